What follows belongs to an exercise in optimizing a design on an open flow for small area, a short achievable clock period and few clock cycles per item; a production flow would make more cautious choices.
At most, simulation tests tie the RTL to the original design; equivalence was not proved.
Runs are listed by start time; runs that overlapped did not see each other's results, and the first one shown may already differ from the original design.
The series may have gaps, and a smaller design here may also do less where the tests do not look.
No functional check of the RTL was part of runs 3 to 5.
No activity file was given, so power comes from the tool's default toggle rates.

==> design/flow/design.v <==
package fp_sincos_pkg;
	typedef logic [31:0] fp32_t;
	typedef logic [7:0] exp_t;
	typedef logic [23:0] sig_t;
	typedef logic signed [31:0] fix_t;
	typedef logic [4:0] iter_t;
	typedef struct packed {
		fix_t angle;
		logic sin_neg;
		logic cos_neg;
		logic invalid;
	} prep_t;
	typedef struct packed {
		fix_t sin_v;
		fix_t cos_v;
		logic sin_neg;
		logic cos_neg;
		logic invalid;
	} rot_t;
	typedef enum logic [1:0] {
		IDLE,
		RUN,
		FINISH
	} rot_state_e;
	localparam int FRAC_W = 23;
	localparam int FIX_FRAC = 30;
	localparam int EXP_BIAS = 127;
	localparam exp_t EXP_FIX0 = exp_t'(EXP_BIAS + FRAC_W - FIX_FRAC);
	localparam exp_t EXP_ZERO = exp_t'(EXP_FIX0 - FRAC_W - 1);
	localparam exp_t EXP_MAX = exp_t'(EXP_BIAS + 1);
	localparam fp32_t QNAN = 32'h7FC0_0000;
	localparam int CORDIC_ITER = 30;
	localparam fix_t CORDIC_X0 = 32'sd652032874;
	localparam logic [31:0] PI_FIX = 32'd3373259426;
	localparam fix_t HALF_PI_FIX = 32'sd1686629713;
	localparam logic [CORDIC_ITER*32-1:0] ATAN_TABLE = {
		32'sd2, 32'sd4, 32'sd8, 32'sd16, 32'sd32,
		32'sd64, 32'sd128, 32'sd256, 32'sd512, 32'sd1024,
		32'sd2048, 32'sd4096, 32'sd8192, 32'sd16384, 32'sd32768,
		32'sd65536, 32'sd131072, 32'sd262144, 32'sd524288, 32'sd1048576,
		32'sd2097149, 32'sd4194283, 32'sd8388437, 32'sd16775851, 32'sd33543516,
		32'sd67021687, 32'sd133525159, 32'sd263043837, 32'sd497837829, 32'sd843314857
	};
	localparam int PREP_DEPTH = 2;
	localparam int PACK_DEPTH = 2;
	localparam int SINCOS_LATENCY = PREP_DEPTH + 1 + CORDIC_ITER + PACK_DEPTH;
endpackage
module fp_angle_prep (
	input  logic                 clk,
	input  logic                 rst,
	input  logic                 ld_i,
	input  fp_sincos_pkg::fp32_t a_i,
	output fp_sincos_pkg::prep_t prep_o,
	output logic                 prep_vld_o
);
	fp_sincos_pkg::exp_t        a_exp;
	fp_sincos_pkg::sig_t        a_sig;
	logic [31:0] a_mag;
	logic        a_bad;
	logic        s1_vld;
	logic        s1_sign;
	logic        s1_bad;
	logic [31:0] s1_mag;
	logic        over_pi;
	logic        over_half;
	always_comb begin
		a_exp = a_i[30:23];
		a_sig = {a_exp != 8'd0, a_i[22:0]};
		if (a_exp < fp_sincos_pkg::EXP_ZERO)
			a_mag = '0;
		else if (a_exp >= fp_sincos_pkg::EXP_FIX0)
			a_mag = {8'd0, a_sig} << (a_exp - fp_sincos_pkg::EXP_FIX0);
		else
			a_mag = {8'd0, a_sig} >> (fp_sincos_pkg::EXP_FIX0 - a_exp);
		a_bad = (a_exp > fp_sincos_pkg::EXP_MAX);
	end
	assign over_pi = (s1_mag > fp_sincos_pkg::PI_FIX);
	assign over_half = (s1_mag > $unsigned(fp_sincos_pkg::HALF_PI_FIX));
	always_ff @(posedge clk) begin
		if (rst) begin
			s1_vld     <= 1'b0;
			prep_vld_o <= 1'b0;
		end else begin
			s1_vld     <= ld_i;
			prep_vld_o <= s1_vld;
		end
	end
	always_ff @(posedge clk) begin
		if (ld_i) begin
			s1_sign <= a_i[31];
			s1_bad  <= a_bad;
			s1_mag  <= a_mag;
		end
		if (s1_vld) begin
			prep_o.invalid <= s1_bad | over_pi;
			prep_o.sin_neg <= s1_sign;
			prep_o.cos_neg <= over_half;
			if (s1_bad || over_pi)
				prep_o.angle <= '0;
			else if (over_half)
				prep_o.angle <= fp_sincos_pkg::fix_t'(fp_sincos_pkg::PI_FIX - s1_mag);
			else
				prep_o.angle <= fp_sincos_pkg::fix_t'(s1_mag);
		end
	end
endmodule
module cordic_rotator (
	input  logic                 clk,
	input  logic                 rst,
	input  fp_sincos_pkg::prep_t prep_i,
	input  logic                 prep_vld_i,
	output fp_sincos_pkg::rot_t  rot_o,
	output logic                 rot_vld_o,
	output logic                 busy_o
);
	fp_sincos_pkg::rot_state_e state;
	fp_sincos_pkg::iter_t      cnt;
	fp_sincos_pkg::fix_t x_r;
	fp_sincos_pkg::fix_t y_r;
	fp_sincos_pkg::fix_t z_r;
	fp_sincos_pkg::fix_t x_sh;
	fp_sincos_pkg::fix_t y_sh;
	logic sin_neg_r;
	logic cos_neg_r;
	logic invalid_r;
	assign x_sh = x_r >>> cnt;
	assign y_sh = y_r >>> cnt;
	always_ff @(posedge clk) begin
		if (rst) begin
			state     <= fp_sincos_pkg::IDLE;
			cnt       <= '0;
			rot_vld_o <= 1'b0;
		end else begin
			rot_vld_o <= 1'b0;
			case (state)
				fp_sincos_pkg::IDLE: begin
					if (prep_vld_i) begin
						state <= fp_sincos_pkg::RUN;
						cnt   <= '0;
					end
				end
				fp_sincos_pkg::RUN: begin
					if (cnt == fp_sincos_pkg::iter_t'(fp_sincos_pkg::CORDIC_ITER - 1)) begin
						state     <= fp_sincos_pkg::FINISH;
						cnt       <= '0;
						rot_vld_o <= 1'b1;
					end else begin
						cnt <= cnt + 1'b1;
					end
				end
				fp_sincos_pkg::FINISH: begin
					if (cnt == fp_sincos_pkg::iter_t'(fp_sincos_pkg::PACK_DEPTH))
						state <= fp_sincos_pkg::IDLE;
					else
						cnt <= cnt + 1'b1;
				end
				default: state <= fp_sincos_pkg::IDLE;
			endcase
		end
	end
	always_ff @(posedge clk) begin
		if (state == fp_sincos_pkg::IDLE && prep_vld_i) begin
			x_r       <= fp_sincos_pkg::CORDIC_X0;
			y_r       <= '0;
			z_r       <= prep_i.angle;
			sin_neg_r <= prep_i.sin_neg;
			cos_neg_r <= prep_i.cos_neg;
			invalid_r <= prep_i.invalid;
		end else if (state == fp_sincos_pkg::RUN) begin
			if (!z_r[31]) begin
				x_r <= x_r - y_sh;
				y_r <= y_r + x_sh;
				z_r <= z_r - fp_sincos_pkg::fix_t'(fp_sincos_pkg::ATAN_TABLE[32*cnt +: 32]);
			end else begin
				x_r <= x_r + y_sh;
				y_r <= y_r - x_sh;
				z_r <= z_r + fp_sincos_pkg::fix_t'(fp_sincos_pkg::ATAN_TABLE[32*cnt +: 32]);
			end
		end
	end
	assign rot_o.sin_v   = y_r;
	assign rot_o.cos_v   = x_r;
	assign rot_o.sin_neg = sin_neg_r;
	assign rot_o.cos_neg = cos_neg_r;
	assign rot_o.invalid = invalid_r;
	assign busy_o = (state != fp_sincos_pkg::IDLE);
endmodule
module fp_pack_round (
	input  logic                 clk,
	input  logic                 rst,
	input  fp_sincos_pkg::rot_t  rot_i,
	input  logic                 rot_vld_i,
	output fp_sincos_pkg::fp32_t sin_o,
	output fp_sincos_pkg::fp32_t cos_o,
	output logic                 done_o
);
	typedef struct packed {
		logic        sign;
		logic        zero;
		fp_sincos_pkg::exp_t        exp;
		logic [31:0] sig;
	} norm_t;
	logic  s1_vld;
	logic  s1_bad;
	norm_t sin_n;
	norm_t cos_n;
	function automatic logic [41:0] normalize(fp_sincos_pkg::fix_t v, logic neg);
		logic [31:0] mag;
		logic [5:0]  lz;
		norm_t       n;
		mag = v[31] ? 32'(-v) : 32'(v);
		lz  = 6'd32;
		for (int i = 0; i < 32; i++) begin
			if (mag[i])
				lz = 6'(31 - i);
		end
		n.sign = neg ^ v[31];
		n.zero = (lz == 6'd32);
		n.exp  = fp_sincos_pkg::exp_t'(9'd128 - {3'd0, lz});
		n.sig  = mag << lz;
		normalize = n;
	endfunction
	function automatic logic [31:0] round_pack(norm_t n);
		logic [22:0] frac;
		logic        rnd;
		logic        stk;
		logic        up;
		logic [23:0] sum;
		fp_sincos_pkg::exp_t        e;
		fp_sincos_pkg::fp32_t       r;
		frac = n.sig[30:8];
		rnd  = n.sig[7];
		stk  = |n.sig[6:0];
		up   = rnd & (stk | frac[0]);
		sum  = {1'b0, frac} + 24'(up);
		e    = n.exp + fp_sincos_pkg::exp_t'(sum[23]);
		if (n.zero)
			r = {n.sign, 31'd0};
		else
			r = {n.sign, e, sum[22:0]};
		round_pack = r;
	endfunction
	always_ff @(posedge clk) begin
		if (rst) begin
			s1_vld <= 1'b0;
			done_o <= 1'b0;
		end else begin
			s1_vld <= rot_vld_i;
			done_o <= s1_vld;
		end
	end
	always_ff @(posedge clk) begin
		if (rot_vld_i) begin
			s1_bad <= rot_i.invalid;
			sin_n  <= normalize(rot_i.sin_v, rot_i.sin_neg);
			cos_n  <= normalize(rot_i.cos_v, rot_i.cos_neg);
		end
		if (s1_vld) begin
			sin_o <= s1_bad ? fp_sincos_pkg::QNAN : round_pack(sin_n);
			cos_o <= s1_bad ? fp_sincos_pkg::QNAN : round_pack(cos_n);
		end
	end
endmodule
module fp_sincos (
	input  logic                 clk,
	input  logic                 rst,
	input  logic                 ld_i,
	input  fp_sincos_pkg::fp32_t a_i,
	output fp_sincos_pkg::fp32_t sin_o,
	output fp_sincos_pkg::fp32_t cos_o,
	output logic                 done_o,
	output logic                 busy_o
);
	fp_sincos_pkg::prep_t prep;
	logic  prep_vld;
	fp_sincos_pkg::rot_t  rot;
	logic  rot_vld;
	logic  rot_busy;
	logic  ld_go;
	logic  ld_pend;
	assign ld_go  = ld_i & ~busy_o;
	assign busy_o = ld_pend | rot_busy;
	always_ff @(posedge clk) begin
		if (rst)
			ld_pend <= 1'b0;
		else if (ld_go)
			ld_pend <= 1'b1;
		else if (prep_vld)
			ld_pend <= 1'b0;
	end
	fp_angle_prep u_prep (
		.clk       (clk),
		.rst       (rst),
		.ld_i      (ld_go),
		.a_i       (a_i),
		.prep_o    (prep),
		.prep_vld_o(prep_vld)
	);
	cordic_rotator u_rot (
		.clk       (clk),
		.rst       (rst),
		.prep_i    (prep),
		.prep_vld_i(prep_vld),
		.rot_o     (rot),
		.rot_vld_o (rot_vld),
		.busy_o    (rot_busy)
	);
	fp_pack_round u_pack (
		.clk      (clk),
		.rst      (rst),
		.rot_i    (rot),
		.rot_vld_i(rot_vld),
		.sin_o    (sin_o),
		.cos_o    (cos_o),
		.done_o   (done_o)
	);
endmodule
==> design/flow/run.sh <==
#!/bin/bash
# synth_recipe.tcl (not shown) runs the flow's synth.tcl, then flattens the netlist and writes it again
# the make line also repeats each setting of config.mk as NAME=value (left out here)
make -C /OpenROAD-flow-scripts/flow DESIGN_CONFIG=/design/flow/config.mk WORK_HOME=/design/flow/orfs CLKGATE_MAP_FILE= SYNTH_SCRIPT=/design/flow/synth_recipe.tcl finish
==> design/flow/config.mk <==
export PLATFORM = sky130hd
export DESIGN_NAME = fp_sincos
export DESIGN_NICKNAME = fp_sincos
export VERILOG_FILES = /design/flow/design.v
export SDC_FILE = /design/flow/constraint.sdc
export NUM_CORES = 4
export LEC_CHECK = 0
export CAP_MARGIN = 20
export CORE_MARGIN = 2
export CORE_UTILIZATION = 40
export SLEW_MARGIN = 20
==> design/flow/constraint.sdc <==
create_clock -name core_clock -period 8.5 [get_ports {clk}]
set_input_delay 1.7000 -clock core_clock [delete_from_list [all_inputs] [get_ports {clk}]]
set_output_delay 1.7000 -clock core_clock [all_outputs]
set_load 0.01 [all_outputs]
==> impl_metrics.xml, run 1 <==
<?xml version="1.0" encoding="UTF-8"?>
<metrics>
  <group name="yosys">
    <metric name="synthesis.instances" unit="">4107</metric>
    <metric name="synth_seq_area_share" unit="%">26.7</metric>
    <metric name="yosys.area.top_type_share" unit="%">22.2</metric>
    <metric name="cell_area_after_synthesis" unit="µm²">33900</metric>
    <metric name="syn_nets" unit="">4271</metric>
    <metric name="synth_xor_area_share" unit="%">8.02</metric>
    <metric name="synth_top_flop_cell" unit="">sky130_fd_sc_hd__edfxtp_1</metric>
    <metric name="synthMuxAreaShare" unit="%">13.4</metric>
    <metric name="synth_area_per_cell" unit="µm²">8.26</metric>
    <metric name="synth_largest_area_cell" unit="">sky130_fd_sc_hd__edfxtp_1</metric>
    <metric name="synth_seq_cells" unit="">328</metric>
    <metric name="ys_warn_count" unit="">4</metric>
    <metric name="synth_top_cells_by_area" unit="">sky130_fd_sc_hd__edfxtp_1, sky130_fd_sc_hd__mux2i_1, sky130_fd_sc_hd__mux4_2, sky130_fd_sc_hd__nor2_1, sky130_fd_sc_hd__ha_1</metric>
    <metric name="dominant_combinational_cell_family_by_area_after_synthesis" unit="">compound AO/OA/AOI/OAI gates</metric>
    <metric name="synthArstFlopShare" unit="%">0</metric>
    <metric name="synth-compound-area-share" unit="%">22.6</metric>
    <metric name="synth-simple-area-share" unit="%">19.7</metric>
    <metric name="synth_enable_flop_cells" unit="">251</metric>
    <metric name="yosys.area_share.adder" unit="%">4.82</metric>
    <metric name="synth_cell_type_count" unit="">102</metric>
  </group>
  <group name="timing">
    <metric name="period_needed" unit="ps">7370</metric>
    <metric name="max_clock_freq" unit="MHz">136</metric>
    <metric name="setup_tns" unit="ps">0</metric>
    <metric name="layout_worst_path_cycle_share" unit="%">86.7</metric>
    <metric name="finalSetupViolCount" unit="">0</metric>
    <metric name="max_slew_violation_total_from_the_final_report" unit="">0</metric>
    <metric name="clock_skew" unit="ps">43.4</metric>
    <metric name="slew_headroom" unit="%">28.5</metric>
    <metric name="post-route-worst-setup-slack" unit="ps">1130</metric>
    <metric name="setup_repair_after_global_routing_missed_its_margin" unit="">false</metric>
    <metric name="worst_slew_pin_slew" unit="ps">1070</metric>
    <metric name="final-hold-violation-count" unit="">0</metric>
  </group>
  <group name="clock_tree">
    <metric name="cts_tree" unit="">done</metric>
    <metric name="cts.hold.buffers_added" unit="">0</metric>
    <metric name="post_cts_resized" unit="">0</metric>
    <metric name="cts_sinks" unit="">328</metric>
    <metric name="post-cts-setup-buffer-count" unit="">0</metric>
    <metric name="clk_pin_slew_worst_paths" unit="ps">60</metric>
    <metric name="clock_path_buffers" unit="">3</metric>
    <metric name="cts.htree.levels" unit="">2</metric>
    <metric name="clkLatencyLatePin" unit="ps">590</metric>
    <metric name="cts.root.buffer_cell" unit="">sky130_fd_sc_hd__clkbuf_16</metric>
    <metric name="tritoncts_buffers" unit="">40</metric>
  </group>
  <group name="placement">
    <metric name="post_place_instance_area" unit="µm²">35700</metric>
    <metric name="gp_congestion" unit="">0.949</metric>
    <metric name="dpl.hpwl" unit="µm">79100</metric>
    <metric name="placement.setup.worst_slack" unit="ps">1170</metric>
    <metric name="port_buffers" unit="">100</metric>
    <metric name="placed_cells" unit="">5104</metric>
  </group>
  <group name="setup_path">
    <metric name="timing.critical_path.from" unit="">u_rot.cnt[0]$_SDFFE_PP0P_</metric>
    <metric name="worstPathMaxFanout" unit="">59</metric>
    <metric name="cp.arrival" unit="ps">7800</metric>
    <metric name="worst_r2r_startpoint" unit="">u_rot.cnt[0]$_SDFFE_PP0P_</metric>
    <metric name="worst-r2r-setup-slack" unit="ps">1130</metric>
    <metric name="regToRegEndpoint" unit="">u_rot.y_r[31]$_SDFFE_PP0P_</metric>
    <metric name="worstSetupPathType" unit="">reg2reg</metric>
    <metric name="worstRegToRegCells" unit="">23</metric>
    <metric name="end_kind" unit="">register</metric>
    <metric name="critPathCapture" unit="">u_rot.y_r[31]$_SDFFE_PP0P_</metric>
    <metric name="worstSetupStartpointType" unit="">register</metric>
    <metric name="cp_data_required_time" unit="ps">8940</metric>
  </group>
  <group name="min_path">
    <metric name="hold_path_startpoint" unit="">u_prep.prep_o[2]$_DFFE_PP_</metric>
    <metric name="min_path_cells" unit="">0</metric>
    <metric name="hold_path_class" unit="">reg2reg</metric>
  </group>
  <group name="die">
    <metric name="core_area" unit="µm²">83800</metric>
    <metric name="io_pins" unit="">101</metric>
    <metric name="start_util" unit="%">40.5</metric>
    <metric name="num_rows" unit="">106</metric>
    <metric name="die_area" unit="µm²">87200</metric>
    <metric name="fp.dieW" unit="µm">295</metric>
    <metric name="dieHeight" unit="µm">295</metric>
  </group>
  <group name="grt">
    <metric name="global_route.overflow_total" unit="">0</metric>
    <metric name="number_of_global_route_vias_before_repair" unit="">29526</metric>
    <metric name="global_router_s_overall_resource_usage" unit="%">23.9</metric>
    <metric name="largest_net_degree_at_the_start_of_global_routing" unit="">85</metric>
    <metric name="grt_first_pass_wirelength" unit="µm">168000</metric>
    <metric name="number_of_antenna_violations_at_the_first_check_in_global_routing" unit="">0</metric>
  </group>
  <group name="cells_and_area">
    <metric name="postLayoutCellArea" unit="µm²">37000</metric>
    <metric name="mostFrequentLayoutCells" unit="">sky130_fd_sc_hd__nor2_1, sky130_fd_sc_hd__nand2_1, sky130_fd_sc_hd__a21oi_1</metric>
    <metric name="most_frequent_standard_cell_in_the_layout_excluding_fill_and_tap_cells" unit="">sky130_fd_sc_hd__nor2_1</metric>
    <metric name="n_antenna_cell" unit="">0</metric>
    <metric name="layout.cells.non_filler" unit="">5178</metric>
    <metric name="area_delta_synth_final" unit="%">8.93</metric>
    <metric name="design.final.nets" unit="">4176</metric>
    <metric name="drive_gt1_share" unit="%">8.56</metric>
  </group>
  <group name="routing">
    <metric name="route.detailed.drc" unit="">0</metric>
    <metric name="drtPass1Iterations" unit="">8</metric>
    <metric name="antenna_left" unit="">0</metric>
    <metric name="initial_drc_count" unit="">3593</metric>
    <metric name="wl_per_cell" unit="µm">20.7</metric>
    <metric name="via_per_inst" unit="">6.13</metric>
    <metric name="detail_route.wirelength" unit="µm">107000</metric>
    <metric name="vias" unit="">31735</metric>
  </group>
  <group name="flow_run">
    <metric name="max_cap_violations" unit="">0</metric>
  </group>
  <group name="status">
    <metric name="result_of_the_run" unit="">no timing/DRC/antenna violations</metric>
  </group>
</metrics>
-- state kept, by name, summed over array words and instances, names as in the netlist, 2 cells and up --
name           count
u_rot.state        2
u_rot.cnt          5
u_prep.prep_o     35
u_rot.x_r         32
u_pack.cos_o      32
u_pack.cos_n      41
u_pack.sin_o      32
u_prep.s1_mag     32
u_pack.sin_n      41
u_rot.y_r         32
u_rot.z_r         32
-- critical path, cell delays in order, from the launching register on --
cell and delay (ps):
sky130_fd_sc_hd__dfxtp_4 980, sky130_fd_sc_hd__buf_4 410, sky130_fd_sc_hd__mux4_2 570, sky130_fd_sc_hd__mux2_2 300, sky130_fd_sc_hd__a222oi_1 570, sky130_fd_sc_hd__ha_1 300, sky130_fd_sc_hd__inv_1 60, sky130_fd_sc_hd__nor4_1 640
sky130_fd_sc_hd__a21oi_1 170, sky130_fd_sc_hd__xnor2_1 170, sky130_fd_sc_hd__ha_1 230, sky130_fd_sc_hd__or3_1 430, sky130_fd_sc_hd__o2111ai_1 200, sky130_fd_sc_hd__nor2_1 90, sky130_fd_sc_hd__o311a_1 360, sky130_fd_sc_hd__a31oi_1 270
sky130_fd_sc_hd__o21ai_0 190, sky130_fd_sc_hd__o21ai_0 490, sky130_fd_sc_hd__o311ai_0 220, sky130_fd_sc_hd__o211ai_1 150, sky130_fd_sc_hd__xnor2_1 140, sky130_fd_sc_hd__nor2_1 60, sky130_fd_sc_hd__xnor2_1 150, sky130_fd_sc_hd__nor2_1 50
-- per-stage QoR --
step	util, %	hold slack (ps)
floorplan	-	400
global placement	42.5	409
detailed placement	42.5	424
CTS	44.1	437
global route	44.1	443
finish	44.1	431
-- area by class of cell --
| type | count | area, µm² |
|---|---|---|
| flip-flops and latches | 328 | 9100 |
| fillers | 8402 | 46800 |
| repair buffers | 164 | 1480 |
| multi-input cells | 3378 | 23300 |
| well taps | 1134 | 1420 |
| clock buffers | 54 | 1120 |
| inverters | 100 | 375 |
| clock inverters | 20 | 203 |
-- cell families (layout without fill, tap and decap cells) --
group	count (synthesis)	after routing
and+or+nand+nor	1420	1420
AOI/OAI and AO/OA	1179	1179
adders and majority gates	129	129
xor gates and xnor gates	311	311
DFF	328	328
muxes	339	339
buffers and inverters	401	338
-- how the worst min path moves through the flow --
stage	to	slack, ps
2_1_floorplan	u_pack.s1_bad$_DFFE_PP_	400
3_3_place_gp	u_rot.cos_neg_r$_DFFE_PP_	410
3_5_place_dp	u_rot.sin_neg_r$_DFFE_PP_	420
4_1_cts	u_rot.sin_neg_r$_DFFE_PP_	440
5_1_grt	u_prep.prep_o[2]$_DFFE_PP_	440
6_report	u_rot.sin_neg_r$_DFFE_PP_	430
-- synth_stat cells (34+ instances only) --
library cell,instances
sky130_fd_sc_hd__mux2_2,55
sky130_fd_sc_hd__mux4_2,85
sky130_fd_sc_hd__nor2_1,476
sky130_fd_sc_hd__xor2_1,135
sky130_fd_sc_hd__nor3_1,95
sky130_fd_sc_hd__a21o_1,65
sky130_fd_sc_hd__xnor2_1,176
sky130_fd_sc_hd__a31oi_1,52
sky130_fd_sc_hd__a211oi_1,47
sky130_fd_sc_hd__nand2_1,364
sky130_fd_sc_hd__nor2b_1,46
sky130_fd_sc_hd__clkbuf_1,226
sky130_fd_sc_hd__edfxtp_1,251
sky130_fd_sc_hd__inv_1,89
sky130_fd_sc_hd__nand2b_1,41
sky130_fd_sc_hd__or3_1,42
sky130_fd_sc_hd__buf_1,34
sky130_fd_sc_hd__and3_1,47
sky130_fd_sc_hd__and2_1,47
sky130_fd_sc_hd__o211ai_1,45
sky130_fd_sc_hd__nand3_1,106
sky130_fd_sc_hd__a21oi_1,290
sky130_fd_sc_hd__mux2i_1,197
sky130_fd_sc_hd__ha_1,126
sky130_fd_sc_hd__dfxtp_1,77
sky130_fd_sc_hd__o21ai_0,262
sky130_fd_sc_hd__o22ai_1,41
sky130_fd_sc_hd__o21a_1,48
-- routing by layer --
metal  share of wire (%)  track usage (%)
met3                 6.9             3.16
met2                  46             39.2
met1                  44             32.4
met5                   0                0
met4                 3.3             8.05
Testbench counts, summed over its fixed seeds: cycles 18,424, items 512.
Power of run 1 is not shown: the default activity estimate is doubtful for this run.
==> run 2: changes to the inputs <==
==> design/flow/design.v (replaced) <==
package fp_sincos_pkg;
	typedef logic [31:0] fp32_t;
	typedef logic signed [31:0] fix_t;
	localparam fp32_t QNAN = 32'h7FC0_0000;
	localparam int CORDIC_ITER = 30;
	localparam fix_t CORDIC_X0 = 32'sd652032874;
	localparam logic [31:0] PI_FIX = 32'd3373259426;
	localparam fix_t HALF_PI_FIX = 32'sd1686629713;
	localparam logic [31:0] ATAN0 = 32'd843314857;
	function automatic logic [31:0] atan_of(input logic [4:0] i);
		case (i)
			5'd0: atan_of = 32'd843314857;
			5'd1: atan_of = 32'd497837829;
			5'd2: atan_of = 32'd263043837;
			5'd3: atan_of = 32'd133525159;
			5'd4: atan_of = 32'd67021687;
			5'd5: atan_of = 32'd33543516;
			5'd6: atan_of = 32'd16775851;
			5'd7: atan_of = 32'd8388437;
			5'd8: atan_of = 32'd4194283;
			5'd9: atan_of = 32'd2097149;
			default: atan_of = 32'd1 << (5'd30 - i);
		endcase
	endfunction
endpackage
module fp_sincos (
	input  logic                 clk,
	input  logic                 rst,
	input  logic                 ld_i,
	input  fp_sincos_pkg::fp32_t a_i,
	output fp_sincos_pkg::fp32_t sin_o,
	output fp_sincos_pkg::fp32_t cos_o,
	output logic                 done_o,
	output logic                 busy_o
);
	logic s_prep, s_run, s_pk1, s_pk2;
	logic busy_r, done_r;
	logic [4:0] cnt;
	logic signed [31:0] x_r, y_r, z_r;
	logic sgn_r, half_r, inv_r;
	logic [7:0]  a_exp;
	logic [22:0] a_frac;
	logic        a_e128, a_e127, a_inr, a_bad, a_gt;
	logic [31:0] x_cap;
	logic [4:0]  cnt_cap;
	always_comb begin
		a_exp  = a_i[30:23];
		a_frac = a_i[22:0];
		a_e128 = (a_exp == 8'd128);
		a_e127 = (a_exp == 8'd127);
		a_inr  = (a_exp[7:5] == 3'b011);
		a_bad  = a_exp[7] & (|a_exp[6:0]);
		a_gt   = (a_frac > 23'h490FDA);
		if (a_e128)
			x_cap = {1'b1, a_frac, 8'd0};
		else if (a_inr)
			x_cap = {2'b01, a_frac, 7'd0};
		else
			x_cap = '0;
		cnt_cap = a_exp[7] ? 5'd0 : ~a_exp[4:0];
	end
	logic signed [31:0] x_sh, y_sh;
	logic        rot_pos;
	logic [31:0] x_add, y_add, z_add;
	logic [31:0] ya_op;
	logic        y_sub;
	assign x_sh = x_r >>> cnt;
	assign y_sh = y_r >>> cnt;
	assign rot_pos = ~z_r[31];
	always_comb begin
		if (s_prep) begin
			ya_op = half_r ? (fp_sincos_pkg::PI_FIX - fp_sincos_pkg::ATAN0)
			               : (32'd0 - fp_sincos_pkg::ATAN0);
			y_sub = half_r;
		end else begin
			ya_op = y_r;
			y_sub = ~rot_pos;
		end
	end
	assign x_add = x_r + (y_sh ^ {32{rot_pos}}) + {31'd0, rot_pos};
	assign y_add = ya_op + (x_sh ^ {32{y_sub}}) + {31'd0, y_sub};
	assign z_add = z_r + (fp_sincos_pkg::atan_of(cnt) ^ {32{rot_pos}}) + {31'd0, rot_pos};
	logic [31:0] pk_v;
	logic        pk_neg;
	logic [31:0] pk_mag;
	logic [5:0]  pk_lz;
	logic [31:0] pk_sig;
	logic        pk_sign;
	logic        pk_up;
	logic [23:0] pk_sum;
	logic [7:0]  pk_exp;
	logic [31:0] pk_res;
	always_comb begin
		pk_v   = s_pk1 ? x_r : y_r;
		pk_neg = s_pk1 ? half_r : sgn_r;
		pk_mag = pk_v[31] ? 32'(-pk_v) : pk_v;
		pk_lz  = 6'd32;
		for (int i = 0; i < 32; i++)
			if (pk_mag[i])
				pk_lz = 6'(31 - i);
		pk_sig  = pk_mag << pk_lz[4:0];
		pk_sign = pk_neg ^ pk_v[31];
		pk_up   = pk_sig[7] & ((|pk_sig[6:0]) | pk_sig[8]);
		pk_sum  = {1'b0, pk_sig[30:8]} + 24'(pk_up);
		pk_exp  = 8'(9'd128 - {3'd0, pk_lz}) + 8'(pk_sum[23]);
		if (inv_r)
			pk_res = fp_sincos_pkg::QNAN;
		else if (pk_lz[5])
			pk_res = {pk_sign, 31'd0};
		else
			pk_res = {pk_sign, pk_exp, pk_sum[22:0]};
	end
	logic go;
	assign go = ld_i & ~busy_r;
	always_ff @(posedge clk) begin
		if (rst) begin
			s_prep <= 1'b0;
			s_run  <= 1'b0;
			s_pk1  <= 1'b0;
			s_pk2  <= 1'b0;
			busy_r <= 1'b0;
			done_r <= 1'b0;
		end else begin
			s_prep <= go;
			s_run  <= s_prep | (s_run & (cnt != 5'd29));
			s_pk1  <= s_run & (cnt == 5'd29);
			s_pk2  <= s_pk1;
			done_r <= s_pk2;
			busy_r <= go | (busy_r & ~s_pk2);
		end
	end
	always_ff @(posedge clk) begin
		if (!busy_r) begin
			x_r    <= x_cap;
			cnt    <= cnt_cap;
			sgn_r  <= a_i[31];
			inv_r  <= a_bad | (a_e128 & a_gt);
			half_r <= a_e128 | (a_e127 & a_gt);
		end else if (s_prep) begin
			x_r <= fp_sincos_pkg::CORDIC_X0;
			y_r <= fp_sincos_pkg::CORDIC_X0;
			z_r <= y_add;
			cnt <= 5'd1;
		end else if (s_run) begin
			x_r <= x_add;
			y_r <= y_add;
			z_r <= z_add;
			cnt <= cnt + 5'd1;
		end else if (s_pk1) begin
			x_r <= pk_res;
		end else if (s_pk2) begin
			y_r <= pk_res;
		end
	end
	assign cos_o  = x_r;
	assign sin_o  = y_r;
	assign done_o = done_r;
	assign busy_o = busy_r;
endmodule
==> run 2 against run 1 <==
Area after synthesis decreased by 40%; still clean on timing, DRC and antenna; design area decreased by 37%; largest cell class unchanged; worst hold slack improved by 110 ps; count of clock-buffer cells in the layout decreased by 45.
==> impl_metrics.xml, run 2 <==
<?xml version="1.0" encoding="UTF-8"?>
<metrics>
  <group name="flow_run">
    <metric name="max_cap_violations" unit="">0</metric>
  </group>
  <group name="power_and_ir_drop">
    <metric name="static-leakage-power" unit="µW">0.00861</metric>
    <metric name="power.ir.vdd_worst" unit="mV">0.131</metric>
    <metric name="totalPowerFinal" unit="µW">5460</metric>
    <metric name="p_per_area" unit="nW/µm²">235</metric>
  </group>
  <group name="setup_path">
    <metric name="worstRegToRegCells" unit="">33</metric>
    <metric name="worstSetupPathType" unit="">reg2reg</metric>
    <metric name="worstSetupStartpointType" unit="">register</metric>
    <metric name="cp.arrival" unit="ps">8420</metric>
    <metric name="timing.critical_path.slowest_cell_delay" unit="ps">870</metric>
    <metric name="critical_path.most_common_cell" unit="">sky130_fd_sc_hd__buf_4</metric>
    <metric name="cp_data_required_time" unit="ps">8650</metric>
    <metric name="worstPathMaxFanout" unit="">7</metric>
    <metric name="worst_path_max_delay_cell" unit="">sky130_fd_sc_hd__xnor2_1</metric>
    <metric name="end_kind" unit="">register</metric>
  </group>
  <group name="die">
    <metric name="io_pins" unit="">101</metric>
    <metric name="fp.dieW" unit="µm">229</metric>
    <metric name="start_util" unit="%">40.4</metric>
    <metric name="num_rows" unit="">82</metric>
    <metric name="dieHeight" unit="µm">229</metric>
    <metric name="core_area" unit="µm²">50100</metric>
    <metric name="die_area" unit="µm²">52400</metric>
  </group>
  <group name="timing">
    <metric name="finalSetupViolCount" unit="">0</metric>
    <metric name="setup_tns" unit="ps">0</metric>
    <metric name="clock_skew" unit="ps">21.2</metric>
    <metric name="final-hold-violation-count" unit="">0</metric>
    <metric name="period_needed" unit="ps">8270</metric>
    <metric name="setup_repair_after_global_routing_missed_its_margin" unit="">false</metric>
    <metric name="max_clock_freq" unit="MHz">121</metric>
    <metric name="slew_headroom" unit="%">24.5</metric>
    <metric name="layout_worst_path_cycle_share" unit="%">97.3</metric>
    <metric name="max_slew_violation_total_from_the_final_report" unit="">0</metric>
    <metric name="worst_slew_pin_slew" unit="ps">1130</metric>
  </group>
  <group name="yosys">
    <metric name="synth_enable_flop_cells" unit="">104</metric>
    <metric name="synthArstFlopShare" unit="%">0</metric>
    <metric name="synth_cell_type_count" unit="">114</metric>
    <metric name="synthTopCellsByCount" unit="">sky130_fd_sc_hd__a21oi_1, sky130_fd_sc_hd__nor2_1, sky130_fd_sc_hd__nand2_1</metric>
    <metric name="syn_nets" unit="">2696</metric>
    <metric name="yosys.area.top_type_share" unit="%">15.4</metric>
    <metric name="synth_top_cells_by_area" unit="">sky130_fd_sc_hd__edfxtp_1, sky130_fd_sc_hd__ha_1, sky130_fd_sc_hd__mux4_2, sky130_fd_sc_hd__xnor2_1, sky130_fd_sc_hd__a21oi_1</metric>
    <metric name="ys_warn_count" unit="">1</metric>
    <metric name="synth_seq_area_share" unit="%">16.0</metric>
    <metric name="cell_area_after_synthesis" unit="µm²">20200</metric>
    <metric name="synth_largest_area_cell" unit="">sky130_fd_sc_hd__edfxtp_1</metric>
    <metric name="synthesis.instances" unit="">2557</metric>
    <metric name="synth.most_common_cell" unit="">sky130_fd_sc_hd__a21oi_1</metric>
    <metric name="synth_seq_cells" unit="">110</metric>
    <metric name="synth_top_flop_cell" unit="">sky130_fd_sc_hd__edfxtp_1</metric>
    <metric name="synth_area_per_cell" unit="µm²">7.92</metric>
  </group>
  <group name="grt">
    <metric name="global_route.overflow_total" unit="">0</metric>
    <metric name="largest_net_degree_at_the_start_of_global_routing" unit="">80</metric>
    <metric name="global_router_s_overall_resource_usage" unit="%">38.8</metric>
    <metric name="number_of_antenna_violations_at_the_first_check_in_global_routing" unit="">5</metric>
    <metric name="number_of_global_route_vias_before_repair" unit="">21424</metric>
    <metric name="grt_first_pass_wirelength" unit="µm">151000</metric>
  </group>
  <group name="cells_and_area">
    <metric name="biggestRegsByFlops" unit="">x_r (32), y_r (32), z_r (32)</metric>
    <metric name="drive_gt1_share" unit="%">15.9</metric>
    <metric name="area_delta_synth_final" unit="%">14.9</metric>
    <metric name="most_frequent_standard_cell_in_the_layout_excluding_fill_and_tap_cells" unit="">sky130_fd_sc_hd__a21oi_1</metric>
    <metric name="design.final.nets" unit="">2831</metric>
    <metric name="mostFrequentLayoutCells" unit="">sky130_fd_sc_hd__a21oi_1, sky130_fd_sc_hd__nor2_1, sky130_fd_sc_hd__nand2_1</metric>
    <metric name="final_core_utilization" unit="%">46.4</metric>
    <metric name="layout.cells.non_filler" unit="">3370</metric>
  </group>
  <group name="routing">
    <metric name="detail_route.wirelength" unit="µm">105000</metric>
    <metric name="via_per_inst" unit="">6.86</metric>
    <metric name="route.detailed.drc" unit="">0</metric>
    <metric name="drtPass1Iterations" unit="">6</metric>
    <metric name="wl_per_cell" unit="µm">31.1</metric>
    <metric name="antenna_left" unit="">0</metric>
    <metric name="initial_drc_count" unit="">3466</metric>
    <metric name="vias" unit="">23129</metric>
  </group>
  <group name="placement">
    <metric name="port_buffers" unit="">100</metric>
    <metric name="placed_cells" unit="">3353</metric>
    <metric name="dpl.hpwl" unit="µm">82400</metric>
    <metric name="gp_congestion" unit="">1.02</metric>
  </group>
  <group name="min_path">
    <metric name="min_path_cells" unit="">1</metric>
    <metric name="hold_path_class" unit="">reg2reg</metric>
  </group>
  <group name="clock_tree">
    <metric name="post-cts-setup-buffer-count" unit="">0</metric>
    <metric name="cts.hold.buffers_added" unit="">0</metric>
    <metric name="tritoncts_buffers" unit="">9</metric>
    <metric name="cts.htree.levels" unit="">3</metric>
    <metric name="clkLatencyLatePin" unit="ps">410</metric>
    <metric name="clk_pin_slew_worst_paths" unit="ps">100</metric>
    <metric name="clock_path_buffers" unit="">2</metric>
    <metric name="cts_tree" unit="">done</metric>
    <metric name="cts.root.buffer_cell" unit="">sky130_fd_sc_hd__clkbuf_16</metric>
    <metric name="cts_sinks" unit="">110</metric>
    <metric name="post_cts_resized" unit="">0</metric>
  </group>
  <group name="status">
    <metric name="result_of_the_run" unit="">no timing/DRC/antenna violations</metric>
  </group>
</metrics>
-- run 2: stage by stage --
step	hold WS (ps)	setup slack, ps	cell area, µm²
after detailed placement	541	399	22900
after global routing	556	49.8	23200
final	545	230	23200
after global placement	548	488	22900
after CTS	547	367	23200
after floorplan	452	286	20200
-- run 2: area by class of cell --
cell class / instances / area (µm²)
antenna: 1 / 2.50
clock inverter: 7 / 101
timing repair buffer: 293 / 2490
multi-input combinational: 2218 / 16100
sequential: 110 / 3250
clock buffer: 9 / 225
tap: 672 / 841
fill: 5121 / 26800
inverter: 60 / 225
-- run 2: path summary, 6_finish.rpt --
kind | from | end | slack, ps
worst max-delay path | s_pk1$_SDFF_PP0_ | y_r[27]$_SDFFCE_PP0P_ | 230
worst min-delay path | s_pk2$_SDFF_PP0_ | done_r$_SDFF_PP0_ | 550
worst max register to register | s_pk1$_SDFF_PP0_ | y_r[27]$_SDFFCE_PP0P_ | 230
worst min register to register | s_pk2$_SDFF_PP0_ | done_r$_SDFF_PP0_ | 550
-- run 2: worst max-delay path, delay by kind of cell, from the launching register on --
kind            cells  cell delay [ps]
xor+xnor            1              870
compound gates      6             1330
mux                 1              420
buf+inv             8             1390
simple gates       14             2930
fa+ha+maj           3              680
flops               1              350
-- run 2: metal layers --
layer / share of wire [%] / up-vias / GRT usage, %
met4: 4.4 / 8 / 14.1
met2: 39 / 1603 / 52.8
met1: 43 / 11231 / 56.9
li1: - / 10002 / -
met3: 13 / 285 / 11.9
met5: 0.050 / - / 0
-- run 2: logic make-up (layout without fill, tap and decap cells) --
logic type      after synthesis  after routing  share of synthesized area (%)
mux                         198            198                           13.6
fa+ha+maj                   104            104                           6.54
simple gates                824            824                           20.9
flops                       110            110                           16.0
compound gates              860            860                           28.0
other cells                   0              1                              0
buf+inv                     229            369                           4.76
xor+xnor                    232            232                           10.2
-- run 2: power by group --
part | leakage, µW | total (µW) | switching [µW] | internal (µW)
combinational | 0.00738 | 4140 | 2550 | 1590
sequential | 0.00108 | 831 | 113 | 718
clock | 0.000157 | 497 | 278 | 219
Testbench counts for the RTL of run 2, summed over its fixed seeds: cycles 16,896, items 512.
==> run 3: changes to the inputs <==
--- a/design/flow/design.v
+++ b/design/flow/design.v
@@ -19,7 +19,27 @@
 			5'd7: atan_of = 32'd8388437;
 			5'd8: atan_of = 32'd4194283;
 			5'd9: atan_of = 32'd2097149;
-			default: atan_of = 32'd1 << (5'd30 - i);
+			5'd10: atan_of = 32'd1048576;
+			5'd11: atan_of = 32'd524288;
+			5'd12: atan_of = 32'd262144;
+			5'd13: atan_of = 32'd131072;
+			5'd14: atan_of = 32'd65536;
+			5'd15: atan_of = 32'd32768;
+			5'd16: atan_of = 32'd16384;
+			5'd17: atan_of = 32'd8192;
+			5'd18: atan_of = 32'd4096;
+			5'd19: atan_of = 32'd2048;
+			5'd20: atan_of = 32'd1024;
+			5'd21: atan_of = 32'd512;
+			5'd22: atan_of = 32'd256;
+			5'd23: atan_of = 32'd128;
+			5'd24: atan_of = 32'd64;
+			5'd25: atan_of = 32'd32;
+			5'd26: atan_of = 32'd16;
+			5'd27: atan_of = 32'd8;
+			5'd28: atan_of = 32'd4;
+			5'd29: atan_of = 32'd2;
+			default: atan_of = 32'd0;
 		endcase
 	endfunction
 endpackage
@@ -77,9 +97,13 @@
 			y_sub = ~rot_pos;
 		end
 	end
-	assign x_add = x_r + (y_sh ^ {32{rot_pos}}) + {31'd0, rot_pos};
-	assign y_add = ya_op + (x_sh ^ {32{y_sub}}) + {31'd0, y_sub};
-	assign z_add = z_r + (fp_sincos_pkg::atan_of(cnt) ^ {32{rot_pos}}) + {31'd0, rot_pos};
+	logic [32:0] x_sum, y_sum, z_sum;
+	assign x_sum = {x_r, rot_pos} + {y_sh ^ {32{rot_pos}}, rot_pos};
+	assign y_sum = {ya_op, y_sub} + {x_sh ^ {32{y_sub}}, y_sub};
+	assign z_sum = {z_r, rot_pos} + {fp_sincos_pkg::atan_of(cnt) ^ {32{rot_pos}}, rot_pos};
+	assign x_add = x_sum[32:1];
+	assign y_add = y_sum[32:1];
+	assign z_add = z_sum[32:1];
 	logic [31:0] pk_v;
 	logic        pk_neg;
 	logic [31:0] pk_mag;
--- a/design/flow/config.mk
+++ b/design/flow/config.mk
@@ -8,4 +8,5 @@
 export CAP_MARGIN = 20
 export CORE_MARGIN = 2
 export CORE_UTILIZATION = 40
+export SETUP_SLACK_MARGIN = 5
 export SLEW_MARGIN = 20
==> run 3 against run 2 <==
First-iteration DRC count grew 12%; via count grew 4.5%; clock power grew 55%; synthesized cell count shrank 1.8%; utilization grew 8.9 points; critical path type unchanged; largest cell class unchanged.
==> impl_metrics.xml, run 3 <==
<?xml version="1.0" encoding="UTF-8"?>
<metrics>
  <group name="yosys">
    <metric name="synth_top_cells_by_area" unit="">sky130_fd_sc_hd__edfxtp_1, sky130_fd_sc_hd__xnor2_1, sky130_fd_sc_hd__mux4_2, sky130_fd_sc_hd__ha_1, sky130_fd_sc_hd__mux2i_1</metric>
    <metric name="ys_warn_count" unit="">1</metric>
    <metric name="synth.most_common_cell" unit="">sky130_fd_sc_hd__a21oi_1</metric>
    <metric name="synth_cell_type_count" unit="">108</metric>
    <metric name="cell_area_after_synthesis" unit="µm²">20600</metric>
    <metric name="synthArstFlopShare" unit="%">0</metric>
    <metric name="synth_enable_flop_cells" unit="">104</metric>
    <metric name="synth_largest_area_cell" unit="">sky130_fd_sc_hd__edfxtp_1</metric>
    <metric name="synth_seq_cells" unit="">140</metric>
    <metric name="synthTopCellsByCount" unit="">sky130_fd_sc_hd__a21oi_1, sky130_fd_sc_hd__nand2_1, sky130_fd_sc_hd__nor2_1</metric>
    <metric name="synth_top_flop_cell" unit="">sky130_fd_sc_hd__edfxtp_1</metric>
    <metric name="yosys.area.top_type_share" unit="%">15.2</metric>
    <metric name="syn_nets" unit="">2652</metric>
    <metric name="synthesis.instances" unit="">2510</metric>
    <metric name="synth_area_per_cell" unit="µm²">8.20</metric>
    <metric name="synth_seq_area_share" unit="%">18.7</metric>
  </group>
  <group name="timing">
    <metric name="worst_slew_pin_slew" unit="ps">952</metric>
    <metric name="max_slew_violation_total_from_the_final_report" unit="">0</metric>
    <metric name="finalSetupViolCount" unit="">0</metric>
    <metric name="period_needed" unit="ps">6630</metric>
    <metric name="setup_tns" unit="ps">0</metric>
    <metric name="clock_skew" unit="ps">17.0</metric>
    <metric name="layout_worst_path_cycle_share" unit="%">78.0</metric>
    <metric name="max_clock_freq" unit="MHz">151</metric>
    <metric name="final-hold-violation-count" unit="">0</metric>
    <metric name="setup_repair_after_global_routing_missed_its_margin" unit="">true</metric>
    <metric name="slew_headroom" unit="%">36.5</metric>
  </group>
  <group name="setup_path">
    <metric name="worstPathMaxFanout" unit="">10</metric>
    <metric name="cp_data_required_time" unit="ps">8710</metric>
    <metric name="cp.arrival" unit="ps">6850</metric>
    <metric name="end_kind" unit="">register</metric>
    <metric name="timing.critical_path.slowest_cell_delay" unit="ps">600</metric>
    <metric name="worstSetupStartpointType" unit="">register</metric>
    <metric name="worst_path_max_delay_cell" unit="">sky130_fd_sc_hd__xor2_1</metric>
    <metric name="worstSetupPathType" unit="">reg2reg</metric>
  </group>
  <group name="cells_and_area">
    <metric name="register_area" unit="µm²">3850</metric>
    <metric name="drive_gt1_share" unit="%">32.8</metric>
    <metric name="mostFrequentLayoutCells" unit="">sky130_fd_sc_hd__buf_4, sky130_fd_sc_hd__nand2_1, sky130_fd_sc_hd__nor2_1</metric>
    <metric name="most_frequent_standard_cell_in_the_layout_excluding_fill_and_tap_cells" unit="">sky130_fd_sc_hd__buf_4</metric>
    <metric name="postLayoutCellArea" unit="µm²">28300</metric>
    <metric name="layout.cells.non_filler" unit="">3542</metric>
    <metric name="multi_input_comb_area" unit="µm²">18200</metric>
    <metric name="area_delta_synth_final" unit="%">37.3</metric>
    <metric name="final_core_utilization" unit="%">55.3</metric>
    <metric name="design.final.nets" unit="">2989</metric>
    <metric name="filler_cell_count" unit="">4525</metric>
  </group>
  <group name="grt">
    <metric name="largest_net_degree_at_the_start_of_global_routing" unit="">70</metric>
    <metric name="global_route.overflow_total" unit="">0</metric>
    <metric name="global_router_s_overall_resource_usage" unit="%">37.1</metric>
    <metric name="number_of_antenna_violations_at_the_first_check_in_global_routing" unit="">6</metric>
    <metric name="number_of_global_route_vias_before_repair" unit="">22475</metric>
    <metric name="grt_first_pass_wirelength" unit="µm">148000</metric>
  </group>
  <group name="die">
    <metric name="start_util" unit="%">40.3</metric>
    <metric name="io_pins" unit="">101</metric>
    <metric name="fp.dieW" unit="µm">231</metric>
    <metric name="core_area" unit="µm²">51100</metric>
    <metric name="dieHeight" unit="µm">231</metric>
    <metric name="die_area" unit="µm²">53300</metric>
    <metric name="num_rows" unit="">83</metric>
  </group>
  <group name="clock_tree">
    <metric name="cts.hold.buffers_added" unit="">0</metric>
    <metric name="cts.htree.levels" unit="">4</metric>
    <metric name="cts_tree" unit="">done</metric>
    <metric name="tritoncts_buffers" unit="">17</metric>
    <metric name="clock_path_buffers" unit="">2</metric>
    <metric name="clk_pin_slew_worst_paths" unit="ps">70</metric>
    <metric name="cts_sinks" unit="">140</metric>
    <metric name="clkLatencyLatePin" unit="ps">470</metric>
    <metric name="cts.root.buffer_cell" unit="">sky130_fd_sc_hd__clkbuf_16</metric>
  </group>
  <group name="placement">
    <metric name="placed_cells" unit="">3224</metric>
    <metric name="gp_congestion" unit="">1.11</metric>
    <metric name="post_place_instance_area" unit="µm²">22800</metric>
    <metric name="dpl.hpwl" unit="µm">73000</metric>
    <metric name="port_buffers" unit="">100</metric>
  </group>
  <group name="routing">
    <metric name="initial_drc_count" unit="">3888</metric>
    <metric name="via_per_inst" unit="">6.82</metric>
    <metric name="vias" unit="">24167</metric>
    <metric name="wl_per_cell" unit="µm">29.1</metric>
    <metric name="route.detailed.drc" unit="">0</metric>
    <metric name="antenna_left" unit="">0</metric>
    <metric name="detail_route.wirelength" unit="µm">103000</metric>
    <metric name="drtPass1Iterations" unit="">11</metric>
  </group>
  <group name="min_path">
    <metric name="hold_path_class" unit="">reg2reg</metric>
  </group>
  <group name="power_and_ir_drop">
    <metric name="power.ir.vdd_worst" unit="mV">0.167</metric>
    <metric name="p_per_area" unit="nW/µm²">234</metric>
    <metric name="static-leakage-power" unit="µW">0.0107</metric>
  </group>
  <group name="flow_run">
    <metric name="max_cap_violations" unit="">0</metric>
  </group>
  <group name="status">
    <metric name="result_of_the_run" unit="">no timing/DRC/antenna violations</metric>
  </group>
</metrics>
[run 3: cells by family (layout without fill, tap and decap cells)]
group / after synthesis / count (layout) / synth area share [%]
fa+ha+maj: 107 / 107 / 6.50
xor+xnor: 229 / 229 / 9.74
flops: 140 / 140 / 18.7
compound gates: 802 / 802 / 25.8
buf+inv: 228 / 577 / 4.71
mux: 234 / 234 / 15.7
other cells: 0 / 2 / 0
simple gates: 770 / 771 / 18.9
[run 3: path summary, 6_finish.rpt]
kind / slack (ps) / startpoint / cells past startpoint / end
setup / recovery: 1870 / s_pk1$_SDFF_PP0_ / 29 / x_r[29]$_DFFE_PP_
hold / removal: 590 / s_pk2$_SDFF_PP0_ / 1 / done_r$_SDFF_PP0_
setup reg to reg: 1870 / s_pk1$_SDFF_PP0_ / 29 / x_r[29]$_DFFE_PP_
hold reg to reg: 590 / s_pk2$_SDFF_PP0_ / 1 / done_r$_SDFF_PP0_
[run 3: repair_timing]
item	in CTS	in global routing
pin swaps	111	111
setup buffers	197	76
gates resized for setup	313	205
cloned	10	1
endpoints found under the setup margin	186	127
[run 3: final cells by class]
cell class | count | share of cell area, %
multi-input cells | 2143 | 64.5
well taps | 680 | 3.01
clock inverters | 13 | 0.359
repair inverters | 1 | 0.0133
inverters | 66 | 0.948
repair buffers | 478 | 15.8
clock buffers | 19 | 1.68
diodes | 2 | 0.0177
flip-flops and latches | 140 | 13.6
[run 3: metrics by stage]
step	power, µW	setup slack, ps	hold slack, ps
after floorplan	3620	1920	452
after global placement	4650	793	561
after detailed placement	4700	659	552
after CTS	6050	2170	576
after global routing	6880	1770	605
final	6610	1870	593
[run 3: power by group]
part	internal, µW	switching (µW)	total [µW]	leakage [µW]
Sequential	893	101	994	0.00133
Clock	415	355	770	0.000295
Combinational	2080	2760	4840	0.00913
[run 3: metal layers]
layer | track usage, % | vias to the layer above | part of all wire (%)
met5 | 0 | - | 0.25
met4 | 17.5 | 12 | 6.0
met3 | 14.5 | 405 | 16
met2 | 52.4 | 1956 | 40
met1 | 49.2 | 11609 | 38
li1 | - | 10185 | -
[run 3: critical path: cells and delay by family, from the launching register on]
kind,cells,cell delay (ps)
fa+ha+maj,2,340
buf+inv,7,1100
flops,1,370
compound gates,9,1730
xor+xnor,1,600
simple gates,8,1700
mux,2,530
==> run 4: changes to the inputs <==
--- a/design/flow/design.v
+++ b/design/flow/design.v
@@ -53,7 +53,7 @@
 	output logic                 done_o,
 	output logic                 busy_o
 );
-	logic s_prep, s_run, s_pk1, s_pk2;
+	logic s_prep, s_run, s_pk0, s_pk1, s_pk2;
 	logic busy_r, done_r;
 	logic [4:0] cnt;
 	logic signed [31:0] x_r, y_r, z_r;
@@ -87,25 +87,30 @@
 	assign x_sh = x_r >>> cnt;
 	assign y_sh = y_r >>> cnt;
 	assign rot_pos = ~z_r[31];
+	logic [31:0] xa_op;
+	logic        x_sub;
 	always_comb begin
+		xa_op = s_pk0 ? 32'd0 : x_r;
+		x_sub = s_pk0 ? y_r[31] : rot_pos;
 		if (s_prep) begin
 			ya_op = half_r ? (fp_sincos_pkg::PI_FIX - fp_sincos_pkg::ATAN0)
 			               : (32'd0 - fp_sincos_pkg::ATAN0);
 			y_sub = half_r;
+		end else if (s_pk0) begin
+			ya_op = 32'd0;
+			y_sub = x_r[31];
 		end else begin
 			ya_op = y_r;
 			y_sub = ~rot_pos;
 		end
 	end
 	logic [32:0] x_sum, y_sum, z_sum;
-	assign x_sum = {x_r, rot_pos} + {y_sh ^ {32{rot_pos}}, rot_pos};
+	assign x_sum = {xa_op, x_sub} + {y_sh ^ {32{x_sub}}, x_sub};
 	assign y_sum = {ya_op, y_sub} + {x_sh ^ {32{y_sub}}, y_sub};
 	assign z_sum = {z_r, rot_pos} + {fp_sincos_pkg::atan_of(cnt) ^ {32{rot_pos}}, rot_pos};
 	assign x_add = x_sum[32:1];
 	assign y_add = y_sum[32:1];
 	assign z_add = z_sum[32:1];
-	logic [31:0] pk_v;
-	logic        pk_neg;
 	logic [31:0] pk_mag;
 	logic [5:0]  pk_lz;
 	logic [31:0] pk_sig;
@@ -115,15 +120,13 @@
 	logic [7:0]  pk_exp;
 	logic [31:0] pk_res;
 	always_comb begin
-		pk_v   = s_pk1 ? x_r : y_r;
-		pk_neg = s_pk1 ? half_r : sgn_r;
-		pk_mag = pk_v[31] ? 32'(-pk_v) : pk_v;
+		pk_mag = s_pk1 ? x_r : y_r;
 		pk_lz  = 6'd32;
 		for (int i = 0; i < 32; i++)
 			if (pk_mag[i])
 				pk_lz = 6'(31 - i);
 		pk_sig  = pk_mag << pk_lz[4:0];
-		pk_sign = pk_neg ^ pk_v[31];
+		pk_sign = s_pk1 ? sgn_r : half_r;
 		pk_up   = pk_sig[7] & ((|pk_sig[6:0]) | pk_sig[8]);
 		pk_sum  = {1'b0, pk_sig[30:8]} + 24'(pk_up);
 		pk_exp  = 8'(9'd128 - {3'd0, pk_lz}) + 8'(pk_sum[23]);
@@ -140,6 +143,7 @@
 		if (rst) begin
 			s_prep <= 1'b0;
 			s_run  <= 1'b0;
+			s_pk0  <= 1'b0;
 			s_pk1  <= 1'b0;
 			s_pk2  <= 1'b0;
 			busy_r <= 1'b0;
@@ -147,7 +151,8 @@
 		end else begin
 			s_prep <= go;
 			s_run  <= s_prep | (s_run & (cnt != 5'd29));
-			s_pk1  <= s_run & (cnt == 5'd29);
+			s_pk0  <= s_run & (cnt == 5'd29);
+			s_pk1  <= s_pk0;
 			s_pk2  <= s_pk1;
 			done_r <= s_pk2;
 			busy_r <= go | (busy_r & ~s_pk2);
@@ -169,15 +174,20 @@
 			x_r <= x_add;
 			y_r <= y_add;
 			z_r <= z_add;
-			cnt <= cnt + 5'd1;
+			cnt <= (cnt == 5'd29) ? 5'd0 : cnt + 5'd1;
+		end else if (s_pk0) begin
+			x_r    <= x_add;
+			y_r    <= y_add;
+			sgn_r  <= sgn_r ^ y_r[31];
+			half_r <= half_r ^ x_r[31];
 		end else if (s_pk1) begin
+			z_r <= pk_res;
+		end else if (s_pk2) begin
 			x_r <= pk_res;
-		end else if (s_pk2) begin
-			y_r <= pk_res;
 		end
 	end
 	assign cos_o  = x_r;
-	assign sin_o  = y_r;
+	assign sin_o  = z_r;
 	assign done_o = done_r;
 	assign busy_o = busy_r;
 endmodule
==> run 4 against run 3 <==
Highest routed layer unchanged; combinational power increased by 36%; power increased by 26%; still clean on timing, DRC and antenna; flip-flop and latch count increased by 1; largest power group unchanged; final cell count decreased by 2.5%; first-iteration DRC count decreased by 27%; critical path type unchanged.
==> impl_metrics.xml, run 4 <==
<?xml version="1.0" encoding="UTF-8"?>
<metrics>
  <group name="setup_path">
    <metric name="critical_path.top_delay_family" unit="">simple AND/OR/NAND/NOR gates</metric>
    <metric name="regToRegEndpoint" unit="">z_r[27]$_DFFE_PP_</metric>
    <metric name="worstSetupStartpointType" unit="">register</metric>
    <metric name="cp_data_required_time" unit="ps">8680</metric>
    <metric name="worstPathMaxFanout" unit="">8</metric>
    <metric name="worst_path_max_delay_cell" unit="">sky130_fd_sc_hd__edfxtp_1</metric>
    <metric name="critical_path.cell_chain" unit="">nor3_2 &gt; or2_2 &gt; a311oi_4 &gt; buf_4 &gt; o31a_4 &gt; nor2_8 &gt; buf_4 &gt; o21ai_1 &gt; o21ai_1 &gt; o21ai_0 &gt; o221ai_2 &gt; nand4_1 &gt; nor2_4 &gt; nand2_1 &gt; or4_4 &gt; ha_4 &gt; clkinv_4 &gt; ha_4 &gt; nand3_4 &gt; a211oi_2 &gt; mux2i_1 &gt; nor2_1 &gt; a21oi_1</metric>
    <metric name="worstRegToRegCells" unit="">23</metric>
    <metric name="cp.arrival" unit="ps">5550</metric>
    <metric name="worst_r2r_startpoint" unit="">y_r[7]$_SDFFCE_PP0P_</metric>
    <metric name="worst-path-buf-inv" unit="">3</metric>
    <metric name="worst-r2r-setup-slack" unit="ps">3130</metric>
    <metric name="worstSetupPathType" unit="">reg2reg</metric>
    <metric name="end_kind" unit="">register</metric>
    <metric name="timing.critical_path.slowest_cell_delay" unit="ps">640</metric>
  </group>
  <group name="clock_tree">
    <metric name="clock_path_buffers" unit="">2</metric>
    <metric name="clk_pin_slew_worst_paths" unit="ps">60</metric>
    <metric name="cts.htree.levels" unit="">4</metric>
    <metric name="cts.root.buffer_cell" unit="">sky130_fd_sc_hd__clkbuf_16</metric>
    <metric name="clkLatencyLatePin" unit="ps">450</metric>
    <metric name="cts_sinks" unit="">141</metric>
    <metric name="cts_tree" unit="">done</metric>
    <metric name="cts.hold.buffers_added" unit="">0</metric>
    <metric name="tritoncts_buffers" unit="">17</metric>
  </group>
  <group name="die">
    <metric name="dieHeight" unit="µm">227</metric>
    <metric name="io_pins" unit="">101</metric>
    <metric name="die_area" unit="µm²">51400</metric>
    <metric name="fp.dieW" unit="µm">227</metric>
    <metric name="core_area" unit="µm²">49000</metric>
    <metric name="start_util" unit="%">40.5</metric>
    <metric name="num_rows" unit="">81</metric>
  </group>
  <group name="routing">
    <metric name="initial_drc_count" unit="">2843</metric>
    <metric name="drtPass1Iterations" unit="">6</metric>
    <metric name="via_per_inst" unit="">6.68</metric>
    <metric name="wl_per_cell" unit="µm">30.4</metric>
    <metric name="antenna_left" unit="">0</metric>
    <metric name="vias" unit="">23076</metric>
    <metric name="detail_route.wirelength" unit="µm">105000</metric>
    <metric name="route.detailed.drc" unit="">0</metric>
  </group>
  <group name="timing">
    <metric name="clock_skew" unit="ps">20.9</metric>
    <metric name="setup_tns" unit="ps">0</metric>
    <metric name="worst_slew_pin_slew" unit="ps">1300</metric>
    <metric name="slew_headroom" unit="%">12.9</metric>
    <metric name="max_clock_freq" unit="MHz">186</metric>
    <metric name="finalSetupViolCount" unit="">0</metric>
    <metric name="setup_repair_after_global_routing_missed_its_margin" unit="">true</metric>
    <metric name="period_needed" unit="ps">5370</metric>
    <metric name="max_slew_violation_total_from_the_final_report" unit="">0</metric>
    <metric name="layout_worst_path_cycle_share" unit="%">63.2</metric>
    <metric name="final-hold-violation-count" unit="">0</metric>
  </group>
  <group name="flow_run">
    <metric name="max_cap_violations" unit="">0</metric>
  </group>
  <group name="yosys">
    <metric name="cell_area_after_synthesis" unit="µm²">19800</metric>
    <metric name="synthArstFlopShare" unit="%">0</metric>
    <metric name="synth_top_cells_by_area" unit="">sky130_fd_sc_hd__edfxtp_1, sky130_fd_sc_hd__mux4_2, sky130_fd_sc_hd__ha_1, sky130_fd_sc_hd__xnor2_1, sky130_fd_sc_hd__a21oi_1</metric>
    <metric name="synthesis.instances" unit="">2420</metric>
    <metric name="synth_seq_area_share" unit="%">19.5</metric>
    <metric name="syn_nets" unit="">2561</metric>
    <metric name="ys_warn_count" unit="">1</metric>
    <metric name="synth.most_common_cell" unit="">sky130_fd_sc_hd__nand2_1</metric>
    <metric name="synthTopCellsByCount" unit="">sky130_fd_sc_hd__nand2_1, sky130_fd_sc_hd__nor2_1, sky130_fd_sc_hd__a21oi_1</metric>
    <metric name="yosys.area.top_type_share" unit="%">15.7</metric>
    <metric name="synth_largest_area_cell" unit="">sky130_fd_sc_hd__edfxtp_1</metric>
    <metric name="synth_cell_type_count" unit="">121</metric>
    <metric name="synth_enable_flop_cells" unit="">104</metric>
    <metric name="synth_seq_cells" unit="">141</metric>
    <metric name="synth_top_flop_cell" unit="">sky130_fd_sc_hd__edfxtp_1</metric>
    <metric name="synth_area_per_cell" unit="µm²">8.20</metric>
  </group>
  <group name="power_and_ir_drop">
    <metric name="p_per_area" unit="nW/µm²">292</metric>
    <metric name="power.ir.vdd_worst" unit="mV">0.166</metric>
    <metric name="static-leakage-power" unit="µW">0.0112</metric>
  </group>
  <group name="cells_and_area">
    <metric name="final_core_utilization" unit="%">58.2</metric>
    <metric name="most_frequent_standard_cell_in_the_layout_excluding_fill_and_tap_cells" unit="">sky130_fd_sc_hd__buf_4</metric>
    <metric name="drive_gt1_share" unit="%">35.8</metric>
    <metric name="mostFrequentLayoutCells" unit="">sky130_fd_sc_hd__buf_4, sky130_fd_sc_hd__nand2_1, sky130_fd_sc_hd__nor2_1</metric>
    <metric name="area_delta_synth_final" unit="%">43.5</metric>
    <metric name="layout.cells.non_filler" unit="">3453</metric>
    <metric name="design.final.nets" unit="">2910</metric>
  </group>
  <group name="min_path">
    <metric name="hold_path_class" unit="">reg2reg</metric>
    <metric name="min_path_cells" unit="">2</metric>
    <metric name="hold_end" unit="">busy_r$_SDFF_PP0_</metric>
    <metric name="hold_path_startpoint" unit="">busy_r$_SDFF_PP0_</metric>
  </group>
  <group name="grt">
    <metric name="number_of_antenna_violations_at_the_first_check_in_global_routing" unit="">10</metric>
    <metric name="grt_first_pass_wirelength" unit="µm">148000</metric>
    <metric name="number_of_global_route_vias_before_repair" unit="">21536</metric>
    <metric name="global_router_s_overall_resource_usage" unit="%">39.6</metric>
    <metric name="largest_net_degree_at_the_start_of_global_routing" unit="">65</metric>
    <metric name="global_route.overflow_total" unit="">0</metric>
  </group>
  <group name="placement">
    <metric name="gp_congestion" unit="">1.03</metric>
    <metric name="dpl.hpwl" unit="µm">69600</metric>
    <metric name="placed_cells" unit="">3075</metric>
    <metric name="port_buffers" unit="">100</metric>
  </group>
  <group name="status">
    <metric name="result_of_the_run" unit="">no timing/DRC/antenna violations</metric>
  </group>
</metrics>
==> run 4: final cells by class <==
class | count | area (µm²)
Timing Repair inverter | 2 | 28.8
Multi-Input combinational cell | 2080 | 18300
Clock buffer | 22 | 465
Timing Repair Buffer | 477 | 4630
Clock inverter | 10 | 76.3
Tap cell | 664 | 831
Inverter | 50 | 244
Sequential cell | 141 | 3870
Fill cell | 4217 | 20500
Antenna cell | 7 | 17.5
==> run 4: kinds of logic after synthesis <==
logic type,synth area share [%]
muxes,15.1
buffers and inverters,4.61
DFF,19.5
and+or+nand+nor,20.8
xor gates and xnor gates,8.78
adders and majority gates,6.68
AOI/OAI and AO/OA,24.6
==> run 4: per-stage QoR <==
step	cell area, µm²	hold slack (ps)	setup slack, ps	power (µW)
floorplan	20300	433	3720	4000
global placement	21600	487	2030	5340
detailed placement	21600	488	2000	5350
CTS	26600	496	3220	7390
global route	28500	535	3020	8630
finish	28500	507	3130	8330
==> run 4: worst max-delay path by stage <==
| stage | startpoint | end | slack [ps] | cells past startpoint |
|---|---|---|---|---|
| floorplan | cnt[0]$_DFFE_PN_ | x_r[30]$_DFFE_PP_ | 3720 | 21 |
| global placement | s_pk1$_SDFF_PP0_ | z_r[27]$_DFFE_PP_ | 2030 | 20 |
| detailed placement | s_pk1$_SDFF_PP0_ | z_r[27]$_DFFE_PP_ | 2000 | 22 |
| CTS | s_pk1$_SDFF_PP0_ | x_r[30]$_DFFE_PP_ | 3220 | 19 |
| global route | cnt[0]$_DFFE_PN_ | z_r[24]$_DFFE_PP_ | 3020 | 27 |
| finish | y_r[7]$_SDFFCE_PP0P_ | z_r[27]$_DFFE_PP_ | 3130 | 23 |
==> run 4: metal layers <==
layer	share of wire, %	global-route usage, %
met2	41	57.0
met5	0.024	0
met1	37	50.4
met4	8.7	27.7
met3	13	12.3
==> run 4: power breakdown <==
| group | internal, µW | switching, µW | leakage [µW] |
|---|---|---|---|
| Combinational | 2820 | 3750 | 0.00955 |
| Sequential | 925 | 113 | 0.00134 |
| Clock | 395 | 331 | 0.000270 |
| Total | 4140 | 4190 | 0.0112 |
==> run 4: what timing repair did <==
action                     CTS  global route
setup buffers              242            80
setup endpoints to repair  181           122
pin swaps                  139           143
hold endpoints to repair     0             0
gates resized for setup    422           227
gates cloned                15             2
==> run 4: worst reg2reg max path, cell delays in order (launching register included) <==
cell,delay (ps)
sky130_fd_sc_hd__edfxtp_1,640
sky130_fd_sc_hd__nor3_2,370
sky130_fd_sc_hd__or2_2,190
sky130_fd_sc_hd__a311oi_4,130
sky130_fd_sc_hd__buf_4,180
sky130_fd_sc_hd__o31a_4,380
sky130_fd_sc_hd__nor2_8,200
sky130_fd_sc_hd__buf_4,220
sky130_fd_sc_hd__o21ai_1,110
sky130_fd_sc_hd__o21ai_1,220
sky130_fd_sc_hd__o21ai_0,170
sky130_fd_sc_hd__o221ai_2,270
sky130_fd_sc_hd__nand4_1,240
sky130_fd_sc_hd__nor2_4,170
sky130_fd_sc_hd__nand2_1,60
sky130_fd_sc_hd__or4_4,530
sky130_fd_sc_hd__ha_4,190
sky130_fd_sc_hd__clkinv_4,60
sky130_fd_sc_hd__ha_4,170
sky130_fd_sc_hd__nand3_4,70
sky130_fd_sc_hd__a211oi_2,230
sky130_fd_sc_hd__mux2i_1,130
sky130_fd_sc_hd__nor2_1,120
sky130_fd_sc_hd__a21oi_1,50
==> run 5: changes to the inputs <==
==> design/flow/design.v (replaced) <==
package fp_sincos_pkg;
	typedef logic [31:0] fp32_t;
	typedef logic signed [31:0] fix_t;
	localparam fp32_t QNAN = 32'h7FC0_0000;
	localparam int CORDIC_ITER = 30;
	localparam fix_t CORDIC_X0 = 32'sd652032874;
	localparam logic [31:0] PI_FIX = 32'd3373259426;
	localparam fix_t HALF_PI_FIX = 32'sd1686629713;
	localparam logic [31:0] ATAN0 = 32'd843314857;
endpackage
module fp_sincos (
	input  logic                 clk,
	input  logic                 rst,
	input  logic                 ld_i,
	input  fp_sincos_pkg::fp32_t a_i,
	output fp_sincos_pkg::fp32_t sin_o,
	output fp_sincos_pkg::fp32_t cos_o,
	output logic                 done_o,
	output logic                 busy_o
);
	logic s_prep, s_run, s_pk0, s_pk1, s_pk2, s_pk3;
	logic busy_r, done_r;
	logic [4:0] cnt;
	logic signed [31:0] x_r, y_r, z_r;
	logic sgn_r, half_r, inv_r;
	logic [7:0]  a_exp;
	logic [22:0] a_frac;
	logic        a_e128, a_e127, a_inr, a_bad, a_gt;
	logic [31:0] x_cap;
	logic [4:0]  cnt_cap;
	always_comb begin
		a_exp  = a_i[30:23];
		a_frac = a_i[22:0];
		a_e128 = (a_exp == 8'd128);
		a_e127 = (a_exp == 8'd127);
		a_inr  = (a_exp[7:5] == 3'b011);
		a_bad  = a_exp[7] & (|a_exp[6:0]);
		a_gt   = (a_frac > 23'h490FDA);
		if (a_e128)
			x_cap = {1'b1, a_frac, 8'd0};
		else if (a_inr)
			x_cap = {2'b01, a_frac, 7'd0};
		else
			x_cap = '0;
		cnt_cap = a_exp[7] ? 5'd0 : ~a_exp[4:0];
	end
	logic signed [31:0] x_sh, y_sh;
	logic        rot_pos;
	logic [31:0] x_add, y_add, z_add;
	logic [31:0] ya_op;
	logic        y_sub;
	assign x_sh = x_r >>> cnt;
	assign y_sh = y_r >>> cnt;
	assign rot_pos = ~z_r[31];
	logic [31:0] xa_op;
	logic        x_sub;
	always_comb begin
		xa_op = s_pk0 ? 32'd0 : x_r;
		x_sub = s_pk0 ? y_r[31] : rot_pos;
		if (s_prep) begin
			ya_op = half_r ? (fp_sincos_pkg::PI_FIX - fp_sincos_pkg::ATAN0)
			               : (32'd0 - fp_sincos_pkg::ATAN0);
			y_sub = half_r;
		end else if (s_pk0) begin
			ya_op = 32'd0;
			y_sub = x_r[31];
		end else if (s_pk1) begin
			ya_op = y_r;
			y_sub = 1'b0;
		end else begin
			ya_op = y_r;
			y_sub = ~rot_pos;
		end
	end
	logic [31:0] atan_v;
	always_comb begin
		case (cnt)
			5'd0: atan_v = 32'd843314857;
			5'd1: atan_v = 32'd497837829;
			5'd2: atan_v = 32'd263043837;
			5'd3: atan_v = 32'd133525159;
			5'd4: atan_v = 32'd67021687;
			5'd5: atan_v = 32'd33543516;
			5'd6: atan_v = 32'd16775851;
			5'd7: atan_v = 32'd8388437;
			5'd8: atan_v = 32'd4194283;
			5'd9: atan_v = 32'd2097149;
			5'd10: atan_v = 32'd1048576;
			5'd11: atan_v = 32'd524288;
			5'd12: atan_v = 32'd262144;
			5'd13: atan_v = 32'd131072;
			5'd14: atan_v = 32'd65536;
			5'd15: atan_v = 32'd32768;
			5'd16: atan_v = 32'd16384;
			5'd17: atan_v = 32'd8192;
			5'd18: atan_v = 32'd4096;
			5'd19: atan_v = 32'd2048;
			5'd20: atan_v = 32'd1024;
			5'd21: atan_v = 32'd512;
			5'd22: atan_v = 32'd256;
			5'd23: atan_v = 32'd128;
			5'd24: atan_v = 32'd64;
			5'd25: atan_v = 32'd32;
			5'd26: atan_v = 32'd16;
			5'd27: atan_v = 32'd8;
			5'd28: atan_v = 32'd4;
			5'd29: atan_v = 32'd2;
			default: atan_v = 32'd0;
		endcase
	end
	logic [32:0] x_sum, y_sum, z_sum;
	assign x_sum = {xa_op, x_sub} + {y_sh ^ {32{x_sub}}, x_sub};
	assign y_sum = {ya_op, y_sub} + {x_sh ^ {32{y_sub}}, y_sub};
	assign z_sum = {z_r, rot_pos} + {atan_v ^ {32{rot_pos}}, rot_pos};
	assign x_add = x_sum[32:1];
	assign y_add = y_sum[32:1];
	assign z_add = z_sum[32:1];
	logic [31:0] nm_mag;
	logic [5:0]  nm_lz;
	logic [31:0] nm_sig;
	logic [31:0] nm_out;
	always_comb begin
		nm_mag = s_pk1 ? x_r : y_r;
		nm_lz  = 6'd32;
		for (int i = 0; i < 32; i++)
			if (nm_mag[i])
				nm_lz = 6'(31 - i);
		nm_sig = nm_mag << nm_lz[4:0];
		nm_out = {6'd32 - nm_lz, nm_sig[30:8], nm_sig[7], |nm_sig[6:0], 1'b0};
	end
	logic [31:0] rd_in;
	logic        rd_sign;
	logic [5:0]  rd_p;
	logic [7:0]  rd_exp;
	logic        rd_up;
	logic [30:0] rd_sum;
	logic [31:0] rd_out;
	always_comb begin
		rd_in   = s_pk2 ? z_r : x_r;
		rd_sign = s_pk2 ? sgn_r : half_r;
		rd_p    = rd_in[31:26];
		rd_exp  = rd_p[5] ? 8'd128 : {3'b011, rd_p[4:0]};
		rd_up   = rd_in[2] & (rd_in[1] | rd_in[3]);
		rd_sum  = {rd_exp, rd_in[25:3]} + 31'(rd_up);
		if (inv_r)
			rd_out = fp_sincos_pkg::QNAN;
		else if (rd_p == 6'd0)
			rd_out = {rd_sign, 31'd0};
		else
			rd_out = {rd_sign, rd_sum};
	end
	logic go;
	assign go = ld_i & ~busy_r;
	always_ff @(posedge clk) begin
		if (rst) begin
			s_prep <= 1'b0;
			s_run  <= 1'b0;
			s_pk0  <= 1'b0;
			s_pk3  <= 1'b0;
			s_pk1  <= 1'b0;
			s_pk2  <= 1'b0;
			busy_r <= 1'b0;
			done_r <= 1'b0;
		end else begin
			s_prep <= go;
			s_run  <= s_prep | (s_run & (cnt != 5'd29));
			s_pk0  <= s_run & (cnt == 5'd29);
			s_pk1  <= s_pk0;
			s_pk2  <= s_pk1;
			s_pk3  <= s_pk2;
			done_r <= s_pk3;
			busy_r <= go | (busy_r & ~s_pk3);
		end
	end
	always_ff @(posedge clk) begin
		if (!busy_r) begin
			sgn_r  <= a_i[31];
			inv_r  <= a_bad | (a_e128 & a_gt);
			half_r <= a_e128 | (a_e127 & a_gt);
		end else if (s_pk0) begin
			sgn_r  <= sgn_r ^ y_r[31];
			half_r <= half_r ^ x_r[31];
		end
	end
	always_ff @(posedge clk) begin
		if (!busy_r)
			cnt <= cnt_cap;
		else if (s_prep)
			cnt <= 5'd1;
		else if (s_run)
			cnt <= (cnt == 5'd29) ? 5'd0 : cnt + 5'd1;
		else
			cnt <= 5'd31;
	end
	always_ff @(posedge clk) begin
		if (!busy_r)
			x_r <= x_cap;
		else if (s_prep)
			x_r <= fp_sincos_pkg::CORDIC_X0;
		else if (s_pk2)
			x_r <= nm_out;
		else if (s_pk3)
			x_r <= rd_out;
		else
			x_r <= x_add;
	end
	always_ff @(posedge clk) begin
		if (s_prep)
			y_r <= fp_sincos_pkg::CORDIC_X0;
		else
			y_r <= y_add;
	end
	always_ff @(posedge clk) begin
		if (s_prep)
			z_r <= y_add;
		else if (s_pk1)
			z_r <= nm_out;
		else if (s_pk2)
			z_r <= rd_out;
		else
			z_r <= z_add;
	end
	assign cos_o  = x_r;
	assign sin_o  = z_r;
	assign done_o = done_r;
	assign busy_o = busy_r;
endmodule
--- a/design/flow/config.mk
+++ b/design/flow/config.mk
@@ -8,5 +8,5 @@
 export CAP_MARGIN = 20
 export CORE_MARGIN = 2
 export CORE_UTILIZATION = 40
-export SETUP_SLACK_MARGIN = 5
+export SETUP_SLACK_MARGIN = 4
 export SLEW_MARGIN = 20
==> run 5 against run 4 <==
Clock skew shrank 2.3 ps; non-clock buffer count down 220; still clean; largest cell class unchanged; sequential share of layout area shrank 2.0 points; critical path type unchanged.
==> impl_metrics.xml, run 5 <==
<?xml version="1.0" encoding="UTF-8"?>
<metrics>
  <group name="yosys">
    <metric name="synth_largest_area_cell" unit="">sky130_fd_sc_hd__dfxtp_1</metric>
    <metric name="synth_top_flop_cell" unit="">sky130_fd_sc_hd__dfxtp_1</metric>
    <metric name="synth_seq_area_share" unit="%">13.9</metric>
    <metric name="syn_nets" unit="">2872</metric>
    <metric name="ys_warn_count" unit="">1</metric>
    <metric name="synth_top_cells_by_area" unit="">sky130_fd_sc_hd__dfxtp_1, sky130_fd_sc_hd__ha_1, sky130_fd_sc_hd__mux4_2, sky130_fd_sc_hd__xnor2_1, sky130_fd_sc_hd__mux2i_1</metric>
    <metric name="synthesis.instances" unit="">2733</metric>
    <metric name="synth.most_common_cell" unit="">sky130_fd_sc_hd__nor2_1</metric>
    <metric name="yosys.area.top_type_share" unit="%">13.4</metric>
    <metric name="synth_enable_flop_cells" unit="">3</metric>
    <metric name="synthArstFlopShare" unit="%">0</metric>
    <metric name="synth_cell_type_count" unit="">112</metric>
    <metric name="synth_area_per_cell" unit="µm²">7.59</metric>
    <metric name="cell_area_after_synthesis" unit="µm²">20700</metric>
    <metric name="synthTopCellsByCount" unit="">sky130_fd_sc_hd__nor2_1, sky130_fd_sc_hd__nand2_1, sky130_fd_sc_hd__a21oi_1</metric>
    <metric name="synth_seq_cells" unit="">142</metric>
  </group>
  <group name="setup_path">
    <metric name="end_kind" unit="">register</metric>
    <metric name="worst-path-buf-inv" unit="">4</metric>
    <metric name="worst_path_max_delay_cell" unit="">sky130_fd_sc_hd__a2111oi_4</metric>
    <metric name="worstSetupPathType" unit="">reg2reg</metric>
    <metric name="worstPathMaxFanout" unit="">28</metric>
    <metric name="cp_data_required_time" unit="ps">8900</metric>
    <metric name="cp.arrival" unit="ps">5230</metric>
    <metric name="timing.critical_path.slowest_cell_delay" unit="ps">440</metric>
    <metric name="worstSetupStartpointType" unit="">register</metric>
    <metric name="critical_path.top_delay_family" unit="">compound AO/OA/AOI/OAI gates</metric>
    <metric name="critical_path.cell_chain" unit="">buf_12 &gt; clkinv_8 &gt; a211oi_1 &gt; a21oi_1 &gt; mux2_2 &gt; nand2_1 &gt; o21ai_0 &gt; nand2_1 &gt; o21a_1 &gt; xnor2_1 &gt; ha_1 &gt; and2_4 &gt; a22oi_2 &gt; o211ai_1 &gt; a32oi_2 &gt; a2111oi_4 &gt; buf_4 &gt; a2111oi_4 &gt; buf_4 &gt; o31ai_4 &gt; xor2_1 &gt; nand2_2 &gt; o211ai_1</metric>
  </group>
  <group name="placement">
    <metric name="dpl.hpwl" unit="µm">76300</metric>
    <metric name="port_buffers" unit="">100</metric>
    <metric name="gp_congestion" unit="">1.07</metric>
    <metric name="placed_cells" unit="">3368</metric>
  </group>
  <group name="timing">
    <metric name="period_needed" unit="ps">4830</metric>
    <metric name="setup_tns" unit="ps">0</metric>
    <metric name="finalSetupViolCount" unit="">0</metric>
    <metric name="layout_worst_path_cycle_share" unit="%">56.8</metric>
    <metric name="max_slew_violation_total_from_the_final_report" unit="">0</metric>
    <metric name="worst_slew_pin_slew" unit="ps">1160</metric>
    <metric name="final-hold-violation-count" unit="">0</metric>
    <metric name="setup_repair_after_global_routing_missed_its_margin" unit="">true</metric>
    <metric name="slew_headroom" unit="%">22.7</metric>
    <metric name="max_clock_freq" unit="MHz">207</metric>
    <metric name="clock_skew" unit="ps">18.6</metric>
  </group>
  <group name="die">
    <metric name="start_util" unit="%">40.4</metric>
    <metric name="io_pins" unit="">101</metric>
    <metric name="fp.dieW" unit="µm">232</metric>
    <metric name="die_area" unit="µm²">53700</metric>
    <metric name="dieHeight" unit="µm">232</metric>
    <metric name="core_area" unit="µm²">51300</metric>
    <metric name="num_rows" unit="">83</metric>
  </group>
  <group name="clock_tree">
    <metric name="clock_path_buffers" unit="">2</metric>
    <metric name="cts_tree" unit="">done</metric>
    <metric name="cts.hold.buffers_added" unit="">0</metric>
    <metric name="cts_sinks" unit="">142</metric>
    <metric name="clkLatencyLatePin" unit="ps">490</metric>
    <metric name="clk_pin_slew_worst_paths" unit="ps">70</metric>
    <metric name="cts.root.buffer_cell" unit="">sky130_fd_sc_hd__clkbuf_16</metric>
    <metric name="tritoncts_buffers" unit="">17</metric>
    <metric name="cts.htree.levels" unit="">4</metric>
  </group>
  <group name="cells_and_area">
    <metric name="biggestRegsByFlops" unit="">x_r (32), y_r (32), z_r (32)</metric>
    <metric name="drive_gt1_share" unit="%">20.2</metric>
    <metric name="mostFrequentLayoutCells" unit="">sky130_fd_sc_hd__nand2_1, sky130_fd_sc_hd__nor2_1, sky130_fd_sc_hd__a21oi_1</metric>
    <metric name="filler_cell_count" unit="">5013</metric>
    <metric name="area_delta_synth_final" unit="%">20.6</metric>
    <metric name="design.final.nets" unit="">2945</metric>
    <metric name="layout.cells.non_filler" unit="">3506</metric>
    <metric name="final_core_utilization" unit="%">48.7</metric>
    <metric name="most_frequent_standard_cell_in_the_layout_excluding_fill_and_tap_cells" unit="">sky130_fd_sc_hd__nand2_1</metric>
  </group>
  <group name="grt">
    <metric name="grt_first_pass_wirelength" unit="µm">151000</metric>
    <metric name="number_of_antenna_violations_at_the_first_check_in_global_routing" unit="">9</metric>
    <metric name="largest_net_degree_at_the_start_of_global_routing" unit="">79</metric>
    <metric name="global_router_s_overall_resource_usage" unit="%">38.0</metric>
    <metric name="global_route.overflow_total" unit="">0</metric>
    <metric name="number_of_global_route_vias_before_repair" unit="">22241</metric>
  </group>
  <group name="min_path">
    <metric name="hold_path_class" unit="">reg2reg</metric>
  </group>
  <group name="routing">
    <metric name="initial_drc_count" unit="">3705</metric>
    <metric name="via_per_inst" unit="">6.86</metric>
    <metric name="antenna_left" unit="">0</metric>
    <metric name="detail_route.wirelength" unit="µm">106000</metric>
    <metric name="drtPass1Iterations" unit="">8</metric>
    <metric name="route.detailed.drc" unit="">0</metric>
    <metric name="wl_per_cell" unit="µm">30.2</metric>
    <metric name="vias" unit="">24048</metric>
  </group>
  <group name="status">
    <metric name="result_of_the_run" unit="">no timing/DRC/antenna violations</metric>
  </group>
  <group name="flow_run">
    <metric name="max_cap_violations" unit="">0</metric>
  </group>
</metrics>
run 5: changes by cell type in the layout (fill, tap and decap cells not counted), moves of 22 or more:
cell                       delta
sky130_fd_sc_hd__a211oi_1    +42
sky130_fd_sc_hd__buf_4      -149
sky130_fd_sc_hd__buf_6       -62
sky130_fd_sc_hd__dfxtp_1     +87
sky130_fd_sc_hd__edfxtp_1   -101
sky130_fd_sc_hd__mux2_2      +38
sky130_fd_sc_hd__mux2i_1     +30
sky130_fd_sc_hd__nor2_1      +37
sky130_fd_sc_hd__nor3_1      +54
sky130_fd_sc_hd__nor4_1      +26
sky130_fd_sc_hd__o22ai_1     +22
sky130_fd_sc_hd__xnor2_1     +34
run 5: final timing paths:
| path | start | endpoint | slack (ps) | depth (start not counted) |
|---|---|---|---|---|
| worst max-delay path | cnt[1]$_DFF_P_ | x_r[24]$_DFF_P_ | 3670 | 23 |
| worst min-delay path | s_run$_SDFF_PP0_ | s_pk0$_SDFF_PP0_ | 550 | 2 |
| worst max register to register | cnt[1]$_DFF_P_ | x_r[24]$_DFF_P_ | 3670 | 23 |
| worst min register to register | s_run$_SDFF_PP0_ | s_pk0$_SDFF_PP0_ | 550 | 2 |
run 5: final cells by class:
cell class / count / area, µm² / area share, %
diodes: 7 / 17.5 / 0.0701
well taps: 680 / 851 / 3.40
multi-input cells: 2337 / 17800 / 71.1
flip-flops and latches: 142 / 2910 / 11.6
clock inverters: 14 / 164 / 0.656
clock buffers: 18 / 450 / 1.80
inverters: 51 / 215 / 0.861
repair buffers: 257 / 2620 / 10.5
run 5: worst reg2reg max path: stages, from the launching register on:
cell and delay (ps):
sky130_fd_sc_hd__dfxtp_2 420, sky130_fd_sc_hd__buf_12 210, sky130_fd_sc_hd__clkinv_8 190, sky130_fd_sc_hd__a211oi_1 270, sky130_fd_sc_hd__a21oi_1 120, sky130_fd_sc_hd__mux2_2 300, sky130_fd_sc_hd__nand2_1 60, sky130_fd_sc_hd__o21ai_0 80
sky130_fd_sc_hd__nand2_1 90, sky130_fd_sc_hd__o21a_1 140, sky130_fd_sc_hd__xnor2_1 70, sky130_fd_sc_hd__ha_1 350, sky130_fd_sc_hd__and2_4 190, sky130_fd_sc_hd__a22oi_2 130, sky130_fd_sc_hd__o211ai_1 160, sky130_fd_sc_hd__a32oi_2 350
sky130_fd_sc_hd__a2111oi_4 110, sky130_fd_sc_hd__buf_4 160, sky130_fd_sc_hd__a2111oi_4 440, sky130_fd_sc_hd__buf_4 200, sky130_fd_sc_hd__o31ai_4 60, sky130_fd_sc_hd__xor2_1 290, sky130_fd_sc_hd__nand2_2 170, sky130_fd_sc_hd__o211ai_1 180
run 5: cells by family after synthesis:
kind of cell | Yosys count | share of synthesized area [%]
compound gates | 866 | 28.4
xor+xnor | 202 | 8.53
fa+ha+maj | 104 | 6.27
buf+inv | 254 | 5.52
flops | 142 | 13.9
mux | 244 | 15.6
simple gates | 921 | 21.8
run 5: timing repair:
item | in CTS | in global routing
cloned | 7 | 2
endpoints found under the setup margin | 91 | 85
endpoints found under the hold margin | 0 | 0
gates resized for setup | 134 | 144
pin swaps | 53 | 60
setup buffers | 58 | 32
run 5: layer usage:
metal / global-route usage, % / share of wire, %
met5: 0 / 0.036
met4: 25.2 / 8.2
met3: 11.5 / 12
met2: 54.5 / 41
met1: 49.0 / 39
run 5: stage by stage:
step                cell area, µm²  hold slack [ps]  worst slack [ps]
CTS                          24100              548              3880
global route                 25000              596              3620
detailed placement           22200              531              2830
finish                       25000              555              3670
floorplan                    20900              519              3990
global placement             22200              529              2930
Power of run 5 is not shown: the default activity estimate is doubtful for this run.
==> run 6: changes to the inputs <==
--- a/design/flow/design.v
+++ b/design/flow/design.v
@@ -49,8 +49,6 @@
 	logic [31:0] x_add, y_add, z_add;
 	logic [31:0] ya_op;
 	logic        y_sub;
-	assign x_sh = x_r >>> cnt;
-	assign y_sh = y_r >>> cnt;
 	assign rot_pos = ~z_r[31];
 	logic [31:0] xa_op;
 	logic        x_sub;
@@ -109,8 +107,13 @@
 		endcase
 	end
 	logic [32:0] x_sum, y_sum, z_sum;
-	assign x_sum = {xa_op, x_sub} + {y_sh ^ {32{x_sub}}, x_sub};
-	assign y_sum = {ya_op, y_sub} + {x_sh ^ {32{y_sub}}, y_sub};
+	logic signed [31:0] x_m, y_m;
+	assign y_m  = y_r ^ {32{x_sub}};
+	assign x_m  = x_r ^ {32{y_sub}};
+	assign y_sh = y_m >>> cnt;
+	assign x_sh = x_m >>> cnt;
+	assign x_sum = {xa_op, x_sub} + {y_sh, x_sub};
+	assign y_sum = {ya_op, y_sub} + {x_sh, y_sub};
 	assign z_sum = {z_r, rot_pos} + {atan_v ^ {32{rot_pos}}, rot_pos};
 	assign x_add = x_sum[32:1];
 	assign y_add = y_sum[32:1];
==> run 6 against run 5 <==
Sequential share of layout area increased by 0.40 points; clock skew increased by 3.6 ps; area after synthesis decreased by 4.2%; still clean; register-to-register slack improved by 160 ps; synthesized cell count decreased by 3.0%; non-clock buffer count decreased by 12; setup slack improved by 160 ps; final cell count decreased by 2.8%; global-route usage increased by 0.97 points.
==> impl_metrics.xml, run 6 <==
<?xml version="1.0" encoding="UTF-8"?>
<metrics>
  <group name="status">
    <metric name="result_of_the_run" unit="">no timing/DRC/antenna violations</metric>
  </group>
  <group name="setup_path">
    <metric name="worst-path-buf-inv" unit="">2</metric>
    <metric name="worst_path_max_delay_cell" unit="">sky130_fd_sc_hd__mux4_2</metric>
    <metric name="worstPathMaxFanout" unit="">11</metric>
    <metric name="critical_path.top_delay_family" unit="">compound AO/OA/AOI/OAI gates</metric>
    <metric name="worstSetupPathType" unit="">reg2reg</metric>
    <metric name="critical_path.most_common_cell" unit="">sky130_fd_sc_hd__xor2_1</metric>
    <metric name="cp.arrival" unit="ps">5010</metric>
    <metric name="timing.critical_path.slowest_cell_delay" unit="ps">530</metric>
    <metric name="critical_path.cell_chain" unit="">nand2_1 &gt; a31o_4 &gt; buf_6 &gt; xor2_1 &gt; o21ai_2 &gt; mux2i_2 &gt; mux4_2 &gt; ha_4 &gt; a2111oi_4 &gt; o2111ai_2 &gt; a31oi_2 &gt; o41ai_4 &gt; buf_4 &gt; a41oi_2 &gt; o21ai_1 &gt; xor2_1 &gt; nor2_2 &gt; o22ai_1</metric>
    <metric name="worstSetupStartpointType" unit="">register</metric>
    <metric name="cp_data_required_time" unit="ps">8840</metric>
    <metric name="end_kind" unit="">register</metric>
  </group>
  <group name="cells_and_area">
    <metric name="multi_input_comb_area" unit="µm²">17300</metric>
    <metric name="layout.cells.non_filler" unit="">3407</metric>
    <metric name="mostFrequentLayoutCells" unit="">sky130_fd_sc_hd__nand2_1, sky130_fd_sc_hd__nor2_1, sky130_fd_sc_hd__a21oi_1</metric>
    <metric name="filler_cell_count" unit="">4845</metric>
    <metric name="area_delta_synth_final" unit="%">22.3</metric>
    <metric name="drive_gt1_share" unit="%">20.7</metric>
    <metric name="postLayoutCellArea" unit="µm²">24300</metric>
    <metric name="most_frequent_standard_cell_in_the_layout_excluding_fill_and_tap_cells" unit="">sky130_fd_sc_hd__nand2_1</metric>
    <metric name="register_area" unit="µm²">2930</metric>
    <metric name="biggestRegsByFlops" unit="">x_r (32), y_r (32), z_r (32)</metric>
    <metric name="design.final.nets" unit="">2867</metric>
  </group>
  <group name="clock_tree">
    <metric name="cts_sinks" unit="">142</metric>
    <metric name="tritoncts_buffers" unit="">17</metric>
    <metric name="clk_pin_slew_worst_paths" unit="ps">70</metric>
    <metric name="cts.root.buffer_cell" unit="">sky130_fd_sc_hd__clkbuf_16</metric>
    <metric name="cts_tree" unit="">done</metric>
    <metric name="cts.htree.levels" unit="">4</metric>
    <metric name="clock_path_buffers" unit="">2</metric>
    <metric name="clkLatencyLatePin" unit="ps">480</metric>
  </group>
  <group name="timing">
    <metric name="finalSetupViolCount" unit="">0</metric>
    <metric name="final-hold-violation-count" unit="">0</metric>
    <metric name="max_clock_freq" unit="MHz">214</metric>
    <metric name="layout_worst_path_cycle_share" unit="%">55.0</metric>
    <metric name="period_needed" unit="ps">4670</metric>
    <metric name="slew_headroom" unit="%">26.8</metric>
    <metric name="setup_tns" unit="ps">0</metric>
    <metric name="setup_repair_after_global_routing_missed_its_margin" unit="">true</metric>
    <metric name="worst_slew_pin_slew" unit="ps">1090</metric>
    <metric name="clock_skew" unit="ps">22.1</metric>
    <metric name="max_slew_violation_total_from_the_final_report" unit="">0</metric>
  </group>
  <group name="die">
    <metric name="io_pins" unit="">101</metric>
    <metric name="die_area" unit="µm²">51500</metric>
    <metric name="core_area" unit="µm²">49000</metric>
    <metric name="dieHeight" unit="µm">227</metric>
    <metric name="fp.dieW" unit="µm">227</metric>
    <metric name="start_util" unit="%">40.6</metric>
    <metric name="num_rows" unit="">81</metric>
  </group>
  <group name="yosys">
    <metric name="synth_area_per_cell" unit="µm²">7.49</metric>
    <metric name="synthArstFlopShare" unit="%">0</metric>
    <metric name="synthesis.instances" unit="">2651</metric>
    <metric name="cell_area_after_synthesis" unit="µm²">19900</metric>
    <metric name="synth_seq_area_share" unit="%">14.5</metric>
    <metric name="synth_cell_type_count" unit="">120</metric>
    <metric name="synth_enable_flop_cells" unit="">3</metric>
    <metric name="syn_nets" unit="">2792</metric>
    <metric name="synth_largest_area_cell" unit="">sky130_fd_sc_hd__dfxtp_1</metric>
    <metric name="synth_top_flop_cell" unit="">sky130_fd_sc_hd__dfxtp_1</metric>
    <metric name="synth.most_common_cell" unit="">sky130_fd_sc_hd__nand2_1</metric>
    <metric name="yosys.area.top_type_share" unit="%">14.0</metric>
    <metric name="synth_seq_cells" unit="">142</metric>
    <metric name="synth_top_cells_by_area" unit="">sky130_fd_sc_hd__dfxtp_1, sky130_fd_sc_hd__ha_1, sky130_fd_sc_hd__a21oi_1, sky130_fd_sc_hd__mux2i_1, sky130_fd_sc_hd__xnor2_1</metric>
    <metric name="ys_warn_count" unit="">1</metric>
    <metric name="synthTopCellsByCount" unit="">sky130_fd_sc_hd__nand2_1, sky130_fd_sc_hd__nor2_1, sky130_fd_sc_hd__a21oi_1</metric>
  </group>
  <group name="grt">
    <metric name="grt_first_pass_wirelength" unit="µm">146000</metric>
    <metric name="number_of_global_route_vias_before_repair" unit="">21234</metric>
    <metric name="largest_net_degree_at_the_start_of_global_routing" unit="">70</metric>
    <metric name="number_of_antenna_violations_at_the_first_check_in_global_routing" unit="">1</metric>
    <metric name="global_router_s_overall_resource_usage" unit="%">39.0</metric>
    <metric name="global_route.overflow_total" unit="">0</metric>
  </group>
  <group name="flow_run">
    <metric name="max_cap_violations" unit="">0</metric>
  </group>
  <group name="placement">
    <metric name="dpl.hpwl" unit="µm">75300</metric>
    <metric name="placed_cells" unit="">3269</metric>
    <metric name="port_buffers" unit="">100</metric>
    <metric name="gp_congestion" unit="">1.04</metric>
    <metric name="post_place_instance_area" unit="µm²">21300</metric>
  </group>
  <group name="routing">
    <metric name="wl_per_cell" unit="µm">30.3</metric>
    <metric name="vias" unit="">23176</metric>
    <metric name="initial_drc_count" unit="">2946</metric>
    <metric name="route.detailed.drc" unit="">0</metric>
    <metric name="drtPass1Iterations" unit="">7</metric>
    <metric name="detail_route.wirelength" unit="µm">103000</metric>
    <metric name="antenna_left" unit="">0</metric>
    <metric name="via_per_inst" unit="">6.80</metric>
  </group>
  <group name="min_path">
    <metric name="hold_path_class" unit="">reg2reg</metric>
  </group>
</metrics>
## run 6: cell types whose count changed in the layout (fill, tap and decap cells not counted), moves of 11 or more
cell,change
sky130_fd_sc_hd__mux2_2,-37
sky130_fd_sc_hd__o21ai_0,+23
sky130_fd_sc_hd__xnor2_1,-20
sky130_fd_sc_hd__a21oi_1,+19
sky130_fd_sc_hd__o22ai_1,-15
sky130_fd_sc_hd__and3_1,+14
sky130_fd_sc_hd__a211oi_1,-12
sky130_fd_sc_hd__a21o_1,-12
sky130_fd_sc_hd__mux2i_1,-12
sky130_fd_sc_hd__nor4_1,-12
sky130_fd_sc_hd__o21ai_1,-12
sky130_fd_sc_hd__o21ai_2,+11
## run 6: routing by layer
| metal | vias to the layer above | track usage, % | routed length (µm) |
|---|---|---|---|
| li1 | 10060 | - | - |
| met1 | 11148 | 51.4 | 40200 |
| met2 | 1618 | 56.0 | 42400 |
| met3 | 350 | 9.80 | 12600 |
| met4 | 0 | 25.6 | 7920 |
| met5 | - | 0 | 0 |
## run 6: metrics by stage
stage	worst slack, ps	utilization, %	hold slack, ps
after floorplan	3940	-	482
after global placement	2380	43.5	515
after detailed placement	2230	43.5	529
after CTS	3880	47.6	527
after global routing	3700	49.6	569
final	3830	49.7	552
## run 6: worst register-to-register path: cells and delay by family (launching register included)
family | cells | cell delay, ps
xor+xnor | 2 | 350
simple gates | 2 | 400
fa+ha+maj | 1 | 290
buf+inv | 2 | 340
mux | 2 | 660
compound gates | 9 | 1990
flops | 1 | 510
## run 6: cells by family (layout without fill, tap and decap cells)
kind of cell / count (synthesis) / in the layout / share of synthesized area (%)
adders and majority gates: 106 / 106 / 6.75
xor gates and xnor gates: 200 / 200 / 8.82
AOI/OAI and AO/OA: 889 / 890 / 30.6
other: 0 / 4 / 0
DFF: 142 / 142 / 14.5
muxes: 179 / 179 / 12.1
buffers and inverters: 239 / 324 / 5.15
and+or+nand+nor: 896 / 898 / 22.1
## run 6: cell type report
type                       count  share of cell area (%)
antenna                        4                  0.0412
clock buffer                  19                    1.96
clock inverter                13                   0.391
inverter                      46                   0.818
multi-input combinational   2273                    71.2
sequential                   142                    12.0
tap                          664                    3.42
timing repair buffer         245                    10.1
timing repair inverter         1                  0.0309
## run 6: path summary, 6_finish.rpt
| kind | startpoint | end | slack [ps] | cells after the start |
|---|---|---|---|---|
| max | x_r[31]$_DFF_P_ | z_r[26]$_DFF_P_ | 3830 | 18 |
| min | s_run$_SDFF_PP0_ | s_pk0$_SDFF_PP0_ | 550 | 2 |
| max reg2reg | x_r[31]$_DFF_P_ | z_r[26]$_DFF_P_ | 3830 | 18 |
| min reg2reg | s_run$_SDFF_PP0_ | s_pk0$_SDFF_PP0_ | 550 | 2 |
## run 6: repair_timing
| action | CTS | global route |
|---|---|---|
| hold buffers | 0 | 0 |
| setup endpoints to repair | 111 | 82 |
| setup buffers | 62 | 30 |
| gates resized for setup | 183 | 153 |
| pin swaps | 47 | 73 |
| cloned | 9 | 1 |
Testbench counts for the RTL of run 6, summed over its fixed seeds: cycles 17,920, items 512.
Power of run 6 is not shown: the default activity estimate is doubtful for this run.
==> run 7: changes to the inputs <==
--- a/design/flow/design.v
+++ b/design/flow/design.v
@@ -44,14 +44,10 @@
 			x_cap = '0;
 		cnt_cap = a_exp[7] ? 5'd0 : ~a_exp[4:0];
 	end
-	logic signed [31:0] x_sh, y_sh;
 	logic        rot_pos;
-	logic [31:0] x_add, y_add, z_add;
-	logic [31:0] ya_op;
-	logic        y_sub;
+	logic [31:0] xa_op, ya_op;
+	logic        x_sub, y_sub;
 	assign rot_pos = ~z_r[31];
-	logic [31:0] xa_op;
-	logic        x_sub;
 	always_comb begin
 		xa_op = s_pk0 ? 32'd0 : x_r;
 		x_sub = s_pk0 ? y_r[31] : rot_pos;
@@ -62,12 +58,9 @@
 		end else if (s_pk0) begin
 			ya_op = 32'd0;
 			y_sub = x_r[31];
-		end else if (s_pk1) begin
-			ya_op = y_r;
-			y_sub = 1'b0;
 		end else begin
 			ya_op = y_r;
-			y_sub = ~rot_pos;
+			y_sub = ~rot_pos & s_run;
 		end
 	end
 	logic [31:0] atan_v;
@@ -106,48 +99,63 @@
 			default: atan_v = 32'd0;
 		endcase
 	end
-	logic [32:0] x_sum, y_sum, z_sum;
-	logic signed [31:0] x_m, y_m;
+	logic signed [31:0] x_m, y_m, x_sh, y_sh;
 	assign y_m  = y_r ^ {32{x_sub}};
 	assign x_m  = x_r ^ {32{y_sub}};
 	assign y_sh = y_m >>> cnt;
 	assign x_sh = x_m >>> cnt;
+	logic [32:0] x_sum, y_sum, z_sum;
+	logic [31:0] x_add, y_add, z_add;
 	assign x_sum = {xa_op, x_sub} + {y_sh, x_sub};
 	assign y_sum = {ya_op, y_sub} + {x_sh, y_sub};
 	assign z_sum = {z_r, rot_pos} + {atan_v ^ {32{rot_pos}}, rot_pos};
 	assign x_add = x_sum[32:1];
 	assign y_add = y_sum[32:1];
 	assign z_add = z_sum[32:1];
-	logic [31:0] nm_mag;
-	logic [5:0]  nm_lz;
-	logic [31:0] nm_sig;
+	logic [31:0] x_add_rev, y_rev;
+	always_comb begin
+		x_add_rev[31] = 1'b0;
+		y_rev[31]     = 1'b0;
+		for (int i = 0; i < 31; i++) begin
+			x_add_rev[i] = x_add[30 - i];
+			y_rev[i]     = y_r[30 - i];
+		end
+	end
+	logic [31:0] lz_w;
+	logic [4:0]  lz_raw;
+	logic        lz_pow2;
+	logic [4:0]  lz_y;
+	always_comb begin
+		lz_w   = y_r ^ {32{y_r[31]}};
+		lz_raw = 5'd31;
+		for (int i = 0; i < 31; i++)
+			if (lz_w[i])
+				lz_raw = 5'(30 - i);
+		lz_pow2 = y_r[31] & ~(|(lz_w[31:1] & ~lz_w[30:0]));
+		lz_y    = lz_raw - 5'(lz_pow2);
+	end
+	logic [22:0] nm_frac;
 	logic [31:0] nm_out;
 	always_comb begin
-		nm_mag = s_pk1 ? x_r : y_r;
-		nm_lz  = 6'd32;
-		for (int i = 0; i < 32; i++)
-			if (nm_mag[i])
-				nm_lz = 6'(31 - i);
-		nm_sig = nm_mag << nm_lz[4:0];
-		nm_out = {6'd32 - nm_lz, nm_sig[30:8], nm_sig[7], |nm_sig[6:0], 1'b0};
+		for (int t = 0; t < 23; t++)
+			nm_frac[t] = x_sh[23 - t];
+		nm_out = {2'b00, ~cnt, nm_frac, x_sh[24], |x_sh[30:25]};
 	end
 	logic [31:0] rd_in;
 	logic        rd_sign;
-	logic [5:0]  rd_p;
-	logic [7:0]  rd_exp;
+	logic [4:0]  rd_p;
 	logic        rd_up;
 	logic [30:0] rd_sum;
 	logic [31:0] rd_out;
 	always_comb begin
 		rd_in   = s_pk2 ? z_r : x_r;
 		rd_sign = s_pk2 ? sgn_r : half_r;
-		rd_p    = rd_in[31:26];
-		rd_exp  = rd_p[5] ? 8'd128 : {3'b011, rd_p[4:0]};
-		rd_up   = rd_in[2] & (rd_in[1] | rd_in[3]);
-		rd_sum  = {rd_exp, rd_in[25:3]} + 31'(rd_up);
+		rd_p    = rd_in[29:25];
+		rd_up   = rd_in[1] & (rd_in[0] | rd_in[2]);
+		rd_sum  = {3'b011, rd_p, rd_in[24:2]} + 31'(rd_up);
 		if (inv_r)
 			rd_out = fp_sincos_pkg::QNAN;
-		else if (rd_p == 6'd0)
+		else if (rd_p == 5'd0)
 			rd_out = {rd_sign, 31'd0};
 		else
 			rd_out = {rd_sign, rd_sum};
@@ -159,9 +167,9 @@
 			s_prep <= 1'b0;
 			s_run  <= 1'b0;
 			s_pk0  <= 1'b0;
-			s_pk3  <= 1'b0;
 			s_pk1  <= 1'b0;
 			s_pk2  <= 1'b0;
+			s_pk3  <= 1'b0;
 			busy_r <= 1'b0;
 			done_r <= 1'b0;
 		end else begin
@@ -192,6 +200,8 @@
 			cnt <= 5'd1;
 		else if (s_run)
 			cnt <= (cnt == 5'd29) ? 5'd0 : cnt + 5'd1;
+		else if (s_pk0 | s_pk1)
+			cnt <= lz_y;
 		else
 			cnt <= 5'd31;
 	end
@@ -200,6 +210,10 @@
 			x_r <= x_cap;
 		else if (s_prep)
 			x_r <= fp_sincos_pkg::CORDIC_X0;
+		else if (s_pk0)
+			x_r <= x_add_rev;
+		else if (s_pk1)
+			x_r <= y_rev;
 		else if (s_pk2)
 			x_r <= nm_out;
 		else if (s_pk3)
==> run 7 against run 6 <==
Still clean; global-route usage up 2.0 points; final cell count down 4.2%; clock skew down 2.7 ps; via count down 5.3%; worst hold slack better by 100 ps; setup slack worse by 150 ps; synthesized cell count down 5.8%; largest cell class unchanged.
==> impl_metrics.xml, run 7 <==
<?xml version="1.0" encoding="UTF-8"?>
<metrics>
  <group name="cells_and_area">
    <metric name="design.final.nets" unit="">2786</metric>
    <metric name="register_area" unit="µm²">2930</metric>
    <metric name="most_frequent_standard_cell_in_the_layout_excluding_fill_and_tap_cells" unit="">sky130_fd_sc_hd__nor2_1</metric>
    <metric name="biggestRegsByFlops" unit="">x_r (32), y_r (32), z_r (32)</metric>
    <metric name="area_delta_synth_final" unit="%">32.8</metric>
    <metric name="filler_cell_count" unit="">4353</metric>
    <metric name="drive_gt1_share" unit="%">26.3</metric>
    <metric name="mostFrequentLayoutCells" unit="">sky130_fd_sc_hd__nor2_1, sky130_fd_sc_hd__nand2_1, sky130_fd_sc_hd__buf_4</metric>
    <metric name="multi_input_comb_area" unit="µm²">17000</metric>
  </group>
  <group name="clock_tree">
    <metric name="cts_tree" unit="">done</metric>
    <metric name="cts.htree.levels" unit="">4</metric>
    <metric name="clk_pin_slew_worst_paths" unit="ps">70</metric>
    <metric name="clkLatencyLatePin" unit="ps">490</metric>
    <metric name="cts.root.buffer_cell" unit="">sky130_fd_sc_hd__clkbuf_16</metric>
    <metric name="cts.hold.buffers_added" unit="">0</metric>
    <metric name="tritoncts_buffers" unit="">17</metric>
    <metric name="cts_sinks" unit="">142</metric>
    <metric name="clock_path_buffers" unit="">2</metric>
  </group>
  <group name="min_path">
    <metric name="hold_path_class" unit="">reg2reg</metric>
  </group>
  <group name="grt">
    <metric name="number_of_antenna_violations_at_the_first_check_in_global_routing" unit="">2</metric>
    <metric name="global_route.overflow_total" unit="">0</metric>
    <metric name="global_router_s_overall_resource_usage" unit="%">41.0</metric>
    <metric name="number_of_global_route_vias_before_repair" unit="">20272</metric>
    <metric name="grt_first_pass_wirelength" unit="µm">143000</metric>
    <metric name="largest_net_degree_at_the_start_of_global_routing" unit="">68</metric>
  </group>
  <group name="status">
    <metric name="result_of_the_run" unit="">no timing/DRC/antenna violations</metric>
  </group>
  <group name="yosys">
    <metric name="synth_cell_type_count" unit="">89</metric>
    <metric name="yosys.area.top_type_share" unit="%">15.0</metric>
    <metric name="synth_top_cells_by_area" unit="">sky130_fd_sc_hd__dfxtp_1, sky130_fd_sc_hd__ha_1, sky130_fd_sc_hd__xnor2_1, sky130_fd_sc_hd__mux2i_1, sky130_fd_sc_hd__a21oi_1</metric>
    <metric name="synth_top_flop_cell" unit="">sky130_fd_sc_hd__dfxtp_1</metric>
    <metric name="synth_largest_area_cell" unit="">sky130_fd_sc_hd__dfxtp_1</metric>
    <metric name="synth_enable_flop_cells" unit="">3</metric>
    <metric name="synth_seq_cells" unit="">142</metric>
    <metric name="synth_seq_area_share" unit="%">15.4</metric>
    <metric name="synthArstFlopShare" unit="%">0</metric>
    <metric name="cell_area_after_synthesis" unit="µm²">18600</metric>
    <metric name="ys_warn_count" unit="">1</metric>
    <metric name="synthesis.instances" unit="">2497</metric>
    <metric name="synth.most_common_cell" unit="">sky130_fd_sc_hd__nor2_1</metric>
    <metric name="synthTopCellsByCount" unit="">sky130_fd_sc_hd__nor2_1, sky130_fd_sc_hd__nand2_1, sky130_fd_sc_hd__a21oi_1</metric>
    <metric name="synth_area_per_cell" unit="µm²">7.45</metric>
    <metric name="syn_nets" unit="">2640</metric>
  </group>
  <group name="setup_path">
    <metric name="worstSetupPathType" unit="">reg2reg</metric>
    <metric name="worstPathMaxFanout" unit="">8</metric>
    <metric name="cp_data_required_time" unit="ps">8840</metric>
    <metric name="cp.arrival" unit="ps">5160</metric>
    <metric name="worstSetupStartpointType" unit="">register</metric>
    <metric name="end_kind" unit="">register</metric>
  </group>
  <group name="timing">
    <metric name="worst_slew_pin_slew" unit="ps">1040</metric>
    <metric name="max_slew_violation_total_from_the_final_report" unit="">0</metric>
    <metric name="period_needed" unit="ps">4820</metric>
    <metric name="max_clock_freq" unit="MHz">208</metric>
    <metric name="clock_skew" unit="ps">19.4</metric>
    <metric name="layout_worst_path_cycle_share" unit="%">56.7</metric>
    <metric name="finalSetupViolCount" unit="">0</metric>
    <metric name="setup_tns" unit="ps">0</metric>
    <metric name="slew_headroom" unit="%">30.6</metric>
    <metric name="setup_repair_after_global_routing_missed_its_margin" unit="">true</metric>
    <metric name="final-hold-violation-count" unit="">0</metric>
  </group>
  <group name="die">
    <metric name="fp.dieW" unit="µm">220</metric>
    <metric name="dieHeight" unit="µm">220</metric>
    <metric name="start_util" unit="%">40.2</metric>
    <metric name="die_area" unit="µm²">48300</metric>
    <metric name="core_area" unit="µm²">46300</metric>
    <metric name="num_rows" unit="">79</metric>
    <metric name="io_pins" unit="">101</metric>
  </group>
  <group name="placement">
    <metric name="gp_congestion" unit="">1.05</metric>
    <metric name="dpl.hpwl" unit="µm">73600</metric>
    <metric name="port_buffers" unit="">100</metric>
  </group>
  <group name="flow_run">
    <metric name="max_cap_violations" unit="">0</metric>
  </group>
  <group name="routing">
    <metric name="antenna_left" unit="">0</metric>
    <metric name="route.detailed.drc" unit="">0</metric>
    <metric name="initial_drc_count" unit="">2846</metric>
    <metric name="drtPass1Iterations" unit="">8</metric>
    <metric name="via_per_inst" unit="">6.73</metric>
    <metric name="wl_per_cell" unit="µm">31.4</metric>
    <metric name="detail_route.wirelength" unit="µm">102000</metric>
    <metric name="vias" unit="">21956</metric>
  </group>
</metrics>
run 7: cell types whose count changed after synthesis, moves of 10 or more:
cell,previous run,this run
sky130_fd_sc_hd__inv_1,38,68
sky130_fd_sc_hd__nand3_1,70,58
sky130_fd_sc_hd__a31oi_1,32,45
sky130_fd_sc_hd__a221oi_1,21,32
sky130_fd_sc_hd__buf_2,34,20
sky130_fd_sc_hd__a211oi_1,63,50
sky130_fd_sc_hd__nand2_1,238,217
sky130_fd_sc_hd__o21bai_1,7,17
sky130_fd_sc_hd__xnor2_1,117,135
sky130_fd_sc_hd__a21oi_1,215,190
sky130_fd_sc_hd__nor3_1,94,49
run 7: path summary, 6_finish.rpt:
kind,from,depth (start not counted),end,slack [ps]
hold / removal,s_prep$_SDFF_PP0_,2,y_r[0]$_SDFF_PP0_,660
setup / recovery,cnt[0]$_DFF_P_,20,z_r[16]$_DFF_P_,3680
setup reg to reg,cnt[0]$_DFF_P_,20,z_r[16]$_DFF_P_,3680
hold reg to reg,s_prep$_SDFF_PP0_,2,y_r[0]$_SDFF_PP0_,660
run 7: cell families (layout without fill, tap and decap cells):
group | after synthesis | after routing | share of synthesized area (%)
xor gates and xnor gates | 217 | 217 | 10.2
other | 0 | 1 | 0
buffers and inverters | 255 | 413 | 5.77
DFF | 142 | 142 | 15.4
AOI/OAI and AO/OA | 829 | 830 | 29.7
muxes | 166 | 166 | 11.9
and+or+nand+nor | 780 | 780 | 19.7
adders and majority gates | 108 | 108 | 7.34
run 7: cell type report:
class	instances	share of cell area [%]
multi-input combinational	2101	68.9
timing repair buffer	309	12.5
sequential	142	11.9
tap	607	3.07
clock buffer	17	1.72
inverter	71	1.17
clock inverter	15	0.668
timing repair inverter	1	0.0304
antenna	1	0.0101
run 7: through the flow:
step	util [%]	setup slack, ps	instance area, µm²	hold slack (ps)	instances
3_5_place_dp	43.2	2270	20000	728	3070
2_1_floorplan	-	4010	18700	581	2497
6_report	53.4	3680	24700	656	3264
5_1_grt	53.4	3650	24700	668	3263
4_1_cts	49.1	3810	22700	651	3178
3_3_place_gp	43.2	2160	20000	706	3070
run 7: timing repair:
| action | CTS | global route |
|---|---|---|
| resized for setup | 284 | 256 |
| endpoints found under the setup margin | 121 | 91 |
| setup buffers | 67 | 80 |
| pin swaps | 45 | 155 |
| gates cloned | 9 | 4 |
run 7: layer usage:
metal | global-route usage [%] | routed length (µm) | up-vias
met5 | 0 | 27 | -
met4 | 27.0 | 8400 | 4
met3 | 9.99 | 10800 | 372
met2 | 61.7 | 43800 | 1420
met1 | 52.0 | 39400 | 10632
li1 | - | - | 9528
run 7: worst max-delay path, stage by stage, from the launching register on:
cell                       delay (ps)
sky130_fd_sc_hd__dfxtp_4          380
sky130_fd_sc_hd__buf_12           120
sky130_fd_sc_hd__buf_12           150
sky130_fd_sc_hd__mux4_2           590
sky130_fd_sc_hd__mux2i_4          250
sky130_fd_sc_hd__xor2_2           210
sky130_fd_sc_hd__inv_1             70
sky130_fd_sc_hd__mux4_2           570
sky130_fd_sc_hd__ha_4             340
sky130_fd_sc_hd__and3_4           180
sky130_fd_sc_hd__o211ai_1         130
sky130_fd_sc_hd__buf_4            180
sky130_fd_sc_hd__a31oi_4          250
sky130_fd_sc_hd__buf_6            140
sky130_fd_sc_hd__buf_6             90
sky130_fd_sc_hd__nor2_4            30
sky130_fd_sc_hd__or2_4            250
sky130_fd_sc_hd__a21boi_4         230
sky130_fd_sc_hd__a31oi_4          130
sky130_fd_sc_hd__xor2_2           280
sky130_fd_sc_hd__a211oi_1         110
Testbench counts for the RTL of run 7, summed over its fixed seeds: cycles 17,920, items 512.
Power of run 7 is not shown: the default activity estimate is doubtful for this run.
==> run 8: changes to the inputs <==
--- a/design/flow/design.v
+++ b/design/flow/design.v
@@ -18,7 +18,7 @@
 	output logic                 done_o,
 	output logic                 busy_o
 );
-	logic s_prep, s_run, s_pk0, s_pk1, s_pk2, s_pk3;
+	logic s_prep, s_run, s_pk0, s_pk1, s_pk2;
 	logic busy_r, done_r;
 	logic [4:0] cnt;
 	logic signed [31:0] x_r, y_r, z_r;
@@ -108,7 +108,9 @@
 	logic [31:0] x_add, y_add, z_add;
 	assign x_sum = {xa_op, x_sub} + {y_sh, x_sub};
 	assign y_sum = {ya_op, y_sub} + {x_sh, y_sub};
-	assign z_sum = {z_r, rot_pos} + {atan_v ^ {32{rot_pos}}, rot_pos};
+	logic [31:0] z_op;
+	assign z_op  = atan_v & {32{~s_pk2}};
+	assign z_sum = {z_r, rot_pos} + {z_op ^ {32{rot_pos}}, rot_pos};
 	assign x_add = x_sum[32:1];
 	assign y_add = y_sum[32:1];
 	assign z_add = z_sum[32:1];
@@ -134,31 +136,25 @@
 		lz_pow2 = y_r[31] & ~(|(lz_w[31:1] & ~lz_w[30:0]));
 		lz_y    = lz_raw - 5'(lz_pow2);
 	end
-	logic [22:0] nm_frac;
-	logic [31:0] nm_out;
+	logic [22:0] pk_frac;
+	logic [4:0]  pk_p;
+	logic        pk_sign;
+	logic        pk_up;
+	logic [30:0] pk_sum;
+	logic [31:0] pk_out;
 	always_comb begin
 		for (int t = 0; t < 23; t++)
-			nm_frac[t] = x_sh[23 - t];
-		nm_out = {2'b00, ~cnt, nm_frac, x_sh[24], |x_sh[30:25]};
-	end
-	logic [31:0] rd_in;
-	logic        rd_sign;
-	logic [4:0]  rd_p;
-	logic        rd_up;
-	logic [30:0] rd_sum;
-	logic [31:0] rd_out;
-	always_comb begin
-		rd_in   = s_pk2 ? z_r : x_r;
-		rd_sign = s_pk2 ? sgn_r : half_r;
-		rd_p    = rd_in[29:25];
-		rd_up   = rd_in[1] & (rd_in[0] | rd_in[2]);
-		rd_sum  = {3'b011, rd_p, rd_in[24:2]} + 31'(rd_up);
+			pk_frac[t] = x_sh[23 - t];
+		pk_p    = ~cnt;
+		pk_sign = s_pk1 ? sgn_r : half_r;
+		pk_up   = x_sh[24] & ((|x_sh[30:25]) | pk_frac[0]);
+		pk_sum  = {3'b011, pk_p, pk_frac} + 31'(pk_up);
 		if (inv_r)
-			rd_out = fp_sincos_pkg::QNAN;
-		else if (rd_p == 5'd0)
-			rd_out = {rd_sign, 31'd0};
-		else
-			rd_out = {rd_sign, rd_sum};
+			pk_out = fp_sincos_pkg::QNAN;
+		else if (pk_p == 5'd0)
+			pk_out = {pk_sign, 31'd0};
+		else
+			pk_out = {pk_sign, pk_sum};
 	end
 	logic go;
 	assign go = ld_i & ~busy_r;
@@ -169,7 +165,6 @@
 			s_pk0  <= 1'b0;
 			s_pk1  <= 1'b0;
 			s_pk2  <= 1'b0;
-			s_pk3  <= 1'b0;
 			busy_r <= 1'b0;
 			done_r <= 1'b0;
 		end else begin
@@ -178,9 +173,8 @@
 			s_pk0  <= s_run & (cnt == 5'd29);
 			s_pk1  <= s_pk0;
 			s_pk2  <= s_pk1;
-			s_pk3  <= s_pk2;
-			done_r <= s_pk3;
-			busy_r <= go | (busy_r & ~s_pk3);
+			done_r <= s_pk2;
+			busy_r <= go | (busy_r & ~s_pk2);
 		end
 	end
 	always_ff @(posedge clk) begin
@@ -215,9 +209,7 @@
 		else if (s_pk1)
 			x_r <= y_rev;
 		else if (s_pk2)
-			x_r <= nm_out;
-		else if (s_pk3)
-			x_r <= rd_out;
+			x_r <= pk_out;
 		else
 			x_r <= x_add;
 	end
@@ -231,9 +223,7 @@
 		if (s_prep)
 			z_r <= y_add;
 		else if (s_pk1)
-			z_r <= nm_out;
-		else if (s_pk2)
-			z_r <= rd_out;
+			z_r <= pk_out;
 		else
 			z_r <= z_add;
 	end
==> run 8 against run 7 <==
Global-route usage shrank 2.7 points; utilization grew 0.089 points; die area shrank 0.73%; area after synthesis shrank 0.74%; critical endpoint is now x_r[28]$_DFF_P_; final cell count shrank 1.7%; setup slack lost 68 ps; non-clock buffer count grew 19; register-to-register slack lost 70 ps.
==> impl_metrics.xml, run 8 <==
<?xml version="1.0" encoding="UTF-8"?>
<metrics>
  <group name="yosys">
    <metric name="synth_top_cells_by_area" unit="">sky130_fd_sc_hd__dfxtp_1, sky130_fd_sc_hd__ha_1, sky130_fd_sc_hd__mux4_2, sky130_fd_sc_hd__xnor2_1, sky130_fd_sc_hd__a21oi_1</metric>
    <metric name="synth.most_common_cell" unit="">sky130_fd_sc_hd__nand2_1</metric>
    <metric name="synthArstFlopShare" unit="%">0</metric>
    <metric name="dominant_combinational_cell_family_by_area_after_synthesis" unit="">compound AO/OA/AOI/OAI gates</metric>
    <metric name="syn_nets" unit="">2574</metric>
    <metric name="synth_top_flop_cell" unit="">sky130_fd_sc_hd__dfxtp_1</metric>
    <metric name="yosys.area.top_type_share" unit="%">15.0</metric>
    <metric name="synth_seq_cells" unit="">141</metric>
    <metric name="synth_cell_type_count" unit="">101</metric>
    <metric name="synth_xor_area_share" unit="%">10.0</metric>
    <metric name="synth-simple-area-share" unit="%">21.8</metric>
    <metric name="yosys.area_share.adder" unit="%">7.53</metric>
    <metric name="cell_area_after_synthesis" unit="µm²">18500</metric>
    <metric name="synth_area_per_cell" unit="µm²">7.61</metric>
    <metric name="synth-compound-area-share" unit="%">26.6</metric>
    <metric name="synth_largest_area_cell" unit="">sky130_fd_sc_hd__dfxtp_1</metric>
    <metric name="synthTopCellsByCount" unit="">sky130_fd_sc_hd__nand2_1, sky130_fd_sc_hd__nor2_1, sky130_fd_sc_hd__a21oi_1</metric>
    <metric name="synthMuxAreaShare" unit="%">13.1</metric>
    <metric name="synthesis.instances" unit="">2429</metric>
    <metric name="synth_enable_flop_cells" unit="">3</metric>
    <metric name="synth_seq_area_share" unit="%">15.4</metric>
    <metric name="ys_warn_count" unit="">1</metric>
  </group>
  <group name="timing">
    <metric name="setup_repair_after_global_routing_missed_its_margin" unit="">true</metric>
    <metric name="max_clock_freq" unit="MHz">205</metric>
    <metric name="period_needed" unit="ps">4890</metric>
    <metric name="setup_tns" unit="ps">0</metric>
    <metric name="slew_headroom" unit="%">28.1</metric>
    <metric name="max_slew_violation_total_from_the_final_report" unit="">0</metric>
    <metric name="whs" unit="ps">615</metric>
    <metric name="worst_slew_pin_slew" unit="ps">1070</metric>
    <metric name="final-hold-violation-count" unit="">0</metric>
    <metric name="clock_skew" unit="ps">15.5</metric>
    <metric name="finalSetupViolCount" unit="">0</metric>
    <metric name="layout_worst_path_cycle_share" unit="%">57.5</metric>
  </group>
  <group name="cells_and_area">
    <metric name="biggestRegsByFlops" unit="">x_r (32), y_r (32), z_r (32)</metric>
    <metric name="mostFrequentLayoutCells" unit="">sky130_fd_sc_hd__nand2_1, sky130_fd_sc_hd__nor2_1, sky130_fd_sc_hd__buf_4</metric>
    <metric name="most_frequent_standard_cell_in_the_layout_excluding_fill_and_tap_cells" unit="">sky130_fd_sc_hd__nand2_1</metric>
    <metric name="area_delta_synth_final" unit="%">31.7</metric>
    <metric name="register_area" unit="µm²">2940</metric>
    <metric name="design.final.nets" unit="">2739</metric>
    <metric name="final_core_utilization" unit="%">53.5</metric>
    <metric name="multi_input_comb_area" unit="µm²">16500</metric>
    <metric name="filler_cell_count" unit="">4341</metric>
    <metric name="drive_gt1_share" unit="%">26.2</metric>
  </group>
  <group name="clock_tree">
    <metric name="clock_path_buffers" unit="">2</metric>
    <metric name="clk_pin_slew_worst_paths" unit="ps">80</metric>
    <metric name="clkLatencyLatePin" unit="ps">470</metric>
    <metric name="tritoncts_buffers" unit="">17</metric>
    <metric name="cts.root.buffer_cell" unit="">sky130_fd_sc_hd__clkbuf_16</metric>
    <metric name="cts_sinks" unit="">141</metric>
    <metric name="cts.hold.buffers_added" unit="">0</metric>
    <metric name="cts.htree.levels" unit="">4</metric>
    <metric name="cts_tree" unit="">done</metric>
  </group>
  <group name="grt">
    <metric name="global_route.overflow_total" unit="">0</metric>
    <metric name="number_of_antenna_violations_at_the_first_check_in_global_routing" unit="">1</metric>
    <metric name="number_of_global_route_vias_before_repair" unit="">20312</metric>
    <metric name="grt_first_pass_wirelength" unit="µm">135000</metric>
    <metric name="largest_net_degree_at_the_start_of_global_routing" unit="">81</metric>
    <metric name="global_router_s_overall_resource_usage" unit="%">38.3</metric>
  </group>
  <group name="routing">
    <metric name="detail_route.wirelength" unit="µm">94300</metric>
    <metric name="initial_drc_count" unit="">2551</metric>
    <metric name="wl_per_cell" unit="µm">29.4</metric>
    <metric name="drtPass1Iterations" unit="">6</metric>
    <metric name="vias" unit="">21580</metric>
    <metric name="antenna_left" unit="">0</metric>
    <metric name="route.detailed.drc" unit="">0</metric>
    <metric name="via_per_inst" unit="">6.73</metric>
  </group>
  <group name="die">
    <metric name="dieHeight" unit="µm">219</metric>
    <metric name="start_util" unit="%">40.6</metric>
    <metric name="num_rows" unit="">78</metric>
    <metric name="fp.dieW" unit="µm">219</metric>
    <metric name="io_pins" unit="">101</metric>
    <metric name="core_area" unit="µm²">45500</metric>
    <metric name="die_area" unit="µm²">47900</metric>
  </group>
  <group name="flow_run">
    <metric name="max_cap_violations" unit="">0</metric>
  </group>
  <group name="placement">
    <metric name="dpl.hpwl" unit="µm">66000</metric>
    <metric name="port_buffers" unit="">100</metric>
    <metric name="gp_congestion" unit="">1.04</metric>
  </group>
  <group name="min_path">
    <metric name="hold_path_startpoint" unit="">s_prep$_SDFF_PP0_</metric>
    <metric name="hold_path_class" unit="">reg2reg</metric>
  </group>
  <group name="status">
    <metric name="result_of_the_run" unit="">no timing/DRC/antenna violations</metric>
  </group>
  <group name="setup_path">
    <metric name="worst_path_max_delay_cell" unit="">sky130_fd_sc_hd__dfxtp_4</metric>
    <metric name="timing.critical_path.from" unit="">cnt[3]$_DFF_P_</metric>
    <metric name="cp_data_required_time" unit="ps">8870</metric>
    <metric name="cp.arrival" unit="ps">5250</metric>
    <metric name="worstSetupPathType" unit="">reg2reg</metric>
    <metric name="worst_r2r_startpoint" unit="">cnt[3]$_DFF_P_</metric>
    <metric name="worstSetupStartpointType" unit="">register</metric>
    <metric name="critical_path.cell_chain" unit="">buf_4 &gt; nor2_2 &gt; o21ai_0 &gt; a21oi_2 &gt; ha_4 &gt; a21oi_2 &gt; o21ai_1 &gt; a221o_1 &gt; a41oi_4 &gt; o31ai_4 &gt; o31a_1 &gt; a41o_1 &gt; xor2_2 &gt; o31ai_1 &gt; a31oi_1 &gt; a221o_1</metric>
    <metric name="worst-path-buf-inv" unit="">1</metric>
    <metric name="worstPathMaxFanout" unit="">34</metric>
    <metric name="critical_path.top_delay_family" unit="">compound AO/OA/AOI/OAI gates</metric>
    <metric name="timing.critical_path.slowest_cell_delay" unit="ps">650</metric>
    <metric name="end_kind" unit="">register</metric>
  </group>
</metrics>
run 8: changes by cell type after synthesis, moves of 24 or more:
cell and delta:
sky130_fd_sc_hd__a21o_1 -25, sky130_fd_sc_hd__nand2_1 +38, sky130_fd_sc_hd__nor2_1 -31, sky130_fd_sc_hd__mux2i_1 -27, sky130_fd_sc_hd__o21ai_0 -47, sky130_fd_sc_hd__nor2b_1 +24
run 8: final timing paths:
path / slack, ps / to / cells after the start
setup reg to reg: 3610 / x_r[28]$_DFF_P_ / 16
setup / recovery: 3610 / x_r[28]$_DFF_P_ / 16
hold reg to reg: 610 / s_run$_SDFF_PP0_ / 2
hold / removal: 610 / s_run$_SDFF_PP0_ / 2
run 8: area by class of cell:
class | count | area share, %
flip-flops and latches | 141 | 12.1
repair inverters | 2 | 0.0617
multi-input cells | 2041 | 67.6
well taps | 600 | 3.08
inverters | 63 | 1.18
repair buffers | 328 | 13.6
diodes | 2 | 0.0206
clock buffers | 19 | 1.78
clock inverters | 12 | 0.576
run 8: logic make-up (layout without fill, tap and decap cells):
logic type,after synthesis,in the layout
other cells,0,2
xor+xnor,207,207
flops,141,141
buf+inv,247,424
compound gates,730,730
fa+ha+maj,110,110
mux,163,163
simple gates,831,831
run 8: per-stage QoR:
stage	instance area [µm²]	setup WS [ps]	instances
2_1_floorplan	18700	3820	2429
3_3_place_gp	19900	2120	2987
3_5_place_dp	19900	2220	2987
4_1_cts	22900	3740	3131
5_1_grt	24300	3570	3206
6_report	24300	3610	3208
run 8: routing by layer:
metal | vias to the layer above | global-route usage, % | part of all wire, %
li1 | 9285 | - | -
met1 | 10318 | 47.9 | 38
met2 | 1567 | 58.1 | 42
met3 | 410 | 9.08 | 11
met4 | 0 | 26.3 | 8.4
met5 | - | 0 | 0
run 8: timing repair:
| item | 4_1_cts | 5_1_grt |
|---|---|---|
| setup buffers | 103 | 70 |
| pin swaps | 82 | 116 |
| setup endpoints to repair | 120 | 92 |
| gates resized for setup | 284 | 175 |
| gates cloned | 10 | 5 |
run 8: worst register-to-register path: stages, from the launching register on:
cell,delay (ps)
sky130_fd_sc_hd__dfxtp_4,650
sky130_fd_sc_hd__buf_4,590
sky130_fd_sc_hd__nor2_2,230
sky130_fd_sc_hd__o21ai_0,510
sky130_fd_sc_hd__a21oi_2,180
sky130_fd_sc_hd__ha_4,300
sky130_fd_sc_hd__a21oi_2,120
sky130_fd_sc_hd__o21ai_1,80
sky130_fd_sc_hd__a221o_1,380
sky130_fd_sc_hd__a41oi_4,250
sky130_fd_sc_hd__o31ai_4,100
sky130_fd_sc_hd__o31a_1,290
sky130_fd_sc_hd__a41o_1,230
sky130_fd_sc_hd__xor2_2,170
sky130_fd_sc_hd__o31ai_1,280
sky130_fd_sc_hd__a31oi_1,120
sky130_fd_sc_hd__a221o_1,320
Testbench counts for the RTL of run 8, summed over its fixed seeds: cycles 17,408, items 512.
Power of run 8 is not shown: the default activity estimate is doubtful for this run.
==> run 9: changes to the inputs <==
--- a/design/flow/design.v
+++ b/design/flow/design.v
@@ -7,6 +7,7 @@
 	localparam logic [31:0] PI_FIX = 32'd3373259426;
 	localparam fix_t HALF_PI_FIX = 32'sd1686629713;
 	localparam logic [31:0] ATAN0 = 32'd843314857;
+	localparam logic [31:0] ATAN1 = 32'd497837829;
 endpackage
 module fp_sincos (
 	input  logic                 clk,
@@ -22,10 +23,10 @@
 	logic busy_r, done_r;
 	logic [4:0] cnt;
 	logic signed [31:0] x_r, y_r, z_r;
-	logic sgn_r, half_r, inv_r;
+	logic sgn_r, half_r, inv_r, r1_r;
 	logic [7:0]  a_exp;
 	logic [22:0] a_frac;
-	logic        a_e128, a_e127, a_inr, a_bad, a_gt;
+	logic        a_e128, a_e127, a_inr, a_bad, a_gt, a_half, a_r1;
 	logic [31:0] x_cap;
 	logic [4:0]  cnt_cap;
 	always_comb begin
@@ -36,6 +37,8 @@
 		a_inr  = (a_exp[7:5] == 3'b011);
 		a_bad  = a_exp[7] & (|a_exp[6:0]);
 		a_gt   = (a_frac > 23'h490FDA);
+		a_half = a_e128 | (a_e127 & a_gt);
+		a_r1   = a_half ? (a_i[30:0] < 31'h4016CBE4) : (a_i[30:0] >= 31'h3F490FDB);
 		if (a_e128)
 			x_cap = {1'b1, a_frac, 8'd0};
 		else if (a_inr)
@@ -52,8 +55,12 @@
 		xa_op = s_pk0 ? 32'd0 : x_r;
 		x_sub = s_pk0 ? y_r[31] : rot_pos;
 		if (s_prep) begin
-			ya_op = half_r ? (fp_sincos_pkg::PI_FIX - fp_sincos_pkg::ATAN0)
-			               : (32'd0 - fp_sincos_pkg::ATAN0);
+			case ({half_r, r1_r})
+				2'b00: ya_op = 32'd0 - fp_sincos_pkg::ATAN0 + fp_sincos_pkg::ATAN1;
+				2'b01: ya_op = 32'd0 - fp_sincos_pkg::ATAN0 - fp_sincos_pkg::ATAN1;
+				2'b10: ya_op = fp_sincos_pkg::PI_FIX - fp_sincos_pkg::ATAN0 + fp_sincos_pkg::ATAN1;
+				default: ya_op = fp_sincos_pkg::PI_FIX - fp_sincos_pkg::ATAN0 - fp_sincos_pkg::ATAN1;
+			endcase
 			y_sub = half_r;
 		end else if (s_pk0) begin
 			ya_op = 32'd0;
@@ -181,7 +188,8 @@
 		if (!busy_r) begin
 			sgn_r  <= a_i[31];
 			inv_r  <= a_bad | (a_e128 & a_gt);
-			half_r <= a_e128 | (a_e127 & a_gt);
+			half_r <= a_half;
+			r1_r   <= a_r1;
 		end else if (s_pk0) begin
 			sgn_r  <= sgn_r ^ y_r[31];
 			half_r <= half_r ^ x_r[31];
@@ -191,7 +199,7 @@
 		if (!busy_r)
 			cnt <= cnt_cap;
 		else if (s_prep)
-			cnt <= 5'd1;
+			cnt <= 5'd2;
 		else if (s_run)
 			cnt <= (cnt == 5'd29) ? 5'd0 : cnt + 5'd1;
 		else if (s_pk0 | s_pk1)
@@ -203,7 +211,7 @@
 		if (!busy_r)
 			x_r <= x_cap;
 		else if (s_prep)
-			x_r <= fp_sincos_pkg::CORDIC_X0;
+			x_r <= r1_r ? 32'd326016437 : 32'd978049311;
 		else if (s_pk0)
 			x_r <= x_add_rev;
 		else if (s_pk1)
@@ -215,7 +223,7 @@
 	end
 	always_ff @(posedge clk) begin
 		if (s_prep)
-			y_r <= fp_sincos_pkg::CORDIC_X0;
+			y_r <= r1_r ? 32'd978049311 : 32'd326016437;
 		else
 			y_r <= y_add;
 	end
==> run 9 against run 8 <==
Fmax is 4.0% lower; register-to-register slack got worse by 200 ps; still clean on timing, DRC and antenna; largest cell class unchanged; count of clock-buffer cells in the layout decreased by 1; die area up 0.56%; global-route usage is 0.36 points lower; utilization is 0.11 points higher; design area rose by 0.43%; sequential share of layout area about the same; final cell count down 0.31%; clock skew up 2.5 ps; via count shrank 0.61%; routed wire length increased by 1.1%.
==> impl_metrics.xml, run 9 <==
<?xml version="1.0" encoding="UTF-8"?>
<metrics>
  <group name="status">
    <metric name="result_of_the_run" unit="">no timing/DRC/antenna violations</metric>
  </group>
  <group name="timing">
    <metric name="worst_slew_pin_slew" unit="ps">965</metric>
    <metric name="max_clock_freq" unit="MHz">197</metric>
    <metric name="final-hold-violation-count" unit="">0</metric>
    <metric name="layout_worst_path_cycle_share" unit="%">59.9</metric>
    <metric name="finalSetupViolCount" unit="">0</metric>
    <metric name="setup_tns" unit="ps">0</metric>
    <metric name="post-route-worst-setup-slack" unit="ps">3410</metric>
    <metric name="period_needed" unit="ps">5090</metric>
    <metric name="max_slew_violation_total_from_the_final_report" unit="">0</metric>
    <metric name="setup_repair_after_global_routing_missed_its_margin" unit="">true</metric>
    <metric name="slew_headroom" unit="%">35.5</metric>
    <metric name="clock_skew" unit="ps">18.0</metric>
  </group>
  <group name="routing">
    <metric name="drtPass1Iterations" unit="">7</metric>
    <metric name="via_per_inst" unit="">6.71</metric>
    <metric name="vias" unit="">21448</metric>
    <metric name="wl_per_cell" unit="µm">29.8</metric>
    <metric name="initial_drc_count" unit="">2911</metric>
    <metric name="route.detailed.drc" unit="">0</metric>
    <metric name="detail_route.wirelength" unit="µm">95400</metric>
    <metric name="antenna_left" unit="">0</metric>
  </group>
  <group name="clock_tree">
    <metric name="cts_sinks" unit="">142</metric>
    <metric name="tritoncts_buffers" unit="">17</metric>
    <metric name="cts_tree" unit="">done</metric>
    <metric name="cts.htree.levels" unit="">4</metric>
    <metric name="clkLatencyLatePin" unit="ps">460</metric>
    <metric name="clock_path_buffers" unit="">2</metric>
    <metric name="clk_pin_slew_worst_paths" unit="ps">80</metric>
    <metric name="cts.root.buffer_cell" unit="">sky130_fd_sc_hd__clkbuf_16</metric>
  </group>
  <group name="yosys">
    <metric name="synth_largest_area_cell" unit="">sky130_fd_sc_hd__dfxtp_1</metric>
    <metric name="synth_seq_area_share" unit="%">15.5</metric>
    <metric name="synth_seq_cells" unit="">142</metric>
    <metric name="synth_cell_type_count" unit="">102</metric>
    <metric name="synthesis.instances" unit="">2460</metric>
    <metric name="synth.most_common_cell" unit="">sky130_fd_sc_hd__nand2_1</metric>
    <metric name="syn_nets" unit="">2609</metric>
    <metric name="synth_area_per_cell" unit="µm²">7.55</metric>
    <metric name="ys_warn_count" unit="">1</metric>
    <metric name="synthTopCellsByCount" unit="">sky130_fd_sc_hd__nand2_1, sky130_fd_sc_hd__nor2_1, sky130_fd_sc_hd__a21oi_1</metric>
    <metric name="synthArstFlopShare" unit="%">0</metric>
    <metric name="yosys.area.top_type_share" unit="%">14.9</metric>
    <metric name="synth_enable_flop_cells" unit="">4</metric>
    <metric name="synth_top_cells_by_area" unit="">sky130_fd_sc_hd__dfxtp_1, sky130_fd_sc_hd__ha_1, sky130_fd_sc_hd__xnor2_1, sky130_fd_sc_hd__mux4_2, sky130_fd_sc_hd__mux2i_1</metric>
    <metric name="synth_top_flop_cell" unit="">sky130_fd_sc_hd__dfxtp_1</metric>
    <metric name="cell_area_after_synthesis" unit="µm²">18600</metric>
  </group>
  <group name="setup_path">
    <metric name="worstPathMaxFanout" unit="">7</metric>
    <metric name="worstRegToRegCells" unit="">19</metric>
    <metric name="cp_data_required_time" unit="ps">8840</metric>
    <metric name="worstSetupPathType" unit="">reg2reg</metric>
    <metric name="cp.arrival" unit="ps">5430</metric>
    <metric name="critical_path.cell_chain" unit="">buf_12 &gt; buf_12 &gt; mux2i_2 &gt; mux4_2 &gt; a22o_1 &gt; or3_4 &gt; and2_4 &gt; ha_4 &gt; a21o_1 &gt; a2111o_1 &gt; a211oi_4 &gt; o21ai_1 &gt; a31o_2 &gt; a31o_4 &gt; a221o_1 &gt; a21o_1 &gt; a211oi_2 &gt; xor2_1 &gt; a21oi_1</metric>
    <metric name="worstSetupStartpointType" unit="">register</metric>
    <metric name="end_kind" unit="">register</metric>
    <metric name="worst-path-buf-inv" unit="">2</metric>
    <metric name="timing.critical_path.slowest_cell_delay" unit="ps">560</metric>
    <metric name="worst_r2r_startpoint" unit="">cnt[2]$_DFF_P_</metric>
    <metric name="worst_path_max_delay_cell" unit="">sky130_fd_sc_hd__mux4_2</metric>
    <metric name="worst-r2r-setup-slack" unit="ps">3410</metric>
    <metric name="critical_path.top_delay_family" unit="">compound AO/OA/AOI/OAI gates</metric>
    <metric name="regToRegEndpoint" unit="">z_r[31]$_DFF_P_</metric>
  </group>
  <group name="grt">
    <metric name="global_route.usage.met2" unit="%">59.3</metric>
    <metric name="grt_first_pass_wirelength" unit="µm">134000</metric>
    <metric name="global_router_s_overall_resource_usage" unit="%">37.9</metric>
    <metric name="global_route.overflow_total" unit="">0</metric>
    <metric name="largest_net_degree_at_the_start_of_global_routing" unit="">73</metric>
    <metric name="number_of_global_route_vias_before_repair" unit="">19851</metric>
    <metric name="grt_most_used_layer" unit="">met2</metric>
    <metric name="grtUsageMet3" unit="%">6.67</metric>
    <metric name="number_of_antenna_violations_at_the_first_check_in_global_routing" unit="">3</metric>
    <metric name="gr_util_met1" unit="%">48.9</metric>
  </group>
  <group name="min_path">
    <metric name="hold_end" unit="">s_pk0$_SDFF_PP0_</metric>
    <metric name="hold_path_class" unit="">reg2reg</metric>
    <metric name="hold_path_startpoint" unit="">s_run$_SDFF_PP0_</metric>
    <metric name="min_path_cells" unit="">1</metric>
  </group>
  <group name="placement">
    <metric name="port_buffers" unit="">100</metric>
    <metric name="placement.setup.worst_slack" unit="ps">2300</metric>
    <metric name="dpl.hpwl" unit="µm">68100</metric>
    <metric name="gp_congestion" unit="">0.999</metric>
  </group>
  <group name="cells_and_area">
    <metric name="design.final.nets" unit="">2734</metric>
    <metric name="n_antenna_cell" unit="">0</metric>
    <metric name="most_frequent_standard_cell_in_the_layout_excluding_fill_and_tap_cells" unit="">sky130_fd_sc_hd__nand2_1</metric>
    <metric name="multi_input_comb_area" unit="µm²">16900</metric>
    <metric name="biggestRegsByFlops" unit="">x_r (32), y_r (32), z_r (32)</metric>
    <metric name="area_delta_synth_final" unit="%">31.5</metric>
    <metric name="drive_gt1_share" unit="%">25.5</metric>
    <metric name="mostFrequentLayoutCells" unit="">sky130_fd_sc_hd__nand2_1, sky130_fd_sc_hd__nor2_1, sky130_fd_sc_hd__a21oi_1</metric>
    <metric name="register_area" unit="µm²">2960</metric>
    <metric name="filler_cell_count" unit="">4253</metric>
  </group>
  <group name="die">
    <metric name="fp.dieW" unit="µm">220</metric>
    <metric name="io_pins" unit="">101</metric>
    <metric name="dieHeight" unit="µm">220</metric>
    <metric name="start_util" unit="%">40.8</metric>
    <metric name="core_area" unit="µm²">45600</metric>
    <metric name="die_area" unit="µm²">48200</metric>
    <metric name="num_rows" unit="">78</metric>
  </group>
  <group name="flow_run">
    <metric name="max_cap_violations" unit="">0</metric>
  </group>
</metrics>
==> run 9: cell types whose count changed after synthesis, sizes merged, moves of 10 or more <==
cell,delta
nand2,-35
o21ai,+31
mux2i,+17
mux4,-17
a21o,+13
mux2,-13
nor2,+10
==> run 9: stage by stage <==
stage               hold WS [ps]  cell area (µm²)  instances  utilization, %
global route                 618            24400       3198            53.6
detailed placement           683            20100       3022            44.1
CTS                          626            22500       3131            49.4
finish                       604            24400       3198            53.6
floorplan                    631            18900       2460               -
global placement             664            20100       3022            44.0
==> run 9: repair_timing <==
action / 4_1_cts / 5_1_grt
pin swaps: 59 / 123
gates resized for setup: 209 / 278
cloned: 9 / 6
setup buffers: 68 / 60
endpoints found under the setup margin: 120 / 95
hold buffers: 0 / 0
==> run 9: worst max path at each step <==
| stage | slack, ps | to | from | cells after the start |
|---|---|---|---|---|
| 3_5_place_dp | 2300 | x_r[31]$_DFF_P_ | s_pk0$_SDFF_PP0_ | 20 |
| 5_1_grt | 3280 | z_r[31]$_DFF_P_ | cnt[2]$_DFF_P_ | 20 |
| 3_3_place_gp | 2350 | x_r[30]$_DFF_P_ | s_pk0$_SDFF_PP0_ | 20 |
| 4_1_cts | 3470 | z_r[31]$_DFF_P_ | cnt[2]$_DFF_P_ | 18 |
| 6_report | 3410 | z_r[31]$_DFF_P_ | cnt[2]$_DFF_P_ | 19 |
| 2_1_floorplan | 3810 | z_r[31]$_DFF_P_ | cnt[0]$_DFF_P_ | 20 |
==> run 9: worst reg2reg max path: stages (launching register included) <==
cell and delay (ps):
sky130_fd_sc_hd__dfxtp_4 410, sky130_fd_sc_hd__buf_12 170, sky130_fd_sc_hd__buf_12 130, sky130_fd_sc_hd__mux2i_2 150, sky130_fd_sc_hd__mux4_2 560, sky130_fd_sc_hd__a22o_1 260, sky130_fd_sc_hd__or3_4 410, sky130_fd_sc_hd__and2_4 190
sky130_fd_sc_hd__ha_4 180, sky130_fd_sc_hd__a21o_1 170, sky130_fd_sc_hd__a2111o_1 410, sky130_fd_sc_hd__a211oi_4 250, sky130_fd_sc_hd__o21ai_1 100, sky130_fd_sc_hd__a31o_2 260, sky130_fd_sc_hd__a31o_4 220, sky130_fd_sc_hd__a221o_1 370
sky130_fd_sc_hd__a21o_1 200, sky130_fd_sc_hd__a211oi_2 260, sky130_fd_sc_hd__xor2_1 180, sky130_fd_sc_hd__a21oi_1 80
==> run 9: kinds of logic (layout without fill, tap and decap cells) <==
group           Yosys count  count (layout)  share of synthesized area (%)
compound gates          806             807                           29.3
flops                   142             142                           15.5
buf+inv                 249             385                           5.85
simple gates            804             805                           21.2
mux                     150             150                           11.1
fa+ha+maj               114             114                           7.76
xor+xnor                195             195                           9.31
==> run 9: area by class of cell <==
type	count	area share [%]
multi-input combinational	2071	69.0
timing repair buffer	286	12.2
clock inverter	14	0.635
inverter	67	1.17
tap	600	3.07
clock buffer	18	1.84
sequential	142	12.1
==> run 9: layer usage <==
metal	routed length (µm)	vias up
met4	6770	2
li1	-	9390
met5	37	-
met3	8970	319
met1	37700	10359
met2	41900	1378
Testbench counts for the RTL of run 9, summed over its fixed seeds: cycles 16,896, items 512.
Power of run 9 is not shown: the default activity estimate is doubtful for this run.
==> run 10: changes to the inputs <==
--- a/design/flow/design.v
+++ b/design/flow/design.v
@@ -22,6 +22,7 @@
 	logic s_prep, s_run, s_pk0, s_pk1, s_pk2;
 	logic busy_r, done_r;
 	logic [4:0] cnt;
+	logic [4:0] cnt_y;
 	logic signed [31:0] x_r, y_r, z_r;
 	logic sgn_r, half_r, inv_r, r1_r;
 	logic [7:0]  a_exp;
@@ -72,7 +73,7 @@
 	end
 	logic [31:0] atan_v;
 	always_comb begin
-		case (cnt)
+		case (cnt_y)
 			5'd0: atan_v = 32'd843314857;
 			5'd1: atan_v = 32'd497837829;
 			5'd2: atan_v = 32'd263043837;
@@ -109,7 +110,7 @@
 	logic signed [31:0] x_m, y_m, x_sh, y_sh;
 	assign y_m  = y_r ^ {32{x_sub}};
 	assign x_m  = x_r ^ {32{y_sub}};
-	assign y_sh = y_m >>> cnt;
+	assign y_sh = y_m >>> cnt_y;
 	assign x_sh = x_m >>> cnt;
 	logic [32:0] x_sum, y_sum, z_sum;
 	logic [31:0] x_add, y_add, z_add;
@@ -208,6 +209,14 @@
 			cnt <= 5'd31;
 	end
 	always_ff @(posedge clk) begin
+		if (s_prep)
+			cnt_y <= 5'd2;
+		else if (s_run)
+			cnt_y <= (cnt_y == 5'd29) ? 5'd0 : cnt_y + 5'd1;
+		else
+			cnt_y <= 5'd31;
+	end
+	always_ff @(posedge clk) begin
 		if (!busy_r)
 			x_r <= x_cap;
 		else if (s_prep)
==> run 10 against run 9 <==
Still clean on timing, DRC and antenna; setup slack better by 140 ps; design area is 1.6% higher; fmax is 2.9% higher; count of clock-buffer cells in the layout down 1; sequential share of layout area shrank 2.2 points; via count up 3.5%; first-iteration DRC count is 5.5% lower; utilization grew 1.3 points; flip-flop and latch count decreased by 25; critical path type unchanged; highest routed layer unchanged.
==> impl_metrics.xml, run 10 <==
<?xml version="1.0" encoding="UTF-8"?>
<metrics>
  <group name="yosys">
    <metric name="yosys.area_share.adder" unit="%">8.05</metric>
    <metric name="synth_enable_flop_cells" unit="">4</metric>
    <metric name="synth_area_per_cell" unit="µm²">7.27</metric>
    <metric name="synthMuxAreaShare" unit="%">11.4</metric>
    <metric name="cell_area_after_synthesis" unit="µm²">18200</metric>
    <metric name="synth_xor_area_share" unit="%">9.96</metric>
    <metric name="synth-simple-area-share" unit="%">20.8</metric>
    <metric name="synth_top_cells_by_area" unit="">sky130_fd_sc_hd__dfxtp_1, sky130_fd_sc_hd__ha_1, sky130_fd_sc_hd__xnor2_1, sky130_fd_sc_hd__a21oi_1, sky130_fd_sc_hd__o21ai_0</metric>
    <metric name="ys_warn_count" unit="">1</metric>
    <metric name="dominant_combinational_cell_family_by_area_after_synthesis" unit="">compound AO/OA/AOI/OAI gates</metric>
    <metric name="synth_largest_area_cell" unit="">sky130_fd_sc_hd__dfxtp_1</metric>
    <metric name="synthTopCellsByCount" unit="">sky130_fd_sc_hd__nor2_1, sky130_fd_sc_hd__nand2_1, sky130_fd_sc_hd__a21oi_1</metric>
    <metric name="syn_nets" unit="">2656</metric>
    <metric name="synth_cell_type_count" unit="">98</metric>
    <metric name="synthesis.instances" unit="">2505</metric>
    <metric name="synth_top_flop_cell" unit="">sky130_fd_sc_hd__dfxtp_1</metric>
    <metric name="synthArstFlopShare" unit="%">0</metric>
    <metric name="synth_seq_area_share" unit="%">13.1</metric>
    <metric name="synth-compound-area-share" unit="%">30.7</metric>
    <metric name="synth.most_common_cell" unit="">sky130_fd_sc_hd__nor2_1</metric>
    <metric name="synth_seq_cells" unit="">117</metric>
    <metric name="yosys.area.top_type_share" unit="%">12.4</metric>
  </group>
  <group name="setup_path">
    <metric name="end_kind" unit="">register</metric>
    <metric name="cp.arrival" unit="ps">5280</metric>
    <metric name="timing.critical_path.from" unit="">s_pk0$_SDFF_PP0_</metric>
    <metric name="cp_data_required_time" unit="ps">8840</metric>
    <metric name="worst_r2r_startpoint" unit="">s_pk0$_SDFF_PP0_</metric>
    <metric name="worstSetupPathType" unit="">reg2reg</metric>
    <metric name="worstPathMaxFanout" unit="">6</metric>
    <metric name="worstSetupStartpointType" unit="">register</metric>
  </group>
  <group name="timing">
    <metric name="max_clock_freq" unit="MHz">202</metric>
    <metric name="finalSetupViolCount" unit="">0</metric>
    <metric name="clock_skew" unit="ps">19.6</metric>
    <metric name="setup_tns" unit="ps">0</metric>
    <metric name="max_slew_violation_total_from_the_final_report" unit="">0</metric>
    <metric name="worst_slew_pin_slew" unit="ps">1210</metric>
    <metric name="layout_worst_path_cycle_share" unit="%">58.2</metric>
    <metric name="final-hold-violation-count" unit="">0</metric>
    <metric name="slew_headroom" unit="%">18.8</metric>
    <metric name="period_needed" unit="ps">4950</metric>
    <metric name="setup_repair_after_global_routing_missed_its_margin" unit="">true</metric>
  </group>
  <group name="cells_and_area">
    <metric name="biggestRegsByFlops" unit="">x_r (32), y_r (32), z_r (32)</metric>
    <metric name="mostFrequentLayoutCells" unit="">sky130_fd_sc_hd__nor2_1, sky130_fd_sc_hd__nand2_1, sky130_fd_sc_hd__buf_4</metric>
    <metric name="drive_gt1_share" unit="%">27.0</metric>
    <metric name="design.final.nets" unit="">2851</metric>
    <metric name="area_delta_synth_final" unit="%">36.3</metric>
    <metric name="most_frequent_standard_cell_in_the_layout_excluding_fill_and_tap_cells" unit="">sky130_fd_sc_hd__nor2_1</metric>
  </group>
  <group name="clock_tree">
    <metric name="cts.root.buffer_cell" unit="">sky130_fd_sc_hd__clkbuf_16</metric>
    <metric name="tritoncts_buffers" unit="">17</metric>
    <metric name="cts_sinks" unit="">117</metric>
    <metric name="clock_path_buffers" unit="">2</metric>
    <metric name="clk_pin_slew_worst_paths" unit="ps">80</metric>
    <metric name="cts.htree.levels" unit="">4</metric>
    <metric name="cts_tree" unit="">done</metric>
    <metric name="clkLatencyLatePin" unit="ps">460</metric>
    <metric name="cts.hold.buffers_added" unit="">0</metric>
  </group>
  <group name="routing">
    <metric name="via_per_inst" unit="">6.70</metric>
    <metric name="detail_route.wirelength" unit="µm">94400</metric>
    <metric name="drtPass1Iterations" unit="">6</metric>
    <metric name="route.detailed.drc" unit="">0</metric>
    <metric name="antenna_left" unit="">0</metric>
    <metric name="initial_drc_count" unit="">2751</metric>
    <metric name="vias" unit="">22204</metric>
    <metric name="wl_per_cell" unit="µm">28.5</metric>
  </group>
  <group name="die">
    <metric name="num_rows" unit="">78</metric>
    <metric name="core_area" unit="µm²">45200</metric>
    <metric name="start_util" unit="%">40.3</metric>
    <metric name="dieHeight" unit="µm">217</metric>
    <metric name="fp.dieW" unit="µm">217</metric>
    <metric name="die_area" unit="µm²">47200</metric>
    <metric name="io_pins" unit="">101</metric>
  </group>
  <group name="grt">
    <metric name="grt_first_pass_wirelength" unit="µm">134000</metric>
    <metric name="global_router_s_overall_resource_usage" unit="%">38.0</metric>
    <metric name="global_route.overflow_total" unit="">0</metric>
    <metric name="largest_net_degree_at_the_start_of_global_routing" unit="">64</metric>
    <metric name="number_of_global_route_vias_before_repair" unit="">20454</metric>
    <metric name="number_of_antenna_violations_at_the_first_check_in_global_routing" unit="">5</metric>
  </group>
  <group name="placement">
    <metric name="dpl.hpwl" unit="µm">67600</metric>
    <metric name="port_buffers" unit="">100</metric>
    <metric name="gp_congestion" unit="">1.02</metric>
  </group>
  <group name="status">
    <metric name="result_of_the_run" unit="">no timing/DRC/antenna violations</metric>
  </group>
  <group name="min_path">
    <metric name="hold_path_class" unit="">reg2reg</metric>
    <metric name="hold_path_startpoint" unit="">busy_r$_SDFF_PP0_</metric>
  </group>
  <group name="flow_run">
    <metric name="max_cap_violations" unit="">0</metric>
  </group>
</metrics>
[run 10: cell types whose count changed in the layout (fill, tap and decap cells not counted), moves of 14 or more]
cell | previous run | this run
sky130_fd_sc_hd__buf_4 | 133 | 190
sky130_fd_sc_hd__o21ai_0 | 99 | 152
sky130_fd_sc_hd__nor2_1 | 198 | 232
sky130_fd_sc_hd__a21oi_1 | 151 | 182
sky130_fd_sc_hd__dfxtp_1 | 109 | 81
sky130_fd_sc_hd__nand3_1 | 59 | 38
sky130_fd_sc_hd__nor2b_1 | 73 | 52
sky130_fd_sc_hd__ha_4 | 19 | 36
sky130_fd_sc_hd__ha_1 | 84 | 68
sky130_fd_sc_hd__o22ai_1 | 11 | 27
sky130_fd_sc_hd__nand2_1 | 212 | 226
[run 10: path summary, 6_finish.rpt]
path                                     endpoint  slack [ps]  cells after the start
worst max-delay path              x_r[31]$_DFF_P_        3550                     24
worst min-delay path            busy_r$_SDFF_PP0_         730                      3
worst max register to register    x_r[31]$_DFF_P_        3550                     24
worst min register to register  busy_r$_SDFF_PP0_         730                      3
[run 10: routing by layer]
layer	vias to the layer above	global-route usage (%)	wire length, µm
met3	345	7.84	9740
met4	6	18.6	5300
li1	9677	-	-
met1	10757	50.7	38000
met2	1419	58.3	41400
met5	-	0	41
[run 10: per-stage QoR]
stage               cell area, µm²  util (%)  instances  setup slack (ps)  hold WS, ps
floorplan                    18600         -       2505              3900          601
global placement             19700      43.7       3068              2320          671
detailed placement           19700      43.7       3068              2280          675
CTS                          23200      51.3       3239              3690          675
global route                 24800      54.9       3313              3460          747
finish                       24800      54.9       3315              3550          733
[run 10: cell type report]
| class | count | area (µm²) |
|---|---|---|
| inverter | 85 | 353 |
| clock buffer | 17 | 425 |
| antenna | 2 | 5.00 |
| multi-input combinational | 2125 | 17100 |
| clock inverter | 15 | 193 |
| sequential | 117 | 2450 |
| timing repair inverter | 2 | 10.0 |
| timing repair buffer | 352 | 3530 |
| tap | 600 | 751 |
| fill | 4233 | 20400 |
[run 10: cell families after synthesis]
group | after synthesis
DFF | 117
buffers and inverters | 265
adders and majority gates | 116
xor gates and xnor gates | 207
and+or+nand+nor | 795
muxes | 143
AOI/OAI and AO/OA | 862
[run 10: timing repair]
item                       CTS  global route
setup buffers              126            71
resized for setup          319           214
pin swaps                  101           165
setup endpoints to repair   92            59
gates cloned                13             3
[run 10: worst max-delay path: stages (launching register included)]
cell	delay [ps]
sky130_fd_sc_hd__dfxtp_4	400
sky130_fd_sc_hd__buf_6	110
sky130_fd_sc_hd__buf_6	90
sky130_fd_sc_hd__nor2b_4	40
sky130_fd_sc_hd__nor2_4	250
sky130_fd_sc_hd__buf_6	180
sky130_fd_sc_hd__buf_4	110
sky130_fd_sc_hd__xnor2_1	120
sky130_fd_sc_hd__a21oi_1	150
sky130_fd_sc_hd__a211oi_2	260
sky130_fd_sc_hd__a31oi_1	90
sky130_fd_sc_hd__mux2i_2	340
sky130_fd_sc_hd__ha_4	270
sky130_fd_sc_hd__nor2b_4	140
sky130_fd_sc_hd__o2111ai_4	240
sky130_fd_sc_hd__a21boi_4	100
sky130_fd_sc_hd__o311ai_4	360
sky130_fd_sc_hd__a2111oi_4	130
sky130_fd_sc_hd__buf_4	160
sky130_fd_sc_hd__o41ai_4	390
sky130_fd_sc_hd__o21ai_2	120
sky130_fd_sc_hd__a21o_1	170
sky130_fd_sc_hd__a21oi_2	170
sky130_fd_sc_hd__xnor2_2	100
sky130_fd_sc_hd__o41ai_1	300
Testbench counts for the RTL of run 10, summed over its fixed seeds: cycles 16,896, items 512.
Power of run 10 is not shown: the default activity estimate is doubtful for this run.
==> run 11: changes to the inputs <==
--- a/design/flow/config.mk
+++ b/design/flow/config.mk
@@ -8,5 +8,5 @@
 export CAP_MARGIN = 20
 export CORE_MARGIN = 2
 export CORE_UTILIZATION = 40
-export SETUP_SLACK_MARGIN = 4
+export SETUP_SLACK_MARGIN = 3.5
 export SLEW_MARGIN = 20
==> run 11 against run 10 <==
Worst hold slack got worse by 77 ps; routed wire length down 6.3%; clock skew fell by 9.8 ps; setup slack improved by 3.0 ps; register-to-register slack is essentially flat; first-iteration DRC count up 5.2%; count of clock-buffer cells in the layout increased by 4; critical path depth decreased by 7; die area unchanged; sequential share of layout area is 1.3 points higher; flip-flop and latch count is the same; final cell count fell by 4.4%; largest cell class unchanged; highest routed layer unchanged.
==> impl_metrics.xml, run 11 <==
<?xml version="1.0" encoding="UTF-8"?>
<metrics>
  <group name="setup_path">
    <metric name="regToRegEndpoint" unit="">z_r[30]$_DFF_P_</metric>
    <metric name="worstRegToRegCells" unit="">17</metric>
    <metric name="cp_data_required_time" unit="ps">8780</metric>
    <metric name="worst_r2r_startpoint" unit="">cnt[2]$_DFF_P_</metric>
    <metric name="worst-r2r-setup-slack" unit="ps">3560</metric>
    <metric name="worstPathMaxFanout" unit="">14</metric>
    <metric name="worstSetupStartpointType" unit="">register</metric>
    <metric name="end_kind" unit="">register</metric>
    <metric name="worstSetupPathType" unit="">reg2reg</metric>
    <metric name="cp.arrival" unit="ps">5220</metric>
  </group>
  <group name="cells_and_area">
    <metric name="design.final.nets" unit="">2704</metric>
    <metric name="area_delta_synth_final" unit="%">19.7</metric>
    <metric name="mostFrequentLayoutCells" unit="">sky130_fd_sc_hd__nand2_1, sky130_fd_sc_hd__nor2_1, sky130_fd_sc_hd__a21oi_1</metric>
    <metric name="drive_gt1_share" unit="%">14.8</metric>
    <metric name="most_frequent_standard_cell_in_the_layout_excluding_fill_and_tap_cells" unit="">sky130_fd_sc_hd__nand2_1</metric>
    <metric name="biggestRegsByFlops" unit="">x_r (32), y_r (32), z_r (32)</metric>
  </group>
  <group name="timing">
    <metric name="clock_skew" unit="ps">9.85</metric>
    <metric name="whs" unit="ps">655</metric>
    <metric name="period_needed" unit="ps">4940</metric>
    <metric name="max_clock_freq" unit="MHz">202</metric>
    <metric name="setup_repair_after_global_routing_missed_its_margin" unit="">true</metric>
    <metric name="setup_tns" unit="ps">0</metric>
    <metric name="finalSetupViolCount" unit="">0</metric>
    <metric name="worst_slew_pin_slew" unit="ps">1170</metric>
    <metric name="layout_worst_path_cycle_share" unit="%">58.1</metric>
    <metric name="final-hold-violation-count" unit="">0</metric>
    <metric name="post-route-worst-setup-slack" unit="ps">3560</metric>
    <metric name="max_slew_violation_total_from_the_final_report" unit="">0</metric>
    <metric name="slew_headroom" unit="%">21.7</metric>
  </group>
  <group name="yosys">
    <metric name="synth_seq_area_share" unit="%">13.1</metric>
    <metric name="synth_cell_type_count" unit="">98</metric>
    <metric name="yosys.area.top_type_share" unit="%">12.4</metric>
    <metric name="synth_enable_flop_cells" unit="">4</metric>
    <metric name="ys_warn_count" unit="">1</metric>
    <metric name="synth.most_common_cell" unit="">sky130_fd_sc_hd__nor2_1</metric>
    <metric name="synthTopCellsByCount" unit="">sky130_fd_sc_hd__nor2_1, sky130_fd_sc_hd__nand2_1, sky130_fd_sc_hd__a21oi_1</metric>
    <metric name="synth_largest_area_cell" unit="">sky130_fd_sc_hd__dfxtp_1</metric>
    <metric name="syn_nets" unit="">2656</metric>
    <metric name="synthArstFlopShare" unit="%">0</metric>
    <metric name="synth_seq_cells" unit="">117</metric>
    <metric name="synth_top_cells_by_area" unit="">sky130_fd_sc_hd__dfxtp_1, sky130_fd_sc_hd__ha_1, sky130_fd_sc_hd__xnor2_1, sky130_fd_sc_hd__a21oi_1, sky130_fd_sc_hd__o21ai_0</metric>
    <metric name="cell_area_after_synthesis" unit="µm²">18200</metric>
    <metric name="synth_area_per_cell" unit="µm²">7.27</metric>
    <metric name="synthesis.instances" unit="">2505</metric>
    <metric name="synth_top_flop_cell" unit="">sky130_fd_sc_hd__dfxtp_1</metric>
  </group>
  <group name="clock_tree">
    <metric name="tritoncts_buffers" unit="">17</metric>
    <metric name="cts.root.buffer_cell" unit="">sky130_fd_sc_hd__clkbuf_16</metric>
    <metric name="cts_sinks" unit="">117</metric>
    <metric name="clock_path_buffers" unit="">2</metric>
    <metric name="clkLatencyLatePin" unit="ps">450</metric>
    <metric name="clk_pin_slew_worst_paths" unit="ps">60</metric>
    <metric name="cts.hold.buffers_added" unit="">0</metric>
    <metric name="cts_tree" unit="">done</metric>
    <metric name="cts.htree.levels" unit="">4</metric>
  </group>
  <group name="grt">
    <metric name="global_router_s_overall_resource_usage" unit="%">35.9</metric>
    <metric name="number_of_antenna_violations_at_the_first_check_in_global_routing" unit="">6</metric>
    <metric name="number_of_global_route_vias_before_repair" unit="">19410</metric>
    <metric name="largest_net_degree_at_the_start_of_global_routing" unit="">84</metric>
    <metric name="grt_first_pass_wirelength" unit="µm">127000</metric>
    <metric name="global_route.overflow_total" unit="">0</metric>
  </group>
  <group name="die">
    <metric name="dieHeight" unit="µm">217</metric>
    <metric name="core_area" unit="µm²">45200</metric>
    <metric name="start_util" unit="%">40.3</metric>
    <metric name="num_rows" unit="">78</metric>
    <metric name="die_area" unit="µm²">47200</metric>
    <metric name="fp.dieW" unit="µm">217</metric>
    <metric name="io_pins" unit="">101</metric>
  </group>
  <group name="min_path">
    <metric name="hold_path_startpoint" unit="">s_run$_SDFF_PP0_</metric>
    <metric name="min_path_cells" unit="">2</metric>
    <metric name="hold_end" unit="">cnt_y[1]$_SDFF_PP1_</metric>
    <metric name="hold_path_class" unit="">reg2reg</metric>
  </group>
  <group name="routing">
    <metric name="route.detailed.drc" unit="">0</metric>
    <metric name="via_per_inst" unit="">6.73</metric>
    <metric name="drtPass1Iterations" unit="">8</metric>
    <metric name="vias" unit="">21332</metric>
    <metric name="wl_per_cell" unit="µm">27.9</metric>
    <metric name="initial_drc_count" unit="">2893</metric>
    <metric name="antenna_left" unit="">0</metric>
    <metric name="detail_route.wirelength" unit="µm">88400</metric>
  </group>
  <group name="placement">
    <metric name="dpl.hpwl" unit="µm">66100</metric>
    <metric name="gp_congestion" unit="">1.02</metric>
    <metric name="port_buffers" unit="">100</metric>
    <metric name="placement.setup.worst_slack" unit="ps">2020</metric>
  </group>
  <group name="status">
    <metric name="result_of_the_run" unit="">no timing/DRC/antenna violations</metric>
  </group>
  <group name="flow_run">
    <metric name="max_cap_violations" unit="">0</metric>
  </group>
</metrics>
## run 11: cell counts after synthesis
No cell type changed its count.
## run 11: worst max-delay path by stage
stage                                    from               to  slack, ps  cells after the start
after floorplan           cnt_y[0]$_SDFF_PP0_  z_r[30]$_DFF_P_       3480                     23
after global placement       s_pk0$_SDFF_PP0_  z_r[30]$_DFF_P_       1900                     16
after detailed placement      x_r[31]$_DFF_P_  z_r[30]$_DFF_P_       2020                     18
after CTS                    s_pk0$_SDFF_PP0_  x_r[31]$_DFF_P_       3460                     23
after global routing         s_pk0$_SDFF_PP0_  x_r[18]$_DFF_P_       3380                     23
final                          cnt[2]$_DFF_P_  z_r[30]$_DFF_P_       3560                     17
## run 11: through the flow
step / util (%) / instances / instance area, µm²
2_1_floorplan: - / 2505 / 18300
3_3_place_gp: 43.1 / 3057 / 19500
3_5_place_dp: 43.1 / 3057 / 19500
4_1_cts: 46.4 / 3126 / 21000
5_1_grt: 48.2 / 3166 / 21800
6_report: 48.2 / 3170 / 21800
## run 11: repair_timing
action                                  4_1_cts  5_1_grt
pin swaps                                    15       34
gates resized for setup                     118      102
cloned                                        6        4
setup buffers                                32       35
endpoints found under the setup margin       84       58
## run 11: kinds of logic after synthesis
kind of cell               Yosys count  synth area share [%]
AOI/OAI and AO/OA                  862                  30.7
and+or+nand+nor                    795                  20.8
buffers and inverters              265                  5.99
xor gates and xnor gates           207                  9.96
muxes                              143                  11.4
DFF                                117                  13.1
adders and majority gates          116                  8.05
## run 11: cell type report
type / instances / area, µm²
Fill cell: 4426 / 23400
Multi-Input combinational cell: 2125 / 15600
Sequential cell: 117 / 2430
Timing Repair Buffer: 206 / 2110
Tap cell: 600 / 751
Clock buffer: 21 / 460
Inverter: 85 / 342
Clock inverter: 10 / 129
Antenna cell: 5 / 12.5
Timing Repair inverter: 1 / 5.00
## run 11: layer usage
metal | routed length, µm | global-route usage [%] | vias up
met2 | 38400 | 54.6 | 1391
met5 | 36 | 0 | -
li1 | - | - | 9378
met1 | 35700 | 47.6 | 10255
met3 | 9300 | 7.78 | 302
met4 | 5000 | 18.3 | 6
## run 11: worst max-delay path: stages, from the launching register on
cell                        delay [ps]
sky130_fd_sc_hd__dfxtp_4           400
sky130_fd_sc_hd__bufbuf_16         310
sky130_fd_sc_hd__mux2i_1           310
sky130_fd_sc_hd__mux2i_1           260
sky130_fd_sc_hd__mux4_2            530
sky130_fd_sc_hd__xnor2_1           170
sky130_fd_sc_hd__nor2_1             90
sky130_fd_sc_hd__a21o_1            220
sky130_fd_sc_hd__ha_1              330
sky130_fd_sc_hd__nand3_1           150
sky130_fd_sc_hd__o211a_1           300
sky130_fd_sc_hd__o31ai_4           310
sky130_fd_sc_hd__a311oi_2          160
sky130_fd_sc_hd__a21o_1            230
sky130_fd_sc_hd__a2111oi_2         390
sky130_fd_sc_hd__o21ai_1           140
sky130_fd_sc_hd__xor2_1            300
sky130_fd_sc_hd__a221oi_1          150
Power of run 11 is not shown: the default activity estimate is doubtful for this run.
==> run 12: changes to the inputs <==
--- a/design/flow/config.mk
+++ b/design/flow/config.mk
@@ -5,8 +5,9 @@
 export SDC_FILE = /design/flow/constraint.sdc
 export NUM_CORES = 4
 export LEC_CHECK = 0
+export ABC_AREA = 1
 export CAP_MARGIN = 20
 export CORE_MARGIN = 2
 export CORE_UTILIZATION = 40
-export SETUP_SLACK_MARGIN = 3.5
+export SETUP_SLACK_MARGIN = 4
 export SLEW_MARGIN = 20
==> run 12 against run 11 <==
Still clean; critical path depth rose by 14; critical endpoint is now z_r[29]$_DFF_P_; count of clock-buffer cells in the layout shrank 4; area after synthesis shrank 5.4%; fmax grew 5.7%; setup slack better by 270 ps; largest cell class unchanged; non-clock buffer count rose by 52; routed wire length grew 0.68%.
==> impl_metrics.xml, run 12 <==
<?xml version="1.0" encoding="UTF-8"?>
<metrics>
  <group name="die">
    <metric name="start_util" unit="%">40.3</metric>
    <metric name="core_area" unit="µm²">42800</metric>
    <metric name="dieHeight" unit="µm">212</metric>
    <metric name="die_area" unit="µm²">44700</metric>
    <metric name="io_pins" unit="">101</metric>
    <metric name="num_rows" unit="">76</metric>
    <metric name="fp.dieW" unit="µm">212</metric>
  </group>
  <group name="setup_path">
    <metric name="timing.critical_path.slowest_cell_delay" unit="ps">400</metric>
    <metric name="end_kind" unit="">register</metric>
    <metric name="critical_path.most_common_cell" unit="">sky130_fd_sc_hd__nand3_2</metric>
    <metric name="worst_path_max_delay_cell" unit="">sky130_fd_sc_hd__fa_2</metric>
    <metric name="cp_data_required_time" unit="ps">8870</metric>
    <metric name="worstPathMaxFanout" unit="">6</metric>
    <metric name="worstSetupPathType" unit="">reg2reg</metric>
    <metric name="cp.arrival" unit="ps">5040</metric>
    <metric name="worstSetupStartpointType" unit="">register</metric>
  </group>
  <group name="cells_and_area">
    <metric name="area_delta_synth_final" unit="%">29.5</metric>
    <metric name="drive_gt1_share" unit="%">18.6</metric>
    <metric name="design.final.nets" unit="">3275</metric>
    <metric name="mostFrequentLayoutCells" unit="">sky130_fd_sc_hd__nand2_1, sky130_fd_sc_hd__inv_1, sky130_fd_sc_hd__nor2_1</metric>
    <metric name="multi_input_comb_area" unit="µm²">14500</metric>
    <metric name="filler_cell_count" unit="">4444</metric>
    <metric name="most_frequent_standard_cell_in_the_layout_excluding_fill_and_tap_cells" unit="">sky130_fd_sc_hd__nand2_1</metric>
    <metric name="register_area" unit="µm²">2410</metric>
    <metric name="biggestRegsByFlops" unit="">x_r (32), y_r (32), z_r (32)</metric>
  </group>
  <group name="clock_tree">
    <metric name="clk_pin_slew_worst_paths" unit="ps">70</metric>
    <metric name="tritoncts_buffers" unit="">17</metric>
    <metric name="cts.hold.buffers_added" unit="">0</metric>
    <metric name="cts_sinks" unit="">117</metric>
    <metric name="cts.root.buffer_cell" unit="">sky130_fd_sc_hd__clkbuf_16</metric>
    <metric name="clock_path_buffers" unit="">2</metric>
    <metric name="cts_tree" unit="">done</metric>
    <metric name="cts.htree.levels" unit="">4</metric>
    <metric name="clkLatencyLatePin" unit="ps">450</metric>
  </group>
  <group name="yosys">
    <metric name="ys_warn_count" unit="">1</metric>
    <metric name="syn_nets" unit="">3113</metric>
    <metric name="dominant_combinational_cell_family_by_area_after_synthesis" unit="">simple AND/OR/NAND/NOR gates</metric>
    <metric name="synth_largest_area_cell" unit="">sky130_fd_sc_hd__nand2_1</metric>
    <metric name="synthArstFlopShare" unit="%">0</metric>
    <metric name="synth-simple-area-share" unit="%">33.8</metric>
    <metric name="synthTopCellsByCount" unit="">sky130_fd_sc_hd__nand2_1, sky130_fd_sc_hd__inv_1, sky130_fd_sc_hd__nor2_1</metric>
    <metric name="synthMuxAreaShare" unit="%">0.523</metric>
    <metric name="synth_top_flop_cell" unit="">sky130_fd_sc_hd__dfxtp_1</metric>
    <metric name="synth-compound-area-share" unit="%">21.4</metric>
    <metric name="yosys.area_share.adder" unit="%">8.51</metric>
    <metric name="synth.most_common_cell" unit="">sky130_fd_sc_hd__nand2_1</metric>
    <metric name="synth_seq_area_share" unit="%">13.8</metric>
    <metric name="synthesis.instances" unit="">2962</metric>
    <metric name="synth_area_per_cell" unit="µm²">5.82</metric>
    <metric name="yosys.area.top_type_share" unit="%">17.6</metric>
    <metric name="synth_seq_cells" unit="">117</metric>
    <metric name="synth_xor_area_share" unit="%">10.4</metric>
    <metric name="synth_top_cells_by_area" unit="">sky130_fd_sc_hd__nand2_1, sky130_fd_sc_hd__dfxtp_1, sky130_fd_sc_hd__ha_1, sky130_fd_sc_hd__inv_1, sky130_fd_sc_hd__nand3_1</metric>
    <metric name="synth_cell_type_count" unit="">66</metric>
    <metric name="synth_enable_flop_cells" unit="">4</metric>
    <metric name="cell_area_after_synthesis" unit="µm²">17200</metric>
  </group>
  <group name="routing">
    <metric name="drtPass1Iterations" unit="">6</metric>
    <metric name="detail_route.wirelength" unit="µm">89000</metric>
    <metric name="antenna_left" unit="">0</metric>
    <metric name="via_per_inst" unit="">5.94</metric>
    <metric name="vias" unit="">21892</metric>
    <metric name="route.detailed.drc" unit="">0</metric>
    <metric name="wl_per_cell" unit="µm">24.2</metric>
    <metric name="initial_drc_count" unit="">2657</metric>
  </group>
  <group name="grt">
    <metric name="global_route.overflow_total" unit="">0</metric>
    <metric name="global_router_s_overall_resource_usage" unit="%">38.3</metric>
    <metric name="global_route.usage.met2" unit="%">58.7</metric>
    <metric name="largest_net_degree_at_the_start_of_global_routing" unit="">64</metric>
    <metric name="grt_most_used_layer" unit="">met2</metric>
    <metric name="grtUsageMet3" unit="%">6.63</metric>
    <metric name="number_of_global_route_vias_before_repair" unit="">19847</metric>
    <metric name="grt_first_pass_wirelength" unit="µm">126000</metric>
    <metric name="gr_util_met1" unit="%">52.5</metric>
    <metric name="number_of_antenna_violations_at_the_first_check_in_global_routing" unit="">0</metric>
  </group>
  <group name="placement">
    <metric name="gp_congestion" unit="">1.03</metric>
    <metric name="port_buffers" unit="">100</metric>
    <metric name="placement.setup.worst_slack" unit="ps">2140</metric>
    <metric name="dpl.hpwl" unit="µm">67900</metric>
  </group>
  <group name="timing">
    <metric name="max_clock_freq" unit="MHz">214</metric>
    <metric name="slew_headroom" unit="%">31.6</metric>
    <metric name="setup_tns" unit="ps">0</metric>
    <metric name="layout_worst_path_cycle_share" unit="%">55.0</metric>
    <metric name="setup_repair_after_global_routing_missed_its_margin" unit="">true</metric>
    <metric name="post-route-worst-setup-slack" unit="ps">3830</metric>
    <metric name="worst_slew_pin_slew" unit="ps">1020</metric>
    <metric name="clock_skew" unit="ps">15.4</metric>
    <metric name="finalSetupViolCount" unit="">0</metric>
    <metric name="final-hold-violation-count" unit="">0</metric>
    <metric name="max_slew_violation_total_from_the_final_report" unit="">0</metric>
    <metric name="period_needed" unit="ps">4670</metric>
  </group>
  <group name="flow_run">
    <metric name="max_cap_violations" unit="">0</metric>
  </group>
  <group name="min_path">
    <metric name="hold_path_class" unit="">reg2reg</metric>
  </group>
  <group name="status">
    <metric name="result_of_the_run" unit="">no timing/DRC/antenna violations</metric>
  </group>
</metrics>
==> run 12: routing by layer <==
metal / share of wire, % / vias up / wire length, µm
li1: - / 10037 / -
met1: 42 / 10337 / 37400
met2: 43 / 1284 / 38600
met3: 9.5 / 234 / 8480
met4: 5.1 / 0 / 4510
met5: 0 / - / 0
==> run 12: worst max-delay path, delay by kind of cell (launching register included) <==
family	cells	cell delay (ps)
DFF	1	390
and+or+nand+nor	14	1320
buffers and inverters	5	690
adders and majority gates	1	400
AOI/OAI and AO/OA	9	1420
xor gates and xnor gates	2	370
==> run 12: final timing paths <==
check | depth (start not counted) | to | start | slack [ps]
max | 31 | z_r[29]$_DFF_P_ | s_pk0$_SDFF_PP0_ | 3830
min | 1 | cnt_y[0]$_SDFF_PP0_ | s_run$_SDFF_PP0_ | 560
max reg2reg | 31 | z_r[29]$_DFF_P_ | s_pk0$_SDFF_PP0_ | 3830
min reg2reg | 1 | cnt_y[0]$_SDFF_PP0_ | s_run$_SDFF_PP0_ | 560
==> run 12: through the flow <==
stage | cell area (µm²) | utilization [%] | instances | hold slack [ps]
after global placement | 18600 | 43.4 | 3513 | 641
final | 22300 | 52.1 | 3684 | 555
after global routing | 22300 | 52.1 | 3683 | 568
after detailed placement | 18600 | 43.4 | 3513 | 658
after CTS | 21000 | 49.1 | 3641 | 551
after floorplan | 17200 | - | 2962 | 497
==> run 12: logic make-up after synthesis <==
| group | count (synthesis) |
|---|---|
| adders and majority gates | 116 |
| muxes | 9 |
| xor gates and xnor gates | 196 |
| buffers and inverters | 498 |
| DFF | 117 |
| and+or+nand+nor | 1395 |
| AOI/OAI and AO/OA | 631 |
==> run 12: cell type report <==
type                            count  area share, %
Antenna cell                        1         0.0112
Inverter                          376           6.64
Timing Repair inverter              5          0.157
Tap cell                          546           3.06
Clock inverter                     15          0.808
Clock buffer                       17           1.91
Multi-Input combinational cell   2349           65.2
Timing Repair Buffer              258           11.4
Sequential cell                   117           10.8
==> run 12: repair_timing <==
action,4_1_cts,5_1_grt
cloned,13,3
setup buffers,83,39
gates resized for setup,283,232
endpoints found under the setup margin,87,69
pin swaps,97,102
Power of run 12 is not shown: the default activity estimate is doubtful for this run.
==> run 13: changes to the inputs <==
--- a/design/flow/config.mk
+++ b/design/flow/config.mk
@@ -9,5 +9,5 @@
 export CAP_MARGIN = 20
 export CORE_MARGIN = 2
 export CORE_UTILIZATION = 40
-export SETUP_SLACK_MARGIN = 4
+export SETUP_SLACK_MARGIN = 3.5
 export SLEW_MARGIN = 20
==> run 13 against run 12 <==
Flip-flop and latch count unchanged; routed wire length down 4.9%; highest routed layer unchanged; via count down 3.4%; final cell count down 1.8%.
==> impl_metrics.xml, run 13 <==
<?xml version="1.0" encoding="UTF-8"?>
<metrics>
  <group name="routing">
    <metric name="via_per_inst" unit="">5.84</metric>
    <metric name="wl_per_cell" unit="µm">23.4</metric>
    <metric name="initial_drc_count" unit="">2756</metric>
    <metric name="antenna_left" unit="">0</metric>
    <metric name="drtPass1Iterations" unit="">8</metric>
    <metric name="route.detailed.drc" unit="">0</metric>
    <metric name="vias" unit="">21142</metric>
    <metric name="detail_route.wirelength" unit="µm">84700</metric>
  </group>
  <group name="clock_tree">
    <metric name="clk_pin_slew_worst_paths" unit="ps">60</metric>
    <metric name="clock_path_buffers" unit="">2</metric>
    <metric name="cts_tree" unit="">done</metric>
    <metric name="cts_sinks" unit="">117</metric>
    <metric name="clkLatencyLatePin" unit="ps">460</metric>
    <metric name="tritoncts_buffers" unit="">17</metric>
    <metric name="cts.root.buffer_cell" unit="">sky130_fd_sc_hd__clkbuf_16</metric>
    <metric name="cts.htree.levels" unit="">4</metric>
    <metric name="cts.hold.buffers_added" unit="">0</metric>
  </group>
  <group name="cells_and_area">
    <metric name="mostFrequentLayoutCells" unit="">sky130_fd_sc_hd__nand2_1, sky130_fd_sc_hd__inv_1, sky130_fd_sc_hd__nor2_1</metric>
    <metric name="multi_input_comb_area" unit="µm²">13500</metric>
    <metric name="biggestRegsByFlops" unit="">x_r (32), y_r (32), z_r (32)</metric>
    <metric name="most_frequent_standard_cell_in_the_layout_excluding_fill_and_tap_cells" unit="">sky130_fd_sc_hd__nand2_1</metric>
    <metric name="filler_cell_count" unit="">4565</metric>
    <metric name="final_core_utilization" unit="%">48.3</metric>
    <metric name="drive_gt1_share" unit="%">10.7</metric>
    <metric name="postLayoutCellArea" unit="µm²">20700</metric>
    <metric name="area_delta_synth_final" unit="%">20.0</metric>
    <metric name="design.final.nets" unit="">3209</metric>
    <metric name="register_area" unit="µm²">2400</metric>
  </group>
  <group name="die">
    <metric name="fp.dieW" unit="µm">212</metric>
    <metric name="core_area" unit="µm²">42800</metric>
    <metric name="io_pins" unit="">101</metric>
    <metric name="dieHeight" unit="µm">212</metric>
    <metric name="start_util" unit="%">40.3</metric>
    <metric name="die_area" unit="µm²">44700</metric>
    <metric name="num_rows" unit="">76</metric>
  </group>
  <group name="grt">
    <metric name="number_of_antenna_violations_at_the_first_check_in_global_routing" unit="">0</metric>
    <metric name="global_route.overflow_total" unit="">0</metric>
    <metric name="global_router_s_overall_resource_usage" unit="%">36.8</metric>
    <metric name="number_of_global_route_vias_before_repair" unit="">19205</metric>
    <metric name="grt_first_pass_wirelength" unit="µm">122000</metric>
    <metric name="largest_net_degree_at_the_start_of_global_routing" unit="">64</metric>
  </group>
  <group name="yosys">
    <metric name="cell_area_after_synthesis" unit="µm²">17200</metric>
    <metric name="synth_area_per_cell" unit="µm²">5.82</metric>
    <metric name="synth_seq_area_share" unit="%">13.8</metric>
    <metric name="synth_largest_area_cell" unit="">sky130_fd_sc_hd__nand2_1</metric>
    <metric name="synth_seq_cells" unit="">117</metric>
    <metric name="syn_nets" unit="">3113</metric>
    <metric name="synth.most_common_cell" unit="">sky130_fd_sc_hd__nand2_1</metric>
    <metric name="synthTopCellsByCount" unit="">sky130_fd_sc_hd__nand2_1, sky130_fd_sc_hd__inv_1, sky130_fd_sc_hd__nor2_1</metric>
    <metric name="yosys.area.top_type_share" unit="%">17.6</metric>
    <metric name="synth-compound-area-share" unit="%">21.4</metric>
    <metric name="synth_top_flop_cell" unit="">sky130_fd_sc_hd__dfxtp_1</metric>
    <metric name="ys_warn_count" unit="">1</metric>
    <metric name="synthArstFlopShare" unit="%">0</metric>
    <metric name="synth_enable_flop_cells" unit="">4</metric>
    <metric name="synth_top_cells_by_area" unit="">sky130_fd_sc_hd__nand2_1, sky130_fd_sc_hd__dfxtp_1, sky130_fd_sc_hd__ha_1, sky130_fd_sc_hd__inv_1, sky130_fd_sc_hd__nand3_1</metric>
    <metric name="synth-simple-area-share" unit="%">33.8</metric>
    <metric name="yosys.area_share.adder" unit="%">8.51</metric>
    <metric name="synthMuxAreaShare" unit="%">0.523</metric>
    <metric name="synthesis.instances" unit="">2962</metric>
    <metric name="dominant_combinational_cell_family_by_area_after_synthesis" unit="">simple AND/OR/NAND/NOR gates</metric>
    <metric name="synth_xor_area_share" unit="%">10.4</metric>
    <metric name="synth_cell_type_count" unit="">66</metric>
  </group>
  <group name="setup_path">
    <metric name="timing.critical_path.slowest_cell_delay" unit="ps">390</metric>
    <metric name="cp.arrival" unit="ps">5210</metric>
    <metric name="worst-path-buf-inv" unit="">7</metric>
    <metric name="end_kind" unit="">register</metric>
    <metric name="worstSetupPathType" unit="">reg2reg</metric>
    <metric name="critical_path.top_delay_family" unit="">compound AO/OA/AOI/OAI gates</metric>
    <metric name="worstPathMaxFanout" unit="">13</metric>
    <metric name="worstRegToRegCells" unit="">32</metric>
    <metric name="cp.depth" unit="">32</metric>
    <metric name="critical_path.most_common_cell" unit="">sky130_fd_sc_hd__nand2_1</metric>
    <metric name="worst_path_max_delay_cell" unit="">sky130_fd_sc_hd__dfxtp_4</metric>
    <metric name="worstSetupStartpointType" unit="">register</metric>
    <metric name="cp_data_required_time" unit="ps">8810</metric>
  </group>
  <group name="timing">
    <metric name="worst_slew_pin_slew" unit="ps">1220</metric>
    <metric name="final-hold-violation-count" unit="">0</metric>
    <metric name="setup_tns" unit="ps">0</metric>
    <metric name="finalSetupViolCount" unit="">0</metric>
    <metric name="max_slew_violation_total_from_the_final_report" unit="">0</metric>
    <metric name="clock_skew" unit="ps">11.8</metric>
    <metric name="whs" unit="ps">614</metric>
    <metric name="setup_repair_after_global_routing_missed_its_margin" unit="">false</metric>
    <metric name="period_needed" unit="ps">4890</metric>
    <metric name="max_clock_freq" unit="MHz">204</metric>
    <metric name="slew_headroom" unit="%">17.8</metric>
    <metric name="layout_worst_path_cycle_share" unit="%">57.6</metric>
  </group>
  <group name="status">
    <metric name="result_of_the_run" unit="">no timing/DRC/antenna violations</metric>
  </group>
  <group name="placement">
    <metric name="port_buffers" unit="">100</metric>
    <metric name="post_place_instance_area" unit="µm²">18600</metric>
    <metric name="gp_congestion" unit="">1.04</metric>
    <metric name="dpl.hpwl" unit="µm">67000</metric>
  </group>
  <group name="flow_run">
    <metric name="max_cap_violations" unit="">0</metric>
  </group>
  <group name="min_path">
    <metric name="min_path_cells" unit="">2</metric>
    <metric name="hold_path_class" unit="">reg2reg</metric>
  </group>
</metrics>
run 13: cell counts after synthesis:
Identical to the previous run, type by type.
run 13: metal layers:
layer / vias to the layer above / GRT usage [%] / part of all wire, % / wire, µm
li1: 9927 / - / - / -
met1: 9912 / 51.6 / 43 / 36600
met2: 1108 / 55.8 / 43 / 36500
met3: 195 / 6.38 / 9.4 / 8010
met4: 0 / 14.5 / 4.3 / 3650
met5: - / 0 / 0 / 0
run 13: worst paths after layout:
path                    startpoint          endpoint  slack, ps
setup reg to reg  s_pk0$_SDFF_PP0_    x_r[8]$_DFF_P_       3610
hold reg to reg   s_run$_SDFF_PP0_  s_pk0$_SDFF_PP0_        610
setup / recovery  s_pk0$_SDFF_PP0_    x_r[8]$_DFF_P_       3610
hold / removal    s_run$_SDFF_PP0_  s_pk0$_SDFF_PP0_        610
run 13: stage by stage:
step,cells,setup WS [ps]
after floorplan,2962,3870
after global placement,3516,1980
after detailed placement,3516,2000
after CTS,3579,3500
after global routing,3617,3440
final,3618,3610
run 13: kinds of logic (layout without fill, tap and decap cells):
family          after synthesis  count (layout)
other cells                   0               1
xor+xnor                    196             196
fa+ha+maj                   116             116
buf+inv                     498             607
compound gates              631             631
mux                           9               9
simple gates               1395            1395
flops                       117             117
run 13: timing repair:
action	4_1_cts	5_1_grt
setup buffers	23	34
cloned	8	4
resized for setup	106	139
endpoints found under the setup margin	76	75
pin swaps	13	40
run 13: layout make-up:
class                   instances  share of cell area, %
multi-input cells            2347                   65.3
flip-flops and latches        117                   11.6
repair buffers                195                   9.78
inverters                     376                   7.18
well taps                     546                   3.30
clock buffers                  18                   2.12
clock inverters                14                  0.575
repair inverters                4                  0.139
diodes                          1                 0.0121
run 13: worst min-delay path, cell delays in order (launching register included):
cell	delay (ps)
sky130_fd_sc_hd__dfxtp_2	410
sky130_fd_sc_hd__inv_4	110
sky130_fd_sc_hd__nor3_1	50
Power of run 13 is not shown: the default activity estimate is doubtful for this run.
==> run 14: changes to the inputs <==
--- a/design/flow/design.v
+++ b/design/flow/design.v
@@ -52,9 +52,11 @@
 	logic [31:0] xa_op, ya_op;
 	logic        x_sub, y_sub;
 	assign rot_pos = ~z_r[31];
+	logic xs_r, ys_r;
+	assign x_sub = xs_r;
+	assign y_sub = ys_r;
 	always_comb begin
 		xa_op = s_pk0 ? 32'd0 : x_r;
-		x_sub = s_pk0 ? y_r[31] : rot_pos;
 		if (s_prep) begin
 			case ({half_r, r1_r})
 				2'b00: ya_op = 32'd0 - fp_sincos_pkg::ATAN0 + fp_sincos_pkg::ATAN1;
@@ -62,13 +64,10 @@
 				2'b10: ya_op = fp_sincos_pkg::PI_FIX - fp_sincos_pkg::ATAN0 + fp_sincos_pkg::ATAN1;
 				default: ya_op = fp_sincos_pkg::PI_FIX - fp_sincos_pkg::ATAN0 - fp_sincos_pkg::ATAN1;
 			endcase
-			y_sub = half_r;
 		end else if (s_pk0) begin
 			ya_op = 32'd0;
-			y_sub = x_r[31];
 		end else begin
 			ya_op = y_r;
-			y_sub = ~rot_pos & s_run;
 		end
 	end
 	logic [31:0] atan_v;
@@ -236,13 +235,27 @@
 		else
 			y_r <= y_add;
 	end
-	always_ff @(posedge clk) begin
+	logic [31:0] z_d;
+	always_comb begin
 		if (s_prep)
-			z_r <= y_add;
+			z_d = y_add;
 		else if (s_pk1)
-			z_r <= pk_out;
-		else
-			z_r <= z_add;
+			z_d = pk_out;
+		else
+			z_d = z_add;
+	end
+	always_ff @(posedge clk)
+		z_r <= z_d;
+	logic run_last;
+	assign run_last = s_run & (cnt == 5'd29);
+	always_ff @(posedge clk) begin
+		xs_r <= run_last ? y_add[31] : ~z_d[31];
+		if (go)
+			ys_r <= a_half;
+		else if (run_last)
+			ys_r <= x_add[31];
+		else
+			ys_r <= (s_prep | s_run) & z_d[31];
 	end
 	assign cos_o  = x_r;
 	assign sin_o  = z_r;
--- a/design/flow/config.mk
+++ b/design/flow/config.mk
@@ -9,5 +9,5 @@
 export CAP_MARGIN = 20
 export CORE_MARGIN = 2
 export CORE_UTILIZATION = 40
-export SETUP_SLACK_MARGIN = 3.5
+export SETUP_SLACK_MARGIN = 4
 export SLEW_MARGIN = 20
==> run 14 against run 13 <==
Critical path type unchanged; first-iteration DRC count is 16% lower; critical path depth is 5 lower; die area is 2.8% lower; synthesized cell count is 5.1% lower; highest routed layer is now met5; utilization is 0.70 points higher; clock skew is 3.6 ps higher; non-clock buffer count is 11 lower; still clean.
==> impl_metrics.xml, run 14 <==
<?xml version="1.0" encoding="UTF-8"?>
<metrics>
  <group name="yosys">
    <metric name="synth.most_common_cell" unit="">sky130_fd_sc_hd__nand2_1</metric>
    <metric name="synth_area_per_cell" unit="µm²">5.95</metric>
    <metric name="synthesis.instances" unit="">2812</metric>
    <metric name="synth_largest_area_cell" unit="">sky130_fd_sc_hd__nand2_1</metric>
    <metric name="synth_top_flop_cell" unit="">sky130_fd_sc_hd__dfxtp_1</metric>
    <metric name="synth_seq_area_share" unit="%">14.5</metric>
    <metric name="synth_cell_type_count" unit="">65</metric>
    <metric name="synth_top_cells_by_area" unit="">sky130_fd_sc_hd__nand2_1, sky130_fd_sc_hd__dfxtp_1, sky130_fd_sc_hd__ha_1, sky130_fd_sc_hd__inv_1, sky130_fd_sc_hd__o21ai_0</metric>
    <metric name="cell_area_after_synthesis" unit="µm²">16700</metric>
    <metric name="ys_warn_count" unit="">1</metric>
    <metric name="yosys.area.top_type_share" unit="%">15.1</metric>
    <metric name="synth_enable_flop_cells" unit="">4</metric>
    <metric name="synthArstFlopShare" unit="%">0</metric>
    <metric name="synthTopCellsByCount" unit="">sky130_fd_sc_hd__nand2_1, sky130_fd_sc_hd__inv_1, sky130_fd_sc_hd__nor2_1</metric>
    <metric name="synth_seq_cells" unit="">119</metric>
    <metric name="syn_nets" unit="">2963</metric>
  </group>
  <group name="timing">
    <metric name="finalSetupViolCount" unit="">0</metric>
    <metric name="clock_skew" unit="ps">15.4</metric>
    <metric name="worst_slew_pin_slew" unit="ps">1030</metric>
    <metric name="final-hold-violation-count" unit="">0</metric>
    <metric name="max_clock_freq" unit="MHz">229</metric>
    <metric name="setup_repair_after_global_routing_missed_its_margin" unit="">true</metric>
    <metric name="layout_worst_path_cycle_share" unit="%">51.4</metric>
    <metric name="setup_tns" unit="ps">0</metric>
    <metric name="period_needed" unit="ps">4370</metric>
    <metric name="slew_headroom" unit="%">30.6</metric>
    <metric name="max_slew_violation_total_from_the_final_report" unit="">0</metric>
  </group>
  <group name="die">
    <metric name="fp.dieW" unit="µm">209</metric>
    <metric name="io_pins" unit="">101</metric>
    <metric name="die_area" unit="µm²">43500</metric>
    <metric name="start_util" unit="%">40.7</metric>
    <metric name="dieHeight" unit="µm">209</metric>
    <metric name="num_rows" unit="">74</metric>
    <metric name="core_area" unit="µm²">41100</metric>
  </group>
  <group name="routing">
    <metric name="route.detailed.drc" unit="">0</metric>
    <metric name="detail_route.wirelength.met1" unit="µm">36000</metric>
    <metric name="initial_drc_count" unit="">2306</metric>
    <metric name="via_per_inst" unit="">5.89</metric>
    <metric name="wl_met3" unit="µm">8320</metric>
    <metric name="drtPass1Iterations" unit="">6</metric>
    <metric name="detail_route.wirelength" unit="µm">83800</metric>
    <metric name="top_layer" unit="">met5</metric>
    <metric name="wl_per_cell" unit="µm">24.3</metric>
    <metric name="wl_met2" unit="µm">35900</metric>
    <metric name="vias" unit="">20318</metric>
    <metric name="antenna_left" unit="">0</metric>
  </group>
  <group name="grt">
    <metric name="number_of_global_route_vias_before_repair" unit="">18833</metric>
    <metric name="largest_net_degree_at_the_start_of_global_routing" unit="">52</metric>
    <metric name="global_route.overflow_total" unit="">0</metric>
    <metric name="global_router_s_overall_resource_usage" unit="%">36.8</metric>
    <metric name="grt_first_pass_wirelength" unit="µm">120000</metric>
    <metric name="number_of_antenna_violations_at_the_first_check_in_global_routing" unit="">2</metric>
  </group>
  <group name="cells_and_area">
    <metric name="layout.cells.non_filler" unit="">3450</metric>
    <metric name="design.final.nets" unit="">3056</metric>
    <metric name="area_delta_synth_final" unit="%">20.4</metric>
    <metric name="mostFrequentLayoutCells" unit="">sky130_fd_sc_hd__nand2_1, sky130_fd_sc_hd__inv_1, sky130_fd_sc_hd__nor2_1</metric>
    <metric name="filler_cell_count" unit="">4437</metric>
    <metric name="drive_gt1_share" unit="%">12.0</metric>
    <metric name="most_frequent_standard_cell_in_the_layout_excluding_fill_and_tap_cells" unit="">sky130_fd_sc_hd__nand2_1</metric>
    <metric name="biggestRegsByFlops" unit="">x_r (32), y_r (32), z_r (32)</metric>
    <metric name="n_antenna_cell" unit="">0</metric>
  </group>
  <group name="min_path">
    <metric name="hold_path_class" unit="">reg2reg</metric>
  </group>
  <group name="clock_tree">
    <metric name="clock_path_buffers" unit="">2</metric>
    <metric name="cts.hold.buffers_added" unit="">0</metric>
    <metric name="clk_pin_slew_worst_paths" unit="ps">70</metric>
    <metric name="clkLatencyLatePin" unit="ps">450</metric>
    <metric name="cts_tree" unit="">done</metric>
    <metric name="cts_sinks" unit="">119</metric>
    <metric name="cts.root.buffer_cell" unit="">sky130_fd_sc_hd__clkbuf_16</metric>
    <metric name="tritoncts_buffers" unit="">17</metric>
    <metric name="cts.htree.levels" unit="">4</metric>
  </group>
  <group name="setup_path">
    <metric name="end_kind" unit="">register</metric>
    <metric name="worstPathMaxFanout" unit="">4</metric>
    <metric name="worstSetupStartpointType" unit="">register</metric>
    <metric name="cp_data_required_time" unit="ps">8830</metric>
    <metric name="worstSetupPathType" unit="">reg2reg</metric>
    <metric name="worst-r2r-setup-slack" unit="ps">4130</metric>
    <metric name="cp.arrival" unit="ps">4710</metric>
  </group>
  <group name="flow_run">
    <metric name="max_cap_violations" unit="">0</metric>
  </group>
  <group name="placement">
    <metric name="port_buffers" unit="">100</metric>
    <metric name="dpl.hpwl" unit="µm">67800</metric>
    <metric name="placed_cells" unit="">3356</metric>
    <metric name="gp_congestion" unit="">1.02</metric>
  </group>
  <group name="status">
    <metric name="result_of_the_run" unit="">no timing/DRC/antenna violations</metric>
  </group>
</metrics>
[run 14: cell types whose count changed in the layout (fill, tap and decap cells not counted), moves of 15 or more]
cell,change
sky130_fd_sc_hd__xor2_2,-18
sky130_fd_sc_hd__o21ai_2,+21
sky130_fd_sc_hd__o21ai_1,+32
sky130_fd_sc_hd__xor2_1,-15
sky130_fd_sc_hd__nand2_1,-128
sky130_fd_sc_hd__or2_2,+15
sky130_fd_sc_hd__mux2i_1,+21
sky130_fd_sc_hd__xnor2_1,+26
sky130_fd_sc_hd__inv_1,-32
sky130_fd_sc_hd__nand3_1,-115
sky130_fd_sc_hd__a21oi_1,+43
[run 14: critical path: stages, from the launching register on]
cell and delay [ps]:
sky130_fd_sc_hd__dfxtp_1 630, sky130_fd_sc_hd__xnor2_2 150, sky130_fd_sc_hd__mux2i_1 210, sky130_fd_sc_hd__nand2_1 70
sky130_fd_sc_hd__o21ai_1 100, sky130_fd_sc_hd__nand2_1 90, sky130_fd_sc_hd__o21ai_2 80, sky130_fd_sc_hd__mux2i_2 110
sky130_fd_sc_hd__a221oi_2 330, sky130_fd_sc_hd__ha_1 340, sky130_fd_sc_hd__a21oi_1 160, sky130_fd_sc_hd__nand2_1 100
sky130_fd_sc_hd__a21oi_2 160, sky130_fd_sc_hd__inv_1 80, sky130_fd_sc_hd__a21o_1 170, sky130_fd_sc_hd__nand2_1 80
sky130_fd_sc_hd__nand2_2 80, sky130_fd_sc_hd__nand2_2 70, sky130_fd_sc_hd__nand2_2 60, sky130_fd_sc_hd__a21boi_2 190
sky130_fd_sc_hd__o21ai_2 100, sky130_fd_sc_hd__nand2_1 70, sky130_fd_sc_hd__nand2_1 70, sky130_fd_sc_hd__nand4_1 90
sky130_fd_sc_hd__nand2_2 100, sky130_fd_sc_hd__xor2_4 180, sky130_fd_sc_hd__o211ai_1 310, sky130_fd_sc_hd__nand2_1 80
[run 14: kinds of logic after synthesis]
logic type / share of synthesized area, %
AOI/OAI and AO/OA: 24.7
xor gates and xnor gates: 10.5
adders and majority gates: 8.76
buffers and inverters: 10.7
DFF: 14.5
muxes: 1.91
and+or+nand+nor: 28.9
[run 14: repair_timing]
item / CTS / global route
hold endpoints to repair: 0 / 0
setup buffers: 16 / 39
pin swaps: 3 / 39
endpoints found under the setup margin: 76 / 69
resized for setup: 65 / 193
cloned: 3 / 4
[run 14: path summary, 6_finish.rpt]
kind	start	to	cells after the start
max	y_r[21]$_DFF_P_	x_r[30]$_DFF_P_	27
min	s_prep$_SDFF_PP0_	y_r[31]$_SDFF_PP0_	1
max reg2reg	y_r[21]$_DFF_P_	x_r[30]$_DFF_P_	27
min reg2reg	s_prep$_SDFF_PP0_	y_r[31]$_SDFF_PP0_	1
[run 14: per-stage QoR]
stage	util, %	setup slack, ps	area, µm²	hold WS, ps
CTS	46.5	3950	19100	617
global route	49.0	3880	20200	641
detailed placement	44.1	2700	18100	606
finish	49.0	4130	20200	639
floorplan	-	4020	16700	571
global placement	44.0	2740	18100	603
[run 14: layout make-up]
type | count | area, µm² | share of cell area, %
repair inverters | 5 | 38.8 | 0.192
clock buffers | 19 | 453 | 2.25
well taps | 532 | 666 | 3.30
clock inverters | 13 | 166 | 0.826
multi-input cells | 2232 | 13200 | 65.6
repair buffers | 184 | 1810 | 8.98
flip-flops and latches | 119 | 2460 | 12.2
inverters | 346 | 1350 | 6.71
[run 14: per-layer routing]
metal / vias to the layer above / global-route usage [%]
met5: - / 0
met3: 195 / 8.09
met4: 2 / 14.9
met2: 1036 / 55.8
met1: 9541 / 50.6
li1: 9544 / -
Testbench counts for the RTL of run 14, summed over its fixed seeds: cycles 16,896, items 512.
Power of run 14 is not shown: the default activity estimate is doubtful for this run.
==> run 15: changes to the inputs <==
--- a/design/flow/config.mk
+++ b/design/flow/config.mk
@@ -9,5 +9,5 @@
 export CAP_MARGIN = 20
 export CORE_MARGIN = 2
 export CORE_UTILIZATION = 40
-export SETUP_SLACK_MARGIN = 4
+export SETUP_SLACK_MARGIN = 3.5
 export SLEW_MARGIN = 20
==> run 15 against run 14 <==
Final cell count shrank 1.3%; sequential share of layout area up 0.63 points; non-clock buffer count is 43 lower; count of clock-buffer cells in the layout shrank 2; clock skew is 2.3 ps higher; first-iteration DRC count shrank 12%; still clean; largest cell class unchanged.
==> impl_metrics.xml, run 15 <==
<?xml version="1.0" encoding="UTF-8"?>
<metrics>
  <group name="setup_path">
    <metric name="critical_path.most_common_cell" unit="">sky130_fd_sc_hd__nand2_1</metric>
    <metric name="cp_data_required_time" unit="ps">8800</metric>
    <metric name="worst_r2r_startpoint" unit="">cnt_y[4]$_SDFF_PP0_</metric>
    <metric name="worstSetupStartpointType" unit="">register</metric>
    <metric name="worstSetupPathType" unit="">reg2reg</metric>
    <metric name="cp.arrival" unit="ps">4980</metric>
    <metric name="critical_path.cell_chain" unit="">buf_4 &gt; clkinvlp_4 &gt; nand2_1 &gt; nand3_1 &gt; xor2_1 &gt; ha_1 &gt; inv_1 &gt; o21bai_1 &gt; a21oi_1 &gt; o221ai_1 &gt; a21oi_2 &gt; o21ai_1 &gt; nand3_1 &gt; o211ai_1 &gt; nand2_1 &gt; nand2_1 &gt; o211ai_1 &gt; nand2_1 &gt; nand2_1 &gt; o21ai_0</metric>
    <metric name="worst-path-buf-inv" unit="">3</metric>
    <metric name="timing.critical_path.slowest_cell_delay" unit="ps">550</metric>
    <metric name="critical_path.top_delay_family" unit="">compound AO/OA/AOI/OAI gates</metric>
    <metric name="worst_path_max_delay_cell" unit="">sky130_fd_sc_hd__clkinvlp_4</metric>
    <metric name="worstPathMaxFanout" unit="">26</metric>
    <metric name="end_kind" unit="">register</metric>
    <metric name="timing.critical_path.from" unit="">cnt_y[4]$_SDFF_PP0_</metric>
  </group>
  <group name="yosys">
    <metric name="synth_area_per_cell" unit="µm²">5.95</metric>
    <metric name="synthTopCellsByCount" unit="">sky130_fd_sc_hd__nand2_1, sky130_fd_sc_hd__inv_1, sky130_fd_sc_hd__nor2_1</metric>
    <metric name="cell_area_after_synthesis" unit="µm²">16700</metric>
    <metric name="syn_nets" unit="">2963</metric>
    <metric name="synthesis.instances" unit="">2812</metric>
    <metric name="synth_seq_cells" unit="">119</metric>
    <metric name="yosys.area.top_type_share" unit="%">15.1</metric>
    <metric name="synthArstFlopShare" unit="%">0</metric>
    <metric name="synth.most_common_cell" unit="">sky130_fd_sc_hd__nand2_1</metric>
    <metric name="synth_top_cells_by_area" unit="">sky130_fd_sc_hd__nand2_1, sky130_fd_sc_hd__dfxtp_1, sky130_fd_sc_hd__ha_1, sky130_fd_sc_hd__inv_1, sky130_fd_sc_hd__o21ai_0</metric>
    <metric name="synth_enable_flop_cells" unit="">4</metric>
    <metric name="synth_top_flop_cell" unit="">sky130_fd_sc_hd__dfxtp_1</metric>
    <metric name="ys_warn_count" unit="">1</metric>
    <metric name="synth_largest_area_cell" unit="">sky130_fd_sc_hd__nand2_1</metric>
    <metric name="synth_seq_area_share" unit="%">14.5</metric>
    <metric name="synth_cell_type_count" unit="">65</metric>
  </group>
  <group name="routing">
    <metric name="detail_route.wirelength" unit="µm">81100</metric>
    <metric name="antenna_left" unit="">0</metric>
    <metric name="vias" unit="">19774</metric>
    <metric name="wl_per_cell" unit="µm">23.8</metric>
    <metric name="via_per_inst" unit="">5.81</metric>
    <metric name="drtPass1Iterations" unit="">5</metric>
    <metric name="initial_drc_count" unit="">2040</metric>
    <metric name="route.detailed.drc" unit="">0</metric>
  </group>
  <group name="clock_tree">
    <metric name="cts_tree" unit="">done</metric>
    <metric name="clock_path_buffers" unit="">2</metric>
    <metric name="cts.hold.buffers_added" unit="">0</metric>
    <metric name="clk_pin_slew_worst_paths" unit="ps">70</metric>
    <metric name="tritoncts_buffers" unit="">17</metric>
    <metric name="cts.root.buffer_cell" unit="">sky130_fd_sc_hd__clkbuf_16</metric>
    <metric name="cts.htree.levels" unit="">4</metric>
    <metric name="cts_sinks" unit="">119</metric>
    <metric name="clkLatencyLatePin" unit="ps">450</metric>
  </group>
  <group name="die">
    <metric name="fp.dieW" unit="µm">209</metric>
    <metric name="core_area" unit="µm²">41100</metric>
    <metric name="io_pins" unit="">101</metric>
    <metric name="num_rows" unit="">74</metric>
    <metric name="start_util" unit="%">40.7</metric>
    <metric name="die_area" unit="µm²">43500</metric>
    <metric name="dieHeight" unit="µm">209</metric>
  </group>
  <group name="grt">
    <metric name="number_of_antenna_violations_at_the_first_check_in_global_routing" unit="">0</metric>
    <metric name="grt_first_pass_wirelength" unit="µm">119000</metric>
    <metric name="grtUsageMet3" unit="%">5.80</metric>
    <metric name="grt_most_used_layer" unit="">met2</metric>
    <metric name="global_router_s_overall_resource_usage" unit="%">36.3</metric>
    <metric name="gr_util_met1" unit="%">51.4</metric>
    <metric name="global_route.overflow_total" unit="">0</metric>
    <metric name="number_of_global_route_vias_before_repair" unit="">18607</metric>
    <metric name="global_route.usage.met2" unit="%">55.7</metric>
    <metric name="largest_net_degree_at_the_start_of_global_routing" unit="">65</metric>
  </group>
  <group name="cells_and_area">
    <metric name="drive_gt1_share" unit="%">6.30</metric>
    <metric name="biggestRegsByFlops" unit="">x_r (32), y_r (32), z_r (32)</metric>
    <metric name="area_delta_synth_final" unit="%">13.8</metric>
    <metric name="most_frequent_standard_cell_in_the_layout_excluding_fill_and_tap_cells" unit="">sky130_fd_sc_hd__nand2_1</metric>
    <metric name="mostFrequentLayoutCells" unit="">sky130_fd_sc_hd__nand2_1, sky130_fd_sc_hd__inv_1, sky130_fd_sc_hd__nor2_1</metric>
    <metric name="design.final.nets" unit="">3011</metric>
    <metric name="layout.cells.non_filler" unit="">3405</metric>
    <metric name="n_antenna_cell" unit="">0</metric>
  </group>
  <group name="flow_run">
    <metric name="max_cap_violations" unit="">0</metric>
  </group>
  <group name="timing">
    <metric name="final-hold-violation-count" unit="">0</metric>
    <metric name="layout_worst_path_cycle_share" unit="%">55.1</metric>
    <metric name="clock_skew" unit="ps">17.7</metric>
    <metric name="setup_repair_after_global_routing_missed_its_margin" unit="">true</metric>
    <metric name="max_clock_freq" unit="MHz">214</metric>
    <metric name="finalSetupViolCount" unit="">0</metric>
    <metric name="setup_tns" unit="ps">0</metric>
    <metric name="max_slew_violation_total_from_the_final_report" unit="">0</metric>
    <metric name="worst_slew_pin_slew" unit="ps">1090</metric>
    <metric name="slew_headroom" unit="%">26.8</metric>
    <metric name="period_needed" unit="ps">4680</metric>
  </group>
  <group name="min_path">
    <metric name="hold_path_startpoint" unit="">sgn_r$_DFFE_PP_</metric>
    <metric name="hold_path_class" unit="">reg2reg</metric>
  </group>
  <group name="placement">
    <metric name="dpl.hpwl" unit="µm">66900</metric>
    <metric name="port_buffers" unit="">100</metric>
    <metric name="gp_congestion" unit="">1.01</metric>
    <metric name="placed_cells" unit="">3350</metric>
  </group>
  <group name="status">
    <metric name="result_of_the_run" unit="">no timing/DRC/antenna violations</metric>
  </group>
</metrics>
==> run 15: cell counts after synthesis <==
Identical to the previous run, type by type.
==> run 15: final cells by class <==
cell class / count / area (µm²)
clock buffers: 17 / 425
clock inverters: 15 / 144
fillers: 4487 / 22100
inverters: 346 / 1330
multi-input cells: 2232 / 12600
flip-flops and latches: 119 / 2440
well taps: 532 / 666
repair buffers: 141 / 1390
repair inverters: 3 / 17.5
==> run 15: per-layer routing <==
layer	routed length [µm]	part of all wire, %
met1	36300	45
met5	0	0
met4	2700	3.3
met2	34900	43
met3	7250	8.9
==> run 15: cells by family after synthesis <==
group	share of synthesized area, %
adders and majority gates	8.76
muxes	1.91
AOI/OAI and AO/OA	24.7
xor gates and xnor gates	10.5
and+or+nand+nor	28.9
buffers and inverters	10.7
DFF	14.5
==> run 15: worst min-delay path, delay by kind of cell (launching register included) <==
| family | cells | cell delay [ps] |
|---|---|---|
| flops | 1 | 360 |
| xor+xnor | 1 | 70 |
| compound gates | 1 | 130 |
==> run 15: stage by stage <==
step / area [µm²] / utilization, % / setup WS, ps / hold WS [ps]
finish: 19100 / 46.3 / 3820 / 667
CTS: 18800 / 45.7 / 3530 / 661
floorplan: 16700 / - / 3780 / 571
detailed placement: 18100 / 44.0 / 2360 / 644
global placement: 18100 / 44.0 / 2430 / 645
global route: 19100 / 46.3 / 3480 / 667
==> run 15: what timing repair did <==
| item | CTS | global route |
|---|---|---|
| endpoints found under the setup margin | 62 | 59 |
| setup buffers | 9 | 11 |
| pin swaps | 1 | 2 |
| gates resized for setup | 17 | 55 |
| gates cloned | 0 | 3 |
==> run 15: final timing paths <==
| check | end | slack (ps) | cells after the start |
|---|---|---|---|
| worst max-delay path | xs_r$_DFF_P_ | 3820 | 20 |
| worst min-delay path | sgn_r$_DFFE_PP_ | 670 | 2 |
| worst max register to register | xs_r$_DFF_P_ | 3820 | 20 |
| worst min register to register | sgn_r$_DFFE_PP_ | 670 | 2 |
Power of run 15 is not shown: the default activity estimate is doubtful for this run.
==> run 16: changes to the inputs <==
--- a/design/flow/config.mk
+++ b/design/flow/config.mk
@@ -9,5 +9,5 @@
 export CAP_MARGIN = 20
 export CORE_MARGIN = 2
 export CORE_UTILIZATION = 40
-export SETUP_SLACK_MARGIN = 3.5
+export SETUP_SLACK_MARGIN = 4.5
 export SLEW_MARGIN = 20
==> run 16 against run 15 <==
Via count grew 6.1%; flip-flop and latch count is the same; critical path type unchanged; design area grew 19%; count of clock-buffer cells in the layout grew 1; fmax grew 6.5%; final cell count grew 4.9%; non-clock buffer count grew 162; critical endpoint is now x_r[21]$_DFF_P_; critical path depth grew 5; utilization grew 8.7 points; global-route usage grew 0.43 points; highest routed layer is now met5; largest cell class unchanged; setup slack gained 280 ps; register-to-register slack gained 280 ps.
==> impl_metrics.xml, run 16 <==
<?xml version="1.0" encoding="UTF-8"?>
<metrics>
  <group name="status">
    <metric name="result_of_the_run" unit="">no timing/DRC/antenna violations</metric>
  </group>
  <group name="setup_path">
    <metric name="worstSetupStartpointType" unit="">register</metric>
    <metric name="worstSetupPathType" unit="">reg2reg</metric>
    <metric name="worstPathMaxFanout" unit="">8</metric>
    <metric name="cp.arrival" unit="ps">4710</metric>
    <metric name="end_kind" unit="">register</metric>
    <metric name="cp_data_required_time" unit="ps">8820</metric>
  </group>
  <group name="routing">
    <metric name="drtPass1Iterations" unit="">6</metric>
    <metric name="route.detailed.drc" unit="">0</metric>
    <metric name="wl_per_cell" unit="µm">23.4</metric>
    <metric name="detail_route.wirelength" unit="µm">83600</metric>
    <metric name="antenna_left" unit="">0</metric>
    <metric name="via_per_inst" unit="">5.87</metric>
    <metric name="initial_drc_count" unit="">1999</metric>
    <metric name="vias" unit="">20976</metric>
  </group>
  <group name="clock_tree">
    <metric name="cts.root.buffer_cell" unit="">sky130_fd_sc_hd__clkbuf_16</metric>
    <metric name="cts.htree.levels" unit="">4</metric>
    <metric name="cts.hold.buffers_added" unit="">0</metric>
    <metric name="tritoncts_buffers" unit="">17</metric>
    <metric name="clkLatencyLatePin" unit="ps">440</metric>
    <metric name="clk_pin_slew_worst_paths" unit="ps">70</metric>
    <metric name="cts_tree" unit="">done</metric>
    <metric name="cts_sinks" unit="">119</metric>
    <metric name="clock_path_buffers" unit="">2</metric>
  </group>
  <group name="grt">
    <metric name="largest_net_degree_at_the_start_of_global_routing" unit="">65</metric>
    <metric name="number_of_global_route_vias_before_repair" unit="">19537</metric>
    <metric name="global_route.overflow_total" unit="">0</metric>
    <metric name="number_of_antenna_violations_at_the_first_check_in_global_routing" unit="">1</metric>
    <metric name="global_router_s_overall_resource_usage" unit="%">36.7</metric>
    <metric name="grt_first_pass_wirelength" unit="µm">122000</metric>
  </group>
  <group name="timing">
    <metric name="setup_repair_after_global_routing_missed_its_margin" unit="">true</metric>
    <metric name="period_needed" unit="ps">4400</metric>
    <metric name="setup_tns" unit="ps">0</metric>
    <metric name="final-hold-violation-count" unit="">0</metric>
    <metric name="max_clock_freq" unit="MHz">227</metric>
    <metric name="slew_headroom" unit="%">28.6</metric>
    <metric name="worst_slew_pin_slew" unit="ps">1060</metric>
    <metric name="max_slew_violation_total_from_the_final_report" unit="">0</metric>
    <metric name="layout_worst_path_cycle_share" unit="%">51.7</metric>
    <metric name="clock_skew" unit="ps">14.4</metric>
    <metric name="finalSetupViolCount" unit="">0</metric>
  </group>
  <group name="cells_and_area">
    <metric name="drive_gt1_share" unit="%">21.9</metric>
    <metric name="design.final.nets" unit="">3177</metric>
    <metric name="most_frequent_standard_cell_in_the_layout_excluding_fill_and_tap_cells" unit="">sky130_fd_sc_hd__nand2_1</metric>
    <metric name="final_core_utilization" unit="%">55.1</metric>
    <metric name="area_delta_synth_final" unit="%">35.2</metric>
    <metric name="biggestRegsByFlops" unit="">x_r (32), y_r (32), z_r (32)</metric>
    <metric name="n_antenna_cell" unit="">0</metric>
    <metric name="mostFrequentLayoutCells" unit="">sky130_fd_sc_hd__nand2_1, sky130_fd_sc_hd__inv_1, sky130_fd_sc_hd__nor2_1</metric>
  </group>
  <group name="die">
    <metric name="core_area" unit="µm²">41100</metric>
    <metric name="io_pins" unit="">101</metric>
    <metric name="start_util" unit="%">40.7</metric>
    <metric name="die_area" unit="µm²">43500</metric>
    <metric name="num_rows" unit="">74</metric>
    <metric name="fp.dieW" unit="µm">209</metric>
    <metric name="dieHeight" unit="µm">209</metric>
  </group>
  <group name="yosys">
    <metric name="synth.most_common_cell" unit="">sky130_fd_sc_hd__nand2_1</metric>
    <metric name="ys_warn_count" unit="">1</metric>
    <metric name="synth_top_cells_by_area" unit="">sky130_fd_sc_hd__nand2_1, sky130_fd_sc_hd__dfxtp_1, sky130_fd_sc_hd__ha_1, sky130_fd_sc_hd__inv_1, sky130_fd_sc_hd__o21ai_0</metric>
    <metric name="yosys.area.top_type_share" unit="%">15.1</metric>
    <metric name="synth_area_per_cell" unit="µm²">5.95</metric>
    <metric name="synthArstFlopShare" unit="%">0</metric>
    <metric name="cell_area_after_synthesis" unit="µm²">16700</metric>
    <metric name="synthTopCellsByCount" unit="">sky130_fd_sc_hd__nand2_1, sky130_fd_sc_hd__inv_1, sky130_fd_sc_hd__nor2_1</metric>
    <metric name="synth_enable_flop_cells" unit="">4</metric>
    <metric name="synth_largest_area_cell" unit="">sky130_fd_sc_hd__nand2_1</metric>
    <metric name="syn_nets" unit="">2963</metric>
    <metric name="synthesis.instances" unit="">2812</metric>
    <metric name="synth_seq_cells" unit="">119</metric>
    <metric name="synth_cell_type_count" unit="">65</metric>
    <metric name="synth_top_flop_cell" unit="">sky130_fd_sc_hd__dfxtp_1</metric>
    <metric name="synth_seq_area_share" unit="%">14.5</metric>
  </group>
  <group name="flow_run">
    <metric name="max_cap_violations" unit="">0</metric>
  </group>
  <group name="placement">
    <metric name="dpl.hpwl" unit="µm">65000</metric>
    <metric name="port_buffers" unit="">100</metric>
    <metric name="gp_congestion" unit="">1.04</metric>
  </group>
  <group name="min_path">
    <metric name="hold_path_class" unit="">reg2reg</metric>
  </group>
</metrics>
run 16: final cells by class:
class                           instances  area (µm²)
Fill cell                            4083       18500
Multi-Input combinational cell       2232       14500
Timing Repair Buffer                  303        2970
Sequential cell                       119        2460
Inverter                              346        1360
Tap cell                              532         666
Clock buffer                           18         429
Clock inverter                         14         176
Timing Repair inverter                  7        52.6
run 16: final timing paths:
check,start,to,slack (ps),cells past startpoint
worst max-delay path,xs_r$_DFF_P_,x_r[21]$_DFF_P_,4100,25
worst min-delay path,s_pk2$_SDFF_PP0_,x_r[31]$_DFF_P_,670,2
worst max register to register,xs_r$_DFF_P_,x_r[21]$_DFF_P_,4100,25
worst min register to register,s_pk2$_SDFF_PP0_,x_r[31]$_DFF_P_,670,2
run 16: per-layer routing:
layer / vias up / routed length, µm / part of all wire [%] / global-route usage, %
li1: 9780 / - / - / -
met5: - / 11 / 0.013 / 0
met2: 1019 / 36900 / 44 / 58.4
met1: 9963 / 35500 / 43 / 50.0
met3: 212 / 7620 / 9.1 / 6.06
met4: 2 / 3510 / 4.2 / 13.2
run 16: critical path, cell delays in order (launching register included):
cell                       delay, ps
sky130_fd_sc_hd__dfxtp_4         390
sky130_fd_sc_hd__buf_4           160
sky130_fd_sc_hd__buf_16          140
sky130_fd_sc_hd__xnor2_1         150
sky130_fd_sc_hd__o21ai_0         370
sky130_fd_sc_hd__o221ai_1        230
sky130_fd_sc_hd__a221oi_2        390
sky130_fd_sc_hd__ha_1            340
sky130_fd_sc_hd__nand2_1         100
sky130_fd_sc_hd__o21ai_2          70
sky130_fd_sc_hd__a21oi_2         180
sky130_fd_sc_hd__o21ai_2          70
sky130_fd_sc_hd__nand2_1          90
sky130_fd_sc_hd__nand2_2          60
sky130_fd_sc_hd__nand2_2          60
sky130_fd_sc_hd__nand2_2          70
sky130_fd_sc_hd__a21boi_4        210
sky130_fd_sc_hd__o21ai_4          80
sky130_fd_sc_hd__a21boi_2        240
sky130_fd_sc_hd__buf_4           150
sky130_fd_sc_hd__buf_4           120
sky130_fd_sc_hd__xnor2_4         100
sky130_fd_sc_hd__nand2_1          80
sky130_fd_sc_hd__o211ai_1         90
sky130_fd_sc_hd__o21ai_1         240
sky130_fd_sc_hd__nand2_1          70
run 16: logic make-up (layout without fill, tap and decap cells):
logic type | after synthesis | count (layout) | share of synthesized area, %
AO/OA/AOI/OAI | 715 | 715 | 24.7
buffers and inverters | 461 | 688 | 10.7
XOR/XNOR | 200 | 200 | 10.5
AND/OR/NAND/NOR | 1169 | 1169 | 28.9
multiplexers | 32 | 32 | 1.91
flip-flops | 119 | 119 | 14.5
adder cells (fa/ha/maj) | 116 | 116 | 8.76
run 16: stage by stage:
step | cells | hold WS (ps) | instance area [µm²] | worst slack [ps]
2_1_floorplan | 2812 | 571 | 16800 | 4440
3_3_place_gp | 3354 | 645 | 18100 | 2990
3_5_place_dp | 3354 | 654 | 18100 | 3040
4_1_cts | 3492 | 658 | 20700 | 4270
5_1_grt | 3571 | 691 | 22600 | 3940
6_report | 3571 | 673 | 22600 | 4100
run 16: repair_timing:
item | CTS | global route
gates resized for setup | 277 | 291
setup endpoints to repair | 86 | 83
cloned | 13 | 3
pin swaps | 82 | 136
setup buffers | 93 | 76
Power of run 16 is not shown: the default activity estimate is doubtful for this run.
==> run 17: changes to the inputs <==
--- a/design/flow/design.v
+++ b/design/flow/design.v
@@ -24,10 +24,10 @@
 	logic [4:0] cnt;
 	logic [4:0] cnt_y;
 	logic signed [31:0] x_r, y_r, z_r;
-	logic sgn_r, half_r, inv_r, r1_r;
+	logic sgn_r, half_r, inv_r, r1_r, r2_r;
 	logic [7:0]  a_exp;
 	logic [22:0] a_frac;
-	logic        a_e128, a_e127, a_inr, a_bad, a_gt, a_half, a_r1;
+	logic        a_e128, a_e127, a_inr, a_bad, a_gt, a_half, a_r1, a_r2;
 	logic [31:0] x_cap;
 	logic [4:0]  cnt_cap;
 	always_comb begin
@@ -40,6 +40,10 @@
 		a_gt   = (a_frac > 23'h490FDA);
 		a_half = a_e128 | (a_e127 & a_gt);
 		a_r1   = a_half ? (a_i[30:0] < 31'h4016CBE4) : (a_i[30:0] >= 31'h3F490FDB);
+		if (a_half)
+			a_r2 = a_r1 ? (a_i[30:0] < 31'h3FF23EFA) : (a_i[30:0] < 31'h4034784B);
+		else
+			a_r2 = a_r1 ? (a_i[30:0] >= 31'h3F9FE0BC) : (a_i[30:0] >= 31'h3EA4BC7E);
 		if (a_e128)
 			x_cap = {1'b1, a_frac, 8'd0};
 		else if (a_inr)
@@ -58,11 +62,15 @@
 	always_comb begin
 		xa_op = s_pk0 ? 32'd0 : x_r;
 		if (s_prep) begin
-			case ({half_r, r1_r})
-				2'b00: ya_op = 32'd0 - fp_sincos_pkg::ATAN0 + fp_sincos_pkg::ATAN1;
-				2'b01: ya_op = 32'd0 - fp_sincos_pkg::ATAN0 - fp_sincos_pkg::ATAN1;
-				2'b10: ya_op = fp_sincos_pkg::PI_FIX - fp_sincos_pkg::ATAN0 + fp_sincos_pkg::ATAN1;
-				default: ya_op = fp_sincos_pkg::PI_FIX - fp_sincos_pkg::ATAN0 - fp_sincos_pkg::ATAN1;
+			case ({half_r, r1_r, r2_r})
+				3'b000: ya_op = 32'd4212534105;
+				3'b001: ya_op = 32'd3686446431;
+				3'b010: ya_op = 32'd3216858447;
+				3'b011: ya_op = 32'd2690770773;
+				3'b100: ya_op = 32'd3290826235;
+				3'b101: ya_op = 32'd2764738561;
+				3'b110: ya_op = 32'd2295150577;
+				default: ya_op = 32'd1769062903;
 			endcase
 		end else if (s_pk0) begin
 			ya_op = 32'd0;
@@ -190,6 +198,7 @@
 			inv_r  <= a_bad | (a_e128 & a_gt);
 			half_r <= a_half;
 			r1_r   <= a_r1;
+			r2_r   <= a_r2;
 		end else if (s_pk0) begin
 			sgn_r  <= sgn_r ^ y_r[31];
 			half_r <= half_r ^ x_r[31];
@@ -199,7 +208,7 @@
 		if (!busy_r)
 			cnt <= cnt_cap;
 		else if (s_prep)
-			cnt <= 5'd2;
+			cnt <= 5'd3;
 		else if (s_run)
 			cnt <= (cnt == 5'd29) ? 5'd0 : cnt + 5'd1;
 		else if (s_pk0 | s_pk1)
@@ -209,7 +218,7 @@
 	end
 	always_ff @(posedge clk) begin
 		if (s_prep)
-			cnt_y <= 5'd2;
+			cnt_y <= 5'd3;
 		else if (s_run)
 			cnt_y <= (cnt_y == 5'd29) ? 5'd0 : cnt_y + 5'd1;
 		else
@@ -219,7 +228,12 @@
 		if (!busy_r)
 			x_r <= x_cap;
 		else if (s_prep)
-			x_r <= r1_r ? 32'd326016437 : 32'd978049311;
+			case ({r1_r, r2_r})
+				2'b11: x_r <= 32'd81504110;
+				2'b10: x_r <= 32'd570528764;
+				2'b01: x_r <= 32'd896545202;
+				default: x_r <= 32'd1059553420;
+			endcase
 		else if (s_pk0)
 			x_r <= x_add_rev;
 		else if (s_pk1)
@@ -231,7 +245,12 @@
 	end
 	always_ff @(posedge clk) begin
 		if (s_prep)
-			y_r <= r1_r ? 32'd978049311 : 32'd326016437;
+			case ({r1_r, r2_r})
+				2'b11: y_r <= 32'd1059553420;
+				2'b10: y_r <= 32'd896545202;
+				2'b01: y_r <= 32'd570528764;
+				default: y_r <= 32'd81504110;
+			endcase
 		else
 			y_r <= y_add;
 	end
--- a/design/flow/config.mk
+++ b/design/flow/config.mk
@@ -9,5 +9,5 @@
 export CAP_MARGIN = 20
 export CORE_MARGIN = 2
 export CORE_UTILIZATION = 40
-export SETUP_SLACK_MARGIN = 4.5
+export SETUP_SLACK_MARGIN = 4
 export SLEW_MARGIN = 20
==> run 17 against run 16 <==
Largest cell class unchanged; area after synthesis up 4.2%; synthesized cell count up 6.7%; critical path depth down 13; still clean on timing, DRC and antenna; design area down 5.7%.
==> impl_metrics.xml, run 17 <==
<?xml version="1.0" encoding="UTF-8"?>
<metrics>
  <group name="flow_run">
    <metric name="max_cap_violations" unit="">0</metric>
  </group>
  <group name="grt">
    <metric name="number_of_antenna_violations_at_the_first_check_in_global_routing" unit="">5</metric>
    <metric name="largest_net_degree_at_the_start_of_global_routing" unit="">73</metric>
    <metric name="grt_first_pass_wirelength" unit="µm">129000</metric>
    <metric name="global_router_s_overall_resource_usage" unit="%">38.9</metric>
    <metric name="global_route.overflow_total" unit="">0</metric>
    <metric name="number_of_global_route_vias_before_repair" unit="">20041</metric>
  </group>
  <group name="routing">
    <metric name="drtPass1Iterations" unit="">6</metric>
    <metric name="via_per_inst" unit="">5.90</metric>
    <metric name="route.detailed.drc" unit="">0</metric>
    <metric name="detail_route.wirelength" unit="µm">90400</metric>
    <metric name="antenna_left" unit="">0</metric>
    <metric name="vias" unit="">21774</metric>
    <metric name="wl_per_cell" unit="µm">24.5</metric>
    <metric name="initial_drc_count" unit="">2594</metric>
  </group>
  <group name="die">
    <metric name="start_util" unit="%">40.5</metric>
    <metric name="io_pins" unit="">101</metric>
    <metric name="dieHeight" unit="µm">213</metric>
    <metric name="core_area" unit="µm²">43100</metric>
    <metric name="fp.dieW" unit="µm">213</metric>
    <metric name="num_rows" unit="">76</metric>
    <metric name="die_area" unit="µm²">45300</metric>
  </group>
  <group name="yosys">
    <metric name="syn_nets" unit="">3154</metric>
    <metric name="ys_warn_count" unit="">1</metric>
    <metric name="synth_top_cells_by_area" unit="">sky130_fd_sc_hd__nand2_1, sky130_fd_sc_hd__dfxtp_1, sky130_fd_sc_hd__ha_1, sky130_fd_sc_hd__o21ai_0, sky130_fd_sc_hd__inv_1</metric>
    <metric name="synth_cell_type_count" unit="">65</metric>
    <metric name="synth_area_per_cell" unit="µm²">5.82</metric>
    <metric name="synth_seq_area_share" unit="%">14.1</metric>
    <metric name="synth_seq_cells" unit="">120</metric>
    <metric name="synthesis.instances" unit="">2999</metric>
    <metric name="yosys.area.top_type_share" unit="%">16.9</metric>
    <metric name="synth.most_common_cell" unit="">sky130_fd_sc_hd__nand2_1</metric>
    <metric name="synth_top_flop_cell" unit="">sky130_fd_sc_hd__dfxtp_1</metric>
    <metric name="synthTopCellsByCount" unit="">sky130_fd_sc_hd__nand2_1, sky130_fd_sc_hd__inv_1, sky130_fd_sc_hd__nor2_1</metric>
    <metric name="cell_area_after_synthesis" unit="µm²">17400</metric>
    <metric name="synth_enable_flop_cells" unit="">5</metric>
    <metric name="synthArstFlopShare" unit="%">0</metric>
    <metric name="synth_largest_area_cell" unit="">sky130_fd_sc_hd__nand2_1</metric>
  </group>
  <group name="setup_path">
    <metric name="critical_path.most_common_cell" unit="">sky130_fd_sc_hd__nand2_1</metric>
    <metric name="worstPathMaxFanout" unit="">5</metric>
    <metric name="cp_data_required_time" unit="ps">8810</metric>
    <metric name="worstSetupPathType" unit="">in2reg</metric>
    <metric name="cp.arrival" unit="ps">4710</metric>
    <metric name="critical_path.top_delay_family" unit="">simple AND/OR/NAND/NOR gates</metric>
    <metric name="end_kind" unit="">register</metric>
    <metric name="worstSetupStartpointType" unit="">input port</metric>
    <metric name="critical_path.cell_chain" unit="">clkdlybuf4s50_1 &gt; or2_2 &gt; nor3_1 &gt; nand3_1 &gt; o21ai_0 &gt; a21oi_1 &gt; a41oi_1 &gt; nand2_1 &gt; nand2_1 &gt; nand2_1 &gt; o31ai_1 &gt; a22o_1</metric>
    <metric name="worst-path-buf-inv" unit="">1</metric>
    <metric name="worst_path_max_delay_cell" unit="">sky130_fd_sc_hd__clkdlybuf4s50_1</metric>
    <metric name="timing.critical_path.slowest_cell_delay" unit="ps">520</metric>
  </group>
  <group name="min_path">
    <metric name="hold_path_class" unit="">reg2reg</metric>
  </group>
  <group name="timing">
    <metric name="finalSetupViolCount" unit="">0</metric>
    <metric name="max_slew_violation_total_from_the_final_report" unit="">0</metric>
    <metric name="final-hold-violation-count" unit="">0</metric>
    <metric name="setup_repair_after_global_routing_missed_its_margin" unit="">true</metric>
    <metric name="period_needed" unit="ps">4400</metric>
    <metric name="slew_headroom" unit="%">28.4</metric>
    <metric name="worst_slew_pin_slew" unit="ps">1060</metric>
    <metric name="setup_tns" unit="ps">0</metric>
    <metric name="layout_worst_path_cycle_share" unit="%">51.8</metric>
    <metric name="max_clock_freq" unit="MHz">227</metric>
    <metric name="clock_skew" unit="ps">14.4</metric>
  </group>
  <group name="clock_tree">
    <metric name="cts.hold.buffers_added" unit="">0</metric>
    <metric name="clkLatencyLatePin" unit="ps">460</metric>
    <metric name="clock_path_buffers" unit="">2</metric>
    <metric name="clk_pin_slew_worst_paths" unit="ps">60</metric>
    <metric name="cts.root.buffer_cell" unit="">sky130_fd_sc_hd__clkbuf_16</metric>
    <metric name="cts_sinks" unit="">120</metric>
    <metric name="tritoncts_buffers" unit="">17</metric>
    <metric name="cts_tree" unit="">done</metric>
    <metric name="cts.htree.levels" unit="">4</metric>
  </group>
  <group name="cells_and_area">
    <metric name="biggestRegsByFlops" unit="">x_r (32), y_r (32), z_r (32)</metric>
    <metric name="design.final.nets" unit="">3244</metric>
    <metric name="most_frequent_standard_cell_in_the_layout_excluding_fill_and_tap_cells" unit="">sky130_fd_sc_hd__nand2_1</metric>
    <metric name="register_area" unit="µm²">2480</metric>
    <metric name="filler_cell_count" unit="">4607</metric>
    <metric name="mostFrequentLayoutCells" unit="">sky130_fd_sc_hd__nand2_1, sky130_fd_sc_hd__inv_1, sky130_fd_sc_hd__nor2_1</metric>
    <metric name="area_delta_synth_final" unit="%">22.4</metric>
    <metric name="final_core_utilization" unit="%">49.6</metric>
    <metric name="drive_gt1_share" unit="%">13.0</metric>
    <metric name="multi_input_comb_area" unit="µm²">14300</metric>
  </group>
  <group name="status">
    <metric name="result_of_the_run" unit="">no timing/DRC/antenna violations</metric>
  </group>
  <group name="placement">
    <metric name="port_buffers" unit="">100</metric>
    <metric name="gp_congestion" unit="">1.05</metric>
    <metric name="dpl.hpwl" unit="µm">73200</metric>
  </group>
</metrics>
==> run 17: path summary, 6_finish.rpt <==
check	start	depth (start not counted)	slack, ps	end
setup reg to reg	y_r[30]$_SDFF_PP0_	26	4130	x_r[18]$_DFF_P_
hold reg to reg	s_prep$_SDFF_PP0_	2	690	x_r[5]$_SDFF_PN0_
hold / removal	s_prep$_SDFF_PP0_	2	690	x_r[5]$_SDFF_PN0_
setup / recovery	a_i[13]	12	4100	r2_r$_DFFE_PN_
==> run 17: cells by family (layout without fill, tap and decap cells) <==
logic type               after synthesis  in the layout  share of synthesized area (%)
multiplexers                          22             22                           1.33
other                                  0              1                              0
AND/OR/NAND/NOR                     1318           1318                           30.8
AO/OA/AOI/OAI                        752            752                           24.5
buffers and inverters                466            569                           10.4
adder cells (fa/ha/maj)              120            120                           8.69
XOR/XNOR                             201            201                           10.2
flip-flops                           120            120                           14.1
==> run 17: final cells by class <==
class	instances	share of cell area, %
Timing Repair Buffer	187	8.79
Multi-Input combinational cell	2413	67.1
Timing Repair inverter	3	0.0820
Inverter	347	6.25
Antenna cell	1	0.0117
Sequential cell	120	11.6
Clock buffer	19	2.07
Tap cell	585	3.43
Clock inverter	13	0.680
==> run 17: through the flow <==
step | worst slack (ps) | cell area, µm² | std cells | hold WS, ps
after global placement | 2600 | 18900 | 3590 | 598
after CTS | 3900 | 20100 | 3644 | 628
final | 4100 | 21400 | 3688 | 688
after floorplan | 4060 | 17400 | 2999 | 495
after global routing | 3920 | 21300 | 3687 | 687
after detailed placement | 2490 | 18900 | 3590 | 587
==> run 17: repair_timing <==
item | CTS | global route
pin swaps | 12 | 60
endpoints found under the setup margin | 79 | 67
gates resized for setup | 132 | 236
gates cloned | 3 | 5
setup buffers | 19 | 38
==> run 17: worst register-to-register path: cells and delay by family (launching register included) <==
kind,cells,cell delay (ps)
compound gates,12,1880
fa+ha+maj,1,270
xor+xnor,2,410
simple gates,8,580
flops,1,720
buf+inv,3,360
==> run 17: metal layers <==
layer / track usage [%] / wire (µm) / vias up
met4: 18.0 / 4450 / 4
li1: - / - / 10139
met1: 53.8 / 38800 / 10256
met5: 0 / 61 / -
met3: 8.90 / 9210 / 223
met2: 56.8 / 37900 / 1152
Testbench counts for the RTL of run 17, summed over its fixed seeds: cycles 16,384, items 512.
Power of run 17 is not shown: the default activity estimate is doubtful for this run.
==> run 18: changes to the inputs <==
==> design/flow/design.v: back to that of run 14 <==
--- a/design/flow/config.mk
+++ b/design/flow/config.mk
@@ -6,8 +6,8 @@
 export NUM_CORES = 4
 export LEC_CHECK = 0
 export ABC_AREA = 1
-export CAP_MARGIN = 20
+export CAP_MARGIN = 10
 export CORE_MARGIN = 2
 export CORE_UTILIZATION = 40
 export SETUP_SLACK_MARGIN = 4
-export SLEW_MARGIN = 20
+export SLEW_MARGIN = 10
==> run 18 against run 17 <==
Via count down 5.9%; global-route usage down 2.0 points; die area down 4.0%; register-to-register slack worse by 20 ps; non-clock buffer count up 11; synthesized cell count down 6.2%; first-iteration DRC count down 9.4%; sequential share of layout area up 0.38 points; still clean; setup slack better by 11 ps.
==> impl_metrics.xml, run 18 <==
<?xml version="1.0" encoding="UTF-8"?>
<metrics>
  <group name="status">
    <metric name="result_of_the_run" unit="">no timing/DRC/antenna violations</metric>
  </group>
  <group name="cells_and_area">
    <metric name="most_frequent_standard_cell_in_the_layout_excluding_fill_and_tap_cells" unit="">sky130_fd_sc_hd__nand2_1</metric>
    <metric name="mostFrequentLayoutCells" unit="">sky130_fd_sc_hd__nand2_1, sky130_fd_sc_hd__inv_1, sky130_fd_sc_hd__nor2_1</metric>
    <metric name="design.final.nets" unit="">3069</metric>
    <metric name="area_delta_synth_final" unit="%">22.5</metric>
    <metric name="biggestRegsByFlops" unit="">x_r (32), y_r (32), z_r (32)</metric>
    <metric name="drive_gt1_share" unit="%">13.0</metric>
    <metric name="layout.cells.non_filler" unit="">3465</metric>
  </group>
  <group name="timing">
    <metric name="max_clock_freq" unit="MHz">228</metric>
    <metric name="clock_skew" unit="ps">20.1</metric>
    <metric name="slew_headroom" unit="%">27.4</metric>
    <metric name="final-hold-violation-count" unit="">0</metric>
    <metric name="worst_slew_pin_slew" unit="ps">1080</metric>
    <metric name="layout_worst_path_cycle_share" unit="%">51.7</metric>
    <metric name="setup_repair_after_global_routing_missed_its_margin" unit="">true</metric>
    <metric name="post-route-worst-setup-slack" unit="ps">4110</metric>
    <metric name="finalSetupViolCount" unit="">0</metric>
    <metric name="max_slew_violation_total_from_the_final_report" unit="">0</metric>
    <metric name="period_needed" unit="ps">4390</metric>
    <metric name="setup_tns" unit="ps">0</metric>
  </group>
  <group name="clock_tree">
    <metric name="clkLatencyLatePin" unit="ps">450</metric>
    <metric name="cts.htree.levels" unit="">4</metric>
    <metric name="clock_path_buffers" unit="">2</metric>
    <metric name="cts_tree" unit="">done</metric>
    <metric name="cts.root.buffer_cell" unit="">sky130_fd_sc_hd__clkbuf_16</metric>
    <metric name="clk_pin_slew_worst_paths" unit="ps">70</metric>
    <metric name="cts.hold.buffers_added" unit="">0</metric>
    <metric name="cts_sinks" unit="">119</metric>
    <metric name="tritoncts_buffers" unit="">17</metric>
  </group>
  <group name="yosys">
    <metric name="synth_seq_area_share" unit="%">14.5</metric>
    <metric name="synth_seq_cells" unit="">119</metric>
    <metric name="ys_warn_count" unit="">1</metric>
    <metric name="synth_largest_area_cell" unit="">sky130_fd_sc_hd__nand2_1</metric>
    <metric name="synth_area_per_cell" unit="µm²">5.95</metric>
    <metric name="synth.most_common_cell" unit="">sky130_fd_sc_hd__nand2_1</metric>
    <metric name="synthesis.instances" unit="">2812</metric>
    <metric name="syn_nets" unit="">2963</metric>
    <metric name="synth_cell_type_count" unit="">65</metric>
    <metric name="synth_top_cells_by_area" unit="">sky130_fd_sc_hd__nand2_1, sky130_fd_sc_hd__dfxtp_1, sky130_fd_sc_hd__ha_1, sky130_fd_sc_hd__inv_1, sky130_fd_sc_hd__o21ai_0</metric>
    <metric name="synthArstFlopShare" unit="%">0</metric>
    <metric name="cell_area_after_synthesis" unit="µm²">16700</metric>
    <metric name="yosys.area.top_type_share" unit="%">15.1</metric>
    <metric name="synth_top_flop_cell" unit="">sky130_fd_sc_hd__dfxtp_1</metric>
    <metric name="synthTopCellsByCount" unit="">sky130_fd_sc_hd__nand2_1, sky130_fd_sc_hd__inv_1, sky130_fd_sc_hd__nor2_1</metric>
    <metric name="synth_enable_flop_cells" unit="">4</metric>
  </group>
  <group name="min_path">
    <metric name="hold_path_startpoint" unit="">s_prep$_SDFF_PP0_</metric>
    <metric name="hold_path_class" unit="">reg2reg</metric>
  </group>
  <group name="setup_path">
    <metric name="critical_path.most_common_cell" unit="">sky130_fd_sc_hd__nand2_1</metric>
    <metric name="timing.critical_path.from" unit="">xs_r$_DFF_P_</metric>
    <metric name="cp.arrival" unit="ps">4710</metric>
    <metric name="cp_data_required_time" unit="ps">8820</metric>
    <metric name="worst_path_max_delay_cell" unit="">sky130_fd_sc_hd__dfxtp_4</metric>
    <metric name="worstSetupPathType" unit="">reg2reg</metric>
    <metric name="worstSetupStartpointType" unit="">register</metric>
    <metric name="worstPathMaxFanout" unit="">8</metric>
    <metric name="timing.critical_path.slowest_cell_delay" unit="ps">390</metric>
    <metric name="worst_r2r_startpoint" unit="">xs_r$_DFF_P_</metric>
    <metric name="worst-r2r-setup-slack" unit="ps">4110</metric>
    <metric name="end_kind" unit="">register</metric>
  </group>
  <group name="routing">
    <metric name="antenna_left" unit="">0</metric>
    <metric name="initial_drc_count" unit="">2349</metric>
    <metric name="detail_route.wirelength" unit="µm">84500</metric>
    <metric name="route.detailed.drc" unit="">0</metric>
    <metric name="wl_per_cell" unit="µm">24.4</metric>
    <metric name="vias" unit="">20488</metric>
    <metric name="drtPass1Iterations" unit="">6</metric>
    <metric name="via_per_inst" unit="">5.91</metric>
  </group>
  <group name="flow_run">
    <metric name="max_cap_violations" unit="">0</metric>
  </group>
  <group name="placement">
    <metric name="placement.setup.worst_slack" unit="ps">2760</metric>
    <metric name="port_buffers" unit="">100</metric>
    <metric name="placed_cells" unit="">3354</metric>
    <metric name="dpl.hpwl" unit="µm">67700</metric>
    <metric name="gp_congestion" unit="">1.02</metric>
  </group>
  <group name="die">
    <metric name="start_util" unit="%">40.7</metric>
    <metric name="dieHeight" unit="µm">209</metric>
    <metric name="num_rows" unit="">74</metric>
    <metric name="core_area" unit="µm²">41100</metric>
    <metric name="die_area" unit="µm²">43500</metric>
    <metric name="fp.dieW" unit="µm">209</metric>
    <metric name="io_pins" unit="">101</metric>
  </group>
  <group name="grt">
    <metric name="global_route.overflow_total" unit="">0</metric>
    <metric name="grt_first_pass_wirelength" unit="µm">120000</metric>
    <metric name="number_of_global_route_vias_before_repair" unit="">18608</metric>
    <metric name="number_of_antenna_violations_at_the_first_check_in_global_routing" unit="">2</metric>
    <metric name="largest_net_degree_at_the_start_of_global_routing" unit="">52</metric>
    <metric name="global_router_s_overall_resource_usage" unit="%">36.9</metric>
  </group>
</metrics>
run 18: changes by cell type after synthesis, sizes merged, moves of 6 or more:
cell,delta
o31ai,-10
o21ai,-16
a21oi,-14
nand2,-111
o22ai,-6
nand3,-16
nand4,+6
nor2,-28
mux2i,+10
run 18: repair_timing:
item / in CTS / in global routing
hold endpoints to repair: 0 / 0
setup buffers: 19 / 49
resized for setup: 74 / 214
gates cloned: 4 / 5
pin swaps: 3 / 53
endpoints found under the setup margin: 76 / 67
run 18: critical path: cells and delay by family, from the launching register on:
kind	cells	cell delay [ps]
compound gates	9	1580
xor+xnor	2	320
fa+ha+maj	1	330
buf+inv	3	360
flops	1	390
mux	2	310
simple gates	12	970
run 18: cell families (layout without fill, tap and decap cells):
logic type	Yosys count	after routing	synth area share, %
AOI/OAI and AO/OA	715	715	24.7
xor gates and xnor gates	200	200	10.5
buffers and inverters	461	580	10.7
adders and majority gates	116	116	8.76
other	0	2	0
muxes	32	32	1.91
and+or+nand+nor	1169	1169	28.9
DFF	119	119	14.5
run 18: area by class of cell:
cell class / instances / area (µm²)
fill: 4441 / 20600
multi-input combinational: 2232 / 13300
sequential: 119 / 2460
timing repair buffer: 198 / 2010
inverter: 346 / 1370
tap: 532 / 666
clock buffer: 19 / 464
clock inverter: 13 / 164
timing repair inverter: 4 / 30.0
antenna: 2 / 5.00
run 18: worst paths after layout:
check,to,depth (start not counted)
hold / removal,y_r[31]$_SDFF_PP0_,1
hold reg to reg,y_r[31]$_SDFF_PP0_,1
setup reg to reg,x_r[30]$_DFF_P_,29
setup / recovery,x_r[30]$_DFF_P_,29
run 18: stage by stage:
stage / utilization [%] / cell area (µm²) / hold WS, ps
floorplan: - / 16700 / 571
global placement: 44.0 / 18100 / 603
detailed placement: 44.0 / 18100 / 597
CTS: 46.5 / 19100 / 622
global route: 49.9 / 20500 / 644
finish: 49.9 / 20500 / 675
run 18: metal layers:
| metal | part of all wire (%) | up-vias | track usage, % |
|---|---|---|---|
| met3 | 10 | 183 | 7.50 |
| li1 | - | 9566 | - |
| met4 | 4.0 | 2 | 13.4 |
| met5 | 0.014 | - | 0 |
| met2 | 43 | 1060 | 56.5 |
| met1 | 43 | 9677 | 51.1 |
Testbench counts for the RTL of run 18, summed over its fixed seeds: cycles 16,896, items 512.
Power of run 18 is not shown: the default activity estimate is doubtful for this run.
==> run 19: changes to the inputs <==
--- a/design/flow/config.mk
+++ b/design/flow/config.mk
@@ -6,8 +6,9 @@
 export NUM_CORES = 4
 export LEC_CHECK = 0
 export ABC_AREA = 1
-export CAP_MARGIN = 10
+export CAP_MARGIN = 20
 export CORE_MARGIN = 2
 export CORE_UTILIZATION = 40
+export GPL_ROUTABILITY_DRIVEN = 0
 export SETUP_SLACK_MARGIN = 4
-export SLEW_MARGIN = 10
+export SLEW_MARGIN = 20
==> run 19 against run 18 <==
Routed wire length shrank 11%; via count is 1.0% lower; area after synthesis did not move; count of clock-buffer cells in the layout rose by 1.
==> impl_metrics.xml, run 19 <==
<?xml version="1.0" encoding="UTF-8"?>
<metrics>
  <group name="yosys">
    <metric name="synthTopCellsByCount" unit="">sky130_fd_sc_hd__nand2_1, sky130_fd_sc_hd__inv_1, sky130_fd_sc_hd__nor2_1</metric>
    <metric name="synth_cell_type_count" unit="">65</metric>
    <metric name="cell_area_after_synthesis" unit="µm²">16700</metric>
    <metric name="synth_largest_area_cell" unit="">sky130_fd_sc_hd__nand2_1</metric>
    <metric name="yosys.area.top_type_share" unit="%">15.1</metric>
    <metric name="synth.most_common_cell" unit="">sky130_fd_sc_hd__nand2_1</metric>
    <metric name="syn_nets" unit="">2963</metric>
    <metric name="synthesis.instances" unit="">2812</metric>
    <metric name="synth_area_per_cell" unit="µm²">5.95</metric>
    <metric name="synth_top_flop_cell" unit="">sky130_fd_sc_hd__dfxtp_1</metric>
    <metric name="synth_top_cells_by_area" unit="">sky130_fd_sc_hd__nand2_1, sky130_fd_sc_hd__dfxtp_1, sky130_fd_sc_hd__ha_1, sky130_fd_sc_hd__inv_1, sky130_fd_sc_hd__o21ai_0</metric>
    <metric name="synth_seq_cells" unit="">119</metric>
    <metric name="synth_enable_flop_cells" unit="">4</metric>
    <metric name="synth_seq_area_share" unit="%">14.5</metric>
    <metric name="synthArstFlopShare" unit="%">0</metric>
    <metric name="ys_warn_count" unit="">1</metric>
  </group>
  <group name="routing">
    <metric name="via_per_inst" unit="">5.88</metric>
    <metric name="drtPass1Iterations" unit="">6</metric>
    <metric name="initial_drc_count" unit="">2567</metric>
    <metric name="detail_route.wirelength" unit="µm">75100</metric>
    <metric name="vias" unit="">20273</metric>
    <metric name="route.detailed.drc" unit="">0</metric>
    <metric name="antenna_left" unit="">0</metric>
    <metric name="wl_per_cell" unit="µm">21.8</metric>
  </group>
  <group name="placement">
    <metric name="placement.setup.worst_slack" unit="ps">2930</metric>
    <metric name="port_buffers" unit="">100</metric>
    <metric name="dpl.hpwl" unit="µm">59700</metric>
    <metric name="post_place_instance_area" unit="µm²">18000</metric>
  </group>
  <group name="grt">
    <metric name="global_route.overflow_total" unit="">0</metric>
    <metric name="number_of_global_route_vias_before_repair" unit="">18442</metric>
    <metric name="number_of_antenna_violations_at_the_first_check_in_global_routing" unit="">1</metric>
    <metric name="largest_net_degree_at_the_start_of_global_routing" unit="">70</metric>
    <metric name="grt_first_pass_wirelength" unit="µm">110000</metric>
    <metric name="global_router_s_overall_resource_usage" unit="%">32.9</metric>
  </group>
  <group name="min_path">
    <metric name="hold_path_startpoint" unit="">s_run$_SDFF_PP0_</metric>
    <metric name="hold_path_class" unit="">reg2reg</metric>
  </group>
  <group name="setup_path">
    <metric name="end_kind" unit="">register</metric>
    <metric name="worstSetupPathType" unit="">reg2reg</metric>
    <metric name="cp.arrival" unit="ps">4660</metric>
    <metric name="timing.critical_path.from" unit="">s_pk2$_SDFF_PP0_</metric>
    <metric name="worstSetupStartpointType" unit="">register</metric>
    <metric name="worst_r2r_startpoint" unit="">s_pk2$_SDFF_PP0_</metric>
    <metric name="worstPathMaxFanout" unit="">17</metric>
    <metric name="cp_data_required_time" unit="ps">8810</metric>
  </group>
  <group name="cells_and_area">
    <metric name="postLayoutCellArea" unit="µm²">20100</metric>
    <metric name="area_delta_synth_final" unit="%">19.8</metric>
    <metric name="mostFrequentLayoutCells" unit="">sky130_fd_sc_hd__nand2_1, sky130_fd_sc_hd__inv_1, sky130_fd_sc_hd__nor2_1</metric>
    <metric name="biggestRegsByFlops" unit="">x_r (32), y_r (32), z_r (32)</metric>
    <metric name="filler_cell_count" unit="">4320</metric>
    <metric name="register_area" unit="µm²">2460</metric>
    <metric name="drive_gt1_share" unit="%">11.6</metric>
    <metric name="multi_input_comb_area" unit="µm²">13200</metric>
    <metric name="design.final.nets" unit="">3052</metric>
    <metric name="most_frequent_standard_cell_in_the_layout_excluding_fill_and_tap_cells" unit="">sky130_fd_sc_hd__nand2_1</metric>
  </group>
  <group name="clock_tree">
    <metric name="clk_pin_slew_worst_paths" unit="ps">60</metric>
    <metric name="clkLatencyLatePin" unit="ps">440</metric>
    <metric name="cts_tree" unit="">done</metric>
    <metric name="cts_sinks" unit="">119</metric>
    <metric name="tritoncts_buffers" unit="">17</metric>
    <metric name="clock_path_buffers" unit="">2</metric>
    <metric name="cts.root.buffer_cell" unit="">sky130_fd_sc_hd__clkbuf_16</metric>
    <metric name="cts.htree.levels" unit="">4</metric>
  </group>
  <group name="timing">
    <metric name="post-route-worst-setup-slack" unit="ps">4140</metric>
    <metric name="max_clock_freq" unit="MHz">230</metric>
    <metric name="worst_slew_pin_slew" unit="ps">1110</metric>
    <metric name="slew_headroom" unit="%">25.2</metric>
    <metric name="final-hold-violation-count" unit="">0</metric>
    <metric name="setup_repair_after_global_routing_missed_its_margin" unit="">true</metric>
    <metric name="layout_worst_path_cycle_share" unit="%">51.3</metric>
    <metric name="period_needed" unit="ps">4360</metric>
    <metric name="setup_tns" unit="ps">0</metric>
    <metric name="max_slew_violation_total_from_the_final_report" unit="">0</metric>
    <metric name="finalSetupViolCount" unit="">0</metric>
    <metric name="clock_skew" unit="ps">11.1</metric>
  </group>
  <group name="die">
    <metric name="start_util" unit="%">40.7</metric>
    <metric name="core_area" unit="µm²">41100</metric>
    <metric name="num_rows" unit="">74</metric>
    <metric name="fp.dieW" unit="µm">209</metric>
    <metric name="die_area" unit="µm²">43500</metric>
    <metric name="dieHeight" unit="µm">209</metric>
    <metric name="io_pins" unit="">101</metric>
  </group>
  <group name="flow_run">
    <metric name="max_cap_violations" unit="">0</metric>
  </group>
  <group name="status">
    <metric name="result_of_the_run" unit="">no timing/DRC/antenna violations</metric>
  </group>
</metrics>
## run 19: cell counts after synthesis
No cell type changed its count.
## run 19: final cells by class
type / instances / share of cell area (%)
antenna: 1 / 0.0125
clock buffer: 20 / 2.33
clock inverter: 12 / 0.455
inverter: 346 / 6.81
multi-input combinational: 2232 / 65.9
sequential: 119 / 12.3
tap: 532 / 3.32
timing repair buffer: 179 / 8.66
timing repair inverter: 6 / 0.212
## run 19: metrics by stage
stage | hold WS, ps | utilization [%] | std cells
after floorplan | 571 | - | 2812
after global placement | 652 | 43.9 | 3344
after global routing | 708 | 48.8 | 3446
after CTS | 670 | 46.1 | 3398
final | 677 | 48.8 | 3447
after detailed placement | 663 | 43.9 | 3344
## run 19: final timing paths
path              depth (start not counted)  slack [ps]             endpoint
setup / recovery                         15        4140         xs_r$_DFF_P_
hold / removal                            1         680  cnt_y[1]$_SDFF_PP1_
setup reg to reg                         15        4140         xs_r$_DFF_P_
hold reg to reg                           1         680  cnt_y[1]$_SDFF_PP1_
## run 19: what timing repair did
item | CTS | global route
gates resized for setup | 67 | 185
setup endpoints to repair | 80 | 69
setup buffers | 16 | 47
gates cloned | 6 | 1
hold buffers | 0 | 0
pin swaps | 3 | 45
## run 19: cells by family after synthesis
group           Yosys count  synth area share [%]
buf+inv                 461                  10.7
fa+ha+maj               116                  8.76
xor+xnor                200                  10.5
flops                   119                  14.5
mux                      32                  1.91
simple gates           1169                  28.9
compound gates          715                  24.7
## run 19: critical path: stages, from the launching register on
cell and delay [ps]:
sky130_fd_sc_hd__dfxtp_1 490, sky130_fd_sc_hd__nor2_2 380, sky130_fd_sc_hd__inv_1 320, sky130_fd_sc_hd__nor2_1 360, sky130_fd_sc_hd__nand3_1 140, sky130_fd_sc_hd__xor2_1 450, sky130_fd_sc_hd__ha_1 380, sky130_fd_sc_hd__a21o_1 200
sky130_fd_sc_hd__a31oi_1 220, sky130_fd_sc_hd__nor2_1 70, sky130_fd_sc_hd__a2111oi_0 450, sky130_fd_sc_hd__nand2_1 290, sky130_fd_sc_hd__o211ai_1 190, sky130_fd_sc_hd__nand2_1 130, sky130_fd_sc_hd__nand2_1 70, sky130_fd_sc_hd__o21ai_1 90
## run 19: per-layer routing
metal | part of all wire, % | global-route usage, % | vias to the layer above
met5 | 0 | 0 | -
met4 | 5.1 | 15.7 | 0
met3 | 11 | 6.28 | 254
met2 | 43 | 50.4 | 1186
met1 | 41 | 44.5 | 9297
li1 | - | - | 9536
Power of run 19 is not shown: the default activity estimate is doubtful for this run.
==> run 20: changes to the inputs <==
--- a/design/flow/config.mk
+++ b/design/flow/config.mk
@@ -10,5 +10,6 @@
 export CORE_MARGIN = 2
 export CORE_UTILIZATION = 40
 export GPL_ROUTABILITY_DRIVEN = 0
+export PLACE_DENSITY = 0.75
 export SETUP_SLACK_MARGIN = 4
 export SLEW_MARGIN = 20
==> run 20 against run 19 <==
Still clean on timing, DRC and antenna; design area increased by 0.21%; final cell count about the same; flip-flop and latch count unchanged; first-iteration DRC count increased by 20%; global-route usage decreased by 2.1 points; worst hold slack got worse by 6.0 ps; highest routed layer unchanged.
==> impl_metrics.xml, run 20 <==
<?xml version="1.0" encoding="UTF-8"?>
<metrics>
  <group name="status">
    <metric name="result_of_the_run" unit="">no timing/DRC/antenna violations</metric>
  </group>
  <group name="setup_path">
    <metric name="end_kind" unit="">register</metric>
    <metric name="timing.critical_path.slowest_cell_delay" unit="ps">450</metric>
    <metric name="worst_path_max_delay_cell" unit="">sky130_fd_sc_hd__dfxtp_4</metric>
    <metric name="cp.arrival" unit="ps">4680</metric>
    <metric name="critical_path.most_common_cell" unit="">sky130_fd_sc_hd__nand2_1</metric>
    <metric name="worstSetupStartpointType" unit="">register</metric>
    <metric name="worstSetupPathType" unit="">reg2reg</metric>
    <metric name="cp_data_required_time" unit="ps">8800</metric>
    <metric name="worstPathMaxFanout" unit="">8</metric>
    <metric name="worstRegToRegCells" unit="">30</metric>
  </group>
  <group name="cells_and_area">
    <metric name="n_antenna_cell" unit="">0</metric>
    <metric name="filler_cell_count" unit="">4123</metric>
    <metric name="register_area" unit="µm²">2460</metric>
    <metric name="mostFrequentLayoutCells" unit="">sky130_fd_sc_hd__nand2_1, sky130_fd_sc_hd__inv_1, sky130_fd_sc_hd__nor2_1</metric>
    <metric name="drive_gt1_share" unit="%">11.2</metric>
    <metric name="design.final.nets" unit="">3051</metric>
    <metric name="area_delta_synth_final" unit="%">20.1</metric>
    <metric name="multi_input_comb_area" unit="µm²">13100</metric>
    <metric name="biggestRegsByFlops" unit="">x_r (32), y_r (32), z_r (32)</metric>
    <metric name="most_frequent_standard_cell_in_the_layout_excluding_fill_and_tap_cells" unit="">sky130_fd_sc_hd__nand2_1</metric>
  </group>
  <group name="clock_tree">
    <metric name="cts.hold.buffers_added" unit="">0</metric>
    <metric name="clkLatencyLatePin" unit="ps">430</metric>
    <metric name="clk_pin_slew_worst_paths" unit="ps">60</metric>
    <metric name="cts.htree.levels" unit="">4</metric>
    <metric name="tritoncts_buffers" unit="">17</metric>
    <metric name="cts_sinks" unit="">119</metric>
    <metric name="cts.root.buffer_cell" unit="">sky130_fd_sc_hd__clkbuf_16</metric>
    <metric name="cts_tree" unit="">done</metric>
    <metric name="clock_path_buffers" unit="">2</metric>
  </group>
  <group name="timing">
    <metric name="period_needed" unit="ps">4380</metric>
    <metric name="max_slew_violation_total_from_the_final_report" unit="">0</metric>
    <metric name="finalSetupViolCount" unit="">0</metric>
    <metric name="worst_slew_pin_slew" unit="ps">1020</metric>
    <metric name="layout_worst_path_cycle_share" unit="%">51.6</metric>
    <metric name="setup_repair_after_global_routing_missed_its_margin" unit="">true</metric>
    <metric name="clock_skew" unit="ps">7.43</metric>
    <metric name="max_clock_freq" unit="MHz">228</metric>
    <metric name="final-hold-violation-count" unit="">0</metric>
    <metric name="setup_tns" unit="ps">0</metric>
    <metric name="slew_headroom" unit="%">31.9</metric>
  </group>
  <group name="grt">
    <metric name="number_of_antenna_violations_at_the_first_check_in_global_routing" unit="">0</metric>
    <metric name="number_of_global_route_vias_before_repair" unit="">18070</metric>
    <metric name="largest_net_degree_at_the_start_of_global_routing" unit="">69</metric>
    <metric name="global_route.overflow_total" unit="">0</metric>
    <metric name="global_router_s_overall_resource_usage" unit="%">30.8</metric>
    <metric name="grt_first_pass_wirelength" unit="µm">104000</metric>
  </group>
  <group name="placement">
    <metric name="port_buffers" unit="">100</metric>
    <metric name="dpl.hpwl" unit="µm">54600</metric>
  </group>
  <group name="die">
    <metric name="dieHeight" unit="µm">209</metric>
    <metric name="start_util" unit="%">40.7</metric>
    <metric name="core_area" unit="µm²">41100</metric>
    <metric name="fp.dieW" unit="µm">209</metric>
    <metric name="die_area" unit="µm²">43500</metric>
    <metric name="io_pins" unit="">101</metric>
    <metric name="num_rows" unit="">74</metric>
  </group>
  <group name="routing">
    <metric name="route.detailed.drc" unit="">0</metric>
    <metric name="drtPass1Iterations" unit="">8</metric>
    <metric name="wl_per_cell" unit="µm">20.6</metric>
    <metric name="via_per_inst" unit="">5.94</metric>
    <metric name="vias" unit="">20447</metric>
    <metric name="antenna_left" unit="">0</metric>
    <metric name="initial_drc_count" unit="">3090</metric>
    <metric name="detail_route.wirelength" unit="µm">70900</metric>
  </group>
  <group name="min_path">
    <metric name="hold_path_class" unit="">reg2reg</metric>
    <metric name="min_path_cells" unit="">2</metric>
  </group>
  <group name="yosys">
    <metric name="synth_largest_area_cell" unit="">sky130_fd_sc_hd__nand2_1</metric>
    <metric name="synth_top_flop_cell" unit="">sky130_fd_sc_hd__dfxtp_1</metric>
    <metric name="ys_warn_count" unit="">1</metric>
    <metric name="synth_area_per_cell" unit="µm²">5.95</metric>
    <metric name="synth_cell_type_count" unit="">65</metric>
    <metric name="synth.most_common_cell" unit="">sky130_fd_sc_hd__nand2_1</metric>
    <metric name="synthesis.instances" unit="">2812</metric>
    <metric name="yosys.area.top_type_share" unit="%">15.1</metric>
    <metric name="synth_seq_cells" unit="">119</metric>
    <metric name="syn_nets" unit="">2963</metric>
    <metric name="synth_enable_flop_cells" unit="">4</metric>
    <metric name="synthArstFlopShare" unit="%">0</metric>
    <metric name="synth_top_cells_by_area" unit="">sky130_fd_sc_hd__nand2_1, sky130_fd_sc_hd__dfxtp_1, sky130_fd_sc_hd__ha_1, sky130_fd_sc_hd__inv_1, sky130_fd_sc_hd__o21ai_0</metric>
    <metric name="synth_seq_area_share" unit="%">14.5</metric>
    <metric name="synthTopCellsByCount" unit="">sky130_fd_sc_hd__nand2_1, sky130_fd_sc_hd__inv_1, sky130_fd_sc_hd__nor2_1</metric>
    <metric name="cell_area_after_synthesis" unit="µm²">16700</metric>
  </group>
  <group name="flow_run">
    <metric name="max_cap_violations" unit="">0</metric>
  </group>
</metrics>
==> run 20: through the flow <==
stage	area, µm²	std cells	hold slack (ps)	setup WS (ps)	utilization (%)
final	20100	3445	671	4120	48.9
after global routing	20100	3445	699	3870	48.9
after CTS	19000	3396	661	3990	46.3
after detailed placement	18000	3343	644	3160	43.8
after global placement	18000	3343	616	3160	43.8
after floorplan	16700	2812	571	4020	-
==> run 20: worst max-delay path, delay by kind of cell (launching register included) <==
family	cells	cell delay (ps)
simple gates	14	1140
compound gates	11	1620
buf+inv	2	240
mux	2	390
flops	1	450
fa+ha+maj	1	380
==> run 20: worst paths after layout <==
path                                 startpoint               to  slack, ps
worst max-delay path               xs_r$_DFF_P_  x_r[29]$_DFF_P_       4120
worst min-delay path            sgn_r$_DFFE_PP_  sgn_r$_DFFE_PP_        670
worst max register to register     xs_r$_DFF_P_  x_r[29]$_DFF_P_       4120
worst min register to register  sgn_r$_DFFE_PP_  sgn_r$_DFFE_PP_        670
==> run 20: kinds of logic after synthesis <==
group	count (synthesis)	share of synthesized area, %
xor gates and xnor gates	200	10.5
buffers and inverters	461	10.7
and+or+nand+nor	1169	28.9
adders and majority gates	116	8.76
muxes	32	1.91
DFF	119	14.5
AOI/OAI and AO/OA	715	24.7
==> run 20: area by class of cell <==
type	count	share of cell area, %
Clock buffer	20	2.27
Clock inverter	12	1.10
Inverter	346	6.72
Multi-Input combinational cell	2232	65.3
Sequential cell	119	12.2
Tap cell	532	3.31
Timing Repair Buffer	177	8.86
Timing Repair inverter	7	0.243
==> run 20: per-layer routing <==
| metal | track usage [%] | up-vias | wire [µm] |
|---|---|---|---|
| li1 | - | 9537 | - |
| met1 | 39.2 | 9099 | 26800 |
| met2 | 47.2 | 1444 | 29700 |
| met3 | 7.95 | 367 | 9300 |
| met4 | 17.3 | 0 | 5140 |
| met5 | 0 | - | 0 |
==> run 20: repair_timing <==
item,in CTS,in global routing
gates cloned,3,7
setup buffers,18,42
gates resized for setup,46,194
pin swaps,0,47
setup endpoints to repair,73,67
Power of run 20 is not shown: the default activity estimate is doubtful for this run.
==> run 21: changes to the inputs <==
--- a/design/flow/config.mk
+++ b/design/flow/config.mk
@@ -10,6 +10,5 @@
 export CORE_MARGIN = 2
 export CORE_UTILIZATION = 40
 export GPL_ROUTABILITY_DRIVEN = 0
-export PLACE_DENSITY = 0.75
-export SETUP_SLACK_MARGIN = 4
+export SETUP_SLACK_MARGIN = 3.75
 export SLEW_MARGIN = 20
==> run 21 against run 20 <==
Clock skew is 3.5 ps higher; design area is 3.2% lower; die area stayed put; final cell count is 0.61% lower.
==> impl_metrics.xml, run 21 <==
<?xml version="1.0" encoding="UTF-8"?>
<metrics>
  <group name="routing">
    <metric name="vias" unit="">20329</metric>
    <metric name="route.detailed.drc" unit="">0</metric>
    <metric name="antenna_left" unit="">0</metric>
    <metric name="wl_per_cell" unit="µm">21.8</metric>
    <metric name="drtPass1Iterations" unit="">7</metric>
    <metric name="via_per_inst" unit="">5.94</metric>
    <metric name="detail_route.wirelength" unit="µm">74600</metric>
    <metric name="initial_drc_count" unit="">2525</metric>
  </group>
  <group name="flow_run">
    <metric name="max_cap_violations" unit="">0</metric>
  </group>
  <group name="cells_and_area">
    <metric name="most_frequent_standard_cell_in_the_layout_excluding_fill_and_tap_cells" unit="">sky130_fd_sc_hd__nand2_1</metric>
    <metric name="mostFrequentLayoutCells" unit="">sky130_fd_sc_hd__nand2_1, sky130_fd_sc_hd__inv_1, sky130_fd_sc_hd__nor2_1</metric>
    <metric name="design.final.nets" unit="">3030</metric>
    <metric name="n_antenna_cell" unit="">0</metric>
    <metric name="area_delta_synth_final" unit="%">16.2</metric>
    <metric name="filler_cell_count" unit="">4381</metric>
    <metric name="biggestRegsByFlops" unit="">x_r (32), y_r (32), z_r (32)</metric>
    <metric name="final_core_utilization" unit="%">47.3</metric>
    <metric name="drive_gt1_share" unit="%">8.33</metric>
  </group>
  <group name="yosys">
    <metric name="synth-compound-area-share" unit="%">24.7</metric>
    <metric name="yosys.area_share.adder" unit="%">8.76</metric>
    <metric name="synthTopCellsByCount" unit="">sky130_fd_sc_hd__nand2_1, sky130_fd_sc_hd__inv_1, sky130_fd_sc_hd__nor2_1</metric>
    <metric name="synth.most_common_cell" unit="">sky130_fd_sc_hd__nand2_1</metric>
    <metric name="cell_area_after_synthesis" unit="µm²">16700</metric>
    <metric name="ys_warn_count" unit="">1</metric>
    <metric name="synth-simple-area-share" unit="%">28.9</metric>
    <metric name="dominant_combinational_cell_family_by_area_after_synthesis" unit="">simple AND/OR/NAND/NOR gates</metric>
    <metric name="synthArstFlopShare" unit="%">0</metric>
    <metric name="yosys.area.top_type_share" unit="%">15.1</metric>
    <metric name="synth_area_per_cell" unit="µm²">5.95</metric>
    <metric name="synth_top_flop_cell" unit="">sky130_fd_sc_hd__dfxtp_1</metric>
    <metric name="synth_seq_cells" unit="">119</metric>
    <metric name="syn_nets" unit="">2963</metric>
    <metric name="synth_top_cells_by_area" unit="">sky130_fd_sc_hd__nand2_1, sky130_fd_sc_hd__dfxtp_1, sky130_fd_sc_hd__ha_1, sky130_fd_sc_hd__inv_1, sky130_fd_sc_hd__o21ai_0</metric>
    <metric name="synth_seq_area_share" unit="%">14.5</metric>
    <metric name="synth_cell_type_count" unit="">65</metric>
    <metric name="synthesis.instances" unit="">2812</metric>
    <metric name="synth_largest_area_cell" unit="">sky130_fd_sc_hd__nand2_1</metric>
    <metric name="synth_xor_area_share" unit="%">10.5</metric>
    <metric name="synthMuxAreaShare" unit="%">1.91</metric>
    <metric name="synth_enable_flop_cells" unit="">4</metric>
  </group>
  <group name="timing">
    <metric name="max_clock_freq" unit="MHz">222</metric>
    <metric name="clock_skew" unit="ps">10.9</metric>
    <metric name="setup_repair_after_global_routing_missed_its_margin" unit="">true</metric>
    <metric name="worst_slew_pin_slew" unit="ps">1010</metric>
    <metric name="slew_headroom" unit="%">32.3</metric>
    <metric name="max_slew_violation_total_from_the_final_report" unit="">0</metric>
    <metric name="layout_worst_path_cycle_share" unit="%">53.0</metric>
    <metric name="setup_tns" unit="ps">0</metric>
    <metric name="period_needed" unit="ps">4510</metric>
    <metric name="finalSetupViolCount" unit="">0</metric>
    <metric name="final-hold-violation-count" unit="">0</metric>
  </group>
  <group name="setup_path">
    <metric name="cp.arrival" unit="ps">4800</metric>
    <metric name="end_kind" unit="">register</metric>
    <metric name="cp_data_required_time" unit="ps">8800</metric>
    <metric name="worstSetupStartpointType" unit="">register</metric>
    <metric name="worstPathMaxFanout" unit="">7</metric>
    <metric name="worstSetupPathType" unit="">reg2reg</metric>
  </group>
  <group name="die">
    <metric name="fp.dieW" unit="µm">209</metric>
    <metric name="num_rows" unit="">74</metric>
    <metric name="io_pins" unit="">101</metric>
    <metric name="start_util" unit="%">40.7</metric>
    <metric name="core_area" unit="µm²">41100</metric>
    <metric name="die_area" unit="µm²">43500</metric>
    <metric name="dieHeight" unit="µm">209</metric>
  </group>
  <group name="clock_tree">
    <metric name="clock_path_buffers" unit="">2</metric>
    <metric name="cts.htree.levels" unit="">4</metric>
    <metric name="clkLatencyLatePin" unit="ps">440</metric>
    <metric name="cts_sinks" unit="">119</metric>
    <metric name="clk_pin_slew_worst_paths" unit="ps">70</metric>
    <metric name="cts_tree" unit="">done</metric>
    <metric name="cts.hold.buffers_added" unit="">0</metric>
    <metric name="tritoncts_buffers" unit="">17</metric>
    <metric name="cts.root.buffer_cell" unit="">sky130_fd_sc_hd__clkbuf_16</metric>
  </group>
  <group name="grt">
    <metric name="number_of_global_route_vias_before_repair" unit="">18300</metric>
    <metric name="number_of_antenna_violations_at_the_first_check_in_global_routing" unit="">1</metric>
    <metric name="global_router_s_overall_resource_usage" unit="%">32.7</metric>
    <metric name="largest_net_degree_at_the_start_of_global_routing" unit="">69</metric>
    <metric name="global_route.overflow_total" unit="">0</metric>
    <metric name="grt_first_pass_wirelength" unit="µm">110000</metric>
  </group>
  <group name="placement">
    <metric name="port_buffers" unit="">100</metric>
    <metric name="dpl.hpwl" unit="µm">59600</metric>
  </group>
  <group name="status">
    <metric name="result_of_the_run" unit="">no timing/DRC/antenna violations</metric>
  </group>
  <group name="min_path">
    <metric name="hold_path_class" unit="">reg2reg</metric>
  </group>
</metrics>
-- run 21: cell count changes in the layout (fill, tap and decap cells not counted), sizes merged --
| cell | previous run | this run |
|---|---|---|
| bufinv | 6 | 3 |
| buf | 74 | 56 |
| clkinvlp | 14 | 15 |
| clkbuf | 23 | 19 |
| inv | 338 | 341 |
-- run 21: metrics by stage --
| stage | hold slack (ps) | std cells | worst slack (ps) | area, µm² |
|---|---|---|---|---|
| floorplan | 571 | 2812 | 3780 | 16700 |
| global placement | 669 | 3345 | 2980 | 18000 |
| detailed placement | 677 | 3345 | 2930 | 18000 |
| CTS | 691 | 3392 | 3720 | 18900 |
| global route | 723 | 3424 | 3670 | 19500 |
| finish | 712 | 3424 | 3990 | 19500 |
-- run 21: area by class of cell --
type / count / area, µm² / share of cell area (%)
Clock buffer: 18 / 429 / 2.21
Clock inverter: 14 / 173 / 0.888
Inverter: 346 / 1340 / 6.90
Multi-Input combinational cell: 2232 / 12800 / 65.8
Sequential cell: 119 / 2450 / 12.6
Tap cell: 532 / 666 / 3.42
Timing Repair Buffer: 157 / 1550 / 7.99
Timing Repair inverter: 6 / 40.0 / 0.206
-- run 21: kinds of logic after synthesis --
logic type,count (synthesis)
simple gates,1169
xor+xnor,200
fa+ha+maj,116
flops,119
buf+inv,461
mux,32
compound gates,715
-- run 21: final timing paths --
check | startpoint | end | slack (ps) | cells after the start
setup / recovery | ys_r$_DFF_P_ | z_r[26]$_DFF_P_ | 3990 | 25
setup reg to reg | ys_r$_DFF_P_ | z_r[26]$_DFF_P_ | 3990 | 25
hold / removal | sgn_r$_DFFE_PP_ | sgn_r$_DFFE_PP_ | 710 | 2
hold reg to reg | sgn_r$_DFFE_PP_ | sgn_r$_DFFE_PP_ | 710 | 2
-- run 21: routing by layer --
layer | vias to the layer above | GRT usage [%] | part of all wire [%]
li1 | 9476 | - | -
met3 | 246 | 7.05 | 11
met4 | 2 | 15.0 | 5.2
met2 | 1216 | 50.0 | 43
met1 | 9389 | 44.1 | 41
met5 | - | 0 | 0.021
-- run 21: worst max-delay path, cell delays in order, from the launching register on --
cell and delay (ps):
sky130_fd_sc_hd__dfxtp_4 400, sky130_fd_sc_hd__buf_4 160, sky130_fd_sc_hd__xnor2_1 230, sky130_fd_sc_hd__nand2_1 80, sky130_fd_sc_hd__o21ai_1 130, sky130_fd_sc_hd__o21ai_1 120, sky130_fd_sc_hd__o21ai_0 310, sky130_fd_sc_hd__nand2_1 120
sky130_fd_sc_hd__o211ai_1 140, sky130_fd_sc_hd__inv_1 70, sky130_fd_sc_hd__nand2_1 160, sky130_fd_sc_hd__inv_1 110, sky130_fd_sc_hd__ha_1 330, sky130_fd_sc_hd__inv_1 100, sky130_fd_sc_hd__nor3_1 60, sky130_fd_sc_hd__nand2_1 60
sky130_fd_sc_hd__nand3_1 130, sky130_fd_sc_hd__a31oi_2 240, sky130_fd_sc_hd__o21ai_2 110, sky130_fd_sc_hd__a21boi_2 270, sky130_fd_sc_hd__o21ai_2 110, sky130_fd_sc_hd__a21boi_2 220, sky130_fd_sc_hd__o21ai_2 110, sky130_fd_sc_hd__a21oi_1 180
sky130_fd_sc_hd__xor2_1 300, sky130_fd_sc_hd__o211ai_1 120
-- run 21: timing repair --
| item | 4_1_cts | 5_1_grt |
|---|---|---|
| resized for setup | 26 | 109 |
| setup buffers | 12 | 28 |
| pin swaps | 0 | 13 |
| gates cloned | 3 | 4 |
| setup endpoints to repair | 74 | 68 |
Power of run 21 is not shown: the default activity estimate is doubtful for this run.
==> run 22: changes to the inputs <==
--- a/design/flow/config.mk
+++ b/design/flow/config.mk
@@ -10,5 +10,5 @@
 export CORE_MARGIN = 2
 export CORE_UTILIZATION = 40
 export GPL_ROUTABILITY_DRIVEN = 0
-export SETUP_SLACK_MARGIN = 3.75
+export SETUP_SLACK_MARGIN = 4.25
 export SLEW_MARGIN = 20
==> run 22 against run 21 <==
Still clean on timing, DRC and antenna; count of clock-buffer cells in the layout grew 3; non-clock buffer count grew 68; utilization grew 4.7 points; die area is the same; fmax grew 4.2%; clock skew grew 2.7 ps; design area grew 10%; routed wire length grew 3.1%; critical endpoint is now z_r[19]$_DFF_P_; highest routed layer is now met4.
==> impl_metrics.xml, run 22 <==
<?xml version="1.0" encoding="UTF-8"?>
<metrics>
  <group name="setup_path">
    <metric name="timing.critical_path.slowest_cell_delay" unit="ps">430</metric>
    <metric name="cp.depth" unit="">26</metric>
    <metric name="regToRegEndpoint" unit="">z_r[19]$_DFF_P_</metric>
    <metric name="worst-r2r-setup-slack" unit="ps">4170</metric>
    <metric name="cp_data_required_time" unit="ps">8830</metric>
    <metric name="cp.arrival" unit="ps">4650</metric>
    <metric name="worst_r2r_startpoint" unit="">ys_r$_DFF_P_</metric>
    <metric name="worstSetupStartpointType" unit="">register</metric>
    <metric name="critical_path.top_delay_family" unit="">compound AO/OA/AOI/OAI gates</metric>
    <metric name="worst_path_max_delay_cell" unit="">sky130_fd_sc_hd__fa_2</metric>
    <metric name="worst-path-buf-inv" unit="">4</metric>
    <metric name="worstPathMaxFanout" unit="">8</metric>
    <metric name="end_kind" unit="">register</metric>
    <metric name="worstRegToRegCells" unit="">26</metric>
    <metric name="critPathCapture" unit="">z_r[19]$_DFF_P_</metric>
    <metric name="timing.critical_path.from" unit="">ys_r$_DFF_P_</metric>
    <metric name="critical_path.most_common_cell" unit="">sky130_fd_sc_hd__o21ai_2</metric>
    <metric name="worstSetupPathType" unit="">reg2reg</metric>
  </group>
  <group name="timing">
    <metric name="final-hold-violation-count" unit="">0</metric>
    <metric name="layout_worst_path_cycle_share" unit="%">50.9</metric>
    <metric name="worst_slew_pin_slew" unit="ps">1130</metric>
    <metric name="max_clock_freq" unit="MHz">231</metric>
    <metric name="setup_repair_after_global_routing_missed_its_margin" unit="">true</metric>
    <metric name="post-route-worst-setup-slack" unit="ps">4170</metric>
    <metric name="max_slew_violation_total_from_the_final_report" unit="">0</metric>
    <metric name="slew_headroom" unit="%">23.8</metric>
    <metric name="clock_skew" unit="ps">13.7</metric>
    <metric name="period_needed" unit="ps">4330</metric>
    <metric name="finalSetupViolCount" unit="">0</metric>
    <metric name="setup_tns" unit="ps">0</metric>
  </group>
  <group name="yosys">
    <metric name="synth_area_per_cell" unit="µm²">5.95</metric>
    <metric name="synthesis.instances" unit="">2812</metric>
    <metric name="synth_seq_area_share" unit="%">14.5</metric>
    <metric name="synth_enable_flop_cells" unit="">4</metric>
    <metric name="synth_top_cells_by_area" unit="">sky130_fd_sc_hd__nand2_1, sky130_fd_sc_hd__dfxtp_1, sky130_fd_sc_hd__ha_1, sky130_fd_sc_hd__inv_1, sky130_fd_sc_hd__o21ai_0</metric>
    <metric name="synth.most_common_cell" unit="">sky130_fd_sc_hd__nand2_1</metric>
    <metric name="synthArstFlopShare" unit="%">0</metric>
    <metric name="cell_area_after_synthesis" unit="µm²">16700</metric>
    <metric name="synth_top_flop_cell" unit="">sky130_fd_sc_hd__dfxtp_1</metric>
    <metric name="synth_cell_type_count" unit="">65</metric>
    <metric name="synthTopCellsByCount" unit="">sky130_fd_sc_hd__nand2_1, sky130_fd_sc_hd__inv_1, sky130_fd_sc_hd__nor2_1</metric>
    <metric name="yosys.area.top_type_share" unit="%">15.1</metric>
    <metric name="syn_nets" unit="">2963</metric>
    <metric name="synth_largest_area_cell" unit="">sky130_fd_sc_hd__nand2_1</metric>
    <metric name="ys_warn_count" unit="">1</metric>
    <metric name="synth_seq_cells" unit="">119</metric>
  </group>
  <group name="clock_tree">
    <metric name="cts_sinks" unit="">119</metric>
    <metric name="cts_tree" unit="">done</metric>
    <metric name="clock_path_buffers" unit="">2</metric>
    <metric name="cts.hold.buffers_added" unit="">0</metric>
    <metric name="clk_pin_slew_worst_paths" unit="ps">60</metric>
    <metric name="cts.htree.levels" unit="">4</metric>
    <metric name="clkLatencyLatePin" unit="ps">440</metric>
    <metric name="cts.root.buffer_cell" unit="">sky130_fd_sc_hd__clkbuf_16</metric>
    <metric name="tritoncts_buffers" unit="">17</metric>
  </group>
  <group name="cells_and_area">
    <metric name="n_antenna_cell" unit="">0</metric>
    <metric name="drive_gt1_share" unit="%">17.4</metric>
    <metric name="design.final.nets" unit="">3096</metric>
    <metric name="area_delta_synth_final" unit="%">27.8</metric>
    <metric name="biggestRegsByFlops" unit="">x_r (32), y_r (32), z_r (32)</metric>
    <metric name="multi_input_comb_area" unit="µm²">14000</metric>
    <metric name="mostFrequentLayoutCells" unit="">sky130_fd_sc_hd__nand2_1, sky130_fd_sc_hd__inv_1, sky130_fd_sc_hd__nor2_1</metric>
    <metric name="postLayoutCellArea" unit="µm²">21400</metric>
    <metric name="register_area" unit="µm²">2460</metric>
    <metric name="most_frequent_standard_cell_in_the_layout_excluding_fill_and_tap_cells" unit="">sky130_fd_sc_hd__nand2_1</metric>
    <metric name="filler_cell_count" unit="">4094</metric>
  </group>
  <group name="routing">
    <metric name="drtPass1Iterations" unit="">8</metric>
    <metric name="antenna_left" unit="">0</metric>
    <metric name="route.detailed.drc" unit="">0</metric>
    <metric name="wl_per_cell" unit="µm">22.0</metric>
    <metric name="vias" unit="">20802</metric>
    <metric name="initial_drc_count" unit="">2837</metric>
    <metric name="detail_route.wirelength" unit="µm">76900</metric>
    <metric name="via_per_inst" unit="">5.96</metric>
  </group>
  <group name="grt">
    <metric name="number_of_global_route_vias_before_repair" unit="">18582</metric>
    <metric name="grt_first_pass_wirelength" unit="µm">112000</metric>
    <metric name="number_of_antenna_violations_at_the_first_check_in_global_routing" unit="">0</metric>
    <metric name="global_router_s_overall_resource_usage" unit="%">33.3</metric>
    <metric name="global_route.overflow_total" unit="">0</metric>
    <metric name="largest_net_degree_at_the_start_of_global_routing" unit="">65</metric>
  </group>
  <group name="status">
    <metric name="result_of_the_run" unit="">no timing/DRC/antenna violations</metric>
  </group>
  <group name="placement">
    <metric name="dpl.hpwl" unit="µm">59900</metric>
    <metric name="post_place_instance_area" unit="µm²">18100</metric>
    <metric name="port_buffers" unit="">100</metric>
    <metric name="placement.setup.worst_slack" unit="ps">3090</metric>
  </group>
  <group name="die">
    <metric name="die_area" unit="µm²">43500</metric>
    <metric name="start_util" unit="%">40.7</metric>
    <metric name="core_area" unit="µm²">41100</metric>
    <metric name="dieHeight" unit="µm">209</metric>
    <metric name="fp.dieW" unit="µm">209</metric>
    <metric name="io_pins" unit="">101</metric>
    <metric name="num_rows" unit="">74</metric>
  </group>
  <group name="flow_run">
    <metric name="max_cap_violations" unit="">0</metric>
  </group>
  <group name="min_path">
    <metric name="hold_path_class" unit="">reg2reg</metric>
  </group>
</metrics>
## run 22: cell counts after synthesis
Identical to the previous run, type by type.
## run 22: final cells by class
type	instances	share of cell area, %
Tap cell	532	3.11
Timing Repair inverter	4	0.140
Sequential cell	119	11.5
Clock buffer	21	2.25
Timing Repair Buffer	225	10.2
Clock inverter	11	0.790
Inverter	346	6.40
Multi-Input combinational cell	2232	65.6
## run 22: cells by family (layout without fill, tap and decap cells)
| kind of cell | Yosys count | in the layout | synth area share, % |
|---|---|---|---|
| and+or+nand+nor | 1169 | 1169 | 28.9 |
| AOI/OAI and AO/OA | 715 | 715 | 24.7 |
| buffers and inverters | 461 | 607 | 10.7 |
| xor gates and xnor gates | 200 | 200 | 10.5 |
| DFF | 119 | 119 | 14.5 |
| adders and majority gates | 116 | 116 | 8.76 |
| muxes | 32 | 32 | 1.91 |
## run 22: layer usage
metal	vias up	global-route usage [%]	wire (µm)
li1	9615	-	-
met1	9685	45.2	31400
met2	1250	52.0	33400
met3	252	6.43	8150
met4	0	13.1	3970
met5	-	0	0
## run 22: what timing repair did
item / 4_1_cts / 5_1_grt
pin swaps: 14 / 88
gates resized for setup: 116 / 320
endpoints found under the setup margin: 83 / 72
cloned: 4 / 6
setup buffers: 32 / 68
## run 22: worst reg2reg max path: cells and delay by family, from the launching register on
kind | cells | cell delay (ps)
multiplexers | 2 | 310
buffers and inverters | 4 | 620
adder cells (fa/ha/maj) | 1 | 440
XOR/XNOR | 2 | 510
AND/OR/NAND/NOR | 6 | 470
AO/OA/AOI/OAI | 11 | 1520
flip-flops | 1 | 390
## run 22: per-stage QoR
stage	utilization (%)	std cells	hold slack, ps
2_1_floorplan	-	2812	571
3_3_place_gp	43.9	3348	618
3_5_place_dp	43.9	3348	641
4_1_cts	47.1	3416	654
5_1_grt	52.0	3490	688
6_report	52.0	3490	681
## run 22: worst min path at each step
stage	start	to	slack [ps]	cells after the start
5_1_grt	s_pk2$_SDFF_PP0_	x_r[31]$_DFF_P_	690	2
3_5_place_dp	s_prep$_SDFF_PP0_	y_r[26]$_SDFF_PP0_	640	1
6_report	s_pk2$_SDFF_PP0_	x_r[31]$_DFF_P_	680	2
4_1_cts	s_prep$_SDFF_PP0_	y_r[26]$_SDFF_PP0_	650	1
2_1_floorplan	s_run$_SDFF_PP0_	cnt_y[1]$_SDFF_PP1_	570	2
3_3_place_gp	s_prep$_SDFF_PP0_	y_r[26]$_SDFF_PP0_	620	1
Power of run 22 is not shown: the default activity estimate is doubtful for this run.

## afterwards: timing with drivers on the ports
No port has a modelled driver above. Below, the same layouts with a new extraction and two added sets of constraints. Step 1 (the two cells are an assumption about what drives the block):
set clk [get_ports {clk}]
set_driving_cell -lib_cell sky130_fd_sc_hd__clkbuf_16 $clk
set_driving_cell -lib_cell sky130_fd_sc_hd__buf_2 [delete_from_list [all_inputs] $clk]
Step 2 adds t to the input delays and takes it off the output delays; t is the mean of the earliest and latest rising clock arrival at the registers after step 1. Input paths then give back, and output paths get back, about the clock's delay inside the block. a / b / c = ideal ports / drivers / drivers and shift; a / b = the first two.
run | t, ns | setup slack, ns | worst setup path at the end
run 1 | 0.629 | 1.134 / 1.134 / 1.134 | register to register
run 2 | 0.454 | 0.230 / 0.230 / 0.230 | register to register
run 3 | 0.510 | 1.868 / 1.868 / 1.868 | register to register
run 4 | 0.498 | 3.129 / 3.129 / 3.129 | register to register
run 5 | 0.544 | 3.669 / 3.669 / 3.669 | register to register
run 6 | 0.527 | 3.828 / 3.828 / 3.828 | register to register
run 7 | 0.532 | 3.682 / 3.682 / 3.682 | register to register
run 8 | 0.526 | 3.614 / 3.614 / 3.614 | register to register
run 9 | 0.516 | 3.412 / 3.412 / 3.412 | register to register
run 10 | 0.500 | 3.554 / 3.554 / 3.554 | register to register
run 11 | 0.504 | 3.558 / 3.558 / 3.558 | register to register
run 12 | 0.493 | 3.826 / 3.826 / 3.826 | register to register
run 13 | 0.512 | 3.606 / 3.606 / 3.606 | register to register
run 14 | 0.497 | 4.128 / 4.128 / 3.975 | input to register
run 15 | 0.491 | 3.819 / 3.819 / 3.660 | input to register
run 16 | 0.486 | 4.103 / 4.103 / 4.001 | input to register
run 17 | 0.512 | 4.098 / 4.127 / 3.614 | input to register
run 18 | 0.494 | 4.109 / 4.109 / 3.965 | input to register
run 19 | 0.492 | 4.144 / 4.144 / 3.868 | input to register
run 20 | 0.483 | 4.116 / 4.116 / 4.072 | input to register
run 21 | 0.485 | 3.994 / 3.994 / 3.635 | input to register
run 22 | 0.489 | 4.175 / 4.175 / 4.141 | input to register
After both steps every run listed still meets setup and hold. The setup slack of run 17, which loses most, moves by +0.029 ns with the drivers and by -0.484 ns with both steps.
